Source: an optimization exercise on an open RTL-to-GDS flow (aim: small area, a short achievable clock period and few clock cycles per item). Production flows keep margins and buffers that such runs may drop. At most, simulation tests tie the RTL to the original design; equivalence was not proved. Order is by start time. A run may have started before the one above it ended, and the first run may already hold edits. Not every run is shown, and edits may drop behaviour that the tests do not exercise. No functional check of the RTL was part of runs 3, 4, 6, 7, 13, 18 and 19. Power is estimated from default activity; no workload was simulated.

`flow/config.mk`:
```
export PLATFORM = sky130hd
export DESIGN_NAME = cnn_pool
export DESIGN_NICKNAME = cnn_pool
export VERILOG_FILES = /design/flow/design.v
export SDC_FILE = /design/flow/constraint.sdc
export NUM_CORES = 4
export LEC_CHECK = 0
export CAP_MARGIN = 20
export CORE_MARGIN = 2
export CORE_UTILIZATION = 40
export SLEW_MARGIN = 20
```
`flow/constraint.sdc`:
```
create_clock -name core_clock -period 9.0 [get_ports {clk}]
set_input_delay 1.8000 -clock core_clock [delete_from_list [all_inputs] [get_ports {clk}]]
set_output_delay 1.8000 -clock core_clock [all_outputs]
set_load 0.01 [all_outputs]
```
`flow/design.v`:
```
package cnn_geom_pkg;
    parameter int DEF_IMG_DIM = 8;
    parameter int KERNEL_TAPS = 9;
    typedef logic        [7:0]  pixel_t;
    typedef logic signed [7:0]  weight_t;
    typedef logic signed [19:0] acc_t;
    typedef logic        [15:0] result_t;
    typedef logic        [3:0]  tap_idx_t;
endpackage
package wb_bus_pkg;
    typedef logic [15:0] wb_addr_t;
    typedef logic [15:0] wb_data_t;
endpackage
`timescale 1ns/1ps
module image_loader
#(
    parameter int IMG_DIM = cnn_geom_pkg::DEF_IMG_DIM
)
(
    input  logic                               clk,
    input  logic                               reset,
    input  logic                               i_start,
    input  wb_bus_pkg::wb_addr_t                           i_src_base,
    input  wb_bus_pkg::wb_data_t                           i_rd_dat,
    input  logic                               i_rd_ack,
    input  logic [$clog2(IMG_DIM*IMG_DIM)-1:0] i_buf_addr,
    input  logic                               i_job_done,
    output logic                               o_rd_cyc,
    output logic                               o_rd_stb,
    output wb_bus_pkg::wb_addr_t                           o_rd_adr,
    output logic                               o_busy,
    output logic                               o_load_done,
    output logic [8*cnn_geom_pkg::KERNEL_TAPS-1:0]            o_weights,
    output cnn_geom_pkg::pixel_t                             o_buf_pixel
);
    localparam int NPIX = IMG_DIM * IMG_DIM;
    localparam int AW   = $clog2(NPIX);
    localparam int NRD  = cnn_geom_pkg::KERNEL_TAPS + NPIX;
    localparam int CW   = $clog2(NRD);
    logic          rd_req;
    logic          rd_take;
    logic          rd_last;
    logic          job_go;
    logic [CW-1:0] rd_cnt;
    logic [AW-1:0] pix_addr;
    cnn_geom_pkg::pixel_t        pix_mem [NPIX];
    assign o_rd_cyc = rd_req;
    assign o_rd_stb = rd_req;
    assign rd_take  = rd_req && i_rd_ack;
    assign rd_last  = (rd_cnt == CW'(NRD - 1));
    assign job_go   = i_start && !o_busy;
    assign pix_addr = AW'(rd_cnt - CW'(cnn_geom_pkg::KERNEL_TAPS));
    always_ff @(posedge clk)
    begin
        if (reset)
        begin
            o_busy      <= 1'b0;
            rd_req      <= 1'b0;
            rd_cnt      <= '0;
            o_load_done <= 1'b0;
        end
        else
        begin
            o_load_done <= rd_take && rd_last;
            if (job_go)
            begin
                o_busy <= 1'b1;
                rd_req <= 1'b1;
                rd_cnt <= '0;
            end
            else if (i_job_done)
            begin
                o_busy <= 1'b0;
            end
            if (rd_take)
            begin
                rd_cnt <= rd_cnt + 1'b1;
                if (rd_last)
                begin
                    rd_req <= 1'b0;
                end
            end
        end
    end
    always_ff @(posedge clk)
    begin
        if (job_go)
        begin
            o_rd_adr <= i_src_base;
        end
        else if (rd_take)
        begin
            o_rd_adr <= o_rd_adr + 1'b1;
        end
    end
    always_ff @(posedge clk)
    begin
        if (rd_take)
        begin
            if (rd_cnt < CW'(cnn_geom_pkg::KERNEL_TAPS))
            begin
                o_weights[8*cnn_geom_pkg::tap_idx_t'(rd_cnt) +: 8] <= i_rd_dat[7:0];
            end
            else
            begin
                pix_mem[pix_addr] <= i_rd_dat[7:0];
            end
        end
        o_buf_pixel <= pix_mem[i_buf_addr];
    end
endmodule
`timescale 1ns/1ps
module window_scanner
#(
    parameter int IMG_DIM = cnn_geom_pkg::DEF_IMG_DIM
)
(
    input  logic                               clk,
    input  logic                               reset,
    input  logic                               i_load_done,
    input  cnn_geom_pkg::pixel_t                             i_buf_pixel,
    input  logic                               i_queue_empty,
    output logic [$clog2(IMG_DIM*IMG_DIM)-1:0] o_buf_addr,
    output logic                               o_tap_valid,
    output cnn_geom_pkg::pixel_t                             o_tap_pixel,
    output cnn_geom_pkg::tap_idx_t                           o_tap_idx,
    output logic                               o_tap_last,
    output logic                               o_tap_pool_last
);
    localparam int LW = $clog2(IMG_DIM);
    localparam int BW = LW - 1;
    logic          running;
    logic          in_block;
    logic [BW-1:0] blk_row;
    logic [BW-1:0] blk_col;
    logic [1:0]    pos;
    logic [1:0]    k_row;
    logic [1:0]    k_col;
    cnn_geom_pkg::tap_idx_t      tap;
    logic [LW:0]   nb_row;
    logic [LW:0]   nb_col;
    logic          win_last;
    logic          blk_last;
    logic          scan_last;
    logic          pad_d;
    assign nb_row = (LW+1)'({blk_row, pos[1]}) + (LW+1)'(k_row) - 1'b1;
    assign nb_col = (LW+1)'({blk_col, pos[0]}) + (LW+1)'(k_col) - 1'b1;
    assign o_buf_addr = {nb_row[LW-1:0], nb_col[LW-1:0]};
    assign win_last  = (k_row == 2'd2) && (k_col == 2'd2);
    assign blk_last  = win_last && (pos == 2'd3);
    assign scan_last = blk_last && (&blk_row) && (&blk_col);
    always_ff @(posedge clk)
    begin
        if (reset)
        begin
            running  <= 1'b0;
            in_block <= 1'b0;
            blk_row  <= '0;
            blk_col  <= '0;
            pos      <= '0;
            k_row    <= '0;
            k_col    <= '0;
            tap      <= '0;
        end
        else if (i_load_done)
        begin
            running <= 1'b1;
            blk_row <= '0;
            blk_col <= '0;
            pos     <= '0;
            k_row   <= '0;
            k_col   <= '0;
            tap     <= '0;
        end
        else if (in_block)
        begin
            tap   <= win_last ? '0 : tap + 1'b1;
            k_col <= (k_col == 2'd2) ? 2'd0 : k_col + 1'b1;
            if (k_col == 2'd2)
            begin
                k_row <= (k_row == 2'd2) ? 2'd0 : k_row + 1'b1;
            end
            if (win_last)
            begin
                pos <= pos + 1'b1;
            end
            if (blk_last)
            begin
                blk_col <= blk_col + 1'b1;
                if (&blk_col)
                begin
                    blk_row <= blk_row + 1'b1;
                end
                in_block <= !scan_last && i_queue_empty;
                running  <= !scan_last;
            end
        end
        else if (running && i_queue_empty)
        begin
            in_block <= 1'b1;
        end
    end
    always_ff @(posedge clk)
    begin
        if (reset)
        begin
            o_tap_valid     <= 1'b0;
            o_tap_last      <= 1'b0;
            o_tap_pool_last <= 1'b0;
        end
        else
        begin
            o_tap_valid     <= in_block;
            o_tap_last      <= in_block && win_last;
            o_tap_pool_last <= in_block && blk_last;
        end
    end
    always_ff @(posedge clk)
    begin
        o_tap_idx <= tap;
        pad_d     <= nb_row[LW] || nb_col[LW];
    end
    assign o_tap_pixel = pad_d ? '0 : i_buf_pixel;
endmodule
`timescale 1ns/1ps
module conv_mac
(
    input  logic     clk,
    input  logic     reset,
    input  logic [8*cnn_geom_pkg::KERNEL_TAPS-1:0] i_weights,
    input  logic     i_tap_valid,
    input  cnn_geom_pkg::pixel_t   i_tap_pixel,
    input  cnn_geom_pkg::tap_idx_t i_tap_idx,
    input  logic     i_tap_last,
    input  logic     i_tap_pool_last,
    output logic     o_sum_valid,
    output cnn_geom_pkg::acc_t     o_sum,
    output logic     o_sum_pool_last
);
    cnn_geom_pkg::acc_t product;
    logic first;
    cnn_geom_pkg::weight_t weight;
    assign weight  = i_weights[8*i_tap_idx +: 8];
    assign product = $signed({{12{weight[7]}}, weight}) * $signed({12'd0, i_tap_pixel});
    always_ff @(posedge clk)
    begin
        if (reset)
        begin
            first           <= 1'b1;
            o_sum_valid     <= 1'b0;
            o_sum_pool_last <= 1'b0;
        end
        else
        begin
            o_sum_valid     <= i_tap_valid && i_tap_last;
            o_sum_pool_last <= i_tap_valid && i_tap_last && i_tap_pool_last;
            if (i_tap_valid)
            begin
                first <= i_tap_last;
            end
        end
    end
    always_ff @(posedge clk)
    begin
        if (i_tap_valid)
        begin
            o_sum <= first ? product : o_sum + product;
        end
    end
endmodule
`timescale 1ns/1ps
module relu_pool
(
    input  logic    clk,
    input  logic    reset,
    input  logic    i_sum_valid,
    input  cnn_geom_pkg::acc_t    i_sum,
    input  logic    i_sum_pool_last,
    output logic    o_res_valid,
    output cnn_geom_pkg::result_t o_res
);
    localparam int MW = $bits(i_sum) - 1;
    localparam int RW = $bits(o_res);
    logic [MW-1:0] relu;
    logic [MW-1:0] run_max;
    logic [MW-1:0] blk_max;
    logic          first;
    assign relu    = i_sum[MW] ? '0 : i_sum[MW-1:0];
    assign blk_max = (first || (relu > run_max)) ? relu : run_max;
    always_ff @(posedge clk)
    begin
        if (reset)
        begin
            first       <= 1'b1;
            o_res_valid <= 1'b0;
        end
        else
        begin
            o_res_valid <= i_sum_valid && i_sum_pool_last;
            if (i_sum_valid)
            begin
                first <= i_sum_pool_last;
            end
        end
    end
    always_ff @(posedge clk)
    begin
        if (i_sum_valid)
        begin
            run_max <= blk_max;
        end
        if (i_sum_valid && i_sum_pool_last)
        begin
            o_res <= (|blk_max[MW-1:RW]) ? '1 : blk_max[RW-1:0];
        end
    end
endmodule
`timescale 1ns/1ps
module result_writer
#(
    parameter int IMG_DIM = cnn_geom_pkg::DEF_IMG_DIM
)
(
    input  logic     clk,
    input  logic     reset,
    input  logic     i_start,
    input  wb_bus_pkg::wb_addr_t i_dst_base,
    input  logic     i_res_valid,
    input  cnn_geom_pkg::result_t  i_res,
    input  logic     i_wr_ack,
    output logic     o_wr_cyc,
    output logic     o_wr_stb,
    output logic     o_wr_we,
    output wb_bus_pkg::wb_addr_t o_wr_adr,
    output wb_bus_pkg::wb_data_t o_wr_dat,
    output logic     o_queue_empty,
    output logic     o_job_done
);
    localparam int NOUT = (IMG_DIM / 2) * (IMG_DIM / 2);
    localparam int NW   = $clog2(NOUT);
    cnn_geom_pkg::result_t       queue [2];
    logic          wr_ptr;
    logic          rd_ptr;
    logic [1:0]    count;
    logic [1:0]    count_nxt;
    logic          wr_req;
    logic          pop;
    logic          active;
    logic          job_go;
    logic [NW-1:0] done_cnt;
    assign pop       = wr_req && i_wr_ack;
    assign count_nxt = count + 2'(i_res_valid) - 2'(pop);
    assign job_go    = i_start && !active;
    assign o_wr_cyc      = wr_req;
    assign o_wr_stb      = wr_req;
    assign o_wr_we       = wr_req;
    assign o_wr_dat      = wb_bus_pkg::wb_data_t'(queue[rd_ptr]);
    assign o_queue_empty = (count == 2'd0);
    always_ff @(posedge clk)
    begin
        if (reset)
        begin
            wr_req     <= 1'b0;
            wr_ptr     <= 1'b0;
            rd_ptr     <= 1'b0;
            count      <= '0;
            active     <= 1'b0;
            done_cnt   <= '0;
            o_job_done <= 1'b0;
        end
        else
        begin
            count      <= count_nxt;
            wr_req     <= (count_nxt != 2'd0);
            o_job_done <= pop && (done_cnt == NW'(NOUT - 1));
            if (i_res_valid)
            begin
                wr_ptr <= !wr_ptr;
            end
            if (pop)
            begin
                rd_ptr   <= !rd_ptr;
                done_cnt <= done_cnt + 1'b1;
            end
            if (job_go)
            begin
                active   <= 1'b1;
                done_cnt <= '0;
            end
            else if (o_job_done)
            begin
                active <= 1'b0;
            end
        end
    end
    always_ff @(posedge clk)
    begin
        if (i_res_valid)
        begin
            queue[wr_ptr] <= i_res;
        end
        if (job_go)
        begin
            o_wr_adr <= i_dst_base;
        end
        else if (pop)
        begin
            o_wr_adr <= o_wr_adr + 1'b1;
        end
    end
endmodule
`timescale 1ns/1ps
module cnn_pool
#(
    parameter int IMG_DIM = cnn_geom_pkg::DEF_IMG_DIM
)
(
    input  logic     clk,
    input  logic     reset,
    input  logic     i_start,
    input  wb_bus_pkg::wb_addr_t i_src_base,
    input  wb_bus_pkg::wb_addr_t i_dst_base,
    input  wb_bus_pkg::wb_data_t i_rd_dat,
    input  logic     i_rd_ack,
    input  logic     i_wr_ack,
    output logic     o_rd_cyc,
    output logic     o_rd_stb,
    output wb_bus_pkg::wb_addr_t o_rd_adr,
    output logic     o_wr_cyc,
    output logic     o_wr_stb,
    output logic     o_wr_we,
    output wb_bus_pkg::wb_addr_t o_wr_adr,
    output wb_bus_pkg::wb_data_t o_wr_dat,
    output logic     o_busy,
    output logic     o_done
);
    localparam int AW = $clog2(IMG_DIM * IMG_DIM);
    logic          load_done;
    logic [AW-1:0] buf_addr;
    cnn_geom_pkg::pixel_t        buf_pixel;
    logic [8*cnn_geom_pkg::KERNEL_TAPS-1:0] weights;
    logic          tap_valid;
    cnn_geom_pkg::pixel_t        tap_pixel;
    cnn_geom_pkg::tap_idx_t      tap_idx;
    logic          tap_last;
    logic          tap_pool_last;
    logic          sum_valid;
    cnn_geom_pkg::acc_t          sum;
    logic          sum_pool_last;
    logic          res_valid;
    cnn_geom_pkg::result_t       res;
    logic          queue_empty;
    image_loader #(.IMG_DIM(IMG_DIM)) u_loader (
        .clk         (clk),
        .reset       (reset),
        .i_start     (i_start),
        .i_src_base  (i_src_base),
        .i_rd_dat    (i_rd_dat),
        .i_rd_ack    (i_rd_ack),
        .i_buf_addr  (buf_addr),
        .i_job_done  (o_done),
        .o_rd_cyc    (o_rd_cyc),
        .o_rd_stb    (o_rd_stb),
        .o_rd_adr    (o_rd_adr),
        .o_busy      (o_busy),
        .o_load_done (load_done),
        .o_weights   (weights),
        .o_buf_pixel (buf_pixel)
    );
    window_scanner #(.IMG_DIM(IMG_DIM)) u_scanner (
        .clk             (clk),
        .reset           (reset),
        .i_load_done     (load_done),
        .i_buf_pixel     (buf_pixel),
        .i_queue_empty   (queue_empty),
        .o_buf_addr      (buf_addr),
        .o_tap_valid     (tap_valid),
        .o_tap_pixel     (tap_pixel),
        .o_tap_idx       (tap_idx),
        .o_tap_last      (tap_last),
        .o_tap_pool_last (tap_pool_last)
    );
    conv_mac u_mac (
        .clk             (clk),
        .reset           (reset),
        .i_weights       (weights),
        .i_tap_valid     (tap_valid),
        .i_tap_pixel     (tap_pixel),
        .i_tap_idx       (tap_idx),
        .i_tap_last      (tap_last),
        .i_tap_pool_last (tap_pool_last),
        .o_sum_valid     (sum_valid),
        .o_sum           (sum),
        .o_sum_pool_last (sum_pool_last)
    );
    relu_pool u_pool (
        .clk             (clk),
        .reset           (reset),
        .i_sum_valid     (sum_valid),
        .i_sum           (sum),
        .i_sum_pool_last (sum_pool_last),
        .o_res_valid     (res_valid),
        .o_res           (res)
    );
    result_writer #(.IMG_DIM(IMG_DIM)) u_writer (
        .clk           (clk),
        .reset         (reset),
        .i_start       (i_start),
        .i_dst_base    (i_dst_base),
        .i_res_valid   (res_valid),
        .i_res         (res),
        .i_wr_ack      (i_wr_ack),
        .o_wr_cyc      (o_wr_cyc),
        .o_wr_stb      (o_wr_stb),
        .o_wr_we       (o_wr_we),
        .o_wr_adr      (o_wr_adr),
        .o_wr_dat      (o_wr_dat),
        .o_queue_empty (queue_empty),
        .o_job_done    (o_done)
    );
endmodule
```
`flow/run.sh`:
```
#!/bin/bash
# synth_recipe.tcl (not shown) runs the flow's synth.tcl, then flattens the netlist and writes it again
# the make line also repeats each setting of config.mk as NAME=value (left out here)
make -C /OpenROAD-flow-scripts/flow DESIGN_CONFIG=/design/flow/config.mk WORK_HOME=/design/flow/orfs CLKGATE_MAP_FILE= SYNTH_SCRIPT=/design/flow/synth_recipe.tcl finish
```
==> results of run 1 <==
==> logic make-up (layout without fill, tap and decap cells) <==
kind of cell / count (synthesis) / count (layout) / share of synthesized area (%)
muxes: 325 / 325 / 16.0
buffers and inverters: 205 / 387 / 2.37
xor gates and xnor gates: 69 / 69 / 1.72
adders and majority gates: 142 / 142 / 5.93
and+or+nand+nor: 503 / 503 / 6.80
DFF: 762 / 762 / 63.6
AOI/OAI and AO/OA: 199 / 199 / 3.56
==> worst paths after layout <==
check                                       startpoint                      to  cells past startpoint
worst min register to register        u_scanner.tap[2]  u_scanner.o_tap_idx[2]                      0
worst max-delay path            u_scanner.o_tap_idx[0]         u_mac.o_sum[19]                     26
worst min-delay path                  u_scanner.tap[2]  u_scanner.o_tap_idx[2]                      0
worst max register to register  u_scanner.o_tap_idx[0]         u_mac.o_sum[19]                     26
==> synthesized netlist by cell type (3+ instances only) <==
master / number
ha_1: 102
o211ai_1: 6
and3_1: 9
xnor2_1: 35
fa_1: 40
mux2_2: 103
xor2_1: 34
o21bai_1: 8
o21ai_0: 54
a22oi_1: 17
a21oi_1: 52
clkbuf_1: 56
and4_1: 3
nand4_1: 18
mux4_2: 176
buf_4: 7
nor2b_1: 39
nand2_1: 91
nand2b_1: 26
buf_2: 17
o21a_1: 12
a21o_1: 12
dfxtp_1: 59
nor4_2: 3
nor3_1: 18
nand4b_1: 3
a31oi_1: 6
a211oi_1: 11
nand3_1: 30
mux2i_1: 32
mux2_1: 14
or3_1: 13
inv_1: 107
or2_2: 9
and2_1: 10
buf_1: 14
edfxtp_1: 703
nor4_1: 5
o22ai_1: 3
nor2_1: 217
==> final cells by class <==
| cell class | instances | share of cell area, % |
|---|---|---|
| clock buffer | 96 | 5.27 |
| tap | 1155 | 3.62 |
| multi-input combinational | 1238 | 29.9 |
| timing repair buffer | 128 | 2.96 |
| inverter | 109 | 1.02 |
| clock inverter | 54 | 1.39 |
| sequential | 762 | 55.8 |
==> layer usage <==
layer / GRT usage [%] / vias up / share of wire, %
met1: 22.2 / 9665 / 44
li1: - / 8668 / -
met5: 0 / - / 0
met2: 27.2 / 482 / 48
met3: 3.16 / 102 / 5.7
met4: 4.95 / 0 / 2.3
==> per-stage QoR <==
step / power (mW) / hold slack (ns)
2_1_floorplan: 4.18 / 0.349
3_3_place_gp: 4.33 / 0.376
3_5_place_dp: 4.34 / 0.382
4_1_cts: 7.65 / 0.396
5_1_grt: 7.81 / 0.409
6_report: 7.56 / 0.397
==> placed cells by master (no fill, tap or decap), types with 18 or more instances in the layout <==
cell / count
buf_4: 28
clkinv_1: 21
nand4_1: 18
nand3_1: 30
nor3_1: 18
mux2i_1: 32
nor2_1: 217
xor2_1: 34
ha_1: 100
xnor2_1: 35
clkdlybuf4s50_1: 91
nand2b_1: 26
mux2_2: 103
a21oi_1: 52
dfxtp_1: 59
nand2_1: 91
nor2b_1: 37
clkbuf_16: 82
mux4_2: 176
fa_1: 39
o21ai_0: 54
inv_1: 107
edfxtp_1: 703
==> power groups by stage <==
stage / clock network (mW) / registers, mW / logic, mW
3_3_place_gp: 0 / 4.01 / 0.315
4_1_cts: 3.38 / 3.94 / 0.325
2_1_floorplan: 0 / 4.02 / 0.161
3_5_place_dp: 0 / 4.02 / 0.324
6_report: 3.30 / 3.94 / 0.320
5_1_grt: 3.51 / 3.95 / 0.353
==> worst reg2reg max path, delay by kind of cell (launching register included) <==
family / cells / cell delay, ns
muxes: 2 / 0.78
adders and majority gates: 6 / 2.78
DFF: 1 / 0.69
AOI/OAI and AO/OA: 7 / 2.05
buffers and inverters: 4 / 0.19
and+or+nand+nor: 5 / 0.72
xor gates and xnor gates: 2 / 0.39
==> registers in the layout, summed over array words and instances (netlist names), 4 cells and up, named ones only <==
register	count
u_loader.pix_mem	512
u_loader.o_weights	72
u_writer.queue	32
u_mac.o_sum	20
u_pool.run_max	19
u_loader.o_rd_adr	16
u_pool.o_res	16
u_writer.o_wr_adr	16
u_loader.o_buf_pixel	8
u_loader.rd_cnt	7
u_scanner.o_tap_idx	4
u_scanner.tap	4
u_writer.done_cnt	4
==> summary.txt, run 1 <==
Outcome
  • Outcome: no timing/DRC/antenna violations

Floorplanning
  • Die ar.: 90000 um2
  • Core ar.: 86800 um2
  • Starting Density: 40.4%
  • I/O Pins: 108
  • Placement Rows: 108
  • Die height: 300 um
  • Die width: 300 um

Clock tree
  • H-tree depth: 3
  • CTS tree: built
  • CTS sink cnt: 762
  • Clock tree buffer depth: 3
  • Worst-Skew Late Latency: 0.63 ns
  • Setup bufs post-CTS: 0
  • Root buf cell: clkbuf_16
  • # resized after CTS: 0
  • CTS Buf Count: 81
  • Clock Pin Slew Worst Setup and Hold Paths: 0.07 ns
  • Hold-fix buffer count after cts: 0

Worst setup path
  • Arrival @ worst endpoint: 8.24 ns
  • Peak per-stage delay on the critical path: 0.69 ns
  • Critical path's slowest cell: dfxtp_1
  • Worst path required time: 9.37 ns
  • Crit start category: flip-flop
  • Top fanout value on the critical path: 9
  • CP bufs+invs: 4
  • CP Class: flip-flop to flip-flop
  • Crit end category: flip-flop
  • CP top delay family: adder cells
  • R2R setup slack: 1.13 ns

Synthesis
  • Synth Flop Type: edfxtp_1
  • Yosys warns: 5
  • Post-synth EDFFs: 703
  • Synth top area cells: edfxtp_1, mux4_2, ha_1, dfxtp_1, mux2_2
  • Area leader, netlist: edfxtp_1
  • Seq/Total Area, Yosys: 63.6%
  • FF+latch count, synth: 762
  • Average size of a mapped cell: 15.9 um2
  • Syn Std Cell Area: 35000 um2
  • Gate Count Post-Synth: 2205
  • Yosys top cell area share: 60.3%
  • Distinct cells, synth: 64
  • Ys async rst share: 0%

Final layout
  • Layout Cells excl Fill: 3542
  • Area of the multi-input gates: 11900 um2
  • Design area: 39900 um2
  • # fillers: 7441
  • ANT cells: 0
  • Final core utilization: 46.0%
  • FF+latch area: 22300 um2
  • # nets final: 2515
  • Share of cells above drive strength 1: 19.2%
  • Area Growth Syn to Fin: 14.0%

STA
  • Fmax: 0.127 GHz
  • Setup tns final: 0 ns
  • Clock period minus worst slack: 7.87 ns
  • Max Clock Skew: 0.0248 ns
  • Slew headroom: 27.5%
  • Final worst-path cycle share: 87.5%
  • Final setup vio count: 0
  • Worst Tran Pin Value: 1.08 ns
  • Final Hold Fails: 0
  • Final Slew Violations: 0
  • RSZ-0062 raised after global routing: false
  • Final setup margin: 1.13 ns

GRT
  • First-pass GRT wire length: 114 mm
  • Initial antenna violation count: 2
  • Largest net degree at the start of global routing: 103
  • Vias in the first global route: 19440
  • Total gr overflow: 0
  • Overall Global Routing Usage: 16.5%

Pwr
  • P_int: 5.97 mW
  • Switch Pwr: 1.59 mW
  • Switching share of power: 21.1%
  • Worst vdd ir: 0.146 mV
  • Clk pwr share: 43.6%
  • Lkg Pwr: 13.4 nW
  • Comb pwr share: 4.2%
  • Register share of total power: 52.1%
  • Pwr dens: 189 nW/um2

Routing
  • Final Routed Wirelength: 74.3 mm
  • Initial DRC Count: 1508
  • Via count: 18917
  • Routed length per instance: 21.0 um
  • Vias per cell: 5.34
  • ANT nets after route: 0
  • 1st-pass router iterations: 5
  • Residual DRC: 0

Flow run
  • Max-cap violations: 0

Placement
  • Pre-CTS WS: 1.10 ns
  • Final HPWL DP: 47.4 mm
  • GP Congestion: 0.841
  • Placed Area: 37300 um2
  • Placed insts: 3392
  • I/O Buffers: 99

Worst hold path
  • Hold crit path type: flip-flop to flip-flop
Testbench counts, summed over its fixed seeds: cycles 63,072, jobs 96.
==> inputs of run 2 (changes only) <==
==> flow/design.v (replaced) <==
package cnn_geom_pkg;
    parameter int DEF_IMG_DIM = 8;
    parameter int KERNEL_TAPS = 9;
    typedef logic        [7:0]  pixel_t;
    typedef logic signed [7:0]  weight_t;
    typedef logic signed [19:0] acc_t;
    typedef logic        [15:0] result_t;
    typedef logic        [3:0]  tap_idx_t;
endpackage
package wb_bus_pkg;
    typedef logic [15:0] wb_addr_t;
    typedef logic [15:0] wb_data_t;
endpackage
`timescale 1ns/1ps
module conv_mac
(
    input  logic [8*cnn_geom_pkg::KERNEL_TAPS-1:0] i_weights,
    input  logic [8*cnn_geom_pkg::KERNEL_TAPS-1:0] i_pixels,
    output cnn_geom_pkg::acc_t                      o_sum
);
    cnn_geom_pkg::acc_t prod [cnn_geom_pkg::KERNEL_TAPS];
    always_comb
    begin
        o_sum = '0;
        for (int k = 0; k < cnn_geom_pkg::KERNEL_TAPS; k++)
        begin
            prod[k] = $signed(i_weights[8*k +: 8]) * $signed({1'b0, i_pixels[8*k +: 8]});
            o_sum   = o_sum + prod[k];
        end
    end
endmodule
`timescale 1ns/1ps
module cnn_pool
#(
    parameter int IMG_DIM = cnn_geom_pkg::DEF_IMG_DIM
)
(
    input  logic     clk,
    input  logic     reset,
    input  logic     i_start,
    input  wb_bus_pkg::wb_addr_t i_src_base,
    input  wb_bus_pkg::wb_addr_t i_dst_base,
    input  wb_bus_pkg::wb_data_t i_rd_dat,
    input  logic     i_rd_ack,
    input  logic     i_wr_ack,
    output logic     o_rd_cyc,
    output logic     o_rd_stb,
    output wb_bus_pkg::wb_addr_t o_rd_adr,
    output logic     o_wr_cyc,
    output logic     o_wr_stb,
    output logic     o_wr_we,
    output wb_bus_pkg::wb_addr_t o_wr_adr,
    output wb_bus_pkg::wb_data_t o_wr_dat,
    output logic     o_busy,
    output logic     o_done
);
    localparam int NTAP = cnn_geom_pkg::KERNEL_TAPS;
    localparam int LB   = 18;                 
    logic        job_go;
    logic        rd_take;
    logic        wr_take;
    logic [6:0]  rq;                          
    logic [6:0]  rq_eval;
    logic [5:0]  rq_ctr;                      
    logic [4:0]  rq_need;
    logic        rq_ok;
    logic [7:0]  d_in;
    logic        v_in;
    logic [6:0]  wc;                          
    logic [7:0]  wgt [NTAP];
    logic [7:0]  lbuf [LB];
    logic [6:0]  stp;                         
    logic        step;
    logic        shift;
    logic        m_top, m_bot, m_lft, m_rgt;
    logic [8*NTAP-1:0] win_w;
    logic [8*NTAP-1:0] win_p;
    cnn_geom_pkg::acc_t sum;
    logic        s_val;
    logic [5:0]  s_ctr;
    cnn_geom_pkg::acc_t s_sum;
    logic [15:0] clip;
    logic [15:0] pmax [4];
    logic [15:0] pm_cur;
    logic [4:0]  n_done;                      
    logic [4:0]  n_taken;                     
    assign job_go  = i_start && !o_busy;
    assign rd_take = o_rd_stb && i_rd_ack;
    assign wr_take = o_wr_stb && i_wr_ack;
    assign o_rd_cyc = o_rd_stb;
    assign o_wr_cyc = o_wr_stb;
    assign o_wr_we  = o_wr_stb;
    assign rq_eval = o_rd_stb ? rq + 7'd1 : rq;
    assign rq_ctr  = 6'(rq_eval - 7'd18);
    assign rq_need = {1'b0, rq_ctr[5:4] - 2'd1, rq_ctr[2:1]} + 5'd1;
    assign rq_ok   = (rq_eval < 7'd34) || rq_ctr[3] || (n_taken >= rq_need);
    always_ff @(posedge clk)
    begin
        if (reset)
        begin
            o_busy   <= 1'b0;
            o_rd_stb <= 1'b0;
            rq       <= '0;
        end
        else if (job_go)
        begin
            o_busy   <= 1'b1;
            o_rd_stb <= 1'b1;
            rq       <= '0;
        end
        else
        begin
            if (o_done)
            begin
                o_busy <= 1'b0;
            end
            if (o_rd_stb)
            begin
                if (i_rd_ack)
                begin
                    rq       <= rq + 7'd1;
                    o_rd_stb <= (rq != 7'd72) && rq_ok;
                end
            end
            else if (o_busy && rq <= 7'd72 && rq != 7'd0)
            begin
                o_rd_stb <= rq_ok;
            end
        end
    end
    always_ff @(posedge clk)
    begin
        if (job_go)
        begin
            o_rd_adr <= i_src_base;
        end
        else if (rd_take)
        begin
            o_rd_adr <= o_rd_adr + 16'd1;
        end
    end
    always_ff @(posedge clk)
    begin
        d_in <= i_rd_dat[7:0];
        if (reset)
        begin
            v_in <= 1'b0;
        end
        else
        begin
            v_in <= rd_take;
        end
    end
    assign step  = (v_in && wc >= 7'd18) || (wc == 7'd73 && stp != 7'd64);
    assign shift = (v_in && wc >= 7'd9) || step;
    always_ff @(posedge clk)
    begin
        if (reset || job_go)
        begin
            wc  <= '0;
            stp <= '0;
        end
        else
        begin
            if (v_in)
            begin
                wc <= wc + 7'd1;
            end
            if (step)
            begin
                stp <= stp + 7'd1;
            end
        end
    end
    always_ff @(posedge clk)
    begin
        for (int k = 0; k < NTAP; k++)
        begin
            if (v_in && wc == 7'(k))
            begin
                wgt[k] <= d_in;
            end
        end
        if (shift)
        begin
            lbuf[0] <= d_in;
            for (int k = 1; k < LB; k++)
            begin
                lbuf[k] <= lbuf[k-1];
            end
        end
    end
    assign m_top = (stp[5:3] == 3'd0);
    assign m_bot = (stp[5:3] == 3'd7);
    assign m_lft = (stp[2:0] == 3'd0);
    assign m_rgt = (stp[2:0] == 3'd7);
    always_comb
    begin
        for (int k = 0; k < NTAP; k++)
        begin
            win_w[8*k +: 8] = wgt[k];
        end
        win_p[8*0 +: 8] = (m_top || m_lft) ? 8'd0 : lbuf[17];
        win_p[8*1 +: 8] = (m_top         ) ? 8'd0 : lbuf[16];
        win_p[8*2 +: 8] = (m_top || m_rgt) ? 8'd0 : lbuf[15];
        win_p[8*3 +: 8] = (         m_lft) ? 8'd0 : lbuf[9];
        win_p[8*4 +: 8] =                           lbuf[8];
        win_p[8*5 +: 8] = (         m_rgt) ? 8'd0 : lbuf[7];
        win_p[8*6 +: 8] = (m_bot || m_lft) ? 8'd0 : lbuf[1];
        win_p[8*7 +: 8] = (m_bot         ) ? 8'd0 : lbuf[0];
        win_p[8*8 +: 8] = (m_bot || m_rgt) ? 8'd0 : d_in;
    end
    conv_mac u_mac (
        .i_weights (win_w),
        .i_pixels  (win_p),
        .o_sum     (sum)
    );
    always_ff @(posedge clk)
    begin
        if (reset || job_go)
        begin
            s_val <= 1'b0;
        end
        else
        begin
            s_val <= step;
        end
        s_ctr <= stp[5:0];
        s_sum <= sum;
    end
    assign clip   = s_sum[19] ? 16'd0 : (|s_sum[18:16]) ? 16'hffff : s_sum[15:0];
    assign pm_cur = pmax[s_ctr[2:1]];
    always_ff @(posedge clk)
    begin
        if (s_val)
        begin
            if ((!s_ctr[3] && !s_ctr[0]) || clip > pm_cur)
            begin
                pmax[s_ctr[2:1]] <= clip;
            end
        end
    end
    always_ff @(posedge clk)
    begin
        if (reset || job_go)
        begin
            n_done <= '0;
        end
        else if (s_val && s_ctr[3] && s_ctr[0])
        begin
            n_done <= n_done + 5'd1;
        end
    end
    always_ff @(posedge clk)
    begin
        if (reset)
        begin
            o_wr_stb <= 1'b0;
            o_done   <= 1'b0;
            n_taken  <= '0;
        end
        else
        begin
            o_done <= wr_take && (n_taken == 5'd16);
            if (job_go)
            begin
                n_taken <= '0;
            end
            else if ((!o_wr_stb || i_wr_ack) && (n_done != n_taken))
            begin
                o_wr_stb <= 1'b1;
                n_taken  <= n_taken + 5'd1;
            end
            else if (i_wr_ack)
            begin
                o_wr_stb <= 1'b0;
            end
        end
    end
    always_ff @(posedge clk)
    begin
        if ((!o_wr_stb || i_wr_ack) && (n_done != n_taken))
        begin
            o_wr_dat <= pmax[n_taken[1:0]];
        end
        if (job_go)
        begin
            o_wr_adr <= i_dst_base;
        end
        else if (wr_take)
        begin
            o_wr_adr <= o_wr_adr + 16'd1;
        end
    end
endmodule
==> run 2 against run 1 <==
  * Still clean
  * Die area rose by 11%
  * Worst setup slack worse by 0.77 ns
  * Clock power is 39% lower
  * Critical path depth rose by 5
  * Utilization decreased by 0.45 points
  * Sequential share of layout area shrank 30 points
  * Clock skew grew 0.0010 ns
  * Wire length rose by 26%
  * Total power decreased by 5.4%
  * Largest cell class is now multi-input gates
==> summary.txt, run 2 <==
Clock tree
  • Clock Pin Slew Worst Setup and Hold Paths: 0.06 ns (about the same)
  • CTS tree: built
  • H-tree depth: 2 (-1)
  • CTS sink cnt: 397 (-48%)
  • CTS Buf Count: 45 (-44%)
  • Root buf cell: clkbuf_16
  • Clock tree buffer depth: 3 (unchanged)
  • Worst-Skew Late Latency: 0.61 ns (-0.02 ns)

Worst setup path
  • Arrival @ worst endpoint: 9.09 ns (+0.85 ns)
  • Peak per-stage delay on the critical path: 0.55 ns (-0.14 ns)
  • Crit start category: flip-flop
  • Worst path required time: 9.45 ns (+0.08 ns)
  • CP Class: flip-flop to flip-flop
  • Critical path's slowest cell: fa_1
  • Top fanout value on the critical path: 16 (+7)
  • Crit end category: flip-flop
  • CP dominant cell by count: fa_1

Synthesis
  • Synth Flop Type: edfxtp_1
  • Area leader, netlist: edfxtp_1
  • Count leader, synth: inv_1
  • Synth cell count leaders: inv_1, fa_1, ha_1
  • Syn Std Cell Area: 39100 um2 (+12%)
  • Gate Count Post-Synth: 3747 (+70%)
  • Ys async rst share: 0% (unchanged)
  • Seq/Total Area, Yosys: 28.7% (-35 points)
  • Distinct cells, synth: 77 (+20%)
  • Yosys warns: 5 (unchanged)
  • Average size of a mapped cell: 10.4 um2 (-34%)
  • Post-synth EDFFs: 328 (-53%)
  • Yosys top cell area share: 25.2% (-35 points)
  • FF+latch count, synth: 397 (-48%)
  • Synth top area cells: edfxtp_1, fa_1, ha_1, inv_1, and3_1

Routing
  • 1st-pass router iterations: 5 (unchanged)
  • Residual DRC: 0 (unchanged)
  • Met2 wire length: 44.9 mm (+25%)
  • Met1 WL: 43.7 mm (+34%)
  • Final Routed Wirelength: 93.7 mm (+26%)
  • Routed length per instance: 17.9 um (-14%)
  • Initial DRC Count: 1845 (+22%)
  • Vias per cell: 5.15 (-3.6%)
  • Via count: 26901 (+42%)
  • ANT nets after route: 0 (unchanged)
  • DR WL met3: 3.78 mm (-10%)
  • Top Layer Used: met4

STA
  • Fmax: 0.116 GHz (-8.9%)
  • Max Clock Skew: 0.0258 ns (+0.00105 ns)
  • Clock period minus worst slack: 8.64 ns (+0.766 ns)
  • Final worst-path cycle share: 96.0% (+8.5 points)
  • Setup tns final: 0 ns (unchanged)
  • Final Slew Violations: 0 (unchanged)
  • Final setup vio count: 0 (unchanged)
  • Slew headroom: 24.7% (-2.8 points)
  • Final Hold Fails: 0 (unchanged)
  • Worst Tran Pin Value: 1.13 ns (+0.0461 ns)

Worst hold path
  • Hold crit path type: flip-flop to flip-flop

Flow run
  • Max-cap violations: 0 (unchanged)

Pwr
  • Pwr dens: 162 nW/um2 (-14%)
  • Lkg Pwr: 20.4 nW (+53%)
  • Worst vdd ir: 0.474 mV (+220%)

GRT
  • Initial antenna violation count: 2 (unchanged)
  • Overall Global Routing Usage: 19.0% (+2.6 points)
  • Total gr overflow: 0 (unchanged)
  • First-pass GRT wire length: 149 mm (+31%)
  • Vias in the first global route: 26759 (+38%)
  • Largest net degree at the start of global routing: 80 (-22%)

Floorplanning
  • Placement Rows: 114 (+5.6%)
  • Die ar.: 100000 um2 (+11%)
  • Core ar.: 96900 um2 (+12%)
  • Die width: 317 um (+5.6%)
  • I/O Pins: 108 (unchanged)
  • Die height: 317 um (+5.6%)
  • Starting Density: 40.4% (about the same)

Final layout
  • Final core utilization: 45.6% (-0.45 points)
  • Most frequent cells in the layout: inv_1, fa_1, ha_1
  • Area Growth Syn to Fin: 12.9%
  • Max reg flops: 144 (-72%)
  • # nets final: 4863 (+93%)
  • Share of cells above drive strength 1: 6.81% (-12 points)
  • Commonest non-fill, non-tap cell in the layout: inv_1
  • ANT cells: 0 (unchanged)
  • Largest reg by FF count: lbuf

Placement
  • Final HPWL DP: 74.0 mm (+56%)
  • GP Congestion: 0.855 (+1.6%)
  • I/O Buffers: 99 (unchanged)

Outcome
  • Outcome: no timing/DRC/antenna violations
==> run 2: cell types whose count changed after synthesis, moves of 144 or more <==
cell	before	now
inv_1	107	707
fa_1	40	454
edfxtp_1	703	328
ha_1	102	444
and3_1	9	240
nand2_1	91	238
mux4_2	176	32
==> run 2: final timing paths <==
| kind | to | slack, ns | cells past startpoint | startpoint |
|---|---|---|---|---|
| setup / recovery | s_sum[19] | 0.36 | 31 | stp[0] |
| setup reg to reg | s_sum[19] | 0.36 | 31 | stp[0] |
| hold reg to reg | s_ctr[0] | 0.38 | 0 | stp[0] |
| hold / removal | s_ctr[0] | 0.38 | 0 | stp[0] |
==> run 2: routing by layer <==
metal	vias up	global-route usage, %
li1	12857	-
met1	13444	26.9
met2	528	31.9
met3	72	2.11
met4	0	3.34
met5	-	0
==> run 2: layout make-up <==
type                       count  area [um2]
inverter                     708        2660
multi-input combinational   2559       25100
clock buffer                  52        1160
clock inverter                32         452
tap                         1276        1600
timing repair buffer         201        1920
sequential                   397       11200
fill                        9118       52700
==> run 2: what timing repair did <==
item,in CTS,in global routing
hold buffers,0,0
setup endpoints to repair,0,9
setup buffers,0,7
gates resized for setup,0,33
==> run 2: kinds of logic (layout without fill, tap and decap cells) <==
family,count (synthesis),in the layout,synth area share (%)
xor gates and xnor gates,150,150,3.36
and+or+nand+nor,1062,1062,14.0
AOI/OAI and AO/OA,406,406,6.70
muxes,43,43,2.13
adders and majority gates,898,898,37.5
buffers and inverters,791,993,7.65
DFF,397,397,28.7
==> run 2: report_power, final <==
part	switching [mW]	internal (mW)
Clock	0.805	1.20
Combinational	1.64	1.32
Sequential	0.0549	2.13
==> run 2: metrics by stage <==
step	hold slack (ns)	cell area [um2]	power, mW	setup WS (ns)	cells
6_report	0.383	44100	7.15	0.363	5225
5_1_grt	0.396	44100	7.59	-0.0185	5225
4_1_cts	0.391	43800	7.07	0.0372	5215
3_5_place_dp	0.380	42200	5.03	0.0872	5131
3_3_place_gp	0.377	42200	5.00	0.177	5130
2_1_floorplan	0.329	39100	3.97	0.571	3747
==> run 2: worst max-delay path, delay by kind of cell, from the launching register on <==
kind            cells  cell delay (ns)
flops               1             0.33
buf+inv             8             0.75
compound gates      7             1.33
fa+ha+maj          12             5.03
simple gates        4             1.05
Testbench counts for the RTL of run 2, summed over its fixed seeds: cycles 8,448, jobs 96.
## Run 3: large edit since run 2, in outline
flow/design.v: 295 -> 3402 lines; modules unchanged: 0
  conv_mac: edited, 17 -> 3079 lines, shown in part
  cm_fa: new, 11 lines
  cm_ha: new, 10 lines
  cnn_pool: edited, 263 -> 287 lines
==> module conv_mac, changes in run 3, first 78 of 3091 lines <==
@@ -1,17 +1,3079 @@
 module conv_mac
 (
-    input  logic [8*cnn_geom_pkg::KERNEL_TAPS-1:0] i_weights,
-    input  logic [8*cnn_geom_pkg::KERNEL_TAPS-1:0] i_pixels,
-    output cnn_geom_pkg::acc_t                      o_sum
+    input  logic        clk,
+    input  logic [71:0] i_w,
+    input  logic [71:0] i_p,
+    input  logic [8:0]  i_m,
+    output logic [19:0] o_sum
 );
-    cnn_geom_pkg::acc_t prod [cnn_geom_pkg::KERNEL_TAPS];
-    always_comb
+    logic pp_0_0_0;
+    logic pp_0_0_1;
+    logic pp_0_0_2;
+    logic pp_0_0_3;
+    logic pp_0_0_4;
+    logic pp_0_0_5;
+    logic pp_0_0_6;
+    logic pp_0_0_7;
+    logic pp_0_1_0;
+    logic pp_0_1_1;
+    logic pp_0_1_2;
+    logic pp_0_1_3;
+    logic pp_0_1_4;
+    logic pp_0_1_5;
+    logic pp_0_1_6;
+    logic pp_0_1_7;
+    logic pp_0_2_0;
+    logic pp_0_2_1;
+    logic pp_0_2_2;
+    logic pp_0_2_3;
+    logic pp_0_2_4;
+    logic pp_0_2_5;
+    logic pp_0_2_6;
+    logic pp_0_2_7;
+    logic pp_0_3_0;
+    logic pp_0_3_1;
+    logic pp_0_3_2;
+    logic pp_0_3_3;
+    logic pp_0_3_4;
+    logic pp_0_3_5;
+    logic pp_0_3_6;
+    logic pp_0_3_7;
+    logic pp_0_4_0;
+    logic pp_0_4_1;
+    logic pp_0_4_2;
+    logic pp_0_4_3;
+    logic pp_0_4_4;
+    logic pp_0_4_5;
+    logic pp_0_4_6;
+    logic pp_0_4_7;
+    logic pp_0_5_0;
+    logic pp_0_5_1;
+    logic pp_0_5_2;
+    logic pp_0_5_3;
+    logic pp_0_5_4;
+    logic pp_0_5_5;
+    logic pp_0_5_6;
+    logic pp_0_5_7;
+    logic pp_0_6_0;
+    logic pp_0_6_1;
+    logic pp_0_6_2;
+    logic pp_0_6_3;
+    logic pp_0_6_4;
+    logic pp_0_6_5;
+    logic pp_0_6_6;
+    logic pp_0_6_7;
+    logic pp_0_7_0;
+    logic pp_0_7_1;
+    logic pp_0_7_2;
+    logic pp_0_7_3;
+    logic pp_0_7_4;
+    logic pp_0_7_5;
+    logic pp_0_7_6;
+    logic pp_0_7_7;
==> module cm_fa as of run 3 <==
module cm_fa
(
    input  logic a,
    input  logic b,
    input  logic c,
    output logic s,
    output logic co
);
    assign s  = a ^ b ^ c;
    assign co = (a & b) | (a & c) | (b & c);
endmodule
==> module cm_ha as of run 3 <==
module cm_ha
(
    input  logic a,
    input  logic b,
    output logic s,
    output logic co
);
    assign s  = a ^ b;
    assign co = a & b;
endmodule
==> module cnn_pool as of run 3 <==
module cnn_pool
#(
    parameter int IMG_DIM = cnn_geom_pkg::DEF_IMG_DIM
)
(
    input  logic     clk,
    input  logic     reset,
    input  logic     i_start,
    input  wb_bus_pkg::wb_addr_t i_src_base,
    input  wb_bus_pkg::wb_addr_t i_dst_base,
    input  wb_bus_pkg::wb_data_t i_rd_dat,
    input  logic     i_rd_ack,
    input  logic     i_wr_ack,
    output logic     o_rd_cyc,
    output logic     o_rd_stb,
    output wb_bus_pkg::wb_addr_t o_rd_adr,
    output logic     o_wr_cyc,
    output logic     o_wr_stb,
    output logic     o_wr_we,
    output wb_bus_pkg::wb_addr_t o_wr_adr,
    output wb_bus_pkg::wb_data_t o_wr_dat,
    output logic     o_busy,
    output logic     o_done
);
    localparam int NTAP = cnn_geom_pkg::KERNEL_TAPS;
    localparam int LB   = 18;                 
    logic        job_go;
    logic        clr;
    logic        rd_take;
    logic        wr_take;
    logic [6:0]  rq;                          
    logic [6:0]  rq_eval;
    logic [5:0]  rq_ctr;                      
    logic [4:0]  rq_need;
    logic        rq_ok;
    logic [7:0]  d_in;
    logic        v_in;
    logic [6:0]  wc;                          
    logic [7:0]  wgt [NTAP];
    logic [7:0]  lbuf [LB];
    logic [6:0]  stp;                         
    logic [6:0]  stp_nxt;
    logic        step;
    logic        shift;
    logic [NTAP-1:0]   msk;                   
    logic [NTAP-1:0]   msk_nxt;
    logic [8*NTAP-1:0] win_w;
    logic [8*NTAP-1:0] win_p;
    logic        t_val;
    logic [5:0]  t_ctr;
    cnn_geom_pkg::acc_t sum;
    logic        s_val;
    logic [5:0]  s_ctr;
    cnn_geom_pkg::acc_t s_sum;
    logic [15:0] clip;
    logic [15:0] pmax [4];
    logic [15:0] pm_cur;
    logic [4:0]  n_done;                      
    logic [4:0]  n_taken;                     
    assign job_go  = i_start && !o_busy;
    assign clr     = reset || o_done;
    assign rd_take = o_rd_stb && i_rd_ack;
    assign wr_take = o_wr_stb && i_wr_ack;
    assign o_rd_cyc = o_rd_stb;
    assign o_wr_cyc = o_wr_stb;
    assign o_wr_we  = o_wr_stb;
    always_ff @(posedge clk)
    begin
        if (reset)
        begin
            o_busy <= 1'b0;
        end
        else if (job_go)
        begin
            o_busy <= 1'b1;
        end
        else if (o_done)
        begin
            o_busy <= 1'b0;
        end
    end
    assign rq_eval = o_rd_stb ? rq + 7'd1 : rq;
    assign rq_ctr  = 6'(rq_eval - 7'd18);
    assign rq_need = {1'b0, rq_ctr[5:4] - 2'd1, rq_ctr[2:1]} + 5'd1;
    assign rq_ok   = (rq_eval < 7'd34) || rq_ctr[3] || (n_taken >= rq_need);
    always_ff @(posedge clk)
    begin
        if (reset)
        begin
            o_rd_stb <= 1'b0;
        end
        else if (job_go)
        begin
            o_rd_stb <= 1'b1;
        end
        else if (o_rd_stb)
        begin
            if (i_rd_ack)
            begin
                o_rd_stb <= (rq != 7'd72) && rq_ok;
            end
        end
        else if (o_busy && rq <= 7'd72)
        begin
            o_rd_stb <= rq_ok;
        end
    end
    always_ff @(posedge clk)
    begin
        if (clr)
        begin
            rq <= '0;
        end
        else if (rd_take)
        begin
            rq <= rq + 7'd1;
        end
    end
    always_ff @(posedge clk)
    begin
        if (!o_busy)
        begin
            o_rd_adr <= i_src_base;
        end
        else if (rd_take)
        begin
            o_rd_adr <= o_rd_adr + 16'd1;
        end
    end
    always_ff @(posedge clk)
    begin
        d_in <= i_rd_dat[7:0];
        if (reset)
        begin
            v_in <= 1'b0;
        end
        else
        begin
            v_in <= rd_take;
        end
    end
    assign step    = (v_in && wc >= 7'd18) || (wc == 7'd73 && stp != 7'd64);
    assign shift   = (v_in && wc >= 7'd9) || step;
    assign stp_nxt = clr ? 7'd0 : step ? stp + 7'd1 : stp;
    always_ff @(posedge clk)
    begin
        if (clr)
        begin
            wc <= '0;
        end
        else if (v_in)
        begin
            wc <= wc + 7'd1;
        end
        stp <= stp_nxt;
        msk <= msk_nxt;
    end
    always_comb
    begin
        logic top, bot, lft, rgt;
        top = (stp_nxt[5:3] == 3'd0);
        bot = (stp_nxt[5:3] == 3'd7);
        lft = (stp_nxt[2:0] == 3'd0);
        rgt = (stp_nxt[2:0] == 3'd7);
        msk_nxt = {!(bot || rgt), !bot, !(bot || lft),
                   !rgt,          1'b1, !lft,
                   !(top || rgt), !top, !(top || lft)};
    end
    always_ff @(posedge clk)
    begin
        for (int k = 0; k < NTAP; k++)
        begin
            if (v_in && wc == 7'(k))
            begin
                wgt[k] <= d_in;
            end
        end
        if (shift)
        begin
            lbuf[0] <= d_in;
            for (int k = 1; k < LB; k++)
            begin
                lbuf[k] <= lbuf[k-1];
            end
        end
    end
    always_comb
    begin
        for (int k = 0; k < NTAP; k++)
        begin
            win_w[8*k +: 8] = wgt[k];
        end
        win_p = {d_in, lbuf[0], lbuf[1], lbuf[7], lbuf[8], lbuf[9], lbuf[15], lbuf[16], lbuf[17]};
    end
    conv_mac u_mac (
        .clk   (clk),
        .i_w   (win_w),
        .i_p   (win_p),
        .i_m   (msk),
        .o_sum (sum)
    );
    always_ff @(posedge clk)
    begin
        if (clr)
        begin
            t_val <= 1'b0;
            s_val <= 1'b0;
        end
        else
        begin
            t_val <= step;
            s_val <= t_val;
        end
        t_ctr <= stp[5:0];
        s_ctr <= t_ctr;
        s_sum <= sum;
    end
    assign clip   = s_sum[19] ? 16'd0 : (|s_sum[18:16]) ? 16'hffff : s_sum[15:0];
    assign pm_cur = pmax[s_ctr[2:1]];
    always_ff @(posedge clk)
    begin
        if (s_val)
        begin
            if ((!s_ctr[3] && !s_ctr[0]) || clip > pm_cur)
            begin
                pmax[s_ctr[2:1]] <= clip;
            end
        end
    end
    always_ff @(posedge clk)
    begin
        if (clr)
        begin
            n_done <= '0;
        end
        else if (s_val && s_ctr[3] && s_ctr[0])
        begin
            n_done <= n_done + 5'd1;
        end
    end
    always_ff @(posedge clk)
    begin
        if (reset)
        begin
            o_wr_stb <= 1'b0;
            o_done   <= 1'b0;
        end
        else
        begin
            o_done <= wr_take && (n_taken == 5'd16);
            if ((!o_wr_stb || i_wr_ack) && (n_done != n_taken))
            begin
                o_wr_stb <= 1'b1;
            end
            else if (i_wr_ack)
            begin
                o_wr_stb <= 1'b0;
            end
        end
    end
    always_ff @(posedge clk)
    begin
        if (clr)
        begin
            n_taken <= '0;
        end
        else if ((!o_wr_stb || i_wr_ack) && (n_done != n_taken))
        begin
            n_taken <= n_taken + 5'd1;
        end
    end
    always_ff @(posedge clk)
    begin
        if ((!o_wr_stb || i_wr_ack) && (n_done != n_taken))
        begin
            o_wr_dat <= pmax[n_taken[1:0]];
        end
        if (!o_busy)
        begin
            o_wr_adr <= i_dst_base;
        end
        else if (wr_take)
        begin
            o_wr_adr <= o_wr_adr + 16'd1;
        end
    end
endmodule
--- a/flow/config.mk
+++ b/flow/config.mk
@@ -9,3 +9,5 @@
 export CORE_MARGIN = 2
 export CORE_UTILIZATION = 40
 export SLEW_MARGIN = 20
+export SYNTH_HIERARCHICAL = 1
+export SYNTH_MINIMUM_KEEP_SIZE = 0
==> run 3 against run 2 <==
  * Utilization shrank 0.24 points
  * Synthesized cell count shrank 36%
  * Combinational power shrank 15%
  * Design area shrank 17%
  * Critical path depth shrank 23
  * Sequential power grew 22%
  * Global-route usage grew 2.8 points
  * Via count shrank 24%
  * Non-clock buffer count shrank 78
==> summary.txt, run 3 <==
Outcome
  • Outcome: no timing/DRC/antenna violations

Floorplanning
  • Die ar.: 84100 um2 (-16%)
  • Starting Density: 40.5% (+0.12 points)
  • Core ar.: 80800 um2 (-17%)
  • Placement Rows: 104 (-8.8%)
  • I/O Pins: 108 (unchanged)
  • Die width: 290 um (-8.4%)
  • Die height: 290 um (-8.4%)

Synthesis
  • Syn Std Cell Area: 32700 um2 (-16%)
  • Yosys warns: 10 (+5)
  • Area leader, netlist: fa_1
  • FF+latch count, synth: 477 (+20%)
  • Gate Count Post-Synth: 2395 (-36%)
  • Ys async rst share: 0% (unchanged)
  • Seq/Total Area, Yosys: 39.2% (+10 points)
  • Synth cell count leaders: fa_1, and3_1, edfxtp_1
  • Yosys top cell area share: 33.2% (+8.0 points)
  • Count leader, synth: fa_1
  • Post-synth EDFFs: 328 (unchanged)
  • Average size of a mapped cell: 13.7 um2 (+31%)
  • Distinct cells, synth: 67 (-13%)
  • Synth top area cells: fa_1, edfxtp_1, and3_1, dfxtp_1, ha_1
  • Synth Flop Type: edfxtp_1

STA
  • Final setup vio count: 0 (unchanged)
  • Slew headroom: 26.3% (+1.6 points)
  • Max Clock Skew: 0.0219 ns (-0.00389 ns)
  • Setup tns final: 0 ns (unchanged)
  • Fmax: 0.227 GHz (+96%)
  • Final Hold Fails: 0 (unchanged)
  • Final Slew Violations: 0 (unchanged)
  • Hold_ws: 0.323 ns (-0.0605 ns)
  • Final worst-path cycle share: 48.9% (-47 points)
  • RSZ-0062 raised after global routing: false
  • Clock period minus worst slack: 4.40 ns (-4.23 ns)
  • Worst Tran Pin Value: 1.10 ns (-0.0265 ns)
  • Final setup margin: 4.60 ns (+4.23 ns)

Final layout
  • Commonest non-fill, non-tap cell in the layout: fa_1
  • Share of cells above drive strength 1: 7.04% (+0.23 points)
  • Largest reg by FF count: lbuf
  • Max reg flops: 144 (unchanged)
  • Most frequent cells in the layout: fa_1, and3_1, edfxtp_1
  • Area Growth Syn to Fin: 12.0%
  • Final core utilization: 45.3% (-0.24 points)
  • # fillers: 7118 (-22%)
  • # nets final: 3129 (-36%)

Clock tree
  • H-tree depth: 2 (unchanged)
  • CTS Buf Count: 53 (+18%)
  • Root buf cell: clkbuf_16
  • Setup bufs post-CTS: 0 (unchanged)
  • # resized after CTS: 0 (unchanged)
  • Clock Pin Slew Worst Setup and Hold Paths: 0.06 ns (about the same)
  • CTS tree: built
  • Clock tree buffer depth: 3 (unchanged)
  • Worst-Skew Late Latency: 0.61 ns (about the same)
  • Hold-fix buffer count after cts: 0 (unchanged)
  • CTS sink cnt: 477 (+20%)

Worst setup path
  • Crit start category: flip-flop
  • Top fanout value on the critical path: 13 (-3)
  • Arrival @ worst endpoint: 4.89 ns (-4.20 ns)
  • Crit end category: flip-flop
  • Worst path required time: 9.49 ns (+0.04 ns)
  • R2R setup slack: 4.60 ns (+4.23 ns)
  • CP Class: flip-flop to flip-flop

Routing
  • Top Layer Used: met5
  • Initial DRC Count: 1999 (+8.3%)
  • Met1 WL: 35.9 mm (-18%)
  • 1st-pass router iterations: 6 (+1)
  • Vias per cell: 5.73 (+11%)
  • Via count: 20394 (-24%)
  • Residual DRC: 0 (unchanged)
  • ANT nets after route: 0 (unchanged)
  • DR WL met3: 8.33 mm (+120%)
  • Final Routed Wirelength: 90.6 mm (-3.3%)
  • Routed length per instance: 25.4 um (+42%)
  • Met2 wire length: 41.3 mm (-8.0%)

Pwr
  • Switching share of power: 33.3% (-1.7 points)
  • Comb pwr share: 33.8% (-7.6 points)
  • Register share of total power: 35.7% (+5.1 points)
  • Lkg Pwr: 15.9 nW (-22%)
  • Switch Pwr: 2.50 mW (-0.26%)
  • Worst vdd ir: 0.273 mV (-42%)
  • P_int: 4.99 mW (+7.4%)
  • Final Total Pwr: 7.49 mW (+4.7%)
  • Pwr dens: 204 nW/um2 (+26%)
  • Clk pwr share: 30.6% (+2.6 points)

Placement
  • I/O Buffers: 99 (unchanged)
  • Final HPWL DP: 69.8 mm (-5.6%)
  • GP Congestion: 1.01 (+18%)
  • Pre-CTS WS: 4.63 ns (+4.54 ns)

GRT
  • First-pass GRT wire length: 137 mm (-8.0%)
  • Largest net degree at the start of global routing: 75 (-6.3%)
  • Total gr overflow: 0 (unchanged)
  • Overall Global Routing Usage: 21.8% (+2.8 points)
  • Vias in the first global route: 21469 (-20%)
  • Initial antenna violation count: 5 (+3)

Flow run
  • Max-cap violations: 0 (unchanged)

Worst hold path
  • Hold crit path type: flip-flop to flip-flop
==> run 3: Yosys stat by module, one instance, submodules excluded <==
module    times used  area [um2]  cells
conv_mac           1        6110    857
cm_ha             22        12.5      1
cnn_pool           1       15500    974
cm_fa            542        20.0      1
==> run 3: layer usage <==
layer,track usage (%),up-vias
li1,-,8617
met2,33.5,968
met1,29.2,10616
met4,10.5,2
met5,0,-
met3,5.34,191
==> run 3: kinds of logic after synthesis <==
group / share of synthesized area, %
and+or+nand+nor: 15.2
adders and majority gates: 36.2
DFF: 39.2
buffers and inverters: 2.13
AOI/OAI and AO/OA: 2.61
xor gates and xnor gates: 2.17
muxes: 2.45
other: 0.0115
==> run 3: worst max-delay path: stages, from the launching register on <==
cell     delay (ns)
dfxtp_1        0.64
buf_4          0.36
and3_1         0.21
fa_1           0.45
fa_1           0.55
fa_1           0.56
fa_1           0.52
fa_1           0.57
fa_1           0.41
==> run 3: path summary, 6_finish.rpt <==
check / depth (start not counted) / startpoint / end
worst max register to register: 8 / d_in[3] / u_mac.cut_q[7]
worst max-delay path: 8 / d_in[3] / u_mac.cut_q[7]
worst min register to register: 0 / u_mac.cut_q[0] / s_sum[0]
worst min-delay path: 0 / u_mac.cut_q[0] / s_sum[0]
==> run 3: power groups by stage <==
stage | Sequential, mW | Combinational, mW | Clock (mW)
final | 2.67 | 2.53 | 2.29
after global routing | 2.69 | 2.83 | 2.45
after CTS | 2.67 | 2.52 | 2.36
after detailed placement | 2.72 | 2.51 | 0
after global placement | 2.71 | 2.48 | 0
after floorplan | 2.70 | 1.81 | 0
==> run 3: per-stage QoR <==
step / cells / area, um2
after floorplan: 2395 / 32700
after global placement: 3459 / 34800
after detailed placement: 3459 / 34800
after CTS: 3559 / 36600
after global routing: 3560 / 36600
final: 3562 / 36600
==> run 3: cell type report <==
class	instances	area, um2	area share, %
timing repair buffer	123	1170	3.20
clock inverter	28	355	0.970
sequential	477	12800	35.0
inverter	51	191	0.522
tap	1060	1330	3.62
multi-input combinational	1748	19200	52.5
antenna	3	7.51	0.0205
clock buffer	72	1500	4.10
==> inputs of run 4 (changes only) <==
--- a/flow/config.mk
+++ b/flow/config.mk
@@ -8,6 +8,7 @@
 export CAP_MARGIN = 20
 export CORE_MARGIN = 2
 export CORE_UTILIZATION = 40
+export SETUP_SLACK_MARGIN = 5
 export SLEW_MARGIN = 20
 export SYNTH_HIERARCHICAL = 1
 export SYNTH_MINIMUM_KEEP_SIZE = 0
==> run 4 against run 3 <==
  * Global-route usage up 0.70 points
  * Non-clock buffer count up 157
  * Worst hold slack worse by 0.0033 ns
  * Critical endpoint unchanged
  * Synthesized cell count unchanged
  * Highest routed layer is now met4
==> summary.txt, run 4 <==
Synthesis
  • Distinct cells, synth: 67 (unchanged)
  • Synth Flop Type: edfxtp_1
  • FF+latch count, synth: 477 (unchanged)
  • Yosys warns: 10 (unchanged)
  • Synth top area cells: fa_1, edfxtp_1, and3_1, dfxtp_1, ha_1
  • Syn Std Cell Area: 32700 um2 (unchanged)
  • Yosys top cell area share: 33.2% (unchanged)
  • Count leader, synth: fa_1
  • Post-synth EDFFs: 328 (unchanged)
  • Average size of a mapped cell: 13.7 um2 (unchanged)
  • Seq/Total Area, Yosys: 39.2% (unchanged)
  • Synth cell count leaders: fa_1, and3_1, edfxtp_1
  • Area leader, netlist: fa_1
  • Ys async rst share: 0% (unchanged)
  • Gate Count Post-Synth: 2395 (unchanged)

Placement
  • I/O Buffers: 99 (unchanged)
  • GP Congestion: 1.03 (+1.5%)
  • Final HPWL DP: 70.9 mm (+1.5%)

Routing
  • Routed length per instance: 25.9 um (+1.8%)
  • Via count: 21437 (+5.1%)
  • Initial DRC Count: 2195 (+9.8%)
  • ANT nets after route: 0 (unchanged)
  • Final Routed Wirelength: 96.4 mm (+6.3%)
  • Vias per cell: 5.76 (+0.60%)
  • 1st-pass router iterations: 5 (-1)
  • Residual DRC: 0 (unchanged)

STA
  • Fmax: 0.244 GHz (+7.5%)
  • Final worst-path cycle share: 45.5% (-3.4 points)
  • RSZ-0062 raised after global routing: true
  • Setup tns final: 0 ns (unchanged)
  • Slew headroom: 30.1% (+3.9 points)
  • Final Slew Violations: 0 (unchanged)
  • Max Clock Skew: 0.0217 ns (-0.000254 ns)
  • Final Hold Fails: 0 (unchanged)
  • Final setup vio count: 0 (unchanged)
  • Hold_ws: 0.319 ns (-0.00332 ns)
  • Worst Tran Pin Value: 1.04 ns (-0.0577 ns)
  • Clock period minus worst slack: 4.10 ns (-0.306 ns)

Worst setup path
  • CP top delay family: adder cells
  • CP Class: flip-flop to flip-flop
  • Critical R2R Capture: u_mac.cut_q[7]
  • Critical path's slowest cell: fa_2
  • Crit end category: flip-flop
  • Arrival @ worst endpoint: 4.60 ns (-0.29 ns)
  • Reg2reg start: wgt[5][3]
  • Worst path cell trace: buf_4, and3_1, fa_1, fa_2, fa_1, fa_1, fa_1, fa_1
  • Top fanout value on the critical path: 6 (-7)
  • Crit start category: flip-flop
  • CP dominant cell by count: fa_1
  • R2R setup slack: 4.90 ns (+0.31 ns)
  • Cells on worst reg2reg path: 8 (unchanged)
  • Peak per-stage delay on the critical path: 0.65 ns (about the same)
  • Worst path required time: 9.50 ns (about the same)
  • CP bufs+invs: 1 (unchanged)

Floorplanning
  • Die width: 290 um (unchanged)
  • Core ar.: 80800 um2 (unchanged)
  • Die ar.: 84100 um2 (unchanged)
  • Placement Rows: 104 (unchanged)
  • Die height: 290 um (unchanged)
  • Starting Density: 40.5% (unchanged)
  • I/O Pins: 108 (unchanged)

GRT
  • Vias in the first global route: 22393 (+4.3%)
  • Overall Global Routing Usage: 22.5% (+0.70 points)
  • Total gr overflow: 0 (unchanged)
  • Initial antenna violation count: 3 (-2)
  • Largest net degree at the start of global routing: 74 (-1.3%)
  • First-pass GRT wire length: 141 mm (+2.9%)

Clock tree
  • Clock Pin Slew Worst Setup and Hold Paths: 0.06 ns (about the same)
  • CTS Buf Count: 54 (+1.9%)
  • H-tree depth: 2 (unchanged)
  • Worst-Skew Late Latency: 0.63 ns (+0.02 ns)
  • Clock tree buffer depth: 3 (unchanged)
  • Root buf cell: clkbuf_16
  • CTS tree: built
  • CTS sink cnt: 477 (unchanged)

Final layout
  • Largest reg by FF count: lbuf
  • Area of the multi-input gates: 19700 um2 (+2.2%)
  • Area Growth Syn to Fin: 18.2%
  • Final core utilization: 47.9% (+2.5 points)
  • Most frequent cells in the layout: and3_1, fa_1, edfxtp_1
  • Max reg flops: 144 (unchanged)
  • FF+latch area: 12900 um2 (+0.21%)
  • Commonest non-fill, non-tap cell in the layout: and3_1
  • # nets final: 3287 (+5.0%)
  • Share of cells above drive strength 1: 18.3% (+11 points)
  • # fillers: 6962 (-2.2%)

Flow run
  • Max-cap violations: 0 (unchanged)

Pwr
  • Pwr dens: 195 nW/um2 (-4.6%)
  • Worst vdd ir: 0.283 mV (+3.8%)
  • Lkg Pwr: 16.6 nW (+4.2%)

Worst hold path
  • HP Start: t_ctr[3]
  • WHS Path Cells: 0 (unchanged)
  • Endpoint, Worst Hold: s_ctr[3]
  • Hold crit path type: flip-flop to flip-flop

Outcome
  • Outcome: no timing/DRC/antenna violations
-- run 4: changes by cell type in the layout (fill, tap and decap cells not counted), moves of 14 or more --
cell,change
buf_4,+111
buf_12,+14
and3_4,+22
and3_1,-22
fa_1,-118
fa_2,+118
-- run 4: routing by layer --
metal,routed length [um],global-route usage [%],share of wire [%],up-vias
met3,8840,4.69,9.2,252
met5,0,0,0,-
met2,44000,34.8,46,1154
li1,-,-,-,8936
met4,5920,12.3,6.1,0
met1,37600,29.8,39,11095
-- run 4: repair_timing --
action,in CTS,in global routing
cloned,2,7
pin swaps,26,44
hold buffers,0,0
endpoints found under the setup margin,114,93
setup buffers,97,51
resized for setup,84,111
-- run 4: logic make-up after synthesis --
family                   after synthesis  share of synthesized area, %
multiplexers                          40                          2.45
flip-flops                           477                          39.2
XOR/XNOR                              81                          2.17
other                                  1                        0.0115
AO/OA/AOI/OAI                        125                          2.61
AND/OR/NAND/NOR                      879                          15.2
adder cells (fa/ha/maj)              622                          36.2
buffers and inverters                170                          2.13
-- run 4: how the worst max path moves through the flow --
stage,start,endpoint,cells after the start
floorplan,msk[2],u_mac.cut_q[7],9
global placement,d_in[3],u_mac.cut_q[30],8
detailed placement,d_in[3],u_mac.cut_q[30],8
CTS,wgt[1][3],u_mac.cut_q[30],7
global route,wgt[5][3],u_mac.cut_q[7],8
finish,wgt[5][3],u_mac.cut_q[7],8
-- run 4: per-stage QoR --
step / power [mW] / area [um2] / cells / worst slack (ns)
after floorplan: 4.51 / 32700 / 2395 / 5.04
after CTS: 7.56 / 37800 / 3660 / 4.90
after detailed placement: 5.22 / 34800 / 3459 / 4.58
final: 7.54 / 38700 / 3722 / 4.90
after global placement: 5.19 / 34800 / 3459 / 4.60
after global routing: 7.99 / 38700 / 3718 / 4.85
-- run 4: per-module statistics from Yosys, one instance, submodules excluded --
module	cell area (um2)	cells	copies in the design	flip-flops and latches
cm_ha	12.5	1	22	0
cm_fa	20.0	1	542	0
conv_mac	6110	857	1	67
cnn_pool	15500	974	1	410
-- run 4: power breakdown --
group / internal, mW / switching, mW / total [mW]
combinational: 1.05 / 1.50 / 2.55
sequential: 2.58 / 0.0920 / 2.67
clock: 1.39 / 0.938 / 2.32
total: 5.01 / 2.53 / 7.54
-- run 4: area by class of cell --
type / instances / share of cell area (%)
Multi-Input combinational cell: 1748 / 50.9
Sequential cell: 477 / 33.3
Clock buffer: 82 / 4.25
Tap cell: 1060 / 3.43
Clock inverter: 20 / 0.686
Timing Repair Buffer: 280 / 7.00
Inverter: 51 / 0.495
Antenna cell: 4 / 0.0259
--- run 5: outline of the changes from run 4 ---
flow/design.v: 3402 -> 3773 lines; modules unchanged: 2
  conv_mac: edited, 3079 -> 3411 lines, shown in part
  cm_pp: new, 12 lines
  cm_ppn: new, 12 lines
  cnn_pool: edited, 287 -> 302 lines
==> module conv_mac, changes in run 5, first 93 of 2526 lines <==
@@ -1228,8 +1228,8 @@
     logic fc_321;
     logic fs_322;
     logic fc_322;
-    logic hs_323;
-    logic hc_323;
+    logic fs_323;
+    logic fc_323;
     logic fs_324;
     logic fc_324;
     logic fs_325;
@@ -1248,8 +1248,7 @@
     logic fc_331;
     logic fs_332;
     logic fc_332;
-    logic fs_333;
-    logic fc_333;
+    logic hs_333;
     logic fs_334;
     logic fc_334;
     logic fs_335;
@@ -1260,8 +1259,8 @@
     logic fc_337;
     logic fs_338;
     logic fc_338;
-    logic hs_339;
-    logic hc_339;
+    logic fs_339;
+    logic fc_339;
     logic fs_340;
     logic fc_340;
     logic fs_341;
@@ -1296,7 +1295,8 @@
     logic fc_355;
     logic fs_356;
     logic fc_356;
-    logic hs_357;
+    logic fs_357;
+    logic fc_357;
     logic fs_358;
     logic fc_358;
     logic fs_359;
@@ -1363,8 +1363,8 @@
     logic fc_389;
     logic fs_390;
     logic fc_390;
-    logic hs_391;
-    logic hc_391;
+    logic fs_391;
+    logic fc_391;
     logic fs_392;
     logic fc_392;
     logic fs_393;
@@ -1447,7 +1447,6 @@
     logic fs_432;
     logic fc_432;
     logic hs_433;
-    logic hc_433;
     logic fs_434;
     logic fc_434;
     logic fs_435;
@@ -1518,8 +1517,8 @@
     logic fc_467;
     logic fs_468;
     logic fc_468;
-    logic fs_469;
-    logic fc_469;
+    logic hs_469;
+    logic hc_469;
     logic fs_470;
     logic fc_470;
     logic fs_471;
@@ -1530,10 +1529,10 @@
     logic fc_473;
     logic fs_474;
     logic fc_474;
-    logic hs_475;
-    logic hc_475;
-    logic fs_476;
-    logic fc_476;
+    logic fs_475;
+    logic fc_475;
+    logic hs_476;
+    logic hc_476;
     logic fs_477;
     logic fc_477;
     logic fs_478;
@@ -1548,10 +1547,10 @@
     logic fc_482;
     logic fs_483;
     logic fc_483;
-    logic hs_484;
-    logic hc_484;
==> module cm_pp as of run 5 <==
module cm_pp
(
    input  logic s1,
    input  logic a,
    input  logic s2,
    input  logic b,
    input  logic s3,
    input  logic c,
    output logic y
);
    assign y = (s1 & a) | (s2 & b) | (s3 & c);
endmodule
==> module cm_ppn as of run 5 <==
module cm_ppn
(
    input  logic s1,
    input  logic a,
    input  logic s2,
    input  logic b,
    input  logic s3,
    input  logic c,
    output logic y
);
    assign y = ~((s1 & a) | (s2 & b) | (s3 & c));
endmodule
==> module cnn_pool, changes in run 5 <==
@@ -48,6 +48,8 @@
     logic [8*NTAP-1:0] win_p;
     logic        t_val;
     logic [5:0]  t_ctr;
+    logic        u_val;
+    logic [5:0]  u_ctr;
     cnn_geom_pkg::acc_t sum;
     logic        s_val;
     logic [5:0]  s_ctr;
@@ -55,6 +57,7 @@
     logic [15:0] clip;
     logic [15:0] pmax [4];
     logic [15:0] pm_cur;
+    logic        s_gt;
     logic [4:0]  n_done;                      
     logic [4:0]  n_taken;                     
     assign job_go  = i_start && !o_busy;
@@ -141,7 +144,7 @@
     end
     assign step    = (v_in && wc >= 7'd18) || (wc == 7'd73 && stp != 7'd64);
     assign shift   = (v_in && wc >= 7'd9) || step;
-    assign stp_nxt = clr ? 7'd0 : step ? stp + 7'd1 : stp;
+    assign stp_nxt = step ? stp + 7'd1 : stp;
     always_ff @(posedge clk)
     begin
         if (clr)
@@ -152,8 +155,16 @@
         begin
             wc <= wc + 7'd1;
         end
-        stp <= stp_nxt;
-        msk <= msk_nxt;
+        if (clr)
+        begin
+            stp <= '0;
+            msk <= 9'b000_011_011;            
+        end
+        else
+        begin
+            stp <= stp_nxt;
+            msk <= msk_nxt;
+        end
     end
     always_comb
     begin
@@ -204,24 +215,28 @@
         if (clr)
         begin
             t_val <= 1'b0;
+            u_val <= 1'b0;
             s_val <= 1'b0;
         end
         else
         begin
             t_val <= step;
-            s_val <= t_val;
+            u_val <= t_val;
+            s_val <= u_val;
         end
         t_ctr <= stp[5:0];
-        s_ctr <= t_ctr;
+        u_ctr <= t_ctr;
+        s_ctr <= u_ctr;
         s_sum <= sum;
     end
     assign clip   = s_sum[19] ? 16'd0 : (|s_sum[18:16]) ? 16'hffff : s_sum[15:0];
     assign pm_cur = pmax[s_ctr[2:1]];
+    assign s_gt   = !s_sum[19] && ((|s_sum[18:16]) || (s_sum[15:0] > pm_cur));
     always_ff @(posedge clk)
     begin
         if (s_val)
         begin
-            if ((!s_ctr[3] && !s_ctr[0]) || clip > pm_cur)
+            if ((!s_ctr[3] && !s_ctr[0]) || s_gt)
             begin
                 pmax[s_ctr[2:1]] <= clip;
             end
--- a/flow/config.mk
+++ b/flow/config.mk
@@ -5,6 +5,7 @@
 export SDC_FILE = /design/flow/constraint.sdc
 export NUM_CORES = 4
 export LEC_CHECK = 0
+export ABC_CLOCK_PERIOD_IN_PS = 3000
 export CAP_MARGIN = 20
 export CORE_MARGIN = 2
 export CORE_UTILIZATION = 40
==> run 5 against run 4 <==
  * Register-to-register slack better by 0.39 ns
  * Sequential power up 27%
  * Worst setup slack better by 0.35 ns
  * Total power up 23%
  * Fmax up 9.3%
  * Combinational power up about 30%
  * Largest power group unchanged
  * Highest routed layer unchanged
==> summary.txt, run 5 <==
Synthesis
  • Seq/Total Area, Yosys: 43.3% (+4.1 points)
  • Yosys warns: 10 (unchanged)
  • Area leader, netlist: fa_1
  • Post-synth EDFFs: 328 (unchanged)
  • Gate Count Post-Synth: 2662 (+11%)
  • Average size of a mapped cell: 13.0 um2 (-5.1%)
  • Yosys top cell area share: 31.7% (-1.5 points)
  • Syn Std Cell Area: 34500 um2 (+5.5%)
  • Synth top area cells: fa_1, edfxtp_1, dfxtp_1, nand2_1, ha_1
  • FF+latch count, synth: 583 (+22%)
  • Synth cell count leaders: fa_1, nand2_1, edfxtp_1
  • Synth Flop Type: edfxtp_1
  • Distinct cells, synth: 67 (unchanged)
  • Ys async rst share: 0% (unchanged)

Pwr
  • P_int: 6.15 mW (+23%)
  • Worst vdd ir: 0.210 mV (-26%)
  • Comb pwr share: 35.7% (+1.9 points)
  • Switch Pwr: 3.12 mW (+23%)
  • Register share of total power: 36.7% (+1.3 points)
  • Lkg Pwr: 12.6 nW (-24%)
  • Clk pwr share: 27.6% (-3.2 points)
  • Pwr dens: 241 nW/um2 (+24%)
  • Final Total Pwr: 9.27 mW (+23%)
  • Switching share of power: 33.6% (+0.040 points)

Final layout
  • Final core utilization: 45.0% (-2.9 points)
  • Max reg flops: 144 (unchanged)
  • # nets final: 3336 (+1.5%)
  • ANT cells: 0 (-4)
  • # fillers: 7723 (+11%)
  • Area Growth Syn to Fin: 11.3%
  • Design area: 38400 um2 (-0.63%)
  • Share of cells above drive strength 1: 6.31% (-12 points)
  • Largest reg by FF count: lbuf
  • Most frequent cells in the layout: nand2_1, fa_1, edfxtp_1

Routing
  • 1st-pass router iterations: 6 (+1)
  • Final Routed Wirelength: 89.5 mm (-7.1%)
  • Via count: 20016 (-6.6%)
  • Residual DRC: 0 (unchanged)
  • Vias per cell: 5.19 (-9.8%)
  • ANT nets after route: 0 (unchanged)
  • Initial DRC Count: 1654 (-25%)
  • Routed length per instance: 23.2 um (-10%)

Placement
  • Final HPWL DP: 73.2 mm (+3.3%)
  • Placed Area: 36300 um2 (+4.5%)
  • I/O Buffers: 99 (unchanged)
  • GP Congestion: 0.939 (-8.7%)

STA
  • Final worst-path cycle share: 41.7% (-3.9 points)
  • Clock period minus worst slack: 3.75 ns (-0.347 ns)
  • Hold_ws: 0.321 ns (+0.00126 ns)
  • RSZ-0062 raised after global routing: false
  • Final Hold Fails: 0 (unchanged)
  • Fmax: 0.267 GHz (+9.3%)
  • Worst Tran Pin Value: 1.05 ns (+0.0104 ns)
  • Final setup vio count: 0 (unchanged)
  • Final Slew Violations: 0 (unchanged)
  • Setup tns final: 0 ns (unchanged)
  • Slew headroom: 29.5% (-0.66 points)
  • Max Clock Skew: 0.0332 ns (+0.0115 ns)

GRT
  • Initial antenna violation count: 2 (-1)
  • Total gr overflow: 0 (unchanged)
  • First-pass GRT wire length: 137 mm (-3.3%)
  • Overall Global Routing Usage: 20.6% (-2.0 points)
  • Largest net degree at the start of global routing: 68 (-8.1%)
  • Vias in the first global route: 21677 (-3.2%)

Floorplanning
  • Die height: 298 um (+2.7%)
  • Core ar.: 85400 um2 (+5.7%)
  • Die width: 298 um (+2.7%)
  • Placement Rows: 107 (+2.9%)
  • Starting Density: 40.4% (-0.073 points)
  • I/O Pins: 108 (unchanged)
  • Die ar.: 88700 um2 (+5.4%)

Outcome
  • Outcome: no timing/DRC/antenna violations

Worst setup path
  • CP Class: flip-flop to primary output
  • Top fanout value on the critical path: 67 (+61)
  • Crit start category: flip-flop
  • Critical R2R Capture: pmax[0][9]
  • R2R setup slack: 5.29 ns (+0.39 ns)
  • Cells on worst reg2reg path: 9 (+1)
  • Worst setup path start: o_busy
  • Reg2reg start: s_ctr[1]
  • Crit path capture: o_busy
  • Crit end category: primary output
  • Worst path required time: 7.20 ns (-2.30 ns)
  • Arrival @ worst endpoint: 1.95 ns (-2.65 ns)

Clock tree
  • Root buf cell: clkbuf_16
  • Clock tree buffer depth: 3 (unchanged)
  • CTS tree: built
  • H-tree depth: 2 (unchanged)
  • Clock Pin Slew Worst Setup and Hold Paths: 0.06 ns (about the same)
  • CTS Buf Count: 61 (+13%)
  • Worst-Skew Late Latency: 0.63 ns (about the same)
  • Setup bufs post-CTS: 0 (-100%)
  • CTS sink cnt: 583 (+22%)

Worst hold path
  • HP Start: u_mac.cut1_q[3]
  • Hold crit path type: flip-flop to flip-flop

Flow run
  • Max-cap violations: 0 (unchanged)
-- run 5: cell types whose count changed after synthesis, moves of 9 or more --
cell,delta
xnor2_1,+10
xor2_1,-9
o21ai_0,-13
a21o_1,+11
dfxtp_1,+106
inv_1,+42
and3_1,-433
nand3_1,-73
clkbuf_1,+21
buf_1,+52
nand2_1,+487
and2_1,+69
-- run 5: worst max-delay path: stages (launching register included) --
cell	delay [ns]
dfxtp_2	0.32
buf_6	0.37
clkdlybuf4s50_1	0.63
-- run 5: worst min path at each step --
stage | slack (ns) | to | cells after the start
after global placement | 0.31 | u_mac.cut2_q[6] | 0
after global routing | 0.33 | u_mac.cut2_q[2] | 0
final | 0.32 | u_mac.cut2_q[3] | 0
after floorplan | 0.31 | s_ctr[0] | 0
after CTS | 0.32 | u_mac.cut2_q[2] | 0
after detailed placement | 0.31 | u_mac.cut2_q[6] | 0
-- run 5: per-module statistics from Yosys (local to each module, per instance) --
module | flip-flops and latches | cells
cm_ha | 0 | 1
cm_fa | 0 | 1
cnn_pool | 415 | 962
conv_mac | 168 | 1133
-- run 5: per-layer routing --
layer | global-route usage (%) | part of all wire, % | up-vias | wire length, um
met4 | 8.15 | 4.3 | 0 | 3880
met2 | 33.8 | 49 | 720 | 43500
met1 | 27.7 | 41 | 10462 | 36600
li1 | - | - | 8691 | -
met3 | 2.84 | 6.2 | 143 | 5540
met5 | 0 | 0 | - | 0
-- run 5: area by class of cell --
| class | instances | area (um2) | share of cell area (%) |
|---|---|---|---|
| multi-input combinational | 1809 | 18600 | 48.3 |
| sequential | 583 | 15000 | 38.9 |
| clock buffer | 85 | 1810 | 4.70 |
| tap | 1144 | 1430 | 3.72 |
| timing repair buffer | 109 | 1070 | 2.79 |
| inverter | 93 | 349 | 0.908 |
| clock inverter | 31 | 265 | 0.690 |
-- run 5: through the flow --
step	setup WS [ns]	std cells
2_1_floorplan	5.13	2668
3_3_place_gp	4.90	3738
3_5_place_dp	4.83	3738
4_1_cts	5.03	3854
5_1_grt	5.08	3854
6_report	5.25	3854
-- run 5: timing repair --
| action | CTS | global route |
|---|---|---|
| hold buffers | 0 | 0 |
| resized for setup | 1 | 2 |
| setup endpoints to repair | 16 | 58 |
-- run 5: kinds of logic (layout without fill, tap and decap cells) --
group	count (synthesis)	count (layout)	synth area share, %
AO/OA/AOI/OAI	122	122	2.51
XOR/XNOR	82	82	2.08
adder cells (fa/ha/maj)	626	626	34.6
buffers and inverters	276	318	3.09
flip-flops	583	583	43.3
multiplexers	43	43	2.41
other	1	7	0.0109
AND/OR/NAND/NOR	929	929	12.0
-- run 5: power by group through the flow --
stage / registers (mW) / clock network, mW / logic (mW)
floorplan: 3.40 / 0 / 2.20
global placement: 3.44 / 0 / 3.27
detailed placement: 3.46 / 0 / 3.33
CTS: 3.40 / 2.63 / 3.35
global route: 3.43 / 2.72 / 3.72
finish: 3.40 / 2.56 / 3.31
Testbench counts for the RTL of run 5, summed over its fixed seeds: cycles 8,640, jobs 96.
==> inputs of run 6 (changes only) <==
--- a/flow/design.v
+++ b/flow/design.v
@@ -17,7 +17,6 @@
     input  logic        clk,
     input  logic [71:0] i_w,
     input  logic [71:0] i_p,
-    input  logic [8:0]  i_m,
     output logic [19:0] o_sum
 );
     logic pp_0_0_0;
@@ -1918,582 +1917,582 @@
     logic r2_42;
     logic [19:0] row_a;
     logic [19:0] row_b;
-    assign pp_0_0_0 = ~(i_w[0] & i_p[0] & i_m[0]);
-    assign pp_0_0_1 = ~(i_w[0] & i_p[1] & i_m[0]);
-    assign pp_0_0_2 = ~(i_w[0] & i_p[2] & i_m[0]);
-    assign pp_0_0_3 = ~(i_w[0] & i_p[3] & i_m[0]);
-    assign pp_0_0_4 = ~(i_w[0] & i_p[4] & i_m[0]);
-    assign pp_0_0_5 = ~(i_w[0] & i_p[5] & i_m[0]);
-    assign pp_0_0_6 = ~(i_w[0] & i_p[6] & i_m[0]);
-    assign pp_0_0_7 = ~(i_w[0] & i_p[7] & i_m[0]);
-    assign pp_0_1_0 = ~(i_w[1] & i_p[0] & i_m[0]);
-    assign pp_0_1_1 = ~(i_w[1] & i_p[1] & i_m[0]);
-    assign pp_0_1_2 = ~(i_w[1] & i_p[2] & i_m[0]);
-    assign pp_0_1_3 = ~(i_w[1] & i_p[3] & i_m[0]);
-    assign pp_0_1_4 = ~(i_w[1] & i_p[4] & i_m[0]);
-    assign pp_0_1_5 = ~(i_w[1] & i_p[5] & i_m[0]);
-    assign pp_0_1_6 = ~(i_w[1] & i_p[6] & i_m[0]);
-    assign pp_0_1_7 = ~(i_w[1] & i_p[7] & i_m[0]);
-    assign pp_0_2_0 = ~(i_w[2] & i_p[0] & i_m[0]);
-    assign pp_0_2_1 = ~(i_w[2] & i_p[1] & i_m[0]);
-    assign pp_0_2_2 = ~(i_w[2] & i_p[2] & i_m[0]);
-    assign pp_0_2_3 = ~(i_w[2] & i_p[3] & i_m[0]);
-    assign pp_0_2_4 = ~(i_w[2] & i_p[4] & i_m[0]);
-    assign pp_0_2_5 = ~(i_w[2] & i_p[5] & i_m[0]);
-    assign pp_0_2_6 = ~(i_w[2] & i_p[6] & i_m[0]);
-    assign pp_0_2_7 = ~(i_w[2] & i_p[7] & i_m[0]);
-    assign pp_0_3_0 = ~(i_w[3] & i_p[0] & i_m[0]);
-    assign pp_0_3_1 = ~(i_w[3] & i_p[1] & i_m[0]);
-    assign pp_0_3_2 = ~(i_w[3] & i_p[2] & i_m[0]);
-    assign pp_0_3_3 = ~(i_w[3] & i_p[3] & i_m[0]);
-    assign pp_0_3_4 = ~(i_w[3] & i_p[4] & i_m[0]);
-    assign pp_0_3_5 = ~(i_w[3] & i_p[5] & i_m[0]);
-    assign pp_0_3_6 = ~(i_w[3] & i_p[6] & i_m[0]);
-    assign pp_0_3_7 = ~(i_w[3] & i_p[7] & i_m[0]);
-    assign pp_0_4_0 = ~(i_w[4] & i_p[0] & i_m[0]);
-    assign pp_0_4_1 = ~(i_w[4] & i_p[1] & i_m[0]);
-    assign pp_0_4_2 = ~(i_w[4] & i_p[2] & i_m[0]);
-    assign pp_0_4_3 = ~(i_w[4] & i_p[3] & i_m[0]);
-    assign pp_0_4_4 = ~(i_w[4] & i_p[4] & i_m[0]);
-    assign pp_0_4_5 = ~(i_w[4] & i_p[5] & i_m[0]);
-    assign pp_0_4_6 = ~(i_w[4] & i_p[6] & i_m[0]);
-    assign pp_0_4_7 = ~(i_w[4] & i_p[7] & i_m[0]);
-    assign pp_0_5_0 = ~(i_w[5] & i_p[0] & i_m[0]);
-    assign pp_0_5_1 = ~(i_w[5] & i_p[1] & i_m[0]);
-    assign pp_0_5_2 = ~(i_w[5] & i_p[2] & i_m[0]);
-    assign pp_0_5_3 = ~(i_w[5] & i_p[3] & i_m[0]);
-    assign pp_0_5_4 = ~(i_w[5] & i_p[4] & i_m[0]);
-    assign pp_0_5_5 = ~(i_w[5] & i_p[5] & i_m[0]);
-    assign pp_0_5_6 = ~(i_w[5] & i_p[6] & i_m[0]);
-    assign pp_0_5_7 = ~(i_w[5] & i_p[7] & i_m[0]);
-    assign pp_0_6_0 = ~(i_w[6] & i_p[0] & i_m[0]);
-    assign pp_0_6_1 = ~(i_w[6] & i_p[1] & i_m[0]);
-    assign pp_0_6_2 = ~(i_w[6] & i_p[2] & i_m[0]);
-    assign pp_0_6_3 = ~(i_w[6] & i_p[3] & i_m[0]);
-    assign pp_0_6_4 = ~(i_w[6] & i_p[4] & i_m[0]);
-    assign pp_0_6_5 = ~(i_w[6] & i_p[5] & i_m[0]);
-    assign pp_0_6_6 = ~(i_w[6] & i_p[6] & i_m[0]);
-    assign pp_0_6_7 = ~(i_w[6] & i_p[7] & i_m[0]);
-    assign pp_0_7_0 = (i_w[7] & i_p[0] & i_m[0]);
-    assign pp_0_7_1 = (i_w[7] & i_p[1] & i_m[0]);
-    assign pp_0_7_2 = (i_w[7] & i_p[2] & i_m[0]);
-    assign pp_0_7_3 = (i_w[7] & i_p[3] & i_m[0]);
-    assign pp_0_7_4 = (i_w[7] & i_p[4] & i_m[0]);
-    assign pp_0_7_5 = (i_w[7] & i_p[5] & i_m[0]);
-    assign pp_0_7_6 = (i_w[7] & i_p[6] & i_m[0]);
-    assign pp_0_7_7 = (i_w[7] & i_p[7] & i_m[0]);
-    assign pp_1_0_0 = ~(i_w[8] & i_p[8] & i_m[1]);
-    assign pp_1_0_1 = ~(i_w[8] & i_p[9] & i_m[1]);
-    assign pp_1_0_2 = ~(i_w[8] & i_p[10] & i_m[1]);
-    assign pp_1_0_3 = ~(i_w[8] & i_p[11] & i_m[1]);
-    assign pp_1_0_4 = ~(i_w[8] & i_p[12] & i_m[1]);
-    assign pp_1_0_5 = ~(i_w[8] & i_p[13] & i_m[1]);
-    assign pp_1_0_6 = ~(i_w[8] & i_p[14] & i_m[1]);
-    assign pp_1_0_7 = ~(i_w[8] & i_p[15] & i_m[1]);
-    assign pp_1_1_0 = ~(i_w[9] & i_p[8] & i_m[1]);
-    assign pp_1_1_1 = ~(i_w[9] & i_p[9] & i_m[1]);
-    assign pp_1_1_2 = ~(i_w[9] & i_p[10] & i_m[1]);
-    assign pp_1_1_3 = ~(i_w[9] & i_p[11] & i_m[1]);
-    assign pp_1_1_4 = ~(i_w[9] & i_p[12] & i_m[1]);
-    assign pp_1_1_5 = ~(i_w[9] & i_p[13] & i_m[1]);
-    assign pp_1_1_6 = ~(i_w[9] & i_p[14] & i_m[1]);
-    assign pp_1_1_7 = ~(i_w[9] & i_p[15] & i_m[1]);
-    assign pp_1_2_0 = ~(i_w[10] & i_p[8] & i_m[1]);
-    assign pp_1_2_1 = ~(i_w[10] & i_p[9] & i_m[1]);
-    assign pp_1_2_2 = ~(i_w[10] & i_p[10] & i_m[1]);
-    assign pp_1_2_3 = ~(i_w[10] & i_p[11] & i_m[1]);
-    assign pp_1_2_4 = ~(i_w[10] & i_p[12] & i_m[1]);
-    assign pp_1_2_5 = ~(i_w[10] & i_p[13] & i_m[1]);
-    assign pp_1_2_6 = ~(i_w[10] & i_p[14] & i_m[1]);
-    assign pp_1_2_7 = ~(i_w[10] & i_p[15] & i_m[1]);
-    assign pp_1_3_0 = ~(i_w[11] & i_p[8] & i_m[1]);
-    assign pp_1_3_1 = ~(i_w[11] & i_p[9] & i_m[1]);
-    assign pp_1_3_2 = ~(i_w[11] & i_p[10] & i_m[1]);
-    assign pp_1_3_3 = ~(i_w[11] & i_p[11] & i_m[1]);
-    assign pp_1_3_4 = ~(i_w[11] & i_p[12] & i_m[1]);
-    assign pp_1_3_5 = ~(i_w[11] & i_p[13] & i_m[1]);
-    assign pp_1_3_6 = ~(i_w[11] & i_p[14] & i_m[1]);
-    assign pp_1_3_7 = ~(i_w[11] & i_p[15] & i_m[1]);
-    assign pp_1_4_0 = ~(i_w[12] & i_p[8] & i_m[1]);
-    assign pp_1_4_1 = ~(i_w[12] & i_p[9] & i_m[1]);
-    assign pp_1_4_2 = ~(i_w[12] & i_p[10] & i_m[1]);
-    assign pp_1_4_3 = ~(i_w[12] & i_p[11] & i_m[1]);
-    assign pp_1_4_4 = ~(i_w[12] & i_p[12] & i_m[1]);
-    assign pp_1_4_5 = ~(i_w[12] & i_p[13] & i_m[1]);
-    assign pp_1_4_6 = ~(i_w[12] & i_p[14] & i_m[1]);
-    assign pp_1_4_7 = ~(i_w[12] & i_p[15] & i_m[1]);
-    assign pp_1_5_0 = ~(i_w[13] & i_p[8] & i_m[1]);
-    assign pp_1_5_1 = ~(i_w[13] & i_p[9] & i_m[1]);
-    assign pp_1_5_2 = ~(i_w[13] & i_p[10] & i_m[1]);
-    assign pp_1_5_3 = ~(i_w[13] & i_p[11] & i_m[1]);
-    assign pp_1_5_4 = ~(i_w[13] & i_p[12] & i_m[1]);
-    assign pp_1_5_5 = ~(i_w[13] & i_p[13] & i_m[1]);
-    assign pp_1_5_6 = ~(i_w[13] & i_p[14] & i_m[1]);
-    assign pp_1_5_7 = ~(i_w[13] & i_p[15] & i_m[1]);
-    assign pp_1_6_0 = ~(i_w[14] & i_p[8] & i_m[1]);
-    assign pp_1_6_1 = ~(i_w[14] & i_p[9] & i_m[1]);
-    assign pp_1_6_2 = ~(i_w[14] & i_p[10] & i_m[1]);
-    assign pp_1_6_3 = ~(i_w[14] & i_p[11] & i_m[1]);
-    assign pp_1_6_4 = ~(i_w[14] & i_p[12] & i_m[1]);
-    assign pp_1_6_5 = ~(i_w[14] & i_p[13] & i_m[1]);
-    assign pp_1_6_6 = ~(i_w[14] & i_p[14] & i_m[1]);
-    assign pp_1_6_7 = ~(i_w[14] & i_p[15] & i_m[1]);
-    assign pp_1_7_0 = (i_w[15] & i_p[8] & i_m[1]);
-    assign pp_1_7_1 = (i_w[15] & i_p[9] & i_m[1]);
-    assign pp_1_7_2 = (i_w[15] & i_p[10] & i_m[1]);
-    assign pp_1_7_3 = (i_w[15] & i_p[11] & i_m[1]);
-    assign pp_1_7_4 = (i_w[15] & i_p[12] & i_m[1]);
-    assign pp_1_7_5 = (i_w[15] & i_p[13] & i_m[1]);
-    assign pp_1_7_6 = (i_w[15] & i_p[14] & i_m[1]);
-    assign pp_1_7_7 = (i_w[15] & i_p[15] & i_m[1]);
-    assign pp_2_0_0 = ~(i_w[16] & i_p[16] & i_m[2]);
-    assign pp_2_0_1 = ~(i_w[16] & i_p[17] & i_m[2]);
-    assign pp_2_0_2 = ~(i_w[16] & i_p[18] & i_m[2]);
-    assign pp_2_0_3 = ~(i_w[16] & i_p[19] & i_m[2]);
-    assign pp_2_0_4 = ~(i_w[16] & i_p[20] & i_m[2]);
-    assign pp_2_0_5 = ~(i_w[16] & i_p[21] & i_m[2]);
-    assign pp_2_0_6 = ~(i_w[16] & i_p[22] & i_m[2]);
-    assign pp_2_0_7 = ~(i_w[16] & i_p[23] & i_m[2]);
-    assign pp_2_1_0 = ~(i_w[17] & i_p[16] & i_m[2]);
-    assign pp_2_1_1 = ~(i_w[17] & i_p[17] & i_m[2]);
-    assign pp_2_1_2 = ~(i_w[17] & i_p[18] & i_m[2]);
-    assign pp_2_1_3 = ~(i_w[17] & i_p[19] & i_m[2]);
-    assign pp_2_1_4 = ~(i_w[17] & i_p[20] & i_m[2]);
-    assign pp_2_1_5 = ~(i_w[17] & i_p[21] & i_m[2]);
-    assign pp_2_1_6 = ~(i_w[17] & i_p[22] & i_m[2]);
-    assign pp_2_1_7 = ~(i_w[17] & i_p[23] & i_m[2]);
-    assign pp_2_2_0 = ~(i_w[18] & i_p[16] & i_m[2]);
-    assign pp_2_2_1 = ~(i_w[18] & i_p[17] & i_m[2]);
-    assign pp_2_2_2 = ~(i_w[18] & i_p[18] & i_m[2]);
-    assign pp_2_2_3 = ~(i_w[18] & i_p[19] & i_m[2]);
-    assign pp_2_2_4 = ~(i_w[18] & i_p[20] & i_m[2]);
-    assign pp_2_2_5 = ~(i_w[18] & i_p[21] & i_m[2]);
-    assign pp_2_2_6 = ~(i_w[18] & i_p[22] & i_m[2]);
-    assign pp_2_2_7 = ~(i_w[18] & i_p[23] & i_m[2]);
-    assign pp_2_3_0 = ~(i_w[19] & i_p[16] & i_m[2]);
-    assign pp_2_3_1 = ~(i_w[19] & i_p[17] & i_m[2]);
-    assign pp_2_3_2 = ~(i_w[19] & i_p[18] & i_m[2]);
-    assign pp_2_3_3 = ~(i_w[19] & i_p[19] & i_m[2]);
-    assign pp_2_3_4 = ~(i_w[19] & i_p[20] & i_m[2]);
-    assign pp_2_3_5 = ~(i_w[19] & i_p[21] & i_m[2]);
-    assign pp_2_3_6 = ~(i_w[19] & i_p[22] & i_m[2]);
-    assign pp_2_3_7 = ~(i_w[19] & i_p[23] & i_m[2]);
-    assign pp_2_4_0 = ~(i_w[20] & i_p[16] & i_m[2]);
-    assign pp_2_4_1 = ~(i_w[20] & i_p[17] & i_m[2]);
-    assign pp_2_4_2 = ~(i_w[20] & i_p[18] & i_m[2]);
-    assign pp_2_4_3 = ~(i_w[20] & i_p[19] & i_m[2]);
-    assign pp_2_4_4 = ~(i_w[20] & i_p[20] & i_m[2]);
-    assign pp_2_4_5 = ~(i_w[20] & i_p[21] & i_m[2]);
-    assign pp_2_4_6 = ~(i_w[20] & i_p[22] & i_m[2]);
-    assign pp_2_4_7 = ~(i_w[20] & i_p[23] & i_m[2]);
-    assign pp_2_5_0 = ~(i_w[21] & i_p[16] & i_m[2]);
-    assign pp_2_5_1 = ~(i_w[21] & i_p[17] & i_m[2]);
-    assign pp_2_5_2 = ~(i_w[21] & i_p[18] & i_m[2]);
-    assign pp_2_5_3 = ~(i_w[21] & i_p[19] & i_m[2]);
-    assign pp_2_5_4 = ~(i_w[21] & i_p[20] & i_m[2]);
-    assign pp_2_5_5 = ~(i_w[21] & i_p[21] & i_m[2]);
-    assign pp_2_5_6 = ~(i_w[21] & i_p[22] & i_m[2]);
-    assign pp_2_5_7 = ~(i_w[21] & i_p[23] & i_m[2]);
-    assign pp_2_6_0 = ~(i_w[22] & i_p[16] & i_m[2]);
-    assign pp_2_6_1 = ~(i_w[22] & i_p[17] & i_m[2]);
-    assign pp_2_6_2 = ~(i_w[22] & i_p[18] & i_m[2]);
-    assign pp_2_6_3 = ~(i_w[22] & i_p[19] & i_m[2]);
-    assign pp_2_6_4 = ~(i_w[22] & i_p[20] & i_m[2]);
-    assign pp_2_6_5 = ~(i_w[22] & i_p[21] & i_m[2]);
-    assign pp_2_6_6 = ~(i_w[22] & i_p[22] & i_m[2]);
-    assign pp_2_6_7 = ~(i_w[22] & i_p[23] & i_m[2]);
-    assign pp_2_7_0 = (i_w[23] & i_p[16] & i_m[2]);
-    assign pp_2_7_1 = (i_w[23] & i_p[17] & i_m[2]);
-    assign pp_2_7_2 = (i_w[23] & i_p[18] & i_m[2]);
-    assign pp_2_7_3 = (i_w[23] & i_p[19] & i_m[2]);
-    assign pp_2_7_4 = (i_w[23] & i_p[20] & i_m[2]);
-    assign pp_2_7_5 = (i_w[23] & i_p[21] & i_m[2]);
-    assign pp_2_7_6 = (i_w[23] & i_p[22] & i_m[2]);
-    assign pp_2_7_7 = (i_w[23] & i_p[23] & i_m[2]);
-    assign pp_3_0_0 = ~(i_w[24] & i_p[24] & i_m[3]);
-    assign pp_3_0_1 = ~(i_w[24] & i_p[25] & i_m[3]);
-    assign pp_3_0_2 = ~(i_w[24] & i_p[26] & i_m[3]);
-    assign pp_3_0_3 = ~(i_w[24] & i_p[27] & i_m[3]);
-    assign pp_3_0_4 = ~(i_w[24] & i_p[28] & i_m[3]);
-    assign pp_3_0_5 = ~(i_w[24] & i_p[29] & i_m[3]);
-    assign pp_3_0_6 = ~(i_w[24] & i_p[30] & i_m[3]);
-    assign pp_3_0_7 = ~(i_w[24] & i_p[31] & i_m[3]);
-    assign pp_3_1_0 = ~(i_w[25] & i_p[24] & i_m[3]);
-    assign pp_3_1_1 = ~(i_w[25] & i_p[25] & i_m[3]);
-    assign pp_3_1_2 = ~(i_w[25] & i_p[26] & i_m[3]);
-    assign pp_3_1_3 = ~(i_w[25] & i_p[27] & i_m[3]);
-    assign pp_3_1_4 = ~(i_w[25] & i_p[28] & i_m[3]);
-    assign pp_3_1_5 = ~(i_w[25] & i_p[29] & i_m[3]);
-    assign pp_3_1_6 = ~(i_w[25] & i_p[30] & i_m[3]);
-    assign pp_3_1_7 = ~(i_w[25] & i_p[31] & i_m[3]);
-    assign pp_3_2_0 = ~(i_w[26] & i_p[24] & i_m[3]);
-    assign pp_3_2_1 = ~(i_w[26] & i_p[25] & i_m[3]);
-    assign pp_3_2_2 = ~(i_w[26] & i_p[26] & i_m[3]);
-    assign pp_3_2_3 = ~(i_w[26] & i_p[27] & i_m[3]);
-    assign pp_3_2_4 = ~(i_w[26] & i_p[28] & i_m[3]);
-    assign pp_3_2_5 = ~(i_w[26] & i_p[29] & i_m[3]);
-    assign pp_3_2_6 = ~(i_w[26] & i_p[30] & i_m[3]);
-    assign pp_3_2_7 = ~(i_w[26] & i_p[31] & i_m[3]);
-    assign pp_3_3_0 = ~(i_w[27] & i_p[24] & i_m[3]);
-    assign pp_3_3_1 = ~(i_w[27] & i_p[25] & i_m[3]);
-    assign pp_3_3_2 = ~(i_w[27] & i_p[26] & i_m[3]);
-    assign pp_3_3_3 = ~(i_w[27] & i_p[27] & i_m[3]);
-    assign pp_3_3_4 = ~(i_w[27] & i_p[28] & i_m[3]);
-    assign pp_3_3_5 = ~(i_w[27] & i_p[29] & i_m[3]);
-    assign pp_3_3_6 = ~(i_w[27] & i_p[30] & i_m[3]);
-    assign pp_3_3_7 = ~(i_w[27] & i_p[31] & i_m[3]);
-    assign pp_3_4_0 = ~(i_w[28] & i_p[24] & i_m[3]);
-    assign pp_3_4_1 = ~(i_w[28] & i_p[25] & i_m[3]);
-    assign pp_3_4_2 = ~(i_w[28] & i_p[26] & i_m[3]);
-    assign pp_3_4_3 = ~(i_w[28] & i_p[27] & i_m[3]);
-    assign pp_3_4_4 = ~(i_w[28] & i_p[28] & i_m[3]);
-    assign pp_3_4_5 = ~(i_w[28] & i_p[29] & i_m[3]);
-    assign pp_3_4_6 = ~(i_w[28] & i_p[30] & i_m[3]);
-    assign pp_3_4_7 = ~(i_w[28] & i_p[31] & i_m[3]);
-    assign pp_3_5_0 = ~(i_w[29] & i_p[24] & i_m[3]);
-    assign pp_3_5_1 = ~(i_w[29] & i_p[25] & i_m[3]);
-    assign pp_3_5_2 = ~(i_w[29] & i_p[26] & i_m[3]);
-    assign pp_3_5_3 = ~(i_w[29] & i_p[27] & i_m[3]);
-    assign pp_3_5_4 = ~(i_w[29] & i_p[28] & i_m[3]);
-    assign pp_3_5_5 = ~(i_w[29] & i_p[29] & i_m[3]);
-    assign pp_3_5_6 = ~(i_w[29] & i_p[30] & i_m[3]);
-    assign pp_3_5_7 = ~(i_w[29] & i_p[31] & i_m[3]);
-    assign pp_3_6_0 = ~(i_w[30] & i_p[24] & i_m[3]);
-    assign pp_3_6_1 = ~(i_w[30] & i_p[25] & i_m[3]);
-    assign pp_3_6_2 = ~(i_w[30] & i_p[26] & i_m[3]);
-    assign pp_3_6_3 = ~(i_w[30] & i_p[27] & i_m[3]);
-    assign pp_3_6_4 = ~(i_w[30] & i_p[28] & i_m[3]);
-    assign pp_3_6_5 = ~(i_w[30] & i_p[29] & i_m[3]);
-    assign pp_3_6_6 = ~(i_w[30] & i_p[30] & i_m[3]);
-    assign pp_3_6_7 = ~(i_w[30] & i_p[31] & i_m[3]);
-    assign pp_3_7_0 = (i_w[31] & i_p[24] & i_m[3]);
-    assign pp_3_7_1 = (i_w[31] & i_p[25] & i_m[3]);
-    assign pp_3_7_2 = (i_w[31] & i_p[26] & i_m[3]);
-    assign pp_3_7_3 = (i_w[31] & i_p[27] & i_m[3]);
-    assign pp_3_7_4 = (i_w[31] & i_p[28] & i_m[3]);
-    assign pp_3_7_5 = (i_w[31] & i_p[29] & i_m[3]);
-    assign pp_3_7_6 = (i_w[31] & i_p[30] & i_m[3]);
-    assign pp_3_7_7 = (i_w[31] & i_p[31] & i_m[3]);
-    assign pp_4_0_0 = ~(i_w[32] & i_p[32] & i_m[4]);
-    assign pp_4_0_1 = ~(i_w[32] & i_p[33] & i_m[4]);
-    assign pp_4_0_2 = ~(i_w[32] & i_p[34] & i_m[4]);
-    assign pp_4_0_3 = ~(i_w[32] & i_p[35] & i_m[4]);
-    assign pp_4_0_4 = ~(i_w[32] & i_p[36] & i_m[4]);
-    assign pp_4_0_5 = ~(i_w[32] & i_p[37] & i_m[4]);
-    assign pp_4_0_6 = ~(i_w[32] & i_p[38] & i_m[4]);
-    assign pp_4_0_7 = ~(i_w[32] & i_p[39] & i_m[4]);
-    assign pp_4_1_0 = ~(i_w[33] & i_p[32] & i_m[4]);
-    assign pp_4_1_1 = ~(i_w[33] & i_p[33] & i_m[4]);
-    assign pp_4_1_2 = ~(i_w[33] & i_p[34] & i_m[4]);
-    assign pp_4_1_3 = ~(i_w[33] & i_p[35] & i_m[4]);
-    assign pp_4_1_4 = ~(i_w[33] & i_p[36] & i_m[4]);
-    assign pp_4_1_5 = ~(i_w[33] & i_p[37] & i_m[4]);
-    assign pp_4_1_6 = ~(i_w[33] & i_p[38] & i_m[4]);
-    assign pp_4_1_7 = ~(i_w[33] & i_p[39] & i_m[4]);
-    assign pp_4_2_0 = ~(i_w[34] & i_p[32] & i_m[4]);
-    assign pp_4_2_1 = ~(i_w[34] & i_p[33] & i_m[4]);
-    assign pp_4_2_2 = ~(i_w[34] & i_p[34] & i_m[4]);
-    assign pp_4_2_3 = ~(i_w[34] & i_p[35] & i_m[4]);
-    assign pp_4_2_4 = ~(i_w[34] & i_p[36] & i_m[4]);
-    assign pp_4_2_5 = ~(i_w[34] & i_p[37] & i_m[4]);
-    assign pp_4_2_6 = ~(i_w[34] & i_p[38] & i_m[4]);
-    assign pp_4_2_7 = ~(i_w[34] & i_p[39] & i_m[4]);
-    assign pp_4_3_0 = ~(i_w[35] & i_p[32] & i_m[4]);
-    assign pp_4_3_1 = ~(i_w[35] & i_p[33] & i_m[4]);
-    assign pp_4_3_2 = ~(i_w[35] & i_p[34] & i_m[4]);
-    assign pp_4_3_3 = ~(i_w[35] & i_p[35] & i_m[4]);
-    assign pp_4_3_4 = ~(i_w[35] & i_p[36] & i_m[4]);
-    assign pp_4_3_5 = ~(i_w[35] & i_p[37] & i_m[4]);
-    assign pp_4_3_6 = ~(i_w[35] & i_p[38] & i_m[4]);
-    assign pp_4_3_7 = ~(i_w[35] & i_p[39] & i_m[4]);
-    assign pp_4_4_0 = ~(i_w[36] & i_p[32] & i_m[4]);
-    assign pp_4_4_1 = ~(i_w[36] & i_p[33] & i_m[4]);
-    assign pp_4_4_2 = ~(i_w[36] & i_p[34] & i_m[4]);
-    assign pp_4_4_3 = ~(i_w[36] & i_p[35] & i_m[4]);
-    assign pp_4_4_4 = ~(i_w[36] & i_p[36] & i_m[4]);
-    assign pp_4_4_5 = ~(i_w[36] & i_p[37] & i_m[4]);
-    assign pp_4_4_6 = ~(i_w[36] & i_p[38] & i_m[4]);
-    assign pp_4_4_7 = ~(i_w[36] & i_p[39] & i_m[4]);
-    assign pp_4_5_0 = ~(i_w[37] & i_p[32] & i_m[4]);
-    assign pp_4_5_1 = ~(i_w[37] & i_p[33] & i_m[4]);
-    assign pp_4_5_2 = ~(i_w[37] & i_p[34] & i_m[4]);
-    assign pp_4_5_3 = ~(i_w[37] & i_p[35] & i_m[4]);
-    assign pp_4_5_4 = ~(i_w[37] & i_p[36] & i_m[4]);
-    assign pp_4_5_5 = ~(i_w[37] & i_p[37] & i_m[4]);
-    assign pp_4_5_6 = ~(i_w[37] & i_p[38] & i_m[4]);
-    assign pp_4_5_7 = ~(i_w[37] & i_p[39] & i_m[4]);
-    assign pp_4_6_0 = ~(i_w[38] & i_p[32] & i_m[4]);
-    assign pp_4_6_1 = ~(i_w[38] & i_p[33] & i_m[4]);
-    assign pp_4_6_2 = ~(i_w[38] & i_p[34] & i_m[4]);
-    assign pp_4_6_3 = ~(i_w[38] & i_p[35] & i_m[4]);
-    assign pp_4_6_4 = ~(i_w[38] & i_p[36] & i_m[4]);
-    assign pp_4_6_5 = ~(i_w[38] & i_p[37] & i_m[4]);
-    assign pp_4_6_6 = ~(i_w[38] & i_p[38] & i_m[4]);
-    assign pp_4_6_7 = ~(i_w[38] & i_p[39] & i_m[4]);
-    assign pp_4_7_0 = (i_w[39] & i_p[32] & i_m[4]);
-    assign pp_4_7_1 = (i_w[39] & i_p[33] & i_m[4]);
-    assign pp_4_7_2 = (i_w[39] & i_p[34] & i_m[4]);
-    assign pp_4_7_3 = (i_w[39] & i_p[35] & i_m[4]);
-    assign pp_4_7_4 = (i_w[39] & i_p[36] & i_m[4]);
-    assign pp_4_7_5 = (i_w[39] & i_p[37] & i_m[4]);
-    assign pp_4_7_6 = (i_w[39] & i_p[38] & i_m[4]);
-    assign pp_4_7_7 = (i_w[39] & i_p[39] & i_m[4]);
-    assign pp_5_0_0 = ~(i_w[40] & i_p[40] & i_m[5]);
-    assign pp_5_0_1 = ~(i_w[40] & i_p[41] & i_m[5]);
-    assign pp_5_0_2 = ~(i_w[40] & i_p[42] & i_m[5]);
-    assign pp_5_0_3 = ~(i_w[40] & i_p[43] & i_m[5]);
-    assign pp_5_0_4 = ~(i_w[40] & i_p[44] & i_m[5]);
-    assign pp_5_0_5 = ~(i_w[40] & i_p[45] & i_m[5]);
-    assign pp_5_0_6 = ~(i_w[40] & i_p[46] & i_m[5]);
-    assign pp_5_0_7 = ~(i_w[40] & i_p[47] & i_m[5]);
-    assign pp_5_1_0 = ~(i_w[41] & i_p[40] & i_m[5]);
-    assign pp_5_1_1 = ~(i_w[41] & i_p[41] & i_m[5]);
-    assign pp_5_1_2 = ~(i_w[41] & i_p[42] & i_m[5]);
-    assign pp_5_1_3 = ~(i_w[41] & i_p[43] & i_m[5]);
-    assign pp_5_1_4 = ~(i_w[41] & i_p[44] & i_m[5]);
-    assign pp_5_1_5 = ~(i_w[41] & i_p[45] & i_m[5]);
-    assign pp_5_1_6 = ~(i_w[41] & i_p[46] & i_m[5]);
-    assign pp_5_1_7 = ~(i_w[41] & i_p[47] & i_m[5]);
-    assign pp_5_2_0 = ~(i_w[42] & i_p[40] & i_m[5]);
-    assign pp_5_2_1 = ~(i_w[42] & i_p[41] & i_m[5]);
-    assign pp_5_2_2 = ~(i_w[42] & i_p[42] & i_m[5]);
-    assign pp_5_2_3 = ~(i_w[42] & i_p[43] & i_m[5]);
-    assign pp_5_2_4 = ~(i_w[42] & i_p[44] & i_m[5]);
-    assign pp_5_2_5 = ~(i_w[42] & i_p[45] & i_m[5]);
-    assign pp_5_2_6 = ~(i_w[42] & i_p[46] & i_m[5]);
-    assign pp_5_2_7 = ~(i_w[42] & i_p[47] & i_m[5]);
-    assign pp_5_3_0 = ~(i_w[43] & i_p[40] & i_m[5]);
-    assign pp_5_3_1 = ~(i_w[43] & i_p[41] & i_m[5]);
-    assign pp_5_3_2 = ~(i_w[43] & i_p[42] & i_m[5]);
-    assign pp_5_3_3 = ~(i_w[43] & i_p[43] & i_m[5]);
-    assign pp_5_3_4 = ~(i_w[43] & i_p[44] & i_m[5]);
-    assign pp_5_3_5 = ~(i_w[43] & i_p[45] & i_m[5]);
-    assign pp_5_3_6 = ~(i_w[43] & i_p[46] & i_m[5]);
-    assign pp_5_3_7 = ~(i_w[43] & i_p[47] & i_m[5]);
-    assign pp_5_4_0 = ~(i_w[44] & i_p[40] & i_m[5]);
-    assign pp_5_4_1 = ~(i_w[44] & i_p[41] & i_m[5]);
-    assign pp_5_4_2 = ~(i_w[44] & i_p[42] & i_m[5]);
-    assign pp_5_4_3 = ~(i_w[44] & i_p[43] & i_m[5]);
-    assign pp_5_4_4 = ~(i_w[44] & i_p[44] & i_m[5]);
-    assign pp_5_4_5 = ~(i_w[44] & i_p[45] & i_m[5]);
-    assign pp_5_4_6 = ~(i_w[44] & i_p[46] & i_m[5]);
-    assign pp_5_4_7 = ~(i_w[44] & i_p[47] & i_m[5]);
-    assign pp_5_5_0 = ~(i_w[45] & i_p[40] & i_m[5]);
-    assign pp_5_5_1 = ~(i_w[45] & i_p[41] & i_m[5]);
-    assign pp_5_5_2 = ~(i_w[45] & i_p[42] & i_m[5]);
-    assign pp_5_5_3 = ~(i_w[45] & i_p[43] & i_m[5]);
-    assign pp_5_5_4 = ~(i_w[45] & i_p[44] & i_m[5]);
-    assign pp_5_5_5 = ~(i_w[45] & i_p[45] & i_m[5]);
-    assign pp_5_5_6 = ~(i_w[45] & i_p[46] & i_m[5]);
-    assign pp_5_5_7 = ~(i_w[45] & i_p[47] & i_m[5]);
-    assign pp_5_6_0 = ~(i_w[46] & i_p[40] & i_m[5]);
-    assign pp_5_6_1 = ~(i_w[46] & i_p[41] & i_m[5]);
-    assign pp_5_6_2 = ~(i_w[46] & i_p[42] & i_m[5]);
-    assign pp_5_6_3 = ~(i_w[46] & i_p[43] & i_m[5]);
-    assign pp_5_6_4 = ~(i_w[46] & i_p[44] & i_m[5]);
-    assign pp_5_6_5 = ~(i_w[46] & i_p[45] & i_m[5]);
-    assign pp_5_6_6 = ~(i_w[46] & i_p[46] & i_m[5]);
-    assign pp_5_6_7 = ~(i_w[46] & i_p[47] & i_m[5]);
-    assign pp_5_7_0 = (i_w[47] & i_p[40] & i_m[5]);
-    assign pp_5_7_1 = (i_w[47] & i_p[41] & i_m[5]);
-    assign pp_5_7_2 = (i_w[47] & i_p[42] & i_m[5]);
-    assign pp_5_7_3 = (i_w[47] & i_p[43] & i_m[5]);
-    assign pp_5_7_4 = (i_w[47] & i_p[44] & i_m[5]);
-    assign pp_5_7_5 = (i_w[47] & i_p[45] & i_m[5]);
-    assign pp_5_7_6 = (i_w[47] & i_p[46] & i_m[5]);
-    assign pp_5_7_7 = (i_w[47] & i_p[47] & i_m[5]);
-    assign pp_6_0_0 = ~(i_w[48] & i_p[48] & i_m[6]);
-    assign pp_6_0_1 = ~(i_w[48] & i_p[49] & i_m[6]);
-    assign pp_6_0_2 = ~(i_w[48] & i_p[50] & i_m[6]);
-    assign pp_6_0_3 = ~(i_w[48] & i_p[51] & i_m[6]);
-    assign pp_6_0_4 = ~(i_w[48] & i_p[52] & i_m[6]);
-    assign pp_6_0_5 = ~(i_w[48] & i_p[53] & i_m[6]);
-    assign pp_6_0_6 = ~(i_w[48] & i_p[54] & i_m[6]);
-    assign pp_6_0_7 = ~(i_w[48] & i_p[55] & i_m[6]);
-    assign pp_6_1_0 = ~(i_w[49] & i_p[48] & i_m[6]);
-    assign pp_6_1_1 = ~(i_w[49] & i_p[49] & i_m[6]);
-    assign pp_6_1_2 = ~(i_w[49] & i_p[50] & i_m[6]);
-    assign pp_6_1_3 = ~(i_w[49] & i_p[51] & i_m[6]);
-    assign pp_6_1_4 = ~(i_w[49] & i_p[52] & i_m[6]);
-    assign pp_6_1_5 = ~(i_w[49] & i_p[53] & i_m[6]);
-    assign pp_6_1_6 = ~(i_w[49] & i_p[54] & i_m[6]);
-    assign pp_6_1_7 = ~(i_w[49] & i_p[55] & i_m[6]);
-    assign pp_6_2_0 = ~(i_w[50] & i_p[48] & i_m[6]);
-    assign pp_6_2_1 = ~(i_w[50] & i_p[49] & i_m[6]);
-    assign pp_6_2_2 = ~(i_w[50] & i_p[50] & i_m[6]);
-    assign pp_6_2_3 = ~(i_w[50] & i_p[51] & i_m[6]);
-    assign pp_6_2_4 = ~(i_w[50] & i_p[52] & i_m[6]);
-    assign pp_6_2_5 = ~(i_w[50] & i_p[53] & i_m[6]);
-    assign pp_6_2_6 = ~(i_w[50] & i_p[54] & i_m[6]);
-    assign pp_6_2_7 = ~(i_w[50] & i_p[55] & i_m[6]);
-    assign pp_6_3_0 = ~(i_w[51] & i_p[48] & i_m[6]);
-    assign pp_6_3_1 = ~(i_w[51] & i_p[49] & i_m[6]);
-    assign pp_6_3_2 = ~(i_w[51] & i_p[50] & i_m[6]);
-    assign pp_6_3_3 = ~(i_w[51] & i_p[51] & i_m[6]);
-    assign pp_6_3_4 = ~(i_w[51] & i_p[52] & i_m[6]);
-    assign pp_6_3_5 = ~(i_w[51] & i_p[53] & i_m[6]);
-    assign pp_6_3_6 = ~(i_w[51] & i_p[54] & i_m[6]);
-    assign pp_6_3_7 = ~(i_w[51] & i_p[55] & i_m[6]);
-    assign pp_6_4_0 = ~(i_w[52] & i_p[48] & i_m[6]);
-    assign pp_6_4_1 = ~(i_w[52] & i_p[49] & i_m[6]);
-    assign pp_6_4_2 = ~(i_w[52] & i_p[50] & i_m[6]);
-    assign pp_6_4_3 = ~(i_w[52] & i_p[51] & i_m[6]);
-    assign pp_6_4_4 = ~(i_w[52] & i_p[52] & i_m[6]);
-    assign pp_6_4_5 = ~(i_w[52] & i_p[53] & i_m[6]);
-    assign pp_6_4_6 = ~(i_w[52] & i_p[54] & i_m[6]);
-    assign pp_6_4_7 = ~(i_w[52] & i_p[55] & i_m[6]);
-    assign pp_6_5_0 = ~(i_w[53] & i_p[48] & i_m[6]);
-    assign pp_6_5_1 = ~(i_w[53] & i_p[49] & i_m[6]);
-    assign pp_6_5_2 = ~(i_w[53] & i_p[50] & i_m[6]);
-    assign pp_6_5_3 = ~(i_w[53] & i_p[51] & i_m[6]);
-    assign pp_6_5_4 = ~(i_w[53] & i_p[52] & i_m[6]);
-    assign pp_6_5_5 = ~(i_w[53] & i_p[53] & i_m[6]);
-    assign pp_6_5_6 = ~(i_w[53] & i_p[54] & i_m[6]);
-    assign pp_6_5_7 = ~(i_w[53] & i_p[55] & i_m[6]);
-    assign pp_6_6_0 = ~(i_w[54] & i_p[48] & i_m[6]);
-    assign pp_6_6_1 = ~(i_w[54] & i_p[49] & i_m[6]);
-    assign pp_6_6_2 = ~(i_w[54] & i_p[50] & i_m[6]);
-    assign pp_6_6_3 = ~(i_w[54] & i_p[51] & i_m[6]);
-    assign pp_6_6_4 = ~(i_w[54] & i_p[52] & i_m[6]);
-    assign pp_6_6_5 = ~(i_w[54] & i_p[53] & i_m[6]);
-    assign pp_6_6_6 = ~(i_w[54] & i_p[54] & i_m[6]);
-    assign pp_6_6_7 = ~(i_w[54] & i_p[55] & i_m[6]);
-    assign pp_6_7_0 = (i_w[55] & i_p[48] & i_m[6]);
-    assign pp_6_7_1 = (i_w[55] & i_p[49] & i_m[6]);
-    assign pp_6_7_2 = (i_w[55] & i_p[50] & i_m[6]);
-    assign pp_6_7_3 = (i_w[55] & i_p[51] & i_m[6]);
-    assign pp_6_7_4 = (i_w[55] & i_p[52] & i_m[6]);
-    assign pp_6_7_5 = (i_w[55] & i_p[53] & i_m[6]);
-    assign pp_6_7_6 = (i_w[55] & i_p[54] & i_m[6]);
-    assign pp_6_7_7 = (i_w[55] & i_p[55] & i_m[6]);
-    assign pp_7_0_0 = ~(i_w[56] & i_p[56] & i_m[7]);
-    assign pp_7_0_1 = ~(i_w[56] & i_p[57] & i_m[7]);
-    assign pp_7_0_2 = ~(i_w[56] & i_p[58] & i_m[7]);
-    assign pp_7_0_3 = ~(i_w[56] & i_p[59] & i_m[7]);
-    assign pp_7_0_4 = ~(i_w[56] & i_p[60] & i_m[7]);
-    assign pp_7_0_5 = ~(i_w[56] & i_p[61] & i_m[7]);
-    assign pp_7_0_6 = ~(i_w[56] & i_p[62] & i_m[7]);
-    assign pp_7_0_7 = ~(i_w[56] & i_p[63] & i_m[7]);
-    assign pp_7_1_0 = ~(i_w[57] & i_p[56] & i_m[7]);
-    assign pp_7_1_1 = ~(i_w[57] & i_p[57] & i_m[7]);
-    assign pp_7_1_2 = ~(i_w[57] & i_p[58] & i_m[7]);
-    assign pp_7_1_3 = ~(i_w[57] & i_p[59] & i_m[7]);
-    assign pp_7_1_4 = ~(i_w[57] & i_p[60] & i_m[7]);
-    assign pp_7_1_5 = ~(i_w[57] & i_p[61] & i_m[7]);
-    assign pp_7_1_6 = ~(i_w[57] & i_p[62] & i_m[7]);
-    assign pp_7_1_7 = ~(i_w[57] & i_p[63] & i_m[7]);
-    assign pp_7_2_0 = ~(i_w[58] & i_p[56] & i_m[7]);
-    assign pp_7_2_1 = ~(i_w[58] & i_p[57] & i_m[7]);
-    assign pp_7_2_2 = ~(i_w[58] & i_p[58] & i_m[7]);
-    assign pp_7_2_3 = ~(i_w[58] & i_p[59] & i_m[7]);
-    assign pp_7_2_4 = ~(i_w[58] & i_p[60] & i_m[7]);
-    assign pp_7_2_5 = ~(i_w[58] & i_p[61] & i_m[7]);
-    assign pp_7_2_6 = ~(i_w[58] & i_p[62] & i_m[7]);
-    assign pp_7_2_7 = ~(i_w[58] & i_p[63] & i_m[7]);
-    assign pp_7_3_0 = ~(i_w[59] & i_p[56] & i_m[7]);
-    assign pp_7_3_1 = ~(i_w[59] & i_p[57] & i_m[7]);
-    assign pp_7_3_2 = ~(i_w[59] & i_p[58] & i_m[7]);
-    assign pp_7_3_3 = ~(i_w[59] & i_p[59] & i_m[7]);
-    assign pp_7_3_4 = ~(i_w[59] & i_p[60] & i_m[7]);
-    assign pp_7_3_5 = ~(i_w[59] & i_p[61] & i_m[7]);
-    assign pp_7_3_6 = ~(i_w[59] & i_p[62] & i_m[7]);
-    assign pp_7_3_7 = ~(i_w[59] & i_p[63] & i_m[7]);
-    assign pp_7_4_0 = ~(i_w[60] & i_p[56] & i_m[7]);
-    assign pp_7_4_1 = ~(i_w[60] & i_p[57] & i_m[7]);
-    assign pp_7_4_2 = ~(i_w[60] & i_p[58] & i_m[7]);
-    assign pp_7_4_3 = ~(i_w[60] & i_p[59] & i_m[7]);
-    assign pp_7_4_4 = ~(i_w[60] & i_p[60] & i_m[7]);
-    assign pp_7_4_5 = ~(i_w[60] & i_p[61] & i_m[7]);
-    assign pp_7_4_6 = ~(i_w[60] & i_p[62] & i_m[7]);
-    assign pp_7_4_7 = ~(i_w[60] & i_p[63] & i_m[7]);
-    assign pp_7_5_0 = ~(i_w[61] & i_p[56] & i_m[7]);
-    assign pp_7_5_1 = ~(i_w[61] & i_p[57] & i_m[7]);
-    assign pp_7_5_2 = ~(i_w[61] & i_p[58] & i_m[7]);
-    assign pp_7_5_3 = ~(i_w[61] & i_p[59] & i_m[7]);
-    assign pp_7_5_4 = ~(i_w[61] & i_p[60] & i_m[7]);
-    assign pp_7_5_5 = ~(i_w[61] & i_p[61] & i_m[7]);
-    assign pp_7_5_6 = ~(i_w[61] & i_p[62] & i_m[7]);
-    assign pp_7_5_7 = ~(i_w[61] & i_p[63] & i_m[7]);
-    assign pp_7_6_0 = ~(i_w[62] & i_p[56] & i_m[7]);
-    assign pp_7_6_1 = ~(i_w[62] & i_p[57] & i_m[7]);
-    assign pp_7_6_2 = ~(i_w[62] & i_p[58] & i_m[7]);
-    assign pp_7_6_3 = ~(i_w[62] & i_p[59] & i_m[7]);
-    assign pp_7_6_4 = ~(i_w[62] & i_p[60] & i_m[7]);
-    assign pp_7_6_5 = ~(i_w[62] & i_p[61] & i_m[7]);
-    assign pp_7_6_6 = ~(i_w[62] & i_p[62] & i_m[7]);
-    assign pp_7_6_7 = ~(i_w[62] & i_p[63] & i_m[7]);
-    assign pp_7_7_0 = (i_w[63] & i_p[56] & i_m[7]);
-    assign pp_7_7_1 = (i_w[63] & i_p[57] & i_m[7]);
-    assign pp_7_7_2 = (i_w[63] & i_p[58] & i_m[7]);
-    assign pp_7_7_3 = (i_w[63] & i_p[59] & i_m[7]);
-    assign pp_7_7_4 = (i_w[63] & i_p[60] & i_m[7]);
-    assign pp_7_7_5 = (i_w[63] & i_p[61] & i_m[7]);
-    assign pp_7_7_6 = (i_w[63] & i_p[62] & i_m[7]);
-    assign pp_7_7_7 = (i_w[63] & i_p[63] & i_m[7]);
-    assign pp_8_0_0 = ~(i_w[64] & i_p[64] & i_m[8]);
-    assign pp_8_0_1 = ~(i_w[64] & i_p[65] & i_m[8]);
-    assign pp_8_0_2 = ~(i_w[64] & i_p[66] & i_m[8]);
-    assign pp_8_0_3 = ~(i_w[64] & i_p[67] & i_m[8]);
-    assign pp_8_0_4 = ~(i_w[64] & i_p[68] & i_m[8]);
-    assign pp_8_0_5 = ~(i_w[64] & i_p[69] & i_m[8]);
-    assign pp_8_0_6 = ~(i_w[64] & i_p[70] & i_m[8]);
-    assign pp_8_0_7 = ~(i_w[64] & i_p[71] & i_m[8]);
-    assign pp_8_1_0 = ~(i_w[65] & i_p[64] & i_m[8]);
-    assign pp_8_1_1 = ~(i_w[65] & i_p[65] & i_m[8]);
-    assign pp_8_1_2 = ~(i_w[65] & i_p[66] & i_m[8]);
-    assign pp_8_1_3 = ~(i_w[65] & i_p[67] & i_m[8]);
-    assign pp_8_1_4 = ~(i_w[65] & i_p[68] & i_m[8]);
-    assign pp_8_1_5 = ~(i_w[65] & i_p[69] & i_m[8]);
-    assign pp_8_1_6 = ~(i_w[65] & i_p[70] & i_m[8]);
-    assign pp_8_1_7 = ~(i_w[65] & i_p[71] & i_m[8]);
-    assign pp_8_2_0 = ~(i_w[66] & i_p[64] & i_m[8]);
-    assign pp_8_2_1 = ~(i_w[66] & i_p[65] & i_m[8]);
-    assign pp_8_2_2 = ~(i_w[66] & i_p[66] & i_m[8]);
-    assign pp_8_2_3 = ~(i_w[66] & i_p[67] & i_m[8]);
-    assign pp_8_2_4 = ~(i_w[66] & i_p[68] & i_m[8]);
-    assign pp_8_2_5 = ~(i_w[66] & i_p[69] & i_m[8]);
-    assign pp_8_2_6 = ~(i_w[66] & i_p[70] & i_m[8]);
-    assign pp_8_2_7 = ~(i_w[66] & i_p[71] & i_m[8]);
-    assign pp_8_3_0 = ~(i_w[67] & i_p[64] & i_m[8]);
-    assign pp_8_3_1 = ~(i_w[67] & i_p[65] & i_m[8]);
-    assign pp_8_3_2 = ~(i_w[67] & i_p[66] & i_m[8]);
-    assign pp_8_3_3 = ~(i_w[67] & i_p[67] & i_m[8]);
-    assign pp_8_3_4 = ~(i_w[67] & i_p[68] & i_m[8]);
-    assign pp_8_3_5 = ~(i_w[67] & i_p[69] & i_m[8]);
-    assign pp_8_3_6 = ~(i_w[67] & i_p[70] & i_m[8]);
-    assign pp_8_3_7 = ~(i_w[67] & i_p[71] & i_m[8]);
-    assign pp_8_4_0 = ~(i_w[68] & i_p[64] & i_m[8]);
-    assign pp_8_4_1 = ~(i_w[68] & i_p[65] & i_m[8]);
-    assign pp_8_4_2 = ~(i_w[68] & i_p[66] & i_m[8]);
-    assign pp_8_4_3 = ~(i_w[68] & i_p[67] & i_m[8]);
-    assign pp_8_4_4 = ~(i_w[68] & i_p[68] & i_m[8]);
-    assign pp_8_4_5 = ~(i_w[68] & i_p[69] & i_m[8]);
-    assign pp_8_4_6 = ~(i_w[68] & i_p[70] & i_m[8]);
-    assign pp_8_4_7 = ~(i_w[68] & i_p[71] & i_m[8]);
-    assign pp_8_5_0 = ~(i_w[69] & i_p[64] & i_m[8]);
-    assign pp_8_5_1 = ~(i_w[69] & i_p[65] & i_m[8]);
-    assign pp_8_5_2 = ~(i_w[69] & i_p[66] & i_m[8]);
-    assign pp_8_5_3 = ~(i_w[69] & i_p[67] & i_m[8]);
-    assign pp_8_5_4 = ~(i_w[69] & i_p[68] & i_m[8]);
-    assign pp_8_5_5 = ~(i_w[69] & i_p[69] & i_m[8]);
-    assign pp_8_5_6 = ~(i_w[69] & i_p[70] & i_m[8]);
-    assign pp_8_5_7 = ~(i_w[69] & i_p[71] & i_m[8]);
-    assign pp_8_6_0 = ~(i_w[70] & i_p[64] & i_m[8]);
-    assign pp_8_6_1 = ~(i_w[70] & i_p[65] & i_m[8]);
-    assign pp_8_6_2 = ~(i_w[70] & i_p[66] & i_m[8]);
-    assign pp_8_6_3 = ~(i_w[70] & i_p[67] & i_m[8]);
-    assign pp_8_6_4 = ~(i_w[70] & i_p[68] & i_m[8]);
-    assign pp_8_6_5 = ~(i_w[70] & i_p[69] & i_m[8]);
-    assign pp_8_6_6 = ~(i_w[70] & i_p[70] & i_m[8]);
-    assign pp_8_6_7 = ~(i_w[70] & i_p[71] & i_m[8]);
-    assign pp_8_7_0 = (i_w[71] & i_p[64] & i_m[8]);
-    assign pp_8_7_1 = (i_w[71] & i_p[65] & i_m[8]);
-    assign pp_8_7_2 = (i_w[71] & i_p[66] & i_m[8]);
-    assign pp_8_7_3 = (i_w[71] & i_p[67] & i_m[8]);
-    assign pp_8_7_4 = (i_w[71] & i_p[68] & i_m[8]);
-    assign pp_8_7_5 = (i_w[71] & i_p[69] & i_m[8]);
-    assign pp_8_7_6 = (i_w[71] & i_p[70] & i_m[8]);
-    assign pp_8_7_7 = (i_w[71] & i_p[71] & i_m[8]);
+    assign pp_0_0_0 = ~(i_w[0] & i_p[0]);
+    assign pp_0_0_1 = ~(i_w[0] & i_p[1]);
+    assign pp_0_0_2 = ~(i_w[0] & i_p[2]);
+    assign pp_0_0_3 = ~(i_w[0] & i_p[3]);
+    assign pp_0_0_4 = ~(i_w[0] & i_p[4]);
+    assign pp_0_0_5 = ~(i_w[0] & i_p[5]);
+    assign pp_0_0_6 = ~(i_w[0] & i_p[6]);
+    assign pp_0_0_7 = ~(i_w[0] & i_p[7]);
+    assign pp_0_1_0 = ~(i_w[1] & i_p[0]);
+    assign pp_0_1_1 = ~(i_w[1] & i_p[1]);
+    assign pp_0_1_2 = ~(i_w[1] & i_p[2]);
+    assign pp_0_1_3 = ~(i_w[1] & i_p[3]);
+    assign pp_0_1_4 = ~(i_w[1] & i_p[4]);
+    assign pp_0_1_5 = ~(i_w[1] & i_p[5]);
+    assign pp_0_1_6 = ~(i_w[1] & i_p[6]);
+    assign pp_0_1_7 = ~(i_w[1] & i_p[7]);
+    assign pp_0_2_0 = ~(i_w[2] & i_p[0]);
+    assign pp_0_2_1 = ~(i_w[2] & i_p[1]);
+    assign pp_0_2_2 = ~(i_w[2] & i_p[2]);
+    assign pp_0_2_3 = ~(i_w[2] & i_p[3]);
+    assign pp_0_2_4 = ~(i_w[2] & i_p[4]);
+    assign pp_0_2_5 = ~(i_w[2] & i_p[5]);
+    assign pp_0_2_6 = ~(i_w[2] & i_p[6]);
+    assign pp_0_2_7 = ~(i_w[2] & i_p[7]);
+    assign pp_0_3_0 = ~(i_w[3] & i_p[0]);
+    assign pp_0_3_1 = ~(i_w[3] & i_p[1]);
+    assign pp_0_3_2 = ~(i_w[3] & i_p[2]);
+    assign pp_0_3_3 = ~(i_w[3] & i_p[3]);
+    assign pp_0_3_4 = ~(i_w[3] & i_p[4]);
+    assign pp_0_3_5 = ~(i_w[3] & i_p[5]);
+    assign pp_0_3_6 = ~(i_w[3] & i_p[6]);
+    assign pp_0_3_7 = ~(i_w[3] & i_p[7]);
+    assign pp_0_4_0 = ~(i_w[4] & i_p[0]);
+    assign pp_0_4_1 = ~(i_w[4] & i_p[1]);
+    assign pp_0_4_2 = ~(i_w[4] & i_p[2]);
+    assign pp_0_4_3 = ~(i_w[4] & i_p[3]);
+    assign pp_0_4_4 = ~(i_w[4] & i_p[4]);
+    assign pp_0_4_5 = ~(i_w[4] & i_p[5]);
+    assign pp_0_4_6 = ~(i_w[4] & i_p[6]);
+    assign pp_0_4_7 = ~(i_w[4] & i_p[7]);
+    assign pp_0_5_0 = ~(i_w[5] & i_p[0]);
+    assign pp_0_5_1 = ~(i_w[5] & i_p[1]);
+    assign pp_0_5_2 = ~(i_w[5] & i_p[2]);
+    assign pp_0_5_3 = ~(i_w[5] & i_p[3]);
+    assign pp_0_5_4 = ~(i_w[5] & i_p[4]);
+    assign pp_0_5_5 = ~(i_w[5] & i_p[5]);
+    assign pp_0_5_6 = ~(i_w[5] & i_p[6]);
+    assign pp_0_5_7 = ~(i_w[5] & i_p[7]);
+    assign pp_0_6_0 = ~(i_w[6] & i_p[0]);
+    assign pp_0_6_1 = ~(i_w[6] & i_p[1]);
+    assign pp_0_6_2 = ~(i_w[6] & i_p[2]);
+    assign pp_0_6_3 = ~(i_w[6] & i_p[3]);
+    assign pp_0_6_4 = ~(i_w[6] & i_p[4]);
+    assign pp_0_6_5 = ~(i_w[6] & i_p[5]);
+    assign pp_0_6_6 = ~(i_w[6] & i_p[6]);
+    assign pp_0_6_7 = ~(i_w[6] & i_p[7]);
+    assign pp_0_7_0 = (i_w[7] & i_p[0]);
+    assign pp_0_7_1 = (i_w[7] & i_p[1]);
+    assign pp_0_7_2 = (i_w[7] & i_p[2]);
+    assign pp_0_7_3 = (i_w[7] & i_p[3]);
+    assign pp_0_7_4 = (i_w[7] & i_p[4]);
+    assign pp_0_7_5 = (i_w[7] & i_p[5]);
+    assign pp_0_7_6 = (i_w[7] & i_p[6]);
+    assign pp_0_7_7 = (i_w[7] & i_p[7]);
+    assign pp_1_0_0 = ~(i_w[8] & i_p[8]);
+    assign pp_1_0_1 = ~(i_w[8] & i_p[9]);
+    assign pp_1_0_2 = ~(i_w[8] & i_p[10]);
+    assign pp_1_0_3 = ~(i_w[8] & i_p[11]);
+    assign pp_1_0_4 = ~(i_w[8] & i_p[12]);
+    assign pp_1_0_5 = ~(i_w[8] & i_p[13]);
+    assign pp_1_0_6 = ~(i_w[8] & i_p[14]);
+    assign pp_1_0_7 = ~(i_w[8] & i_p[15]);
+    assign pp_1_1_0 = ~(i_w[9] & i_p[8]);
+    assign pp_1_1_1 = ~(i_w[9] & i_p[9]);
+    assign pp_1_1_2 = ~(i_w[9] & i_p[10]);
+    assign pp_1_1_3 = ~(i_w[9] & i_p[11]);
+    assign pp_1_1_4 = ~(i_w[9] & i_p[12]);
+    assign pp_1_1_5 = ~(i_w[9] & i_p[13]);
+    assign pp_1_1_6 = ~(i_w[9] & i_p[14]);
+    assign pp_1_1_7 = ~(i_w[9] & i_p[15]);
+    assign pp_1_2_0 = ~(i_w[10] & i_p[8]);
+    assign pp_1_2_1 = ~(i_w[10] & i_p[9]);
+    assign pp_1_2_2 = ~(i_w[10] & i_p[10]);
+    assign pp_1_2_3 = ~(i_w[10] & i_p[11]);
+    assign pp_1_2_4 = ~(i_w[10] & i_p[12]);
+    assign pp_1_2_5 = ~(i_w[10] & i_p[13]);
+    assign pp_1_2_6 = ~(i_w[10] & i_p[14]);
+    assign pp_1_2_7 = ~(i_w[10] & i_p[15]);
+    assign pp_1_3_0 = ~(i_w[11] & i_p[8]);
+    assign pp_1_3_1 = ~(i_w[11] & i_p[9]);
+    assign pp_1_3_2 = ~(i_w[11] & i_p[10]);
+    assign pp_1_3_3 = ~(i_w[11] & i_p[11]);
+    assign pp_1_3_4 = ~(i_w[11] & i_p[12]);
+    assign pp_1_3_5 = ~(i_w[11] & i_p[13]);
+    assign pp_1_3_6 = ~(i_w[11] & i_p[14]);
+    assign pp_1_3_7 = ~(i_w[11] & i_p[15]);
+    assign pp_1_4_0 = ~(i_w[12] & i_p[8]);
+    assign pp_1_4_1 = ~(i_w[12] & i_p[9]);
+    assign pp_1_4_2 = ~(i_w[12] & i_p[10]);
+    assign pp_1_4_3 = ~(i_w[12] & i_p[11]);
+    assign pp_1_4_4 = ~(i_w[12] & i_p[12]);
+    assign pp_1_4_5 = ~(i_w[12] & i_p[13]);
+    assign pp_1_4_6 = ~(i_w[12] & i_p[14]);
+    assign pp_1_4_7 = ~(i_w[12] & i_p[15]);
+    assign pp_1_5_0 = ~(i_w[13] & i_p[8]);
+    assign pp_1_5_1 = ~(i_w[13] & i_p[9]);
+    assign pp_1_5_2 = ~(i_w[13] & i_p[10]);
+    assign pp_1_5_3 = ~(i_w[13] & i_p[11]);
+    assign pp_1_5_4 = ~(i_w[13] & i_p[12]);
+    assign pp_1_5_5 = ~(i_w[13] & i_p[13]);
+    assign pp_1_5_6 = ~(i_w[13] & i_p[14]);
+    assign pp_1_5_7 = ~(i_w[13] & i_p[15]);
+    assign pp_1_6_0 = ~(i_w[14] & i_p[8]);
+    assign pp_1_6_1 = ~(i_w[14] & i_p[9]);
+    assign pp_1_6_2 = ~(i_w[14] & i_p[10]);
+    assign pp_1_6_3 = ~(i_w[14] & i_p[11]);
+    assign pp_1_6_4 = ~(i_w[14] & i_p[12]);
+    assign pp_1_6_5 = ~(i_w[14] & i_p[13]);
+    assign pp_1_6_6 = ~(i_w[14] & i_p[14]);
+    assign pp_1_6_7 = ~(i_w[14] & i_p[15]);
+    assign pp_1_7_0 = (i_w[15] & i_p[8]);
+    assign pp_1_7_1 = (i_w[15] & i_p[9]);
+    assign pp_1_7_2 = (i_w[15] & i_p[10]);
+    assign pp_1_7_3 = (i_w[15] & i_p[11]);
+    assign pp_1_7_4 = (i_w[15] & i_p[12]);
+    assign pp_1_7_5 = (i_w[15] & i_p[13]);
+    assign pp_1_7_6 = (i_w[15] & i_p[14]);
+    assign pp_1_7_7 = (i_w[15] & i_p[15]);
+    assign pp_2_0_0 = ~(i_w[16] & i_p[16]);
+    assign pp_2_0_1 = ~(i_w[16] & i_p[17]);
+    assign pp_2_0_2 = ~(i_w[16] & i_p[18]);
+    assign pp_2_0_3 = ~(i_w[16] & i_p[19]);
+    assign pp_2_0_4 = ~(i_w[16] & i_p[20]);
+    assign pp_2_0_5 = ~(i_w[16] & i_p[21]);
+    assign pp_2_0_6 = ~(i_w[16] & i_p[22]);
+    assign pp_2_0_7 = ~(i_w[16] & i_p[23]);
+    assign pp_2_1_0 = ~(i_w[17] & i_p[16]);
+    assign pp_2_1_1 = ~(i_w[17] & i_p[17]);
+    assign pp_2_1_2 = ~(i_w[17] & i_p[18]);
+    assign pp_2_1_3 = ~(i_w[17] & i_p[19]);
+    assign pp_2_1_4 = ~(i_w[17] & i_p[20]);
+    assign pp_2_1_5 = ~(i_w[17] & i_p[21]);
+    assign pp_2_1_6 = ~(i_w[17] & i_p[22]);
+    assign pp_2_1_7 = ~(i_w[17] & i_p[23]);
+    assign pp_2_2_0 = ~(i_w[18] & i_p[16]);
+    assign pp_2_2_1 = ~(i_w[18] & i_p[17]);
+    assign pp_2_2_2 = ~(i_w[18] & i_p[18]);
+    assign pp_2_2_3 = ~(i_w[18] & i_p[19]);
+    assign pp_2_2_4 = ~(i_w[18] & i_p[20]);
+    assign pp_2_2_5 = ~(i_w[18] & i_p[21]);
+    assign pp_2_2_6 = ~(i_w[18] & i_p[22]);
+    assign pp_2_2_7 = ~(i_w[18] & i_p[23]);
+    assign pp_2_3_0 = ~(i_w[19] & i_p[16]);
+    assign pp_2_3_1 = ~(i_w[19] & i_p[17]);
+    assign pp_2_3_2 = ~(i_w[19] & i_p[18]);
+    assign pp_2_3_3 = ~(i_w[19] & i_p[19]);
+    assign pp_2_3_4 = ~(i_w[19] & i_p[20]);
+    assign pp_2_3_5 = ~(i_w[19] & i_p[21]);
+    assign pp_2_3_6 = ~(i_w[19] & i_p[22]);
+    assign pp_2_3_7 = ~(i_w[19] & i_p[23]);
+    assign pp_2_4_0 = ~(i_w[20] & i_p[16]);
+    assign pp_2_4_1 = ~(i_w[20] & i_p[17]);
+    assign pp_2_4_2 = ~(i_w[20] & i_p[18]);
+    assign pp_2_4_3 = ~(i_w[20] & i_p[19]);
+    assign pp_2_4_4 = ~(i_w[20] & i_p[20]);
+    assign pp_2_4_5 = ~(i_w[20] & i_p[21]);
+    assign pp_2_4_6 = ~(i_w[20] & i_p[22]);
+    assign pp_2_4_7 = ~(i_w[20] & i_p[23]);
+    assign pp_2_5_0 = ~(i_w[21] & i_p[16]);
+    assign pp_2_5_1 = ~(i_w[21] & i_p[17]);
+    assign pp_2_5_2 = ~(i_w[21] & i_p[18]);
+    assign pp_2_5_3 = ~(i_w[21] & i_p[19]);
+    assign pp_2_5_4 = ~(i_w[21] & i_p[20]);
+    assign pp_2_5_5 = ~(i_w[21] & i_p[21]);
+    assign pp_2_5_6 = ~(i_w[21] & i_p[22]);
+    assign pp_2_5_7 = ~(i_w[21] & i_p[23]);
+    assign pp_2_6_0 = ~(i_w[22] & i_p[16]);
+    assign pp_2_6_1 = ~(i_w[22] & i_p[17]);
+    assign pp_2_6_2 = ~(i_w[22] & i_p[18]);
+    assign pp_2_6_3 = ~(i_w[22] & i_p[19]);
+    assign pp_2_6_4 = ~(i_w[22] & i_p[20]);
+    assign pp_2_6_5 = ~(i_w[22] & i_p[21]);
+    assign pp_2_6_6 = ~(i_w[22] & i_p[22]);
+    assign pp_2_6_7 = ~(i_w[22] & i_p[23]);
+    assign pp_2_7_0 = (i_w[23] & i_p[16]);
+    assign pp_2_7_1 = (i_w[23] & i_p[17]);
+    assign pp_2_7_2 = (i_w[23] & i_p[18]);
+    assign pp_2_7_3 = (i_w[23] & i_p[19]);
+    assign pp_2_7_4 = (i_w[23] & i_p[20]);
+    assign pp_2_7_5 = (i_w[23] & i_p[21]);
+    assign pp_2_7_6 = (i_w[23] & i_p[22]);
+    assign pp_2_7_7 = (i_w[23] & i_p[23]);
+    assign pp_3_0_0 = ~(i_w[24] & i_p[24]);
+    assign pp_3_0_1 = ~(i_w[24] & i_p[25]);
+    assign pp_3_0_2 = ~(i_w[24] & i_p[26]);
+    assign pp_3_0_3 = ~(i_w[24] & i_p[27]);
+    assign pp_3_0_4 = ~(i_w[24] & i_p[28]);
+    assign pp_3_0_5 = ~(i_w[24] & i_p[29]);
+    assign pp_3_0_6 = ~(i_w[24] & i_p[30]);
+    assign pp_3_0_7 = ~(i_w[24] & i_p[31]);
+    assign pp_3_1_0 = ~(i_w[25] & i_p[24]);
+    assign pp_3_1_1 = ~(i_w[25] & i_p[25]);
+    assign pp_3_1_2 = ~(i_w[25] & i_p[26]);
+    assign pp_3_1_3 = ~(i_w[25] & i_p[27]);
+    assign pp_3_1_4 = ~(i_w[25] & i_p[28]);
+    assign pp_3_1_5 = ~(i_w[25] & i_p[29]);
+    assign pp_3_1_6 = ~(i_w[25] & i_p[30]);
+    assign pp_3_1_7 = ~(i_w[25] & i_p[31]);
+    assign pp_3_2_0 = ~(i_w[26] & i_p[24]);
+    assign pp_3_2_1 = ~(i_w[26] & i_p[25]);
+    assign pp_3_2_2 = ~(i_w[26] & i_p[26]);
+    assign pp_3_2_3 = ~(i_w[26] & i_p[27]);
+    assign pp_3_2_4 = ~(i_w[26] & i_p[28]);
+    assign pp_3_2_5 = ~(i_w[26] & i_p[29]);
+    assign pp_3_2_6 = ~(i_w[26] & i_p[30]);
+    assign pp_3_2_7 = ~(i_w[26] & i_p[31]);
+    assign pp_3_3_0 = ~(i_w[27] & i_p[24]);
+    assign pp_3_3_1 = ~(i_w[27] & i_p[25]);
+    assign pp_3_3_2 = ~(i_w[27] & i_p[26]);
+    assign pp_3_3_3 = ~(i_w[27] & i_p[27]);
+    assign pp_3_3_4 = ~(i_w[27] & i_p[28]);
+    assign pp_3_3_5 = ~(i_w[27] & i_p[29]);
+    assign pp_3_3_6 = ~(i_w[27] & i_p[30]);
+    assign pp_3_3_7 = ~(i_w[27] & i_p[31]);
+    assign pp_3_4_0 = ~(i_w[28] & i_p[24]);
+    assign pp_3_4_1 = ~(i_w[28] & i_p[25]);
+    assign pp_3_4_2 = ~(i_w[28] & i_p[26]);
+    assign pp_3_4_3 = ~(i_w[28] & i_p[27]);
+    assign pp_3_4_4 = ~(i_w[28] & i_p[28]);
+    assign pp_3_4_5 = ~(i_w[28] & i_p[29]);
+    assign pp_3_4_6 = ~(i_w[28] & i_p[30]);
+    assign pp_3_4_7 = ~(i_w[28] & i_p[31]);
+    assign pp_3_5_0 = ~(i_w[29] & i_p[24]);
+    assign pp_3_5_1 = ~(i_w[29] & i_p[25]);
+    assign pp_3_5_2 = ~(i_w[29] & i_p[26]);
+    assign pp_3_5_3 = ~(i_w[29] & i_p[27]);
+    assign pp_3_5_4 = ~(i_w[29] & i_p[28]);
+    assign pp_3_5_5 = ~(i_w[29] & i_p[29]);
+    assign pp_3_5_6 = ~(i_w[29] & i_p[30]);
+    assign pp_3_5_7 = ~(i_w[29] & i_p[31]);
+    assign pp_3_6_0 = ~(i_w[30] & i_p[24]);
+    assign pp_3_6_1 = ~(i_w[30] & i_p[25]);
+    assign pp_3_6_2 = ~(i_w[30] & i_p[26]);
+    assign pp_3_6_3 = ~(i_w[30] & i_p[27]);
+    assign pp_3_6_4 = ~(i_w[30] & i_p[28]);
+    assign pp_3_6_5 = ~(i_w[30] & i_p[29]);
+    assign pp_3_6_6 = ~(i_w[30] & i_p[30]);
+    assign pp_3_6_7 = ~(i_w[30] & i_p[31]);
+    assign pp_3_7_0 = (i_w[31] & i_p[24]);
+    assign pp_3_7_1 = (i_w[31] & i_p[25]);
+    assign pp_3_7_2 = (i_w[31] & i_p[26]);
+    assign pp_3_7_3 = (i_w[31] & i_p[27]);
+    assign pp_3_7_4 = (i_w[31] & i_p[28]);
+    assign pp_3_7_5 = (i_w[31] & i_p[29]);
+    assign pp_3_7_6 = (i_w[31] & i_p[30]);
+    assign pp_3_7_7 = (i_w[31] & i_p[31]);
+    assign pp_4_0_0 = ~(i_w[32] & i_p[32]);
+    assign pp_4_0_1 = ~(i_w[32] & i_p[33]);
+    assign pp_4_0_2 = ~(i_w[32] & i_p[34]);
+    assign pp_4_0_3 = ~(i_w[32] & i_p[35]);
+    assign pp_4_0_4 = ~(i_w[32] & i_p[36]);
+    assign pp_4_0_5 = ~(i_w[32] & i_p[37]);
+    assign pp_4_0_6 = ~(i_w[32] & i_p[38]);
+    assign pp_4_0_7 = ~(i_w[32] & i_p[39]);
+    assign pp_4_1_0 = ~(i_w[33] & i_p[32]);
+    assign pp_4_1_1 = ~(i_w[33] & i_p[33]);
+    assign pp_4_1_2 = ~(i_w[33] & i_p[34]);
+    assign pp_4_1_3 = ~(i_w[33] & i_p[35]);
+    assign pp_4_1_4 = ~(i_w[33] & i_p[36]);
+    assign pp_4_1_5 = ~(i_w[33] & i_p[37]);
+    assign pp_4_1_6 = ~(i_w[33] & i_p[38]);
+    assign pp_4_1_7 = ~(i_w[33] & i_p[39]);
+    assign pp_4_2_0 = ~(i_w[34] & i_p[32]);
+    assign pp_4_2_1 = ~(i_w[34] & i_p[33]);
+    assign pp_4_2_2 = ~(i_w[34] & i_p[34]);
+    assign pp_4_2_3 = ~(i_w[34] & i_p[35]);
+    assign pp_4_2_4 = ~(i_w[34] & i_p[36]);
+    assign pp_4_2_5 = ~(i_w[34] & i_p[37]);
+    assign pp_4_2_6 = ~(i_w[34] & i_p[38]);
+    assign pp_4_2_7 = ~(i_w[34] & i_p[39]);
+    assign pp_4_3_0 = ~(i_w[35] & i_p[32]);
+    assign pp_4_3_1 = ~(i_w[35] & i_p[33]);
+    assign pp_4_3_2 = ~(i_w[35] & i_p[34]);
+    assign pp_4_3_3 = ~(i_w[35] & i_p[35]);
+    assign pp_4_3_4 = ~(i_w[35] & i_p[36]);
+    assign pp_4_3_5 = ~(i_w[35] & i_p[37]);
+    assign pp_4_3_6 = ~(i_w[35] & i_p[38]);
+    assign pp_4_3_7 = ~(i_w[35] & i_p[39]);
+    assign pp_4_4_0 = ~(i_w[36] & i_p[32]);
+    assign pp_4_4_1 = ~(i_w[36] & i_p[33]);
+    assign pp_4_4_2 = ~(i_w[36] & i_p[34]);
+    assign pp_4_4_3 = ~(i_w[36] & i_p[35]);
+    assign pp_4_4_4 = ~(i_w[36] & i_p[36]);
+    assign pp_4_4_5 = ~(i_w[36] & i_p[37]);
+    assign pp_4_4_6 = ~(i_w[36] & i_p[38]);
+    assign pp_4_4_7 = ~(i_w[36] & i_p[39]);
+    assign pp_4_5_0 = ~(i_w[37] & i_p[32]);
+    assign pp_4_5_1 = ~(i_w[37] & i_p[33]);
+    assign pp_4_5_2 = ~(i_w[37] & i_p[34]);
+    assign pp_4_5_3 = ~(i_w[37] & i_p[35]);
+    assign pp_4_5_4 = ~(i_w[37] & i_p[36]);
+    assign pp_4_5_5 = ~(i_w[37] & i_p[37]);
+    assign pp_4_5_6 = ~(i_w[37] & i_p[38]);
+    assign pp_4_5_7 = ~(i_w[37] & i_p[39]);
+    assign pp_4_6_0 = ~(i_w[38] & i_p[32]);
+    assign pp_4_6_1 = ~(i_w[38] & i_p[33]);
+    assign pp_4_6_2 = ~(i_w[38] & i_p[34]);
+    assign pp_4_6_3 = ~(i_w[38] & i_p[35]);
+    assign pp_4_6_4 = ~(i_w[38] & i_p[36]);
+    assign pp_4_6_5 = ~(i_w[38] & i_p[37]);
+    assign pp_4_6_6 = ~(i_w[38] & i_p[38]);
+    assign pp_4_6_7 = ~(i_w[38] & i_p[39]);
+    assign pp_4_7_0 = (i_w[39] & i_p[32]);
+    assign pp_4_7_1 = (i_w[39] & i_p[33]);
+    assign pp_4_7_2 = (i_w[39] & i_p[34]);
+    assign pp_4_7_3 = (i_w[39] & i_p[35]);
+    assign pp_4_7_4 = (i_w[39] & i_p[36]);
+    assign pp_4_7_5 = (i_w[39] & i_p[37]);
+    assign pp_4_7_6 = (i_w[39] & i_p[38]);
+    assign pp_4_7_7 = (i_w[39] & i_p[39]);
+    assign pp_5_0_0 = ~(i_w[40] & i_p[40]);
+    assign pp_5_0_1 = ~(i_w[40] & i_p[41]);
+    assign pp_5_0_2 = ~(i_w[40] & i_p[42]);
+    assign pp_5_0_3 = ~(i_w[40] & i_p[43]);
+    assign pp_5_0_4 = ~(i_w[40] & i_p[44]);
+    assign pp_5_0_5 = ~(i_w[40] & i_p[45]);
+    assign pp_5_0_6 = ~(i_w[40] & i_p[46]);
+    assign pp_5_0_7 = ~(i_w[40] & i_p[47]);
+    assign pp_5_1_0 = ~(i_w[41] & i_p[40]);
+    assign pp_5_1_1 = ~(i_w[41] & i_p[41]);
+    assign pp_5_1_2 = ~(i_w[41] & i_p[42]);
+    assign pp_5_1_3 = ~(i_w[41] & i_p[43]);
+    assign pp_5_1_4 = ~(i_w[41] & i_p[44]);
+    assign pp_5_1_5 = ~(i_w[41] & i_p[45]);
+    assign pp_5_1_6 = ~(i_w[41] & i_p[46]);
+    assign pp_5_1_7 = ~(i_w[41] & i_p[47]);
+    assign pp_5_2_0 = ~(i_w[42] & i_p[40]);
+    assign pp_5_2_1 = ~(i_w[42] & i_p[41]);
+    assign pp_5_2_2 = ~(i_w[42] & i_p[42]);
+    assign pp_5_2_3 = ~(i_w[42] & i_p[43]);
+    assign pp_5_2_4 = ~(i_w[42] & i_p[44]);
+    assign pp_5_2_5 = ~(i_w[42] & i_p[45]);
+    assign pp_5_2_6 = ~(i_w[42] & i_p[46]);
+    assign pp_5_2_7 = ~(i_w[42] & i_p[47]);
+    assign pp_5_3_0 = ~(i_w[43] & i_p[40]);
+    assign pp_5_3_1 = ~(i_w[43] & i_p[41]);
+    assign pp_5_3_2 = ~(i_w[43] & i_p[42]);
+    assign pp_5_3_3 = ~(i_w[43] & i_p[43]);
+    assign pp_5_3_4 = ~(i_w[43] & i_p[44]);
+    assign pp_5_3_5 = ~(i_w[43] & i_p[45]);
+    assign pp_5_3_6 = ~(i_w[43] & i_p[46]);
+    assign pp_5_3_7 = ~(i_w[43] & i_p[47]);
+    assign pp_5_4_0 = ~(i_w[44] & i_p[40]);
+    assign pp_5_4_1 = ~(i_w[44] & i_p[41]);
+    assign pp_5_4_2 = ~(i_w[44] & i_p[42]);
+    assign pp_5_4_3 = ~(i_w[44] & i_p[43]);
+    assign pp_5_4_4 = ~(i_w[44] & i_p[44]);
+    assign pp_5_4_5 = ~(i_w[44] & i_p[45]);
+    assign pp_5_4_6 = ~(i_w[44] & i_p[46]);
+    assign pp_5_4_7 = ~(i_w[44] & i_p[47]);
+    assign pp_5_5_0 = ~(i_w[45] & i_p[40]);
+    assign pp_5_5_1 = ~(i_w[45] & i_p[41]);
+    assign pp_5_5_2 = ~(i_w[45] & i_p[42]);
+    assign pp_5_5_3 = ~(i_w[45] & i_p[43]);
+    assign pp_5_5_4 = ~(i_w[45] & i_p[44]);
+    assign pp_5_5_5 = ~(i_w[45] & i_p[45]);
+    assign pp_5_5_6 = ~(i_w[45] & i_p[46]);
+    assign pp_5_5_7 = ~(i_w[45] & i_p[47]);
+    assign pp_5_6_0 = ~(i_w[46] & i_p[40]);
+    assign pp_5_6_1 = ~(i_w[46] & i_p[41]);
+    assign pp_5_6_2 = ~(i_w[46] & i_p[42]);
+    assign pp_5_6_3 = ~(i_w[46] & i_p[43]);
+    assign pp_5_6_4 = ~(i_w[46] & i_p[44]);
+    assign pp_5_6_5 = ~(i_w[46] & i_p[45]);
+    assign pp_5_6_6 = ~(i_w[46] & i_p[46]);
+    assign pp_5_6_7 = ~(i_w[46] & i_p[47]);
+    assign pp_5_7_0 = (i_w[47] & i_p[40]);
+    assign pp_5_7_1 = (i_w[47] & i_p[41]);
+    assign pp_5_7_2 = (i_w[47] & i_p[42]);
+    assign pp_5_7_3 = (i_w[47] & i_p[43]);
+    assign pp_5_7_4 = (i_w[47] & i_p[44]);
+    assign pp_5_7_5 = (i_w[47] & i_p[45]);
+    assign pp_5_7_6 = (i_w[47] & i_p[46]);
+    assign pp_5_7_7 = (i_w[47] & i_p[47]);
+    assign pp_6_0_0 = ~(i_w[48] & i_p[48]);
+    assign pp_6_0_1 = ~(i_w[48] & i_p[49]);
+    assign pp_6_0_2 = ~(i_w[48] & i_p[50]);
+    assign pp_6_0_3 = ~(i_w[48] & i_p[51]);
+    assign pp_6_0_4 = ~(i_w[48] & i_p[52]);
+    assign pp_6_0_5 = ~(i_w[48] & i_p[53]);
+    assign pp_6_0_6 = ~(i_w[48] & i_p[54]);
+    assign pp_6_0_7 = ~(i_w[48] & i_p[55]);
+    assign pp_6_1_0 = ~(i_w[49] & i_p[48]);
+    assign pp_6_1_1 = ~(i_w[49] & i_p[49]);
+    assign pp_6_1_2 = ~(i_w[49] & i_p[50]);
+    assign pp_6_1_3 = ~(i_w[49] & i_p[51]);
+    assign pp_6_1_4 = ~(i_w[49] & i_p[52]);
+    assign pp_6_1_5 = ~(i_w[49] & i_p[53]);
+    assign pp_6_1_6 = ~(i_w[49] & i_p[54]);
+    assign pp_6_1_7 = ~(i_w[49] & i_p[55]);
+    assign pp_6_2_0 = ~(i_w[50] & i_p[48]);
+    assign pp_6_2_1 = ~(i_w[50] & i_p[49]);
+    assign pp_6_2_2 = ~(i_w[50] & i_p[50]);
+    assign pp_6_2_3 = ~(i_w[50] & i_p[51]);
+    assign pp_6_2_4 = ~(i_w[50] & i_p[52]);
+    assign pp_6_2_5 = ~(i_w[50] & i_p[53]);
+    assign pp_6_2_6 = ~(i_w[50] & i_p[54]);
+    assign pp_6_2_7 = ~(i_w[50] & i_p[55]);
+    assign pp_6_3_0 = ~(i_w[51] & i_p[48]);
+    assign pp_6_3_1 = ~(i_w[51] & i_p[49]);
+    assign pp_6_3_2 = ~(i_w[51] & i_p[50]);
+    assign pp_6_3_3 = ~(i_w[51] & i_p[51]);
+    assign pp_6_3_4 = ~(i_w[51] & i_p[52]);
+    assign pp_6_3_5 = ~(i_w[51] & i_p[53]);
+    assign pp_6_3_6 = ~(i_w[51] & i_p[54]);
+    assign pp_6_3_7 = ~(i_w[51] & i_p[55]);
+    assign pp_6_4_0 = ~(i_w[52] & i_p[48]);
+    assign pp_6_4_1 = ~(i_w[52] & i_p[49]);
+    assign pp_6_4_2 = ~(i_w[52] & i_p[50]);
+    assign pp_6_4_3 = ~(i_w[52] & i_p[51]);
+    assign pp_6_4_4 = ~(i_w[52] & i_p[52]);
+    assign pp_6_4_5 = ~(i_w[52] & i_p[53]);
+    assign pp_6_4_6 = ~(i_w[52] & i_p[54]);
+    assign pp_6_4_7 = ~(i_w[52] & i_p[55]);
+    assign pp_6_5_0 = ~(i_w[53] & i_p[48]);
+    assign pp_6_5_1 = ~(i_w[53] & i_p[49]);
+    assign pp_6_5_2 = ~(i_w[53] & i_p[50]);
+    assign pp_6_5_3 = ~(i_w[53] & i_p[51]);
+    assign pp_6_5_4 = ~(i_w[53] & i_p[52]);
+    assign pp_6_5_5 = ~(i_w[53] & i_p[53]);
+    assign pp_6_5_6 = ~(i_w[53] & i_p[54]);
+    assign pp_6_5_7 = ~(i_w[53] & i_p[55]);
+    assign pp_6_6_0 = ~(i_w[54] & i_p[48]);
+    assign pp_6_6_1 = ~(i_w[54] & i_p[49]);
+    assign pp_6_6_2 = ~(i_w[54] & i_p[50]);
+    assign pp_6_6_3 = ~(i_w[54] & i_p[51]);
+    assign pp_6_6_4 = ~(i_w[54] & i_p[52]);
+    assign pp_6_6_5 = ~(i_w[54] & i_p[53]);
+    assign pp_6_6_6 = ~(i_w[54] & i_p[54]);
+    assign pp_6_6_7 = ~(i_w[54] & i_p[55]);
+    assign pp_6_7_0 = (i_w[55] & i_p[48]);
+    assign pp_6_7_1 = (i_w[55] & i_p[49]);
+    assign pp_6_7_2 = (i_w[55] & i_p[50]);
+    assign pp_6_7_3 = (i_w[55] & i_p[51]);
+    assign pp_6_7_4 = (i_w[55] & i_p[52]);
+    assign pp_6_7_5 = (i_w[55] & i_p[53]);
+    assign pp_6_7_6 = (i_w[55] & i_p[54]);
+    assign pp_6_7_7 = (i_w[55] & i_p[55]);
+    assign pp_7_0_0 = ~(i_w[56] & i_p[56]);
+    assign pp_7_0_1 = ~(i_w[56] & i_p[57]);
+    assign pp_7_0_2 = ~(i_w[56] & i_p[58]);
+    assign pp_7_0_3 = ~(i_w[56] & i_p[59]);
+    assign pp_7_0_4 = ~(i_w[56] & i_p[60]);
+    assign pp_7_0_5 = ~(i_w[56] & i_p[61]);
+    assign pp_7_0_6 = ~(i_w[56] & i_p[62]);
+    assign pp_7_0_7 = ~(i_w[56] & i_p[63]);
+    assign pp_7_1_0 = ~(i_w[57] & i_p[56]);
+    assign pp_7_1_1 = ~(i_w[57] & i_p[57]);
+    assign pp_7_1_2 = ~(i_w[57] & i_p[58]);
+    assign pp_7_1_3 = ~(i_w[57] & i_p[59]);
+    assign pp_7_1_4 = ~(i_w[57] & i_p[60]);
+    assign pp_7_1_5 = ~(i_w[57] & i_p[61]);
+    assign pp_7_1_6 = ~(i_w[57] & i_p[62]);
+    assign pp_7_1_7 = ~(i_w[57] & i_p[63]);
+    assign pp_7_2_0 = ~(i_w[58] & i_p[56]);
+    assign pp_7_2_1 = ~(i_w[58] & i_p[57]);
+    assign pp_7_2_2 = ~(i_w[58] & i_p[58]);
+    assign pp_7_2_3 = ~(i_w[58] & i_p[59]);
+    assign pp_7_2_4 = ~(i_w[58] & i_p[60]);
+    assign pp_7_2_5 = ~(i_w[58] & i_p[61]);
+    assign pp_7_2_6 = ~(i_w[58] & i_p[62]);
+    assign pp_7_2_7 = ~(i_w[58] & i_p[63]);
+    assign pp_7_3_0 = ~(i_w[59] & i_p[56]);
+    assign pp_7_3_1 = ~(i_w[59] & i_p[57]);
+    assign pp_7_3_2 = ~(i_w[59] & i_p[58]);
+    assign pp_7_3_3 = ~(i_w[59] & i_p[59]);
+    assign pp_7_3_4 = ~(i_w[59] & i_p[60]);
+    assign pp_7_3_5 = ~(i_w[59] & i_p[61]);
+    assign pp_7_3_6 = ~(i_w[59] & i_p[62]);
+    assign pp_7_3_7 = ~(i_w[59] & i_p[63]);
+    assign pp_7_4_0 = ~(i_w[60] & i_p[56]);
+    assign pp_7_4_1 = ~(i_w[60] & i_p[57]);
+    assign pp_7_4_2 = ~(i_w[60] & i_p[58]);
+    assign pp_7_4_3 = ~(i_w[60] & i_p[59]);
+    assign pp_7_4_4 = ~(i_w[60] & i_p[60]);
+    assign pp_7_4_5 = ~(i_w[60] & i_p[61]);
+    assign pp_7_4_6 = ~(i_w[60] & i_p[62]);
+    assign pp_7_4_7 = ~(i_w[60] & i_p[63]);
+    assign pp_7_5_0 = ~(i_w[61] & i_p[56]);
+    assign pp_7_5_1 = ~(i_w[61] & i_p[57]);
+    assign pp_7_5_2 = ~(i_w[61] & i_p[58]);
+    assign pp_7_5_3 = ~(i_w[61] & i_p[59]);
+    assign pp_7_5_4 = ~(i_w[61] & i_p[60]);
+    assign pp_7_5_5 = ~(i_w[61] & i_p[61]);
+    assign pp_7_5_6 = ~(i_w[61] & i_p[62]);
+    assign pp_7_5_7 = ~(i_w[61] & i_p[63]);
+    assign pp_7_6_0 = ~(i_w[62] & i_p[56]);
+    assign pp_7_6_1 = ~(i_w[62] & i_p[57]);
+    assign pp_7_6_2 = ~(i_w[62] & i_p[58]);
+    assign pp_7_6_3 = ~(i_w[62] & i_p[59]);
+    assign pp_7_6_4 = ~(i_w[62] & i_p[60]);
+    assign pp_7_6_5 = ~(i_w[62] & i_p[61]);
+    assign pp_7_6_6 = ~(i_w[62] & i_p[62]);
+    assign pp_7_6_7 = ~(i_w[62] & i_p[63]);
+    assign pp_7_7_0 = (i_w[63] & i_p[56]);
+    assign pp_7_7_1 = (i_w[63] & i_p[57]);
+    assign pp_7_7_2 = (i_w[63] & i_p[58]);
+    assign pp_7_7_3 = (i_w[63] & i_p[59]);
+    assign pp_7_7_4 = (i_w[63] & i_p[60]);
+    assign pp_7_7_5 = (i_w[63] & i_p[61]);
+    assign pp_7_7_6 = (i_w[63] & i_p[62]);
+    assign pp_7_7_7 = (i_w[63] & i_p[63]);
+    assign pp_8_0_0 = ~(i_w[64] & i_p[64]);
+    assign pp_8_0_1 = ~(i_w[64] & i_p[65]);
+    assign pp_8_0_2 = ~(i_w[64] & i_p[66]);
+    assign pp_8_0_3 = ~(i_w[64] & i_p[67]);
+    assign pp_8_0_4 = ~(i_w[64] & i_p[68]);
+    assign pp_8_0_5 = ~(i_w[64] & i_p[69]);
+    assign pp_8_0_6 = ~(i_w[64] & i_p[70]);
+    assign pp_8_0_7 = ~(i_w[64] & i_p[71]);
+    assign pp_8_1_0 = ~(i_w[65] & i_p[64]);
+    assign pp_8_1_1 = ~(i_w[65] & i_p[65]);
+    assign pp_8_1_2 = ~(i_w[65] & i_p[66]);
+    assign pp_8_1_3 = ~(i_w[65] & i_p[67]);
+    assign pp_8_1_4 = ~(i_w[65] & i_p[68]);
+    assign pp_8_1_5 = ~(i_w[65] & i_p[69]);
+    assign pp_8_1_6 = ~(i_w[65] & i_p[70]);
+    assign pp_8_1_7 = ~(i_w[65] & i_p[71]);
+    assign pp_8_2_0 = ~(i_w[66] & i_p[64]);
+    assign pp_8_2_1 = ~(i_w[66] & i_p[65]);
+    assign pp_8_2_2 = ~(i_w[66] & i_p[66]);
+    assign pp_8_2_3 = ~(i_w[66] & i_p[67]);
+    assign pp_8_2_4 = ~(i_w[66] & i_p[68]);
+    assign pp_8_2_5 = ~(i_w[66] & i_p[69]);
+    assign pp_8_2_6 = ~(i_w[66] & i_p[70]);
+    assign pp_8_2_7 = ~(i_w[66] & i_p[71]);
+    assign pp_8_3_0 = ~(i_w[67] & i_p[64]);
+    assign pp_8_3_1 = ~(i_w[67] & i_p[65]);
+    assign pp_8_3_2 = ~(i_w[67] & i_p[66]);
+    assign pp_8_3_3 = ~(i_w[67] & i_p[67]);
+    assign pp_8_3_4 = ~(i_w[67] & i_p[68]);
+    assign pp_8_3_5 = ~(i_w[67] & i_p[69]);
+    assign pp_8_3_6 = ~(i_w[67] & i_p[70]);
+    assign pp_8_3_7 = ~(i_w[67] & i_p[71]);
+    assign pp_8_4_0 = ~(i_w[68] & i_p[64]);
+    assign pp_8_4_1 = ~(i_w[68] & i_p[65]);
+    assign pp_8_4_2 = ~(i_w[68] & i_p[66]);
+    assign pp_8_4_3 = ~(i_w[68] & i_p[67]);
+    assign pp_8_4_4 = ~(i_w[68] & i_p[68]);
+    assign pp_8_4_5 = ~(i_w[68] & i_p[69]);
+    assign pp_8_4_6 = ~(i_w[68] & i_p[70]);
+    assign pp_8_4_7 = ~(i_w[68] & i_p[71]);
+    assign pp_8_5_0 = ~(i_w[69] & i_p[64]);
+    assign pp_8_5_1 = ~(i_w[69] & i_p[65]);
+    assign pp_8_5_2 = ~(i_w[69] & i_p[66]);
+    assign pp_8_5_3 = ~(i_w[69] & i_p[67]);
+    assign pp_8_5_4 = ~(i_w[69] & i_p[68]);
+    assign pp_8_5_5 = ~(i_w[69] & i_p[69]);
+    assign pp_8_5_6 = ~(i_w[69] & i_p[70]);
+    assign pp_8_5_7 = ~(i_w[69] & i_p[71]);
+    assign pp_8_6_0 = ~(i_w[70] & i_p[64]);
+    assign pp_8_6_1 = ~(i_w[70] & i_p[65]);
+    assign pp_8_6_2 = ~(i_w[70] & i_p[66]);
+    assign pp_8_6_3 = ~(i_w[70] & i_p[67]);
+    assign pp_8_6_4 = ~(i_w[70] & i_p[68]);
+    assign pp_8_6_5 = ~(i_w[70] & i_p[69]);
+    assign pp_8_6_6 = ~(i_w[70] & i_p[70]);
+    assign pp_8_6_7 = ~(i_w[70] & i_p[71]);
+    assign pp_8_7_0 = (i_w[71] & i_p[64]);
+    assign pp_8_7_1 = (i_w[71] & i_p[65]);
+    assign pp_8_7_2 = (i_w[71] & i_p[66]);
+    assign pp_8_7_3 = (i_w[71] & i_p[67]);
+    assign pp_8_7_4 = (i_w[71] & i_p[68]);
+    assign pp_8_7_5 = (i_w[71] & i_p[69]);
+    assign pp_8_7_6 = (i_w[71] & i_p[70]);
+    assign pp_8_7_7 = (i_w[71] & i_p[71]);
     cm_fa u_fa_0 (.a(pp_0_0_0), .b(pp_1_0_0), .c(pp_2_0_0), .s(fs_0), .co(fc_0));
     cm_fa u_fa_1 (.a(pp_3_0_0), .b(pp_4_0_0), .c(pp_5_0_0), .s(fs_1), .co(fc_1));
     cm_fa u_fa_2 (.a(pp_6_0_0), .b(pp_7_0_0), .c(pp_8_0_0), .s(fs_2), .co(fc_2));
@@ -3496,6 +3495,7 @@
     localparam int NTAP = cnn_geom_pkg::KERNEL_TAPS;
     localparam int LB   = 18;                 
     logic        job_go;
+    logic        idle;                        
     logic        clr;
     logic        rd_take;
     logic        wr_take;
@@ -3513,8 +3513,11 @@
     logic [6:0]  stp_nxt;
     logic        step;
     logic        shift;
-    logic [NTAP-1:0]   msk;                   
-    logic [NTAP-1:0]   msk_nxt;
+    logic [NTAP-1:0]   msk_nxt;               
+    logic [7:0]  wm [NTAP];                   
+    logic        ph9;                         
+    logic        ph18;                        
+    logic        fl;                          
     logic [8*NTAP-1:0] win_w;
     logic [8*NTAP-1:0] win_p;
     logic        t_val;
@@ -3528,6 +3531,10 @@
     logic [15:0] clip;
     logic [15:0] pmax [4];
     logic [15:0] pm_cur;
+    logic [15:0] pm_q;
+    logic        same_q;
+    logic [15:0] cur;
+    logic [15:0] run_nxt;
     logic        s_gt;
     logic [4:0]  n_done;                      
     logic [4:0]  n_taken;                     
@@ -3543,14 +3550,17 @@
         if (reset)
         begin
             o_busy <= 1'b0;
+            idle   <= 1'b1;
         end
         else if (job_go)
         begin
             o_busy <= 1'b1;
+            idle   <= 1'b0;
         end
         else if (o_done)
         begin
             o_busy <= 1'b0;
+            idle   <= 1'b1;
         end
     end
     assign rq_eval = o_rd_stb ? rq + 7'd1 : rq;
@@ -3592,7 +3602,7 @@
     end
     always_ff @(posedge clk)
     begin
-        if (!o_busy)
+        if (idle)
         begin
             o_rd_adr <= i_src_base;
         end
@@ -3613,28 +3623,48 @@
             v_in <= rd_take;
         end
     end
-    assign step    = (v_in && wc >= 7'd18) || (wc == 7'd73 && stp != 7'd64);
-    assign shift   = (v_in && wc >= 7'd9) || step;
+    assign step    = (v_in && ph18) || fl;
+    assign shift   = (v_in && ph9) || fl;
     assign stp_nxt = step ? stp + 7'd1 : stp;
     always_ff @(posedge clk)
     begin
         if (clr)
         begin
-            wc <= '0;
+            wc   <= '0;
+            ph9  <= 1'b0;
+            ph18 <= 1'b0;
+            fl   <= 1'b0;
         end
-        else if (v_in)
+        else
         begin
-            wc <= wc + 7'd1;
+            if (v_in)
+            begin
+                wc <= wc + 7'd1;
+                if (wc == 7'd8)
+                begin
+                    ph9 <= 1'b1;
+                end
+                if (wc == 7'd17)
+                begin
+                    ph18 <= 1'b1;
+                end
+            end
+            if (v_in && wc == 7'd72)
+            begin
+                fl <= 1'b1;
+            end
+            else if (stp == 7'd63)
+            begin
+                fl <= 1'b0;
+            end
         end
         if (clr)
         begin
             stp <= '0;
-            msk <= 9'b000_011_011;            
         end
         else
         begin
             stp <= stp_nxt;
-            msk <= msk_nxt;
         end
     end
     always_comb
@@ -3656,6 +3686,7 @@
             begin
                 wgt[k] <= d_in;
             end
+            wm[k] <= wgt[k] & {8{msk_nxt[k]}};
         end
         if (shift)
         begin
@@ -3670,7 +3701,7 @@
     begin
         for (int k = 0; k < NTAP; k++)
         begin
-            win_w[8*k +: 8] = wgt[k];
+            win_w[8*k +: 8] = wm[k];
         end
         win_p = {d_in, lbuf[0], lbuf[1], lbuf[7], lbuf[8], lbuf[9], lbuf[15], lbuf[16], lbuf[17]};
     end
@@ -3678,7 +3709,6 @@
         .clk   (clk),
         .i_w   (win_w),
         .i_p   (win_p),
-        .i_m   (msk),
         .o_sum (sum)
     );
     always_ff @(posedge clk)
@@ -3700,17 +3730,18 @@
         s_ctr <= u_ctr;
         s_sum <= sum;
     end
-    assign clip   = s_sum[19] ? 16'd0 : (|s_sum[18:16]) ? 16'hffff : s_sum[15:0];
-    assign pm_cur = pmax[s_ctr[2:1]];
-    assign s_gt   = !s_sum[19] && ((|s_sum[18:16]) || (s_sum[15:0] > pm_cur));
+    assign clip    = s_sum[19] ? 16'd0 : (|s_sum[18:16]) ? 16'hffff : s_sum[15:0];
+    assign pm_cur  = same_q ? cur : pm_q;
+    assign s_gt    = !s_sum[19] && ((|s_sum[18:16]) || (s_sum[15:0] > pm_cur));
+    assign run_nxt = ((!s_ctr[3] && !s_ctr[0]) || s_gt) ? clip : pm_cur;
     always_ff @(posedge clk)
     begin
+        pm_q   <= pmax[u_ctr[2:1]];
+        same_q <= s_val && (u_ctr[2:1] == s_ctr[2:1]);
         if (s_val)
         begin
-            if ((!s_ctr[3] && !s_ctr[0]) || s_gt)
-            begin
-                pmax[s_ctr[2:1]] <= clip;
-            end
+            cur               <= run_nxt;
+            pmax[s_ctr[2:1]]  <= run_nxt;
         end
     end
     always_ff @(posedge clk)
@@ -3761,7 +3792,7 @@
         begin
             o_wr_dat <= pmax[n_taken[1:0]];
         end
-        if (!o_busy)
+        if (idle)
         begin
             o_wr_adr <= i_dst_base;
         end
--- a/flow/config.mk
+++ b/flow/config.mk
@@ -5,7 +5,6 @@
 export SDC_FILE = /design/flow/constraint.sdc
 export NUM_CORES = 4
 export LEC_CHECK = 0
-export ABC_CLOCK_PERIOD_IN_PS = 3000
 export CAP_MARGIN = 20
 export CORE_MARGIN = 2
 export CORE_UTILIZATION = 40
==> run 6 against run 5 <==
  * Still clean
  * Global-route usage rose by 0.091 points
  * Via count is 3.8% higher
  * Cell count is 3.5% higher
  * Sequential cell count up 101
  * Critical path depth grew 7
  * Design area rose by 7.0%
  * Fmax rose by 1.4%
  * Combinational power shrank about 40%
  * Total power shrank 5.5%
  * Clock power up about 20%
  * Die area up 5.4%
  * Critical path type is now flip-flop to flip-flop
  * Critical endpoint is now pmax[2][13]
  * Largest cell class unchanged
==> summary.txt, run 6 <==
Final layout
  • # fillers: 7918 (+2.5%)
  • # nets final: 3428 (+2.8%)
  • Area Growth Syn to Fin: 12.9%
  • Max reg flops: 144 (unchanged)
  • Share of cells above drive strength 1: 7.15% (+0.84 points)
  • Largest reg by FF count: lbuf
  • Commonest non-fill, non-tap cell in the layout: nand2_1
  • ANT cells: 0 (unchanged)
  • Design area: 41100 um2 (+7.0%)
  • Area of the multi-input gates: 18500 um2 (about the same)
  • FF+latch area: 17100 um2 (+15%)
  • Most frequent cells in the layout: nand2_1, fa_1, edfxtp_1

Placement
  • I/O Buffers: 99 (unchanged)
  • Pre-CTS WS: 4.91 ns (+0.0827 ns)
  • GP Congestion: 0.937 (-0.21%)
  • Final HPWL DP: 73.8 mm (+0.83%)
  • Placed Area: 38600 um2 (+6.2%)

Flow run
  • Max-cap violations: 0 (unchanged)

STA
  • Slew headroom: 23.4% (-6.1 points)
  • Final setup margin: 5.30 ns (+0.0525 ns)
  • RSZ-0062 raised after global routing: false
  • Max Clock Skew: 0.0277 ns (-0.00542 ns)
  • Final worst-path cycle share: 41.1% (-0.58 points)
  • Worst Tran Pin Value: 1.15 ns (+0.0930 ns)
  • Fmax: 0.270 GHz (+1.4%)
  • Hold_ws: 0.325 ns (+0.00384 ns)
  • Final setup vio count: 0 (unchanged)
  • Final Hold Fails: 0 (unchanged)
  • Final Slew Violations: 0 (unchanged)
  • Clock period minus worst slack: 3.70 ns (-0.0525 ns)
  • Setup tns final: 0 ns (unchanged)

Clock tree
  • # resized after CTS: 0 (-1)
  • CTS tree: built
  • CTS sink cnt: 684 (+17%)
  • Worst-Skew Late Latency: 0.65 ns (+0.02 ns)
  • Root buf cell: clkbuf_16
  • CTS Buf Count: 76 (+25%)
  • Setup bufs post-CTS: 0 (unchanged)
  • Clock tree buffer depth: 3 (unchanged)
  • Clock Pin Slew Worst Setup and Hold Paths: 0.05 ns (about the same)
  • Hold-fix buffer count after cts: 0 (unchanged)
  • H-tree depth: 3 (+1)

Worst setup path
  • Arrival @ worst endpoint: 4.15 ns (+2.20 ns)
  • Worst path required time: 9.46 ns (+2.26 ns)
  • Crit end category: flip-flop
  • CP Class: flip-flop to flip-flop
  • Crit start category: flip-flop
  • Cells on worst reg2reg path: 9 (unchanged)
  • Top fanout value on the critical path: 16 (-76%)
  • Reg2reg start: same_q
  • R2R setup slack: 5.30 ns (about the same)
  • Critical R2R Capture: pmax[2][13]

Worst hold path
  • HP Start: t_ctr[0]
  • Hold crit path type: flip-flop to flip-flop
  • Endpoint, Worst Hold: u_ctr[0]
  • WHS Path Cells: 0 (unchanged)

Synthesis
  • Count leader, synth: nand2_1
  • Seq/Total Area, Yosys: 47.1% (+3.7 points)
  • Gate Count Post-Synth: 2666 (+0.15%)
  • Synth top area cells: fa_1, edfxtp_1, dfxtp_1, nand2_1, ha_1
  • Average size of a mapped cell: 13.7 um2 (+5.3%)
  • Distinct cells, synth: 67 (unchanged)
  • Yosys top cell area share: 30.1% (-1.6 points)
  • Synth cell count leaders: nand2_1, fa_1, edfxtp_1
  • Area leader, netlist: fa_1
  • Post-synth EDFFs: 344 (+4.9%)
  • Ys async rst share: 0% (unchanged)
  • Synth Flop Type: edfxtp_1
  • Syn Std Cell Area: 36400 um2 (+5.5%)
  • FF+latch count, synth: 684 (+17%)
  • Yosys warns: 11 (+1)

Routing
  • Final Routed Wirelength: 94.3 mm (+5.3%)
  • Routed length per instance: 23.6 um (+1.8%)
  • Vias per cell: 5.21 (+0.34%)
  • Via count: 20782 (+3.8%)
  • Initial DRC Count: 1626 (-1.7%)
  • ANT nets after route: 0 (unchanged)
  • 1st-pass router iterations: 7 (+1)
  • Residual DRC: 0 (unchanged)

GRT
  • Overall Global Routing Usage: 20.7% (+0.091 points)
  • Vias in the first global route: 23153 (+6.8%)
  • Largest net degree at the start of global routing: 76 (+12%)
  • Initial antenna violation count: 3 (+1)
  • First-pass GRT wire length: 144 mm (+5.1%)
  • Total gr overflow: 0 (unchanged)

Floorplanning
  • Die width: 306 um (+2.7%)
  • Die ar.: 93500 um2 (+5.4%)
  • Core ar.: 90100 um2 (+5.5%)
  • Placement Rows: 110 (+2.8%)
  • Starting Density: 40.4% (about the same)
  • I/O Pins: 108 (unchanged)
  • Die height: 306 um (+2.7%)

Pwr
  • Lkg Pwr: 13.6 nW (+7.2%)
  • Final Total Pwr: 8.76 mW (-5.5%)
  • Pwr dens: 213 nW/um2 (-12%)
  • Worst vdd ir: 0.175 mV (-16%)

Outcome
  • Outcome: no timing/DRC/antenna violations
run 6: changes by cell type in the layout (fill, tap and decap cells not counted), moves of 18 or more:
cell	change
o21ai_0	+39
and2_1	+38
dfxtp_1	+86
a21oi_1	-29
and3_1	-39
nor2_1	-56
nand2_1	+25
mux2_2	+18
run 6: metal layers:
layer / vias to the layer above / track usage, % / share of wire, %
met3: 226 / 4.19 / 6.2
met2: 745 / 33.5 / 47
met5: - / 0 / 0.013
met4: 2 / 6.97 / 3.1
li1: 8966 / - / -
met1: 10843 / 27.8 / 43
run 6: stage by stage:
stage / utilization (%) / std cells
floorplan: - / 2666
global placement: 42.8 / 3848
detailed placement: 42.8 / 3848
CTS: 45.6 / 3988
global route: 45.6 / 3988
finish: 45.6 / 3988
run 6: cell type report:
| cell class | count | area share, % |
|---|---|---|
| inverters | 91 | 0.831 |
| clock buffers | 101 | 5.02 |
| multi-input cells | 1784 | 45.1 |
| well taps | 1176 | 3.58 |
| clock inverters | 39 | 1.09 |
| repair buffers | 113 | 2.67 |
| flip-flops and latches | 684 | 41.7 |
run 6: worst max-delay path: stages (launching register included):
cell      delay [ns]
dfxtp_1         0.90
mux2_2          0.31
inv_1           0.04
ha_1            0.32
nand4_2         0.17
nor4_2          0.36
a21boi_2        0.23
o31ai_2         0.11
a21oi_2         0.69
a221o_1         0.36
run 6: how the worst max path moves through the flow:
stage,startpoint,end,depth (start not counted)
after floorplan,v_in,lbuf[0][0],2
after global placement,i_rd_ack,o_rd_adr[5],3
after detailed placement,i_rd_ack,o_rd_adr[8],3
after CTS,o_rd_stb,o_rd_stb,1
after global routing,rq[0],o_rd_stb,14
final,same_q,pmax[2][13],9
run 6: cells by family (layout without fill, tap and decap cells):
kind of cell	after synthesis	count (layout)	synth area share, %
simple gates	891	891	11.0
mux	53	53	2.62
buf+inv	198	344	2.12
xor+xnor	83	83	2.00
fa+ha+maj	625	625	32.7
flops	684	684	47.1
compound gates	132	132	2.47
run 6: Yosys stat by module (local to each module, per instance):
module	area [um2]	cells inside	flops+latches
cm_fa	20.0	1	0
cm_ha	12.5	1	0
cnn_pool	18200	1123	516
conv_mac	7020	976	168
run 6: power breakdown:
part           switching [mW]  leakage, nW  internal, mW
clock network            1.29         1.22          1.79
registers               0.142         5.96          3.58
logic                    1.10         6.39         0.870
==> inputs of run 7 (changes only) <==
==> flow/flow/run.sh (new file) <==
#!/bin/bash
set -euo pipefail
SETUP_MARGIN=${SETUP_MARGIN:-6}
bash standard.sh \
    "BUFFER_PORTS_ARGS=-buffer_cell sky130_fd_sc_hd__buf_2" \
    "SETUP_SLACK_MARGIN=${SETUP_MARGIN}" \
    finish > flow_make.log 2>&1
==> flow/standard.sh (new file) <==
#!/bin/bash
# synth_recipe.tcl (not shown) runs the flow's synth.tcl, then flattens the netlist and writes it again
# the make line also repeats each setting of config.mk as NAME=value (left out here)
make -C /OpenROAD-flow-scripts/flow DESIGN_CONFIG=/design/flow/config.mk WORK_HOME=/design/flow/orfs CLKGATE_MAP_FILE= SYNTH_SCRIPT=/design/flow/synth_recipe.tcl "${@:-finish}"
removed: flow/run.sh
==> run 7 against run 6 <==
  * Still clean on timing, DRC and antenna
  * Die area unchanged
  * First-iteration DRC count up 20%
  * Non-clock buffer count up 173
  * Critical endpoint is now o_rd_stb
  * Largest power group unchanged
  * Highest routed layer is now met4
==> summary.txt, run 7 <==
Worst setup path
  • Top fanout value on the critical path: 5 (-11)
  • Cells on worst reg2reg path: 14 (+5)
  • Arrival @ worst endpoint: 3.54 ns (-0.61 ns)
  • Critical R2R Capture: o_rd_stb
  • Worst setup path start: rq[0]
  • Reg2reg start: rq[0]
  • Critical path's slowest cell: dfxtp_4
  • Crit start category: flip-flop
  • Peak per-stage delay on the critical path: 0.39 ns (-0.51 ns)
  • Worst path cell trace: inv_4, ha_4, mux2i_4, ha_4, a21oi_1, xnor2_1, ha_1, xnor2_1, ha_1, o21ai_2, a21oi_2, nor4_2, nand2_1, a31o_2
  • Worst path required time: 9.52 ns (+0.06 ns)
  • CP Class: flip-flop to flip-flop
  • WP depth: 14 (+5)
  • Crit end category: flip-flop
  • CP bufs+invs: 1 (unchanged)
  • Crit path capture: o_rd_stb
  • R2R setup slack: 5.98 ns (+0.68 ns)
  • CP top delay family: adder cells

STA
  • Max Clock Skew: 0.0261 ns (-0.00167 ns)
  • Worst Tran Pin Value: 1.16 ns (+0.0159 ns)
  • Final Hold Fails: 0 (unchanged)
  • Final setup vio count: 0 (unchanged)
  • Setup tns final: 0 ns (unchanged)
  • Slew headroom: 22.3% (-1.1 points)
  • Hold_ws: 0.326 ns (+0.00113 ns)
  • RSZ-0062 raised after global routing: true
  • Clock period minus worst slack: 3.02 ns (-0.676 ns)
  • Final worst-path cycle share: 33.6% (-7.5 points)
  • Final Slew Violations: 0 (unchanged)
  • Fmax: 0.331 GHz (+22%)
  • Final setup margin: 5.98 ns (+0.676 ns)

GRT
  • Largest net degree at the start of global routing: 85 (+12%)
  • Vias in the first global route: 24108 (+4.1%)
  • Initial antenna violation count: 2 (-1)
  • Total gr overflow: 0 (unchanged)
  • First-pass GRT wire length: 148 mm (+2.7%)
  • Overall Global Routing Usage: 21.2% (+0.55 points)

Clock tree
  • H-tree depth: 3 (unchanged)
  • Clock Pin Slew Worst Setup and Hold Paths: 0.06 ns (about the same)
  • CTS sink cnt: 684 (unchanged)
  • Worst-Skew Late Latency: 0.64 ns (about the same)
  • Clock tree buffer depth: 3 (unchanged)
  • Root buf cell: clkbuf_16
  • CTS Buf Count: 77 (+1.3%)
  • CTS tree: built
  • Hold-fix buffer count after cts: 0 (unchanged)

Final layout
  • Area Growth Syn to Fin: 18.2%
  • # fillers: 7787 (-1.7%)
  • Area of the multi-input gates: 19100 um2 (+2.8%)
  • FF+latch area: 17300 um2 (+0.69%)
  • Final core utilization: 47.8% (+2.2 points)
  • Commonest non-fill, non-tap cell in the layout: nand2_1
  • Share of cells above drive strength 1: 21.9% (+15 points)
  • Design area: 43100 um2 (+4.7%)
  • Max reg flops: 144 (unchanged)
  • Most frequent cells in the layout: nand2_1, fa_1, edfxtp_1
  • # nets final: 3605 (+5.2%)
  • ANT cells: 0 (unchanged)
  • Largest reg by FF count: lbuf

Synthesis
  • Area leader, netlist: fa_1
  • FF+latch count, synth: 684 (unchanged)
  • Syn Std Cell Area: 36400 um2 (unchanged)
  • Synth cell count leaders: nand2_1, fa_1, edfxtp_1
  • Seq/Total Area, Yosys: 47.1% (unchanged)
  • Yosys warns: 11 (unchanged)
  • Post-synth EDFFs: 344 (unchanged)
  • Synth top area cells: fa_1, edfxtp_1, dfxtp_1, nand2_1, ha_1
  • Synth Flop Type: edfxtp_1
  • Distinct cells, synth: 67 (unchanged)
  • Count leader, synth: nand2_1
  • Ys async rst share: 0% (unchanged)
  • Gate Count Post-Synth: 2666 (unchanged)
  • Yosys top cell area share: 30.1% (unchanged)
  • Average size of a mapped cell: 13.7 um2 (unchanged)

Routing
  • Vias per cell: 5.27 (+1.2%)
  • 1st-pass router iterations: 6 (-1)
  • Initial DRC Count: 1948 (+20%)
  • Via count: 21981 (+5.8%)
  • Routed length per instance: 23.7 um (+0.36%)
  • Final Routed Wirelength: 98.9 mm (+4.9%)
  • Residual DRC: 0 (unchanged)
  • ANT nets after route: 0 (unchanged)

Placement
  • GP Congestion: 0.940 (+0.38%)
  • I/O Buffers: 99 (unchanged)
  • Placed Area: 38100 um2 (-1.3%)
  • Pre-CTS WS: 5.35 ns (+0.438 ns)
  • Final HPWL DP: 73.7 mm (-0.14%)

Floorplanning
  • I/O Pins: 108 (unchanged)
  • Starting Density: 40.4% (unchanged)
  • Placement Rows: 110 (unchanged)
  • Die ar.: 93500 um2 (unchanged)
  • Core ar.: 90100 um2 (unchanged)
  • Die width: 306 um (unchanged)
  • Die height: 306 um (unchanged)

Pwr
  • Pwr dens: 213 nW/um2 (-0.27%)
  • Lkg Pwr: 14.7 nW (+8.4%)
  • Worst vdd ir: 0.143 mV (-19%)

Worst hold path
  • Hold crit path type: flip-flop to flip-flop

Outcome
  • Outcome: no timing/DRC/antenna violations

Flow run
  • Max-cap violations: 0 (unchanged)
==> run 7: logic make-up after synthesis <==
group | Yosys count | synth area share, %
multiplexers | 53 | 2.62
XOR/XNOR | 83 | 2.00
buffers and inverters | 198 | 2.12
flip-flops | 684 | 47.1
AO/OA/AOI/OAI | 132 | 2.47
adder cells (fa/ha/maj) | 625 | 32.7
AND/OR/NAND/NOR | 891 | 11.0
==> run 7: layer usage <==
layer / vias to the layer above / GRT usage, % / wire [um]
met2: 905 / 35.1 / 47400
met1: 11436 / 28.0 / 41000
met4: 0 / 7.24 / 3630
met5: - / 0 / 0
met3: 299 / 4.24 / 6850
li1: 9341 / - / -
==> run 7: area by class of cell <==
type | instances | share of cell area (%)
multi-input cells | 1787 | 44.3
flip-flops and latches | 684 | 40.1
clock buffers | 100 | 5.07
repair buffers | 286 | 5.06
well taps | 1176 | 3.42
clock inverters | 44 | 1.27
inverters | 91 | 0.799
==> run 7: metrics by stage <==
step | std cells | total power, mW
after floorplan | 2666 | 5.17
after global placement | 3844 | 5.67
after detailed placement | 3844 | 5.73
after CTS | 4127 | 9.20
after global routing | 4168 | 9.62
final | 4168 | 9.15
==> run 7: worst min-delay path by stage <==
stage	startpoint	endpoint	slack [ns]	depth (start not counted)
2_1_floorplan	u_ctr[0]	s_ctr[0]	0.31	0
3_3_place_gp	u_ctr[0]	s_ctr[0]	0.31	0
3_5_place_dp	t_ctr[0]	u_ctr[0]	0.31	0
4_1_cts	u_mac.cut1_q[8]	u_mac.cut2_q[6]	0.33	0
5_1_grt	u_ctr[3]	s_ctr[3]	0.34	0
6_report	u_mac.cut1_q[8]	u_mac.cut2_q[6]	0.33	0
==> run 7: modules after synthesis (local to each module, per instance) <==
module,flip-flops and latches,area (um2),cells,times used
cm_fa,0,20.0,1,546
cnn_pool,516,18200,1123,1
cm_ha,0,12.5,1,21
conv_mac,168,7020,976,1
==> run 7: repair_timing <==
item	CTS	global route
setup endpoints to repair	231	245
pin swaps	34	68
gates resized for setup	98	122
gates cloned	2	1
setup buffers	137	40
==> run 7: report_power, final <==
group          internal (mW)  total (mW)  switching [mW]  leakage [nW]
combinational          0.927        2.08            1.15          7.41
clock                   2.04        3.35            1.31          1.32
sequential              3.57        3.72           0.146          5.98
total                   6.54        9.15            2.61          14.7
==> inputs of run 8 (changes only) <==
==> flow/design.v: back to that of run 5 <==
==> flow/run.sh (new file) <==
#!/bin/bash
# synth_recipe.tcl (not shown) runs the flow's synth.tcl, then flattens the netlist and writes it again
# the make line also repeats each setting of config.mk as NAME=value (left out here)
make -C /OpenROAD-flow-scripts/flow DESIGN_CONFIG=/design/flow/config.mk WORK_HOME=/design/flow/orfs CLKGATE_MAP_FILE= SYNTH_SCRIPT=/design/flow/synth_recipe.tcl finish
removed: flow/flow/run.sh
removed: flow/standard.sh
==> run 8 against run 7 <==
  * Worst setup slack got worse by 0.73 ns
  * Design area fell by 11%
  * Fmax fell by 19%
  * Total power rose by 1.3%
  * Critical endpoint is now o_busy
==> summary.txt, run 8 <==
STA
  • Worst Tran Pin Value: 1.05 ns (-0.109 ns)
  • Hold_ws: 0.321 ns (-0.00497 ns)
  • Setup tns final: 0 ns (unchanged)
  • Max Clock Skew: 0.0332 ns (+0.00709 ns)
  • RSZ-0062 raised after global routing: false
  • Fmax: 0.267 GHz (-19%)
  • Final worst-path cycle share: 41.7% (+8.1 points)
  • Final Hold Fails: 0 (unchanged)
  • Final setup vio count: 0 (unchanged)
  • Clock period minus worst slack: 3.75 ns (+0.728 ns)
  • Slew headroom: 29.5% (+7.1 points)
  • Final Slew Violations: 0 (unchanged)

Final layout
  • Area Growth Syn to Fin: 11.3%
  • # nets final: 3336 (-7.5%)
  • Final core utilization: 45.0% (-2.8 points)
  • ANT cells: 0 (unchanged)
  • Most frequent cells in the layout: nand2_1, fa_1, edfxtp_1
  • Design area: 38400 um2 (-11%)
  • Largest reg by FF count: lbuf
  • Share of cells above drive strength 1: 6.31% (-16 points)
  • Max reg flops: 144 (unchanged)

Clock tree
  • Clock Pin Slew Worst Setup and Hold Paths: 0.06 ns (about the same)
  • Root buf cell: clkbuf_16
  • CTS tree: built
  • Worst-Skew Late Latency: 0.63 ns (about the same)
  • CTS sink cnt: 583 (-15%)
  • H-tree depth: 2 (-1)
  • Clock tree buffer depth: 3 (unchanged)
  • Hold-fix buffer count after cts: 0 (unchanged)
  • CTS Buf Count: 61 (-21%)

Worst setup path
  • Cells on worst reg2reg path: 9 (-5)
  • Crit path capture: o_busy
  • Worst setup path start: o_busy
  • Worst path required time: 7.20 ns (-2.32 ns)
  • CP bufs+invs: 2 (+1)
  • WP depth: 2 (-12)
  • Top fanout value on the critical path: 67 (+62)
  • Worst path cell trace: buf_6, clkdlybuf4s50_1
  • Peak per-stage delay on the critical path: 0.63 ns (+0.24 ns)
  • CP Class: flip-flop to primary output
  • Critical path's slowest cell: clkdlybuf4s50_1
  • R2R setup slack: 5.29 ns (-0.69 ns)
  • CP top delay family: buffers and inverters
  • Arrival @ worst endpoint: 1.95 ns (-1.59 ns)
  • Critical R2R Capture: pmax[0][9]
  • Crit end category: primary output
  • Reg2reg start: s_ctr[1]
  • Crit start category: flip-flop

Floorplanning
  • I/O Pins: 108 (unchanged)
  • Die height: 298 um (-2.6%)
  • Core ar.: 85400 um2 (-5.3%)
  • Die width: 298 um (-2.6%)
  • Starting Density: 40.4% (about the same)
  • Placement Rows: 107 (-2.7%)
  • Die ar.: 88700 um2 (-5.1%)

GRT
  • Total gr overflow: 0 (unchanged)
  • Overall Global Routing Usage: 20.6% (-0.65 points)
  • Vias in the first global route: 21677 (-10%)
  • Largest net degree at the start of global routing: 68 (-20%)
  • First-pass GRT wire length: 137 mm (-7.3%)
  • Initial antenna violation count: 2 (unchanged)

Placement
  • GP Congestion: 0.939 (-0.17%)
  • I/O Buffers: 99 (unchanged)
  • Placed Area: 36300 um2 (-4.6%)
  • Final HPWL DP: 73.2 mm (-0.69%)

Pwr
  • Worst vdd ir: 0.210 mV (+47%)
  • Lkg Pwr: 12.6 nW (-14%)
  • Pwr dens: 241 nW/um2 (+13%)

Routing
  • Routed length per instance: 23.2 um (-2.1%)
  • Initial DRC Count: 1654 (-15%)
  • Residual DRC: 0 (unchanged)
  • DR WL met3: 5.54 mm (-19%)
  • Final Routed Wirelength: 89.5 mm (-9.5%)
  • Vias per cell: 5.19 (-1.5%)
  • 1st-pass router iterations: 6 (unchanged)
  • Met1 WL: 36.6 mm (-11%)
  • Met2 wire length: 43.5 mm (-8.2%)
  • Top Layer Used: met4
  • ANT nets after route: 0 (unchanged)
  • Via count: 20016 (-8.9%)

Outcome
  • Outcome: no timing/DRC/antenna violations

Synthesis
  • Seq/Total Area, Yosys: 43.3% (-3.7 points)
  • Yosys warns: 10 (-1)
  • Post-synth EDFFs: 328 (-4.7%)
  • Yosys top cell area share: 31.7% (+1.6 points)
  • Synth Flop Type: edfxtp_1
  • Area leader, netlist: fa_1
  • Distinct cells, synth: 67 (unchanged)
  • Gate Count Post-Synth: 2662 (-0.15%)
  • Syn Std Cell Area: 34500 um2 (-5.2%)
  • FF+latch count, synth: 583 (-15%)
  • Ys async rst share: 0% (unchanged)
  • Synth cell count leaders: fa_1, nand2_1, edfxtp_1
  • Average size of a mapped cell: 13.0 um2 (-5.0%)
  • Synth top area cells: fa_1, edfxtp_1, dfxtp_1, nand2_1, ha_1

Worst hold path
  • Hold crit path type: flip-flop to flip-flop
  • WHS Path Cells: 0 (unchanged)

Flow run
  • Max-cap violations: 0 (unchanged)
[run 8: changes by cell type after synthesis, moves of 25 or more]
cell	delta
buf_1	+63
dfxtp_1	-85
and2_1	-38
and3_1	+39
nand2_1	-25
a21oi_1	+29
nor2_1	+55
o21ai_0	-39
[run 8: per-module statistics from Yosys, one instance, submodules excluded]
module | times used | flops+latches
conv_mac | 1 | 168
cnn_pool | 1 | 415
cm_ha | 21 | 0
cm_fa | 546 | 0
[run 8: metrics by stage]
step	worst slack, ns	power, mW	cells
2_1_floorplan	5.13	5.61	2668
3_3_place_gp	4.90	6.72	3738
3_5_place_dp	4.83	6.79	3738
4_1_cts	5.03	9.38	3854
5_1_grt	5.08	9.87	3854
6_report	5.25	9.27	3854
[run 8: repair_timing]
item	CTS	global route
setup buffers	0	0
endpoints found under the setup margin	16	58
pin swaps	0	0
gates cloned	0	0
resized for setup	1	2
[run 8: power by group]
part	switching, mW	internal, mW
clock	1.07	1.49
combinational	1.86	1.45
sequential	0.186	3.21
total	3.12	6.15
[run 8: area by class of cell]
type	instances	area [um2]
Clock buffer	85	1810
Clock inverter	31	265
Fill cell	7723	47000
Inverter	93	349
Multi-Input combinational cell	1809	18600
Sequential cell	583	15000
Tap cell	1144	1430
Timing Repair Buffer	109	1070
[run 8: routing by layer]
metal  GRT usage, %  vias up
met5              0        -
met4           8.15        0
met3           2.84      143
met2           33.8      720
met1           27.7    10462
li1               -     8691
[run 8: logic make-up after synthesis]
logic type / synth area share (%)
buf+inv: 3.09
simple gates: 12.0
fa+ha+maj: 34.6
other cells: 0.0109
flops: 43.3
xor+xnor: 2.08
mux: 2.41
compound gates: 2.51
[run 8: how the worst min path moves through the flow]
stage	start	endpoint	slack, ns
after CTS	u_mac.cut1_q[2]	u_mac.cut2_q[2]	0.32
after global routing	u_mac.cut1_q[2]	u_mac.cut2_q[2]	0.33
final	u_mac.cut1_q[3]	u_mac.cut2_q[3]	0.32
after detailed placement	u_mac.cut1_q[8]	u_mac.cut2_q[6]	0.31
after floorplan	u_ctr[0]	s_ctr[0]	0.31
after global placement	u_mac.cut1_q[8]	u_mac.cut2_q[6]	0.31
Testbench counts for the RTL of run 8, summed over its fixed seeds: cycles 8,640, jobs 96.
==> inputs of run 9 (changes only) <==
==> flow/flow/run.sh (new file) <==
#!/bin/bash
set -euo pipefail
SETUP_MARGIN=${SETUP_MARGIN:-6}
bash standard.sh \
    "BUFFER_PORTS_ARGS=-buffer_cell sky130_fd_sc_hd__buf_2" \
    "SETUP_SLACK_MARGIN=${SETUP_MARGIN}" \
    finish > flow_make.log 2>&1
==> flow/standard.sh (new file) <==
#!/bin/bash
# synth_recipe.tcl (not shown) runs the flow's synth.tcl, then flattens the netlist and writes it again
# the make line also repeats each setting of config.mk as NAME=value (left out here)
make -C /OpenROAD-flow-scripts/flow DESIGN_CONFIG=/design/flow/config.mk WORK_HOME=/design/flow/orfs CLKGATE_MAP_FILE= SYNTH_SCRIPT=/design/flow/synth_recipe.tcl "${@:-finish}"
removed: flow/run.sh
==> run 9 against run 8 <==
  * Still clean
  * Sequential share of layout area is 1.8 points lower
  * Global-route usage increased by 0.65 points
  * Clock power grew 14%
==> summary.txt, run 9 <==
GRT
  • Overall Global Routing Usage: 21.2% (+0.65 points)
  • Initial antenna violation count: 3 (+1)
  • Vias in the first global route: 22288 (+2.8%)
  • Total gr overflow: 0 (unchanged)
  • Largest net degree at the start of global routing: 70 (+2.9%)
  • First-pass GRT wire length: 140 mm (+2.6%)

Clock tree
  • H-tree depth: 3 (+1)
  • Clock Pin Slew Worst Setup and Hold Paths: 0.06 ns (about the same)
  • Hold-fix buffer count after cts: 0 (unchanged)
  • Root buf cell: clkbuf_16
  • CTS tree: built
  • CTS Buf Count: 66 (+8.2%)
  • CTS sink cnt: 583 (unchanged)
  • Worst-Skew Late Latency: 0.62 ns (about the same)
  • Clock tree buffer depth: 3 (unchanged)

Worst hold path
  • Hold crit path type: flip-flop to flip-flop
  • WHS Path Cells: 0 (unchanged)

Flow run
  • Max-cap violations: 0 (unchanged)

Synthesis
  • Seq/Total Area, Yosys: 43.3% (unchanged)
  • Distinct cells, synth: 67 (unchanged)
  • Post-synth EDFFs: 328 (unchanged)
  • Gate Count Post-Synth: 2662 (unchanged)
  • Syn Std Cell Area: 34500 um2 (unchanged)
  • Synth cell count leaders: fa_1, nand2_1, edfxtp_1
  • FF+latch count, synth: 583 (unchanged)
  • Synth top area cells: fa_1, edfxtp_1, dfxtp_1, nand2_1, ha_1
  • Yosys warns: 10 (unchanged)
  • Ys async rst share: 0% (unchanged)
  • Yosys top cell area share: 31.7% (unchanged)
  • Area leader, netlist: fa_1
  • Synth Flop Type: edfxtp_1
  • Average size of a mapped cell: 13.0 um2 (unchanged)

Floorplanning
  • Placement Rows: 107 (unchanged)
  • Die height: 298 um (unchanged)
  • Core ar.: 85400 um2 (unchanged)
  • Die width: 298 um (unchanged)
  • Die ar.: 88700 um2 (unchanged)
  • I/O Pins: 108 (unchanged)
  • Starting Density: 40.4% (unchanged)

Worst setup path
  • Crit end category: flip-flop
  • Crit start category: flip-flop
  • Worst setup path start: msk[1]
  • Critical R2R Capture: u_mac.cut1_q[54]
  • Top fanout value on the critical path: 6 (-91%)
  • Crit path capture: u_mac.cut1_q[54]
  • Cells on worst reg2reg path: 8 (-1)
  • Worst path required time: 9.49 ns (+2.29 ns)
  • Reg2reg start: msk[1]
  • CP Class: flip-flop to flip-flop
  • Arrival @ worst endpoint: 3.57 ns (+1.62 ns)
  • R2R setup slack: 5.91 ns (+0.62 ns)

Routing
  • Final Routed Wirelength: 94.3 mm (+5.4%)
  • Initial DRC Count: 1764 (+6.7%)
  • Residual DRC: 0 (unchanged)
  • Vias per cell: 5.22 (+0.59%)
  • Routed length per instance: 23.6 um (+1.5%)
  • Via count: 20903 (+4.4%)
  • ANT nets after route: 0 (unchanged)
  • 1st-pass router iterations: 7 (+1)

Final layout
  • Area Growth Syn to Fin: 17.2%
  • Share of cells above drive strength 1: 21.7% (+15 points)
  • Layout Cells excl Fill: 4001 (+3.8%)
  • Largest reg by FF count: lbuf
  • Commonest non-fill, non-tap cell in the layout: nand2_1
  • # nets final: 3482 (+4.4%)
  • Max reg flops: 144 (unchanged)
  • # fillers: 7565 (-2.0%)
  • ANT cells: 0 (unchanged)
  • Final core utilization: 47.4% (+2.4 points)
  • Most frequent cells in the layout: nand2_1, fa_1, edfxtp_1

STA
  • Max Clock Skew: 0.0221 ns (-0.0111 ns)
  • Worst Tran Pin Value: 0.892 ns (-0.163 ns)
  • Slew headroom: 40.6% (+11 points)
  • RSZ-0062 raised after global routing: true
  • Hold_ws: 0.324 ns (+0.00337 ns)
  • Final worst-path cycle share: 34.3% (-7.4 points)
  • Clock period minus worst slack: 3.09 ns (-0.663 ns)
  • Fmax: 0.324 GHz (+21%)
  • Final Hold Fails: 0 (unchanged)
  • Setup tns final: 0 ns (unchanged)
  • Final setup vio count: 0 (unchanged)
  • Final Slew Violations: 0 (unchanged)

Pwr
  • Final Total Pwr: 9.72 mW (+4.8%)
  • Lkg Pwr: 13.8 nW (+9.0%)
  • Pwr dens: 240 nW/um2 (-0.48%)
  • Worst vdd ir: 0.221 mV (+5.3%)

Placement
  • Final HPWL DP: 72.6 mm (-0.84%)
  • I/O Buffers: 99 (unchanged)
  • Placed insts: 3739 (+0.027%)
  • GP Congestion: 0.926 (-1.3%)

Outcome
  • Outcome: no timing/DRC/antenna violations
[run 9: cell counts after synthesis]
Identical to the previous run, type by type.
[run 9: cell families after synthesis]
kind of cell	after synthesis	share of synthesized area (%)
and+or+nand+nor	929	12.0
adders and majority gates	626	34.6
DFF	583	43.3
buffers and inverters	276	3.09
AOI/OAI and AO/OA	122	2.51
xor gates and xnor gates	82	2.08
muxes	43	2.41
other	1	0.0109
[run 9: metrics by stage]
stage,cell area (um2),worst slack (ns)
final,40500,5.91
after global routing,40500,5.81
after CTS,39500,5.94
after detailed placement,35900,5.17
after global placement,35900,5.16
after floorplan,34600,5.70
[run 9: layout make-up]
cell class | count | area [um2] | share of cell area [%]
Multi-Input combinational cell | 1811 | 19200 | 47.3
Sequential cell | 583 | 15000 | 37.1
Timing Repair Buffer | 248 | 2120 | 5.24
Clock buffer | 84 | 1850 | 4.58
Tap cell | 1144 | 1430 | 3.54
Clock inverter | 38 | 536 | 1.32
Inverter | 93 | 349 | 0.862
[run 9: worst min path at each step]
stage / start / to / slack (ns)
2_1_floorplan: u_ctr[0] / s_ctr[0] / 0.31
3_3_place_gp: u_mac.cut1_q[0] / u_mac.cut2_q[0] / 0.31
3_5_place_dp: u_mac.cut1_q[3] / u_mac.cut2_q[3] / 0.31
4_1_cts: u_mac.cut1_q[8] / u_mac.cut2_q[6] / 0.33
5_1_grt: u_mac.cut1_q[0] / u_mac.cut2_q[0] / 0.33
6_report: u_mac.cut1_q[8] / u_mac.cut2_q[6] / 0.32
[run 9: worst max-delay path, stage by stage (launching register included)]
cell and delay (ns):
dfxtp_4 0.39, buf_12 0.13, and2_4 0.21, buf_4 0.13, nand2_2 0.05, fa_1 0.57, fa_2 0.48, fa_2 0.57
fa_1 0.42
[run 9: Yosys stat by module, one instance, submodules excluded]
| module | cells | flip-flops and latches |
|---|---|---|
| conv_mac | 1133 | 168 |
| cm_ha | 1 | 0 |
| cnn_pool | 962 | 415 |
| cm_fa | 1 | 0 |
[run 9: repair_timing]
action                                  in CTS  in global routing
endpoints found under the setup margin     287                246
cloned                                       4                  5
pin swaps                                   51                102
setup buffers                               84                 47
gates resized for setup                    241                122
[run 9: routing by layer]
layer  global-route usage, %  routed length, um  share of wire, %  vias up
li1                        -                  -                 -     8980
met1                    27.9              37300                40    10855
met2                    34.5              45600                48      875
met3                    3.68               6680               7.1      193
met4                    9.73               4780               5.1        0
met5                       0                  0                 0        -
[run 9: power by group]
part | switching, mW | internal [mW]
sequential | 0.169 | 3.21
clock | 1.18 | 1.75
combinational | 1.91 | 1.51
==> run 10: too many edits to list; what changed since run 9 <==
flow/design.v: 3773 -> 3807 lines; modules unchanged: 4
  conv_mac: edited, 3411 -> 3410 lines, shown in part
  cnn_pool: edited, 302 -> 337 lines
==> module conv_mac, changes in run 10, first 41 of 1167 lines <==
@@ -3,7 +3,6 @@
     input  logic        clk,
     input  logic [71:0] i_w,
     input  logic [71:0] i_p,
-    input  logic [8:0]  i_m,
     output logic [19:0] o_sum
 );
     logic pp_0_0_0;
@@ -1904,582 +1903,582 @@
     logic r2_42;
     logic [19:0] row_a;
     logic [19:0] row_b;
-    assign pp_0_0_0 = ~(i_w[0] & i_p[0] & i_m[0]);
-    assign pp_0_0_1 = ~(i_w[0] & i_p[1] & i_m[0]);
-    assign pp_0_0_2 = ~(i_w[0] & i_p[2] & i_m[0]);
-    assign pp_0_0_3 = ~(i_w[0] & i_p[3] & i_m[0]);
-    assign pp_0_0_4 = ~(i_w[0] & i_p[4] & i_m[0]);
-    assign pp_0_0_5 = ~(i_w[0] & i_p[5] & i_m[0]);
-    assign pp_0_0_6 = ~(i_w[0] & i_p[6] & i_m[0]);
-    assign pp_0_0_7 = ~(i_w[0] & i_p[7] & i_m[0]);
-    assign pp_0_1_0 = ~(i_w[1] & i_p[0] & i_m[0]);
-    assign pp_0_1_1 = ~(i_w[1] & i_p[1] & i_m[0]);
-    assign pp_0_1_2 = ~(i_w[1] & i_p[2] & i_m[0]);
-    assign pp_0_1_3 = ~(i_w[1] & i_p[3] & i_m[0]);
-    assign pp_0_1_4 = ~(i_w[1] & i_p[4] & i_m[0]);
-    assign pp_0_1_5 = ~(i_w[1] & i_p[5] & i_m[0]);
-    assign pp_0_1_6 = ~(i_w[1] & i_p[6] & i_m[0]);
-    assign pp_0_1_7 = ~(i_w[1] & i_p[7] & i_m[0]);
-    assign pp_0_2_0 = ~(i_w[2] & i_p[0] & i_m[0]);
-    assign pp_0_2_1 = ~(i_w[2] & i_p[1] & i_m[0]);
-    assign pp_0_2_2 = ~(i_w[2] & i_p[2] & i_m[0]);
-    assign pp_0_2_3 = ~(i_w[2] & i_p[3] & i_m[0]);
-    assign pp_0_2_4 = ~(i_w[2] & i_p[4] & i_m[0]);
-    assign pp_0_2_5 = ~(i_w[2] & i_p[5] & i_m[0]);
-    assign pp_0_2_6 = ~(i_w[2] & i_p[6] & i_m[0]);
-    assign pp_0_2_7 = ~(i_w[2] & i_p[7] & i_m[0]);
-    assign pp_0_3_0 = ~(i_w[3] & i_p[0] & i_m[0]);
-    assign pp_0_3_1 = ~(i_w[3] & i_p[1] & i_m[0]);
-    assign pp_0_3_2 = ~(i_w[3] & i_p[2] & i_m[0]);
-    assign pp_0_3_3 = ~(i_w[3] & i_p[3] & i_m[0]);
-    assign pp_0_3_4 = ~(i_w[3] & i_p[4] & i_m[0]);
==> module cnn_pool as of run 10 <==
module cnn_pool
#(
    parameter int IMG_DIM = cnn_geom_pkg::DEF_IMG_DIM
)
(
    input  logic     clk,
    input  logic     reset,
    input  logic     i_start,
    input  wb_bus_pkg::wb_addr_t i_src_base,
    input  wb_bus_pkg::wb_addr_t i_dst_base,
    input  wb_bus_pkg::wb_data_t i_rd_dat,
    input  logic     i_rd_ack,
    input  logic     i_wr_ack,
    output logic     o_rd_cyc,
    output logic     o_rd_stb,
    output wb_bus_pkg::wb_addr_t o_rd_adr,
    output logic     o_wr_cyc,
    output logic     o_wr_stb,
    output logic     o_wr_we,
    output wb_bus_pkg::wb_addr_t o_wr_adr,
    output wb_bus_pkg::wb_data_t o_wr_dat,
    output logic     o_busy,
    output logic     o_done
);
    localparam int NTAP = cnn_geom_pkg::KERNEL_TAPS;
    localparam int LB   = 18;                 
    logic        job_go;
    logic        idle;                        
    logic        clr;
    logic        rd_take;
    logic        wr_take;
    logic [6:0]  rq;                          
    logic [6:0]  rq_lim;                      
    logic        rq_ok;
    logic [7:0]  d_in;
    logic        v_in;
    logic [6:0]  wc;                          
    logic [7:0]  wgt [NTAP];
    logic [7:0]  lbuf [LB];
    logic [6:0]  stp;                         
    logic [6:0]  stp_nxt;
    logic        step;
    logic        shift;
    logic [NTAP-1:0]   msk_nxt;               
    logic [7:0]  wm [NTAP];                   
    logic        ph9;                         
    logic        ph18;                        
    logic        fl;                          
    logic [8*NTAP-1:0] win_w;
    logic [8*NTAP-1:0] win_p;
    logic        t_val;
    logic [5:0]  t_ctr;
    logic        u_val;
    logic [5:0]  u_ctr;
    cnn_geom_pkg::acc_t sum;
    logic        s_val;
    logic [5:0]  s_ctr;
    cnn_geom_pkg::acc_t s_sum;
    logic [15:0] clip;
    logic [15:0] pmax [4];
    logic [15:0] pm_cur;
    logic [15:0] pm_q;
    logic        same_q;
    logic [15:0] cur;
    logic [15:0] run_nxt;
    logic        s_gt;
    logic [4:0]  n_done;                      
    logic [4:0]  n_taken;                     
    logic        fin_now;
    logic        avail;
    logic        wr_load;
    assign job_go  = i_start && !o_busy;
    assign clr     = reset || o_done;
    assign rd_take = o_rd_stb && i_rd_ack;
    assign wr_take = o_wr_stb && i_wr_ack;
    assign o_rd_cyc = o_rd_stb;
    assign o_wr_cyc = o_wr_stb;
    assign o_wr_we  = o_wr_stb;
    always_ff @(posedge clk)
    begin
        if (reset)
        begin
            o_busy <= 1'b0;
            idle   <= 1'b1;
        end
        else if (job_go)
        begin
            o_busy <= 1'b1;
            idle   <= 1'b0;
        end
        else if (o_done)
        begin
            o_busy <= 1'b0;
            idle   <= 1'b1;
        end
    end
    assign rq_lim  = (n_taken >= 5'd12) ? 7'd127
                   : 7'd33 + {1'b0, n_taken[3:2], 4'd0} + {4'd0, n_taken[1:0], 1'b0};
    assign rq_ok   = o_rd_stb ? (rq < rq_lim) : (rq <= rq_lim);
    always_ff @(posedge clk)
    begin
        if (reset)
        begin
            o_rd_stb <= 1'b0;
        end
        else if (job_go)
        begin
            o_rd_stb <= 1'b1;
        end
        else if (o_rd_stb)
        begin
            if (i_rd_ack)
            begin
                o_rd_stb <= (rq != 7'd72) && rq_ok;
            end
        end
        else if (o_busy && rq <= 7'd72)
        begin
            o_rd_stb <= rq_ok;
        end
    end
    always_ff @(posedge clk)
    begin
        if (clr)
        begin
            rq <= '0;
        end
        else if (rd_take)
        begin
            rq <= rq + 7'd1;
        end
    end
    always_ff @(posedge clk)
    begin
        if (idle)
        begin
            o_rd_adr <= i_src_base;
        end
        else if (rd_take)
        begin
            o_rd_adr <= o_rd_adr + 16'd1;
        end
    end
    always_ff @(posedge clk)
    begin
        d_in <= i_rd_dat[7:0];
        if (reset)
        begin
            v_in <= 1'b0;
        end
        else
        begin
            v_in <= rd_take;
        end
    end
    assign step    = (v_in && ph18) || fl;
    assign shift   = (v_in && ph9) || fl;
    assign stp_nxt = step ? stp + 7'd1 : stp;
    always_ff @(posedge clk)
    begin
        if (clr)
        begin
            wc   <= '0;
            ph9  <= 1'b0;
            ph18 <= 1'b0;
            fl   <= 1'b0;
        end
        else
        begin
            if (v_in)
            begin
                wc <= wc + 7'd1;
                if (wc == 7'd8)
                begin
                    ph9 <= 1'b1;
                end
                if (wc == 7'd17)
                begin
                    ph18 <= 1'b1;
                end
            end
            if (v_in && wc == 7'd72)
            begin
                fl <= 1'b1;
            end
            else if (stp == 7'd63)
            begin
                fl <= 1'b0;
            end
        end
        if (clr)
        begin
            stp <= '0;
        end
        else
        begin
            stp <= stp_nxt;
        end
    end
    always_comb
    begin
        logic top, bot, lft, rgt;
        top = (stp_nxt[5:3] == 3'd0);
        bot = (stp_nxt[5:3] == 3'd7);
        lft = (stp_nxt[2:0] == 3'd0);
        rgt = (stp_nxt[2:0] == 3'd7);
        msk_nxt = {!(bot || rgt), !bot, !(bot || lft),
                   !rgt,          1'b1, !lft,
                   !(top || rgt), !top, !(top || lft)};
    end
    always_ff @(posedge clk)
    begin
        for (int k = 0; k < NTAP; k++)
        begin
            if (v_in && wc == 7'(k))
            begin
                wgt[k] <= d_in;
            end
            wm[k] <= wgt[k] & {8{msk_nxt[k]}};
        end
        if (shift)
        begin
            lbuf[0] <= d_in;
            for (int k = 1; k < LB; k++)
            begin
                lbuf[k] <= lbuf[k-1];
            end
        end
    end
    always_comb
    begin
        for (int k = 0; k < NTAP; k++)
        begin
            win_w[8*k +: 8] = wm[k];
        end
        win_p = {d_in, lbuf[0], lbuf[1], lbuf[7], lbuf[8], lbuf[9], lbuf[15], lbuf[16], lbuf[17]};
    end
    conv_mac u_mac (
        .clk   (clk),
        .i_w   (win_w),
        .i_p   (win_p),
        .o_sum (sum)
    );
    always_ff @(posedge clk)
    begin
        if (clr)
        begin
            t_val <= 1'b0;
            u_val <= 1'b0;
            s_val <= 1'b0;
        end
        else
        begin
            t_val <= step;
            u_val <= t_val;
            s_val <= u_val;
        end
        t_ctr <= stp[5:0];
        u_ctr <= t_ctr;
        s_ctr <= u_ctr;
        s_sum <= sum;
    end
    assign clip    = s_sum[19] ? 16'd0 : (|s_sum[18:16]) ? 16'hffff : s_sum[15:0];
    assign pm_cur  = same_q ? cur : pm_q;
    assign s_gt    = !s_sum[19] && ((|s_sum[18:16]) || (s_sum[15:0] > pm_cur));
    assign run_nxt = ((!s_ctr[3] && !s_ctr[0]) || s_gt) ? clip : pm_cur;
    always_ff @(posedge clk)
    begin
        pm_q   <= pmax[u_ctr[2:1]];
        same_q <= s_val && (u_ctr[2:1] == s_ctr[2:1]);
        if (s_val)
        begin
            cur               <= run_nxt;
            pmax[s_ctr[2:1]]  <= run_nxt;
        end
    end
    always_ff @(posedge clk)
    begin
        if (clr)
        begin
            n_done <= '0;
        end
        else if (fin_now)
        begin
            n_done <= n_done + 5'd1;
        end
    end
    assign fin_now = s_val && s_ctr[3] && s_ctr[0];
    assign avail   = (n_done != n_taken);
    assign wr_load = (!o_wr_stb || i_wr_ack) && (avail || fin_now);
    always_ff @(posedge clk)
    begin
        if (reset)
        begin
            o_wr_stb <= 1'b0;
            o_done   <= 1'b0;
        end
        else
        begin
            o_done <= wr_take && (n_taken == 5'd16);
            if (wr_load)
            begin
                o_wr_stb <= 1'b1;
            end
            else if (i_wr_ack)
            begin
                o_wr_stb <= 1'b0;
            end
        end
    end
    always_ff @(posedge clk)
    begin
        if (clr)
        begin
            n_taken <= '0;
        end
        else if (wr_load)
        begin
            n_taken <= n_taken + 5'd1;
        end
    end
    always_ff @(posedge clk)
    begin
        if (wr_load)
        begin
            o_wr_dat <= avail ? pmax[n_taken[1:0]] : run_nxt;
        end
        if (idle)
        begin
            o_wr_adr <= i_dst_base;
        end
        else if (wr_take)
        begin
            o_wr_adr <= o_wr_adr + 16'd1;
        end
    end
endmodule
==> run 10 against run 9 <==
  * Cell count is 5.6% higher
  * Non-clock buffer count is 37 higher
  * Total power is 3.9% lower
  * Fmax is 2.1% higher
  * Critical path depth is 3 lower
  * Combinational power is 34% lower
  * Sequential cell count is 103 higher
  * Design area is 7.9% higher
  * Global-route usage is 0.24 points lower
  * Highest routed layer unchanged
==> summary.txt, run 10 <==
Clock tree
  • H-tree depth: 3 (unchanged)
  • CTS Buf Count: 77 (+17%)
  • Clock tree buffer depth: 3 (unchanged)
  • Root buf cell: clkbuf_16
  • Worst-Skew Late Latency: 0.65 ns (+0.03 ns)
  • Clock Pin Slew Worst Setup and Hold Paths: 0.06 ns (about the same)
  • CTS tree: built
  • Hold-fix buffer count after cts: 0 (unchanged)
  • CTS sink cnt: 686 (+18%)

STA
  • Max Clock Skew: 0.0294 ns (+0.00736 ns)
  • Final Hold Fails: 0 (unchanged)
  • Final Slew Violations: 0 (unchanged)
  • Final worst-path cycle share: 33.6% (-0.71 points)
  • Final setup vio count: 0 (unchanged)
  • Setup tns final: 0 ns (unchanged)
  • RSZ-0062 raised after global routing: true
  • Slew headroom: 23.6% (-17 points)
  • Fmax: 0.331 GHz (+2.1%)
  • Worst Tran Pin Value: 1.14 ns (+0.252 ns)
  • Clock period minus worst slack: 3.02 ns (-0.0640 ns)

Floorplanning
  • Die height: 307 um (+3.2%)
  • Starting Density: 40.3% (-0.14 points)
  • Die width: 307 um (+3.2%)
  • Die ar.: 94500 um2 (+6.5%)
  • Core ar.: 91400 um2 (+7.0%)
  • Placement Rows: 111 (+3.7%)
  • I/O Pins: 108 (unchanged)

Synthesis
  • Yosys top cell area share: 29.7% (-2.0 points)
  • Synth cell count leaders: nand2_1, fa_1, edfxtp_1
  • Gate Count Post-Synth: 2726 (+2.4%)
  • Ys async rst share: 0% (unchanged)
  • Area leader, netlist: fa_1
  • Yosys warns: 11 (+1)
  • FF+latch count, synth: 686 (+18%)
  • Seq/Total Area, Yosys: 46.7% (+3.3 points)
  • Synth top area cells: fa_1, edfxtp_1, dfxtp_1, nand2_1, ha_1
  • Synth Flop Type: edfxtp_1
  • Distinct cells, synth: 67 (unchanged)
  • Count leader, synth: nand2_1
  • Post-synth EDFFs: 344 (+4.9%)
  • Syn Std Cell Area: 36800 um2 (+6.6%)
  • Average size of a mapped cell: 13.5 um2 (+4.1%)

Final layout
  • Commonest non-fill, non-tap cell in the layout: nand2_1
  • Max reg flops: 144 (unchanged)
  • Layout Cells excl Fill: 4224 (+5.6%)
  • Design area: 43700 um2 (+7.9%)
  • # nets final: 3650 (+4.8%)
  • Final core utilization: 47.8% (+0.38 points)
  • ANT cells: 0 (unchanged)
  • Most frequent cells in the layout: nand2_1, fa_1, edfxtp_1
  • Share of cells above drive strength 1: 21.0% (-0.77 points)
  • Largest reg by FF count: lbuf
  • Area Growth Syn to Fin: 18.6%

Worst setup path
  • Worst path cell trace: nand2_1, fa_1, fa_1, fa_1, fa_1
  • Crit start category: flip-flop
  • Top fanout value on the critical path: 8 (+2)
  • Peak per-stage delay on the critical path: 0.59 ns (+0.02 ns)
  • Arrival @ worst endpoint: 3.51 ns (-0.06 ns)
  • CP dominant cell by count: fa_1
  • Critical path's slowest cell: fa_1
  • Crit end category: flip-flop
  • Worst path required time: 9.48 ns (about the same)
  • CP Class: flip-flop to flip-flop
  • R2R setup slack: 5.98 ns (+0.06 ns)

Placement
  • Placed Area: 38500 um2 (+7.3%)
  • I/O Buffers: 99 (unchanged)
  • Placed insts: 3911 (+4.6%)
  • Final HPWL DP: 74.7 mm (+2.8%)
  • GP Congestion: 0.957 (+3.3%)

Routing
  • Routed length per instance: 23.2 um (-1.7%)
  • ANT nets after route: 0 (unchanged)
  • Via count: 22038 (+5.4%)
  • Final Routed Wirelength: 97.9 mm (+3.8%)
  • 1st-pass router iterations: 6 (-1)
  • Initial DRC Count: 1685 (-4.5%)
  • Vias per cell: 5.22 (-0.14%)
  • Residual DRC: 0 (unchanged)

Pwr
  • Lkg Pwr: 14.9 nW (+8.1%)
  • Pwr dens: 214 nW/um2 (-11%)
  • Worst vdd ir: 0.169 mV (-23%)

GRT
  • First-pass GRT wire length: 147 mm (+5.1%)
  • Largest net degree at the start of global routing: 79 (+13%)
  • Total gr overflow: 0 (unchanged)
  • Overall Global Routing Usage: 21.0% (-0.24 points)
  • Initial antenna violation count: 3 (unchanged)
  • Vias in the first global route: 24511 (+10%)

Outcome
  • Outcome: no timing/DRC/antenna violations

Flow run
  • Max-cap violations: 0 (unchanged)

Worst hold path
  • Hold crit path type: flip-flop to flip-flop
-- run 10: changes by cell type after synthesis, sizes merged, moves of 15 or more --
cell / before / now
dfxtp: 255 / 342
buf: 77 / 17
and3: 78 / 28
o21ai: 15 / 59
and2: 84 / 121
nand2: 547 / 584
nor2: 121 / 89
mux2i: 9 / 34
a21oi: 52 / 33
o311ai: 0 / 17
edfxtp: 328 / 344
o21bai: 1 / 16
-- run 10: layout make-up --
cell class / instances / area, um2
multi-input combinational: 1843 / 19600
clock inverter: 43 / 571
tap: 1186 / 1480
inverter: 81 / 304
fill: 7957 / 47700
clock buffer: 100 / 2210
timing repair buffer: 285 / 2190
sequential: 686 / 17300
-- run 10: path summary, 6_finish.rpt --
check                      to       startpoint  cells after the start
max reg2reg  u_mac.cut1_q[30]       lbuf[1][5]                      5
max          u_mac.cut1_q[30]       lbuf[1][5]                      5
min           u_mac.cut2_q[0]  u_mac.cut1_q[0]                      0
min reg2reg   u_mac.cut2_q[0]  u_mac.cut1_q[0]                      0
-- run 10: routing by layer --
layer	vias up	routed length, um	part of all wire (%)	track usage [%]
li1	9504	-	-	-
met2	879	46800	48	34.5
met3	238	5930	6.1	4.00
met4	0	3300	3.4	7.26
met5	-	0	0	0
met1	11417	41800	43	27.9
-- run 10: through the flow --
step           total power, mW  setup WS [ns]  hold WS (ns)
2_1_floorplan             5.23           6.00         0.310
6_report                  9.34           5.98         0.326
3_3_place_gp              5.82           4.66         0.314
3_5_place_dp              5.87           4.58         0.315
4_1_cts                   9.34           5.93         0.328
5_1_grt                   9.83           5.91         0.339
-- run 10: per-module statistics from Yosys (local to each module, per instance) --
module    area [um2]  cells
cm_ha           12.5      1
conv_mac        6960    961
cm_fa           20.0      1
cnn_pool       18700   1198
-- run 10: cells by family (layout without fill, tap and decap cells) --
family	Yosys count	after routing	share of synthesized area, %
AND/OR/NAND/NOR	916	916	11.0
XOR/XNOR	73	73	1.74
adder cells (fa/ha/maj)	623	623	32.3
flip-flops	686	686	46.7
AO/OA/AOI/OAI	163	163	3.23
multiplexers	68	68	2.94
buffers and inverters	197	509	2.14
-- run 10: what timing repair did --
action                     CTS  global route
setup endpoints to repair  235           237
gates resized for setup    117           116
setup buffers              119            46
pin swaps                   10            22
cloned                       1             3
hold endpoints to repair     0             0
-- run 10: power breakdown --
group	switching [mW]	leakage (nW)	total (mW)	internal [mW]
logic	1.27	7.53	2.26	0.984
registers	0.125	6.00	3.69	3.56
clock network	1.32	1.37	3.39	2.07
total	2.72	14.9	9.34	6.62
-- run 10: critical path, delay by kind of cell (launching register included) --
kind	cells	cell delay (ns)
DFF	1	0.56
and+or+nand+nor	1	0.17
adders and majority gates	4	2.14
Testbench counts for the RTL of run 10, summed over its fixed seeds: cycles 8,544, jobs 96.
==> inputs of run 11 (changes only) <==
--- a/flow/design.v
+++ b/flow/design.v
@@ -17,6 +17,7 @@
     input  logic        clk,
     input  logic [71:0] i_w,
     input  logic [71:0] i_p,
+    input  logic [8:0]  i_m,
     output logic [19:0] o_sum
 );
     logic pp_0_0_0;
@@ -1917,582 +1918,582 @@
     logic r2_42;
     logic [19:0] row_a;
     logic [19:0] row_b;
-    assign pp_0_0_0 = ~(i_w[0] & i_p[0]);
-    assign pp_0_0_1 = ~(i_w[0] & i_p[1]);
-    assign pp_0_0_2 = ~(i_w[0] & i_p[2]);
-    assign pp_0_0_3 = ~(i_w[0] & i_p[3]);
-    assign pp_0_0_4 = ~(i_w[0] & i_p[4]);
-    assign pp_0_0_5 = ~(i_w[0] & i_p[5]);
-    assign pp_0_0_6 = ~(i_w[0] & i_p[6]);
-    assign pp_0_0_7 = ~(i_w[0] & i_p[7]);
-    assign pp_0_1_0 = ~(i_w[1] & i_p[0]);
-    assign pp_0_1_1 = ~(i_w[1] & i_p[1]);
-    assign pp_0_1_2 = ~(i_w[1] & i_p[2]);
-    assign pp_0_1_3 = ~(i_w[1] & i_p[3]);
-    assign pp_0_1_4 = ~(i_w[1] & i_p[4]);
-    assign pp_0_1_5 = ~(i_w[1] & i_p[5]);
-    assign pp_0_1_6 = ~(i_w[1] & i_p[6]);
-    assign pp_0_1_7 = ~(i_w[1] & i_p[7]);
-    assign pp_0_2_0 = ~(i_w[2] & i_p[0]);
-    assign pp_0_2_1 = ~(i_w[2] & i_p[1]);
-    assign pp_0_2_2 = ~(i_w[2] & i_p[2]);
-    assign pp_0_2_3 = ~(i_w[2] & i_p[3]);
-    assign pp_0_2_4 = ~(i_w[2] & i_p[4]);
-    assign pp_0_2_5 = ~(i_w[2] & i_p[5]);
-    assign pp_0_2_6 = ~(i_w[2] & i_p[6]);
-    assign pp_0_2_7 = ~(i_w[2] & i_p[7]);
-    assign pp_0_3_0 = ~(i_w[3] & i_p[0]);
-    assign pp_0_3_1 = ~(i_w[3] & i_p[1]);
-    assign pp_0_3_2 = ~(i_w[3] & i_p[2]);
-    assign pp_0_3_3 = ~(i_w[3] & i_p[3]);
-    assign pp_0_3_4 = ~(i_w[3] & i_p[4]);
-    assign pp_0_3_5 = ~(i_w[3] & i_p[5]);
-    assign pp_0_3_6 = ~(i_w[3] & i_p[6]);
-    assign pp_0_3_7 = ~(i_w[3] & i_p[7]);
-    assign pp_0_4_0 = ~(i_w[4] & i_p[0]);
-    assign pp_0_4_1 = ~(i_w[4] & i_p[1]);
-    assign pp_0_4_2 = ~(i_w[4] & i_p[2]);
-    assign pp_0_4_3 = ~(i_w[4] & i_p[3]);
-    assign pp_0_4_4 = ~(i_w[4] & i_p[4]);
-    assign pp_0_4_5 = ~(i_w[4] & i_p[5]);
-    assign pp_0_4_6 = ~(i_w[4] & i_p[6]);
-    assign pp_0_4_7 = ~(i_w[4] & i_p[7]);
-    assign pp_0_5_0 = ~(i_w[5] & i_p[0]);
-    assign pp_0_5_1 = ~(i_w[5] & i_p[1]);
-    assign pp_0_5_2 = ~(i_w[5] & i_p[2]);
-    assign pp_0_5_3 = ~(i_w[5] & i_p[3]);
-    assign pp_0_5_4 = ~(i_w[5] & i_p[4]);
-    assign pp_0_5_5 = ~(i_w[5] & i_p[5]);
-    assign pp_0_5_6 = ~(i_w[5] & i_p[6]);
-    assign pp_0_5_7 = ~(i_w[5] & i_p[7]);
-    assign pp_0_6_0 = ~(i_w[6] & i_p[0]);
-    assign pp_0_6_1 = ~(i_w[6] & i_p[1]);
-    assign pp_0_6_2 = ~(i_w[6] & i_p[2]);
-    assign pp_0_6_3 = ~(i_w[6] & i_p[3]);
-    assign pp_0_6_4 = ~(i_w[6] & i_p[4]);
-    assign pp_0_6_5 = ~(i_w[6] & i_p[5]);
-    assign pp_0_6_6 = ~(i_w[6] & i_p[6]);
-    assign pp_0_6_7 = ~(i_w[6] & i_p[7]);
-    assign pp_0_7_0 = (i_w[7] & i_p[0]);
-    assign pp_0_7_1 = (i_w[7] & i_p[1]);
-    assign pp_0_7_2 = (i_w[7] & i_p[2]);
-    assign pp_0_7_3 = (i_w[7] & i_p[3]);
-    assign pp_0_7_4 = (i_w[7] & i_p[4]);
-    assign pp_0_7_5 = (i_w[7] & i_p[5]);
-    assign pp_0_7_6 = (i_w[7] & i_p[6]);
-    assign pp_0_7_7 = (i_w[7] & i_p[7]);
-    assign pp_1_0_0 = ~(i_w[8] & i_p[8]);
-    assign pp_1_0_1 = ~(i_w[8] & i_p[9]);
-    assign pp_1_0_2 = ~(i_w[8] & i_p[10]);
-    assign pp_1_0_3 = ~(i_w[8] & i_p[11]);
-    assign pp_1_0_4 = ~(i_w[8] & i_p[12]);
-    assign pp_1_0_5 = ~(i_w[8] & i_p[13]);
-    assign pp_1_0_6 = ~(i_w[8] & i_p[14]);
-    assign pp_1_0_7 = ~(i_w[8] & i_p[15]);
-    assign pp_1_1_0 = ~(i_w[9] & i_p[8]);
-    assign pp_1_1_1 = ~(i_w[9] & i_p[9]);
-    assign pp_1_1_2 = ~(i_w[9] & i_p[10]);
-    assign pp_1_1_3 = ~(i_w[9] & i_p[11]);
-    assign pp_1_1_4 = ~(i_w[9] & i_p[12]);
-    assign pp_1_1_5 = ~(i_w[9] & i_p[13]);
-    assign pp_1_1_6 = ~(i_w[9] & i_p[14]);
-    assign pp_1_1_7 = ~(i_w[9] & i_p[15]);
-    assign pp_1_2_0 = ~(i_w[10] & i_p[8]);
-    assign pp_1_2_1 = ~(i_w[10] & i_p[9]);
-    assign pp_1_2_2 = ~(i_w[10] & i_p[10]);
-    assign pp_1_2_3 = ~(i_w[10] & i_p[11]);
-    assign pp_1_2_4 = ~(i_w[10] & i_p[12]);
-    assign pp_1_2_5 = ~(i_w[10] & i_p[13]);
-    assign pp_1_2_6 = ~(i_w[10] & i_p[14]);
-    assign pp_1_2_7 = ~(i_w[10] & i_p[15]);
-    assign pp_1_3_0 = ~(i_w[11] & i_p[8]);
-    assign pp_1_3_1 = ~(i_w[11] & i_p[9]);
-    assign pp_1_3_2 = ~(i_w[11] & i_p[10]);
-    assign pp_1_3_3 = ~(i_w[11] & i_p[11]);
-    assign pp_1_3_4 = ~(i_w[11] & i_p[12]);
-    assign pp_1_3_5 = ~(i_w[11] & i_p[13]);
-    assign pp_1_3_6 = ~(i_w[11] & i_p[14]);
-    assign pp_1_3_7 = ~(i_w[11] & i_p[15]);
-    assign pp_1_4_0 = ~(i_w[12] & i_p[8]);
-    assign pp_1_4_1 = ~(i_w[12] & i_p[9]);
-    assign pp_1_4_2 = ~(i_w[12] & i_p[10]);
-    assign pp_1_4_3 = ~(i_w[12] & i_p[11]);
-    assign pp_1_4_4 = ~(i_w[12] & i_p[12]);
-    assign pp_1_4_5 = ~(i_w[12] & i_p[13]);
-    assign pp_1_4_6 = ~(i_w[12] & i_p[14]);
-    assign pp_1_4_7 = ~(i_w[12] & i_p[15]);
-    assign pp_1_5_0 = ~(i_w[13] & i_p[8]);
-    assign pp_1_5_1 = ~(i_w[13] & i_p[9]);
-    assign pp_1_5_2 = ~(i_w[13] & i_p[10]);
-    assign pp_1_5_3 = ~(i_w[13] & i_p[11]);
-    assign pp_1_5_4 = ~(i_w[13] & i_p[12]);
-    assign pp_1_5_5 = ~(i_w[13] & i_p[13]);
-    assign pp_1_5_6 = ~(i_w[13] & i_p[14]);
-    assign pp_1_5_7 = ~(i_w[13] & i_p[15]);
-    assign pp_1_6_0 = ~(i_w[14] & i_p[8]);
-    assign pp_1_6_1 = ~(i_w[14] & i_p[9]);
-    assign pp_1_6_2 = ~(i_w[14] & i_p[10]);
-    assign pp_1_6_3 = ~(i_w[14] & i_p[11]);
-    assign pp_1_6_4 = ~(i_w[14] & i_p[12]);
-    assign pp_1_6_5 = ~(i_w[14] & i_p[13]);
-    assign pp_1_6_6 = ~(i_w[14] & i_p[14]);
-    assign pp_1_6_7 = ~(i_w[14] & i_p[15]);
-    assign pp_1_7_0 = (i_w[15] & i_p[8]);
-    assign pp_1_7_1 = (i_w[15] & i_p[9]);
-    assign pp_1_7_2 = (i_w[15] & i_p[10]);
-    assign pp_1_7_3 = (i_w[15] & i_p[11]);
-    assign pp_1_7_4 = (i_w[15] & i_p[12]);
-    assign pp_1_7_5 = (i_w[15] & i_p[13]);
-    assign pp_1_7_6 = (i_w[15] & i_p[14]);
-    assign pp_1_7_7 = (i_w[15] & i_p[15]);
-    assign pp_2_0_0 = ~(i_w[16] & i_p[16]);
-    assign pp_2_0_1 = ~(i_w[16] & i_p[17]);
-    assign pp_2_0_2 = ~(i_w[16] & i_p[18]);
-    assign pp_2_0_3 = ~(i_w[16] & i_p[19]);
-    assign pp_2_0_4 = ~(i_w[16] & i_p[20]);
-    assign pp_2_0_5 = ~(i_w[16] & i_p[21]);
-    assign pp_2_0_6 = ~(i_w[16] & i_p[22]);
-    assign pp_2_0_7 = ~(i_w[16] & i_p[23]);
-    assign pp_2_1_0 = ~(i_w[17] & i_p[16]);
-    assign pp_2_1_1 = ~(i_w[17] & i_p[17]);
-    assign pp_2_1_2 = ~(i_w[17] & i_p[18]);
-    assign pp_2_1_3 = ~(i_w[17] & i_p[19]);
-    assign pp_2_1_4 = ~(i_w[17] & i_p[20]);
-    assign pp_2_1_5 = ~(i_w[17] & i_p[21]);
-    assign pp_2_1_6 = ~(i_w[17] & i_p[22]);
-    assign pp_2_1_7 = ~(i_w[17] & i_p[23]);
-    assign pp_2_2_0 = ~(i_w[18] & i_p[16]);
-    assign pp_2_2_1 = ~(i_w[18] & i_p[17]);
-    assign pp_2_2_2 = ~(i_w[18] & i_p[18]);
-    assign pp_2_2_3 = ~(i_w[18] & i_p[19]);
-    assign pp_2_2_4 = ~(i_w[18] & i_p[20]);
-    assign pp_2_2_5 = ~(i_w[18] & i_p[21]);
-    assign pp_2_2_6 = ~(i_w[18] & i_p[22]);
-    assign pp_2_2_7 = ~(i_w[18] & i_p[23]);
-    assign pp_2_3_0 = ~(i_w[19] & i_p[16]);
-    assign pp_2_3_1 = ~(i_w[19] & i_p[17]);
-    assign pp_2_3_2 = ~(i_w[19] & i_p[18]);
-    assign pp_2_3_3 = ~(i_w[19] & i_p[19]);
-    assign pp_2_3_4 = ~(i_w[19] & i_p[20]);
-    assign pp_2_3_5 = ~(i_w[19] & i_p[21]);
-    assign pp_2_3_6 = ~(i_w[19] & i_p[22]);
-    assign pp_2_3_7 = ~(i_w[19] & i_p[23]);
-    assign pp_2_4_0 = ~(i_w[20] & i_p[16]);
-    assign pp_2_4_1 = ~(i_w[20] & i_p[17]);
-    assign pp_2_4_2 = ~(i_w[20] & i_p[18]);
-    assign pp_2_4_3 = ~(i_w[20] & i_p[19]);
-    assign pp_2_4_4 = ~(i_w[20] & i_p[20]);
-    assign pp_2_4_5 = ~(i_w[20] & i_p[21]);
-    assign pp_2_4_6 = ~(i_w[20] & i_p[22]);
-    assign pp_2_4_7 = ~(i_w[20] & i_p[23]);
-    assign pp_2_5_0 = ~(i_w[21] & i_p[16]);
-    assign pp_2_5_1 = ~(i_w[21] & i_p[17]);
-    assign pp_2_5_2 = ~(i_w[21] & i_p[18]);
-    assign pp_2_5_3 = ~(i_w[21] & i_p[19]);
-    assign pp_2_5_4 = ~(i_w[21] & i_p[20]);
-    assign pp_2_5_5 = ~(i_w[21] & i_p[21]);
-    assign pp_2_5_6 = ~(i_w[21] & i_p[22]);
-    assign pp_2_5_7 = ~(i_w[21] & i_p[23]);
-    assign pp_2_6_0 = ~(i_w[22] & i_p[16]);
-    assign pp_2_6_1 = ~(i_w[22] & i_p[17]);
-    assign pp_2_6_2 = ~(i_w[22] & i_p[18]);
-    assign pp_2_6_3 = ~(i_w[22] & i_p[19]);
-    assign pp_2_6_4 = ~(i_w[22] & i_p[20]);
-    assign pp_2_6_5 = ~(i_w[22] & i_p[21]);
-    assign pp_2_6_6 = ~(i_w[22] & i_p[22]);
-    assign pp_2_6_7 = ~(i_w[22] & i_p[23]);
-    assign pp_2_7_0 = (i_w[23] & i_p[16]);
-    assign pp_2_7_1 = (i_w[23] & i_p[17]);
-    assign pp_2_7_2 = (i_w[23] & i_p[18]);
-    assign pp_2_7_3 = (i_w[23] & i_p[19]);
-    assign pp_2_7_4 = (i_w[23] & i_p[20]);
-    assign pp_2_7_5 = (i_w[23] & i_p[21]);
-    assign pp_2_7_6 = (i_w[23] & i_p[22]);
-    assign pp_2_7_7 = (i_w[23] & i_p[23]);
-    assign pp_3_0_0 = ~(i_w[24] & i_p[24]);
-    assign pp_3_0_1 = ~(i_w[24] & i_p[25]);
-    assign pp_3_0_2 = ~(i_w[24] & i_p[26]);
-    assign pp_3_0_3 = ~(i_w[24] & i_p[27]);
-    assign pp_3_0_4 = ~(i_w[24] & i_p[28]);
-    assign pp_3_0_5 = ~(i_w[24] & i_p[29]);
-    assign pp_3_0_6 = ~(i_w[24] & i_p[30]);
-    assign pp_3_0_7 = ~(i_w[24] & i_p[31]);
-    assign pp_3_1_0 = ~(i_w[25] & i_p[24]);
-    assign pp_3_1_1 = ~(i_w[25] & i_p[25]);
-    assign pp_3_1_2 = ~(i_w[25] & i_p[26]);
-    assign pp_3_1_3 = ~(i_w[25] & i_p[27]);
-    assign pp_3_1_4 = ~(i_w[25] & i_p[28]);
-    assign pp_3_1_5 = ~(i_w[25] & i_p[29]);
-    assign pp_3_1_6 = ~(i_w[25] & i_p[30]);
-    assign pp_3_1_7 = ~(i_w[25] & i_p[31]);
-    assign pp_3_2_0 = ~(i_w[26] & i_p[24]);
-    assign pp_3_2_1 = ~(i_w[26] & i_p[25]);
-    assign pp_3_2_2 = ~(i_w[26] & i_p[26]);
-    assign pp_3_2_3 = ~(i_w[26] & i_p[27]);
-    assign pp_3_2_4 = ~(i_w[26] & i_p[28]);
-    assign pp_3_2_5 = ~(i_w[26] & i_p[29]);
-    assign pp_3_2_6 = ~(i_w[26] & i_p[30]);
-    assign pp_3_2_7 = ~(i_w[26] & i_p[31]);
-    assign pp_3_3_0 = ~(i_w[27] & i_p[24]);
-    assign pp_3_3_1 = ~(i_w[27] & i_p[25]);
-    assign pp_3_3_2 = ~(i_w[27] & i_p[26]);
-    assign pp_3_3_3 = ~(i_w[27] & i_p[27]);
-    assign pp_3_3_4 = ~(i_w[27] & i_p[28]);
-    assign pp_3_3_5 = ~(i_w[27] & i_p[29]);
-    assign pp_3_3_6 = ~(i_w[27] & i_p[30]);
-    assign pp_3_3_7 = ~(i_w[27] & i_p[31]);
-    assign pp_3_4_0 = ~(i_w[28] & i_p[24]);
-    assign pp_3_4_1 = ~(i_w[28] & i_p[25]);
-    assign pp_3_4_2 = ~(i_w[28] & i_p[26]);
-    assign pp_3_4_3 = ~(i_w[28] & i_p[27]);
-    assign pp_3_4_4 = ~(i_w[28] & i_p[28]);
-    assign pp_3_4_5 = ~(i_w[28] & i_p[29]);
-    assign pp_3_4_6 = ~(i_w[28] & i_p[30]);
-    assign pp_3_4_7 = ~(i_w[28] & i_p[31]);
-    assign pp_3_5_0 = ~(i_w[29] & i_p[24]);
-    assign pp_3_5_1 = ~(i_w[29] & i_p[25]);
-    assign pp_3_5_2 = ~(i_w[29] & i_p[26]);
-    assign pp_3_5_3 = ~(i_w[29] & i_p[27]);
-    assign pp_3_5_4 = ~(i_w[29] & i_p[28]);
-    assign pp_3_5_5 = ~(i_w[29] & i_p[29]);
-    assign pp_3_5_6 = ~(i_w[29] & i_p[30]);
-    assign pp_3_5_7 = ~(i_w[29] & i_p[31]);
-    assign pp_3_6_0 = ~(i_w[30] & i_p[24]);
-    assign pp_3_6_1 = ~(i_w[30] & i_p[25]);
-    assign pp_3_6_2 = ~(i_w[30] & i_p[26]);
-    assign pp_3_6_3 = ~(i_w[30] & i_p[27]);
-    assign pp_3_6_4 = ~(i_w[30] & i_p[28]);
-    assign pp_3_6_5 = ~(i_w[30] & i_p[29]);
-    assign pp_3_6_6 = ~(i_w[30] & i_p[30]);
-    assign pp_3_6_7 = ~(i_w[30] & i_p[31]);
-    assign pp_3_7_0 = (i_w[31] & i_p[24]);
-    assign pp_3_7_1 = (i_w[31] & i_p[25]);
-    assign pp_3_7_2 = (i_w[31] & i_p[26]);
-    assign pp_3_7_3 = (i_w[31] & i_p[27]);
-    assign pp_3_7_4 = (i_w[31] & i_p[28]);
-    assign pp_3_7_5 = (i_w[31] & i_p[29]);
-    assign pp_3_7_6 = (i_w[31] & i_p[30]);
-    assign pp_3_7_7 = (i_w[31] & i_p[31]);
-    assign pp_4_0_0 = ~(i_w[32] & i_p[32]);
-    assign pp_4_0_1 = ~(i_w[32] & i_p[33]);
-    assign pp_4_0_2 = ~(i_w[32] & i_p[34]);
-    assign pp_4_0_3 = ~(i_w[32] & i_p[35]);
-    assign pp_4_0_4 = ~(i_w[32] & i_p[36]);
-    assign pp_4_0_5 = ~(i_w[32] & i_p[37]);
-    assign pp_4_0_6 = ~(i_w[32] & i_p[38]);
-    assign pp_4_0_7 = ~(i_w[32] & i_p[39]);
-    assign pp_4_1_0 = ~(i_w[33] & i_p[32]);
-    assign pp_4_1_1 = ~(i_w[33] & i_p[33]);
-    assign pp_4_1_2 = ~(i_w[33] & i_p[34]);
-    assign pp_4_1_3 = ~(i_w[33] & i_p[35]);
-    assign pp_4_1_4 = ~(i_w[33] & i_p[36]);
-    assign pp_4_1_5 = ~(i_w[33] & i_p[37]);
-    assign pp_4_1_6 = ~(i_w[33] & i_p[38]);
-    assign pp_4_1_7 = ~(i_w[33] & i_p[39]);
-    assign pp_4_2_0 = ~(i_w[34] & i_p[32]);
-    assign pp_4_2_1 = ~(i_w[34] & i_p[33]);
-    assign pp_4_2_2 = ~(i_w[34] & i_p[34]);
-    assign pp_4_2_3 = ~(i_w[34] & i_p[35]);
-    assign pp_4_2_4 = ~(i_w[34] & i_p[36]);
-    assign pp_4_2_5 = ~(i_w[34] & i_p[37]);
-    assign pp_4_2_6 = ~(i_w[34] & i_p[38]);
-    assign pp_4_2_7 = ~(i_w[34] & i_p[39]);
-    assign pp_4_3_0 = ~(i_w[35] & i_p[32]);
-    assign pp_4_3_1 = ~(i_w[35] & i_p[33]);
-    assign pp_4_3_2 = ~(i_w[35] & i_p[34]);
-    assign pp_4_3_3 = ~(i_w[35] & i_p[35]);
-    assign pp_4_3_4 = ~(i_w[35] & i_p[36]);
-    assign pp_4_3_5 = ~(i_w[35] & i_p[37]);
-    assign pp_4_3_6 = ~(i_w[35] & i_p[38]);
-    assign pp_4_3_7 = ~(i_w[35] & i_p[39]);
-    assign pp_4_4_0 = ~(i_w[36] & i_p[32]);
-    assign pp_4_4_1 = ~(i_w[36] & i_p[33]);
-    assign pp_4_4_2 = ~(i_w[36] & i_p[34]);
-    assign pp_4_4_3 = ~(i_w[36] & i_p[35]);
-    assign pp_4_4_4 = ~(i_w[36] & i_p[36]);
-    assign pp_4_4_5 = ~(i_w[36] & i_p[37]);
-    assign pp_4_4_6 = ~(i_w[36] & i_p[38]);
-    assign pp_4_4_7 = ~(i_w[36] & i_p[39]);
-    assign pp_4_5_0 = ~(i_w[37] & i_p[32]);
-    assign pp_4_5_1 = ~(i_w[37] & i_p[33]);
-    assign pp_4_5_2 = ~(i_w[37] & i_p[34]);
-    assign pp_4_5_3 = ~(i_w[37] & i_p[35]);
-    assign pp_4_5_4 = ~(i_w[37] & i_p[36]);
-    assign pp_4_5_5 = ~(i_w[37] & i_p[37]);
-    assign pp_4_5_6 = ~(i_w[37] & i_p[38]);
-    assign pp_4_5_7 = ~(i_w[37] & i_p[39]);
-    assign pp_4_6_0 = ~(i_w[38] & i_p[32]);
-    assign pp_4_6_1 = ~(i_w[38] & i_p[33]);
-    assign pp_4_6_2 = ~(i_w[38] & i_p[34]);
-    assign pp_4_6_3 = ~(i_w[38] & i_p[35]);
-    assign pp_4_6_4 = ~(i_w[38] & i_p[36]);
-    assign pp_4_6_5 = ~(i_w[38] & i_p[37]);
-    assign pp_4_6_6 = ~(i_w[38] & i_p[38]);
-    assign pp_4_6_7 = ~(i_w[38] & i_p[39]);
-    assign pp_4_7_0 = (i_w[39] & i_p[32]);
-    assign pp_4_7_1 = (i_w[39] & i_p[33]);
-    assign pp_4_7_2 = (i_w[39] & i_p[34]);
-    assign pp_4_7_3 = (i_w[39] & i_p[35]);
-    assign pp_4_7_4 = (i_w[39] & i_p[36]);
-    assign pp_4_7_5 = (i_w[39] & i_p[37]);
-    assign pp_4_7_6 = (i_w[39] & i_p[38]);
-    assign pp_4_7_7 = (i_w[39] & i_p[39]);
-    assign pp_5_0_0 = ~(i_w[40] & i_p[40]);
-    assign pp_5_0_1 = ~(i_w[40] & i_p[41]);
-    assign pp_5_0_2 = ~(i_w[40] & i_p[42]);
-    assign pp_5_0_3 = ~(i_w[40] & i_p[43]);
-    assign pp_5_0_4 = ~(i_w[40] & i_p[44]);
-    assign pp_5_0_5 = ~(i_w[40] & i_p[45]);
-    assign pp_5_0_6 = ~(i_w[40] & i_p[46]);
-    assign pp_5_0_7 = ~(i_w[40] & i_p[47]);
-    assign pp_5_1_0 = ~(i_w[41] & i_p[40]);
-    assign pp_5_1_1 = ~(i_w[41] & i_p[41]);
-    assign pp_5_1_2 = ~(i_w[41] & i_p[42]);
-    assign pp_5_1_3 = ~(i_w[41] & i_p[43]);
-    assign pp_5_1_4 = ~(i_w[41] & i_p[44]);
-    assign pp_5_1_5 = ~(i_w[41] & i_p[45]);
-    assign pp_5_1_6 = ~(i_w[41] & i_p[46]);
-    assign pp_5_1_7 = ~(i_w[41] & i_p[47]);
-    assign pp_5_2_0 = ~(i_w[42] & i_p[40]);
-    assign pp_5_2_1 = ~(i_w[42] & i_p[41]);
-    assign pp_5_2_2 = ~(i_w[42] & i_p[42]);
-    assign pp_5_2_3 = ~(i_w[42] & i_p[43]);
-    assign pp_5_2_4 = ~(i_w[42] & i_p[44]);
-    assign pp_5_2_5 = ~(i_w[42] & i_p[45]);
-    assign pp_5_2_6 = ~(i_w[42] & i_p[46]);
-    assign pp_5_2_7 = ~(i_w[42] & i_p[47]);
-    assign pp_5_3_0 = ~(i_w[43] & i_p[40]);
-    assign pp_5_3_1 = ~(i_w[43] & i_p[41]);
-    assign pp_5_3_2 = ~(i_w[43] & i_p[42]);
-    assign pp_5_3_3 = ~(i_w[43] & i_p[43]);
-    assign pp_5_3_4 = ~(i_w[43] & i_p[44]);
-    assign pp_5_3_5 = ~(i_w[43] & i_p[45]);
-    assign pp_5_3_6 = ~(i_w[43] & i_p[46]);
-    assign pp_5_3_7 = ~(i_w[43] & i_p[47]);
-    assign pp_5_4_0 = ~(i_w[44] & i_p[40]);
-    assign pp_5_4_1 = ~(i_w[44] & i_p[41]);
-    assign pp_5_4_2 = ~(i_w[44] & i_p[42]);
-    assign pp_5_4_3 = ~(i_w[44] & i_p[43]);
-    assign pp_5_4_4 = ~(i_w[44] & i_p[44]);
-    assign pp_5_4_5 = ~(i_w[44] & i_p[45]);
-    assign pp_5_4_6 = ~(i_w[44] & i_p[46]);
-    assign pp_5_4_7 = ~(i_w[44] & i_p[47]);
-    assign pp_5_5_0 = ~(i_w[45] & i_p[40]);
-    assign pp_5_5_1 = ~(i_w[45] & i_p[41]);
-    assign pp_5_5_2 = ~(i_w[45] & i_p[42]);
-    assign pp_5_5_3 = ~(i_w[45] & i_p[43]);
-    assign pp_5_5_4 = ~(i_w[45] & i_p[44]);
-    assign pp_5_5_5 = ~(i_w[45] & i_p[45]);
-    assign pp_5_5_6 = ~(i_w[45] & i_p[46]);
-    assign pp_5_5_7 = ~(i_w[45] & i_p[47]);
-    assign pp_5_6_0 = ~(i_w[46] & i_p[40]);
-    assign pp_5_6_1 = ~(i_w[46] & i_p[41]);
-    assign pp_5_6_2 = ~(i_w[46] & i_p[42]);
-    assign pp_5_6_3 = ~(i_w[46] & i_p[43]);
-    assign pp_5_6_4 = ~(i_w[46] & i_p[44]);
-    assign pp_5_6_5 = ~(i_w[46] & i_p[45]);
-    assign pp_5_6_6 = ~(i_w[46] & i_p[46]);
-    assign pp_5_6_7 = ~(i_w[46] & i_p[47]);
-    assign pp_5_7_0 = (i_w[47] & i_p[40]);
-    assign pp_5_7_1 = (i_w[47] & i_p[41]);
-    assign pp_5_7_2 = (i_w[47] & i_p[42]);
-    assign pp_5_7_3 = (i_w[47] & i_p[43]);
-    assign pp_5_7_4 = (i_w[47] & i_p[44]);
-    assign pp_5_7_5 = (i_w[47] & i_p[45]);
-    assign pp_5_7_6 = (i_w[47] & i_p[46]);
-    assign pp_5_7_7 = (i_w[47] & i_p[47]);
-    assign pp_6_0_0 = ~(i_w[48] & i_p[48]);
-    assign pp_6_0_1 = ~(i_w[48] & i_p[49]);
-    assign pp_6_0_2 = ~(i_w[48] & i_p[50]);
-    assign pp_6_0_3 = ~(i_w[48] & i_p[51]);
-    assign pp_6_0_4 = ~(i_w[48] & i_p[52]);
-    assign pp_6_0_5 = ~(i_w[48] & i_p[53]);
-    assign pp_6_0_6 = ~(i_w[48] & i_p[54]);
-    assign pp_6_0_7 = ~(i_w[48] & i_p[55]);
-    assign pp_6_1_0 = ~(i_w[49] & i_p[48]);
-    assign pp_6_1_1 = ~(i_w[49] & i_p[49]);
-    assign pp_6_1_2 = ~(i_w[49] & i_p[50]);
-    assign pp_6_1_3 = ~(i_w[49] & i_p[51]);
-    assign pp_6_1_4 = ~(i_w[49] & i_p[52]);
-    assign pp_6_1_5 = ~(i_w[49] & i_p[53]);
-    assign pp_6_1_6 = ~(i_w[49] & i_p[54]);
-    assign pp_6_1_7 = ~(i_w[49] & i_p[55]);
-    assign pp_6_2_0 = ~(i_w[50] & i_p[48]);
-    assign pp_6_2_1 = ~(i_w[50] & i_p[49]);
-    assign pp_6_2_2 = ~(i_w[50] & i_p[50]);
-    assign pp_6_2_3 = ~(i_w[50] & i_p[51]);
-    assign pp_6_2_4 = ~(i_w[50] & i_p[52]);
-    assign pp_6_2_5 = ~(i_w[50] & i_p[53]);
-    assign pp_6_2_6 = ~(i_w[50] & i_p[54]);
-    assign pp_6_2_7 = ~(i_w[50] & i_p[55]);
-    assign pp_6_3_0 = ~(i_w[51] & i_p[48]);
-    assign pp_6_3_1 = ~(i_w[51] & i_p[49]);
-    assign pp_6_3_2 = ~(i_w[51] & i_p[50]);
-    assign pp_6_3_3 = ~(i_w[51] & i_p[51]);
-    assign pp_6_3_4 = ~(i_w[51] & i_p[52]);
-    assign pp_6_3_5 = ~(i_w[51] & i_p[53]);
-    assign pp_6_3_6 = ~(i_w[51] & i_p[54]);
-    assign pp_6_3_7 = ~(i_w[51] & i_p[55]);
-    assign pp_6_4_0 = ~(i_w[52] & i_p[48]);
-    assign pp_6_4_1 = ~(i_w[52] & i_p[49]);
-    assign pp_6_4_2 = ~(i_w[52] & i_p[50]);
-    assign pp_6_4_3 = ~(i_w[52] & i_p[51]);
-    assign pp_6_4_4 = ~(i_w[52] & i_p[52]);
-    assign pp_6_4_5 = ~(i_w[52] & i_p[53]);
-    assign pp_6_4_6 = ~(i_w[52] & i_p[54]);
-    assign pp_6_4_7 = ~(i_w[52] & i_p[55]);
-    assign pp_6_5_0 = ~(i_w[53] & i_p[48]);
-    assign pp_6_5_1 = ~(i_w[53] & i_p[49]);
-    assign pp_6_5_2 = ~(i_w[53] & i_p[50]);
-    assign pp_6_5_3 = ~(i_w[53] & i_p[51]);
-    assign pp_6_5_4 = ~(i_w[53] & i_p[52]);
-    assign pp_6_5_5 = ~(i_w[53] & i_p[53]);
-    assign pp_6_5_6 = ~(i_w[53] & i_p[54]);
-    assign pp_6_5_7 = ~(i_w[53] & i_p[55]);
-    assign pp_6_6_0 = ~(i_w[54] & i_p[48]);
-    assign pp_6_6_1 = ~(i_w[54] & i_p[49]);
-    assign pp_6_6_2 = ~(i_w[54] & i_p[50]);
-    assign pp_6_6_3 = ~(i_w[54] & i_p[51]);
-    assign pp_6_6_4 = ~(i_w[54] & i_p[52]);
-    assign pp_6_6_5 = ~(i_w[54] & i_p[53]);
-    assign pp_6_6_6 = ~(i_w[54] & i_p[54]);
-    assign pp_6_6_7 = ~(i_w[54] & i_p[55]);
-    assign pp_6_7_0 = (i_w[55] & i_p[48]);
-    assign pp_6_7_1 = (i_w[55] & i_p[49]);
-    assign pp_6_7_2 = (i_w[55] & i_p[50]);
-    assign pp_6_7_3 = (i_w[55] & i_p[51]);
-    assign pp_6_7_4 = (i_w[55] & i_p[52]);
-    assign pp_6_7_5 = (i_w[55] & i_p[53]);
-    assign pp_6_7_6 = (i_w[55] & i_p[54]);
-    assign pp_6_7_7 = (i_w[55] & i_p[55]);
-    assign pp_7_0_0 = ~(i_w[56] & i_p[56]);
-    assign pp_7_0_1 = ~(i_w[56] & i_p[57]);
-    assign pp_7_0_2 = ~(i_w[56] & i_p[58]);
-    assign pp_7_0_3 = ~(i_w[56] & i_p[59]);
-    assign pp_7_0_4 = ~(i_w[56] & i_p[60]);
-    assign pp_7_0_5 = ~(i_w[56] & i_p[61]);
-    assign pp_7_0_6 = ~(i_w[56] & i_p[62]);
-    assign pp_7_0_7 = ~(i_w[56] & i_p[63]);
-    assign pp_7_1_0 = ~(i_w[57] & i_p[56]);
-    assign pp_7_1_1 = ~(i_w[57] & i_p[57]);
-    assign pp_7_1_2 = ~(i_w[57] & i_p[58]);
-    assign pp_7_1_3 = ~(i_w[57] & i_p[59]);
-    assign pp_7_1_4 = ~(i_w[57] & i_p[60]);
-    assign pp_7_1_5 = ~(i_w[57] & i_p[61]);
-    assign pp_7_1_6 = ~(i_w[57] & i_p[62]);
-    assign pp_7_1_7 = ~(i_w[57] & i_p[63]);
-    assign pp_7_2_0 = ~(i_w[58] & i_p[56]);
-    assign pp_7_2_1 = ~(i_w[58] & i_p[57]);
-    assign pp_7_2_2 = ~(i_w[58] & i_p[58]);
-    assign pp_7_2_3 = ~(i_w[58] & i_p[59]);
-    assign pp_7_2_4 = ~(i_w[58] & i_p[60]);
-    assign pp_7_2_5 = ~(i_w[58] & i_p[61]);
-    assign pp_7_2_6 = ~(i_w[58] & i_p[62]);
-    assign pp_7_2_7 = ~(i_w[58] & i_p[63]);
-    assign pp_7_3_0 = ~(i_w[59] & i_p[56]);
-    assign pp_7_3_1 = ~(i_w[59] & i_p[57]);
-    assign pp_7_3_2 = ~(i_w[59] & i_p[58]);
-    assign pp_7_3_3 = ~(i_w[59] & i_p[59]);
-    assign pp_7_3_4 = ~(i_w[59] & i_p[60]);
-    assign pp_7_3_5 = ~(i_w[59] & i_p[61]);
-    assign pp_7_3_6 = ~(i_w[59] & i_p[62]);
-    assign pp_7_3_7 = ~(i_w[59] & i_p[63]);
-    assign pp_7_4_0 = ~(i_w[60] & i_p[56]);
-    assign pp_7_4_1 = ~(i_w[60] & i_p[57]);
-    assign pp_7_4_2 = ~(i_w[60] & i_p[58]);
-    assign pp_7_4_3 = ~(i_w[60] & i_p[59]);
-    assign pp_7_4_4 = ~(i_w[60] & i_p[60]);
-    assign pp_7_4_5 = ~(i_w[60] & i_p[61]);
-    assign pp_7_4_6 = ~(i_w[60] & i_p[62]);
-    assign pp_7_4_7 = ~(i_w[60] & i_p[63]);
-    assign pp_7_5_0 = ~(i_w[61] & i_p[56]);
-    assign pp_7_5_1 = ~(i_w[61] & i_p[57]);
-    assign pp_7_5_2 = ~(i_w[61] & i_p[58]);
-    assign pp_7_5_3 = ~(i_w[61] & i_p[59]);
-    assign pp_7_5_4 = ~(i_w[61] & i_p[60]);
-    assign pp_7_5_5 = ~(i_w[61] & i_p[61]);
-    assign pp_7_5_6 = ~(i_w[61] & i_p[62]);
-    assign pp_7_5_7 = ~(i_w[61] & i_p[63]);
-    assign pp_7_6_0 = ~(i_w[62] & i_p[56]);
-    assign pp_7_6_1 = ~(i_w[62] & i_p[57]);
-    assign pp_7_6_2 = ~(i_w[62] & i_p[58]);
-    assign pp_7_6_3 = ~(i_w[62] & i_p[59]);
-    assign pp_7_6_4 = ~(i_w[62] & i_p[60]);
-    assign pp_7_6_5 = ~(i_w[62] & i_p[61]);
-    assign pp_7_6_6 = ~(i_w[62] & i_p[62]);
-    assign pp_7_6_7 = ~(i_w[62] & i_p[63]);
-    assign pp_7_7_0 = (i_w[63] & i_p[56]);
-    assign pp_7_7_1 = (i_w[63] & i_p[57]);
-    assign pp_7_7_2 = (i_w[63] & i_p[58]);
-    assign pp_7_7_3 = (i_w[63] & i_p[59]);
-    assign pp_7_7_4 = (i_w[63] & i_p[60]);
-    assign pp_7_7_5 = (i_w[63] & i_p[61]);
-    assign pp_7_7_6 = (i_w[63] & i_p[62]);
-    assign pp_7_7_7 = (i_w[63] & i_p[63]);
-    assign pp_8_0_0 = ~(i_w[64] & i_p[64]);
-    assign pp_8_0_1 = ~(i_w[64] & i_p[65]);
-    assign pp_8_0_2 = ~(i_w[64] & i_p[66]);
-    assign pp_8_0_3 = ~(i_w[64] & i_p[67]);
-    assign pp_8_0_4 = ~(i_w[64] & i_p[68]);
-    assign pp_8_0_5 = ~(i_w[64] & i_p[69]);
-    assign pp_8_0_6 = ~(i_w[64] & i_p[70]);
-    assign pp_8_0_7 = ~(i_w[64] & i_p[71]);
-    assign pp_8_1_0 = ~(i_w[65] & i_p[64]);
-    assign pp_8_1_1 = ~(i_w[65] & i_p[65]);
-    assign pp_8_1_2 = ~(i_w[65] & i_p[66]);
-    assign pp_8_1_3 = ~(i_w[65] & i_p[67]);
-    assign pp_8_1_4 = ~(i_w[65] & i_p[68]);
-    assign pp_8_1_5 = ~(i_w[65] & i_p[69]);
-    assign pp_8_1_6 = ~(i_w[65] & i_p[70]);
-    assign pp_8_1_7 = ~(i_w[65] & i_p[71]);
-    assign pp_8_2_0 = ~(i_w[66] & i_p[64]);
-    assign pp_8_2_1 = ~(i_w[66] & i_p[65]);
-    assign pp_8_2_2 = ~(i_w[66] & i_p[66]);
-    assign pp_8_2_3 = ~(i_w[66] & i_p[67]);
-    assign pp_8_2_4 = ~(i_w[66] & i_p[68]);
-    assign pp_8_2_5 = ~(i_w[66] & i_p[69]);
-    assign pp_8_2_6 = ~(i_w[66] & i_p[70]);
-    assign pp_8_2_7 = ~(i_w[66] & i_p[71]);
-    assign pp_8_3_0 = ~(i_w[67] & i_p[64]);
-    assign pp_8_3_1 = ~(i_w[67] & i_p[65]);
-    assign pp_8_3_2 = ~(i_w[67] & i_p[66]);
-    assign pp_8_3_3 = ~(i_w[67] & i_p[67]);
-    assign pp_8_3_4 = ~(i_w[67] & i_p[68]);
-    assign pp_8_3_5 = ~(i_w[67] & i_p[69]);
-    assign pp_8_3_6 = ~(i_w[67] & i_p[70]);
-    assign pp_8_3_7 = ~(i_w[67] & i_p[71]);
-    assign pp_8_4_0 = ~(i_w[68] & i_p[64]);
-    assign pp_8_4_1 = ~(i_w[68] & i_p[65]);
-    assign pp_8_4_2 = ~(i_w[68] & i_p[66]);
-    assign pp_8_4_3 = ~(i_w[68] & i_p[67]);
-    assign pp_8_4_4 = ~(i_w[68] & i_p[68]);
-    assign pp_8_4_5 = ~(i_w[68] & i_p[69]);
-    assign pp_8_4_6 = ~(i_w[68] & i_p[70]);
-    assign pp_8_4_7 = ~(i_w[68] & i_p[71]);
-    assign pp_8_5_0 = ~(i_w[69] & i_p[64]);
-    assign pp_8_5_1 = ~(i_w[69] & i_p[65]);
-    assign pp_8_5_2 = ~(i_w[69] & i_p[66]);
-    assign pp_8_5_3 = ~(i_w[69] & i_p[67]);
-    assign pp_8_5_4 = ~(i_w[69] & i_p[68]);
-    assign pp_8_5_5 = ~(i_w[69] & i_p[69]);
-    assign pp_8_5_6 = ~(i_w[69] & i_p[70]);
-    assign pp_8_5_7 = ~(i_w[69] & i_p[71]);
-    assign pp_8_6_0 = ~(i_w[70] & i_p[64]);
-    assign pp_8_6_1 = ~(i_w[70] & i_p[65]);
-    assign pp_8_6_2 = ~(i_w[70] & i_p[66]);
-    assign pp_8_6_3 = ~(i_w[70] & i_p[67]);
-    assign pp_8_6_4 = ~(i_w[70] & i_p[68]);
-    assign pp_8_6_5 = ~(i_w[70] & i_p[69]);
-    assign pp_8_6_6 = ~(i_w[70] & i_p[70]);
-    assign pp_8_6_7 = ~(i_w[70] & i_p[71]);
-    assign pp_8_7_0 = (i_w[71] & i_p[64]);
-    assign pp_8_7_1 = (i_w[71] & i_p[65]);
-    assign pp_8_7_2 = (i_w[71] & i_p[66]);
-    assign pp_8_7_3 = (i_w[71] & i_p[67]);
-    assign pp_8_7_4 = (i_w[71] & i_p[68]);
-    assign pp_8_7_5 = (i_w[71] & i_p[69]);
-    assign pp_8_7_6 = (i_w[71] & i_p[70]);
-    assign pp_8_7_7 = (i_w[71] & i_p[71]);
+    assign pp_0_0_0 = ~(i_w[0] & i_p[0] & i_m[0]);
+    assign pp_0_0_1 = ~(i_w[0] & i_p[1] & i_m[0]);
+    assign pp_0_0_2 = ~(i_w[0] & i_p[2] & i_m[0]);
+    assign pp_0_0_3 = ~(i_w[0] & i_p[3] & i_m[0]);
+    assign pp_0_0_4 = ~(i_w[0] & i_p[4] & i_m[0]);
+    assign pp_0_0_5 = ~(i_w[0] & i_p[5] & i_m[0]);
+    assign pp_0_0_6 = ~(i_w[0] & i_p[6] & i_m[0]);
+    assign pp_0_0_7 = ~(i_w[0] & i_p[7] & i_m[0]);
+    assign pp_0_1_0 = ~(i_w[1] & i_p[0] & i_m[0]);
+    assign pp_0_1_1 = ~(i_w[1] & i_p[1] & i_m[0]);
+    assign pp_0_1_2 = ~(i_w[1] & i_p[2] & i_m[0]);
+    assign pp_0_1_3 = ~(i_w[1] & i_p[3] & i_m[0]);
+    assign pp_0_1_4 = ~(i_w[1] & i_p[4] & i_m[0]);
+    assign pp_0_1_5 = ~(i_w[1] & i_p[5] & i_m[0]);
+    assign pp_0_1_6 = ~(i_w[1] & i_p[6] & i_m[0]);
+    assign pp_0_1_7 = ~(i_w[1] & i_p[7] & i_m[0]);
+    assign pp_0_2_0 = ~(i_w[2] & i_p[0] & i_m[0]);
+    assign pp_0_2_1 = ~(i_w[2] & i_p[1] & i_m[0]);
+    assign pp_0_2_2 = ~(i_w[2] & i_p[2] & i_m[0]);
+    assign pp_0_2_3 = ~(i_w[2] & i_p[3] & i_m[0]);
+    assign pp_0_2_4 = ~(i_w[2] & i_p[4] & i_m[0]);
+    assign pp_0_2_5 = ~(i_w[2] & i_p[5] & i_m[0]);
+    assign pp_0_2_6 = ~(i_w[2] & i_p[6] & i_m[0]);
+    assign pp_0_2_7 = ~(i_w[2] & i_p[7] & i_m[0]);
+    assign pp_0_3_0 = ~(i_w[3] & i_p[0] & i_m[0]);
+    assign pp_0_3_1 = ~(i_w[3] & i_p[1] & i_m[0]);
+    assign pp_0_3_2 = ~(i_w[3] & i_p[2] & i_m[0]);
+    assign pp_0_3_3 = ~(i_w[3] & i_p[3] & i_m[0]);
+    assign pp_0_3_4 = ~(i_w[3] & i_p[4] & i_m[0]);
+    assign pp_0_3_5 = ~(i_w[3] & i_p[5] & i_m[0]);
+    assign pp_0_3_6 = ~(i_w[3] & i_p[6] & i_m[0]);
+    assign pp_0_3_7 = ~(i_w[3] & i_p[7] & i_m[0]);
+    assign pp_0_4_0 = ~(i_w[4] & i_p[0] & i_m[0]);
+    assign pp_0_4_1 = ~(i_w[4] & i_p[1] & i_m[0]);
+    assign pp_0_4_2 = ~(i_w[4] & i_p[2] & i_m[0]);
+    assign pp_0_4_3 = ~(i_w[4] & i_p[3] & i_m[0]);
+    assign pp_0_4_4 = ~(i_w[4] & i_p[4] & i_m[0]);
+    assign pp_0_4_5 = ~(i_w[4] & i_p[5] & i_m[0]);
+    assign pp_0_4_6 = ~(i_w[4] & i_p[6] & i_m[0]);
+    assign pp_0_4_7 = ~(i_w[4] & i_p[7] & i_m[0]);
+    assign pp_0_5_0 = ~(i_w[5] & i_p[0] & i_m[0]);
+    assign pp_0_5_1 = ~(i_w[5] & i_p[1] & i_m[0]);
+    assign pp_0_5_2 = ~(i_w[5] & i_p[2] & i_m[0]);
+    assign pp_0_5_3 = ~(i_w[5] & i_p[3] & i_m[0]);
+    assign pp_0_5_4 = ~(i_w[5] & i_p[4] & i_m[0]);
+    assign pp_0_5_5 = ~(i_w[5] & i_p[5] & i_m[0]);
+    assign pp_0_5_6 = ~(i_w[5] & i_p[6] & i_m[0]);
+    assign pp_0_5_7 = ~(i_w[5] & i_p[7] & i_m[0]);
+    assign pp_0_6_0 = ~(i_w[6] & i_p[0] & i_m[0]);
+    assign pp_0_6_1 = ~(i_w[6] & i_p[1] & i_m[0]);
+    assign pp_0_6_2 = ~(i_w[6] & i_p[2] & i_m[0]);
+    assign pp_0_6_3 = ~(i_w[6] & i_p[3] & i_m[0]);
+    assign pp_0_6_4 = ~(i_w[6] & i_p[4] & i_m[0]);
+    assign pp_0_6_5 = ~(i_w[6] & i_p[5] & i_m[0]);
+    assign pp_0_6_6 = ~(i_w[6] & i_p[6] & i_m[0]);
+    assign pp_0_6_7 = ~(i_w[6] & i_p[7] & i_m[0]);
+    assign pp_0_7_0 = (i_w[7] & i_p[0] & i_m[0]);
+    assign pp_0_7_1 = (i_w[7] & i_p[1] & i_m[0]);
+    assign pp_0_7_2 = (i_w[7] & i_p[2] & i_m[0]);
+    assign pp_0_7_3 = (i_w[7] & i_p[3] & i_m[0]);
+    assign pp_0_7_4 = (i_w[7] & i_p[4] & i_m[0]);
+    assign pp_0_7_5 = (i_w[7] & i_p[5] & i_m[0]);
+    assign pp_0_7_6 = (i_w[7] & i_p[6] & i_m[0]);
+    assign pp_0_7_7 = (i_w[7] & i_p[7] & i_m[0]);
+    assign pp_1_0_0 = ~(i_w[8] & i_p[8] & i_m[1]);
+    assign pp_1_0_1 = ~(i_w[8] & i_p[9] & i_m[1]);
+    assign pp_1_0_2 = ~(i_w[8] & i_p[10] & i_m[1]);
+    assign pp_1_0_3 = ~(i_w[8] & i_p[11] & i_m[1]);
+    assign pp_1_0_4 = ~(i_w[8] & i_p[12] & i_m[1]);
+    assign pp_1_0_5 = ~(i_w[8] & i_p[13] & i_m[1]);
+    assign pp_1_0_6 = ~(i_w[8] & i_p[14] & i_m[1]);
+    assign pp_1_0_7 = ~(i_w[8] & i_p[15] & i_m[1]);
+    assign pp_1_1_0 = ~(i_w[9] & i_p[8] & i_m[1]);
+    assign pp_1_1_1 = ~(i_w[9] & i_p[9] & i_m[1]);
+    assign pp_1_1_2 = ~(i_w[9] & i_p[10] & i_m[1]);
+    assign pp_1_1_3 = ~(i_w[9] & i_p[11] & i_m[1]);
+    assign pp_1_1_4 = ~(i_w[9] & i_p[12] & i_m[1]);
+    assign pp_1_1_5 = ~(i_w[9] & i_p[13] & i_m[1]);
+    assign pp_1_1_6 = ~(i_w[9] & i_p[14] & i_m[1]);
+    assign pp_1_1_7 = ~(i_w[9] & i_p[15] & i_m[1]);
+    assign pp_1_2_0 = ~(i_w[10] & i_p[8] & i_m[1]);
+    assign pp_1_2_1 = ~(i_w[10] & i_p[9] & i_m[1]);
+    assign pp_1_2_2 = ~(i_w[10] & i_p[10] & i_m[1]);
+    assign pp_1_2_3 = ~(i_w[10] & i_p[11] & i_m[1]);
+    assign pp_1_2_4 = ~(i_w[10] & i_p[12] & i_m[1]);
+    assign pp_1_2_5 = ~(i_w[10] & i_p[13] & i_m[1]);
+    assign pp_1_2_6 = ~(i_w[10] & i_p[14] & i_m[1]);
+    assign pp_1_2_7 = ~(i_w[10] & i_p[15] & i_m[1]);
+    assign pp_1_3_0 = ~(i_w[11] & i_p[8] & i_m[1]);
+    assign pp_1_3_1 = ~(i_w[11] & i_p[9] & i_m[1]);
+    assign pp_1_3_2 = ~(i_w[11] & i_p[10] & i_m[1]);
+    assign pp_1_3_3 = ~(i_w[11] & i_p[11] & i_m[1]);
+    assign pp_1_3_4 = ~(i_w[11] & i_p[12] & i_m[1]);
+    assign pp_1_3_5 = ~(i_w[11] & i_p[13] & i_m[1]);
+    assign pp_1_3_6 = ~(i_w[11] & i_p[14] & i_m[1]);
+    assign pp_1_3_7 = ~(i_w[11] & i_p[15] & i_m[1]);
+    assign pp_1_4_0 = ~(i_w[12] & i_p[8] & i_m[1]);
+    assign pp_1_4_1 = ~(i_w[12] & i_p[9] & i_m[1]);
+    assign pp_1_4_2 = ~(i_w[12] & i_p[10] & i_m[1]);
+    assign pp_1_4_3 = ~(i_w[12] & i_p[11] & i_m[1]);
+    assign pp_1_4_4 = ~(i_w[12] & i_p[12] & i_m[1]);
+    assign pp_1_4_5 = ~(i_w[12] & i_p[13] & i_m[1]);
+    assign pp_1_4_6 = ~(i_w[12] & i_p[14] & i_m[1]);
+    assign pp_1_4_7 = ~(i_w[12] & i_p[15] & i_m[1]);
+    assign pp_1_5_0 = ~(i_w[13] & i_p[8] & i_m[1]);
+    assign pp_1_5_1 = ~(i_w[13] & i_p[9] & i_m[1]);
+    assign pp_1_5_2 = ~(i_w[13] & i_p[10] & i_m[1]);
+    assign pp_1_5_3 = ~(i_w[13] & i_p[11] & i_m[1]);
+    assign pp_1_5_4 = ~(i_w[13] & i_p[12] & i_m[1]);
+    assign pp_1_5_5 = ~(i_w[13] & i_p[13] & i_m[1]);
+    assign pp_1_5_6 = ~(i_w[13] & i_p[14] & i_m[1]);
+    assign pp_1_5_7 = ~(i_w[13] & i_p[15] & i_m[1]);
+    assign pp_1_6_0 = ~(i_w[14] & i_p[8] & i_m[1]);
+    assign pp_1_6_1 = ~(i_w[14] & i_p[9] & i_m[1]);
+    assign pp_1_6_2 = ~(i_w[14] & i_p[10] & i_m[1]);
+    assign pp_1_6_3 = ~(i_w[14] & i_p[11] & i_m[1]);
+    assign pp_1_6_4 = ~(i_w[14] & i_p[12] & i_m[1]);
+    assign pp_1_6_5 = ~(i_w[14] & i_p[13] & i_m[1]);
+    assign pp_1_6_6 = ~(i_w[14] & i_p[14] & i_m[1]);
+    assign pp_1_6_7 = ~(i_w[14] & i_p[15] & i_m[1]);
+    assign pp_1_7_0 = (i_w[15] & i_p[8] & i_m[1]);
+    assign pp_1_7_1 = (i_w[15] & i_p[9] & i_m[1]);
+    assign pp_1_7_2 = (i_w[15] & i_p[10] & i_m[1]);
+    assign pp_1_7_3 = (i_w[15] & i_p[11] & i_m[1]);
+    assign pp_1_7_4 = (i_w[15] & i_p[12] & i_m[1]);
+    assign pp_1_7_5 = (i_w[15] & i_p[13] & i_m[1]);
+    assign pp_1_7_6 = (i_w[15] & i_p[14] & i_m[1]);
+    assign pp_1_7_7 = (i_w[15] & i_p[15] & i_m[1]);
+    assign pp_2_0_0 = ~(i_w[16] & i_p[16] & i_m[2]);
+    assign pp_2_0_1 = ~(i_w[16] & i_p[17] & i_m[2]);
+    assign pp_2_0_2 = ~(i_w[16] & i_p[18] & i_m[2]);
+    assign pp_2_0_3 = ~(i_w[16] & i_p[19] & i_m[2]);
+    assign pp_2_0_4 = ~(i_w[16] & i_p[20] & i_m[2]);
+    assign pp_2_0_5 = ~(i_w[16] & i_p[21] & i_m[2]);
+    assign pp_2_0_6 = ~(i_w[16] & i_p[22] & i_m[2]);
+    assign pp_2_0_7 = ~(i_w[16] & i_p[23] & i_m[2]);
+    assign pp_2_1_0 = ~(i_w[17] & i_p[16] & i_m[2]);
+    assign pp_2_1_1 = ~(i_w[17] & i_p[17] & i_m[2]);
+    assign pp_2_1_2 = ~(i_w[17] & i_p[18] & i_m[2]);
+    assign pp_2_1_3 = ~(i_w[17] & i_p[19] & i_m[2]);
+    assign pp_2_1_4 = ~(i_w[17] & i_p[20] & i_m[2]);
+    assign pp_2_1_5 = ~(i_w[17] & i_p[21] & i_m[2]);
+    assign pp_2_1_6 = ~(i_w[17] & i_p[22] & i_m[2]);
+    assign pp_2_1_7 = ~(i_w[17] & i_p[23] & i_m[2]);
+    assign pp_2_2_0 = ~(i_w[18] & i_p[16] & i_m[2]);
+    assign pp_2_2_1 = ~(i_w[18] & i_p[17] & i_m[2]);
+    assign pp_2_2_2 = ~(i_w[18] & i_p[18] & i_m[2]);
+    assign pp_2_2_3 = ~(i_w[18] & i_p[19] & i_m[2]);
+    assign pp_2_2_4 = ~(i_w[18] & i_p[20] & i_m[2]);
+    assign pp_2_2_5 = ~(i_w[18] & i_p[21] & i_m[2]);
+    assign pp_2_2_6 = ~(i_w[18] & i_p[22] & i_m[2]);
+    assign pp_2_2_7 = ~(i_w[18] & i_p[23] & i_m[2]);
+    assign pp_2_3_0 = ~(i_w[19] & i_p[16] & i_m[2]);
+    assign pp_2_3_1 = ~(i_w[19] & i_p[17] & i_m[2]);
+    assign pp_2_3_2 = ~(i_w[19] & i_p[18] & i_m[2]);
+    assign pp_2_3_3 = ~(i_w[19] & i_p[19] & i_m[2]);
+    assign pp_2_3_4 = ~(i_w[19] & i_p[20] & i_m[2]);
+    assign pp_2_3_5 = ~(i_w[19] & i_p[21] & i_m[2]);
+    assign pp_2_3_6 = ~(i_w[19] & i_p[22] & i_m[2]);
+    assign pp_2_3_7 = ~(i_w[19] & i_p[23] & i_m[2]);
+    assign pp_2_4_0 = ~(i_w[20] & i_p[16] & i_m[2]);
+    assign pp_2_4_1 = ~(i_w[20] & i_p[17] & i_m[2]);
+    assign pp_2_4_2 = ~(i_w[20] & i_p[18] & i_m[2]);
+    assign pp_2_4_3 = ~(i_w[20] & i_p[19] & i_m[2]);
+    assign pp_2_4_4 = ~(i_w[20] & i_p[20] & i_m[2]);
+    assign pp_2_4_5 = ~(i_w[20] & i_p[21] & i_m[2]);
+    assign pp_2_4_6 = ~(i_w[20] & i_p[22] & i_m[2]);
+    assign pp_2_4_7 = ~(i_w[20] & i_p[23] & i_m[2]);
+    assign pp_2_5_0 = ~(i_w[21] & i_p[16] & i_m[2]);
+    assign pp_2_5_1 = ~(i_w[21] & i_p[17] & i_m[2]);
+    assign pp_2_5_2 = ~(i_w[21] & i_p[18] & i_m[2]);
+    assign pp_2_5_3 = ~(i_w[21] & i_p[19] & i_m[2]);
+    assign pp_2_5_4 = ~(i_w[21] & i_p[20] & i_m[2]);
+    assign pp_2_5_5 = ~(i_w[21] & i_p[21] & i_m[2]);
+    assign pp_2_5_6 = ~(i_w[21] & i_p[22] & i_m[2]);
+    assign pp_2_5_7 = ~(i_w[21] & i_p[23] & i_m[2]);
+    assign pp_2_6_0 = ~(i_w[22] & i_p[16] & i_m[2]);
+    assign pp_2_6_1 = ~(i_w[22] & i_p[17] & i_m[2]);
+    assign pp_2_6_2 = ~(i_w[22] & i_p[18] & i_m[2]);
+    assign pp_2_6_3 = ~(i_w[22] & i_p[19] & i_m[2]);
+    assign pp_2_6_4 = ~(i_w[22] & i_p[20] & i_m[2]);
+    assign pp_2_6_5 = ~(i_w[22] & i_p[21] & i_m[2]);
+    assign pp_2_6_6 = ~(i_w[22] & i_p[22] & i_m[2]);
+    assign pp_2_6_7 = ~(i_w[22] & i_p[23] & i_m[2]);
+    assign pp_2_7_0 = (i_w[23] & i_p[16] & i_m[2]);
+    assign pp_2_7_1 = (i_w[23] & i_p[17] & i_m[2]);
+    assign pp_2_7_2 = (i_w[23] & i_p[18] & i_m[2]);
+    assign pp_2_7_3 = (i_w[23] & i_p[19] & i_m[2]);
+    assign pp_2_7_4 = (i_w[23] & i_p[20] & i_m[2]);
+    assign pp_2_7_5 = (i_w[23] & i_p[21] & i_m[2]);
+    assign pp_2_7_6 = (i_w[23] & i_p[22] & i_m[2]);
+    assign pp_2_7_7 = (i_w[23] & i_p[23] & i_m[2]);
+    assign pp_3_0_0 = ~(i_w[24] & i_p[24] & i_m[3]);
+    assign pp_3_0_1 = ~(i_w[24] & i_p[25] & i_m[3]);
+    assign pp_3_0_2 = ~(i_w[24] & i_p[26] & i_m[3]);
+    assign pp_3_0_3 = ~(i_w[24] & i_p[27] & i_m[3]);
+    assign pp_3_0_4 = ~(i_w[24] & i_p[28] & i_m[3]);
+    assign pp_3_0_5 = ~(i_w[24] & i_p[29] & i_m[3]);
+    assign pp_3_0_6 = ~(i_w[24] & i_p[30] & i_m[3]);
+    assign pp_3_0_7 = ~(i_w[24] & i_p[31] & i_m[3]);
+    assign pp_3_1_0 = ~(i_w[25] & i_p[24] & i_m[3]);
+    assign pp_3_1_1 = ~(i_w[25] & i_p[25] & i_m[3]);
+    assign pp_3_1_2 = ~(i_w[25] & i_p[26] & i_m[3]);
+    assign pp_3_1_3 = ~(i_w[25] & i_p[27] & i_m[3]);
+    assign pp_3_1_4 = ~(i_w[25] & i_p[28] & i_m[3]);
+    assign pp_3_1_5 = ~(i_w[25] & i_p[29] & i_m[3]);
+    assign pp_3_1_6 = ~(i_w[25] & i_p[30] & i_m[3]);
+    assign pp_3_1_7 = ~(i_w[25] & i_p[31] & i_m[3]);
+    assign pp_3_2_0 = ~(i_w[26] & i_p[24] & i_m[3]);
+    assign pp_3_2_1 = ~(i_w[26] & i_p[25] & i_m[3]);
+    assign pp_3_2_2 = ~(i_w[26] & i_p[26] & i_m[3]);
+    assign pp_3_2_3 = ~(i_w[26] & i_p[27] & i_m[3]);
+    assign pp_3_2_4 = ~(i_w[26] & i_p[28] & i_m[3]);
+    assign pp_3_2_5 = ~(i_w[26] & i_p[29] & i_m[3]);
+    assign pp_3_2_6 = ~(i_w[26] & i_p[30] & i_m[3]);
+    assign pp_3_2_7 = ~(i_w[26] & i_p[31] & i_m[3]);
+    assign pp_3_3_0 = ~(i_w[27] & i_p[24] & i_m[3]);
+    assign pp_3_3_1 = ~(i_w[27] & i_p[25] & i_m[3]);
+    assign pp_3_3_2 = ~(i_w[27] & i_p[26] & i_m[3]);
+    assign pp_3_3_3 = ~(i_w[27] & i_p[27] & i_m[3]);
+    assign pp_3_3_4 = ~(i_w[27] & i_p[28] & i_m[3]);
+    assign pp_3_3_5 = ~(i_w[27] & i_p[29] & i_m[3]);
+    assign pp_3_3_6 = ~(i_w[27] & i_p[30] & i_m[3]);
+    assign pp_3_3_7 = ~(i_w[27] & i_p[31] & i_m[3]);
+    assign pp_3_4_0 = ~(i_w[28] & i_p[24] & i_m[3]);
+    assign pp_3_4_1 = ~(i_w[28] & i_p[25] & i_m[3]);
+    assign pp_3_4_2 = ~(i_w[28] & i_p[26] & i_m[3]);
+    assign pp_3_4_3 = ~(i_w[28] & i_p[27] & i_m[3]);
+    assign pp_3_4_4 = ~(i_w[28] & i_p[28] & i_m[3]);
+    assign pp_3_4_5 = ~(i_w[28] & i_p[29] & i_m[3]);
+    assign pp_3_4_6 = ~(i_w[28] & i_p[30] & i_m[3]);
+    assign pp_3_4_7 = ~(i_w[28] & i_p[31] & i_m[3]);
+    assign pp_3_5_0 = ~(i_w[29] & i_p[24] & i_m[3]);
+    assign pp_3_5_1 = ~(i_w[29] & i_p[25] & i_m[3]);
+    assign pp_3_5_2 = ~(i_w[29] & i_p[26] & i_m[3]);
+    assign pp_3_5_3 = ~(i_w[29] & i_p[27] & i_m[3]);
+    assign pp_3_5_4 = ~(i_w[29] & i_p[28] & i_m[3]);
+    assign pp_3_5_5 = ~(i_w[29] & i_p[29] & i_m[3]);
+    assign pp_3_5_6 = ~(i_w[29] & i_p[30] & i_m[3]);
+    assign pp_3_5_7 = ~(i_w[29] & i_p[31] & i_m[3]);
+    assign pp_3_6_0 = ~(i_w[30] & i_p[24] & i_m[3]);
+    assign pp_3_6_1 = ~(i_w[30] & i_p[25] & i_m[3]);
+    assign pp_3_6_2 = ~(i_w[30] & i_p[26] & i_m[3]);
+    assign pp_3_6_3 = ~(i_w[30] & i_p[27] & i_m[3]);
+    assign pp_3_6_4 = ~(i_w[30] & i_p[28] & i_m[3]);
+    assign pp_3_6_5 = ~(i_w[30] & i_p[29] & i_m[3]);
+    assign pp_3_6_6 = ~(i_w[30] & i_p[30] & i_m[3]);
+    assign pp_3_6_7 = ~(i_w[30] & i_p[31] & i_m[3]);
+    assign pp_3_7_0 = (i_w[31] & i_p[24] & i_m[3]);
+    assign pp_3_7_1 = (i_w[31] & i_p[25] & i_m[3]);
+    assign pp_3_7_2 = (i_w[31] & i_p[26] & i_m[3]);
+    assign pp_3_7_3 = (i_w[31] & i_p[27] & i_m[3]);
+    assign pp_3_7_4 = (i_w[31] & i_p[28] & i_m[3]);
+    assign pp_3_7_5 = (i_w[31] & i_p[29] & i_m[3]);
+    assign pp_3_7_6 = (i_w[31] & i_p[30] & i_m[3]);
+    assign pp_3_7_7 = (i_w[31] & i_p[31] & i_m[3]);
+    assign pp_4_0_0 = ~(i_w[32] & i_p[32] & i_m[4]);
+    assign pp_4_0_1 = ~(i_w[32] & i_p[33] & i_m[4]);
+    assign pp_4_0_2 = ~(i_w[32] & i_p[34] & i_m[4]);
+    assign pp_4_0_3 = ~(i_w[32] & i_p[35] & i_m[4]);
+    assign pp_4_0_4 = ~(i_w[32] & i_p[36] & i_m[4]);
+    assign pp_4_0_5 = ~(i_w[32] & i_p[37] & i_m[4]);
+    assign pp_4_0_6 = ~(i_w[32] & i_p[38] & i_m[4]);
+    assign pp_4_0_7 = ~(i_w[32] & i_p[39] & i_m[4]);
+    assign pp_4_1_0 = ~(i_w[33] & i_p[32] & i_m[4]);
+    assign pp_4_1_1 = ~(i_w[33] & i_p[33] & i_m[4]);
+    assign pp_4_1_2 = ~(i_w[33] & i_p[34] & i_m[4]);
+    assign pp_4_1_3 = ~(i_w[33] & i_p[35] & i_m[4]);
+    assign pp_4_1_4 = ~(i_w[33] & i_p[36] & i_m[4]);
+    assign pp_4_1_5 = ~(i_w[33] & i_p[37] & i_m[4]);
+    assign pp_4_1_6 = ~(i_w[33] & i_p[38] & i_m[4]);
+    assign pp_4_1_7 = ~(i_w[33] & i_p[39] & i_m[4]);
+    assign pp_4_2_0 = ~(i_w[34] & i_p[32] & i_m[4]);
+    assign pp_4_2_1 = ~(i_w[34] & i_p[33] & i_m[4]);
+    assign pp_4_2_2 = ~(i_w[34] & i_p[34] & i_m[4]);
+    assign pp_4_2_3 = ~(i_w[34] & i_p[35] & i_m[4]);
+    assign pp_4_2_4 = ~(i_w[34] & i_p[36] & i_m[4]);
+    assign pp_4_2_5 = ~(i_w[34] & i_p[37] & i_m[4]);
+    assign pp_4_2_6 = ~(i_w[34] & i_p[38] & i_m[4]);
+    assign pp_4_2_7 = ~(i_w[34] & i_p[39] & i_m[4]);
+    assign pp_4_3_0 = ~(i_w[35] & i_p[32] & i_m[4]);
+    assign pp_4_3_1 = ~(i_w[35] & i_p[33] & i_m[4]);
+    assign pp_4_3_2 = ~(i_w[35] & i_p[34] & i_m[4]);
+    assign pp_4_3_3 = ~(i_w[35] & i_p[35] & i_m[4]);
+    assign pp_4_3_4 = ~(i_w[35] & i_p[36] & i_m[4]);
+    assign pp_4_3_5 = ~(i_w[35] & i_p[37] & i_m[4]);
+    assign pp_4_3_6 = ~(i_w[35] & i_p[38] & i_m[4]);
+    assign pp_4_3_7 = ~(i_w[35] & i_p[39] & i_m[4]);
+    assign pp_4_4_0 = ~(i_w[36] & i_p[32] & i_m[4]);
+    assign pp_4_4_1 = ~(i_w[36] & i_p[33] & i_m[4]);
+    assign pp_4_4_2 = ~(i_w[36] & i_p[34] & i_m[4]);
+    assign pp_4_4_3 = ~(i_w[36] & i_p[35] & i_m[4]);
+    assign pp_4_4_4 = ~(i_w[36] & i_p[36] & i_m[4]);
+    assign pp_4_4_5 = ~(i_w[36] & i_p[37] & i_m[4]);
+    assign pp_4_4_6 = ~(i_w[36] & i_p[38] & i_m[4]);
+    assign pp_4_4_7 = ~(i_w[36] & i_p[39] & i_m[4]);
+    assign pp_4_5_0 = ~(i_w[37] & i_p[32] & i_m[4]);
+    assign pp_4_5_1 = ~(i_w[37] & i_p[33] & i_m[4]);
+    assign pp_4_5_2 = ~(i_w[37] & i_p[34] & i_m[4]);
+    assign pp_4_5_3 = ~(i_w[37] & i_p[35] & i_m[4]);
+    assign pp_4_5_4 = ~(i_w[37] & i_p[36] & i_m[4]);
+    assign pp_4_5_5 = ~(i_w[37] & i_p[37] & i_m[4]);
+    assign pp_4_5_6 = ~(i_w[37] & i_p[38] & i_m[4]);
+    assign pp_4_5_7 = ~(i_w[37] & i_p[39] & i_m[4]);
+    assign pp_4_6_0 = ~(i_w[38] & i_p[32] & i_m[4]);
+    assign pp_4_6_1 = ~(i_w[38] & i_p[33] & i_m[4]);
+    assign pp_4_6_2 = ~(i_w[38] & i_p[34] & i_m[4]);
+    assign pp_4_6_3 = ~(i_w[38] & i_p[35] & i_m[4]);
+    assign pp_4_6_4 = ~(i_w[38] & i_p[36] & i_m[4]);
+    assign pp_4_6_5 = ~(i_w[38] & i_p[37] & i_m[4]);
+    assign pp_4_6_6 = ~(i_w[38] & i_p[38] & i_m[4]);
+    assign pp_4_6_7 = ~(i_w[38] & i_p[39] & i_m[4]);
+    assign pp_4_7_0 = (i_w[39] & i_p[32] & i_m[4]);
+    assign pp_4_7_1 = (i_w[39] & i_p[33] & i_m[4]);
+    assign pp_4_7_2 = (i_w[39] & i_p[34] & i_m[4]);
+    assign pp_4_7_3 = (i_w[39] & i_p[35] & i_m[4]);
+    assign pp_4_7_4 = (i_w[39] & i_p[36] & i_m[4]);
+    assign pp_4_7_5 = (i_w[39] & i_p[37] & i_m[4]);
+    assign pp_4_7_6 = (i_w[39] & i_p[38] & i_m[4]);
+    assign pp_4_7_7 = (i_w[39] & i_p[39] & i_m[4]);
+    assign pp_5_0_0 = ~(i_w[40] & i_p[40] & i_m[5]);
+    assign pp_5_0_1 = ~(i_w[40] & i_p[41] & i_m[5]);
+    assign pp_5_0_2 = ~(i_w[40] & i_p[42] & i_m[5]);
+    assign pp_5_0_3 = ~(i_w[40] & i_p[43] & i_m[5]);
+    assign pp_5_0_4 = ~(i_w[40] & i_p[44] & i_m[5]);
+    assign pp_5_0_5 = ~(i_w[40] & i_p[45] & i_m[5]);
+    assign pp_5_0_6 = ~(i_w[40] & i_p[46] & i_m[5]);
+    assign pp_5_0_7 = ~(i_w[40] & i_p[47] & i_m[5]);
+    assign pp_5_1_0 = ~(i_w[41] & i_p[40] & i_m[5]);
+    assign pp_5_1_1 = ~(i_w[41] & i_p[41] & i_m[5]);
+    assign pp_5_1_2 = ~(i_w[41] & i_p[42] & i_m[5]);
+    assign pp_5_1_3 = ~(i_w[41] & i_p[43] & i_m[5]);
+    assign pp_5_1_4 = ~(i_w[41] & i_p[44] & i_m[5]);
+    assign pp_5_1_5 = ~(i_w[41] & i_p[45] & i_m[5]);
+    assign pp_5_1_6 = ~(i_w[41] & i_p[46] & i_m[5]);
+    assign pp_5_1_7 = ~(i_w[41] & i_p[47] & i_m[5]);
+    assign pp_5_2_0 = ~(i_w[42] & i_p[40] & i_m[5]);
+    assign pp_5_2_1 = ~(i_w[42] & i_p[41] & i_m[5]);
+    assign pp_5_2_2 = ~(i_w[42] & i_p[42] & i_m[5]);
+    assign pp_5_2_3 = ~(i_w[42] & i_p[43] & i_m[5]);
+    assign pp_5_2_4 = ~(i_w[42] & i_p[44] & i_m[5]);
+    assign pp_5_2_5 = ~(i_w[42] & i_p[45] & i_m[5]);
+    assign pp_5_2_6 = ~(i_w[42] & i_p[46] & i_m[5]);
+    assign pp_5_2_7 = ~(i_w[42] & i_p[47] & i_m[5]);
+    assign pp_5_3_0 = ~(i_w[43] & i_p[40] & i_m[5]);
+    assign pp_5_3_1 = ~(i_w[43] & i_p[41] & i_m[5]);
+    assign pp_5_3_2 = ~(i_w[43] & i_p[42] & i_m[5]);
+    assign pp_5_3_3 = ~(i_w[43] & i_p[43] & i_m[5]);
+    assign pp_5_3_4 = ~(i_w[43] & i_p[44] & i_m[5]);
+    assign pp_5_3_5 = ~(i_w[43] & i_p[45] & i_m[5]);
+    assign pp_5_3_6 = ~(i_w[43] & i_p[46] & i_m[5]);
+    assign pp_5_3_7 = ~(i_w[43] & i_p[47] & i_m[5]);
+    assign pp_5_4_0 = ~(i_w[44] & i_p[40] & i_m[5]);
+    assign pp_5_4_1 = ~(i_w[44] & i_p[41] & i_m[5]);
+    assign pp_5_4_2 = ~(i_w[44] & i_p[42] & i_m[5]);
+    assign pp_5_4_3 = ~(i_w[44] & i_p[43] & i_m[5]);
+    assign pp_5_4_4 = ~(i_w[44] & i_p[44] & i_m[5]);
+    assign pp_5_4_5 = ~(i_w[44] & i_p[45] & i_m[5]);
+    assign pp_5_4_6 = ~(i_w[44] & i_p[46] & i_m[5]);
+    assign pp_5_4_7 = ~(i_w[44] & i_p[47] & i_m[5]);
+    assign pp_5_5_0 = ~(i_w[45] & i_p[40] & i_m[5]);
+    assign pp_5_5_1 = ~(i_w[45] & i_p[41] & i_m[5]);
+    assign pp_5_5_2 = ~(i_w[45] & i_p[42] & i_m[5]);
+    assign pp_5_5_3 = ~(i_w[45] & i_p[43] & i_m[5]);
+    assign pp_5_5_4 = ~(i_w[45] & i_p[44] & i_m[5]);
+    assign pp_5_5_5 = ~(i_w[45] & i_p[45] & i_m[5]);
+    assign pp_5_5_6 = ~(i_w[45] & i_p[46] & i_m[5]);
+    assign pp_5_5_7 = ~(i_w[45] & i_p[47] & i_m[5]);
+    assign pp_5_6_0 = ~(i_w[46] & i_p[40] & i_m[5]);
+    assign pp_5_6_1 = ~(i_w[46] & i_p[41] & i_m[5]);
+    assign pp_5_6_2 = ~(i_w[46] & i_p[42] & i_m[5]);
+    assign pp_5_6_3 = ~(i_w[46] & i_p[43] & i_m[5]);
+    assign pp_5_6_4 = ~(i_w[46] & i_p[44] & i_m[5]);
+    assign pp_5_6_5 = ~(i_w[46] & i_p[45] & i_m[5]);
+    assign pp_5_6_6 = ~(i_w[46] & i_p[46] & i_m[5]);
+    assign pp_5_6_7 = ~(i_w[46] & i_p[47] & i_m[5]);
+    assign pp_5_7_0 = (i_w[47] & i_p[40] & i_m[5]);
+    assign pp_5_7_1 = (i_w[47] & i_p[41] & i_m[5]);
+    assign pp_5_7_2 = (i_w[47] & i_p[42] & i_m[5]);
+    assign pp_5_7_3 = (i_w[47] & i_p[43] & i_m[5]);
+    assign pp_5_7_4 = (i_w[47] & i_p[44] & i_m[5]);
+    assign pp_5_7_5 = (i_w[47] & i_p[45] & i_m[5]);
+    assign pp_5_7_6 = (i_w[47] & i_p[46] & i_m[5]);
+    assign pp_5_7_7 = (i_w[47] & i_p[47] & i_m[5]);
+    assign pp_6_0_0 = ~(i_w[48] & i_p[48] & i_m[6]);
+    assign pp_6_0_1 = ~(i_w[48] & i_p[49] & i_m[6]);
+    assign pp_6_0_2 = ~(i_w[48] & i_p[50] & i_m[6]);
+    assign pp_6_0_3 = ~(i_w[48] & i_p[51] & i_m[6]);
+    assign pp_6_0_4 = ~(i_w[48] & i_p[52] & i_m[6]);
+    assign pp_6_0_5 = ~(i_w[48] & i_p[53] & i_m[6]);
+    assign pp_6_0_6 = ~(i_w[48] & i_p[54] & i_m[6]);
+    assign pp_6_0_7 = ~(i_w[48] & i_p[55] & i_m[6]);
+    assign pp_6_1_0 = ~(i_w[49] & i_p[48] & i_m[6]);
+    assign pp_6_1_1 = ~(i_w[49] & i_p[49] & i_m[6]);
+    assign pp_6_1_2 = ~(i_w[49] & i_p[50] & i_m[6]);
+    assign pp_6_1_3 = ~(i_w[49] & i_p[51] & i_m[6]);
+    assign pp_6_1_4 = ~(i_w[49] & i_p[52] & i_m[6]);
+    assign pp_6_1_5 = ~(i_w[49] & i_p[53] & i_m[6]);
+    assign pp_6_1_6 = ~(i_w[49] & i_p[54] & i_m[6]);
+    assign pp_6_1_7 = ~(i_w[49] & i_p[55] & i_m[6]);
+    assign pp_6_2_0 = ~(i_w[50] & i_p[48] & i_m[6]);
+    assign pp_6_2_1 = ~(i_w[50] & i_p[49] & i_m[6]);
+    assign pp_6_2_2 = ~(i_w[50] & i_p[50] & i_m[6]);
+    assign pp_6_2_3 = ~(i_w[50] & i_p[51] & i_m[6]);
+    assign pp_6_2_4 = ~(i_w[50] & i_p[52] & i_m[6]);
+    assign pp_6_2_5 = ~(i_w[50] & i_p[53] & i_m[6]);
+    assign pp_6_2_6 = ~(i_w[50] & i_p[54] & i_m[6]);
+    assign pp_6_2_7 = ~(i_w[50] & i_p[55] & i_m[6]);
+    assign pp_6_3_0 = ~(i_w[51] & i_p[48] & i_m[6]);
+    assign pp_6_3_1 = ~(i_w[51] & i_p[49] & i_m[6]);
+    assign pp_6_3_2 = ~(i_w[51] & i_p[50] & i_m[6]);
+    assign pp_6_3_3 = ~(i_w[51] & i_p[51] & i_m[6]);
+    assign pp_6_3_4 = ~(i_w[51] & i_p[52] & i_m[6]);
+    assign pp_6_3_5 = ~(i_w[51] & i_p[53] & i_m[6]);
+    assign pp_6_3_6 = ~(i_w[51] & i_p[54] & i_m[6]);
+    assign pp_6_3_7 = ~(i_w[51] & i_p[55] & i_m[6]);
+    assign pp_6_4_0 = ~(i_w[52] & i_p[48] & i_m[6]);
+    assign pp_6_4_1 = ~(i_w[52] & i_p[49] & i_m[6]);
+    assign pp_6_4_2 = ~(i_w[52] & i_p[50] & i_m[6]);
+    assign pp_6_4_3 = ~(i_w[52] & i_p[51] & i_m[6]);
+    assign pp_6_4_4 = ~(i_w[52] & i_p[52] & i_m[6]);
+    assign pp_6_4_5 = ~(i_w[52] & i_p[53] & i_m[6]);
+    assign pp_6_4_6 = ~(i_w[52] & i_p[54] & i_m[6]);
+    assign pp_6_4_7 = ~(i_w[52] & i_p[55] & i_m[6]);
+    assign pp_6_5_0 = ~(i_w[53] & i_p[48] & i_m[6]);
+    assign pp_6_5_1 = ~(i_w[53] & i_p[49] & i_m[6]);
+    assign pp_6_5_2 = ~(i_w[53] & i_p[50] & i_m[6]);
+    assign pp_6_5_3 = ~(i_w[53] & i_p[51] & i_m[6]);
+    assign pp_6_5_4 = ~(i_w[53] & i_p[52] & i_m[6]);
+    assign pp_6_5_5 = ~(i_w[53] & i_p[53] & i_m[6]);
+    assign pp_6_5_6 = ~(i_w[53] & i_p[54] & i_m[6]);
+    assign pp_6_5_7 = ~(i_w[53] & i_p[55] & i_m[6]);
+    assign pp_6_6_0 = ~(i_w[54] & i_p[48] & i_m[6]);
+    assign pp_6_6_1 = ~(i_w[54] & i_p[49] & i_m[6]);
+    assign pp_6_6_2 = ~(i_w[54] & i_p[50] & i_m[6]);
+    assign pp_6_6_3 = ~(i_w[54] & i_p[51] & i_m[6]);
+    assign pp_6_6_4 = ~(i_w[54] & i_p[52] & i_m[6]);
+    assign pp_6_6_5 = ~(i_w[54] & i_p[53] & i_m[6]);
+    assign pp_6_6_6 = ~(i_w[54] & i_p[54] & i_m[6]);
+    assign pp_6_6_7 = ~(i_w[54] & i_p[55] & i_m[6]);
+    assign pp_6_7_0 = (i_w[55] & i_p[48] & i_m[6]);
+    assign pp_6_7_1 = (i_w[55] & i_p[49] & i_m[6]);
+    assign pp_6_7_2 = (i_w[55] & i_p[50] & i_m[6]);
+    assign pp_6_7_3 = (i_w[55] & i_p[51] & i_m[6]);
+    assign pp_6_7_4 = (i_w[55] & i_p[52] & i_m[6]);
+    assign pp_6_7_5 = (i_w[55] & i_p[53] & i_m[6]);
+    assign pp_6_7_6 = (i_w[55] & i_p[54] & i_m[6]);
+    assign pp_6_7_7 = (i_w[55] & i_p[55] & i_m[6]);
+    assign pp_7_0_0 = ~(i_w[56] & i_p[56] & i_m[7]);
+    assign pp_7_0_1 = ~(i_w[56] & i_p[57] & i_m[7]);
+    assign pp_7_0_2 = ~(i_w[56] & i_p[58] & i_m[7]);
+    assign pp_7_0_3 = ~(i_w[56] & i_p[59] & i_m[7]);
+    assign pp_7_0_4 = ~(i_w[56] & i_p[60] & i_m[7]);
+    assign pp_7_0_5 = ~(i_w[56] & i_p[61] & i_m[7]);
+    assign pp_7_0_6 = ~(i_w[56] & i_p[62] & i_m[7]);
+    assign pp_7_0_7 = ~(i_w[56] & i_p[63] & i_m[7]);
+    assign pp_7_1_0 = ~(i_w[57] & i_p[56] & i_m[7]);
+    assign pp_7_1_1 = ~(i_w[57] & i_p[57] & i_m[7]);
+    assign pp_7_1_2 = ~(i_w[57] & i_p[58] & i_m[7]);
+    assign pp_7_1_3 = ~(i_w[57] & i_p[59] & i_m[7]);
+    assign pp_7_1_4 = ~(i_w[57] & i_p[60] & i_m[7]);
+    assign pp_7_1_5 = ~(i_w[57] & i_p[61] & i_m[7]);
+    assign pp_7_1_6 = ~(i_w[57] & i_p[62] & i_m[7]);
+    assign pp_7_1_7 = ~(i_w[57] & i_p[63] & i_m[7]);
+    assign pp_7_2_0 = ~(i_w[58] & i_p[56] & i_m[7]);
+    assign pp_7_2_1 = ~(i_w[58] & i_p[57] & i_m[7]);
+    assign pp_7_2_2 = ~(i_w[58] & i_p[58] & i_m[7]);
+    assign pp_7_2_3 = ~(i_w[58] & i_p[59] & i_m[7]);
+    assign pp_7_2_4 = ~(i_w[58] & i_p[60] & i_m[7]);
+    assign pp_7_2_5 = ~(i_w[58] & i_p[61] & i_m[7]);
+    assign pp_7_2_6 = ~(i_w[58] & i_p[62] & i_m[7]);
+    assign pp_7_2_7 = ~(i_w[58] & i_p[63] & i_m[7]);
+    assign pp_7_3_0 = ~(i_w[59] & i_p[56] & i_m[7]);
+    assign pp_7_3_1 = ~(i_w[59] & i_p[57] & i_m[7]);
+    assign pp_7_3_2 = ~(i_w[59] & i_p[58] & i_m[7]);
+    assign pp_7_3_3 = ~(i_w[59] & i_p[59] & i_m[7]);
+    assign pp_7_3_4 = ~(i_w[59] & i_p[60] & i_m[7]);
+    assign pp_7_3_5 = ~(i_w[59] & i_p[61] & i_m[7]);
+    assign pp_7_3_6 = ~(i_w[59] & i_p[62] & i_m[7]);
+    assign pp_7_3_7 = ~(i_w[59] & i_p[63] & i_m[7]);
+    assign pp_7_4_0 = ~(i_w[60] & i_p[56] & i_m[7]);
+    assign pp_7_4_1 = ~(i_w[60] & i_p[57] & i_m[7]);
+    assign pp_7_4_2 = ~(i_w[60] & i_p[58] & i_m[7]);
+    assign pp_7_4_3 = ~(i_w[60] & i_p[59] & i_m[7]);
+    assign pp_7_4_4 = ~(i_w[60] & i_p[60] & i_m[7]);
+    assign pp_7_4_5 = ~(i_w[60] & i_p[61] & i_m[7]);
+    assign pp_7_4_6 = ~(i_w[60] & i_p[62] & i_m[7]);
+    assign pp_7_4_7 = ~(i_w[60] & i_p[63] & i_m[7]);
+    assign pp_7_5_0 = ~(i_w[61] & i_p[56] & i_m[7]);
+    assign pp_7_5_1 = ~(i_w[61] & i_p[57] & i_m[7]);
+    assign pp_7_5_2 = ~(i_w[61] & i_p[58] & i_m[7]);
+    assign pp_7_5_3 = ~(i_w[61] & i_p[59] & i_m[7]);
+    assign pp_7_5_4 = ~(i_w[61] & i_p[60] & i_m[7]);
+    assign pp_7_5_5 = ~(i_w[61] & i_p[61] & i_m[7]);
+    assign pp_7_5_6 = ~(i_w[61] & i_p[62] & i_m[7]);
+    assign pp_7_5_7 = ~(i_w[61] & i_p[63] & i_m[7]);
+    assign pp_7_6_0 = ~(i_w[62] & i_p[56] & i_m[7]);
+    assign pp_7_6_1 = ~(i_w[62] & i_p[57] & i_m[7]);
+    assign pp_7_6_2 = ~(i_w[62] & i_p[58] & i_m[7]);
+    assign pp_7_6_3 = ~(i_w[62] & i_p[59] & i_m[7]);
+    assign pp_7_6_4 = ~(i_w[62] & i_p[60] & i_m[7]);
+    assign pp_7_6_5 = ~(i_w[62] & i_p[61] & i_m[7]);
+    assign pp_7_6_6 = ~(i_w[62] & i_p[62] & i_m[7]);
+    assign pp_7_6_7 = ~(i_w[62] & i_p[63] & i_m[7]);
+    assign pp_7_7_0 = (i_w[63] & i_p[56] & i_m[7]);
+    assign pp_7_7_1 = (i_w[63] & i_p[57] & i_m[7]);
+    assign pp_7_7_2 = (i_w[63] & i_p[58] & i_m[7]);
+    assign pp_7_7_3 = (i_w[63] & i_p[59] & i_m[7]);
+    assign pp_7_7_4 = (i_w[63] & i_p[60] & i_m[7]);
+    assign pp_7_7_5 = (i_w[63] & i_p[61] & i_m[7]);
+    assign pp_7_7_6 = (i_w[63] & i_p[62] & i_m[7]);
+    assign pp_7_7_7 = (i_w[63] & i_p[63] & i_m[7]);
+    assign pp_8_0_0 = ~(i_w[64] & i_p[64] & i_m[8]);
+    assign pp_8_0_1 = ~(i_w[64] & i_p[65] & i_m[8]);
+    assign pp_8_0_2 = ~(i_w[64] & i_p[66] & i_m[8]);
+    assign pp_8_0_3 = ~(i_w[64] & i_p[67] & i_m[8]);
+    assign pp_8_0_4 = ~(i_w[64] & i_p[68] & i_m[8]);
+    assign pp_8_0_5 = ~(i_w[64] & i_p[69] & i_m[8]);
+    assign pp_8_0_6 = ~(i_w[64] & i_p[70] & i_m[8]);
+    assign pp_8_0_7 = ~(i_w[64] & i_p[71] & i_m[8]);
+    assign pp_8_1_0 = ~(i_w[65] & i_p[64] & i_m[8]);
+    assign pp_8_1_1 = ~(i_w[65] & i_p[65] & i_m[8]);
+    assign pp_8_1_2 = ~(i_w[65] & i_p[66] & i_m[8]);
+    assign pp_8_1_3 = ~(i_w[65] & i_p[67] & i_m[8]);
+    assign pp_8_1_4 = ~(i_w[65] & i_p[68] & i_m[8]);
+    assign pp_8_1_5 = ~(i_w[65] & i_p[69] & i_m[8]);
+    assign pp_8_1_6 = ~(i_w[65] & i_p[70] & i_m[8]);
+    assign pp_8_1_7 = ~(i_w[65] & i_p[71] & i_m[8]);
+    assign pp_8_2_0 = ~(i_w[66] & i_p[64] & i_m[8]);
+    assign pp_8_2_1 = ~(i_w[66] & i_p[65] & i_m[8]);
+    assign pp_8_2_2 = ~(i_w[66] & i_p[66] & i_m[8]);
+    assign pp_8_2_3 = ~(i_w[66] & i_p[67] & i_m[8]);
+    assign pp_8_2_4 = ~(i_w[66] & i_p[68] & i_m[8]);
+    assign pp_8_2_5 = ~(i_w[66] & i_p[69] & i_m[8]);
+    assign pp_8_2_6 = ~(i_w[66] & i_p[70] & i_m[8]);
+    assign pp_8_2_7 = ~(i_w[66] & i_p[71] & i_m[8]);
+    assign pp_8_3_0 = ~(i_w[67] & i_p[64] & i_m[8]);
+    assign pp_8_3_1 = ~(i_w[67] & i_p[65] & i_m[8]);
+    assign pp_8_3_2 = ~(i_w[67] & i_p[66] & i_m[8]);
+    assign pp_8_3_3 = ~(i_w[67] & i_p[67] & i_m[8]);
+    assign pp_8_3_4 = ~(i_w[67] & i_p[68] & i_m[8]);
+    assign pp_8_3_5 = ~(i_w[67] & i_p[69] & i_m[8]);
+    assign pp_8_3_6 = ~(i_w[67] & i_p[70] & i_m[8]);
+    assign pp_8_3_7 = ~(i_w[67] & i_p[71] & i_m[8]);
+    assign pp_8_4_0 = ~(i_w[68] & i_p[64] & i_m[8]);
+    assign pp_8_4_1 = ~(i_w[68] & i_p[65] & i_m[8]);
+    assign pp_8_4_2 = ~(i_w[68] & i_p[66] & i_m[8]);
+    assign pp_8_4_3 = ~(i_w[68] & i_p[67] & i_m[8]);
+    assign pp_8_4_4 = ~(i_w[68] & i_p[68] & i_m[8]);
+    assign pp_8_4_5 = ~(i_w[68] & i_p[69] & i_m[8]);
+    assign pp_8_4_6 = ~(i_w[68] & i_p[70] & i_m[8]);
+    assign pp_8_4_7 = ~(i_w[68] & i_p[71] & i_m[8]);
+    assign pp_8_5_0 = ~(i_w[69] & i_p[64] & i_m[8]);
+    assign pp_8_5_1 = ~(i_w[69] & i_p[65] & i_m[8]);
+    assign pp_8_5_2 = ~(i_w[69] & i_p[66] & i_m[8]);
+    assign pp_8_5_3 = ~(i_w[69] & i_p[67] & i_m[8]);
+    assign pp_8_5_4 = ~(i_w[69] & i_p[68] & i_m[8]);
+    assign pp_8_5_5 = ~(i_w[69] & i_p[69] & i_m[8]);
+    assign pp_8_5_6 = ~(i_w[69] & i_p[70] & i_m[8]);
+    assign pp_8_5_7 = ~(i_w[69] & i_p[71] & i_m[8]);
+    assign pp_8_6_0 = ~(i_w[70] & i_p[64] & i_m[8]);
+    assign pp_8_6_1 = ~(i_w[70] & i_p[65] & i_m[8]);
+    assign pp_8_6_2 = ~(i_w[70] & i_p[66] & i_m[8]);
+    assign pp_8_6_3 = ~(i_w[70] & i_p[67] & i_m[8]);
+    assign pp_8_6_4 = ~(i_w[70] & i_p[68] & i_m[8]);
+    assign pp_8_6_5 = ~(i_w[70] & i_p[69] & i_m[8]);
+    assign pp_8_6_6 = ~(i_w[70] & i_p[70] & i_m[8]);
+    assign pp_8_6_7 = ~(i_w[70] & i_p[71] & i_m[8]);
+    assign pp_8_7_0 = (i_w[71] & i_p[64] & i_m[8]);
+    assign pp_8_7_1 = (i_w[71] & i_p[65] & i_m[8]);
+    assign pp_8_7_2 = (i_w[71] & i_p[66] & i_m[8]);
+    assign pp_8_7_3 = (i_w[71] & i_p[67] & i_m[8]);
+    assign pp_8_7_4 = (i_w[71] & i_p[68] & i_m[8]);
+    assign pp_8_7_5 = (i_w[71] & i_p[69] & i_m[8]);
+    assign pp_8_7_6 = (i_w[71] & i_p[70] & i_m[8]);
+    assign pp_8_7_7 = (i_w[71] & i_p[71] & i_m[8]);
     cm_fa u_fa_0 (.a(pp_0_0_0), .b(pp_1_0_0), .c(pp_2_0_0), .s(fs_0), .co(fc_0));
     cm_fa u_fa_1 (.a(pp_3_0_0), .b(pp_4_0_0), .c(pp_5_0_0), .s(fs_1), .co(fc_1));
     cm_fa u_fa_2 (.a(pp_6_0_0), .b(pp_7_0_0), .c(pp_8_0_0), .s(fs_2), .co(fc_2));
@@ -3511,11 +3512,11 @@
     logic [6:0]  stp_nxt;
     logic        step;
     logic        shift;
-    logic [NTAP-1:0]   msk_nxt;               
-    logic [7:0]  wm [NTAP];                   
+    logic [NTAP-1:0]   msk;                   
     logic        ph9;                         
     logic        ph18;                        
     logic        fl;                          
+    logic [NTAP-1:0]   msk_nxt;
     logic [8*NTAP-1:0] win_w;
     logic [8*NTAP-1:0] win_p;
     logic        t_val;
@@ -3529,11 +3530,9 @@
     logic [15:0] clip;
     logic [15:0] pmax [4];
     logic [15:0] pm_cur;
-    logic [15:0] pm_q;
-    logic        same_q;
-    logic [15:0] cur;
-    logic [15:0] run_nxt;
     logic        s_gt;
+    logic        upd;
+    logic [15:0] run_nxt;
     logic [4:0]  n_done;                      
     logic [4:0]  n_taken;                     
     logic        fin_now;
@@ -3661,10 +3660,12 @@
         if (clr)
         begin
             stp <= '0;
+            msk <= 9'b000_011_011;            
         end
         else
         begin
             stp <= stp_nxt;
+            msk <= msk_nxt;
         end
     end
     always_comb
@@ -3686,7 +3687,6 @@
             begin
                 wgt[k] <= d_in;
             end
-            wm[k] <= wgt[k] & {8{msk_nxt[k]}};
         end
         if (shift)
         begin
@@ -3701,7 +3701,7 @@
     begin
         for (int k = 0; k < NTAP; k++)
         begin
-            win_w[8*k +: 8] = wm[k];
+            win_w[8*k +: 8] = wgt[k];
         end
         win_p = {d_in, lbuf[0], lbuf[1], lbuf[7], lbuf[8], lbuf[9], lbuf[15], lbuf[16], lbuf[17]};
     end
@@ -3709,6 +3709,7 @@
         .clk   (clk),
         .i_w   (win_w),
         .i_p   (win_p),
+        .i_m   (msk),
         .o_sum (sum)
     );
     always_ff @(posedge clk)
@@ -3730,18 +3731,16 @@
         s_ctr <= u_ctr;
         s_sum <= sum;
     end
-    assign clip    = s_sum[19] ? 16'd0 : (|s_sum[18:16]) ? 16'hffff : s_sum[15:0];
-    assign pm_cur  = same_q ? cur : pm_q;
-    assign s_gt    = !s_sum[19] && ((|s_sum[18:16]) || (s_sum[15:0] > pm_cur));
-    assign run_nxt = ((!s_ctr[3] && !s_ctr[0]) || s_gt) ? clip : pm_cur;
+    assign clip   = s_sum[19] ? 16'd0 : (|s_sum[18:16]) ? 16'hffff : s_sum[15:0];
+    assign pm_cur = pmax[s_ctr[2:1]];
+    assign s_gt   = !s_sum[19] && ((|s_sum[18:16]) || (s_sum[15:0] > pm_cur));
+    assign upd     = (!s_ctr[3] && !s_ctr[0]) || s_gt;
+    assign run_nxt = upd ? clip : pm_cur;
     always_ff @(posedge clk)
     begin
-        pm_q   <= pmax[u_ctr[2:1]];
-        same_q <= s_val && (u_ctr[2:1] == s_ctr[2:1]);
-        if (s_val)
+        if (s_val && upd)
         begin
-            cur               <= run_nxt;
-            pmax[s_ctr[2:1]]  <= run_nxt;
+            pmax[s_ctr[2:1]] <= clip;
         end
     end
     always_ff @(posedge clk)
==> run 11 against run 10 <==
  * Sequential power fell by 7.0%
  * Sequential cell count fell by 97
  * Fmax fell by 11%
  * Design area fell by 3.6%
  * Clock-buffer cell count fell by 9
  * Utilization rose by 0.68 points
  * Clock power fell by 16%
  * Critical path type unchanged
  * Critical endpoint is now o_wr_dat[0]
==> summary.txt, run 11 <==
Outcome
  • Outcome: no timing/DRC/antenna violations

STA
  • Worst Tran Pin Value: 1.04 ns (-0.108 ns)
  • Final Slew Violations: 0 (unchanged)
  • Hold_ws: 0.323 ns (-0.00223 ns)
  • Slew headroom: 30.4% (+6.7 points)
  • Final setup vio count: 0 (unchanged)
  • Setup tns final: 0 ns (unchanged)
  • Clock period minus worst slack: 3.41 ns (+0.388 ns)
  • Final worst-path cycle share: 37.9% (+4.3 points)
  • RSZ-0062 raised after global routing: true
  • Max Clock Skew: 0.0388 ns (+0.00938 ns)
  • Fmax: 0.293 GHz (-11%)
  • Final Hold Fails: 0 (unchanged)

Pwr
  • Register share of total power: 34.6% (-4.9 points)
  • Lkg Pwr: 14.4 nW (-3.1%)
  • Comb pwr share: 36.9% (+13 points)
  • Switching share of power: 34.1% (+4.9 points)
  • Pwr dens: 236 nW/um2 (+10%)
  • Worst vdd ir: 0.235 mV (+39%)
  • Clk pwr share: 28.6% (-7.7 points)
  • Final Total Pwr: 9.93 mW (+6.3%)
  • Switch Pwr: 3.39 mW (+24%)
  • P_int: 6.55 mW (-1.1%)

Floorplanning
  • Die width: 300 um (-2.3%)
  • Die ar.: 90200 um2 (-4.6%)
  • I/O Pins: 108 (unchanged)
  • Die height: 300 um (-2.3%)
  • Core ar.: 86900 um2 (-4.9%)
  • Placement Rows: 108 (-2.7%)
  • Starting Density: 40.4% (+0.12 points)

Synthesis
  • Yosys warns: 10 (-1)
  • Syn Std Cell Area: 35100 um2 (-4.6%)
  • Ys async rst share: 0% (unchanged)
  • Post-synth EDFFs: 328 (-4.7%)
  • Synth top area cells: fa_1, edfxtp_1, dfxtp_1, nand2_1, ha_1
  • Gate Count Post-Synth: 2740 (+0.51%)
  • Synth Flop Type: edfxtp_1
  • Distinct cells, synth: 78 (+16%)
  • Yosys top cell area share: 31.2% (+1.4 points)
  • Seq/Total Area, Yosys: 42.9% (-3.7 points)
  • Count leader, synth: nand2_1
  • Average size of a mapped cell: 12.8 um2 (-5.1%)
  • Area leader, netlist: fa_1
  • FF+latch count, synth: 589 (-14%)
  • Synth cell count leaders: nand2_1, fa_1, edfxtp_1

Worst setup path
  • Critical path's slowest cell: or4_4
  • Top fanout value on the critical path: 9 (+1)
  • Worst path required time: 9.45 ns (-0.03 ns)
  • Crit start category: flip-flop
  • CP Class: flip-flop to flip-flop
  • Worst path cell trace: buf_12, buf_16, mux2i_1, nand2_1, o21ai_4, ha_4, nand4_1, nor3_1, or4_4, or4_4, buf_4, buf_6, buf_12, a211oi_2, o32a_1
  • Peak per-stage delay on the critical path: 0.50 ns (-0.09 ns)
  • Arrival @ worst endpoint: 3.86 ns (+0.35 ns)
  • Crit end category: flip-flop

Routing
  • Routed length per instance: 24.4 um (+5.5%)
  • Via count: 21996 (-0.19%)
  • Final Routed Wirelength: 101 mm (+3.6%)
  • 1st-pass router iterations: 5 (-1)
  • Vias per cell: 5.30 (+1.6%)
  • Initial DRC Count: 1910 (+13%)
  • ANT nets after route: 0 (unchanged)
  • Residual DRC: 0 (unchanged)

Clock tree
  • Clock Pin Slew Worst Setup and Hold Paths: 0.06 ns (about the same)
  • H-tree depth: 3 (unchanged)
  • Clock tree buffer depth: 3 (unchanged)
  • CTS sink cnt: 589 (-14%)
  • Worst-Skew Late Latency: 0.62 ns (-0.03 ns)
  • CTS tree: built
  • Hold-fix buffer count after cts: 0 (unchanged)
  • Root buf cell: clkbuf_16
  • CTS Buf Count: 68 (-12%)

Final layout
  • Commonest non-fill, non-tap cell in the layout: nand2_1
  • Share of cells above drive strength 1: 24.7% (+3.7 points)
  • # nets final: 3616 (-0.93%)
  • # fillers: 7556 (-5.0%)
  • Area Growth Syn to Fin: 19.9%
  • Max reg flops: 144 (unchanged)
  • Most frequent cells in the layout: nand2_1, fa_1, edfxtp_1
  • Largest reg by FF count: lbuf

GRT
  • Vias in the first global route: 23377 (-4.6%)
  • Initial antenna violation count: 5 (+2)
  • Total gr overflow: 0 (unchanged)
  • Largest net degree at the start of global routing: 80 (+1.3%)
  • First-pass GRT wire length: 150 mm (+1.6%)
  • Overall Global Routing Usage: 22.6% (+1.6 points)

Worst hold path
  • Hold crit path type: flip-flop to flip-flop

Placement
  • Final HPWL DP: 76.6 mm (+2.5%)
  • GP Congestion: 0.937 (-2.1%)
  • I/O Buffers: 99 (unchanged)

Flow run
  • Max-cap violations: 0 (unchanged)
-- run 11: cell count changes after synthesis, sizes merged, moves of 17 or more --
cell and delta:
o311ai -17, dfxtp -81, buf +60, a211oi +18, and2 -40, and3 +61
-- run 11: power by group through the flow --
stage               combinational, mW  sequential (mW)  clock, mW
floorplan                        2.34             3.45          0
global placement                 3.38             3.50          0
detailed placement               3.43             3.51          0
CTS                              3.59             3.44       2.91
global route                     4.05             3.46       3.01
finish                           3.66             3.43       2.84
-- run 11: cells by family (layout without fill, tap and decap cells) --
| kind of cell | count (synthesis) | after routing | share of synthesized area [%] |
|---|---|---|---|
| and+or+nand+nor | 944 | 944 | 12.0 |
| adders and majority gates | 623 | 623 | 33.9 |
| DFF | 589 | 589 | 42.9 |
| buffers and inverters | 268 | 515 | 3.21 |
| AOI/OAI and AO/OA | 192 | 192 | 3.98 |
| xor gates and xnor gates | 68 | 68 | 1.70 |
| muxes | 55 | 55 | 2.28 |
| other | 1 | 8 | 0.0107 |
-- run 11: layout make-up --
cell class | instances | area, um2 | area share [%]
multi-input combinational | 1889 | 19900 | 47.2
sequential | 589 | 15100 | 36.0
timing repair buffer | 317 | 3040 | 7.22
clock buffer | 91 | 1970 | 4.69
tap | 1155 | 1450 | 3.43
clock inverter | 32 | 353 | 0.838
inverter | 75 | 282 | 0.669
antenna | 1 | 2.50 | 0.00594
-- run 11: per-stage QoR --
step                cells  area [um2]  setup slack [ns]  utilization [%]
global route         4148       42100              5.49             48.5
global placement     3818       36500              4.34             42.0
finish               4149       42100              5.59             48.5
floorplan            2746       35400              5.61                -
detailed placement   3818       36500              4.29             42.0
CTS                  4071       40900              5.54             47.0
-- run 11: final timing paths --
kind	to	cells after the start	startpoint	slack, ns
worst max-delay path	o_wr_dat[0]	15	s_ctr[2]	5.59
worst min register to register	u_mac.cut2_q[2]	0	u_mac.cut1_q[2]	0.32
worst min-delay path	u_mac.cut2_q[2]	0	u_mac.cut1_q[2]	0.32
worst max register to register	o_wr_dat[0]	15	s_ctr[2]	5.59
-- run 11: metal layers --
layer / share of wire, % / vias to the layer above / GRT usage (%)
met1: 40 / 11450 / 29.3
met3: 7.1 / 203 / 3.89
met5: 0 / - / 0
met4: 5.3 / 0 / 10.2
met2: 48 / 908 / 37.1
li1: - / 9435 / -
-- run 11: timing repair --
| item | CTS | global route |
|---|---|---|
| gates resized for setup | 279 | 119 |
| pin swaps | 104 | 116 |
| endpoints found under the setup margin | 234 | 147 |
| gates cloned | 3 | 2 |
| setup buffers | 127 | 74 |
| hold endpoints to repair | 0 | 0 |
-- run 11: per-module statistics from Yosys, one instance, submodules excluded --
module    area [um2]  cells inside  times used
cm_ha           12.5             1          21
cm_fa           20.0             1         546
cnn_pool       16000          1040           1
conv_mac        7880          1133           1
-- run 11: worst max-delay path, delay by kind of cell (launching register included) --
kind	cells	cell delay (ns)
adder cells (fa/ha/maj)	1	0.23
flip-flops	1	0.40
AND/OR/NAND/NOR	5	1.30
multiplexers	1	0.18
buffers and inverters	5	0.66
AO/OA/AOI/OAI	3	0.50
Testbench counts for the RTL of run 11, summed over its fixed seeds: cycles 8,544, jobs 96.
==> inputs of run 12 (changes only) <==
--- a/flow/config.mk
+++ b/flow/config.mk
@@ -7,7 +7,7 @@
 export LEC_CHECK = 0
 export CAP_MARGIN = 20
 export CORE_MARGIN = 2
-export CORE_UTILIZATION = 40
+export CORE_UTILIZATION = 55
 export SETUP_SLACK_MARGIN = 5
 export SLEW_MARGIN = 20
 export SYNTH_HIERARCHICAL = 1
==> run 12 against run 11 <==
  * Synthesized cell count did not move
  * Worst setup slack worse by 0.077 ns
  * Sequential power is essentially flat
  * Cell count is 8.3% lower
  * Critical path type unchanged
  * Clock skew decreased by 0.014 ns
  * Still clean
  * Via count is 0.31% lower
  * Total power is 2.8% lower
  * Highest routed layer is now met5
  * First-iteration DRC count shrank 2.0%
  * Design area shrank 2.6%
  * Fmax is 2.2% lower
  * Area after synthesis unchanged
  * Register-to-register slack got worse by 0.08 ns
==> summary.txt, run 12 <==
Outcome
  • Outcome: no timing/DRC/antenna violations

Placement
  • GP Congestion: 0.932 (-0.44%)
  • Pre-CTS WS: 4.38 ns (+0.0939 ns)
  • I/O Buffers: 99 (unchanged)
  • Placed insts: 3512 (-8.0%)
  • Final HPWL DP: 76.4 mm (-0.19%)

Worst setup path
  • Worst path required time: 9.47 ns (+0.02 ns)
  • CP Class: flip-flop to flip-flop
  • Crit end category: flip-flop
  • Reg2reg start: s_ctr[2]
  • Top fanout value on the critical path: 6 (-3)
  • Worst setup path start: s_ctr[2]
  • Critical R2R Capture: o_wr_dat[15]
  • Cells on worst reg2reg path: 14 (-1)
  • Crit path capture: o_wr_dat[15]
  • R2R setup slack: 5.51 ns (-0.08 ns)
  • Arrival @ worst endpoint: 3.96 ns (+0.10 ns)
  • Crit start category: flip-flop

Clock tree
  • CTS Buf Count: 60 (-12%)
  • Hold-fix buffer count after cts: 0 (unchanged)
  • H-tree depth: 2 (-1)
  • Worst-Skew Late Latency: 0.64 ns (+0.02 ns)
  • CTS tree: built
  • Clock Pin Slew Worst Setup and Hold Paths: 0.06 ns (about the same)
  • Root buf cell: clkbuf_16
  • CTS sink cnt: 589 (unchanged)
  • Clock tree buffer depth: 3 (unchanged)

Pwr
  • Pwr dens: 235 nW/um2 (-0.19%)
  • Final Total Pwr: 9.66 mW (-2.8%)
  • Comb pwr share: 37.2% (+0.3 points)
  • Switch Pwr: 3.31 mW (-2.2%)
  • Worst vdd ir: 0.206 mV (-12%)
  • P_int: 6.35 mW (-3.0%)
  • Lkg Pwr: 14.0 nW (-2.7%)
  • Switching share of power: 34.3% (+0.18 points)
  • Clk pwr share: 27.2% (-1.4 points)
  • Register share of total power: 35.6% (+1.0 points)

Routing
  • ANT nets after route: 0 (unchanged)
  • Via count: 21927 (-0.31%)
  • Final Routed Wirelength: 101 mm (-0.35%)
  • Routed length per instance: 26.6 um (+8.7%)
  • Residual DRC: 0 (unchanged)
  • Initial DRC Count: 1872 (-2.0%)
  • 1st-pass router iterations: 5 (unchanged)
  • Vias per cell: 5.76 (+8.7%)

Final layout
  • # nets final: 3583 (-0.91%)
  • Commonest non-fill, non-tap cell in the layout: nand2_1
  • Max reg flops: 144 (unchanged)
  • ANT cells: 0 (-1)
  • Most frequent cells in the layout: nand2_1, fa_1, edfxtp_1
  • Area of the multi-input gates: 19900 um2 (+0.38%)
  • FF+latch area: 15200 um2 (about the same)
  • Share of cells above drive strength 1: 25.7% (+1.0 points)
  • # fillers: 4742 (-37%)
  • Largest reg by FF count: lbuf
  • Area Growth Syn to Fin: 16.8%
  • Layout Cells excl Fill: 3805 (-8.3%)

GRT
  • Grt met2 use: 50.8% (+14 points)
  • GR peak layer: met2
  • Total gr overflow: 0 (unchanged)
  • Overall Global Routing Usage: 31.1% (+8.5 points)
  • Met1 usage: 39.9% (+11 points)
  • First-pass GRT wire length: 149 mm (-0.42%)
  • Vias in the first global route: 23125 (-1.1%)
  • Largest net degree at the start of global routing: 62 (-23%)
  • Met3 usage: 5.49% (+1.6 points)
  • Initial antenna violation count: 6 (+1)

STA
  • Final Slew Violations: 0 (unchanged)
  • Final setup vio count: 0 (unchanged)
  • Final setup margin: 5.51 ns (-0.0769 ns)
  • RSZ-0062 raised after global routing: true
  • Max Clock Skew: 0.0253 ns (-0.0135 ns)
  • Setup tns final: 0 ns (unchanged)
  • Worst Tran Pin Value: 1.02 ns (-0.0183 ns)
  • Fmax: 0.287 GHz (-2.2%)
  • Clock period minus worst slack: 3.49 ns (+0.0769 ns)
  • Final worst-path cycle share: 38.8% (+0.85 points)
  • Final Hold Fails: 0 (unchanged)
  • Slew headroom: 31.9% (+1.5 points)

Synthesis
  • Synth Flop Type: edfxtp_1
  • Ys async rst share: 0% (unchanged)
  • Syn Std Cell Area: 35100 um2 (unchanged)
  • Yosys top cell area share: 31.2% (unchanged)
  • Seq/Total Area, Yosys: 42.9% (unchanged)
  • Distinct cells, synth: 78 (unchanged)
  • Synth cell count leaders: nand2_1, fa_1, edfxtp_1
  • Gate Count Post-Synth: 2740 (unchanged)
  • Post-synth EDFFs: 328 (unchanged)
  • Count leader, synth: nand2_1
  • Area leader, netlist: fa_1
  • Synth top area cells: fa_1, edfxtp_1, dfxtp_1, nand2_1, ha_1
  • FF+latch count, synth: 589 (unchanged)
  • Average size of a mapped cell: 12.8 um2 (unchanged)
  • Yosys warns: 10 (unchanged)

Worst hold path
  • Hold crit path type: flip-flop to flip-flop
  • HP Start: u_mac.cut1_q[2]
  • WHS Path Cells: 0 (unchanged)

Floorplanning
  • Placement Rows: 92 (-15%)
  • I/O Pins: 108 (unchanged)
  • Die height: 257 um (-15%)
  • Die ar.: 65900 um2 (-27%)
  • Core ar.: 63100 um2 (-27%)
  • Die width: 257 um (-15%)
  • Starting Density: 55.7% (+15 points)

Flow run
  • Max-cap violations: 0 (unchanged)
run 12: cell counts after synthesis:
No cell type changed its count.
run 12: layout make-up:
class,instances,area share (%)
multi-input cells,1889,48.6
inverters,75,0.686
clock buffers,73,4.03
clock inverters,41,1.07
flip-flops and latches,589,36.9
well taps,846,2.58
repair buffers,292,6.08
run 12: per-module statistics from Yosys (local to each module, per instance):
module    times used  cells inside
cm_fa            546             1
cm_ha             21             1
cnn_pool           1          1040
conv_mac           1          1133
run 12: stage by stage:
step	util (%)	area [um2]	hold slack [ns]
floorplan	-	35400	0.310
global placement	57.3	36100	0.312
detailed placement	57.3	36100	0.312
CTS	63.2	39900	0.325
global route	65.0	41000	0.334
finish	65.0	41000	0.325
run 12: power by group through the flow:
stage          clock network, mW  registers [mW]  logic [mW]
2_1_floorplan                  0            3.45        2.34
4_1_cts                     2.67            3.44        3.52
3_5_place_dp                   0            3.52        3.38
6_report                    2.63            3.44        3.59
3_3_place_gp                   0            3.51        3.31
5_1_grt                     2.78            3.47        4.01
run 12: worst min-delay path by stage:
stage / end / slack [ns]
finish: u_mac.cut2_q[2] / 0.32
global route: u_mac.cut2_q[1] / 0.33
CTS: u_mac.cut2_q[2] / 0.33
detailed placement: u_mac.cut2_q[2] / 0.31
global placement: u_mac.cut2_q[6] / 0.31
floorplan: s_ctr[0] / 0.31
run 12: worst max-delay path: stages, from the launching register on:
cell      delay (ns)
dfxtp_4         0.41
buf_12          0.16
buf_16          0.14
buf_8           0.12
mux2_4          0.32
o21ai_4         0.18
ha_4            0.23
nor2b_1         0.12
o211ai_1        0.27
a21boi_4        0.09
or4_4           0.53
buf_4           0.17
buf_12          0.13
a211oi_2        0.21
o32a_1          0.24
run 12: cell families (layout without fill, tap and decap cells):
logic type / Yosys count / after routing / share of synthesized area, %
XOR/XNOR: 68 / 68 / 1.70
adder cells (fa/ha/maj): 623 / 623 / 33.9
other: 1 / 7 / 0.0107
buffers and inverters: 268 / 481 / 3.21
flip-flops: 589 / 589 / 42.9
multiplexers: 55 / 55 / 2.28
AND/OR/NAND/NOR: 944 / 944 / 12.0
AO/OA/AOI/OAI: 192 / 192 / 3.98
run 12: routing by layer:
layer | part of all wire [%] | wire length (um)
met1 | 39 | 39300
met3 | 6.8 | 6840
met5 | 0.051 | 52
met2 | 48 | 48100
met4 | 6.7 | 6730
run 12: repair_timing:
action / CTS / global route
setup endpoints to repair: 240 / 229
gates cloned: 2 / 2
pin swaps: 74 / 139
setup buffers: 120 / 55
resized for setup: 275 / 174
==> inputs of run 13 (changes only) <==
--- a/flow/design.v
+++ b/flow/design.v
@@ -3530,6 +3530,7 @@
     logic [15:0] clip;
     logic [15:0] pmax [4];
     logic [15:0] pm_cur;
+    logic [3:0]  gt4;
     logic        s_gt;
     logic        upd;
     logic [15:0] run_nxt;
@@ -3733,7 +3734,14 @@
     end
     assign clip   = s_sum[19] ? 16'd0 : (|s_sum[18:16]) ? 16'hffff : s_sum[15:0];
     assign pm_cur = pmax[s_ctr[2:1]];
-    assign s_gt   = !s_sum[19] && ((|s_sum[18:16]) || (s_sum[15:0] > pm_cur));
+    always_comb
+    begin
+        for (int k = 0; k < 4; k++)
+        begin
+            gt4[k] = s_sum[15:0] > pmax[k];
+        end
+    end
+    assign s_gt   = !s_sum[19] && ((|s_sum[18:16]) || gt4[s_ctr[2:1]]);
     assign upd     = (!s_ctr[3] && !s_ctr[0]) || s_gt;
     assign run_nxt = upd ? clip : pm_cur;
     always_ff @(posedge clk)
--- a/flow/config.mk
+++ b/flow/config.mk
@@ -7,7 +7,7 @@
 export LEC_CHECK = 0
 export CAP_MARGIN = 20
 export CORE_MARGIN = 2
-export CORE_UTILIZATION = 55
+export CORE_UTILIZATION = 40
 export SETUP_SLACK_MARGIN = 5
 export SLEW_MARGIN = 20
 export SYNTH_HIERARCHICAL = 1
==> run 13 against run 12 <==
  * Non-clock buffer count is 31 lower
  * Clock power grew 7%
  * Synthesized cell count grew 7.3%
  * Cell count grew 13%
  * Global-route usage is 9.8 points lower
  * Worst setup slack improved by 0.41 ns
  * Worst hold slack got worse by 0.017 ns
  * Clock-buffer cell count up 18
  * Utilization decreased by 18 points
  * Fmax up 13%
  * Combinational power up 5%
  * Critical endpoint is now u_mac.cut1_q[42]
==> summary.txt, run 13 <==
Final layout
  • FF+latch area: 15200 um2 (about the same)
  • Most frequent cells in the layout: nand2_1, fa_1, edfxtp_1
  • Layout Cells excl Fill: 4304 (+13%)
  • Design area: 42200 um2 (+2.8%)
  • # fillers: 8048 (+70%)
  • # nets final: 3800 (+6.1%)
  • ANT cells: 0 (unchanged)
  • Commonest non-fill, non-tap cell in the layout: nand2_1
  • Largest reg by FF count: lbuf
  • Share of cells above drive strength 1: 20.4% (-5.3 points)
  • Area of the multi-input gates: 20500 um2 (+3.1%)
  • Max reg flops: 144 (unchanged)
  • Area Growth Syn to Fin: 16.0%

Clock tree
  • Clock tree buffer depth: 3 (unchanged)
  • Worst-Skew Late Latency: 0.63 ns (about the same)
  • CTS Buf Count: 66 (+10%)
  • Hold-fix buffer count after cts: 0 (unchanged)
  • Clock Pin Slew Worst Setup and Hold Paths: 0.06 ns (about the same)
  • CTS sink cnt: 589 (unchanged)
  • H-tree depth: 3 (+1)
  • Root buf cell: clkbuf_16
  • CTS tree: built

Floorplanning
  • Die ar.: 93300 um2 (+42%)
  • Die height: 305 um (+19%)
  • I/O Pins: 108 (unchanged)
  • Die width: 305 um (+19%)
  • Starting Density: 40.4% (-15 points)
  • Placement Rows: 110 (+20%)
  • Core ar.: 90000 um2 (+43%)

Synthesis
  • Synth top area cells: fa_1, edfxtp_1, dfxtp_1, nand2_1, ha_1
  • Main combinational cell family by area after synthesis: adder cells
  • Xor/xnor share of the synthesized area: 1.64% (-0.058 points)
  • Synth cell count leaders: nand2_1, fa_1, edfxtp_1
  • Yosys top cell area share: 30.1% (-1.1 points)
  • Post-synthesis compound-gate area fraction: 3.92% (-0.060 points)
  • Syn Std Cell Area: 36400 um2 (+3.5%)
  • Average size of a mapped cell: 12.4 um2 (-3.5%)
  • Ys async rst share: 0% (unchanged)
  • Synth Flop Type: edfxtp_1
  • Gate Count Post-Synth: 2941 (+7.3%)
  • Count leader, synth: nand2_1
  • Post-synth EDFFs: 328 (unchanged)
  • Distinct cells, synth: 74 (-5.1%)
  • Adder-cell share of the synthesized area: 34.4% (+0.49 points)
  • Yosys warns: 10 (unchanged)
  • FF+latch count, synth: 589 (unchanged)
  • Mux cell area share after synthesis: 2.10% (-0.18 points)
  • Seq/Total Area, Yosys: 41.5% (-1.5 points)
  • Simple-gate area share of the yosys netlist: 12.8% (+0.85 points)
  • Area leader, netlist: fa_1

Pwr
  • Comb pwr share: 37.5% (+0.3 points)
  • Lkg Pwr: 14.6 nW (+4.2%)
  • Clk pwr share: 28.0% (+0.8 points)
  • Switch Pwr: 3.55 mW (+7.2%)
  • P_int: 6.54 mW (+3.0%)
  • Switching share of power: 35.2% (+0.91 points)
  • Worst vdd ir: 0.173 mV (-16%)
  • Pwr dens: 239 nW/um2 (+1.6%)
  • Final Total Pwr: 10.1 mW (+4.4%)
  • Register share of total power: 34.6% (-1.0 points)

Worst setup path
  • CP Class: flip-flop to flip-flop
  • Crit start category: flip-flop
  • Critical R2R Capture: u_mac.cut1_q[42]
  • Worst path cell trace: and2_4, nand2_1, fa_1, fa_2, fa_2, fa_1
  • Worst path required time: 9.46 ns (about the same)
  • Cells on worst reg2reg path: 6 (-8)
  • Crit end category: flip-flop
  • R2R setup slack: 5.92 ns (+0.41 ns)
  • CP top delay family: adder cells
  • Arrival @ worst endpoint: 3.54 ns (-0.42 ns)
  • Top fanout value on the critical path: 9 (+3)
  • Reg2reg start: msk[7]
  • Peak per-stage delay on the critical path: 0.63 ns (+0.10 ns)
  • CP bufs+invs: 0 (-5)
  • Critical path's slowest cell: fa_2

GRT
  • Initial antenna violation count: 1 (-5)
  • Largest net degree at the start of global routing: 54 (-13%)
  • Total gr overflow: 0 (unchanged)
  • Overall Global Routing Usage: 21.3% (-9.8 points)
  • First-pass GRT wire length: 149 mm (-0.12%)
  • Vias in the first global route: 24188 (+4.6%)

Worst hold path
  • HP Start: t_ctr[3]
  • WHS Path Cells: 0 (unchanged)
  • Endpoint, Worst Hold: u_ctr[3]
  • Hold crit path type: flip-flop to flip-flop

STA
  • Setup tns final: 0 ns (unchanged)
  • Slew headroom: 22.5% (-9.3 points)
  • RSZ-0062 raised after global routing: true
  • Max Clock Skew: 0.0303 ns (+0.00498 ns)
  • Final Slew Violations: 0 (unchanged)
  • Clock period minus worst slack: 3.08 ns (-0.411 ns)
  • Worst Tran Pin Value: 1.16 ns (+0.137 ns)
  • Fmax: 0.325 GHz (+13%)
  • Final setup vio count: 0 (unchanged)
  • Final Hold Fails: 0 (unchanged)
  • Final worst-path cycle share: 34.2% (-4.6 points)

Flow run
  • Max-cap violations: 0 (unchanged)

Routing
  • ANT nets after route: 0 (unchanged)
  • Via count: 23223 (+5.9%)
  • Vias per cell: 5.40 (-6.4%)
  • Routed length per instance: 23.1 um (-13%)
  • 1st-pass router iterations: 5 (unchanged)
  • Initial DRC Count: 2140 (+14%)
  • Residual DRC: 0 (unchanged)
  • Final Routed Wirelength: 99.3 mm (-1.7%)

Placement
  • Placed insts: 4038 (+15%)
  • Final HPWL DP: 75.8 mm (-0.84%)
  • Placed Area: 37700 um2 (+4.4%)
  • GP Congestion: 0.925 (-0.83%)
  • I/O Buffers: 99 (unchanged)

Outcome
  • Outcome: no timing/DRC/antenna violations
## run 13: metrics by stage
step / worst slack [ns] / util (%) / hold slack, ns
2_1_floorplan: 5.79 / - / 0.310
6_report: 5.92 / 46.8 / 0.308
5_1_grt: 5.89 / 46.8 / 0.322
3_5_place_dp: 5.08 / 41.9 / 0.312
3_3_place_gp: 5.12 / 41.9 / 0.311
4_1_cts: 5.93 / 46.0 / 0.311
## run 13: how the worst max path moves through the flow
| stage | startpoint | depth (start not counted) | end | slack (ns) |
|---|---|---|---|---|
| after floorplan | pmax[0][13] | 10 | pmax[1][0] | 5.79 |
| after global placement | s_sum[14] | 9 | pmax[0][8] | 5.12 |
| after detailed placement | s_sum[14] | 9 | pmax[3][4] | 5.08 |
| after CTS | o_wr_adr[5] | 1 | o_wr_adr[5] | 5.93 |
| after global routing | msk[5] | 7 | u_mac.cut1_q[42] | 5.89 |
| final | msk[7] | 6 | u_mac.cut1_q[42] | 5.92 |
## run 13: area by class of cell
class,count,area share [%]
multi-input cells,2018,48.7
inverters,140,1.25
flip-flops and latches,589,36.0
repair buffers,261,5.09
clock inverters,29,0.994
well taps,1176,3.49
clock buffers,91,4.48
## run 13: worst register-to-register path, cell delays in order (launching register included)
cell	delay, ns
dfxtp_4	0.42
and2_4	0.24
nand2_1	0.10
fa_1	0.59
fa_2	0.49
fa_2	0.63
fa_1	0.47
## run 13: metal layers
metal | share of wire (%) | track usage [%] | vias up | wire [um]
li1 | - | - | 9976 | -
met1 | 40 | 28.2 | 11964 | 39600
met2 | 47 | 33.6 | 1037 | 46300
met3 | 7.5 | 3.88 | 246 | 7500
met4 | 5.9 | 11.1 | 0 | 5880
met5 | 0 | 0 | - | 0
## run 13: cell families after synthesis
group,count (synthesis)
buffers and inverters,340
other,1
AND/OR/NAND/NOR,1030
adder cells (fa/ha/maj),671
AO/OA/AOI/OAI,206
multiplexers,36
flip-flops,589
XOR/XNOR,68
## run 13: per-module statistics from Yosys, one instance, submodules excluded
module    cell area, um2  flip-flops and latches
conv_mac            7820                     168
cm_fa               20.0                       0
cm_ha               12.5                       0
cnn_pool           17300                     421
## run 13: timing repair
item                                   CTS  global route
resized for setup                      240            77
setup buffers                           98            47
endpoints found under the hold margin    0             0
setup endpoints to repair              235           185
pin swaps                               56            52
## run 13: power by group through the flow
stage / registers, mW / clock network, mW / logic [mW]
floorplan: 3.47 / 0 / 2.44
global placement: 3.55 / 0 / 3.59
detailed placement: 3.55 / 0 / 3.61
CTS: 3.49 / 2.88 / 3.76
global route: 3.52 / 2.99 / 4.22
finish: 3.49 / 2.82 / 3.78
==> inputs of run 14 (changes only) <==
--- a/flow/design.v
+++ b/flow/design.v
@@ -3533,7 +3533,6 @@
     logic [3:0]  gt4;
     logic        s_gt;
     logic        upd;
-    logic [15:0] run_nxt;
     logic [4:0]  n_done;                      
     logic [4:0]  n_taken;                     
     logic        fin_now;
@@ -3743,7 +3742,6 @@
     end
     assign s_gt   = !s_sum[19] && ((|s_sum[18:16]) || gt4[s_ctr[2:1]]);
     assign upd     = (!s_ctr[3] && !s_ctr[0]) || s_gt;
-    assign run_nxt = upd ? clip : pm_cur;
     always_ff @(posedge clk)
     begin
         if (s_val && upd)
@@ -3764,7 +3762,7 @@
     end
     assign fin_now = s_val && s_ctr[3] && s_ctr[0];
     assign avail   = (n_done != n_taken);
-    assign wr_load = (!o_wr_stb || i_wr_ack) && (avail || fin_now);
+    assign wr_load = (!o_wr_stb || i_wr_ack) && avail;
     always_ff @(posedge clk)
     begin
         if (reset)
@@ -3800,7 +3798,7 @@
     begin
         if (wr_load)
         begin
-            o_wr_dat <= avail ? pmax[n_taken[1:0]] : run_nxt;
+            o_wr_dat <= pmax[n_taken[1:0]];
         end
         if (idle)
         begin
==> run 14 against run 13 <==
  * Critical path type unchanged
  * Worst hold slack better by 0.015 ns
  * Total power down 4.3%
  * Highest routed layer unchanged
  * Design area down 3.8%
==> summary.txt, run 14 <==
STA
  • Clock period minus worst slack: 3.07 ns (-0.00774 ns)
  • Final Slew Violations: 0 (unchanged)
  • Max Clock Skew: 0.0311 ns (+0.000857 ns)
  • Hold_ws: 0.323 ns (+0.0151 ns)
  • Slew headroom: 26.1% (+3.6 points)
  • Fmax: 0.326 GHz (+0.25%)
  • Final setup vio count: 0 (unchanged)
  • RSZ-0062 raised after global routing: true
  • Worst Tran Pin Value: 1.10 ns (-0.0527 ns)
  • Final Hold Fails: 0 (unchanged)
  • Final worst-path cycle share: 34.1% (-0.086 points)
  • Setup tns final: 0 ns (unchanged)

Clock tree
  • H-tree depth: 3 (unchanged)
  • Hold-fix buffer count after cts: 0 (unchanged)
  • Worst-Skew Late Latency: 0.62 ns (about the same)
  • Clock tree buffer depth: 3 (unchanged)
  • CTS sink cnt: 587 (-0.34%)
  • Clock Pin Slew Worst Setup and Hold Paths: 0.06 ns (about the same)
  • CTS Buf Count: 66 (unchanged)
  • CTS tree: built
  • Root buf cell: clkbuf_16

Final layout
  • # fillers: 7701 (-4.3%)
  • FF+latch area: 15100 um2 (-0.38%)
  • Share of cells above drive strength 1: 19.9% (-0.45 points)
  • Final core utilization: 46.7% (-0.084 points)
  • # nets final: 3634 (-4.4%)
  • Area Growth Syn to Fin: 15.7%
  • Area of the multi-input gates: 19500 um2 (-5.1%)
  • Max reg flops: 144 (unchanged)
  • ANT cells: 0 (unchanged)
  • Commonest non-fill, non-tap cell in the layout: nand2_1
  • Largest reg by FF count: lbuf
  • Most frequent cells in the layout: nand2_1, fa_1, edfxtp_1

Placement
  • Final HPWL DP: 72.6 mm (-4.1%)
  • I/O Buffers: 99 (unchanged)
  • GP Congestion: 0.940 (+1.6%)

Synthesis
  • Gate Count Post-Synth: 2789 (-5.2%)
  • Syn Std Cell Area: 35000 um2 (-3.6%)
  • Count leader, synth: nand2_1
  • Yosys warns: 10 (unchanged)
  • Distinct cells, synth: 67 (-9.5%)
  • Ys async rst share: 0% (unchanged)
  • Post-synth EDFFs: 328 (unchanged)
  • Synth top area cells: fa_1, edfxtp_1, dfxtp_1, nand2_1, ha_1
  • Average size of a mapped cell: 12.6 um2 (+1.7%)
  • FF+latch count, synth: 587 (-0.34%)
  • Yosys top cell area share: 31.2% (+1.1 points)
  • Synth Flop Type: edfxtp_1
  • Seq/Total Area, Yosys: 42.9% (+1.4 points)
  • Synth cell count leaders: nand2_1, fa_1, edfxtp_1
  • Area leader, netlist: fa_1

Routing
  • Via count: 21558 (-7.2%)
  • Initial DRC Count: 1996 (-6.7%)
  • 1st-pass router iterations: 7 (+2)
  • Final Routed Wirelength: 92.9 mm (-6.5%)
  • ANT nets after route: 0 (unchanged)
  • Residual DRC: 0 (unchanged)
  • Vias per cell: 5.24 (-3.0%)
  • Routed length per instance: 22.6 um (-2.2%)

Floorplanning
  • Core ar.: 86800 um2 (-3.6%)
  • I/O Pins: 108 (unchanged)
  • Die width: 300 um (-1.8%)
  • Starting Density: 40.4% (about the same)
  • Die ar.: 90000 um2 (-3.5%)
  • Die height: 300 um (-1.8%)
  • Placement Rows: 108 (-1.8%)

GRT
  • Overall Global Routing Usage: 20.8% (-0.47 points)
  • Vias in the first global route: 22862 (-5.5%)
  • Initial antenna violation count: 3 (+2)
  • Total gr overflow: 0 (unchanged)
  • First-pass GRT wire length: 140 mm (-6.1%)
  • Largest net degree at the start of global routing: 82 (+52%)

Worst setup path
  • Worst setup path start: msk[1]
  • Arrival @ worst endpoint: 3.54 ns (about the same)
  • Reg2reg start: msk[1]
  • Crit end category: flip-flop
  • Critical path's slowest cell: fa_2
  • Top fanout value on the critical path: 7 (-2)
  • Worst path required time: 9.47 ns (about the same)
  • CP Class: flip-flop to flip-flop
  • Crit start category: flip-flop
  • CP dominant cell by count: fa_2
  • Peak per-stage delay on the critical path: 0.60 ns (-0.03 ns)
  • Worst path cell trace: buf_6, and2_4, nand2_2, fa_2, fa_1, fa_2, fa_2

Pwr
  • Pwr dens: 238 nW/um2 (-0.53%)
  • Worst vdd ir: 0.240 mV (+39%)
  • Lkg Pwr: 14.1 nW (-3.5%)
  • Final Total Pwr: 9.65 mW (-4.3%)

Flow run
  • Max-cap violations: 0 (unchanged)

Worst hold path
  • Hold crit path type: flip-flop to flip-flop
  • HP Start: t_ctr[0]

Outcome
  • Outcome: no timing/DRC/antenna violations
## run 14: changes by cell type in the layout (fill, tap and decap cells not counted), sizes merged, moves of 11 or more
cell,previous run,this run
nand3,41,30
mux4,32,16
o21ai,63,48
buf,257,224
nand4,39,28
nor2,119,102
and2,103,83
## run 14: timing repair
item | 4_1_cts | 5_1_grt
cloned | 0 | 0
pin swaps | 61 | 100
endpoints found under the setup margin | 216 | 143
setup buffers | 69 | 46
gates resized for setup | 208 | 115
## run 14: final cells by class
cell class                      count  share of cell area [%]
Multi-Input combinational cell   1886                    48.1
Sequential cell                   587                    37.2
Clock buffer                       89                    4.74
Timing Repair Buffer              225                    4.15
Tap cell                         1155                    3.56
Inverter                          144                    1.33
Clock inverter                     32                   0.910
## run 14: final timing paths
check / endpoint / slack, ns / cells past startpoint
worst max-delay path: u_mac.cut1_q[42] / 5.93 / 7
worst min-delay path: u_ctr[0] / 0.32 / 0
worst max register to register: u_mac.cut1_q[42] / 5.93 / 7
worst min register to register: u_ctr[0] / 0.32 / 0
## run 14: per-module statistics from Yosys, one instance, submodules excluded
module	copies in the design	cell area [um2]
cnn_pool	1	16100
cm_fa	546	20.0
conv_mac	1	7710
cm_ha	21	12.5
## run 14: stage by stage
step	cell area [um2]	setup slack [ns]	instances
2_1_floorplan	35100	5.38	2795
5_1_grt	40600	5.89	4118
3_5_place_dp	36500	5.50	3882
6_report	40600	5.93	4118
4_1_cts	39700	5.90	4072
3_3_place_gp	36400	5.17	3879
## run 14: metal layers
layer	vias up	global-route usage [%]	share of wire [%]
li1	9301	-	-
met2	1016	32.8	46
met1	11065	28.2	40
met5	-	0	0
met4	0	9.79	5.2
met3	176	3.64	8.1
## run 14: worst max-delay path: cells and delay by family, from the launching register on
| family | cells | cell delay (ns) |
|---|---|---|
| flops | 1 | 0.41 |
| fa+ha+maj | 4 | 2.07 |
| buf+inv | 1 | 0.14 |
| simple gates | 2 | 0.30 |
## run 14: kinds of logic (layout without fill, tap and decap cells)
kind of cell | after synthesis | count (layout) | share of synthesized area [%]
AO/OA/AOI/OAI | 156 | 156 | 2.73
XOR/XNOR | 68 | 68 | 1.70
adder cells (fa/ha/maj) | 671 | 671 | 35.7
buffers and inverters | 322 | 490 | 3.48
flip-flops | 587 | 587 | 42.9
multiplexers | 22 | 22 | 1.21
other | 1 | 7 | 0.0107
AND/OR/NAND/NOR | 962 | 962 | 12.3
## run 14: report_power, final
part / switching, mW / internal [mW]
clock: 1.16 / 1.65
combinational: 1.89 / 1.47
sequential: 0.233 / 3.26
Testbench counts for the RTL of run 14, summed over its fixed seeds: cycles 8,640, jobs 96.
==> inputs of run 15 (changes only) <==
==> flow/flow/run.sh (replaced) <==
#!/bin/bash
set -euo pipefail
SETUP_MARGIN=${SETUP_MARGIN:-5.8}
bash standard.sh \
    "BUFFER_PORTS_ARGS=-buffer_cell sky130_fd_sc_hd__buf_2" \
    "SETUP_SLACK_MARGIN=${SETUP_MARGIN}" \
    finish > flow_make.log 2>&1
==> run 15 against run 14 <==
  * Fmax fell by 3.1%
  * Clock-buffer cell count rose by 2
  * Die area is the same
  * Sequential power barely moved
==> summary.txt, run 15 <==
Worst setup path
  • Crit end category: flip-flop
  • R2R setup slack: 5.83 ns (-0.10 ns)
  • Peak per-stage delay on the critical path: 0.68 ns (+0.08 ns)
  • CP dominant cell by count: fa_1
  • Arrival @ worst endpoint: 3.61 ns (+0.07 ns)
  • Worst setup path start: msk[8]
  • Worst path required time: 9.44 ns (-0.03 ns)
  • CP bufs+invs: 0 (-1)
  • Critical path's slowest cell: fa_2
  • Top fanout value on the critical path: 16 (+9)
  • Worst path cell trace: and2_2, nand2_1, fa_1, fa_2, fa_1, fa_1
  • Crit start category: flip-flop
  • CP top delay family: adder cells
  • CP Class: flip-flop to flip-flop
  • Reg2reg start: msk[8]

Synthesis
  • Syn Std Cell Area: 35000 um2 (unchanged)
  • Gate Count Post-Synth: 2789 (unchanged)
  • FF+latch count, synth: 587 (unchanged)
  • Yosys warns: 10 (unchanged)
  • Post-synth EDFFs: 328 (unchanged)
  • Area leader, netlist: fa_1
  • Ys async rst share: 0% (unchanged)
  • Average size of a mapped cell: 12.6 um2 (unchanged)
  • Synth Flop Type: edfxtp_1
  • Seq/Total Area, Yosys: 42.9% (unchanged)
  • Count leader, synth: nand2_1
  • Distinct cells, synth: 67 (unchanged)
  • Yosys top cell area share: 31.2% (unchanged)
  • Synth top area cells: fa_1, edfxtp_1, dfxtp_1, nand2_1, ha_1
  • Synth cell count leaders: nand2_1, fa_1, edfxtp_1

Worst hold path
  • HP Start: u_mac.cut1_q[2]
  • Hold crit path type: flip-flop to flip-flop

GRT
  • Initial antenna violation count: 5 (+2)
  • Largest net degree at the start of global routing: 74 (-9.8%)
  • Total gr overflow: 0 (unchanged)
  • First-pass GRT wire length: 146 mm (+4.2%)
  • Overall Global Routing Usage: 22.0% (+1.1 points)
  • Vias in the first global route: 22651 (-0.92%)

STA
  • Slew headroom: 32.9% (+6.7 points)
  • RSZ-0062 raised after global routing: true
  • Worst Tran Pin Value: 1.01 ns (-0.0958 ns)
  • Hold_ws: 0.324 ns (+0.000978 ns)
  • Max Clock Skew: 0.0429 ns (+0.0118 ns)
  • Final worst-path cycle share: 35.2% (+1.1 points)
  • Setup tns final: 0 ns (unchanged)
  • Final Slew Violations: 0 (unchanged)
  • Final setup vio count: 0 (unchanged)
  • Clock period minus worst slack: 3.17 ns (+0.0971 ns)
  • Fmax: 0.316 GHz (-3.1%)
  • Final setup margin: 5.83 ns (-0.0971 ns)
  • Final Hold Fails: 0 (unchanged)

Floorplanning
  • Die ar.: 90000 um2 (unchanged)
  • Starting Density: 40.4% (unchanged)
  • Placement Rows: 108 (unchanged)
  • Die height: 300 um (unchanged)
  • Core ar.: 86800 um2 (unchanged)
  • Die width: 300 um (unchanged)
  • I/O Pins: 108 (unchanged)

Pwr
  • P_int: 6.29 mW (-1.2%)
  • Clk pwr share: 28.6% (-0.5 points)
  • Register share of total power: 36.1% (about the same)
  • Worst vdd ir: 0.174 mV (-28%)
  • Lkg Pwr: 13.5 nW (-4.2%)
  • Comb pwr share: 35.3% (+0.5 points)
  • Pwr dens: 248 nW/um2 (+4.1%)
  • Switch Pwr: 3.42 mW (+4.1%)
  • Switching share of power: 35.2% (+1.2 points)

Clock tree
  • H-tree depth: 3 (unchanged)
  • Clock Pin Slew Worst Setup and Hold Paths: 0.06 ns (about the same)
  • Worst-Skew Late Latency: 0.61 ns (about the same)
  • CTS sink cnt: 587 (unchanged)
  • CTS tree: built
  • Root buf cell: clkbuf_16
  • Hold-fix buffer count after cts: 0 (unchanged)
  • Clock tree buffer depth: 3 (unchanged)
  • CTS Buf Count: 68 (+3.0%)

Final layout
  • Area Growth Syn to Fin: 11.9%
  • Commonest non-fill, non-tap cell in the layout: nand2_1
  • ANT cells: 0 (unchanged)
  • Max reg flops: 144 (unchanged)
  • Share of cells above drive strength 1: 13.2% (-6.7 points)
  • # nets final: 3538 (-2.6%)
  • Design area: 39200 um2 (-3.3%)
  • # fillers: 7902 (+2.6%)
  • Layout Cells excl Fill: 4023 (-2.3%)
  • Largest reg by FF count: lbuf
  • Most frequent cells in the layout: nand2_1, fa_1, edfxtp_1

Placement
  • GP Congestion: 0.923 (-1.8%)
  • Placed Area: 36500 um2 (about the same)
  • I/O Buffers: 99 (unchanged)
  • Placed insts: 3884 (+0.052%)
  • Final HPWL DP: 78.5 mm (+8.1%)
  • Pre-CTS WS: 5.31 ns (-0.187 ns)

Routing
  • Routed length per instance: 24.1 um (+6.8%)
  • Vias per cell: 5.21 (-0.40%)
  • Via count: 20976 (-2.7%)
  • Residual DRC: 0 (unchanged)
  • 1st-pass router iterations: 5 (-2)
  • Initial DRC Count: 1767 (-11%)
  • ANT nets after route: 0 (unchanged)
  • Final Routed Wirelength: 96.9 mm (+4.4%)

Outcome
  • Outcome: no timing/DRC/antenna violations

Flow run
  • Max-cap violations: 0 (unchanged)
[run 15: worst reg2reg max path: cells and delay by family, from the launching register on]
kind | cells | cell delay (ns)
AND/OR/NAND/NOR | 2 | 0.41
adder cells (fa/ha/maj) | 4 | 2.14
flip-flops | 1 | 0.45
[run 15: final timing paths]
path	to	cells after the start
setup reg to reg	u_mac.cut1_q[54]	6
hold reg to reg	u_mac.cut2_q[2]	0
hold / removal	u_mac.cut2_q[2]	0
setup / recovery	u_mac.cut1_q[54]	6
[run 15: logic make-up (layout without fill, tap and decap cells)]
group | count (synthesis) | after routing | share of synthesized area [%]
xor gates and xnor gates | 68 | 68 | 1.70
DFF | 587 | 587 | 42.9
other | 1 | 7 | 0.0107
muxes | 22 | 22 | 1.21
adders and majority gates | 671 | 671 | 35.7
and+or+nand+nor | 962 | 962 | 12.3
AOI/OAI and AO/OA | 156 | 156 | 2.73
buffers and inverters | 322 | 395 | 3.48
[run 15: routing by layer]
metal | up-vias | GRT usage [%] | part of all wire, %
met5 | - | 0 | 0
met4 | 0 | 9.62 | 4.7
met3 | 171 | 2.87 | 5.9
met2 | 776 | 35.5 | 48
met1 | 10935 | 29.9 | 42
li1 | 9094 | - | -
[run 15: per-stage QoR]
| stage | power, mW | utilization, % |
|---|---|---|
| 2_1_floorplan | 5.67 | - |
| 4_1_cts | 9.87 | 45.1 |
| 5_1_grt | 10.3 | 45.2 |
| 6_report | 9.71 | 45.2 |
| 3_5_place_dp | 7.06 | 42.1 |
| 3_3_place_gp | 6.97 | 42.0 |
[run 15: final cells by class]
| class | instances | area [um2] | area share, % |
|---|---|---|---|
| multi-input combinational | 1886 | 19100 | 48.6 |
| tap | 1155 | 1450 | 3.68 |
| clock buffer | 91 | 1940 | 4.94 |
| sequential | 587 | 15100 | 38.5 |
| clock inverter | 33 | 327 | 0.833 |
| inverter | 144 | 541 | 1.38 |
| timing repair buffer | 127 | 808 | 2.06 |
[run 15: power groups by stage]
stage,clock network (mW),registers [mW],logic [mW]
floorplan,0,3.48,2.19
global placement,0,3.56,3.42
finish,2.78,3.50,3.43
global route,2.94,3.55,3.86
detailed placement,0,3.57,3.49
CTS,2.84,3.51,3.52
[run 15: what timing repair did]
item                                    in CTS  in global routing
pin swaps                                    3                  1
setup buffers                               12                  3
resized for setup                          121                 42
endpoints found under the setup margin     172                100
gates cloned                                 0                  0
hold endpoints to repair                     0                  0
[run 15: Yosys stat by module, one instance, submodules excluded]
| module | cell area (um2) | flip-flops and latches | times used | cells |
|---|---|---|---|---|
| conv_mac | 7710 | 168 | 1 | 1118 |
| cnn_pool | 16100 | 419 | 1 | 1104 |
| cm_fa | 20.0 | 0 | 546 | 1 |
| cm_ha | 12.5 | 0 | 21 | 1 |
==> inputs of run 16 (changes only) <==
==> flow/flow/run.sh (replaced) <==
#!/bin/bash
set -euo pipefail
SETUP_MARGIN=${SETUP_MARGIN:-6.2}
bash standard.sh \
    "BUFFER_PORTS_ARGS=-buffer_cell sky130_fd_sc_hd__buf_2" \
    "SETUP_SLACK_MARGIN=${SETUP_MARGIN}" \
    finish > flow_make.log 2>&1
==> run 16 against run 15 <==
  * Still clean
  * Utilization up 3.6 points
  * Sequential share of layout area down 2.7 points
  * Via count up 3.4%
  * First-iteration DRC count up 10%
  * Synthesized cell count unchanged
  * Worst setup slack better by 0.058 ns
  * Cell count up 4.4%
  * Global-route usage down 0.11 points
  * Area after synthesis unchanged
  * Fmax up 1.9%
  * Worst hold slack worse by 0.020 ns
  * Sequential power about the same
==> summary.txt, run 16 <==
STA
  • Max Clock Skew: 0.0286 ns (-0.0143 ns)
  • Final setup vio count: 0 (unchanged)
  • Final Slew Violations: 0 (unchanged)
  • Worst Tran Pin Value: 1.06 ns (+0.0569 ns)
  • Setup tns final: 0 ns (unchanged)
  • Final worst-path cycle share: 34.5% (-0.65 points)
  • Final Hold Fails: 0 (unchanged)
  • Fmax: 0.322 GHz (+1.9%)
  • Clock period minus worst slack: 3.11 ns (-0.0582 ns)
  • Slew headroom: 28.8% (-4.1 points)
  • RSZ-0062 raised after global routing: true

Final layout
  • Layout Cells excl Fill: 4201 (+4.4%)
  • Share of cells above drive strength 1: 31.9% (+19 points)
  • ANT cells: 0 (unchanged)
  • Area Growth Syn to Fin: 20.7%
  • Most frequent cells in the layout: nand2_1, edfxtp_1, fa_2
  • # nets final: 3719 (+5.1%)
  • Max reg flops: 144 (unchanged)
  • Largest reg by FF count: lbuf
  • Commonest non-fill, non-tap cell in the layout: nand2_1

Worst hold path
  • Hold crit path type: flip-flop to flip-flop
  • Endpoint, Worst Hold: u_mac.cut2_q[3]
  • WHS Path Cells: 0 (unchanged)
  • HP Start: u_mac.cut1_q[3]

Clock tree
  • Clock Pin Slew Worst Setup and Hold Paths: 0.06 ns (about the same)
  • Worst-Skew Late Latency: 0.61 ns (about the same)
  • H-tree depth: 3 (unchanged)
  • CTS tree: built
  • Root buf cell: clkbuf_16
  • Hold-fix buffer count after cts: 0 (unchanged)
  • Clock tree buffer depth: 3 (unchanged)
  • CTS Buf Count: 66 (-2.9%)
  • CTS sink cnt: 587 (unchanged)

Worst setup path
  • Arrival @ worst endpoint: 3.58 ns (-0.03 ns)
  • Reg2reg start: msk[1]
  • R2R setup slack: 5.89 ns (+0.06 ns)
  • Top fanout value on the critical path: 8 (-8)
  • Critical R2R Capture: u_mac.cut1_q[13]
  • Worst path required time: 9.47 ns (+0.03 ns)
  • Worst setup path start: msk[1]
  • Crit end category: flip-flop
  • CP Class: flip-flop to flip-flop
  • Crit start category: flip-flop
  • Cells on worst reg2reg path: 8 (+2)

Placement
  • I/O Buffers: 99 (unchanged)
  • Placed insts: 3876 (-0.21%)
  • GP Congestion: 0.925 (+0.18%)
  • Final HPWL DP: 76.0 mm (-3.2%)

Synthesis
  • Count leader, synth: nand2_1
  • Xor/xnor share of the synthesized area: 1.70% (unchanged)
  • Post-synthesis compound-gate area fraction: 2.73% (unchanged)
  • Area leader, netlist: fa_1
  • Adder-cell share of the synthesized area: 35.7% (unchanged)
  • Yosys warns: 10 (unchanged)
  • Ys async rst share: 0% (unchanged)
  • Gate Count Post-Synth: 2789 (unchanged)
  • Yosys top cell area share: 31.2% (unchanged)
  • Synth cell count leaders: nand2_1, fa_1, edfxtp_1
  • Average size of a mapped cell: 12.6 um2 (unchanged)
  • Main combinational cell family by area after synthesis: adder cells
  • Synth Flop Type: edfxtp_1
  • Distinct cells, synth: 67 (unchanged)
  • Synth top area cells: fa_1, edfxtp_1, dfxtp_1, nand2_1, ha_1
  • Seq/Total Area, Yosys: 42.9% (unchanged)
  • FF+latch count, synth: 587 (unchanged)
  • Simple-gate area share of the yosys netlist: 12.3% (unchanged)
  • Post-synth EDFFs: 328 (unchanged)
  • Syn Std Cell Area: 35000 um2 (unchanged)
  • Mux cell area share after synthesis: 1.21% (unchanged)

Floorplanning
  • Starting Density: 40.4% (unchanged)
  • Placement Rows: 108 (unchanged)
  • Die height: 300 um (unchanged)
  • Die ar.: 90000 um2 (unchanged)
  • Die width: 300 um (unchanged)
  • I/O Pins: 108 (unchanged)
  • Core ar.: 86800 um2 (unchanged)

Routing
  • ANT nets after route: 0 (unchanged)
  • Routed length per instance: 23.4 um (-2.9%)
  • Final Routed Wirelength: 98.3 mm (+1.4%)
  • Vias per cell: 5.16 (-1.0%)
  • 1st-pass router iterations: 6 (+1)
  • Via count: 21683 (+3.4%)
  • Initial DRC Count: 1949 (+10%)
  • Residual DRC: 0 (unchanged)

Outcome
  • Outcome: no timing/DRC/antenna violations

Pwr
  • Pwr dens: 232 nW/um2 (-6.3%)
  • Lkg Pwr: 14.7 nW (+8.6%)
  • Worst vdd ir: 0.173 mV (-0.69%)

GRT
  • Total gr overflow: 0 (unchanged)
  • Initial antenna violation count: 1 (-4)
  • Overall Global Routing Usage: 21.9% (-0.11 points)
  • First-pass GRT wire length: 145 mm (-0.51%)
  • Largest net degree at the start of global routing: 66 (-11%)
  • Vias in the first global route: 23129 (+2.1%)

Flow run
  • Max-cap violations: 0 (unchanged)
run 16: cell counts after synthesis:
No cell type changed its count.
run 16: cells by family after synthesis:
kind of cell,count (synthesis)
simple gates,962
fa+ha+maj,671
flops,587
buf+inv,322
compound gates,156
xor+xnor,68
mux,22
other cells,1
run 16: metal layers:
metal  part of all wire, %  track usage, %  routed length, um  vias up
met2                    48            36.0              47500      804
met1                    40            28.7              39800    11213
li1                      -               -                  -     9461
met3                   6.0            3.24               5850      205
met5                     0               0                  0        -
met4                   5.2            9.92               5130        0
run 16: critical path, stage by stage (launching register included):
cell	delay, ns
dfxtp_4	0.42
buf_8	0.16
and2_4	0.21
buf_6	0.11
nand2_4	0.04
fa_2	0.57
fa_2	0.47
fa_2	0.55
fa_2	0.43
run 16: power breakdown:
part	internal [mW]	leakage, nW	switching (mW)
Combinational	1.61	8.48	2.00
Sequential	3.26	5.16	0.263
Clock	1.57	1.06	1.12
Total	6.44	14.7	3.38
run 16: worst max path at each step:
stage	to	slack, ns
2_1_floorplan	u_mac.cut1_q[13]	6.15
3_3_place_gp	pmax[2][8]	5.35
3_5_place_dp	pmax[2][4]	5.22
4_1_cts	u_mac.cut1_q[68]	5.91
5_1_grt	u_mac.cut1_q[54]	5.86
6_report	u_mac.cut1_q[13]	5.89
run 16: metrics by stage:
step | total power [mW] | area (um2) | hold slack [ns] | worst slack, ns | utilization [%]
final | 9.82 | 42300 | 0.304 | 5.89 | 48.8
after global routing | 10.5 | 42300 | 0.313 | 5.86 | 48.8
after CTS | 9.83 | 41000 | 0.295 | 5.91 | 47.2
after detailed placement | 6.95 | 36600 | 0.313 | 5.22 | 42.1
after global placement | 6.85 | 36500 | 0.312 | 5.35 | 42.1
after floorplan | 5.68 | 35400 | 0.310 | 6.15 | -
run 16: modules after synthesis, one instance, submodules excluded:
module | copies in the design | flip-flops and latches | cells inside
cm_fa | 546 | 0 | 1
cm_ha | 21 | 0 | 1
cnn_pool | 1 | 419 | 1104
conv_mac | 1 | 168 | 1118
run 16: repair_timing:
item	in CTS	in global routing
setup buffers	136	69
setup endpoints to repair	302	286
gates resized for setup	457	203
pin swaps	171	165
cloned	0	1
run 16: cell type report:
cell class	count	area, um2
fillers	7612	44400
multi-input cells	1886	20400
flip-flops and latches	587	15100
repair buffers	310	2620
clock buffers	96	1940
well taps	1155	1450
inverters	144	541
clock inverters	23	223
==> inputs of run 17 (changes only) <==
==> flow/flow/run.sh (replaced) <==
#!/bin/bash
set -euo pipefail
SETUP_MARGIN=${SETUP_MARGIN:-6}
bash standard.sh \
    "BUFFER_PORTS_ARGS=-buffer_cell sky130_fd_sc_hd__buf_2" \
    "SETUP_SLACK_MARGIN=${SETUP_MARGIN}" \
    finish > flow_make.log 2>&1
--- a/flow/config.mk
+++ b/flow/config.mk
@@ -8,6 +8,7 @@
 export CAP_MARGIN = 20
 export CORE_MARGIN = 2
 export CORE_UTILIZATION = 40
+export CTS_BUF_LIST = sky130_fd_sc_hd__clkbuf_4 sky130_fd_sc_hd__clkbuf_8
 export SETUP_SLACK_MARGIN = 5
 export SLEW_MARGIN = 20
 export SYNTH_HIERARCHICAL = 1
==> run 17 against run 16 <==
  * Utilization decreased by 1.5 points
  * Still clean
  * Total power down 3.1%
  * Worst setup slack lost 0.024 ns
  * Synthesized cell count is the same
  * Sequential share of layout area up 1.1 points
==> summary.txt, run 17 <==
Worst hold path
  • WHS Path Cells: 0 (unchanged)
  • Hold crit path type: flip-flop to flip-flop
  • HP Start: u_ctr[1]
  • Endpoint, Worst Hold: s_ctr[1]

Worst setup path
  • Crit end category: flip-flop
  • R2R setup slack: 5.87 ns (-0.02 ns)
  • Peak per-stage delay on the critical path: 0.57 ns (about the same)
  • Crit start category: flip-flop
  • Worst path cell trace: buf_8, and2_4, buf_12, nand2_2, fa_1, fa_1, fa_2, fa_2
  • Critical R2R Capture: u_mac.cut1_q[42]
  • Reg2reg start: msk[5]
  • Critical path's slowest cell: fa_2
  • Cells on worst reg2reg path: 8 (unchanged)
  • CP Class: flip-flop to flip-flop
  • Top fanout value on the critical path: 6 (-2)
  • Arrival @ worst endpoint: 3.77 ns (+0.19 ns)
  • Worst path required time: 9.63 ns (+0.16 ns)

GRT
  • Overall Global Routing Usage: 21.2% (-0.65 points)
  • First-pass GRT wire length: 142 mm (-2.1%)
  • Initial antenna violation count: 3 (+2)
  • Vias in the first global route: 23401 (+1.2%)
  • Total gr overflow: 0 (unchanged)
  • Largest net degree at the start of global routing: 82 (+24%)

Synthesis
  • Yosys warns: 10 (unchanged)
  • Syn Std Cell Area: 35000 um2 (unchanged)
  • Post-synth EDFFs: 328 (unchanged)
  • Synth top area cells: fa_1, edfxtp_1, dfxtp_1, nand2_1, ha_1
  • Ys async rst share: 0% (unchanged)
  • Average size of a mapped cell: 12.6 um2 (unchanged)
  • FF+latch count, synth: 587 (unchanged)
  • Synth cell count leaders: nand2_1, fa_1, edfxtp_1
  • Distinct cells, synth: 67 (unchanged)
  • Gate Count Post-Synth: 2789 (unchanged)
  • Count leader, synth: nand2_1
  • Seq/Total Area, Yosys: 42.9% (unchanged)
  • Synth Flop Type: edfxtp_1
  • Area leader, netlist: fa_1
  • Yosys top cell area share: 31.2% (unchanged)

Pwr
  • Worst vdd ir: 0.258 mV (+49%)
  • Lkg Pwr: 14.4 nW (-2.1%)
  • Pwr dens: 232 nW/um2 (about the same)

Final layout
  • Max reg flops: 144 (unchanged)
  • # fillers: 7669 (+0.75%)
  • Area Growth Syn to Fin: 17.0%
  • Area of the multi-input gates: 19600 um2 (-4.0%)
  • Commonest non-fill, non-tap cell in the layout: nand2_1
  • # nets final: 3699 (-0.54%)
  • FF+latch area: 15100 um2 (about the same)
  • Largest reg by FF count: lbuf
  • Most frequent cells in the layout: nand2_1, fa_1, edfxtp_1
  • Share of cells above drive strength 1: 24.7% (-7.1 points)

Routing
  • Residual DRC: 0 (unchanged)
  • Routed length per instance: 22.4 um (-4.2%)
  • Via count: 21791 (+0.50%)
  • Final Routed Wirelength: 94.4 mm (-4.0%)
  • 1st-pass router iterations: 6 (unchanged)
  • Initial DRC Count: 2071 (+6.3%)
  • ANT nets after route: 0 (unchanged)
  • Vias per cell: 5.17 (+0.24%)

Floorplanning
  • Die ar.: 90000 um2 (unchanged)
  • Die height: 300 um (unchanged)
  • Core ar.: 86800 um2 (unchanged)
  • I/O Pins: 108 (unchanged)
  • Placement Rows: 108 (unchanged)
  • Starting Density: 40.4% (unchanged)
  • Die width: 300 um (unchanged)

STA
  • Hold_ws: 0.299 ns (-0.00458 ns)
  • Clock period minus worst slack: 3.13 ns (+0.0240 ns)
  • Final Hold Fails: 0 (unchanged)
  • Max Clock Skew: 0.0537 ns (+0.0252 ns)
  • RSZ-0062 raised after global routing: true
  • Fmax: 0.319 GHz (-0.77%)
  • Slew headroom: 28.5% (-0.27 points)
  • Final Slew Violations: 0 (unchanged)
  • Setup tns final: 0 ns (unchanged)
  • Final setup vio count: 0 (unchanged)
  • Final worst-path cycle share: 34.8% (+0.27 points)
  • Worst Tran Pin Value: 1.06 ns (-0.00246 ns)

Clock tree
  • Worst-Skew Late Latency: 0.72 ns (+0.11 ns)
  • Root buf cell: clkbuf_8
  • Clock Pin Slew Worst Setup and Hold Paths: 0.06 ns (about the same)
  • CTS tree: built
  • H-tree depth: 3 (unchanged)
  • Hold-fix buffer count after cts: 0 (unchanged)
  • Clock tree buffer depth: 3 (unchanged)
  • CTS Buf Count: 100 (+52%)
  • CTS sink cnt: 587 (unchanged)

Placement
  • GP Congestion: 0.940 (+1.6%)
  • I/O Buffers: 99 (unchanged)
  • Final HPWL DP: 72.6 mm (-4.4%)

Flow run
  • Max-cap violations: 0 (unchanged)

Outcome
  • Outcome: no timing/DRC/antenna violations
==> run 17: per-module statistics from Yosys (local to each module, per instance) <==
module | cell area (um2) | flip-flops and latches
cm_fa | 20.0 | 0
cnn_pool | 16100 | 419
cm_ha | 12.5 | 0
conv_mac | 7710 | 168
==> run 17: how the worst max path moves through the flow <==
stage | start | endpoint | depth (start not counted)
after CTS | o_wr_adr[15] | o_wr_adr[15] | 1
after detailed placement | d_in[1] | u_mac.cut1_q[13] | 6
final | msk[5] | u_mac.cut1_q[42] | 8
after global placement | s_sum[14] | pmax[3][9] | 9
after floorplan | pmax[2][14] | pmax[1][0] | 9
after global routing | o_wr_adr[4] | o_wr_adr[4] | 1
==> run 17: final cells by class <==
cell class              count  share of cell area [%]
diodes                      2                  0.0122
clock buffers             151                    4.55
clock inverters            31                   0.894
inverters                 144                    1.32
multi-input cells        1886                    47.8
flip-flops and latches    587                    36.8
well taps                1155                    3.52
repair buffers            256                    5.06
==> run 17: power by group <==
part | internal, mW | switching (mW)
registers | 3.26 | 0.227
logic | 1.48 | 1.90
clock network | 1.51 | 1.15
==> run 17: what timing repair did <==
| item | in CTS | in global routing |
|---|---|---|
| gates cloned | 0 | 1 |
| setup buffers | 96 | 48 |
| resized for setup | 271 | 155 |
| pin swaps | 96 | 136 |
| endpoints found under the hold margin | 0 | 0 |
| setup endpoints to repair | 235 | 184 |
==> run 17: critical path: cells and delay by family, from the launching register on <==
family	cells	cell delay, ns
buffers and inverters	2	0.27
and+or+nand+nor	2	0.26
DFF	1	0.43
adders and majority gates	4	2.08
==> run 17: through the flow <==
stage               power, mW  instances  setup slack (ns)  utilization (%)  cell area (um2)
finish                   9.52       4212              5.87             47.3            41000
global route             10.2       4212              5.82             47.3            41000
CTS                      9.53       4160              5.84             46.2            40000
detailed placement       6.77       3882              5.50             42.1            36500
global placement         6.72       3879              5.17             42.0            36400
floorplan                5.67       2795              5.38                -            35100
==> run 17: kinds of logic (layout without fill, tap and decap cells) <==
| logic type | count (synthesis) | in the layout | synth area share, % |
|---|---|---|---|
| AO/OA/AOI/OAI | 156 | 156 | 2.73 |
| XOR/XNOR | 68 | 68 | 1.70 |
| adder cells (fa/ha/maj) | 671 | 671 | 35.7 |
| buffers and inverters | 322 | 582 | 3.48 |
| flip-flops | 587 | 587 | 42.9 |
| multiplexers | 22 | 22 | 1.21 |
| other | 1 | 9 | 0.0107 |
| AND/OR/NAND/NOR | 962 | 962 | 12.3 |
==> run 17: layer usage <==
metal,routed length [um],part of all wire (%),vias up,global-route usage (%)
met2,42600,45,1007,32.5
met1,37800,40,11097,28.3
li1,-,-,9450,-
met4,6030,6.4,0,12.0
met3,7930,8.4,237,4.31
met5,0,0,-,0
==> inputs of run 18 (changes only) <==
--- a/flow/design.v
+++ b/flow/design.v
@@ -1714,18 +1714,18 @@
     logic fc_559;
     logic fs_560;
     logic fc_560;
-    logic hs_561;
-    logic hc_561;
-    logic hs_562;
-    logic hc_562;
-    logic hs_563;
-    logic hc_563;
-    logic hs_564;
-    logic hc_564;
-    logic hs_565;
-    logic hc_565;
-    logic hs_566;
-    logic hc_566;
+    logic fs_561;
+    logic fc_561;
+    logic fs_562;
+    logic fc_562;
+    logic fs_563;
+    logic fc_563;
+    logic fs_564;
+    logic fc_564;
+    logic fs_565;
+    logic fc_565;
+    logic fs_566;
+    logic fc_566;
     logic fs_567;
     logic fc_567;
     logic fs_568;
@@ -1734,18 +1734,18 @@
     logic fc_569;
     logic fs_570;
     logic fc_570;
-    logic fs_571;
-    logic fc_571;
-    logic fs_572;
-    logic fc_572;
-    logic fs_573;
-    logic fc_573;
-    logic fs_574;
-    logic fc_574;
+    logic hs_571;
+    logic hc_571;
+    logic hs_572;
+    logic hc_572;
+    logic hs_573;
+    logic hc_573;
+    logic hs_574;
+    logic hc_574;
     logic hs_575;
     logic hc_575;
-    logic fs_576;
-    logic fc_576;
+    logic hs_576;
+    logic hc_576;
     logic [124:0] cut1_q;
     logic r1_0;
     logic r1_1;
@@ -1872,7 +1872,7 @@
     logic r1_122;
     logic r1_123;
     logic r1_124;
-    logic [42:0] cut2_q;
+    logic [32:0] cut2_q;
     logic r2_0;
     logic r2_1;
     logic r2_2;
@@ -1906,16 +1906,6 @@
     logic r2_30;
     logic r2_31;
     logic r2_32;
-    logic r2_33;
-    logic r2_34;
-    logic r2_35;
-    logic r2_36;
-    logic r2_37;
-    logic r2_38;
-    logic r2_39;
-    logic r2_40;
-    logic r2_41;
-    logic r2_42;
     logic [19:0] row_a;
     logic [19:0] row_b;
     assign pp_0_0_0 = ~(i_w[0] & i_p[0] & i_m[0]);
@@ -3061,22 +3051,22 @@
     cm_fa u_fa_558 (.a(fc_544), .b(fc_545), .c(fs_546), .s(fs_558), .co(fc_558));
     cm_fa u_fa_559 (.a(fc_546), .b(hc_547), .c(fs_548), .s(fs_559), .co(fc_559));
     cm_fa u_fa_560 (.a(fc_549), .b(fc_528), .c(fs_529), .s(fs_560), .co(fc_560));
-    cm_ha u_ha_561 (.a(r2_22), .b(r2_23), .s(hs_561), .co(hc_561));
-    cm_ha u_ha_562 (.a(r2_26), .b(r2_27), .s(hs_562), .co(hc_562));
-    cm_ha u_ha_563 (.a(r2_29), .b(r2_30), .s(hs_563), .co(hc_563));
-    cm_ha u_ha_564 (.a(r2_32), .b(r2_33), .s(hs_564), .co(hc_564));
-    cm_ha u_ha_565 (.a(r2_35), .b(r2_36), .s(hs_565), .co(hc_565));
-    cm_ha u_ha_566 (.a(r2_10), .b(r2_11), .s(hs_566), .co(hc_566));
-    cm_fa u_fa_567 (.a(r2_13), .b(r2_14), .c(r2_15), .s(fs_567), .co(fc_567));
-    cm_fa u_fa_568 (.a(r2_16), .b(r2_17), .c(r2_18), .s(fs_568), .co(fc_568));
-    cm_fa u_fa_569 (.a(r2_19), .b(r2_20), .c(r2_21), .s(fs_569), .co(fc_569));
-    cm_fa u_fa_570 (.a(hs_561), .b(r2_24), .c(r2_25), .s(fs_570), .co(fc_570));
-    cm_fa u_fa_571 (.a(hc_561), .b(hs_562), .c(r2_28), .s(fs_571), .co(fc_571));
-    cm_fa u_fa_572 (.a(hc_562), .b(hs_563), .c(r2_31), .s(fs_572), .co(fc_572));
-    cm_fa u_fa_573 (.a(hc_563), .b(hs_564), .c(r2_34), .s(fs_573), .co(fc_573));
-    cm_fa u_fa_574 (.a(hc_564), .b(hs_565), .c(r2_37), .s(fs_574), .co(fc_574));
-    cm_ha u_ha_575 (.a(hc_565), .b(r2_38), .s(hs_575), .co(hc_575));
-    cm_fa u_fa_576 (.a(r2_39), .b(r2_40), .c(r2_41), .s(fs_576), .co(fc_576));
+    cm_fa u_fa_561 (.a(fc_550), .b(fs_551), .c(hs_535), .s(fs_561), .co(fc_561));
+    cm_fa u_fa_562 (.a(fc_551), .b(fs_552), .c(hs_537), .s(fs_562), .co(fc_562));
+    cm_fa u_fa_563 (.a(fc_552), .b(fs_553), .c(fs_539), .s(fs_563), .co(fc_563));
+    cm_fa u_fa_564 (.a(fc_553), .b(fs_554), .c(hs_555), .s(fs_564), .co(fc_564));
+    cm_fa u_fa_565 (.a(fc_554), .b(hc_555), .c(fs_556), .s(fs_565), .co(fc_565));
+    cm_fa u_fa_566 (.a(fc_556), .b(fs_557), .c(fs_545), .s(fs_566), .co(fc_566));
+    cm_fa u_fa_567 (.a(fc_557), .b(fs_558), .c(hs_547), .s(fs_567), .co(fc_567));
+    cm_fa u_fa_568 (.a(fc_558), .b(fs_559), .c(fs_500), .s(fs_568), .co(fc_568));
+    cm_fa u_fa_569 (.a(fc_559), .b(fc_548), .c(fs_549), .s(fs_569), .co(fc_569));
+    cm_fa u_fa_570 (.a(fc_560), .b(fc_529), .c(fs_530), .s(fs_570), .co(fc_570));
+    cm_ha u_ha_571 (.a(r2_17), .b(r2_18), .s(hs_571), .co(hc_571));
+    cm_ha u_ha_572 (.a(r2_20), .b(r2_21), .s(hs_572), .co(hc_572));
+    cm_ha u_ha_573 (.a(r2_22), .b(r2_23), .s(hs_573), .co(hc_573));
+    cm_ha u_ha_574 (.a(r2_24), .b(r2_25), .s(hs_574), .co(hc_574));
+    cm_ha u_ha_575 (.a(r2_26), .b(r2_27), .s(hs_575), .co(hc_575));
+    cm_ha u_ha_576 (.a(r2_28), .b(r2_29), .s(hs_576), .co(hc_576));
     always_ff @(posedge clk)
     begin
         cut1_q[0] <= fs_192;
@@ -3342,39 +3332,29 @@
         cut2_q[7] <= fs_503;
         cut2_q[8] <= fs_531;
         cut2_q[9] <= fs_550;
-        cut2_q[10] <= fc_550;
-        cut2_q[11] <= fs_551;
-        cut2_q[12] <= hs_535;
-        cut2_q[13] <= fc_551;
-        cut2_q[14] <= fs_552;
-        cut2_q[15] <= hs_537;
-        cut2_q[16] <= fc_552;
-        cut2_q[17] <= fs_553;
-        cut2_q[18] <= fs_539;
-        cut2_q[19] <= fc_553;
-        cut2_q[20] <= fs_554;
-        cut2_q[21] <= hs_555;
-        cut2_q[22] <= fc_554;
-        cut2_q[23] <= hc_555;
-        cut2_q[24] <= fs_556;
-        cut2_q[25] <= fs_543;
-        cut2_q[26] <= fc_556;
-        cut2_q[27] <= fs_557;
-        cut2_q[28] <= fs_545;
-        cut2_q[29] <= fc_557;
-        cut2_q[30] <= fs_558;
-        cut2_q[31] <= hs_547;
-        cut2_q[32] <= fc_558;
-        cut2_q[33] <= fs_559;
-        cut2_q[34] <= fs_500;
-        cut2_q[35] <= fc_559;
-        cut2_q[36] <= fc_548;
-        cut2_q[37] <= fs_549;
-        cut2_q[38] <= fs_560;
-        cut2_q[39] <= fc_560;
-        cut2_q[40] <= fc_529;
-        cut2_q[41] <= fs_530;
-        cut2_q[42] <= fc_530;
+        cut2_q[10] <= fs_561;
+        cut2_q[11] <= fc_561;
+        cut2_q[12] <= fs_562;
+        cut2_q[13] <= fc_562;
+        cut2_q[14] <= fs_563;
+        cut2_q[15] <= fc_563;
+        cut2_q[16] <= fs_564;
+        cut2_q[17] <= fc_564;
+        cut2_q[18] <= fs_565;
+        cut2_q[19] <= fs_543;
+        cut2_q[20] <= fc_565;
+        cut2_q[21] <= fs_566;
+        cut2_q[22] <= fc_566;
+        cut2_q[23] <= fs_567;
+        cut2_q[24] <= fc_567;
+        cut2_q[25] <= fs_568;
+        cut2_q[26] <= fc_568;
+        cut2_q[27] <= fs_569;
+        cut2_q[28] <= fc_569;
+        cut2_q[29] <= fs_560;
+        cut2_q[30] <= fs_570;
+        cut2_q[31] <= fc_570;
+        cut2_q[32] <= fc_530;
     end
     assign r2_0 = cut2_q[0];
     assign r2_1 = cut2_q[1];
@@ -3409,18 +3389,8 @@
     assign r2_30 = cut2_q[30];
     assign r2_31 = cut2_q[31];
     assign r2_32 = cut2_q[32];
-    assign r2_33 = cut2_q[33];
-    assign r2_34 = cut2_q[34];
-    assign r2_35 = cut2_q[35];
-    assign r2_36 = cut2_q[36];
-    assign r2_37 = cut2_q[37];
-    assign r2_38 = cut2_q[38];
-    assign r2_39 = cut2_q[39];
-    assign r2_40 = cut2_q[40];
-    assign r2_41 = cut2_q[41];
-    assign r2_42 = cut2_q[42];
-    assign row_a = {1'b1, fc_576, hc_575, fc_574, fc_573, fc_572, fc_571, fc_570, fc_569, fc_568, fc_567, hc_566, hs_566, r2_9, r2_8, r2_7, r2_5, r2_3, r2_1, r2_0};
-    assign row_b = {1'b0, r2_42, fs_576, hs_575, fs_574, fs_573, fs_572, fs_571, fs_570, fs_569, fs_568, fs_567, r2_12, 1'b0, 1'b0, 1'b0, r2_6, r2_4, r2_2, 1'b1};
+    assign row_a = {1'b1, r2_31, hc_576, hc_575, hc_574, hc_573, hc_572, hc_571, hs_571, r2_15, r2_13, r2_11, r2_10, r2_9, r2_8, r2_7, r2_5, r2_3, r2_1, r2_0};
+    assign row_b = {1'b0, r2_32, r2_30, hs_576, hs_575, hs_574, hs_573, hs_572, r2_19, r2_16, r2_14, r2_12, 1'b0, 1'b0, 1'b0, 1'b0, r2_6, r2_4, r2_2, 1'b1};
     assign o_sum = ~row_a + ~row_b;
 endmodule
 module cm_fa
--- a/flow/config.mk
+++ b/flow/config.mk
@@ -8,7 +8,6 @@
 export CAP_MARGIN = 20
 export CORE_MARGIN = 2
 export CORE_UTILIZATION = 40
-export CTS_BUF_LIST = sky130_fd_sc_hd__clkbuf_4 sky130_fd_sc_hd__clkbuf_8
 export SETUP_SLACK_MARGIN = 5
 export SLEW_MARGIN = 20
 export SYNTH_HIERARCHICAL = 1
==> run 18 against run 17 <==
  * Worst hold slack gained 0.026 ns
  * Synthesized cell count shrank 0.22%
  * Sequential cell count shrank 10
  * Clock-buffer cell count shrank 70
  * Clock power grew 6%
  * Fmax shrank 0.49%
  * Critical path depth shrank 1
  * Combinational power grew 8.6%
  * Via count shrank 1.8%
  * Clock skew shrank 0.019 ns
  * Sequential share of layout area shrank 0.20 points
  * Sequential power shrank 3%
==> summary.txt, run 18 <==
STA
  • Final setup vio count: 0 (unchanged)
  • Max Clock Skew: 0.0350 ns (-0.0187 ns)
  • Worst Tran Pin Value: 0.975 ns (-0.0867 ns)
  • RSZ-0062 raised after global routing: true
  • Slew headroom: 35.0% (+6.5 points)
  • Final worst-path cycle share: 35.0% (+0.17 points)
  • Fmax: 0.318 GHz (-0.49%)
  • Clock period minus worst slack: 3.15 ns (+0.0153 ns)
  • Final Hold Fails: 0 (unchanged)
  • Setup tns final: 0 ns (unchanged)
  • Final Slew Violations: 0 (unchanged)

Synthesis
  • Area leader, netlist: fa_1
  • Synth Flop Type: edfxtp_1
  • Synth cell count leaders: nand2_1, fa_1, edfxtp_1
  • Syn Std Cell Area: 34900 um2 (-0.39%)
  • Seq/Total Area, Yosys: 42.5% (-0.40 points)
  • Average size of a mapped cell: 12.5 um2 (-0.18%)
  • Yosys warns: 10 (unchanged)
  • Ys async rst share: 0% (unchanged)
  • Gate Count Post-Synth: 2783 (-0.22%)
  • Synth top area cells: fa_1, edfxtp_1, dfxtp_1, nand2_1, ha_1
  • FF+latch count, synth: 577 (-1.7%)
  • Yosys top cell area share: 31.4% (+0.18 points)
  • Count leader, synth: nand2_1
  • Distinct cells, synth: 65 (-3.0%)
  • Post-synth EDFFs: 328 (unchanged)

Floorplanning
  • Starting Density: 40.3% (-0.096 points)
  • Die ar.: 89700 um2 (-0.39%)
  • Core ar.: 86600 um2 (-0.16%)
  • I/O Pins: 108 (unchanged)
  • Placement Rows: 108 (unchanged)
  • Die height: 299 um (-0.19%)
  • Die width: 299 um (-0.19%)

Routing
  • 1st-pass router iterations: 5 (-1)
  • Initial DRC Count: 1821 (-12%)
  • Residual DRC: 0 (unchanged)
  • Vias per cell: 5.20 (+0.49%)
  • Final Routed Wirelength: 95.0 mm (+0.71%)
  • ANT nets after route: 0 (unchanged)
  • Via count: 21398 (-1.8%)
  • Routed length per instance: 23.1 um (+3.1%)

Worst setup path
  • Top fanout value on the critical path: 7 (+1)
  • Crit end category: flip-flop
  • Arrival @ worst endpoint: 3.70 ns (-0.07 ns)
  • Worst path required time: 9.55 ns (-0.08 ns)
  • CP Class: flip-flop to flip-flop
  • Crit start category: flip-flop

Placement
  • GP Congestion: 0.945 (+0.60%)
  • Final HPWL DP: 74.8 mm (+2.9%)
  • I/O Buffers: 99 (unchanged)
  • Placed Area: 36300 um2 (-0.45%)

Final layout
  • Most frequent cells in the layout: nand2_1, fa_1, edfxtp_1
  • Share of cells above drive strength 1: 21.3% (-3.4 points)
  • Commonest non-fill, non-tap cell in the layout: nand2_1
  • Largest reg by FF count: lbuf
  • Area Growth Syn to Fin: 16.6%
  • # fillers: 7595 (-0.96%)
  • ANT cells: 0 (-2)
  • Max reg flops: 144 (unchanged)
  • # nets final: 3632 (-1.8%)
  • Design area: 40700 um2 (-0.80%)

Pwr
  • Clk pwr share: 28.4% (+0.5 points)
  • Comb pwr share: 37.3% (+1.8 points)
  • Worst vdd ir: 0.257 mV (-0.21%)
  • P_int: 6.50 mW (+4.1%)
  • Switch Pwr: 3.36 mW (+2.5%)
  • Pwr dens: 242 nW/um2 (+4.4%)
  • Switching share of power: 34.1% (-0.36 points)
  • Register share of total power: 34.4% (-2.2 points)
  • Lkg Pwr: 14.2 nW (-1.5%)

Clock tree
  • CTS sink cnt: 577 (-1.7%)
  • Clock tree buffer depth: 3 (unchanged)
  • Clock Pin Slew Worst Setup and Hold Paths: 0.07 ns (about the same)
  • Root buf cell: clkbuf_16
  • CTS tree: built
  • CTS Buf Count: 60 (-40%)
  • H-tree depth: 2 (-1)
  • Worst-Skew Late Latency: 0.64 ns (-0.08 ns)

GRT
  • Largest net degree at the start of global routing: 71 (-13%)
  • Vias in the first global route: 22909 (-2.1%)
  • Total gr overflow: 0 (unchanged)
  • Overall Global Routing Usage: 21.2% (+0.040 points)
  • Initial antenna violation count: 4 (+1)
  • First-pass GRT wire length: 142 mm (about the same)

Outcome
  • Outcome: no timing/DRC/antenna violations

Flow run
  • Max-cap violations: 0 (unchanged)

Worst hold path
  • Hold crit path type: flip-flop to flip-flop
==> run 18: critical path: stages (launching register included) <==
cell	delay, ns
dfxtp_4	0.37
buf_12	0.12
and2_4	0.22
nand2_1	0.11
fa_1	0.53
fa_2	0.63
fa_1	0.46
fa_2	0.61
==> run 18: final cells by class <==
type | count | area [um2] | area share (%)
inverters | 137 | 514 | 1.26
repair buffers | 236 | 1910 | 4.68
multi-input cells | 1897 | 19600 | 48.3
clock buffers | 81 | 1840 | 4.53
flip-flops and latches | 577 | 14900 | 36.6
clock inverters | 33 | 444 | 1.09
well taps | 1155 | 1450 | 3.55
==> run 18: power by group through the flow <==
stage	registers (mW)	logic (mW)	clock network (mW)
3_5_place_dp	3.47	3.53	0
5_1_grt	3.42	4.10	2.96
4_1_cts	3.39	3.66	2.85
6_report	3.39	3.67	2.80
3_3_place_gp	3.46	3.46	0
2_1_floorplan	3.40	2.16	0
==> run 18: repair_timing <==
item	4_1_cts	5_1_grt
pin swaps	48	128
gates cloned	1	1
setup endpoints to repair	225	195
hold buffers	0	0
setup buffers	74	49
gates resized for setup	235	142
==> run 18: modules after synthesis, one instance, submodules excluded <==
module	cells inside	copies in the design
cnn_pool	1104	1
conv_mac	1112	1
cm_ha	1	20
cm_fa	1	547
==> run 18: worst paths after layout <==
| kind | startpoint | endpoint | slack (ns) | cells after the start |
|---|---|---|---|---|
| worst max-delay path | msk[0] | u_mac.cut1_q[31] | 5.85 | 7 |
| worst min-delay path | u_mac.cut1_q[8] | u_mac.cut2_q[6] | 0.33 | 0 |
| worst max register to register | msk[0] | u_mac.cut1_q[31] | 5.85 | 7 |
| worst min register to register | u_mac.cut1_q[8] | u_mac.cut2_q[6] | 0.33 | 0 |
==> run 18: cell families after synthesis <==
logic type | after synthesis | synth area share [%]
compound gates | 163 | 2.91
xor+xnor | 69 | 1.73
fa+ha+maj | 670 | 35.8
buf+inv | 315 | 3.42
flops | 577 | 42.5
mux | 22 | 1.21
other cells | 1 | 0.0107
simple gates | 966 | 12.4
==> run 18: layer usage <==
layer	GRT usage [%]	vias to the layer above	wire length, um
li1	-	9322	-
met5	0	-	13
met2	35.8	827	47000
met4	9.71	2	4870
met3	3.02	169	5940
met1	27.3	11078	37200
==> run 18: per-stage QoR <==
step	cells	utilization [%]	hold slack [ns]	setup WS, ns	power, mW
2_1_floorplan	2789	-	0.310	5.38	5.56
3_3_place_gp	3877	41.9	0.311	5.40	6.91
3_5_place_dp	3877	41.9	0.312	5.36	6.99
4_1_cts	4066	45.8	0.324	5.91	9.90
5_1_grt	4116	47.0	0.335	5.85	10.5
6_report	4116	47.0	0.326	5.85	9.86
==> run 19: too many edits to list; what changed since run 18 <==
flow/design.v: 3782 -> 2889 lines; modules unchanged: 4
  conv_mac: edited, 3381 -> 2483 lines, shown in part
  cnn_pool: edited, 341 -> 346 lines
==> module conv_mac, changes in run 19, first 86 of 3736 lines <==
@@ -2,10 +2,14 @@
 (
     input  logic        clk,
     input  logic [71:0] i_w,
+    input  logic [89:0] i_w3,
     input  logic [71:0] i_p,
     input  logic [8:0]  i_m,
     output logic [19:0] o_sum
 );
+    logic s1_0_0;
+    logic s2_0_0;
+    logic s3_0_0;
     logic pp_0_0_0;
     logic pp_0_0_1;
     logic pp_0_0_2;
@@ -14,6 +18,11 @@
     logic pp_0_0_5;
     logic pp_0_0_6;
     logic pp_0_0_7;
+    logic pp_0_0_8;
+    logic pp_0_0_9;
+    logic s1_0_1;
+    logic s2_0_1;
+    logic s3_0_1;
     logic pp_0_1_0;
     logic pp_0_1_1;
     logic pp_0_1_2;
@@ -22,6 +31,11 @@
     logic pp_0_1_5;
     logic pp_0_1_6;
     logic pp_0_1_7;
+    logic pp_0_1_8;
+    logic pp_0_1_9;
+    logic s1_0_2;
+    logic s2_0_2;
+    logic s3_0_2;
     logic pp_0_2_0;
     logic pp_0_2_1;
     logic pp_0_2_2;
@@ -30,6 +44,11 @@
     logic pp_0_2_5;
     logic pp_0_2_6;
     logic pp_0_2_7;
+    logic pp_0_2_8;
+    logic pp_0_2_9;
+    logic s1_0_3;
+    logic s2_0_3;
+    logic s3_0_3;
     logic pp_0_3_0;
     logic pp_0_3_1;
     logic pp_0_3_2;
@@ -38,38 +57,11 @@
     logic pp_0_3_5;
     logic pp_0_3_6;
     logic pp_0_3_7;
-    logic pp_0_4_0;
-    logic pp_0_4_1;
-    logic pp_0_4_2;
-    logic pp_0_4_3;
-    logic pp_0_4_4;
-    logic pp_0_4_5;
-    logic pp_0_4_6;
-    logic pp_0_4_7;
-    logic pp_0_5_0;
-    logic pp_0_5_1;
-    logic pp_0_5_2;
-    logic pp_0_5_3;
-    logic pp_0_5_4;
-    logic pp_0_5_5;
-    logic pp_0_5_6;
-    logic pp_0_5_7;
-    logic pp_0_6_0;
-    logic pp_0_6_1;
-    logic pp_0_6_2;
-    logic pp_0_6_3;
-    logic pp_0_6_4;
-    logic pp_0_6_5;
-    logic pp_0_6_6;
-    logic pp_0_6_7;
-    logic pp_0_7_0;
-    logic pp_0_7_1;
-    logic pp_0_7_2;
-    logic pp_0_7_3;
-    logic pp_0_7_4;
-    logic pp_0_7_5;
-    logic pp_0_7_6;
==> module cnn_pool, changes in run 19 <==
@@ -36,6 +36,8 @@
     logic        v_in;
     logic [6:0]  wc;                          
     logic [7:0]  wgt [NTAP];
+    logic [9:0]  w3 [NTAP];                   
+    logic [10*NTAP-1:0] win_w3;
     logic [7:0]  lbuf [LB];
     logic [6:0]  stp;                         
     logic [6:0]  stp_nxt;
@@ -216,6 +218,7 @@
             begin
                 wgt[k] <= d_in;
             end
+            w3[k] <= {{2{wgt[k][7]}}, wgt[k]} + {wgt[k][7], wgt[k], 1'b0};
         end
         if (shift)
         begin
@@ -230,13 +233,15 @@
     begin
         for (int k = 0; k < NTAP; k++)
         begin
-            win_w[8*k +: 8] = wgt[k];
+            win_w[8*k +: 8]   = wgt[k];
+            win_w3[10*k +: 10] = w3[k];
         end
         win_p = {d_in, lbuf[0], lbuf[1], lbuf[7], lbuf[8], lbuf[9], lbuf[15], lbuf[16], lbuf[17]};
     end
     conv_mac u_mac (
         .clk   (clk),
         .i_w   (win_w),
+        .i_w3  (win_w3),
         .i_p   (win_p),
         .i_m   (msk),
         .o_sum (sum)
==> run 19 against run 18 <==
  * Sequential power grew about 10%
  * Fmax down 5.1%
  * Global-route usage is 1.7 points higher
  * Clock-buffer cell count up 27
  * Clock power grew 12%
  * Utilization is 0.59 points higher
  * Critical path type unchanged
==> summary.txt, run 19 <==
STA
  • Slew headroom: 22.1% (-13 points)
  • Clock period minus worst slack: 3.32 ns (+0.168 ns)
  • Setup tns final: 0 ns (unchanged)
  • Final Hold Fails: 0 (unchanged)
  • Fmax: 0.302 GHz (-5.1%)
  • Final setup vio count: 0 (unchanged)
  • RSZ-0062 raised after global routing: true
  • Hold_ws: 0.325 ns (-0.000721 ns)
  • Final worst-path cycle share: 36.8% (+1.9 points)
  • Worst Tran Pin Value: 1.17 ns (+0.194 ns)
  • Final Slew Violations: 0 (unchanged)
  • Max Clock Skew: 0.0352 ns (+0.000252 ns)

Routing
  • Initial DRC Count: 5305 (+190%)
  • Final Routed Wirelength: 106 mm (+12%)
  • Via count: 25146 (+18%)
  • Residual DRC: 0 (unchanged)
  • 1st-pass router iterations: 20 (+15)
  • ANT nets after route: 0 (unchanged)
  • Routed length per instance: 25.0 um (+8.4%)
  • Vias per cell: 5.93 (+14%)

Outcome
  • Outcome: no timing/DRC/antenna violations

GRT
  • Initial antenna violation count: 1 (-3)
  • Vias in the first global route: 24742 (+8.0%)
  • Overall Global Routing Usage: 22.9% (+1.7 points)
  • Total gr overflow: 0 (unchanged)
  • First-pass GRT wire length: 157 mm (+10%)
  • Largest net degree at the start of global routing: 78 (+9.9%)

Pwr
  • Clk pwr share: 33.6% (+5.2 points)
  • Register share of total power: 40.1% (+5.7 points)
  • Pwr dens: 222 nW/um2 (-8.5%)
  • Switching share of power: 30.6% (-3.5 points)
  • Comb pwr share: 26.3% (-11 points)
  • P_int: 6.47 mW (-0.49%)
  • Switch Pwr: 2.85 mW (-15%)
  • Lkg Pwr: 15.2 nW (+7.4%)
  • Worst vdd ir: 0.161 mV (-37%)

Final layout
  • Max reg flops: 144 (unchanged)
  • Final core utilization: 47.6% (+0.59 points)
  • Share of cells above drive strength 1: 20.1% (-1.2 points)
  • Commonest non-fill, non-tap cell in the layout: edfxtp_1
  • Largest reg by FF count: lbuf
  • # fillers: 7795 (+2.6%)
  • # nets final: 3589 (-1.2%)
  • Most frequent cells in the layout: edfxtp_1, a222oi_1, dfxtp_1
  • Area Growth Syn to Fin: 17.9%

Floorplanning
  • Die ar.: 91500 um2 (+2.1%)
  • Die width: 303 um (+1.0%)
  • Core ar.: 88400 um2 (+2.0%)
  • Die height: 303 um (+1.0%)
  • Placement Rows: 109 (+0.93%)
  • Starting Density: 40.3% (about the same)
  • I/O Pins: 108 (unchanged)

Synthesis
  • Seq/Total Area, Yosys: 46.3% (+3.8 points)
  • Post-synth EDFFs: 328 (unchanged)
  • Yosys warns: 11 (+1)
  • Synth top area cells: edfxtp_1, fa_1, dfxtp_1, a222oi_1, ha_1
  • Ys async rst share: 0% (unchanged)
  • Distinct cells, synth: 63 (-3.1%)
  • Syn Std Cell Area: 35700 um2 (+2.1%)
  • Area leader, netlist: edfxtp_1
  • Count leader, synth: fa_1
  • FF+latch count, synth: 661 (+15%)
  • Yosys top cell area share: 27.6% (-3.8 points)
  • Gate Count Post-Synth: 2717 (-2.4%)
  • Average size of a mapped cell: 13.1 um2 (+4.6%)
  • Synth cell count leaders: fa_1, dfxtp_1, edfxtp_1
  • Synth Flop Type: dfxtp_1

Worst setup path
  • CP bufs+invs: 0 (-1)
  • Crit start category: flip-flop
  • Crit end category: flip-flop
  • Arrival @ worst endpoint: 3.83 ns (+0.13 ns)
  • Worst path cell trace: and3_4, a222oi_1, fa_1, fa_1, fa_1
  • Cells on worst reg2reg path: 5 (-2)
  • CP top delay family: adder cells
  • CP dominant cell by count: fa_1
  • CP Class: flip-flop to flip-flop
  • Worst path required time: 9.51 ns (-0.04 ns)
  • Peak per-stage delay on the critical path: 0.98 ns (+0.35 ns)
  • WP depth: 5 (-2)
  • Top fanout value on the critical path: 6 (-1)
  • Critical path's slowest cell: a222oi_1

Worst hold path
  • Hold crit path type: flip-flop to flip-flop
  • WHS Path Cells: 0 (unchanged)

Clock tree
  • Worst-Skew Late Latency: 0.66 ns (+0.02 ns)
  • CTS sink cnt: 661 (+15%)
  • H-tree depth: 3 (+1)
  • Hold-fix buffer count after cts: 0 (unchanged)
  • CTS Buf Count: 75 (+25%)
  • Root buf cell: clkbuf_16
  • Clock tree buffer depth: 3 (unchanged)
  • Clock Pin Slew Worst Setup and Hold Paths: 0.06 ns (about the same)
  • CTS tree: built

Placement
  • I/O Buffers: 99 (unchanged)
  • Final HPWL DP: 78.4 mm (+4.9%)
  • GP Congestion: 0.932 (-1.5%)

Flow run
  • Max-cap violations: 0 (unchanged)
==> run 19: cell types whose count changed in the layout (fill, tap and decap cells not counted), sizes merged, moves of 26 or more <==
cell,previous run,this run
mux2,2,38
nand3,28,76
and2,83,12
clkbuf,82,108
nand2,589,152
a222oi,0,324
fa,548,342
and3,86,53
nor2,96,168
dfxtp,249,333
xnor2,30,73
a21oi,56,90
ha,122,178
inv,142,215
==> run 19: path summary, 6_finish.rpt <==
check                                        to  slack, ns       start
worst max-delay path            u_mac.cut1_q[1]       5.68  lbuf[7][0]
worst min-delay path                   s_ctr[3]       0.32    u_ctr[3]
worst max register to register  u_mac.cut1_q[1]       5.68  lbuf[7][0]
worst min register to register         s_ctr[3]       0.32    u_ctr[3]
==> run 19: stage by stage <==
step,area [um2],power [mW],worst slack [ns],cells
2_1_floorplan,35700,5.42,5.66,2723
3_3_place_gp,37600,6.12,5.40,3962
3_5_place_dp,37600,6.18,5.33,3962
4_1_cts,41200,9.37,5.77,4182
5_1_grt,42000,9.86,5.62,4242
6_report,42000,9.32,5.68,4243
==> run 19: routing by layer <==
layer	wire [um]	track usage, %	vias up
li1	-	-	11028
met1	42600	30.3	12583
met2	50500	37.4	1292
met3	8320	4.08	243
met4	4740	9.23	0
met5	0	0	-
==> run 19: per-module statistics from Yosys, one instance, submodules excluded <==
module    copies in the design  cells inside
cm_fa                      333             1
cm_ha                       17             1
cm_pp                       36             2
cm_ppn                     288             1
cnn_pool                     1          1460
conv_mac                     1           547
==> run 19: logic make-up after synthesis <==
| group | share of synthesized area [%] |
|---|---|
| flops | 46.3 |
| other cells | 0.0105 |
| compound gates | 13.2 |
| xor+xnor | 2.82 |
| mux | 2.32 |
| simple gates | 7.18 |
| fa+ha+maj | 25.4 |
| buf+inv | 2.70 |
==> run 19: timing repair <==
item,CTS,global route
cloned,0,2
resized for setup,173,87
setup buffers,82,57
pin swaps,71,109
setup endpoints to repair,216,166
==> run 19: power groups by stage <==
stage	clock network [mW]	logic, mW	registers, mW
after floorplan	0	1.68	3.74
after global placement	0	2.31	3.80
final	3.13	2.45	3.74
after CTS	3.20	2.44	3.74
after global routing	3.32	2.77	3.77
after detailed placement	0	2.36	3.81
==> run 19: final cells by class <==
cell class / instances / area, um2 / share of cell area (%)
diodes: 1 / 2.50 / 0.00595
clock buffers: 108 / 2270 / 5.40
clock inverters: 30 / 288 / 0.685
inverters: 210 / 788 / 1.88
multi-input cells: 1812 / 18900 / 44.9
flip-flops and latches: 661 / 16600 / 39.4
well taps: 1165 / 1460 / 3.47
repair buffers: 256 / 1780 / 4.23
==> inputs of run 20 (changes only) <==
==> flow/design.v: back to that of run 14 <==
--- a/flow/config.mk
+++ b/flow/config.mk
@@ -8,6 +8,7 @@
 export CAP_MARGIN = 20
 export CORE_MARGIN = 2
 export CORE_UTILIZATION = 40
+export PLACE_DENSITY = 0.75
 export SETUP_SLACK_MARGIN = 5
 export SLEW_MARGIN = 20
 export SYNTH_HIERARCHICAL = 1
==> run 20 against run 19 <==
  * Sequential power is 7.0% lower
  * Critical path type unchanged
  * Register-to-register slack better by 0.21 ns
  * Combinational power increased by 34%
==> summary.txt, run 20 <==
Clock tree
  • Clock tree buffer depth: 3 (unchanged)
  • CTS tree: built
  • CTS sink cnt: 587 (-11%)
  • Worst-Skew Late Latency: 0.64 ns (-0.02 ns)
  • CTS Buf Count: 58 (-23%)
  • Root buf cell: clkbuf_16
  • H-tree depth: 2 (-1)
  • Clock Pin Slew Worst Setup and Hold Paths: 0.08 ns (+0.02 ns)

Final layout
  • Area Growth Syn to Fin: 14.0%
  • ANT cells: 0 (-1)
  • Most frequent cells in the layout: nand2_1, fa_1, edfxtp_1
  • Max reg flops: 144 (unchanged)
  • FF+latch area: 15100 um2 (-8.8%)
  • Area of the multi-input gates: 19500 um2 (+3.0%)
  • Share of cells above drive strength 1: 19.0% (-1.1 points)
  • # fillers: 7448 (-4.5%)
  • Design area: 40000 um2 (-4.9%)
  • Commonest non-fill, non-tap cell in the layout: nand2_1
  • Largest reg by FF count: lbuf
  • # nets final: 3609 (+0.56%)

Worst setup path
  • Worst path required time: 9.48 ns (-0.03 ns)
  • Worst path cell trace: buf_8, and2_4, buf_6, nand2_1, fa_2, fa_2, fa_2, fa_2
  • Crit end category: flip-flop
  • CP top delay family: adder cells
  • Top fanout value on the critical path: 6 (unchanged)
  • Peak per-stage delay on the critical path: 0.57 ns (-0.41 ns)
  • CP dominant cell by count: fa_2
  • CP bufs+invs: 2 (+2)
  • Critical path's slowest cell: fa_2
  • Arrival @ worst endpoint: 3.59 ns (-0.24 ns)
  • CP Class: flip-flop to flip-flop
  • Crit start category: flip-flop

STA
  • Final Slew Violations: 0 (unchanged)
  • Setup tns final: 0 ns (unchanged)
  • Slew headroom: 36.1% (+14 points)
  • Final worst-path cycle share: 34.6% (-2.3 points)
  • Clock period minus worst slack: 3.11 ns (-0.206 ns)
  • Max Clock Skew: 0.0407 ns (+0.00545 ns)
  • Final setup vio count: 0 (unchanged)
  • Hold_ws: 0.307 ns (-0.0176 ns)
  • Final Hold Fails: 0 (unchanged)
  • Worst Tran Pin Value: 0.958 ns (-0.211 ns)
  • RSZ-0062 raised after global routing: true
  • Fmax: 0.322 GHz (+6.6%)

Synthesis
  • FF+latch count, synth: 587 (-11%)
  • Post-synth EDFFs: 328 (unchanged)
  • Area leader, netlist: fa_1
  • Count leader, synth: nand2_1
  • Synth top area cells: fa_1, edfxtp_1, dfxtp_1, nand2_1, ha_1
  • Yosys top cell area share: 31.2% (+3.6 points)
  • Synth Flop Type: edfxtp_1
  • Syn Std Cell Area: 35000 um2 (-1.7%)
  • Ys async rst share: 0% (unchanged)
  • Distinct cells, synth: 67 (+6.3%)
  • Average size of a mapped cell: 12.6 um2 (-4.2%)
  • Synth cell count leaders: nand2_1, fa_1, edfxtp_1
  • Gate Count Post-Synth: 2789 (+2.6%)
  • Yosys warns: 10 (-1)
  • Seq/Total Area, Yosys: 42.9% (-3.4 points)

GRT
  • Total gr overflow: 0 (unchanged)
  • Initial antenna violation count: 0 (-1)
  • Overall Global Routing Usage: 19.6% (-3.3 points)
  • Vias in the first global route: 22665 (-8.4%)
  • Largest net degree at the start of global routing: 83 (+6.4%)
  • First-pass GRT wire length: 134 mm (-15%)

Routing
  • ANT nets after route: 0 (unchanged)
  • 1st-pass router iterations: 6 (-70%)
  • Initial DRC Count: 2231 (-58%)
  • Final Routed Wirelength: 88.6 mm (-17%)
  • Routed length per instance: 21.7 um (-13%)
  • Residual DRC: 0 (unchanged)
  • Via count: 21637 (-14%)
  • Vias per cell: 5.29 (-11%)

Floorplanning
  • Die width: 300 um (-0.84%)
  • Core ar.: 86800 um2 (-1.8%)
  • Die ar.: 90000 um2 (-1.7%)
  • Placement Rows: 108 (-0.92%)
  • Starting Density: 40.4% (+0.056 points)
  • I/O Pins: 108 (unchanged)
  • Die height: 300 um (-0.84%)

Placement
  • GP Congestion: 0.999 (+7.2%)
  • I/O Buffers: 99 (unchanged)
  • Final HPWL DP: 67.3 mm (-14%)
  • Placed Area: 36400 um2 (-3.2%)

Pwr
  • P_int: 6.10 mW (-5.7%)
  • Switching share of power: 33.9% (+3.3 points)
  • Lkg Pwr: 13.8 nW (-9.2%)
  • Comb pwr share: 35.7% (+9.4 points)
  • Worst vdd ir: 0.266 mV (+65%)
  • Clk pwr share: 26.6% (-7.0 points)
  • Register share of total power: 37.7% (-2.4 points)
  • Switch Pwr: 3.13 mW (+9.8%)
  • Pwr dens: 231 nW/um2 (+4.2%)

Outcome
  • Outcome: no timing/DRC/antenna violations

Flow run
  • Max-cap violations: 0 (unchanged)

Worst hold path
  • Hold crit path type: flip-flop to flip-flop
## run 20: path summary, 6_finish.rpt
| kind | from | endpoint | slack, ns | cells after the start |
|---|---|---|---|---|
| max reg2reg | msk[0] | u_mac.cut1_q[21] | 5.89 | 8 |
| max | msk[0] | u_mac.cut1_q[21] | 5.89 | 8 |
| min reg2reg | u_mac.cut1_q[1] | u_mac.cut2_q[1] | 0.31 | 0 |
| min | u_mac.cut1_q[1] | u_mac.cut2_q[1] | 0.31 | 0 |
## run 20: power groups by stage
stage,Clock (mW),Combinational (mW),Sequential [mW]
after floorplan,0,2.19,3.48
after global placement,0,3.02,3.54
after detailed placement,0,3.14,3.55
after CTS,2.50,3.22,3.48
after global routing,2.61,3.72,3.51
final,2.46,3.29,3.48
## run 20: layer usage
metal | wire, um | track usage [%] | part of all wire [%] | vias to the layer above
li1 | - | - | - | 9247
met1 | 33800 | 25.8 | 38 | 10915
met2 | 40000 | 30.1 | 45 | 1234
met3 | 8570 | 3.82 | 9.7 | 241
met4 | 6140 | 11.8 | 6.9 | 0
met5 | 0 | 0 | 0 | -
## run 20: through the flow
step	setup slack, ns	instances	util, %	total power [mW]
after CTS	5.92	4048	45.1	9.19
after global routing	5.87	4090	46.1	9.84
after detailed placement	5.38	3881	42.0	6.68
after global placement	5.41	3881	42.0	6.56
after floorplan	5.38	2795	-	5.67
final	5.89	4090	46.1	9.23
## run 20: cell type report
class / count / area share [%]
timing repair buffer: 208 / 3.74
inverter: 144 / 1.35
tap: 1155 / 3.62
sequential: 587 / 37.8
clock inverter: 26 / 0.664
multi-input combinational: 1886 / 48.7
clock buffer: 84 / 4.16
## run 20: kinds of logic after synthesis
kind of cell             after synthesis  share of synthesized area, %
AND/OR/NAND/NOR                      962                          12.3
adder cells (fa/ha/maj)              671                          35.7
flip-flops                           587                          42.9
buffers and inverters                322                          3.48
AO/OA/AOI/OAI                        156                          2.73
XOR/XNOR                              68                          1.70
multiplexers                          22                          1.21
other                                  1                        0.0107
## run 20: per-module statistics from Yosys (local to each module, per instance)
| module | times used | cell area [um2] |
|---|---|---|
| conv_mac | 1 | 7710 |
| cm_fa | 546 | 20.0 |
| cm_ha | 21 | 12.5 |
| cnn_pool | 1 | 16100 |
## run 20: timing repair
| action | CTS | global route |
|---|---|---|
| hold buffers | 0 | 0 |
| resized for setup | 196 | 139 |
| cloned | 0 | 1 |
| pin swaps | 42 | 102 |
| setup endpoints to repair | 186 | 218 |
| hold endpoints to repair | 0 | 0 |
| setup buffers | 57 | 40 |
## run 20: worst reg2reg max path: stages, from the launching register on
cell and delay, ns:
dfxtp_4 0.38, buf_8 0.15, and2_4 0.22, buf_6 0.13, nand2_1 0.07, fa_2 0.57
fa_2 0.47, fa_2 0.55, fa_2 0.45
Testbench counts for the RTL of run 20, summed over its fixed seeds: cycles 8,640, jobs 96.
==> inputs of run 21 (changes only) <==
--- a/flow/config.mk
+++ b/flow/config.mk
@@ -8,7 +8,8 @@
 export CAP_MARGIN = 20
 export CORE_MARGIN = 2
 export CORE_UTILIZATION = 40
-export PLACE_DENSITY = 0.75
+export CTS_CLUSTER_DIAMETER = 80
+export CTS_CLUSTER_SIZE = 24
 export SETUP_SLACK_MARGIN = 5
 export SLEW_MARGIN = 20
 export SYNTH_HIERARCHICAL = 1
==> run 21 against run 20 <==
  * Global-route usage up 0.98 points
  * First-iteration DRC count down 19%
  * Critical path type unchanged
  * Cell count down 0.81%
  * Largest power group unchanged
  * Still clean
  * Critical path depth down 1
==> summary.txt, run 21 <==
Outcome
  • Outcome: no timing/DRC/antenna violations

Synthesis
  • Seq/Total Area, Yosys: 42.9% (unchanged)
  • Yosys top cell area share: 31.2% (unchanged)
  • Count leader, synth: nand2_1
  • FF+latch count, synth: 587 (unchanged)
  • Gate Count Post-Synth: 2789 (unchanged)
  • Area leader, netlist: fa_1
  • Synth Flop Type: edfxtp_1
  • Post-synth EDFFs: 328 (unchanged)
  • Synth cell count leaders: nand2_1, fa_1, edfxtp_1
  • Ys async rst share: 0% (unchanged)
  • Yosys warns: 10 (unchanged)
  • Syn Std Cell Area: 35000 um2 (unchanged)
  • Synth top area cells: fa_1, edfxtp_1, dfxtp_1, nand2_1, ha_1
  • Average size of a mapped cell: 12.6 um2 (unchanged)
  • Distinct cells, synth: 67 (unchanged)

Worst setup path
  • R2R setup slack: 5.91 ns (+0.02 ns)
  • Reg2reg start: msk[0]
  • Arrival @ worst endpoint: 3.56 ns (-0.03 ns)
  • Critical R2R Capture: u_mac.cut1_q[93]
  • Crit end category: flip-flop
  • Cells on worst reg2reg path: 7 (-1)
  • CP Class: flip-flop to flip-flop
  • Top fanout value on the critical path: 8 (+2)
  • Worst setup path start: msk[0]
  • Worst path required time: 9.47 ns (about the same)
  • Crit path capture: u_mac.cut1_q[93]
  • Crit start category: flip-flop

GRT
  • Total gr overflow: 0 (unchanged)
  • Met3 usage: 3.47% (-0.35 points)
  • Largest net degree at the start of global routing: 82 (-1.2%)
  • Initial antenna violation count: 0 (unchanged)
  • Vias in the first global route: 22514 (-0.67%)
  • Grt met2 use: 33.0% (+2.9 points)
  • First-pass GRT wire length: 138 mm (+3.6%)
  • Met1 usage: 27.8% (+2.1 points)
  • Overall Global Routing Usage: 20.6% (+0.98 points)
  • GR peak layer: met2

STA
  • Final Slew Violations: 0 (unchanged)
  • RSZ-0062 raised after global routing: true
  • Final Hold Fails: 0 (unchanged)
  • Setup tns final: 0 ns (unchanged)
  • Max Clock Skew: 0.0501 ns (+0.00942 ns)
  • Final setup vio count: 0 (unchanged)
  • Fmax: 0.324 GHz (+0.78%)
  • Final worst-path cycle share: 34.3% (-0.27 points)
  • Slew headroom: 30.1% (-6.1 points)
  • Clock period minus worst slack: 3.09 ns (-0.0240 ns)
  • Worst Tran Pin Value: 1.05 ns (+0.0910 ns)

Final layout
  • Design area: 39400 um2 (-1.3%)
  • Area Growth Syn to Fin: 12.5%
  • Most frequent cells in the layout: nand2_1, fa_1, edfxtp_1
  • Max reg flops: 144 (unchanged)
  • Share of cells above drive strength 1: 18.3% (-0.74 points)
  • Area of the multi-input gates: 19500 um2 (about the same)
  • Largest reg by FF count: lbuf
  • # fillers: 7840 (+5.3%)
  • Commonest non-fill, non-tap cell in the layout: nand2_1
  • FF+latch area: 15100 um2 (about the same)
  • # nets final: 3597 (-0.33%)

Pwr
  • Pwr dens: 222 nW/um2 (-3.8%)
  • Lkg Pwr: 13.6 nW (-1.9%)
  • Worst vdd ir: 0.226 mV (-15%)

Floorplanning
  • Die width: 300 um (unchanged)
  • Die height: 300 um (unchanged)
  • Starting Density: 40.4% (unchanged)
  • I/O Pins: 108 (unchanged)
  • Core ar.: 86800 um2 (unchanged)
  • Die ar.: 90000 um2 (unchanged)
  • Placement Rows: 108 (unchanged)

Clock tree
  • Clock tree buffer depth: 3 (unchanged)
  • Root buf cell: clkbuf_16
  • CTS tree: built
  • CTS Buf Count: 37 (-36%)
  • Hold-fix buffer count after cts: 0 (unchanged)
  • Clock Pin Slew Worst Setup and Hold Paths: 0.09 ns (about the same)
  • CTS sink cnt: 587 (unchanged)
  • Worst-Skew Late Latency: 0.60 ns (-0.04 ns)
  • H-tree depth: 2 (unchanged)

Routing
  • Vias per cell: 5.23 (-1.2%)
  • Final Routed Wirelength: 91.9 mm (+3.7%)
  • Routed length per instance: 22.6 um (+4.5%)
  • 1st-pass router iterations: 9 (+3)
  • Initial DRC Count: 1814 (-19%)
  • Residual DRC: 0 (unchanged)
  • ANT nets after route: 0 (unchanged)
  • Via count: 21210 (-2.0%)

Flow run
  • Max-cap violations: 0 (unchanged)

Placement
  • I/O Buffers: 99 (unchanged)
  • Placed Area: 36500 um2 (+0.15%)
  • GP Congestion: 0.940 (-5.9%)
  • Final HPWL DP: 72.6 mm (+8.0%)

Worst hold path
  • Hold crit path type: flip-flop to flip-flop
==> run 21: cell counts after synthesis <==
Identical to the previous run, type by type.
==> run 21: routing by layer <==
metal,up-vias,share of wire [%]
met5,-,0
met4,0,4.8
met3,150,7.8
met2,905,47
met1,10961,41
li1,9194,-
==> run 21: logic make-up after synthesis <==
logic type,Yosys count,synth area share [%]
AO/OA/AOI/OAI,156,2.73
XOR/XNOR,68,1.70
adder cells (fa/ha/maj),671,35.7
buffers and inverters,322,3.48
flip-flops,587,42.9
multiplexers,22,1.21
other,1,0.0107
AND/OR/NAND/NOR,962,12.3
==> run 21: layout make-up <==
| cell class | instances | share of cell area (%) |
|---|---|---|
| inverter | 144 | 1.37 |
| antenna | 1 | 0.00635 |
| multi-input combinational | 1886 | 49.4 |
| tap | 1155 | 3.66 |
| clock buffer | 50 | 2.74 |
| timing repair buffer | 217 | 3.95 |
| clock inverter | 17 | 0.597 |
| sequential | 587 | 38.3 |
==> run 21: worst min-delay path by stage <==
stage,from,to,slack [ns],depth (start not counted)
floorplan,u_ctr[0],s_ctr[0],0.31,0
global placement,u_ctr[0],s_ctr[0],0.31,0
detailed placement,t_ctr[0],u_ctr[0],0.31,0
CTS,u_mac.cut1_q[1],u_mac.cut2_q[1],0.33,0
global route,u_mac.cut1_q[1],u_mac.cut2_q[1],0.34,0
finish,u_mac.cut1_q[1],u_mac.cut2_q[1],0.33,0
==> run 21: worst max-delay path, stage by stage (launching register included) <==
cell	delay [ns]
dfxtp_4	0.39
buf_6	0.14
buf_6	0.14
and3_4	0.20
fa_1	0.44
fa_2	0.65
fa_1	0.45
fa_1	0.53
==> run 21: repair_timing <==
| action | CTS | global route |
|---|---|---|
| pin swaps | 23 | 116 |
| gates resized for setup | 197 | 128 |
| endpoints found under the setup margin | 217 | 135 |
| setup buffers | 60 | 47 |
==> run 21: modules after synthesis, one instance, submodules excluded <==
module | flip-flops and latches | times used | cell area (um2) | cells
cnn_pool | 419 | 1 | 16100 | 1104
cm_fa | 0 | 546 | 20.0 | 1
cm_ha | 0 | 21 | 12.5 | 1
conv_mac | 168 | 1 | 7710 | 1118
==> run 21: power by group <==
| group | internal [mW] | switching [mW] | leakage, nW | total, mW |
|---|---|---|---|---|
| registers | 3.25 | 0.231 | 5.16 | 3.48 |
| clock network | 0.905 | 1.03 | 0.634 | 1.94 |
| logic | 1.46 | 1.88 | 7.78 | 3.34 |
| total | 5.62 | 3.14 | 13.6 | 8.76 |
==> run 21: through the flow <==
step / hold WS [ns] / power (mW) / worst slack, ns / std cells / utilization (%)
after floorplan: 0.310 / 5.67 / 5.38 / 2795 / -
after global placement: 0.312 / 6.72 / 5.17 / 3879 / 42.0
after detailed placement: 0.312 / 6.77 / 5.50 / 3882 / 42.1
after CTS: 0.329 / 8.76 / 5.91 / 4009 / 44.5
after global routing: 0.337 / 9.38 / 5.87 / 4056 / 45.5
final: 0.329 / 8.76 / 5.91 / 4057 / 45.5
==> inputs of run 22 (changes only) <==
--- a/flow/config.mk
+++ b/flow/config.mk
@@ -8,8 +8,8 @@
 export CAP_MARGIN = 20
 export CORE_MARGIN = 2
 export CORE_UTILIZATION = 40
-export CTS_CLUSTER_DIAMETER = 80
-export CTS_CLUSTER_SIZE = 24
+export CTS_CLUSTER_DIAMETER = 90
+export CTS_CLUSTER_SIZE = 28
 export SETUP_SLACK_MARGIN = 5
 export SLEW_MARGIN = 20
 export SYNTH_HIERARCHICAL = 1
==> run 22 against run 21 <==
  * First-iteration DRC count up 8.2%
  * Worst hold slack worse by 0.031 ns
  * Area after synthesis unchanged
  * Cell count up 0.25%
  * Clock skew up 0.0021 ns
  * Sequential share of layout area about the same
  * Register-to-register slack about the same
  * Total power down 2.7%
  * Sequential power about the same
==> summary.txt, run 22 <==
Placement
  • I/O Buffers: 99 (unchanged)
  • Pre-CTS WS: 5.50 ns (unchanged)
  • Placed Area: 36500 um2 (unchanged)
  • Final HPWL DP: 72.6 mm (unchanged)
  • GP Congestion: 0.940 (unchanged)

STA
  • Final setup vio count: 0 (unchanged)
  • Max Clock Skew: 0.0522 ns (+0.00209 ns)
  • Fmax: 0.324 GHz (-0.12%)
  • Hold_ws: 0.299 ns (-0.0305 ns)
  • Final setup margin: 5.91 ns (-0.00369 ns)
  • Worst Tran Pin Value: 1.06 ns (+0.0112 ns)
  • Slew headroom: 29.3% (-0.75 points)
  • Clock period minus worst slack: 3.09 ns (+0.00369 ns)
  • Final worst-path cycle share: 34.3% (+0.041 points)
  • Setup tns final: 0 ns (unchanged)
  • Final Hold Fails: 0 (unchanged)
  • RSZ-0062 raised after global routing: true
  • Final Slew Violations: 0 (unchanged)

Synthesis
  • Count leader, synth: nand2_1
  • Synth top area cells: fa_1, edfxtp_1, dfxtp_1, nand2_1, ha_1
  • Synth cell count leaders: nand2_1, fa_1, edfxtp_1
  • Gate Count Post-Synth: 2789 (unchanged)
  • Synth Flop Type: edfxtp_1
  • Area leader, netlist: fa_1
  • Average size of a mapped cell: 12.6 um2 (unchanged)
  • Syn Std Cell Area: 35000 um2 (unchanged)
  • Ys async rst share: 0% (unchanged)
  • Seq/Total Area, Yosys: 42.9% (unchanged)
  • Yosys warns: 10 (unchanged)
  • Yosys top cell area share: 31.2% (unchanged)
  • Distinct cells, synth: 67 (unchanged)
  • Post-synth EDFFs: 328 (unchanged)
  • FF+latch count, synth: 587 (unchanged)

Worst setup path
  • Crit start category: flip-flop
  • Arrival @ worst endpoint: 3.61 ns (+0.05 ns)
  • Top fanout value on the critical path: 7 (-1)
  • Crit end category: flip-flop
  • CP top delay family: adder cells
  • CP Class: flip-flop to flip-flop
  • Peak per-stage delay on the critical path: 0.60 ns (-0.05 ns)
  • CP bufs+invs: 1 (-1)
  • Worst path cell trace: buf_4, and2_4, nand2_1, fa_1, fa_2, fa_1, fa_1
  • CP dominant cell by count: fa_1
  • Worst path required time: 9.52 ns (+0.05 ns)
  • Critical path's slowest cell: fa_1

Routing
  • ANT nets after route: 0 (unchanged)
  • Routed length per instance: 22.7 um (+0.15%)
  • 1st-pass router iterations: 6 (-3)
  • Initial DRC Count: 1962 (+8.2%)
  • Residual DRC: 0 (unchanged)
  • Via count: 21144 (-0.31%)
  • Final Routed Wirelength: 92.2 mm (+0.40%)
  • Vias per cell: 5.20 (-0.56%)

Clock tree
  • H-tree depth: 1 (-1)
  • Root buf cell: clkbuf_16
  • CTS Buf Count: 30 (-19%)
  • Worst-Skew Late Latency: 0.66 ns (+0.06 ns)
  • Clock tree buffer depth: 3 (unchanged)
  • CTS sink cnt: 587 (unchanged)
  • Clock Pin Slew Worst Setup and Hold Paths: 0.10 ns (about the same)
  • CTS tree: built
  • Hold-fix buffer count after cts: 0 (unchanged)

Pwr
  • Pwr dens: 216 nW/um2 (-2.7%)
  • Lkg Pwr: 13.6 nW (about the same)
  • Worst vdd ir: 0.229 mV (+1.4%)

Final layout
  • Max reg flops: 144 (unchanged)
  • Most frequent cells in the layout: nand2_1, fa_1, edfxtp_1
  • Largest reg by FF count: lbuf
  • Area Growth Syn to Fin: 12.5% (about the same)
  • ANT cells: 0 (-1)
  • Commonest non-fill, non-tap cell in the layout: nand2_1
  • # nets final: 3612 (+0.42%)
  • Share of cells above drive strength 1: 19.2% (+0.93 points)
  • Design area: 39400 um2 (about the same)

Floorplanning
  • Die height: 300 um (unchanged)
  • Die ar.: 90000 um2 (unchanged)
  • Placement Rows: 108 (unchanged)
  • Starting Density: 40.4% (unchanged)
  • Core ar.: 86800 um2 (unchanged)
  • I/O Pins: 108 (unchanged)
  • Die width: 300 um (unchanged)

GRT
  • Initial antenna violation count: 2 (+2)
  • Vias in the first global route: 22434 (-0.36%)
  • Total gr overflow: 0 (unchanged)
  • First-pass GRT wire length: 138 mm (-0.21%)
  • Largest net degree at the start of global routing: 82 (unchanged)
  • Overall Global Routing Usage: 20.5% (-0.028 points)

Worst hold path
  • Hold crit path type: flip-flop to flip-flop

Flow run
  • Max-cap violations: 0 (unchanged)

Outcome
  • Outcome: no timing/DRC/antenna violations
## run 22: area by class of cell
| cell class | instances | area [um2] |
|---|---|---|
| well taps | 1155 | 1450 |
| clock buffers | 39 | 795 |
| flip-flops and latches | 587 | 15100 |
| inverters | 144 | 541 |
| repair buffers | 239 | 1800 |
| clock inverters | 17 | 259 |
| multi-input cells | 1886 | 19500 |
| fillers | 7793 | 47300 |
## run 22: worst paths after layout
check / startpoint / to / slack [ns] / depth (start not counted)
worst max-delay path: msk[6] / u_mac.cut1_q[31] / 5.91 / 7
worst min-delay path: u_mac.cut1_q[1] / u_mac.cut2_q[1] / 0.30 / 0
worst max register to register: msk[6] / u_mac.cut1_q[31] / 5.91 / 7
worst min register to register: u_mac.cut1_q[1] / u_mac.cut2_q[1] / 0.30 / 0
## run 22: what timing repair did
| action | in CTS | in global routing |
|---|---|---|
| pin swaps | 27 | 104 |
| resized for setup | 201 | 146 |
| endpoints found under the setup margin | 226 | 157 |
| setup buffers | 72 | 57 |
## run 22: layer usage
metal / routed length (um) / GRT usage [%]
met5: 0 / 0
met3: 7160 / 3.17
met4: 5220 / 9.13
met1: 37400 / 28.2
met2: 42400 / 32.4
## run 22: power breakdown
part           switching (mW)  total (mW)  internal, mW
sequential              0.225        3.48          3.25
clock                   0.978        1.67         0.693
combinational            1.90        3.37          1.47
## run 22: per-module statistics from Yosys (local to each module, per instance)
module | flops+latches | copies in the design
cnn_pool | 419 | 1
cm_fa | 0 | 546
conv_mac | 168 | 1
cm_ha | 0 | 21
## run 22: metrics by stage
step                      instances  total power, mW  utilization (%)
after floorplan                2795             5.67                -
final                          4067             8.52             45.5
after CTS                      4010             8.50             44.3
after detailed placement       3882             6.77             42.1
after global routing           4067             9.12             45.5
after global placement         3879             6.72             42.0
## run 22: logic make-up after synthesis
group	count (synthesis)	share of synthesized area (%)
AOI/OAI and AO/OA	156	2.73
xor gates and xnor gates	68	1.70
adders and majority gates	671	35.7
buffers and inverters	322	3.48
DFF	587	42.9
muxes	22	1.21
other	1	0.0107
and+or+nand+nor	962	12.3

-- separate check: timing with driven ports --
In the flow no input, the clock included, has a driving cell. The finished layouts below were timed again as built, in two steps.
Step 1, drivers: a clkbuf_16 drives clk and a buf_2 each remaining input, both assumed.
Step 2, shift: input delay + t, output delay - t, t = (earliest + latest rising clock arrival at the registers) / 2. This alone moves slack from input paths to output paths.
a / b / c = ideal / step 1 / step 2; a / b = the first two.
run | t (ns) | setup WS [ns] | slew at the worst register clock pin (ns) | cell pins on the clock port's net
run 1 | 0.682 | 1.129 / 1.129 / 1.129 | 0.07 / 0.07 | 1
run 2 | 0.665 | 0.363 / 0.363 / 0.363 | 0.07 / 0.07 | 1
run 3 | 0.665 | 4.596 / 4.596 / 4.596 | 0.07 / 0.07 | 1
run 4 | 0.678 | 4.903 / 4.903 / 4.903 | 0.07 / 0.07 | 1
run 5 | 0.677 | 5.250 / 5.189 / 5.286 | 0.07 / 0.07 | 1
run 6 | 0.699 | 5.303 / 5.251 / 5.046 | 0.07 / 0.07 | 1
run 7 | 0.694 | 5.978 / 5.925 / 5.503 | 0.07 / 0.07 | 1
run 8 | 0.677 | 5.250 / 5.189 / 5.286 | 0.07 / 0.07 | 1
run 9 | 0.674 | 5.913 / 5.913 / 5.774 | 0.07 / 0.07 | 1
run 10 | 0.702 | 5.977 / 5.911 / 5.629 | 0.07 / 0.07 | 1
run 11 | 0.663 | 5.588 / 5.588 / 5.588 | 0.06 / 0.06 | 1
run 12 | 0.693 | 5.511 / 5.511 / 5.511 | 0.07 / 0.07 | 1
run 13 | 0.672 | 5.922 / 5.917 / 5.780 | 0.07 / 0.07 | 1
run 14 | 0.671 | 5.930 / 5.930 / 5.386 | 0.07 / 0.07 | 1
run 15 | 0.656 | 5.833 / 5.823 / 5.556 | 0.07 / 0.07 | 1
run 16 | 0.667 | 5.891 / 5.891 / 5.553 | 0.07 / 0.07 | 1
run 17 | 0.758 | 5.867 / 5.849 / 5.397 | 0.07 / 0.07 | 1
run 18 | 0.685 | 5.852 / 5.852 / 5.723 | 0.07 / 0.07 | 1
run 19 | 0.708 | 5.684 / 5.684 / 5.471 | 0.07 / 0.07 | 1
run 20 | 0.681 | 5.890 / 5.890 / 5.460 | 0.08 / 0.08 | 1
run 21 | 0.645 | 5.914 / 5.914 / 5.391 | 0.10 / 0.10 | 1
run 22 | 0.703 | 5.910 / 5.889 / 5.439 | 0.12 / 0.12 | 1
After both steps setup and hold are still met in every run listed. The setup slack of run 14, which loses most, moves by 0.000 ns with the drivers and by -0.544 ns with both steps.
